Background: an optimization exercise with open tools, aiming at small area and a short achievable clock period. Do not read the settings as production practice.
Where RTL was checked, it was by simulation tests only, not by an equivalence proof against the original.
Runs are listed by start time; runs that overlapped did not see each other's results, and the first one shown may already differ from the original design.
Not every run is shown, and edits may drop behaviour that the tests do not exercise.
No functional check of the RTL was part of runs 5 to 15, 17, 18, 21, 24, 25, 37, 38, 40 and 42.
No activity file was given, so power comes from the tool's default toggle rates.

## design.v

```verilog
`default_nettype none
module wbps_regs (
   input  wire logic                                  clock,
   input  wire logic                                  reset,
   input  wire logic                                  psel,
   input  wire logic                                  penable,
   input  wire logic                                  pwrite,
   input  wire logic [5:0]                    paddr,
   input  wire logic [63:0]                   pwdata,
   output logic      [63:0]                   prdata,
   output logic                                       pready,
   output logic [212:0]                               cfg_bits
);
   localparam int CSR_ADDR_BITS = 6;
   localparam int CSR_INDEX_LSB = 3;
   localparam logic [2:0] REG_PATTERN_LOW    = 3'd0;
   localparam logic [2:0] REG_PATTERN_HIGH   = 3'd1;
   localparam logic [2:0] REG_WILDCARD_MASK  = 3'd2;
   localparam logic [2:0] REG_PATTERN_LENGTH = 3'd3;
   localparam logic [2:0] REG_REGION_BASE    = 3'd4;
   logic [63:0]             pattern_low_ff, pattern_low_in;
   logic [63:0]             pattern_high_ff, pattern_high_in;
   logic [15:0]             wildcard_mask_ff, wildcard_mask_in;
   logic [4:0]              pattern_length_ff, pattern_length_in;
   logic [63:0]             region_base_ff, region_base_in;
   logic [2:0]              index;
   logic                    write_strobe;
   assign index = paddr[CSR_ADDR_BITS-1:CSR_INDEX_LSB];
   assign write_strobe = psel && penable && pwrite;
   assign pready = 1'b1;
   assign cfg_bits = {pattern_low_ff, pattern_high_ff, wildcard_mask_ff, pattern_length_ff,
                      region_base_ff};
   always_comb begin
      pattern_low_in = pattern_low_ff;
      pattern_high_in = pattern_high_ff;
      wildcard_mask_in = wildcard_mask_ff;
      pattern_length_in = pattern_length_ff;
      region_base_in = region_base_ff;
      if (write_strobe) begin
         case (index)
            REG_PATTERN_LOW:    pattern_low_in = pwdata;
            REG_PATTERN_HIGH:   pattern_high_in = pwdata;
            REG_WILDCARD_MASK:  wildcard_mask_in = pwdata[15:0];
            REG_PATTERN_LENGTH: pattern_length_in = pwdata[4:0];
            REG_REGION_BASE:    region_base_in = pwdata;
            default: begin
            end
         endcase
      end
   end
   always_comb begin
      case (index)
         REG_PATTERN_LOW:    prdata = pattern_low_ff;
         REG_PATTERN_HIGH:   prdata = pattern_high_ff;
         REG_WILDCARD_MASK:  prdata = {48'd0, wildcard_mask_ff};
         REG_PATTERN_LENGTH: prdata = {59'd0, pattern_length_ff};
         REG_REGION_BASE:    prdata = region_base_ff;
         default:                      prdata = '0;
      endcase
   end
   always_ff @(posedge clock) begin
      if (reset) begin
         pattern_low_ff <= '0;
         pattern_high_ff <= '0;
         wildcard_mask_ff <= '0;
         pattern_length_ff <= '0;
         region_base_ff <= '0;
      end else begin
         pattern_low_ff <= pattern_low_in;
         pattern_high_ff <= pattern_high_in;
         wildcard_mask_ff <= wildcard_mask_in;
         pattern_length_ff <= pattern_length_in;
         region_base_ff <= region_base_in;
      end
   end
endmodule
`default_nettype wire
`default_nettype none
module wbps_match (
   input  wire logic [15:0][7:0] window,
   input  wire logic [127:0]                      pattern,
   input  wire logic [15:0]                       wildcard_mask,
   input  wire logic [4:0]     length,
   output logic                                   hit
);
   localparam int PATTERN_MAX = 16;
   localparam int LEN_BITS = $clog2(PATTERN_MAX + 1);
   logic [PATTERN_MAX:0] hit_len;
   always_comb begin
      hit_len = '0;
      for (int l = 1; l <= PATTERN_MAX; l++) begin
         hit_len[l] = 1'b1;
         for (int i = 0; i < PATTERN_MAX; i++) begin
            if (i < l) begin
               if (!wildcard_mask[i] && (window[l - 1 - i] != pattern[8 * i +: 8])) begin
                  hit_len[l] = 1'b0;
               end
            end
         end
      end
   end
   assign hit = hit_len[length];
endmodule
`default_nettype wire
`default_nettype none
module wbps_core (
   input  wire logic              clock,
   input  wire logic              reset,
   input  wire logic [212:0]      cfg_bits,
   input  wire logic              req_valid,
   output logic                   req_ready,
   input  wire logic [7:0]        req_data_byte,
   input  wire logic              req_last_byte,
   output logic                   rsp_valid,
   input  wire logic              rsp_ready,
   output logic                   rsp_found,
   output logic [63:0]            rsp_match_address
);
   localparam int PATTERN_MAX = 16;
   localparam int OFFSET_BITS = 32;
   localparam int LEN_BITS = $clog2(PATTERN_MAX + 1);
   localparam logic [OFFSET_BITS-1:0] COUNT_MAX = '1;
   logic [63:0]                         cfg_pattern_low;
   logic [63:0]                         cfg_pattern_high;
   logic [15:0]                         cfg_wildcard_mask;
   logic [4:0]                          cfg_pattern_length;
   logic [63:0]                         cfg_region_base;
   assign {cfg_pattern_low, cfg_pattern_high, cfg_wildcard_mask, cfg_pattern_length,
           cfg_region_base} = cfg_bits;
   logic                                in_valid_ff, in_valid_in;
   logic [7:0]                          in_byte_ff, in_byte_in;
   logic                                in_last_ff, in_last_in;
   logic [PATTERN_MAX-1:0][7:0] window_ff;
   logic [PATTERN_MAX-1:0][7:0] window_in;
   logic [OFFSET_BITS-1:0]    seen_ff, seen_in;
   logic                                done_ff, done_in;
   logic                                out_valid_ff, out_valid_in;
   logic                                out_found_ff, out_found_in;
   logic [63:0]                         out_address_ff, out_address_in;
   logic                                advance;
   logic                                step;
   logic [LEN_BITS-1:0]       length;
   logic [OFFSET_BITS-1:0]    seen_next;
   logic [OFFSET_BITS-1:0]    offset;
   logic                                window_hit;
   logic                                hit;
   assign advance = !out_valid_ff || rsp_ready;
   assign step = in_valid_ff && advance;
   assign req_ready = !in_valid_ff || advance;
   assign rsp_valid = out_valid_ff;
   assign rsp_found = out_found_ff;
   assign rsp_match_address = out_address_ff;
   always_comb begin
      if (cfg_pattern_length > 5'(PATTERN_MAX)) begin
         length = LEN_BITS'(PATTERN_MAX);
      end else begin
         length = LEN_BITS'(cfg_pattern_length);
      end
   end
   always_comb begin
      window_in[0] = in_byte_ff;
      for (int k = 1; k < PATTERN_MAX; k++) begin
         window_in[k] = window_ff[k - 1];
      end
   end
   assign seen_next = (seen_ff == COUNT_MAX) ? seen_ff : seen_ff + 1'b1;
   assign offset = seen_next - OFFSET_BITS'(length);
   wbps_match u_match (
      .window        (window_in),
      .pattern       ({cfg_pattern_high, cfg_pattern_low}),
      .wildcard_mask (cfg_wildcard_mask),
      .length        (length),
      .hit           (window_hit)
   );
   assign hit = window_hit && !done_ff && (length != '0)
      && (seen_next >= OFFSET_BITS'(length));
   always_comb begin
      in_valid_in = in_valid_ff;
      in_byte_in = in_byte_ff;
      in_last_in = in_last_ff;
      if (req_valid && req_ready) begin
         in_valid_in = 1'b1;
         in_byte_in = req_data_byte;
         in_last_in = req_last_byte;
      end else if (advance) begin
         in_valid_in = 1'b0;
      end
      seen_in = seen_ff;
      done_in = done_ff;
      if (step) begin
         if (in_last_ff) begin
            seen_in = '0;
            done_in = 1'b0;
         end else begin
            seen_in = seen_next;
            done_in = done_ff || hit;
         end
      end
      out_valid_in = out_valid_ff;
      out_found_in = out_found_ff;
      out_address_in = out_address_ff;
      if (advance) begin
         out_valid_in = step && (hit || (in_last_ff && !done_ff));
         out_found_in = hit;
         out_address_in = hit ? cfg_region_base + 64'(offset) : 64'd0;
      end
   end
   always_ff @(posedge clock) begin
      if (reset) begin
         in_valid_ff <= 1'b0;
         seen_ff <= '0;
         done_ff <= 1'b0;
         out_valid_ff <= 1'b0;
      end else begin
         in_valid_ff <= in_valid_in;
         seen_ff <= seen_in;
         done_ff <= done_in;
         out_valid_ff <= out_valid_in;
      end
   end
   always_ff @(posedge clock) begin
      in_byte_ff <= in_byte_in;
      in_last_ff <= in_last_in;
      out_found_ff <= out_found_in;
      out_address_ff <= out_address_in;
      if (step) begin
         window_ff <= window_in;
      end
   end
endmodule
`default_nettype wire
`default_nettype none
module wildcard_byte_pattern_search (
   input  wire logic                                  clock,
   input  wire logic                                  reset,
   input  wire logic                                  req_valid,
   output logic                                       req_ready,
   input  wire logic [7:0]                            req_data_byte,
   input  wire logic                                  req_last_byte,
   output logic                                       rsp_valid,
   input  wire logic                                  rsp_ready,
   output logic                                       rsp_found,
   output logic [63:0]                                rsp_match_address,
   input  wire logic                                  psel,
   input  wire logic                                  penable,
   input  wire logic                                  pwrite,
   input  wire logic [5:0]                    paddr,
   input  wire logic [63:0]                   pwdata,
   output logic      [63:0]                   prdata,
   output logic                                       pready
);
   logic [212:0] cfg_bits;
   wbps_regs u_regs (
      .clock   (clock),
      .reset   (reset),
      .psel    (psel),
      .penable (penable),
      .pwrite  (pwrite),
      .paddr   (paddr),
      .pwdata  (pwdata),
      .prdata  (prdata),
      .pready  (pready),
      .cfg_bits (cfg_bits)
   );
   wbps_core u_core (
      .clock (clock),
      .reset (reset),
      .cfg_bits (cfg_bits),
      .req_valid         (req_valid),
      .req_ready         (req_ready),
      .req_data_byte     (req_data_byte),
      .req_last_byte     (req_last_byte),
      .rsp_valid         (rsp_valid),
      .rsp_ready         (rsp_ready),
      .rsp_found         (rsp_found),
      .rsp_match_address (rsp_match_address)
   );
endmodule
`default_nettype wire
```

## run.sh

```bash
#!/bin/bash
# synth_recipe.tcl (not shown) runs the flow's synth.tcl, then flattens the netlist and writes it again
# the make line also repeats each setting of config.mk as NAME=value (left out here)
make -C /OpenROAD-flow-scripts/flow DESIGN_CONFIG=/design/flow/config.mk WORK_HOME=/design/flow/orfs CLKGATE_MAP_FILE= SYNTH_SCRIPT=/design/flow/synth_recipe.tcl finish
```

## config.mk

```make
export PLATFORM = sky130hd
export DESIGN_NAME = wildcard_byte_pattern_search
export DESIGN_NICKNAME = wildcard_byte_pattern_search
export VERILOG_FILES = /design/flow/design.v
export SDC_FILE = /design/flow/constraint.sdc
export NUM_CORES = 4
export LEC_CHECK = 0
export CAP_MARGIN = 20
export CORE_MARGIN = 2
export CORE_UTILIZATION = 40
export PLACE_DENSITY = 0.6
export SLEW_MARGIN = 20
```

## constraint.sdc

```tcl
create_clock -name core_clock -period 7.2 [get_ports {clock}]
set_input_delay 1.4400 -clock core_clock [delete_from_list [all_inputs] [get_ports {clock}]]
set_output_delay 1.4400 -clock core_clock [all_outputs]
set_load 0.01 [all_outputs]
```

==> results of run 1 <==
sequential cells by signal (all words and copies together), names as in the netlist:
| name | flops |
|---|---|
| u_core.out_valid_ff | 1 |
| u_regs.pattern_low_ff | 64 |
| u_regs.wildcard_mask_ff | 16 |
| u_regs.region_base_ff | 64 |
| u_core.in_valid_ff | 1 |
| u_regs.pattern_high_ff | 64 |
| u_core.in_last_ff | 1 |
| u_core.seen_ff | 32 |
| u_core.out_found_ff | 1 |
| u_core.window_ff | 120 |
| u_regs.pattern_length_ff | 5 |
| u_core.done_ff | 1 |
| u_core.out_address_ff | 64 |
| u_core.in_byte_ff | 8 |
worst max-delay path, stage by stage, from the launching register on:
cell	delay (ns)
dfxtp_1	0.42
nand3_1	0.17
or3_1	0.48
nor4_4	0.38
buf_4	0.25
nor2_1	0.07
xor2_1	0.20
ha_1	0.30
o21ai_0	0.10
nand2b_1	0.11
a21oi_1	0.20
or4b_4	0.54
nor3_4	0.26
nand4_1	0.20
nor2_1	0.24
xor2_1	0.30
ha_1	0.25
and3_1	0.19
and2_1	0.21
o2111ai_1	0.27
a41oi_2	0.34
nand2_1	0.13
or4_4	0.55
or3_1	0.33
a21oi_1	0.14
power breakdown:
group	switching (W)	leakage (nW)	internal (W)	total (W)
registers	0.000155	4.00	0.00267	0.00282
logic	0.000358	11.6	0.000242	0.000599
clock network	0.00114	0.827	0.00156	0.00270
cells in the mapped netlist (51+ instances only):
master / count
a21oi_1: 462
buf_1: 117
clkbuf_1: 302
dfxtp_1: 248
edfxtp_1: 194
mux2i_1: 71
nand2_1: 514
nor2_1: 266
nor4_1: 315
o21ai_0: 51
xnor2_1: 70
xor2_1: 1117
worst paths after layout:
path / end / from / slack, ns
hold reg to reg: u_regs.pattern_low_ff[5] / u_regs.pattern_low_ff[5] / 0.46
hold / removal: u_regs.pattern_low_ff[5] / u_regs.pattern_low_ff[5] / 0.46
setup reg to reg: u_core.out_address_ff[61] / u_core.seen_ff[29] / 0.38
setup / recovery: u_core.out_address_ff[61] / u_core.seen_ff[29] / 0.38
metal layers:
| layer | vias up | global-route usage [%] | routed length (um) | share of wire [%] |
|---|---|---|---|---|
| li1 | 13900 | - | - | - |
| met1 | 15100 | 39.3 | 53500 | 40 |
| met2 | 1846 | 46.6 | 59200 | 44 |
| met3 | 454 | 7.04 | 14700 | 11 |
| met4 | 6 | 13.8 | 6840 | 5.1 |
| met5 | - | 0 | 37 | 0.028 |
per-stage QoR:
stage / setup TNS, ns / cells / hold slack, ns / worst slack, ns
floorplan: 0 / 4138 / 0.424 / 0.726
global placement: 0 / 5185 / 0.447 / 0.287
detailed placement: 0 / 5185 / 0.447 / 0.213
CTS: 0 / 5281 / 0.455 / 0.173
global route: -0.0274 / 5284 / 0.472 / -0.0229
finish: 0 / 5285 / 0.456 / 0.382
cells by family (layout without fill, tap and decap cells):
group	after synthesis	count (layout)	share of synthesized area, %
other cells	1	4	0.0110
compound gates	640	640	10.5
buf+inv	464	474	5.31
simple gates	1286	1286	17.9
flops	442	442	31.8
fa+ha+maj	40	40	1.52
mux	78	78	2.33
xor+xnor	1187	1187	30.6
layout make-up:
type	count	area (sq um)	area share, %
multi-input combinational	3232	21400	55.5
sequential	442	10800	28.0
timing repair buffer	349	3160	8.20
tap	1134	1420	3.67
clock buffer	71	1410	3.66
clock inverter	25	278	0.719
inverter	29	111	0.288
antenna	3	7.51	0.0194
==> impl_metrics.yaml, run 1 <==
placement:
  gp_congestion: 1.03
  numPortBuffers: 213
  hpwl_um: 93400
  placed_area_sq_um: 36900
critical_path:
  required_ns: 7.64
  cp_max_fo: 11
  crit_arrival_ns: 7.25
  critPathCaptureType: "register"
  rr_worst_depth: 24
  cp-start-kind: "register"
  crit_type: "reg -> reg"
logic_synthesis:
  synth_area_leaders: "xor2_1, edfxtp_1, dfxtp_1, a21oi_1, nor4_1"
  synth_cell_types: 76
  synth_top_flop_cell: "dfxtp_1"
  synth_warnings: 3
  ys_seq_area_share_pct: 31.8
  yosysTopAreaCellShare_pct: 28.8
  yosys.area.top_type: "xor2_1"
  syn_nets: 4264
  syn_inst: 4138
  synthArstFlopShare_pct: 0
  syn-cell-area_sq_um: 34000
  ys_ff_latch: 442
  synth.avg_cell_area_sq_um: 8.21
  synth_edf_count: 194
cells_and_area:
  syn_to_final_growth_pct: 13.7
  drive_gt1_share_pct: 6.17
  stdcell_area_sq_um: 38600
  final_cell_mix: "xor2_1, nand2_1, a21oi_1"
  layout.nets: 4231
  postLayoutCoreUtil_pct: 46.1
  final_common_cell: "xor2_1"
  fill_cells: 8333
global_route:
  grt_pass1_wl_um: 197000
  grt_overflow: 0
  first_global_vias: 29800
  antenna_found_initial: 5
  grt_max_degree: 155
  grt_usage_pct: 30.0
clock_tree:
  cts_hold_buffers: 0
  cts_max_level: 2
  insertion_delay_ns: 0.63
  post-cts-setup-buffer-count: 0
  post_cts_resized: 0
  clk_root_buffer_cell: "clkbuf_16"
  cts.sinks: 442
  numCtsBuffers: 51
  clk_pin_slew_ns: 0.06
  cts_tree: "built"
  clock_path_buffers: 3
detailed_routing:
  dr.pass1.iters: 6
  via_per_inst: 5.93
  wl_per_cell_um: 25.4
  wirelength_um: 134000
  drc: 0
  drtIter0Drc: 3751
  vias: 31300
  antenna_left: 0
floorplanning:
  io_pins: 218
  die_h_um: 295
  core_sq_um: 83800
  row_count: 106
  die_x_um: 295
  start_util_pct: 40.5
  die_area_sq_um: 87200
sta:
  slew_headroom_pct: 22.7
  fmax_mhz: 147
  skew_ns: 0.0347
  fin_crit_ns: 6.82
  hold_violations: 0
  slew_viol_final: 0
  tightest_slew_ns: 1.15
  finalSetupViolCount: 0
  rsz0062_at_grt: "yes"
  period_share_pct: 94.7
power:
  finalPower_w: 0.00612
  worst_ir_drop_vdd_mv: 0.186
  p_per_area_nw_per_um2: 159
  leakagePower_nw: 16.5
min_path:
  whs_path_depth: 2
  hp-class: "reg -> reg"
flow_run:
  max_cap_viol_count: 0
run_status:
  outcome: "finished clean"
==> run 2, diff against run 1 <==
==> design.v (replaced) <==
`default_nettype none
module wbps_regs (
   input  wire logic          clock,
   input  wire logic          reset,
   input  wire logic          psel,
   input  wire logic          penable,
   input  wire logic          pwrite,
   input  wire logic [5:0]    paddr,
   input  wire logic [63:0]   pwdata,
   output logic      [63:0]   prdata,
   output logic               pready,
   output logic [127:0]       pattern,
   output logic [15:0]        wildcard_mask,
   output logic [4:0]         pattern_length,
   output logic [63:0]        region_base
);
   logic [63:0] pattern_low_ff, pattern_high_ff, region_base_ff;
   logic [15:0] wildcard_mask_ff;
   logic [4:0]  pattern_length_ff;
   logic [2:0]  index;
   logic        write_strobe;
   logic [63:0] wdata;
   assign index = paddr[5:3];
   assign write_strobe = psel && penable && pwrite;
   assign wdata = reset ? 64'd0 : pwdata;
   assign pready = 1'b1;
   assign pattern = {pattern_high_ff, pattern_low_ff};
   assign wildcard_mask = wildcard_mask_ff;
   assign pattern_length = pattern_length_ff;
   assign region_base = region_base_ff;
   always_ff @(posedge clock) begin
      if (reset || (write_strobe && index == 3'd0)) pattern_low_ff <= wdata;
      if (reset || (write_strobe && index == 3'd1)) pattern_high_ff <= wdata;
      if (reset || (write_strobe && index == 3'd2)) wildcard_mask_ff <= wdata[15:0];
      if (reset || (write_strobe && index == 3'd3)) pattern_length_ff <= wdata[4:0];
      if (reset || (write_strobe && index == 3'd4)) region_base_ff <= wdata;
   end
   always_comb begin
      case (index)
         3'd0:    prdata = pattern_low_ff;
         3'd1:    prdata = pattern_high_ff;
         3'd2:    prdata = {48'd0, wildcard_mask_ff};
         3'd3:    prdata = {59'd0, pattern_length_ff};
         3'd4:    prdata = region_base_ff;
         default: prdata = '0;
      endcase
   end
endmodule
`default_nettype wire
`default_nettype none
module wbps_match (
   input  wire logic [7:0]   data,
   input  wire logic [127:0] pattern,
   input  wire logic [15:0]  wildcard_mask,
   output logic [15:0]       match
);
   always_comb begin
      for (int i = 0; i < 16; i++) begin
         match[i] = wildcard_mask[i] || (data == pattern[8 * i +: 8]);
      end
   end
endmodule
`default_nettype wire
`default_nettype none
module wbps_core (
   input  wire logic          clock,
   input  wire logic          reset,
   input  wire logic [127:0]  pattern,
   input  wire logic [15:0]   wildcard_mask,
   input  wire logic [4:0]    pattern_length,
   input  wire logic [63:0]   region_base,
   input  wire logic          req_valid,
   output logic               req_ready,
   input  wire logic [7:0]    req_data_byte,
   input  wire logic          req_last_byte,
   output logic               rsp_valid,
   input  wire logic          rsp_ready,
   output logic               rsp_found,
   output logic [63:0]        rsp_match_address
);
   logic        in_valid_ff;
   logic [7:0]  in_byte_ff;
   logic        in_last_ff;
   logic        first_ff;       
   logic        done_ff;        
   logic [31:0] seen_ff;        
   logic [14:0] prefix_ff;
   logic [32:0] addr_ff;        
   logic        out_valid_ff;
   logic        out_found_ff;
   logic        advance, step;
   logic [4:0]  length;
   logic [15:0] match;
   logic [15:0] prefix;
   logic        done;
   logic        hit;
   logic [31:0] seen_next;
   logic        seen_max;
   logic        full;
   logic        inc;
   logic [32:0] addr_base;
   assign advance = !out_valid_ff || rsp_ready;
   assign step = in_valid_ff && advance;
   assign req_ready = !in_valid_ff || advance;
   assign length = (pattern_length > 5'd16) ? 5'd16 : pattern_length;
   wbps_match u_match (
      .data          (in_byte_ff),
      .pattern       (pattern),
      .wildcard_mask (wildcard_mask),
      .match         (match)
   );
   always_comb begin
      prefix[0] = match[0];
      for (int i = 1; i < 16; i++) begin
         prefix[i] = match[i] && prefix_ff[i - 1] && !first_ff;
      end
   end
   assign done = done_ff && !first_ff;
   assign hit = (length != 5'd0) && prefix[length - 5'd1] && !done;
   assign seen_max = &seen_ff[31:1];
   assign seen_next = first_ff ? 32'd1 : (seen_max ? 32'hffff_ffff : seen_ff + 32'd1);
   assign full = first_ff ? (length <= 5'd1)
                          : ((|seen_ff[31:4]) || ({1'b0, seen_ff[3:0]} >= length - 5'd1));
   assign inc = full && !hit && !(seen_max && !first_ff);
   assign addr_base = first_ff ? {1'b0, region_base[31:0]} : addr_ff;
   always_ff @(posedge clock) begin
      if (reset) begin
         in_valid_ff <= 1'b0;
         first_ff <= 1'b1;
         out_valid_ff <= 1'b0;
      end else begin
         if (req_ready) in_valid_ff <= req_valid;
         if (step) first_ff <= in_last_ff;
         if (advance) out_valid_ff <= step && (hit || (in_last_ff && !done));
      end
   end
   always_ff @(posedge clock) begin
      if (req_ready) begin
         in_byte_ff <= req_data_byte;
         in_last_ff <= req_last_byte;
      end
      if (step) begin
         done_ff <= done || hit;
         seen_ff <= seen_next;
         prefix_ff <= prefix[14:0];
         addr_ff <= addr_base + {32'd0, inc};
         out_found_ff <= hit;
      end
   end
   assign rsp_valid = out_valid_ff;
   assign rsp_found = out_found_ff;
   assign rsp_match_address = out_found_ff
      ? {region_base[63:32] + {31'd0, addr_ff[32]}, addr_ff[31:0]} : 64'd0;
endmodule
`default_nettype wire
`default_nettype none
module wildcard_byte_pattern_search (
   input  wire logic          clock,
   input  wire logic          reset,
   input  wire logic          req_valid,
   output logic               req_ready,
   input  wire logic [7:0]    req_data_byte,
   input  wire logic          req_last_byte,
   output logic               rsp_valid,
   input  wire logic          rsp_ready,
   output logic               rsp_found,
   output logic [63:0]        rsp_match_address,
   input  wire logic          psel,
   input  wire logic          penable,
   input  wire logic          pwrite,
   input  wire logic [5:0]    paddr,
   input  wire logic [63:0]   pwdata,
   output logic      [63:0]   prdata,
   output logic               pready
);
   logic [127:0] pattern;
   logic [15:0]  wildcard_mask;
   logic [4:0]   pattern_length;
   logic [63:0]  region_base;
   wbps_regs u_regs (
      .clock          (clock),
      .reset          (reset),
      .psel           (psel),
      .penable        (penable),
      .pwrite         (pwrite),
      .paddr          (paddr),
      .pwdata         (pwdata),
      .prdata         (prdata),
      .pready         (pready),
      .pattern        (pattern),
      .wildcard_mask  (wildcard_mask),
      .pattern_length (pattern_length),
      .region_base    (region_base)
   );
   wbps_core u_core (
      .clock             (clock),
      .reset             (reset),
      .pattern           (pattern),
      .wildcard_mask     (wildcard_mask),
      .pattern_length    (pattern_length),
      .region_base       (region_base),
      .req_valid         (req_valid),
      .req_ready         (req_ready),
      .req_data_byte     (req_data_byte),
      .req_last_byte     (req_last_byte),
      .rsp_valid         (rsp_valid),
      .rsp_ready         (rsp_ready),
      .rsp_found         (rsp_found),
      .rsp_match_address (rsp_match_address)
   );
endmodule
`default_nettype wire
==> impl_metrics.yaml, run 2 <==
global_route:
  first_global_vias: 12100
  grt_max_degree: 82
  grt_pass1_wl_um: 73400
  grt_overflow: 0
  antenna_found_initial: 1
  grt_usage_pct: 22.1
floorplanning:
  die_h_um: 207
  die_area_sq_um: 43000
  io_pins: 218
  core_sq_um: 40800
  row_count: 74
  start_util_pct: 40.5
  die_x_um: 207
sta:
  hold_violations: 0
  tightest_slew_ns: 1.07
  period_share_pct: 81.8
  layout_setup_ws_ns: 1.31
  fmax_mhz: 170
  slew_headroom_pct: 28.4
  whs_ns: 0.527
  slew_viol_final: 0
  finalSetupViolCount: 0
  skew_ns: 0.0116
  rsz0062_at_grt: "no"
  setup_tns_ns: 0
  fin_crit_ns: 5.89
cells_and_area:
  final_common_cell: "edfxtp_1"
  syn_to_final_growth_pct: 23.0
  fill_cells: 3687
  diodes: 0
  drive_gt1_share_pct: 6.37
  final_cell_mix: "edfxtp_1, clkdlybuf4s50_1, xor2_1"
  reg_top3: "u_regs.pattern_high_ff (64), u_regs.pattern_low_ff (64), u_regs.region_base_ff (64)"
  layout.nets: 1750
run_status:
  outcome: "finished clean"
clock_tree:
  cts_tree: "built"
  cts.sinks: 307
  numCtsBuffers: 37
  insertion_delay_ns: 0.53
  clk_root_buffer_cell: "clkbuf_16"
  cts_max_level: 2
  clock_path_buffers: 3
  cts_hold_buffers: 0
  post_cts_resized: 0
  clk_pin_slew_ns: 0.06
  post-cts-setup-buffer-count: 0
logic_synthesis:
  synth_cell_types: 61
  yosys.area.top_type: "edfxtp_1"
  synth-xor-area-share_pct: 11.8
  yosys-mux-area-fraction_pct: 5.50
  yosys-top-cells-count: "edfxtp_1, xor2_1, nor2_1"
  synth_comb_area_leader: "simple AND/OR/NAND/NOR gates"
  yosysTopAreaCellShare_pct: 55.2
  syn_inst: 1456
  synthAdderAreaFrac_pct: 0.832
  synth.avg_cell_area_sq_um: 11.4
  synth_compound_area_share_pct: 6.35
  synth-simple-area-share_pct: 17.1
  syn-cell-area_sq_um: 16500
  synth_top_flop_cell: "edfxtp_1"
  synth_area_leaders: "edfxtp_1, xor2_1, mux2i_1, a21oi_1, nor2_1"
  synth_edf_count: 304
  ys_seq_area_share_pct: 55.5
  synthArstFlopShare_pct: 0
  ys_ff_latch: 307
  syn_nets: 1553
  synth_warnings: 3
  synth.most_common_cell: "edfxtp_1"
critical_path:
  crit_type: "reg -> reg"
  cp-start-kind: "register"
  rr_endpoint: "u_core.addr_ff[32]"
  cp_max_fo: 10
  critPathLaunch: "u_regs.pattern_length_ff[4]"
  rr_worst_depth: 19
  crit-reg2reg-launch: "u_regs.pattern_length_ff[4]"
  r2r_slack_ns: 1.31
  crit_arrival_ns: 6.13
  endpoint: "u_core.addr_ff[32]"
  required_ns: 7.45
  critPathCaptureType: "register"
power:
  finalPower_w: 0.00477
  worst_ir_drop_vdd_mv: 0.127
  leakagePower_nw: 7.27
  p_per_area_nw_per_um2: 234
placement:
  dp_slack_ns: 1.39
  numPortBuffers: 213
  hpwl_um: 33000
  gp_congestion: 0.836
detailed_routing:
  dr.pass1.iters: 5
  drtIter0Drc: 793
  antenna_left: 0
  wl_per_cell_um: 21.9
  vias: 11900
  wirelength_um: 48400
  via_per_inst: 5.38
  drc: 0
flow_run:
  max_cap_viol_count: 0
min_path:
  hp-class: "reg -> reg"
[run 2: changes by cell type in the layout (fill, tap and decap cells not counted), moves of 28 or more]
cell and change:
and2_1 +57, a21oi_1 -339, xor2_1 -943, nor4_1 -271, nor2_1 -125, edfxtp_1 +110, nor2b_1 +66, nand2_1 -424
dfxtp_1 -245, buf_4 -109, nor3_1 -28
[run 2: cells by family (layout without fill, tap and decap cells)]
| family | Yosys count | after routing |
|---|---|---|
| simple gates | 541 | 541 |
| flops | 307 | 307 |
| other cells | 1 | 1 |
| mux | 88 | 88 |
| xor+xnor | 223 | 223 |
| buf+inv | 98 | 322 |
| compound gates | 187 | 187 |
| fa+ha+maj | 11 | 11 |
[run 2: area by class of cell]
class / instances / area [sq um] / area share [%]
clock buffers: 47 / 1010 / 4.94
multi-input cells: 1051 / 6930 / 34.1
inverters: 17 / 63.8 / 0.314
well taps: 532 / 666 / 3.27
clock inverters: 19 / 171 / 0.842
repair buffers: 239 / 2320 / 11.4
flip-flops and latches: 307 / 9190 / 45.2
[run 2: report_power, final]
part / switching [W] / internal (W) / total, W
registers: 0.000140 / 0.00213 / 0.00227
logic: 0.000361 / 0.000314 / 0.000676
clock network: 0.000730 / 0.00110 / 0.00183
[run 2: per-stage QoR]
stage                     cells  area [sq um]  utilization, %
after floorplan            1456         16600               -
after global placement     2145         19200            46.9
after detailed placement   2145         19200            46.9
after CTS                  2211         20300            49.8
after global routing       2212         20300            49.8
final                      2212         20300            49.8
[run 2: layer usage]
metal  routed length, um  part of all wire, %  vias up  GRT usage (%)
met3                3040                  6.3       54           3.60
met5                   0                    0        -              0
li1                    -                    -     5598              -
met2               23300                   48      370           37.0
met4                 637                  1.3        0           3.97
met1               21500                   44     5871           30.6
[run 2: worst max-delay path: stages (launching register included)]
cell and delay (ns):
edfxtp_1 0.48, nor2b_1 0.61, clkinv_1 0.47, ha_1 0.35, xnor2_1 0.50, a311oi_1 0.20, o41a_2 0.54, a21oi_1 0.18
a41o_1 0.12, ha_1 0.17, ha_1 0.22, inv_1 0.09, a2111oi_4 0.41, and4_1 0.42, and3_4 0.26, and2_4 0.17
and2b_1 0.15, nand2_1 0.07, xor2_1 0.13, o21ai_1 0.07
[run 2: how the worst min path moves through the flow]
stage	startpoint	to	slack (ns)	cells past startpoint
floorplan	u_core.in_last_ff	u_core.first_ff	0.47	2
global placement	u_core.in_last_ff	u_core.first_ff	0.51	2
detailed placement	u_core.in_last_ff	u_core.first_ff	0.52	2
CTS	u_core.in_last_ff	u_core.first_ff	0.53	2
global route	u_core.in_last_ff	u_core.first_ff	0.60	2
finish	u_core.in_last_ff	u_core.first_ff	0.53	2
==> run 3, diff against run 2 <==
--- a/config.mk
+++ b/config.mk
@@ -7,2 +7,3 @@
 export LEC_CHECK = 0
+export ABC_CLOCK_PERIOD_IN_PS = 3500
 export CAP_MARGIN = 20
@@ -11,2 +12,3 @@
 export PLACE_DENSITY = 0.6
+export SETUP_SLACK_MARGIN = 3.2
 export SLEW_MARGIN = 20
==> impl_metrics.yaml, run 3 <==
critical_path:
  critPathCaptureType: "register"
  crit-reg2reg-launch: "u_core.in_byte_ff[0]"
  cp-start-kind: "register"
  slowest_stage: "edfxtp_1"
  crit_arrival_ns: 4.74
  critPathLaunch: "u_core.in_byte_ff[0]"
  rr_worst_depth: 21
  cp_max_fo: 5
  crit_top_cell: "ha_4"
  crit_type: "reg -> reg"
  r2r_slack_ns: 2.71
  max_stage_delay_ns: 0.55
  worstPathCellList: "buf_6, xor2_4, nor4_4, a21oi_2, nor4b_2, a211oi_2, a311oi_2, o41a_4, nand3b_1, a41o_1, ha_4, ha_4, inv_2, a2111oi_4, and4_4, and3_4, and2_4, and2b_1, nand2_1, xor2_1, o21ai_1"
  required_ns: 7.45
cells_and_area:
  syn_to_final_growth_pct: 38.2
  final_common_cell: "edfxtp_1"
  multi_input_area_sq_um: 7970
  register_area_sq_um: 9190
  layout.nets: 1893
  drive_gt1_share_pct: 27.1
  fill_cells: 3442
  final_cell_mix: "edfxtp_1, xor2_1, nor2_1"
  final_cells: 2356
  reg_top3: "u_regs.pattern_high_ff (64), u_regs.pattern_low_ff (64), u_regs.region_base_ff (64)"
logic_synthesis:
  synthAdderAreaFrac_pct: 0.832
  yosys-mux-area-fraction_pct: 5.50
  synth_compound_area_share_pct: 6.35
  synth_area_leaders: "edfxtp_1, xor2_1, mux2i_1, a21oi_1, nor2_1"
  synth.most_common_cell: "edfxtp_1"
  yosys.area.top_type: "edfxtp_1"
  synth_cell_types: 61
  synthArstFlopShare_pct: 0
  synth-simple-area-share_pct: 17.1
  syn-cell-area_sq_um: 16500
  syn_nets: 1553
  synth_edf_count: 304
  synth_warnings: 3
  syn_inst: 1456
  synth-xor-area-share_pct: 11.8
  yosysTopAreaCellShare_pct: 55.2
  ys_ff_latch: 307
  synth.avg_cell_area_sq_um: 11.4
  yosys-top-cells-count: "edfxtp_1, xor2_1, nor2_1"
  ys_seq_area_share_pct: 55.5
  synth_comb_area_leader: "simple AND/OR/NAND/NOR gates"
  synth_top_flop_cell: "edfxtp_1"
min_path:
  min-delay-start: "u_core.in_last_ff"
  hp-class: "reg -> reg"
  whs_path_depth: 2
clock_tree:
  cts.sinks: 307
  clk_pin_slew_ns: 0.06
  clock_path_buffers: 3
  clk_root_buffer_cell: "clkbuf_16"
  cts_max_level: 2
  cts_tree: "built"
  insertion_delay_ns: 0.53
  numCtsBuffers: 35
placement:
  gp_congestion: 0.815
  hpwl_um: 32500
  place_inst: 2142
  numPortBuffers: 213
detailed_routing:
  wirelength_um: 53700
  vias: 12800
  dr.pass1.iters: 6
  antenna_left: 0
  via_per_inst: 5.42
  wl_per_cell_um: 22.8
  drc: 0
  drtIter0Drc: 1023
sta:
  hold_violations: 0
  rsz0062_at_grt: "yes"
  period_share_pct: 62.3
  slew_headroom_pct: 26.2
  whs_ns: 0.536
  fin_crit_ns: 4.49
  tightest_slew_ns: 1.11
  slew_viol_final: 0
  finalSetupViolCount: 0
  setup_tns_ns: 0
  skew_ns: 0.0103
  fmax_mhz: 223
power:
  worst_ir_drop_vdd_mv: 0.179
  leakagePower_nw: 8.65
  p_per_area_nw_per_um2: 215
floorplanning:
  die_h_um: 207
  row_count: 74
  core_sq_um: 40800
  die_x_um: 207
  io_pins: 218
  start_util_pct: 40.5
  die_area_sq_um: 43000
global_route:
  antenna_found_initial: 3
  grt_max_degree: 66
  grt_usage_pct: 24.0
  grt_pass1_wl_um: 78700
  first_global_vias: 12800
  grt_overflow: 0
run_status:
  outcome: "finished clean"
flow_run:
  max_cap_viol_count: 0
## run 3: cell counts after synthesis
No cell type changed its count.
## run 3: stage by stage
stage	total power (W)	setup WS (ns)	util [%]	area (sq um)
after floorplan	0.00266	2.71	-	16700
after global placement	0.00297	1.95	47.0	19200
after detailed placement	0.00298	1.90	47.0	19200
after CTS	0.00487	2.66	53.3	21800
after global routing	0.00509	2.59	56.0	22900
final	0.00492	2.71	56.0	22900
## run 3: logic make-up (layout without fill, tap and decap cells)
logic type / count (synthesis) / count (layout)
AND/OR/NAND/NOR: 541 / 541
XOR/XNOR: 223 / 223
flip-flops: 307 / 307
adder cells (fa/ha/maj): 11 / 11
AO/OA/AOI/OAI: 187 / 187
other: 1 / 2
buffers and inverters: 98 / 465
multiplexers: 88 / 88
## run 3: cell type report
type / count / area share (%)
Clock inverter: 13 / 0.766
Inverter: 17 / 0.339
Timing Repair Buffer: 384 / 16.7
Tap cell: 532 / 2.91
Multi-Input combinational cell: 1051 / 34.8
Clock buffer: 51 / 4.23
Antenna cell: 1 / 0.0109
Sequential cell: 307 / 40.2
## run 3: path summary, 6_finish.rpt
| path | endpoint |
|---|---|
| worst max register to register | u_core.addr_ff[32] |
| worst min register to register | u_core.first_ff |
| worst max-delay path | u_core.addr_ff[32] |
| worst min-delay path | u_core.first_ff |
## run 3: power by group
group          total [W]  switching [W]  internal [W]
clock            0.00181       0.000731       0.00108
sequential       0.00227       0.000140       0.00213
combinational   0.000844       0.000449      0.000394
## run 3: metal layers
| layer | wire, um | track usage, % |
|---|---|---|
| met5 | 22 | 0 |
| met4 | 1800 | 8.65 |
| met2 | 26000 | 40.0 |
| met3 | 3330 | 4.01 |
| met1 | 22600 | 31.7 |
## run 3: critical path, delay by kind of cell, from the launching register on
family | cells | cell delay [ns]
fa+ha+maj | 2 | 0.28
compound gates | 7 | 1.62
xor+xnor | 2 | 0.36
simple gates | 8 | 1.13
flops | 1 | 0.55
buf+inv | 2 | 0.25
## run 3: what timing repair did
action,CTS,global route
setup endpoints to repair,153,108
pin swaps,42,94
gates resized for setup,359,269
hold buffers,0,0
gates cloned,10,2
setup buffers,73,64
==> run 4, diff against run 3 <==
--- a/config.mk
+++ b/config.mk
@@ -7,3 +7,2 @@
 export LEC_CHECK = 0
-export ABC_CLOCK_PERIOD_IN_PS = 3500
 export CAP_MARGIN = 20
==> impl_metrics.yaml, run 4 <==
placement:
  gp_congestion: 0.815
  dp_slack_ns: 1.90
  numPortBuffers: 213
  hpwl_um: 32500
floorplanning:
  core_sq_um: 40800
  die_x_um: 207
  die_area_sq_um: 43000
  io_pins: 218
  row_count: 74
  die_h_um: 207
  start_util_pct: 40.5
global_route:
  grt_overflow: 0
  grt_max_degree: 66
  first_global_vias: 12800
  antenna_found_initial: 3
  grt_usage_pct: 24.0
  grt_pass1_wl_um: 78700
logic_synthesis:
  syn_inst: 1456
  synth_comb_area_leader: "simple AND/OR/NAND/NOR gates"
  synth.most_common_cell: "edfxtp_1"
  synth_cell_types: 61
  synth_warnings: 3
  synth_top_flop_cell: "edfxtp_1"
  synth_edf_count: 304
  ys_seq_area_share_pct: 55.5
  synthArstFlopShare_pct: 0
  yosys-top-cells-count: "edfxtp_1, xor2_1, nor2_1"
  ys_ff_latch: 307
  synth.avg_cell_area_sq_um: 11.4
  yosysTopAreaCellShare_pct: 55.2
  syn_nets: 1553
  syn-cell-area_sq_um: 16500
  yosys-mux-area-fraction_pct: 5.50
  synth-xor-area-share_pct: 11.8
  synthAdderAreaFrac_pct: 0.832
  synth_area_leaders: "edfxtp_1, xor2_1, mux2i_1, a21oi_1, nor2_1"
  synth_compound_area_share_pct: 6.35
  yosys.area.top_type: "edfxtp_1"
  synth-simple-area-share_pct: 17.1
cells_and_area:
  drive_gt1_share_pct: 27.1
  final_cell_mix: "edfxtp_1, xor2_1, nor2_1"
  fill_cells: 3442
  final_common_cell: "edfxtp_1"
  reg_top3: "u_regs.pattern_high_ff (64), u_regs.pattern_low_ff (64), u_regs.region_base_ff (64)"
  postLayoutCoreUtil_pct: 56.0
  layout.nets: 1893
  register_area_sq_um: 9190
  multi_input_area_sq_um: 7970
  syn_to_final_growth_pct: 38.2
clock_tree:
  cts_max_level: 2
  clock_path_buffers: 3
  clk_pin_slew_ns: 0.06
  cts_hold_buffers: 0
  cts.sinks: 307
  cts_tree: "built"
  clk_root_buffer_cell: "clkbuf_16"
  numCtsBuffers: 35
  insertion_delay_ns: 0.53
detailed_routing:
  drtIter0Drc: 1023
  dr.pass1.iters: 6
  via_per_inst: 5.42
  wl_per_cell_um: 22.8
  vias: 12800
  drc: 0
  wirelength_um: 53700
  antenna_left: 0
sta:
  setup_tns_ns: 0
  skew_ns: 0.0103
  period_share_pct: 62.3
  rsz0062_at_grt: "yes"
  slew_headroom_pct: 26.2
  tightest_slew_ns: 1.11
  finalSetupViolCount: 0
  fin_crit_ns: 4.49
  fmax_mhz: 223
  layout_setup_ws_ns: 2.71
  slew_viol_final: 0
  hold_violations: 0
critical_path:
  cp_max_fo: 5
  critPathCaptureType: "register"
  rr_endpoint: "u_core.addr_ff[32]"
  cp-start-kind: "register"
  required_ns: 7.45
  rr_worst_depth: 21
  crit-reg2reg-launch: "u_core.in_byte_ff[0]"
  crit_type: "reg -> reg"
  r2r_slack_ns: 2.71
  crit_arrival_ns: 4.74
run_status:
  outcome: "finished clean"
power:
  p_per_area_nw_per_um2: 215
  worst_ir_drop_vdd_mv: 0.179
  leakagePower_nw: 8.65
min_path:
  hp-class: "reg -> reg"
  whs_endpoint: "u_core.first_ff"
  whs_path_depth: 2
  min-delay-start: "u_core.in_last_ff"
flow_run:
  max_cap_viol_count: 0
==> run 4: power breakdown <==
part | switching (W) | internal [W]
clock network | 0.000731 | 0.00108
registers | 0.000140 | 0.00213
logic | 0.000449 | 0.000394
==> run 4: kinds of logic (layout without fill, tap and decap cells) <==
kind of cell	count (synthesis)	after routing
DFF	307	307
xor gates and xnor gates	223	223
other	1	2
buffers and inverters	98	465
muxes	88	88
and+or+nand+nor	541	541
AOI/OAI and AO/OA	187	187
adders and majority gates	11	11
==> run 4: layout make-up <==
| class | count | area share, % |
|---|---|---|
| sequential | 307 | 40.2 |
| multi-input combinational | 1051 | 34.8 |
| timing repair buffer | 384 | 16.7 |
| clock buffer | 51 | 4.23 |
| tap | 532 | 2.91 |
| clock inverter | 13 | 0.766 |
| inverter | 17 | 0.339 |
| antenna | 1 | 0.0109 |
==> run 4: through the flow <==
step                      area (sq um)  hold WS (ns)  cells  total power (W)
after global placement           19200         0.513   2142          0.00297
after CTS                        21800         0.550   2289          0.00487
after global routing             22900         0.580   2355          0.00509
after floorplan                  16700         0.475   1456          0.00266
final                            22900         0.536   2356          0.00492
after detailed placement         19200         0.537   2142          0.00298
==> run 4: metal layers <==
metal / track usage (%) / vias to the layer above / wire length (um)
met1: 31.7 / 6327 / 22600
met4: 8.65 / 4 / 1800
met3: 4.01 / 95 / 3330
met2: 40.0 / 472 / 26000
li1: - / 5871 / -
met5: 0 / - / 22
==> run 4: worst max-delay path, cell delays in order, from the launching register on <==
cell and delay (ns):
edfxtp_1 0.55, buf_6 0.21, xor2_4 0.17, nor4_4 0.06
a21oi_2 0.25, nor4b_2 0.09, a211oi_2 0.23, a311oi_2 0.07
o41a_4 0.52, nand3b_1 0.09, a41o_1 0.20, ha_4 0.15
ha_4 0.13, inv_2 0.04, a2111oi_4 0.26, and4_4 0.32
and3_4 0.19, and2_4 0.14, and2b_1 0.16, nand2_1 0.08
xor2_1 0.19, o21ai_1 0.09
==> run 4: how the worst max path moves through the flow <==
stage | endpoint | from | depth (start not counted)
final | u_core.addr_ff[32] | u_core.in_byte_ff[0] | 21
after global routing | u_core.addr_ff[32] | u_core.in_byte_ff[2] | 22
after global placement | prdata[16] | paddr[5] | 7
after CTS | u_core.addr_ff[32] | u_core.in_byte_ff[0] | 21
after floorplan | u_regs.pattern_high_ff[0] | paddr[5] | 4
after detailed placement | u_core.addr_ff[32] | u_regs.pattern_length_ff[4] | 20
==> run 4: timing repair <==
item                                    in CTS  in global routing
cloned                                      10                  2
endpoints found under the setup margin     153                108
setup buffers                               73                 64
pin swaps                                   42                 94
resized for setup                          359                269
==> run 5, diff against run 4 <==
--- a/design.v
+++ b/design.v
@@ -81,3 +81,3 @@
    logic        in_valid_ff;
-   logic [7:0]  in_byte_ff;
+   logic [15:0] in_match_ff;
    logic        in_last_ff;
@@ -85,3 +85,3 @@
    logic        done_ff;        
-   logic [31:0] seen_ff;        
+   logic [4:0]  count_ff;       
    logic [14:0] prefix_ff;
@@ -92,2 +92,3 @@
    logic [4:0]  length;
+   logic [16:0] length_sel;
    logic [15:0] match;
@@ -96,7 +97,12 @@
    logic        hit;
-   logic [31:0] seen_next;
-   logic        seen_max;
+   logic [4:0]  count_next;
    logic        full;
+   logic [31:0] stop_offset;
+   logic [31:0] stop_carry_in;
+   logic [31:0] stop_carry_out;
+   logic        stop;
    logic        inc;
-   logic [32:0] addr_base;
+   logic [32:0] addr_cur;
+   logic [32:0] addr_ones;
+   logic [31:0] base_ones;
    assign advance = !out_valid_ff || rsp_ready;
@@ -105,4 +111,9 @@
    assign length = (pattern_length > 5'd16) ? 5'd16 : pattern_length;
+   always_comb begin
+      for (int l = 0; l <= 16; l++) begin
+         length_sel[l] = (length == 5'(l));
+      end
+   end
    wbps_match u_match (
-      .data          (in_byte_ff),
+      .data          (req_data_byte),
       .pattern       (pattern),
@@ -112,5 +123,5 @@
    always_comb begin
-      prefix[0] = match[0];
+      prefix[0] = in_match_ff[0];
       for (int i = 1; i < 16; i++) begin
-         prefix[i] = match[i] && prefix_ff[i - 1] && !first_ff;
+         prefix[i] = in_match_ff[i] && prefix_ff[i - 1] && !first_ff;
       end
@@ -118,9 +129,22 @@
    assign done = done_ff && !first_ff;
-   assign hit = (length != 5'd0) && prefix[length - 5'd1] && !done;
-   assign seen_max = &seen_ff[31:1];
-   assign seen_next = first_ff ? 32'd1 : (seen_max ? 32'hffff_ffff : seen_ff + 32'd1);
-   assign full = first_ff ? (length <= 5'd1)
-                          : ((|seen_ff[31:4]) || ({1'b0, seen_ff[3:0]} >= length - 5'd1));
-   assign inc = full && !hit && !(seen_max && !first_ff);
-   assign addr_base = first_ff ? {1'b0, region_base[31:0]} : addr_ff;
+   assign hit = |(length_sel[16:1] & prefix) && !done;
+   assign count_next = first_ff ? 5'd1 : (count_ff[4] ? count_ff : count_ff + 5'd1);
+   assign full = (count_next >= length);
+   assign stop_offset = {27'h7ff_ffff, ~length};
+   assign stop_carry_in = region_base[31:0] ^ stop_offset ^ addr_ff[31:0];
+   assign stop_carry_out = (region_base[31:0] & stop_offset)
+      | ((region_base[31:0] | stop_offset) & ~addr_ff[31:0]);
+   assign stop = !first_ff && (stop_carry_in == {stop_carry_out[30:0], 1'b0});
+   assign inc = full && !hit && !stop;
+   assign addr_cur = first_ff ? {1'b0, region_base[31:0]} : addr_ff;
+   always_comb begin
+      addr_ones[0] = 1'b1;
+      for (int k = 1; k <= 32; k++) begin
+         addr_ones[k] = addr_ones[k - 1] && addr_cur[k - 1];
+      end
+      base_ones[0] = 1'b1;
+      for (int k = 1; k < 32; k++) begin
+         base_ones[k] = base_ones[k - 1] && region_base[32 + k - 1];
+      end
+   end
    always_ff @(posedge clock) begin
@@ -138,3 +162,3 @@
       if (req_ready) begin
-         in_byte_ff <= req_data_byte;
+         in_match_ff <= match;
          in_last_ff <= req_last_byte;
@@ -143,5 +167,5 @@
          done_ff <= done || hit;
-         seen_ff <= seen_next;
+         count_ff <= count_next;
          prefix_ff <= prefix[14:0];
-         addr_ff <= addr_base + {32'd0, inc};
+         addr_ff <= addr_cur ^ (addr_ones & {33{inc}});
          out_found_ff <= hit;
@@ -152,3 +176,3 @@
    assign rsp_match_address = out_found_ff
-      ? {region_base[63:32] + {31'd0, addr_ff[32]}, addr_ff[31:0]} : 64'd0;
+      ? {region_base[63:32] ^ (base_ones & {32{addr_ff[32]}}), addr_ff[31:0]} : 64'd0;
 endmodule
--- a/config.mk
+++ b/config.mk
@@ -7,2 +7,3 @@
 export LEC_CHECK = 0
+export ABC_AREA = 1
 export CAP_MARGIN = 20
@@ -11,3 +12,3 @@
 export PLACE_DENSITY = 0.6
-export SETUP_SLACK_MARGIN = 3.2
+export SETUP_SLACK_MARGIN = 3.4
 export SLEW_MARGIN = 20
==> impl_metrics.yaml, run 5 <==
run_status:
  outcome: "finished clean"
placement:
  dp_slack_ns: 1.78
  placed_area_sq_um: 18500
  numPortBuffers: 213
  gp_congestion: 0.915
  hpwl_um: 35100
critical_path:
  worstPathCellList: "nand3_2, nor2_4, nand4_1, nor2_1, nand2_1, nor2_2, nand2_1, nor2_1, inv_1, nor3_2, nand4_1, nor4_2, nand2_1, nor3_2, nand3_1, buf_4, o21ai_2, a21oi_2, buf_2"
  cp_max_fo: 2
  critPathCaptureType: "output port"
  crit_top_cell: "nand2_1"
  max_stage_delay_ns: 0.42
  path_delay_family: "simple AND/OR/NAND/NOR gates"
  cp-start-kind: "register"
  required_ns: 5.76
  crit_type: "reg -> out"
  critPathBufInv: 3
  crit_arrival_ns: 3.45
  slowest_stage: "edfxtp_1"
min_path:
  hp-class: "reg -> reg"
global_route:
  grt_usage_pct: 26.4
  grt_pass1_wl_um: 81600
  first_global_vias: 13400
  antenna_found_initial: 0
  grt_overflow: 0
  grt_max_degree: 65
floorplanning:
  die_h_um: 203
  start_util_pct: 40.6
  die_x_um: 203
  io_pins: 218
  row_count: 72
  die_area_sq_um: 41000
  core_sq_um: 38800
logic_synthesis:
  ys_ff_latch: 288
  synth.avg_cell_area_sq_um: 9.42
  ys_seq_area_share_pct: 54.6
  yosys-top-cells-count: "nand2_1, inv_1, edfxtp_1"
  synth_warnings: 3
  synth_cell_types: 47
  yosys.area.top_type: "edfxtp_1"
  syn-cell-area_sq_um: 15800
  syn_inst: 1674
  synth.most_common_cell: "nand2_1"
  yosysTopAreaCellShare_pct: 54.3
  synth_area_leaders: "edfxtp_1, nand2_1, inv_1, nor2_1, xnor2_1"
  syn_nets: 1799
  synthArstFlopShare_pct: 0
  synth_top_flop_cell: "edfxtp_1"
  synth_edf_count: 285
clock_tree:
  clk_pin_slew_ns: 0.06
  numCtsBuffers: 31
  clk_root_buffer_cell: "clkbuf_16"
  insertion_delay_ns: 0.60
  cts_tree: "built"
  cts_hold_buffers: 0
  cts_max_level: 1
  clock_path_buffers: 3
  cts.sinks: 288
sta:
  rsz0062_at_grt: "yes"
  hold_violations: 0
  slew_viol_final: 0
  fmax_mhz: 204
  period_share_pct: 68.0
  finalSetupViolCount: 0
  fin_crit_ns: 4.89
  slew_headroom_pct: 25.6
  layout_setup_ws_ns: 2.31
  skew_ns: 0.0301
  setup_tns_ns: 0
  tightest_slew_ns: 1.11
detailed_routing:
  antenna_left: 0
  drtIter0Drc: 1265
  vias: 13700
  wirelength_um: 56100
  highest_layer: "met4"
  wl_met3_um: 4920
  via_per_inst: 5.35
  wl_met2_um: 26400
  wl_met1_um: 22400
  wl_per_cell_um: 22.0
  dr.pass1.iters: 7
  drc: 0
cells_and_area:
  diodes: 0
  reg_top3: "u_regs.pattern_high_ff (64), u_regs.pattern_low_ff (64), u_regs.region_base_ff (64)"
  final_common_cell: "inv_1"
  syn_to_final_growth_pct: 40.3
  drive_gt1_share_pct: 24.0
  postLayoutCoreUtil_pct: 57.0
  fill_cells: 3243
  layout.nets: 2136
  stdcell_area_sq_um: 22100
  final_cell_mix: "inv_1, edfxtp_1, nand2_1"
power:
  worst_ir_drop_vdd_mv: 0.163
  p_per_area_nw_per_um2: 212
  leakagePower_nw: 9.62
  finalPower_w: 0.00468
flow_run:
  max_cap_viol_count: 0
run 5: changes by cell type after synthesis, moves of 60 or more:
cell      change
nor2b_1      -77
and2_1       -60
xor2_1      -157
a21oi_1     -101
mux2i_1      -83
nand2_1     +254
inv_1       +301
o221ai_1     +62
run 5: per-layer routing:
metal  track usage, %  vias up
li1                 -     6296
met1             34.1     6519
met2             43.8      714
met3             4.74      136
met4             11.1        0
met5                0        -
run 5: what timing repair did:
action / in CTS / in global routing
pin swaps: 37 / 74
setup endpoints to repair: 147 / 100
gates cloned: 12 / 1
setup buffers: 77 / 43
endpoints found under the hold margin: 0 / 0
gates resized for setup: 524 / 198
run 5: report_power, final:
| group | switching (W) | internal, W | total [W] |
|---|---|---|---|
| Combinational | 0.000527 | 0.000366 | 0.000893 |
| Clock | 0.000679 | 0.000996 | 0.00168 |
| Sequential | 0.000112 | 0.00200 | 0.00212 |
| Total | 0.00132 | 0.00337 | 0.00468 |
run 5: area by class of cell:
class	count	area (sq um)	share of cell area (%)
sequential	288	8620	38.9
multi-input combinational	1005	6840	30.9
timing repair buffer	365	3730	16.9
inverter	319	1230	5.56
clock buffer	40	840	3.79
tap	518	648	2.93
clock inverter	16	210	0.950
timing repair inverter	1	7.51	0.0339
run 5: per-stage QoR:
stage | cells | hold WS, ns
final | 2552 | 0.466
after global routing | 2552 | 0.480
after CTS | 2508 | 0.469
after detailed placement | 2363 | 0.459
after global placement | 2363 | 0.453
after floorplan | 1674 | 0.427
run 5: final timing paths:
check,endpoint,slack (ns),start,depth (start not counted)
worst max-delay path,rsp_match_address[58],2.31,u_core.addr_ff[32],19
worst min-delay path,u_core.prefix_ff[0],0.47,u_core.in_match_ff[0],0
worst max register to register,u_core.addr_ff[32],3.42,u_regs.pattern_length_ff[2],23
worst min register to register,u_core.prefix_ff[0],0.47,u_core.in_match_ff[0],0
run 5: cell families (layout without fill, tap and decap cells):
group | after synthesis | count (layout) | synth area share (%)
compound gates | 231 | 231 | 10.3
fa+ha+maj | 39 | 39 | 3.33
simple gates | 644 | 644 | 17.5
other cells | 1 | 1 | 0.0238
flops | 288 | 288 | 54.6
xor+xnor | 90 | 90 | 5.00
buf+inv | 381 | 741 | 9.27
==> run 6, diff against run 5 <==
--- a/config.mk
+++ b/config.mk
@@ -7,3 +7,2 @@
 export LEC_CHECK = 0
-export ABC_AREA = 1
 export CAP_MARGIN = 20
==> impl_metrics.yaml, run 6 <==
detailed_routing:
  via_per_inst: 5.63
  drc: 0
  antenna_left: 0
  wirelength_um: 56600
  drtIter0Drc: 1100
  wl_per_cell_um: 23.8
  dr.pass1.iters: 5
  vias: 13400
global_route:
  grt_max_degree: 77
  grt_usage_pct: 25.2
  grt_pass1_wl_um: 82600
  first_global_vias: 13100
  antenna_found_initial: 6
  grt_overflow: 0
logic_synthesis:
  synth_edf_count: 285
  synth_cell_types: 86
  synth.avg_cell_area_sq_um: 11.2
  ys_ff_latch: 288
  yosysTopAreaCellShare_pct: 51.6
  syn_nets: 1603
  synth.most_common_cell: "edfxtp_1"
  yosys-top-cells-count: "edfxtp_1, nor2_1, xor2_1"
  synth_warnings: 3
  ys_seq_area_share_pct: 51.9
  syn-cell-area_sq_um: 16600
  syn_inst: 1478
  synth_area_leaders: "edfxtp_1, xor2_1, xnor2_1, mux2i_1, nor2_1"
  yosys.area.top_type: "edfxtp_1"
  synthArstFlopShare_pct: 0
  synth_top_flop_cell: "edfxtp_1"
cells_and_area:
  final_common_cell: "edfxtp_1"
  stdcell_area_sq_um: 23000
  syn_to_final_growth_pct: 38.4
  drive_gt1_share_pct: 27.6
  fill_cells: 3475
  layout.nets: 1943
  final_cell_mix: "edfxtp_1, nor2_1, xor2_1, clkdlybuf4s50_1, xnor2_1"
  reg_top3: "u_regs.pattern_high_ff (64), u_regs.pattern_low_ff (64), u_regs.region_base_ff (64)"
  final_cells: 2373
sta:
  slew_headroom_pct: 31.7
  slew_viol_final: 0
  tightest_slew_ns: 1.03
  period_share_pct: 58.2
  setup_tns_ns: 0
  fin_crit_ns: 4.19
  finalSetupViolCount: 0
  skew_ns: 0.0196
  rsz0062_at_grt: "yes"
  fmax_mhz: 239
  hold_violations: 0
placement:
  placed_area_sq_um: 19300
  place_inst: 2164
  hpwl_um: 34400
  numPortBuffers: 213
  gp_congestion: 0.903
critical_path:
  cp_max_fo: 6
  cp-start-kind: "register"
  critPathBufInv: 3
  max_stage_delay_ns: 0.48
  critPathCaptureType: "output port"
  crit-reg2reg-launch: "u_core.first_ff"
  crit_top_cell: "and4_4"
  crit_type: "reg -> out"
  r2r_slack_ns: 3.54
  required_ns: 5.76
  rr_worst_depth: 8
  rr_endpoint: "u_core.addr_ff[6]"
  crit_arrival_ns: 2.75
  path_delay_family: "simple AND/OR/NAND/NOR gates"
  critPathLaunch: "u_core.addr_ff[32]"
  worstPathCellList: "and4_4, and4_4, and4_4, nand4_1, buf_4, buf_6, nor2_4, xor2_1, and2_1, buf_2"
  slowest_stage: "edfxtp_1"
  cp.depth: 10
  endpoint: "rsp_match_address[61]"
floorplanning:
  die_x_um: 208
  die_area_sq_um: 43100
  start_util_pct: 40.5
  row_count: 74
  core_sq_um: 40900
  die_h_um: 208
  io_pins: 218
power:
  clkPwrFrac_pct: 35.8
  leakagePower_nw: 8.94
  sw_frac_of_total_pct: 28.2
  power_switching_w: 0.00137
  internal-power_w: 0.00348
  worst_ir_drop_vdd_mv: 0.137
  power_frac_comb_pct: 19.8
  p_per_area_nw_per_um2: 211
  seqPwrFrac_pct: 44.5
clock_tree:
  numCtsBuffers: 35
  insertion_delay_ns: 0.54
  cts.sinks: 288
  clk_root_buffer_cell: "clkbuf_16"
  cts_max_level: 2
  cts_tree: "built"
  clk_pin_slew_ns: 0.06
  clock_path_buffers: 3
min_path:
  hp-class: "reg -> reg"
flow_run:
  max_cap_viol_count: 0
run_status:
  outcome: "finished clean"
run 6: cell count changes after synthesis, moves of 38 or more:
| cell | delta |
|---|---|
| nand2_1 | -281 |
| inv_1 | -272 |
| xor2_1 | +100 |
| mux2i_1 | +76 |
| nor2b_1 | +75 |
| and2_1 | +64 |
| o221ai_1 | -62 |
| a21oi_1 | +53 |
| o21ai_0 | -38 |
run 6: power by group through the flow:
stage	combinational (W)	sequential, W	clock (W)
finish	0.000959	0.00216	0.00174
global route	0.00103	0.00217	0.00182
CTS	0.000882	0.00214	0.00175
detailed placement	0.000784	0.00217	0
global placement	0.000778	0.00217	0
floorplan	0.000495	0.00212	0
run 6: cells by family (layout without fill, tap and decap cells):
logic type               Yosys count  count (layout)  share of synthesized area [%]
other                              1               2                         0.0226
XOR/XNOR                         213             213                           11.2
flip-flops                       288             288                           51.9
buffers and inverters            131             492                           3.20
AND/OR/NAND/NOR                  511             512                           16.5
multiplexers                      85              85                           5.19
AO/OA/AOI/OAI                    210             210                           8.75
adder cells (fa/ha/maj)           39              39                           3.17
run 6: worst reg2reg max path: stages (launching register included):
cell      delay, ns
dfxtp_2        0.40
buf_4          0.68
and3b_1        0.35
a32oi_1        0.16
nand4_1        0.21
a2111o_2       0.64
a211oi_4       0.65
nand2_1        0.14
xor2_1         0.19
run 6: worst min-delay path by stage:
stage,slack (ns),end,depth (start not counted),startpoint
finish,0.45,u_core.prefix_ff[0],0,u_core.in_match_ff[0]
global route,0.48,u_core.prefix_ff[0],0,u_core.in_match_ff[0]
CTS,0.45,u_core.prefix_ff[0],0,u_core.in_match_ff[0]
detailed placement,0.43,u_core.prefix_ff[0],0,u_core.in_match_ff[0]
global placement,0.43,u_core.prefix_ff[0],0,u_core.in_match_ff[0]
floorplan,0.42,u_core.prefix_ff[0],0,u_core.in_match_ff[0]
run 6: area by class of cell:
type                            instances  area, sq um  share of cell area (%)
Clock inverter                         20          195                   0.850
Inverter                               47          179                   0.779
Multi-Input combinational cell       1060         8440                    36.7
Antenna cell                            1         2.50                  0.0109
Sequential cell                       288         8620                    37.5
Tap cell                              532          666                    2.90
Timing Repair Buffer                  386         3960                    17.2
Clock buffer                           39          912                    3.97
run 6: repair_timing:
item                       4_1_cts  5_1_grt
setup endpoints to repair       98      117
gates resized for setup        542      175
hold buffers                     0        0
pin swaps                       59      109
setup buffers                   84       43
cloned                          19        2
run 6: per-layer routing:
| metal | global-route usage (%) | vias to the layer above | wire length, um | share of wire [%] |
|---|---|---|---|---|
| met3 | 4.86 | 104 | 4130 | 7.3 |
| met2 | 41.1 | 569 | 26400 | 47 |
| li1 | - | 6032 | - | - |
| met4 | 8.46 | 6 | 2010 | 3.6 |
| met1 | 33.9 | 6649 | 24000 | 42 |
| met5 | 0 | - | 41 | 0.072 |
run 6: through the flow:
step | utilization [%] | hold slack [ns] | total power, W | worst slack (ns)
after CTS | 53.5 | 0.445 | 0.00477 | 3.01
after global routing | 56.1 | 0.482 | 0.00501 | 2.95
after floorplan | - | 0.418 | 0.00261 | 2.77
after detailed placement | 47.1 | 0.431 | 0.00296 | 1.78
after global placement | 47.1 | 0.428 | 0.00295 | 1.65
final | 56.1 | 0.450 | 0.00485 | 3.01
==> run 7, diff against run 6 <==
--- a/design.v
+++ b/design.v
@@ -80,2 +80,4 @@
 );
+   localparam int OFFSET_BITS = 32;    
+   localparam int W = OFFSET_BITS;
    logic        in_valid_ff;
@@ -87,3 +89,3 @@
    logic [14:0] prefix_ff;
-   logic [32:0] addr_ff;        
+   logic [W:0]  addr_ff;        
    logic        out_valid_ff;
@@ -99,10 +101,10 @@
    logic        full;
-   logic [31:0] stop_offset;
-   logic [31:0] stop_carry_in;
-   logic [31:0] stop_carry_out;
+   logic [W-1:0] stop_offset;
+   logic [W-1:0] stop_carry_in;
+   logic [W-1:0] stop_carry_out;
    logic        stop;
    logic        inc;
-   logic [32:0] addr_cur;
-   logic [32:0] addr_ones;
-   logic [31:0] base_ones;
+   logic [W:0]  addr_cur;
+   logic [W:0]  addr_ones;
+   logic [63-W:0] base_ones;
    assign advance = !out_valid_ff || rsp_ready;
@@ -132,12 +134,12 @@
    assign full = (count_next >= length);
-   assign stop_offset = {27'h7ff_ffff, ~length};
-   assign stop_carry_in = region_base[31:0] ^ stop_offset ^ addr_ff[31:0];
-   assign stop_carry_out = (region_base[31:0] & stop_offset)
-      | ((region_base[31:0] | stop_offset) & ~addr_ff[31:0]);
-   assign stop = !first_ff && (stop_carry_in == {stop_carry_out[30:0], 1'b0});
+   assign stop_offset = {{(W-5){1'b1}}, ~length};
+   assign stop_carry_in = region_base[W-1:0] ^ stop_offset ^ addr_ff[W-1:0];
+   assign stop_carry_out = (region_base[W-1:0] & stop_offset)
+      | ((region_base[W-1:0] | stop_offset) & ~addr_ff[W-1:0]);
+   assign stop = !first_ff && (stop_carry_in == {stop_carry_out[W-2:0], 1'b0});
    assign inc = full && !hit && !stop;
-   assign addr_cur = first_ff ? {1'b0, region_base[31:0]} : addr_ff;
+   assign addr_cur = first_ff ? {1'b0, region_base[W-1:0]} : addr_ff;
    always_comb begin
       addr_ones[0] = 1'b1;
-      for (int k = 1; k <= 32; k++) begin
+      for (int k = 1; k <= W; k++) begin
          addr_ones[k] = addr_ones[k - 1] && addr_cur[k - 1];
@@ -145,4 +147,4 @@
       base_ones[0] = 1'b1;
-      for (int k = 1; k < 32; k++) begin
-         base_ones[k] = base_ones[k - 1] && region_base[32 + k - 1];
+      for (int k = 1; k < 64 - W; k++) begin
+         base_ones[k] = base_ones[k - 1] && region_base[W + k - 1];
       end
@@ -169,3 +171,3 @@
          prefix_ff <= prefix[14:0];
-         addr_ff <= addr_cur ^ (addr_ones & {33{inc}});
+         addr_ff <= addr_cur ^ (addr_ones & {(W+1){inc}});
          out_found_ff <= hit;
@@ -176,3 +178,3 @@
    assign rsp_match_address = out_found_ff
-      ? {region_base[63:32] ^ (base_ones & {32{addr_ff[32]}}), addr_ff[31:0]} : 64'd0;
+      ? {region_base[63:W] ^ (base_ones & {(64-W){addr_ff[W]}}), addr_ff[W-1:0]} : 64'd0;
 endmodule
==> flow/run.sh (new file) <==
#!/bin/bash
# The standard layout, with the port buffers that placement inserts made
# sky130_fd_sc_hd__buf_1 instead of the resizer's default choice.
set -euo pipefail
export BUFFER_PORTS_ARGS="-buffer_cell sky130_fd_sc_hd__buf_1"
bash standard.sh > standard.log 2>&1
==> standard.sh (new file) <==
#!/bin/bash
# synth_recipe.tcl (not shown) runs the flow's synth.tcl, then flattens the netlist and writes it again
# the make line also repeats each setting of config.mk as NAME=value (left out here)
make -C /OpenROAD-flow-scripts/flow DESIGN_CONFIG=/design/flow/config.mk WORK_HOME=/design/flow/orfs CLKGATE_MAP_FILE= SYNTH_SCRIPT=/design/flow/synth_recipe.tcl "${@:-finish}"
removed: run.sh
==> impl_metrics.yaml, run 7 <==
global_route:
  first_global_vias: 12700
  grt_max_degree: 78
  grt_overflow: 0
  grt_usage_pct: 24.5
  grt_pass1_wl_um: 80400
  antenna_found_initial: 0
logic_synthesis:
  synth_edf_count: 285
  synth_warnings: 3
  yosys.area.top_type: "edfxtp_1"
  syn_inst: 1478
  synth.most_common_cell: "edfxtp_1"
  synth_top_flop_cell: "edfxtp_1"
  synth.avg_cell_area_sq_um: 11.2
  ys_ff_latch: 288
  synth_cell_types: 86
  syn-cell-area_sq_um: 16600
  yosys-top-cells-count: "edfxtp_1, nor2_1, xor2_1"
  syn_nets: 1603
  synthArstFlopShare_pct: 0
  synth_area_leaders: "edfxtp_1, xor2_1, xnor2_1, mux2i_1, nor2_1"
  yosysTopAreaCellShare_pct: 51.6
  ys_seq_area_share_pct: 51.9
min_path:
  hp-class: "reg -> reg"
  whs_path_depth: 0
  min-delay-start: "u_core.in_match_ff[0]"
clock_tree:
  clk_pin_slew_ns: 0.06
  clk_root_buffer_cell: "clkbuf_16"
  cts_tree: "built"
  cts_max_level: 1
  cts.sinks: 288
  clock_path_buffers: 3
  numCtsBuffers: 31
  insertion_delay_ns: 0.60
detailed_routing:
  drc: 0
  via_per_inst: 5.66
  antenna_left: 0
  vias: 13000
  wl_per_cell_um: 24.1
  dr.pass1.iters: 5
  wirelength_um: 55300
  drtIter0Drc: 1090
critical_path:
  cp_max_fo: 5
  crit_arrival_ns: 2.74
  required_ns: 5.76
  crit_type: "reg -> out"
  critPathCaptureType: "output port"
  cp-start-kind: "register"
  crit-reg2reg-launch: "u_regs.pattern_length_ff[1]"
  rr_worst_depth: 10
  critPathLaunch: "u_core.addr_ff[32]"
sta:
  finalSetupViolCount: 0
  fin_crit_ns: 4.18
  layout_setup_ws_ns: 3.02
  slew_viol_final: 0
  slew_headroom_pct: 32.6
  rsz0062_at_grt: "yes"
  tightest_slew_ns: 1.01
  skew_ns: 0.00850
  setup_tns_ns: 0
  period_share_pct: 58.0
  hold_violations: 0
  fmax_mhz: 239
power:
  worst_ir_drop_vdd_mv: 0.240
  p_per_area_nw_per_um2: 220
  leakagePower_nw: 7.97
floorplanning:
  io_pins: 218
  die_area_sq_um: 43100
  die_h_um: 208
  row_count: 74
  core_sq_um: 40900
  die_x_um: 208
  start_util_pct: 40.5
cells_and_area:
  stdcell_area_sq_um: 21100
  syn_to_final_growth_pct: 27.3
  layout.nets: 1864
  final_common_cell: "edfxtp_1"
  diodes: 0
  final_cell_mix: "edfxtp_1, nor2_1, buf_1"
  reg_top3: "u_regs.pattern_high_ff (64), u_regs.pattern_low_ff (64), u_regs.region_base_ff (64)"
  drive_gt1_share_pct: 22.4
placement:
  placed_area_sq_um: 18000
  hpwl_um: 33900
  gp_congestion: 0.906
  dp_slack_ns: 2.17
  numPortBuffers: 213
flow_run:
  max_cap_viol_count: 0
run_status:
  outcome: "finished clean"
## run 7: changes by cell type in the layout (fill, tap and decap cells not counted), moves of 31 or more
cell	before	now
buf_1	0	129
buf_4	78	47
buf_6	63	11
clkdlybuf4s50_1	116	0
## run 7: cells by family (layout without fill, tap and decap cells)
logic type / count (synthesis) / count (layout) / synth area share, %
adders and majority gates: 39 / 39 / 3.17
and+or+nand+nor: 511 / 512 / 16.5
xor gates and xnor gates: 213 / 213 / 11.2
buffers and inverters: 131 / 415 / 3.20
muxes: 85 / 85 / 5.19
DFF: 288 / 288 / 51.9
other: 1 / 1 / 0.0226
AOI/OAI and AO/OA: 210 / 210 / 8.75
## run 7: critical path: stages (launching register included)
cell and delay (ns):
edfxtp_1 0.46, and4_4 0.27, and4_4 0.24, and4_4 0.28, nand4_1 0.20, buf_4 0.22
nor2_4 0.07, xor2_1 0.14, and2_1 0.13, buf_2 0.12
## run 7: area by class of cell
class	count	area, sq um
well taps	532	666
clock inverters	21	228
flip-flops and latches	288	8620
repair buffers	311	2410
inverters	47	179
multi-input cells	1060	8220
clock buffers	36	795
fillers	3594	19800
## run 7: final timing paths
check / endpoint / slack (ns)
setup reg to reg: u_core.addr_ff[14] / 3.52
hold / removal: u_core.prefix_ff[0] / 0.45
hold reg to reg: u_core.prefix_ff[0] / 0.45
setup / recovery: rsp_match_address[61] / 3.02
## run 7: power by group
group	switching (W)	internal, W
clock network	0.000698	0.000936
logic	0.000486	0.000367
registers	0.000151	0.00201
total	0.00133	0.00331
## run 7: metal layers
metal | GRT usage (%) | routed length [um] | part of all wire [%] | vias to the layer above
met2 | 40.7 | 26300 | 48 | 556
li1 | - | - | - | 5865
met4 | 9.24 | 2210 | 4.0 | 0
met1 | 32.7 | 22900 | 41 | 6459
met3 | 3.49 | 3890 | 7.0 | 121
met5 | 0 | 0 | 0 | -
## run 7: timing repair
item,in CTS,in global routing
hold endpoints to repair,0,0
resized for setup,228,109
setup buffers,37,11
pin swaps,52,41
hold buffers,0,0
cloned,23,1
setup endpoints to repair,92,107
## run 7: metrics by stage
| step | power (W) | cells | util [%] | hold WS, ns |
|---|---|---|---|---|
| floorplan | 0.00261 | 1478 | - | 0.418 |
| global placement | 0.00286 | 2166 | 44.0 | 0.438 |
| detailed placement | 0.00287 | 2166 | 44.0 | 0.438 |
| CTS | 0.00462 | 2283 | 50.5 | 0.443 |
| global route | 0.00480 | 2295 | 51.6 | 0.461 |
| finish | 0.00464 | 2295 | 51.6 | 0.452 |
==> run 8, diff against run 7 <==
==> run.sh (new file) <==
#!/bin/bash
# synth_recipe.tcl (not shown) runs the flow's synth.tcl, then flattens the netlist and writes it again
# the make line also repeats each setting of config.mk as NAME=value (left out here)
make -C /OpenROAD-flow-scripts/flow DESIGN_CONFIG=/design/flow/config.mk WORK_HOME=/design/flow/orfs CLKGATE_MAP_FILE= SYNTH_SCRIPT=/design/flow/synth_recipe.tcl finish
--- a/config.mk
+++ b/config.mk
@@ -9,4 +9,4 @@
 export CORE_MARGIN = 2
-export CORE_UTILIZATION = 40
-export PLACE_DENSITY = 0.6
+export CORE_UTILIZATION = 65
+export PLACE_DENSITY = 0.75
 export SETUP_SLACK_MARGIN = 3.4
removed: flow/run.sh
removed: standard.sh
==> impl_metrics.yaml, run 8 <==
clock_tree:
  clock_path_buffers: 3
  clk_pin_slew_ns: 0.07
  clk_root_buffer_cell: "clkbuf_16"
  insertion_delay_ns: 0.60
  numCtsBuffers: 30
  cts.sinks: 288
  cts_hold_buffers: 0
  cts_tree: "built"
  cts_max_level: 1
placement:
  dp_slack_ns: 1.63
  gp_congestion: 0.942
  numPortBuffers: 213
  hpwl_um: 31500
logic_synthesis:
  synth_area_leaders: "edfxtp_1, xor2_1, xnor2_1, mux2i_1, nor2_1"
  synth.most_common_cell: "edfxtp_1"
  syn-cell-area_sq_um: 16600
  ys_seq_area_share_pct: 51.9
  synthArstFlopShare_pct: 0
  ys_ff_latch: 288
  yosys.area.top_type: "edfxtp_1"
  yosysTopAreaCellShare_pct: 51.6
  synth_top_flop_cell: "edfxtp_1"
  syn_nets: 1603
  yosys-top-cells-count: "edfxtp_1, nor2_1, xor2_1"
  synth.avg_cell_area_sq_um: 11.2
  synth_warnings: 3
  synth_cell_types: 86
  syn_inst: 1478
  synth_edf_count: 285
sta:
  finalSetupViolCount: 0
  rsz0062_at_grt: "yes"
  fmax_mhz: 229
  fin_crit_ns: 4.37
  slew_headroom_pct: 36.3
  setup_tns_ns: 0
  slew_viol_final: 0
  layout_setup_ws_ns: 2.83
  tightest_slew_ns: 0.955
  period_share_pct: 60.7
  skew_ns: 0.0322
  hold_violations: 0
floorplanning:
  io_pins: 218
  die_area_sq_um: 26800
  core_sq_um: 25100
  die_h_um: 164
  start_util_pct: 66.1
  row_count: 58
  die_x_um: 164
detailed_routing:
  via_per_inst: 7.05
  antenna_left: 0
  drc: 0
  dr.pass1.iters: 6
  wirelength_um: 64800
  drtIter0Drc: 2447
  wl_per_cell_um: 30.0
  vias: 15300
power:
  worst_ir_drop_vdd_mv: 0.217
  leakagePower_nw: 8.78
  p_per_area_nw_per_um2: 214
critical_path:
  rr_endpoint: "u_core.addr_ff[14]"
  critPathLaunch: "u_core.addr_ff[32]"
  rr_worst_depth: 10
  cp_max_fo: 5
  crit_arrival_ns: 2.93
  endpoint: "rsp_match_address[62]"
  crit_type: "reg -> out"
  cp-start-kind: "register"
  r2r_slack_ns: 3.32
  required_ns: 5.76
  critPathCaptureType: "output port"
  crit-reg2reg-launch: "u_regs.pattern_length_ff[1]"
cells_and_area:
  reg_top3: "u_regs.pattern_high_ff (64), u_regs.pattern_low_ff (64), u_regs.region_base_ff (64)"
  syn_to_final_growth_pct: 34.7
  final_cell_mix: "edfxtp_1, nor2_1, xor2_1, clkdlybuf4s50_1, xnor2_1"
  layout.nets: 1934
  final_common_cell: "edfxtp_1"
  drive_gt1_share_pct: 26.4
global_route:
  grt_overflow: 0
  grt_usage_pct: 41.3
  grt_pass1_wl_um: 82700
  antenna_found_initial: 1
  first_global_vias: 13900
  grt_max_degree: 57
flow_run:
  max_cap_viol_count: 0
min_path:
  hp-class: "reg -> reg"
run_status:
  outcome: "finished clean"
==> run 8: cell counts after synthesis <==
No cell type changed its count.
==> run 8: cells by family after synthesis <==
kind of cell             after synthesis  share of synthesized area (%)
flip-flops                           288                           51.9
AO/OA/AOI/OAI                        210                           8.75
XOR/XNOR                             213                           11.2
buffers and inverters                131                           3.20
AND/OR/NAND/NOR                      511                           16.5
multiplexers                          85                           5.19
other                                  1                         0.0226
adder cells (fa/ha/maj)               39                           3.17
==> run 8: worst min-delay path by stage <==
stage | startpoint | to | slack (ns) | depth (start not counted)
after detailed placement | u_core.in_match_ff[0] | u_core.prefix_ff[0] | 0.46 | 0
after CTS | u_core.in_match_ff[0] | u_core.prefix_ff[0] | 0.47 | 0
after global placement | u_core.in_match_ff[0] | u_core.prefix_ff[0] | 0.43 | 0
after global routing | u_core.in_match_ff[0] | u_core.prefix_ff[0] | 0.50 | 0
final | u_core.in_match_ff[0] | u_core.prefix_ff[0] | 0.49 | 0
after floorplan | u_core.in_match_ff[0] | u_core.prefix_ff[0] | 0.42 | 0
==> run 8: cell type report <==
class | instances | area (sq um)
Multi-Input combinational cell | 1061 | 8310
Antenna cell | 2 | 5.00
Fill cell | 1012 | 2750
Timing Repair Buffer | 381 | 3850
Sequential cell | 288 | 8620
Tap cell | 330 | 413
Inverter | 47 | 179
Clock inverter | 21 | 210
Clock buffer | 34 | 766
==> run 8: where the power goes <==
group	internal (W)	switching [W]	total, W
Clock	0.000904	0.000706	0.00161
Combinational	0.000443	0.000545	0.000989
Sequential	0.00201	0.000178	0.00218
Total	0.00335	0.00143	0.00478
==> run 8: through the flow <==
step / cell area [sq um] / total power (W) / utilization [%] / hold slack, ns / cells
2_1_floorplan: 16700 / 0.00261 / - / 0.418 / 1478
3_3_place_gp: 19000 / 0.00291 / 75.8 / 0.428 / 1963
3_5_place_dp: 19000 / 0.00294 / 75.8 / 0.457 / 1963
4_1_cts: 21400 / 0.00455 / 85.1 / 0.467 / 2116
5_1_grt: 22400 / 0.00486 / 89.0 / 0.503 / 2162
6_report: 22400 / 0.00478 / 89.0 / 0.486 / 2164
==> run 8: critical path, stage by stage (launching register included) <==
cell,delay [ns]
edfxtp_1,0.42
and4_4,0.27
and4_4,0.28
and4_4,0.31
nand4_1,0.21
buf_4,0.21
or3_4,0.33
a21boi_2,0.17
buf_2,0.15
==> run 8: metal layers <==
layer	routed length [um]	global-route usage [%]
met5	0	0
met4	5490	21.3
met3	8980	7.85
met2	28900	66.7
met1	21400	53.4
==> run 8: what timing repair did <==
item                                    4_1_cts  5_1_grt
gates cloned                                 17        3
resized for setup                           512      153
pin swaps                                    56      100
setup buffers                                81       43
endpoints found under the setup margin      120      105
==> run 9, diff against run 8 <==
--- a/design.v
+++ b/design.v
@@ -14,4 +14,6 @@
    output logic [4:0]         pattern_length,
-   output logic [63:0]        region_base
-);
+   output logic [63:0]        region_base,
+   output logic [5:0]         region_base_hi_ones
+);
+   localparam int OFFSET_BITS = 32;    
    logic [63:0] pattern_low_ff, pattern_high_ff, region_base_ff;
@@ -22,2 +24,3 @@
    logic [63:0] wdata;
+   logic [5:0]  base_hi_ones_ff, base_hi_ones_in;
    assign index = paddr[5:3];
@@ -30,2 +33,9 @@
    assign region_base = region_base_ff;
+   assign region_base_hi_ones = base_hi_ones_ff;
+   always_comb begin
+      base_hi_ones_in = 6'(64 - OFFSET_BITS);
+      for (int k = 63 - OFFSET_BITS; k >= 0; k--) begin
+         if (!wdata[OFFSET_BITS + k]) base_hi_ones_in = 6'(k);
+      end
+   end
    always_ff @(posedge clock) begin
@@ -35,3 +45,6 @@
       if (reset || (write_strobe && index == 3'd3)) pattern_length_ff <= wdata[4:0];
-      if (reset || (write_strobe && index == 3'd4)) region_base_ff <= wdata;
+      if (reset || (write_strobe && index == 3'd4)) begin
+         region_base_ff <= wdata;
+         base_hi_ones_ff <= base_hi_ones_in;
+      end
    end
@@ -71,2 +84,3 @@
    input  wire logic [63:0]   region_base,
+   input  wire logic [5:0]    region_base_hi_ones,
    input  wire logic          req_valid,
@@ -146,5 +160,4 @@
       end
-      base_ones[0] = 1'b1;
-      for (int k = 1; k < 64 - W; k++) begin
-         base_ones[k] = base_ones[k - 1] && region_base[W + k - 1];
+      for (int k = 0; k < 64 - W; k++) begin
+         base_ones[k] = (region_base_hi_ones >= 6'(k));
       end
@@ -205,2 +218,3 @@
    logic [63:0]  region_base;
+   logic [5:0]   region_base_hi_ones;
    wbps_regs u_regs (
@@ -218,3 +232,4 @@
       .pattern_length (pattern_length),
-      .region_base    (region_base)
+      .region_base    (region_base),
+      .region_base_hi_ones (region_base_hi_ones)
    );
@@ -227,2 +242,3 @@
       .region_base       (region_base),
+      .region_base_hi_ones (region_base_hi_ones),
       .req_valid         (req_valid),
==> flow/run.sh (new file) <==
#!/bin/bash
# The standard layout, with the port buffers that placement inserts made
# sky130_fd_sc_hd__buf_1 instead of the resizer's default choice.
set -euo pipefail
export BUFFER_PORTS_ARGS="-buffer_cell sky130_fd_sc_hd__buf_1"
bash standard.sh > standard.log 2>&1
==> standard.sh (new file) <==
#!/bin/bash
# synth_recipe.tcl (not shown) runs the flow's synth.tcl, then flattens the netlist and writes it again
# the make line also repeats each setting of config.mk as NAME=value (left out here)
make -C /OpenROAD-flow-scripts/flow DESIGN_CONFIG=/design/flow/config.mk WORK_HOME=/design/flow/orfs CLKGATE_MAP_FILE= SYNTH_SCRIPT=/design/flow/synth_recipe.tcl "${@:-finish}"
--- a/config.mk
+++ b/config.mk
@@ -9,4 +9,4 @@
 export CORE_MARGIN = 2
-export CORE_UTILIZATION = 65
-export PLACE_DENSITY = 0.75
+export CORE_UTILIZATION = 40
+export PLACE_DENSITY = 0.6
 export SETUP_SLACK_MARGIN = 3.4
removed: run.sh
==> impl_metrics.yaml, run 9 <==
run_status:
  outcome: "finished clean"
global_route:
  grt_usage_pct: 24.0
  grt_max_degree: 82
  first_global_vias: 12800
  antenna_found_initial: 2
  grt_overflow: 0
  grt_pass1_wl_um: 78800
sta:
  fmax_mhz: 252
  fin_crit_ns: 3.97
  slew_headroom_pct: 33.1
  slew_viol_final: 0
  tightest_slew_ns: 1.00
  skew_ns: 0.0225
  setup_tns_ns: 0
  finalSetupViolCount: 0
  hold_violations: 0
  rsz0062_at_grt: "yes"
  period_share_pct: 55.1
clock_tree:
  clk_pin_slew_ns: 0.06
  insertion_delay_ns: 0.53
  cts_hold_buffers: 0
  cts.sinks: 294
  clk_root_buffer_cell: "clkbuf_16"
  cts_max_level: 2
  clock_path_buffers: 3
  numCtsBuffers: 34
  cts_tree: "built"
logic_synthesis:
  synth.avg_cell_area_sq_um: 11.0
  syn-cell-area_sq_um: 17000
  synth_cell_types: 75
  synth_edf_count: 291
  synth_top_flop_cell: "edfxtp_1"
  ys_seq_area_share_pct: 51.9
  synth_warnings: 3
  synthArstFlopShare_pct: 0
  synth.most_common_cell: "edfxtp_1"
  synth_area_leaders: "edfxtp_1, xor2_1, mux2i_1, nor2_1, xnor2_1"
  yosys-top-cells-count: "edfxtp_1, nor2_1, xor2_1"
  yosys.area.top_type: "edfxtp_1"
  ys_ff_latch: 294
  yosysTopAreaCellShare_pct: 51.5
  syn_inst: 1547
  syn_nets: 1671
critical_path:
  worstPathCellList: "clkbuf_16, nor2b_4, buf_6, buf_12, buf_16, a21oi_4, nor2_2, buf_2"
  required_ns: 5.76
  crit-reg2reg-launch: "u_core.first_ff"
  critPathCaptureType: "output port"
  slowest_stage: "nor2b_4"
  max_stage_delay_ns: 0.19
  critPathLaunch: "paddr[5]"
  crit_type: "in -> out"
  crit_arrival_ns: 2.53
  r2r_slack_ns: 3.65
  cp_max_fo: 8
  rr_worst_depth: 10
  cp-start-kind: "input port"
power:
  sw_frac_of_total_pct: 28.0
  leakagePower_nw: 8.11
  clkPwrFrac_pct: 36.5
  seqPwrFrac_pct: 45.6
  worst_ir_drop_vdd_mv: 0.176
  power_frac_comb_pct: 17.8
  power_switching_w: 0.00134
  internal-power_w: 0.00345
  p_per_area_nw_per_um2: 226
detailed_routing:
  wl_per_cell_um: 23.0
  vias: 13100
  via_per_inst: 5.58
  dr.pass1.iters: 6
  antenna_left: 0
  drtIter0Drc: 1042
  drc: 0
  wirelength_um: 53900
min_path:
  min-delay-start: "u_core.in_match_ff[0]"
  hp-class: "reg -> reg"
  whs_path_depth: 0
floorplanning:
  die_x_um: 210
  io_pins: 218
  start_util_pct: 40.5
  row_count: 75
  die_area_sq_um: 44100
  die_h_um: 210
  core_sq_um: 41900
cells_and_area:
  postLayoutCoreUtil_pct: 50.7
  syn_to_final_growth_pct: 25.1
  drive_gt1_share_pct: 18.3
  fill_cells: 3755
  reg_top3: "u_regs.pattern_high_ff (64), u_regs.pattern_low_ff (64), u_regs.region_base_ff (64)"
  final_common_cell: "edfxtp_1"
  diodes: 0
  layout.nets: 1907
  final_cell_mix: "edfxtp_1, nor2_1, xor2_1"
placement:
  gp_congestion: 0.883
  hpwl_um: 36300
  numPortBuffers: 213
flow_run:
  max_cap_viol_count: 0
[run 9: path summary, 6_finish.rpt]
kind	end
max	prdata[34]
min	u_core.prefix_ff[0]
max reg2reg	u_core.addr_ff[12]
min reg2reg	u_core.prefix_ff[0]
[run 9: cells by family (layout without fill, tap and decap cells)]
logic type	Yosys count	after routing	synth area share, %
AND/OR/NAND/NOR	550	550	16.6
AO/OA/AOI/OAI	217	217	8.29
flip-flops	294	294	51.9
buffers and inverters	141	402	3.47
adder cells (fa/ha/maj)	38	38	3.03
XOR/XNOR	213	213	11.0
other	1	1	0.0221
multiplexers	93	93	5.69
[run 9: what timing repair did]
action,in CTS,in global routing
cloned,15,0
endpoints found under the setup margin,133,97
resized for setup,222,81
hold endpoints to repair,0,0
setup buffers,34,2
pin swaps,42,37
[run 9: layer usage]
layer / part of all wire [%] / wire length (um) / GRT usage, % / vias to the layer above
li1: - / - / - / 6003
met1: 43 / 23000 / 32.5 / 6521
met2: 48 / 26000 / 40.1 / 498
met3: 6.4 / 3470 / 3.41 / 81
met4: 2.6 / 1390 / 7.07 / 2
met5: 0.024 / 13 / 0 / -
[run 9: metrics by stage]
step / cell area [sq um] / power, W / setup slack (ns) / hold slack [ns] / std cells
6_report: 21200 / 0.00480 / 3.23 / 0.483 / 2347
5_1_grt: 21200 / 0.00497 / 3.20 / 0.483 / 2347
4_1_cts: 20800 / 0.00479 / 3.22 / 0.482 / 2345
3_5_place_dp: 18200 / 0.00292 / 2.17 / 0.469 / 2235
3_3_place_gp: 18200 / 0.00291 / 2.14 / 0.462 / 2235
2_1_floorplan: 17100 / 0.00265 / 3.35 / 0.426 / 1547
[run 9: power by group through the flow]
stage / combinational [W] / clock (W) / sequential (W)
floorplan: 0.000504 / 0 / 0.00215
global placement: 0.000703 / 0 / 0.00221
detailed placement: 0.000709 / 0 / 0.00221
CTS: 0.000826 / 0.00178 / 0.00218
finish: 0.000856 / 0.00175 / 0.00219
global route: 0.000925 / 0.00184 / 0.00220
[run 9: area by class of cell]
cell class                      instances  area (sq um)  share of cell area [%]
Clock buffer                           46           927                    4.37
Clock inverter                         15           193                   0.908
Inverter                               57           216                    1.02
Multi-Input combinational cell       1112          8370                    39.5
Sequential cell                       294          8800                    41.5
Tap cell                              539           674                    3.18
Timing Repair Buffer                  284          2030                    9.55
[run 9: worst max-delay path, delay by kind of cell]
| family | cells | cell delay (ns) |
|---|---|---|
| buffers and inverters | 5 | 0.68 |
| AND/OR/NAND/NOR | 2 | 0.31 |
| AO/OA/AOI/OAI | 1 | 0.08 |
==> run 10, diff against run 9 <==
--- a/config.mk
+++ b/config.mk
@@ -7,2 +7,3 @@
 export LEC_CHECK = 0
+export ABC_AREA = 1
 export CAP_MARGIN = 20
==> impl_metrics.yaml, run 10 <==
cells_and_area:
  stdcell_area_sq_um: 20300
  syn_to_final_growth_pct: 24.9
  drive_gt1_share_pct: 15.6
  final_common_cell: "nand2_1"
  final_cell_mix: "nand2_1, inv_1, edfxtp_1"
  diodes: 0
  layout.nets: 2063
  reg_top3: "u_regs.pattern_high_ff (64), u_regs.pattern_low_ff (64), u_regs.region_base_ff (64)"
  fill_cells: 3611
placement:
  placed_area_sq_um: 17700
  gp_congestion: 0.919
  hpwl_um: 38000
  numPortBuffers: 213
logic_synthesis:
  syn-cell-area_sq_um: 16200
  synth.most_common_cell: "nand2_1"
  synth.avg_cell_area_sq_um: 9.63
  ys_ff_latch: 294
  syn_nets: 1812
  yosys-top-cells-count: "nand2_1, inv_1, edfxtp_1"
  synth_top_flop_cell: "edfxtp_1"
  synth_warnings: 3
  synth_area_leaders: "edfxtp_1, nand2_1, inv_1, xnor2_1, o221ai_1"
  yosys.area.top_type: "edfxtp_1"
  yosysTopAreaCellShare_pct: 53.8
  ys_seq_area_share_pct: 54.2
  synth_cell_types: 50
  synthArstFlopShare_pct: 0
  syn_inst: 1688
  synth_edf_count: 291
global_route:
  grt_max_degree: 58
  grt_usage_pct: 25.3
  grt_overflow: 0
  antenna_found_initial: 0
  grt_pass1_wl_um: 78700
  first_global_vias: 13000
sta:
  hold_violations: 0
  fmax_mhz: 244
  tightest_slew_ns: 1.01
  skew_ns: 0.0325
  finalSetupViolCount: 0
  rsz0062_at_grt: "yes"
  fin_crit_ns: 4.11
  slew_headroom_pct: 32.9
  setup_tns_ns: 0
  slew_viol_final: 0
  period_share_pct: 57.0
detailed_routing:
  vias: 13500
  drc: 0
  wirelength_um: 55400
  antenna_left: 0
  dr.pass1.iters: 6
  drtIter0Drc: 1181
  via_per_inst: 5.43
  wl_per_cell_um: 22.3
clock_tree:
  cts_max_level: 2
  cts_hold_buffers: 0
  clock_path_buffers: 3
  clk_root_buffer_cell: "clkbuf_16"
  numCtsBuffers: 35
  cts.sinks: 294
  cts_tree: "built"
  insertion_delay_ns: 0.53
  clk_pin_slew_ns: 0.05
critical_path:
  critPathBufInv: 5
  cp_max_fo: 21
  worstPathCellList: "buf_6, nor2_4, inv_2, nor2_4, buf_12, buf_12, a221oi_4, o221ai_4, buf_2"
  cp-start-kind: "input port"
  required_ns: 5.76
  critPathCaptureType: "output port"
  max_stage_delay_ns: 0.30
  slowest_stage: "a221oi_4"
  crit_type: "in -> out"
  path_delay_family: "buffers and inverters"
  crit_arrival_ns: 2.67
power:
  leakagePower_nw: 8.29
  finalPower_w: 0.00466
  worst_ir_drop_vdd_mv: 0.139
  p_per_area_nw_per_um2: 230
run_status:
  outcome: "finished clean"
floorplanning:
  core_sq_um: 39900
  io_pins: 218
  die_h_um: 206
  row_count: 73
  die_area_sq_um: 42200
  start_util_pct: 40.7
  die_x_um: 206
flow_run:
  max_cap_viol_count: 0
min_path:
  hp-class: "reg -> reg"
## run 10: cell types whose count changed in the layout (fill, tap and decap cells not counted), sizes merged, moves of 35 or more
| cell | before | now |
|---|---|---|
| and2 | 60 | 3 |
| o21ai | 45 | 80 |
| xor2 | 147 | 24 |
| inv | 59 | 312 |
| nor2b | 70 | 0 |
| o221ai | 1 | 73 |
| nand2 | 84 | 332 |
| nor2 | 189 | 132 |
| nand3 | 28 | 68 |
| mux2i | 84 | 0 |
## run 10: cell families after synthesis
family / share of synthesized area, %
AND/OR/NAND/NOR: 15.5
other: 0.0231
AO/OA/AOI/OAI: 12.3
buffers and inverters: 9.13
XOR/XNOR: 5.71
adder cells (fa/ha/maj): 3.16
flip-flops: 54.2
## run 10: worst paths after layout
| check | cells past startpoint | start | slack, ns | end |
|---|---|---|---|---|
| setup / recovery | 9 | paddr[4] | 3.09 | prdata[1] |
| hold / removal | 0 | u_core.in_match_ff[0] | 0.47 | u_core.prefix_ff[0] |
| setup reg to reg | 24 | u_regs.pattern_length_ff[2] | 3.42 | u_core.addr_ff[29] |
| hold reg to reg | 0 | u_core.in_match_ff[0] | 0.47 | u_core.prefix_ff[0] |
## run 10: stage by stage
stage	worst slack [ns]	hold WS, ns	instances	utilization [%]
after detailed placement	2.40	0.474	2384	44.4
after floorplan	3.34	0.427	1688	-
after global placement	2.41	0.451	2384	44.4
final	3.09	0.469	2487	50.9
after CTS	3.09	0.476	2466	49.3
after global routing	3.05	0.499	2487	50.9
## run 10: area by class of cell
| cell class | instances | area, sq um | share of cell area [%] |
|---|---|---|---|
| inverter | 315 | 1220 | 5.99 |
| clock buffer | 44 | 910 | 4.48 |
| tap | 525 | 657 | 3.24 |
| multi-input combinational | 1012 | 6650 | 32.7 |
| sequential | 294 | 8800 | 43.4 |
| timing repair inverter | 2 | 18.8 | 0.0925 |
| timing repair buffer | 279 | 1870 | 9.23 |
| clock inverter | 16 | 176 | 0.869 |
## run 10: power breakdown
part / internal, W / leakage, nW / switching [W]
registers: 0.00204 / 2.84 / 0.000100
logic: 0.000294 / 4.92 / 0.000524
clock network: 0.00101 / 0.529 / 0.000693
total: 0.00334 / 8.29 / 0.00132
## run 10: metal layers
metal / share of wire (%) / vias to the layer above / routed length [um] / GRT usage [%]
li1: - / 6261 / - / -
met1: 40 / 6481 / 22200 / 32.8
met3: 7.5 / 105 / 4130 / 3.60
met4: 4.1 / 0 / 2270 / 9.53
met2: 48 / 664 / 26900 / 42.9
met5: 0 / - / 0 / 0
## run 10: what timing repair did
action / 4_1_cts / 5_1_grt
setup buffers: 18 / 16
pin swaps: 10 / 20
cloned: 4 / 5
endpoints found under the setup margin: 90 / 83
gates resized for setup: 151 / 84
==> run 11, diff against run 10 <==
--- a/config.mk
+++ b/config.mk
@@ -7,3 +7,2 @@
 export LEC_CHECK = 0
-export ABC_AREA = 1
 export CAP_MARGIN = 20
@@ -11,2 +10,5 @@
 export CORE_UTILIZATION = 40
+export CTS_BUF_LIST = sky130_fd_sc_hd__clkbuf_8
+export CTS_CLUSTER_DIAMETER = 50
+export CTS_CLUSTER_SIZE = 20
 export PLACE_DENSITY = 0.6
==> impl_metrics.yaml, run 11 <==
run_status:
  outcome: "finished clean"
clock_tree:
  clk_root_buffer_cell: "clkbuf_8"
  cts_tree: "built"
  insertion_delay_ns: 0.66
  cts.sinks: 294
  numCtsBuffers: 31
  clock_path_buffers: 3
  clk_pin_slew_ns: 0.08
  cts_max_level: 1
  cts_hold_buffers: 0
detailed_routing:
  via_per_inst: 5.57
  wl_per_cell_um: 23.3
  antenna_left: 0
  vias: 13100
  drc: 0
  wirelength_um: 54800
  drtIter0Drc: 993
  dr.pass1.iters: 5
power:
  worst_ir_drop_vdd_mv: 0.131
  leakagePower_nw: 7.94
  p_per_area_nw_per_um2: 205
cells_and_area:
  final_common_cell: "edfxtp_1"
  fill_cells: 3851
  final_cell_mix: "edfxtp_1, nor2_1, xor2_1"
  reg_top3: "u_regs.pattern_high_ff (64), u_regs.pattern_low_ff (64), u_regs.region_base_ff (64)"
  layout.nets: 1912
  drive_gt1_share_pct: 20.0
  stdcell_area_sq_um: 20800
  syn_to_final_growth_pct: 22.6
critical_path:
  cp.depth: 8
  crit_top_cell: "buf_6"
  endpoint: "prdata[46]"
  rr_worst_depth: 10
  max_stage_delay_ns: 0.19
  cp_max_fo: 8
  r2r_slack_ns: 3.62
  path_delay_family: "buffers and inverters"
  worstPathCellList: "clkbuf_16, nor2b_4, buf_6, buf_6, buf_16, a21oi_2, nor2_1, buf_2"
  slowest_stage: "a21oi_2"
  crit-reg2reg-launch: "u_core.first_ff"
  critPathCaptureType: "output port"
  critPathLaunch: "paddr[5]"
  required_ns: 5.76
  crit_type: "in -> out"
  crit_arrival_ns: 2.51
  rr_endpoint: "u_core.addr_ff[12]"
  critPathBufInv: 5
  cp-start-kind: "input port"
logic_synthesis:
  synth_cell_types: 75
  synth_warnings: 3
  synth_edf_count: 291
  syn-cell-area_sq_um: 17000
  ys_seq_area_share_pct: 51.9
  synth_top_flop_cell: "edfxtp_1"
  synth.most_common_cell: "edfxtp_1"
  yosys.area.top_type: "edfxtp_1"
  yosys-top-cells-count: "edfxtp_1, nor2_1, xor2_1"
  ys_ff_latch: 294
  synthArstFlopShare_pct: 0
  syn_nets: 1671
  syn_inst: 1547
  synth.avg_cell_area_sq_um: 11.0
  synth_area_leaders: "edfxtp_1, xor2_1, mux2i_1, nor2_1, xnor2_1"
  yosysTopAreaCellShare_pct: 51.5
global_route:
  grt_overflow: 0
  grtUsageMet2_pct: 40.8
  use_met1_pct: 32.3
  grt-busiest-layer: "met2"
  first_global_vias: 12700
  grt_pass1_wl_um: 78600
  grt_max_degree: 82
  antenna_found_initial: 0
  gr-usage-met3_pct: 2.89
  grt_usage_pct: 23.8
sta:
  setup_tns_ns: 0
  tightest_slew_ns: 1.02
  hold_violations: 0
  whs_ns: 0.488
  rsz0062_at_grt: "yes"
  slew_viol_final: 0
  fin_crit_ns: 3.95
  finalSetupViolCount: 0
  fmax_mhz: 253
  period_share_pct: 54.8
  layout_setup_ws_ns: 3.25
  skew_ns: 0.0289
  slew_headroom_pct: 32.1
placement:
  hpwl_um: 36300
  placed_area_sq_um: 18200
  gp_congestion: 0.883
  dp_slack_ns: 2.17
  numPortBuffers: 213
floorplanning:
  start_util_pct: 40.5
  die_h_um: 210
  die_area_sq_um: 44100
  io_pins: 218
  core_sq_um: 41900
  die_x_um: 210
  row_count: 75
min_path:
  hp-class: "reg -> reg"
  whs_path_depth: 0
flow_run:
  max_cap_viol_count: 0
-- run 11: worst min-delay path by stage --
stage / endpoint / from
finish: u_core.prefix_ff[0] / u_core.in_match_ff[0]
global route: u_core.prefix_ff[0] / u_core.in_match_ff[0]
CTS: u_core.prefix_ff[0] / u_core.in_match_ff[0]
detailed placement: u_core.prefix_ff[0] / u_core.in_match_ff[0]
global placement: u_core.prefix_ff[0] / u_core.in_match_ff[0]
floorplan: u_core.prefix_ff[0] / u_core.in_match_ff[0]
-- run 11: cell families after synthesis --
| family | share of synthesized area [%] |
|---|---|
| xor gates and xnor gates | 11.0 |
| and+or+nand+nor | 16.6 |
| buffers and inverters | 3.47 |
| muxes | 5.69 |
| AOI/OAI and AO/OA | 8.29 |
| adders and majority gates | 3.03 |
| other | 0.0221 |
| DFF | 51.9 |
-- run 11: area by class of cell --
type / count / area, sq um / area share (%)
clock buffer: 31 / 427 / 2.05
multi-input combinational: 1113 / 8370 / 40.3
clock inverter: 26 / 273 / 1.31
antenna: 2 / 5.00 / 0.0241
timing repair buffer: 291 / 2030 / 9.75
inverter: 57 / 216 / 1.04
tap: 539 / 674 / 3.24
sequential: 294 / 8800 / 42.3
-- run 11: per-stage QoR --
stage / instances / power (W) / util, %
final: 2353 / 0.00426 / 49.7
after global routing: 2351 / 0.00442 / 49.7
after CTS: 2335 / 0.00423 / 48.2
after detailed placement: 2235 / 0.00292 / 43.6
after global placement: 2235 / 0.00291 / 43.6
after floorplan: 1547 / 0.00265 / -
-- run 11: metal layers --
layer / vias to the layer above / share of wire [%]
li1: 6008 / -
met1: 6556 / 43
met2: 468 / 49
met3: 80 / 5.6
met4: 0 / 2.4
met5: - / 0
-- run 11: what timing repair did --
item	in CTS	in global routing
setup buffers	29	11
pin swaps	42	29
cloned	14	5
resized for setup	201	113
endpoints found under the setup margin	135	106
-- run 11: power by group --
part	switching, W	internal (W)
clock	0.000704	0.000517
sequential	0.000144	0.00204
combinational	0.000503	0.000354
==> run 12, diff against run 11 <==
--- a/design.v
+++ b/design.v
@@ -21,2 +21,6 @@
    logic [4:0]  pattern_length_ff;
+   logic [63:0] pattern_low_n_ff, pattern_high_n_ff, region_base_n_ff;
+   logic [15:0] wildcard_mask_n_ff;
+   logic [4:0]  pattern_length_n_ff;
+   logic [63:0] wdata_n;
    logic [2:0]  index;
@@ -28,2 +32,8 @@
    assign wdata = reset ? 64'd0 : pwdata;
+   assign wdata_n = ~wdata;
+   assign pattern_low_ff = ~pattern_low_n_ff;
+   assign pattern_high_ff = ~pattern_high_n_ff;
+   assign region_base_ff = ~region_base_n_ff;
+   assign wildcard_mask_ff = ~wildcard_mask_n_ff;
+   assign pattern_length_ff = ~pattern_length_n_ff;
    assign pready = 1'b1;
@@ -41,8 +51,8 @@
    always_ff @(posedge clock) begin
-      if (reset || (write_strobe && index == 3'd0)) pattern_low_ff <= wdata;
-      if (reset || (write_strobe && index == 3'd1)) pattern_high_ff <= wdata;
-      if (reset || (write_strobe && index == 3'd2)) wildcard_mask_ff <= wdata[15:0];
-      if (reset || (write_strobe && index == 3'd3)) pattern_length_ff <= wdata[4:0];
+      if (reset || (write_strobe && index == 3'd0)) pattern_low_n_ff <= wdata_n;
+      if (reset || (write_strobe && index == 3'd1)) pattern_high_n_ff <= wdata_n;
+      if (reset || (write_strobe && index == 3'd2)) wildcard_mask_n_ff <= wdata_n[15:0];
+      if (reset || (write_strobe && index == 3'd3)) pattern_length_n_ff <= wdata_n[4:0];
       if (reset || (write_strobe && index == 3'd4)) begin
-         region_base_ff <= wdata;
+         region_base_n_ff <= wdata_n;
          base_hi_ones_ff <= base_hi_ones_in;
@@ -50,12 +60,29 @@
    end
-   always_comb begin
-      case (index)
-         3'd0:    prdata = pattern_low_ff;
-         3'd1:    prdata = pattern_high_ff;
-         3'd2:    prdata = {48'd0, wildcard_mask_ff};
-         3'd3:    prdata = {59'd0, pattern_length_ff};
-         3'd4:    prdata = region_base_ff;
-         default: prdata = '0;
-      endcase
-   end
+   wbps_rdata u_rdata (
+      .index          (index),
+      .pattern_low    (pattern_low_ff),
+      .pattern_high   (pattern_high_ff),
+      .wildcard_mask  (wildcard_mask_ff),
+      .pattern_length (pattern_length_ff),
+      .region_base    (region_base_ff),
+      .prdata         (prdata)
+   );
+endmodule
+`default_nettype wire
+`default_nettype none
+module wbps_rdata (
+   input  wire logic [2:0]    index,
+   input  wire logic [63:0]   pattern_low,
+   input  wire logic [63:0]   pattern_high,
+   input  wire logic [15:0]   wildcard_mask,
+   input  wire logic [4:0]    pattern_length,
+   input  wire logic [63:0]   region_base,
+   output logic      [63:0]   prdata
+);
+   logic [63:0] pair0, pair1, low4, high4;
+   assign pair0 = index[0] ? pattern_high : pattern_low;
+   assign pair1 = index[0] ? {59'd0, pattern_length} : {48'd0, wildcard_mask};
+   assign low4 = index[1] ? pair1 : pair0;
+   assign high4 = (index[1] || index[0]) ? 64'd0 : region_base;
+   assign prdata = index[2] ? high4 : low4;
 endmodule
--- a/config.mk
+++ b/config.mk
@@ -10,5 +10,2 @@
 export CORE_UTILIZATION = 40
-export CTS_BUF_LIST = sky130_fd_sc_hd__clkbuf_8
-export CTS_CLUSTER_DIAMETER = 50
-export CTS_CLUSTER_SIZE = 20
 export PLACE_DENSITY = 0.6
==> impl_metrics.yaml, run 12 <==
detailed_routing:
  via_per_inst: 5.70
  wl_per_cell_um: 24.2
  drtIter0Drc: 1093
  vias: 13100
  wirelength_um: 55500
  dr.pass1.iters: 5
  drc: 0
  antenna_left: 0
critical_path:
  critPathCaptureType: "output port"
  required_ns: 5.76
  worstPathCellList: "buf_12, buf_16, buf_12, nand2b_4, nor2_1, a21oi_2, nor2_1, buf_2"
  crit_arrival_ns: 2.49
  cp_max_fo: 6
  slowest_stage: "nand2b_4"
  cp-start-kind: "input port"
  max_stage_delay_ns: 0.22
  crit_type: "in -> out"
logic_synthesis:
  synth.avg_cell_area_sq_um: 11.1
  syn-cell-area_sq_um: 16500
  yosys-top-cells-count: "edfxtp_1, xor2_1, nor2_1"
  ys_ff_latch: 294
  synth_area_leaders: "edfxtp_1, xor2_1, mux2i_1, nor2_1, ha_1"
  synth.most_common_cell: "edfxtp_1"
  yosys.area.top_type: "edfxtp_1"
  synth_top_flop_cell: "edfxtp_1"
  syn_inst: 1489
  synthArstFlopShare_pct: 0
  yosysTopAreaCellShare_pct: 52.9
  syn_nets: 1613
  synth_warnings: 3
  synth_edf_count: 291
  synth_cell_types: 75
  ys_seq_area_share_pct: 53.3
placement:
  hpwl_um: 34400
  dp_slack_ns: 2.13
  numPortBuffers: 213
  gp_congestion: 0.851
global_route:
  grt_overflow: 0
  grt_usage_pct: 24.8
  first_global_vias: 12700
  antenna_found_initial: 3
  grt_pass1_wl_um: 80200
  grt_max_degree: 71
min_path:
  hp-class: "reg -> reg"
cells_and_area:
  multi_input_area_sq_um: 8240
  register_area_sq_um: 8800
  fill_cells: 3591
  final_common_cell: "edfxtp_1"
  layout.nets: 1860
  drive_gt1_share_pct: 20.9
  final_cell_mix: "edfxtp_1, xor2_1, buf_1"
  reg_top3: "u_regs.pattern_high_n_ff (64), u_regs.pattern_low_n_ff (64), u_regs.region_base_n_ff (64)"
  syn_to_final_growth_pct: 27.9
power:
  power_switching_w: 0.00135
  seqPwrFrac_pct: 45.7
  internal-power_w: 0.00344
  leakagePower_nw: 7.88
  worst_ir_drop_vdd_mv: 0.135
  sw_frac_of_total_pct: 28.3
  power_frac_comb_pct: 18.1
  p_per_area_nw_per_um2: 227
  clkPwrFrac_pct: 36.3
floorplanning:
  row_count: 74
  start_util_pct: 40.5
  die_area_sq_um: 42900
  core_sq_um: 40800
  die_h_um: 207
  io_pins: 218
  die_x_um: 207
flow_run:
  max_cap_viol_count: 0
sta:
  skew_ns: 0.0266
  fin_crit_ns: 3.93
  layout_setup_ws_ns: 3.27
  finalSetupViolCount: 0
  whs_ns: 0.472
  tightest_slew_ns: 1.11
  rsz0062_at_grt: "yes"
  slew_headroom_pct: 26.0
  slew_viol_final: 0
  fmax_mhz: 254
  hold_violations: 0
  setup_tns_ns: 0
  period_share_pct: 54.6
clock_tree:
  cts.sinks: 294
  clock_path_buffers: 3
  cts_max_level: 2
  cts_tree: "built"
  numCtsBuffers: 34
  clk_root_buffer_cell: "clkbuf_16"
  insertion_delay_ns: 0.53
  clk_pin_slew_ns: 0.06
run_status:
  outcome: "finished clean"
## run 12: changes by cell type after synthesis, sizes merged, moves of 27 or more
cell and change:
xor2 +45, nor2b -56, mux2i -27, nor2 -38
xnor2 -40
## run 12: cell families (layout without fill, tap and decap cells)
logic type | after synthesis | count (layout) | share of synthesized area (%)
and+or+nand+nor | 498 | 505 | 15.1
xor gates and xnor gates | 218 | 218 | 11.6
adders and majority gates | 38 | 38 | 3.11
muxes | 73 | 73 | 4.89
AOI/OAI and AO/OA | 238 | 238 | 9.01
DFF | 294 | 294 | 53.3
other | 1 | 2 | 0.0227
buffers and inverters | 129 | 395 | 3.07
## run 12: area by class of cell
cell class / instances / share of cell area, %
sequential: 294 / 41.7
multi-input combinational: 1073 / 39.0
timing repair buffer: 295 / 10.1
clock buffer: 44 / 4.40
tap: 532 / 3.15
clock inverter: 18 / 0.871
inverter: 38 / 0.805
antenna: 1 / 0.0118
## run 12: per-stage QoR
step                cells  cell area (sq um)  util [%]  power [W]
finish               2295              21100      51.7    0.00479
global route         2294              21100      51.7    0.00495
CTS                  2278              20400      49.9    0.00473
floorplan            1489              16700         -    0.00263
detailed placement   2167              17800      43.7    0.00289
global placement     2167              17800      43.7    0.00287
## run 12: power by group through the flow
stage | logic, W | clock network, W | registers, W
after detailed placement | 0.000679 | 0 | 0.00221
after global placement | 0.000671 | 0 | 0.00220
after CTS | 0.000804 | 0.00176 | 0.00217
after floorplan | 0.000478 | 0 | 0.00215
after global routing | 0.000929 | 0.00182 | 0.00220
final | 0.000866 | 0.00174 | 0.00219
## run 12: worst paths after layout
kind | from | end | slack, ns | depth (start not counted)
setup / recovery | paddr[5] | prdata[26] | 3.27 | 8
hold / removal | u_core.in_match_ff[0] | u_core.prefix_ff[0] | 0.47 | 0
setup reg to reg | u_regs.pattern_length_n_ff[4] | u_core.addr_ff[24] | 3.64 | 11
hold reg to reg | u_core.in_match_ff[0] | u_core.prefix_ff[0] | 0.47 | 0
## run 12: worst max-delay path: cells and delay by family
family / cells / cell delay (ns)
AO/OA/AOI/OAI: 1 / 0.13
buffers and inverters: 4 / 0.54
AND/OR/NAND/NOR: 3 / 0.36
## run 12: metal layers
metal	up-vias	wire length (um)	track usage [%]
li1	5885	-	-
met1	6478	22700	32.8
met5	-	28	0
met3	136	3550	3.27
met4	4	2370	8.99
met2	584	26900	42.0
## run 12: what timing repair did
action                                  in CTS  in global routing
hold buffers                                 0                  0
pin swaps                                   21                 37
setup buffers                               24                 15
endpoints found under the setup margin      78                 82
gates cloned                                25                  1
resized for setup                          199                157
==> run 13, diff against run 12 <==
--- a/config.mk
+++ b/config.mk
@@ -13 +13,3 @@
 export SLEW_MARGIN = 20
+export SYNTH_HIERARCHICAL = 1
+export SYNTH_MINIMUM_KEEP_SIZE = 0
==> impl_metrics.yaml, run 13 <==
sta:
  fin_crit_ns: 4.03
  rsz0062_at_grt: "yes"
  setup_tns_ns: 0
  tightest_slew_ns: 0.765
  period_share_pct: 56.0
  slew_viol_final: 0
  finalSetupViolCount: 0
  hold_violations: 0
  slew_headroom_pct: 49.0
  fmax_mhz: 248
  skew_ns: 0.0284
logic_synthesis:
  yosys-top-cells-count: "edfxtp_1, inv_1, xor2_1"
  ys_seq_area_share_pct: 50.3
  ys_ff_latch: 294
  synth.avg_cell_area_sq_um: 10.7
  syn_inst: 1638
  syn-cell-area_sq_um: 17500
  synth_area_leaders: "edfxtp_1, xor2_1, inv_1, mux2i_1, xnor2_1"
  synth_warnings: 9
  synth.most_common_cell: "edfxtp_1"
  synthArstFlopShare_pct: 0
  yosysTopAreaCellShare_pct: 50.0
  synth_edf_count: 291
  synth_top_flop_cell: "edfxtp_1"
  syn_nets: 1762
  yosys.area.top_type: "edfxtp_1"
  synth_cell_types: 75
min_path:
  hp-class: "reg -> reg"
flow_run:
  max_cap_viol_count: 0
detailed_routing:
  wl_per_cell_um: 21.8
  via_per_inst: 5.36
  wirelength_um: 54200
  dr.pass1.iters: 5
  drtIter0Drc: 1143
  drc: 0
  vias: 13300
  antenna_left: 0
cells_and_area:
  final_cell_mix: "edfxtp_1, inv_1, buf_1"
  diodes: 0
  drive_gt1_share_pct: 12.7
  fill_cells: 3892
  postLayoutCoreUtil_pct: 49.1
  syn_to_final_growth_pct: 21.1
  final_common_cell: "edfxtp_1"
  layout.nets: 2004
  reg_top3: "u_regs.pattern_high_n_ff (64), u_regs.pattern_low_n_ff (64), u_regs.region_base_n_ff (64)"
critical_path:
  worstPathCellList: "clkbuf_16, nor2b_4, nor2b_4, buf_6, a221o_1, buf_2"
  cp_max_fo: 6
  crit_arrival_ns: 2.59
  max_stage_delay_ns: 0.25
  critPathCaptureType: "output port"
  critPathBufInv: 3
  slowest_stage: "nor2b_4"
  crit_type: "in -> out"
  r2r_slack_ns: 3.58
  path_delay_family: "buffers and inverters"
  required_ns: 5.76
  cp-start-kind: "input port"
  crit_top_cell: "nor2b_4"
power:
  worst_ir_drop_vdd_mv: 0.138
  seqPwrFrac_pct: 44.3
  power_frac_comb_pct: 19.9
  internal-power_w: 0.00336
  clkPwrFrac_pct: 35.9
  leakagePower_nw: 8.93
  power_switching_w: 0.00137
  sw_frac_of_total_pct: 28.9
  p_per_area_nw_per_um2: 224
floorplanning:
  start_util_pct: 40.6
  row_count: 76
  io_pins: 218
  core_sq_um: 43100
  die_x_um: 213
  die_area_sq_um: 45400
  die_h_um: 213
placement:
  hpwl_um: 36500
  gp_congestion: 0.889
  numPortBuffers: 213
global_route:
  grt_overflow: 0
  grt_usage_pct: 23.8
  antenna_found_initial: 0
  grt_pass1_wl_um: 79400
  grt_max_degree: 65
  first_global_vias: 12900
clock_tree:
  clk_root_buffer_cell: "clkbuf_16"
  numCtsBuffers: 37
  clock_path_buffers: 3
  cts_max_level: 2
  cts.sinks: 294
  cts_tree: "built"
  clk_pin_slew_ns: 0.05
  insertion_delay_ns: 0.56
run_status:
  outcome: "finished clean"
==> run 13: cell types whose count changed in the layout (fill, tap and decap cells not counted), sizes merged, moves of 18 or more <==
cell and delta:
a2bb2oi +48, inv +235, nand3 +18, nor2 -44, o21ai -41, xor2 -69
xnor2 +77, nor4 +20, a21oi -50, nand4 -28, mux2i +34
==> run 13: routing by layer <==
| layer | share of wire (%) | up-vias | wire (um) | global-route usage [%] |
|---|---|---|---|---|
| met1 | 42 | 6468 | 22800 | 32.2 |
| met5 | 0 | - | 0 | 0 |
| met3 | 7.6 | 108 | 4140 | 3.07 |
| met4 | 3.1 | 0 | 1690 | 8.87 |
| met2 | 47 | 638 | 25600 | 39.2 |
| li1 | - | 6124 | - | - |
==> run 13: kinds of logic after synthesis <==
group / after synthesis / share of synthesized area, %
XOR/XNOR: 226 / 11.3
buffers and inverters: 350 / 8.37
AND/OR/NAND/NOR: 434 / 12.6
multiplexers: 97 / 5.60
AO/OA/AOI/OAI: 198 / 8.78
adder cells (fa/ha/maj): 38 / 2.94
flip-flops: 294 / 50.3
other: 1 / 0.0215
==> run 13: path summary, 6_finish.rpt <==
check	start	endpoint	cells after the start
min	u_core.in_match_ff[0]	u_core.prefix_ff[0]	0
max reg2reg	u_regs.pattern_length_n_ff[4]	u_core.addr_ff[22]	14
min reg2reg	u_core.in_match_ff[0]	u_core.prefix_ff[0]	0
max	paddr[3]	prdata[15]	6
==> run 13: per-module statistics from Yosys (local to each module, per instance), a selection <==
module | area (sq um) | cells | flops+latches
wbps_regs | 8130 | 586 | 219
wbps_core | 6070 | 629 | 75
wbps_rdata | 1690 | 231 | 0
wbps_match | 1580 | 192 | 0
==> run 13: what timing repair did <==
| action | in CTS | in global routing |
|---|---|---|
| setup endpoints to repair | 118 | 82 |
| setup buffers | 20 | 7 |
| pin swaps | 10 | 9 |
| cloned | 16 | 1 |
| gates resized for setup | 128 | 40 |
| hold buffers | 0 | 0 |
==> run 13: final cells by class <==
type                    count  area (sq um)  area share, %
repair buffers            281          1830           8.64
clock buffers              47           973           4.60
clock inverters            17           111          0.526
well taps                 585           732           3.46
flip-flops and latches    294          8800           41.6
multi-input cells         995          7680           36.3
inverters                 271          1030           4.87
==> run 13: stage by stage <==
stage	hold slack [ns]	cells	total power [W]	setup slack (ns)	cell area (sq um)
after floorplan	0.422	1638	0.00269	2.84	17500
after global placement	0.448	2382	0.00294	2.38	18800
after detailed placement	0.443	2382	0.00296	2.37	18800
after CTS	0.464	2482	0.00473	3.23	20900
after global routing	0.470	2490	0.00490	3.15	21200
final	0.467	2490	0.00473	3.17	21200
==> run 13: power groups by stage <==
| stage | sequential, W | clock (W) | combinational (W) |
|---|---|---|---|
| after global routing | 0.00211 | 0.00178 | 0.00102 |
| after floorplan | 0.00211 | 0 | 0.000577 |
| after CTS | 0.00209 | 0.00172 | 0.000917 |
| final | 0.00209 | 0.00170 | 0.000940 |
| after detailed placement | 0.00213 | 0 | 0.000827 |
| after global placement | 0.00213 | 0 | 0.000816 |
==> run 14, diff against run 13 <==
==> flow/run.sh (replaced) <==
#!/bin/bash
# The standard layout (standard.sh), with two placement and clock-tree choices:
# the port buffers that placement inserts are sky130_fd_sc_hd__buf_1, and the
# clock tree is built without dummy loads. make's output goes to standard.log;
# each ORFS step keeps its own log under orfs/logs.
set -euo pipefail
export BUFFER_PORTS_ARGS="-buffer_cell sky130_fd_sc_hd__buf_1"
export CTS_ARGS="-sink_clustering_enable -repair_clock_nets -sink_clustering_size 20 -sink_clustering_max_diameter 50 -buf_list sky130_fd_sc_hd__clkbuf_8 -dont_use_dummy_load"
bash standard.sh > standard.log 2>&1
--- a/config.mk
+++ b/config.mk
@@ -10,2 +10,5 @@
 export CORE_UTILIZATION = 40
+export CTS_BUF_LIST = sky130_fd_sc_hd__clkbuf_8
+export CTS_CLUSTER_DIAMETER = 50
+export CTS_CLUSTER_SIZE = 20
 export PLACE_DENSITY = 0.6
@@ -13,3 +16 @@
 export SLEW_MARGIN = 20
-export SYNTH_HIERARCHICAL = 1
-export SYNTH_MINIMUM_KEEP_SIZE = 0
==> impl_metrics.yaml, run 14 <==
sta:
  tightest_slew_ns: 1.09
  setup_tns_ns: 0
  rsz0062_at_grt: "yes"
  slew_viol_final: 0
  layout_setup_ws_ns: 3.25
  period_share_pct: 54.8
  skew_ns: 0.124
  finalSetupViolCount: 0
  fin_crit_ns: 3.95
  fmax_mhz: 253
  slew_headroom_pct: 27.5
  hold_violations: 0
floorplanning:
  die_x_um: 207
  die_area_sq_um: 42900
  row_count: 74
  die_h_um: 207
  start_util_pct: 40.5
  core_sq_um: 40800
  io_pins: 218
critical_path:
  rr_worst_depth: 10
  rr_endpoint: "u_core.addr_ff[32]"
  critPathLaunch: "paddr[3]"
  critPathCaptureType: "output port"
  cp_max_fo: 5
  crit_arrival_ns: 2.51
  crit-reg2reg-launch: "u_core.first_ff"
  endpoint: "prdata[11]"
  required_ns: 5.76
  cp-start-kind: "input port"
  r2r_slack_ns: 3.61
  crit_type: "in -> out"
global_route:
  grt_usage_pct: 24.5
  first_global_vias: 12600
  grt_pass1_wl_um: 79000
  grt_max_degree: 71
  grt_overflow: 0
  antenna_found_initial: 3
logic_synthesis:
  ys_seq_area_share_pct: 53.3
  yosys-top-cells-count: "edfxtp_1, xor2_1, nor2_1"
  syn_inst: 1489
  synth.most_common_cell: "edfxtp_1"
  synth_cell_types: 75
  synth.avg_cell_area_sq_um: 11.1
  ys_ff_latch: 294
  synth_edf_count: 291
  syn-cell-area_sq_um: 16500
  synth_warnings: 3
  synthArstFlopShare_pct: 0
  yosys.area.top_type: "edfxtp_1"
  yosysTopAreaCellShare_pct: 52.9
  syn_nets: 1613
  synth_top_flop_cell: "edfxtp_1"
  synth_area_leaders: "edfxtp_1, xor2_1, mux2i_1, nor2_1, ha_1"
clock_tree:
  numCtsBuffers: 36
  clk_root_buffer_cell: "clkbuf_8"
  cts_tree: "built"
  clock_path_buffers: 3
  cts.sinks: 294
  cts_max_level: 2
  insertion_delay_ns: 0.62
  clk_pin_slew_ns: 0.09
cells_and_area:
  drive_gt1_share_pct: 19.4
  layout.nets: 1861
  final_common_cell: "edfxtp_1"
  reg_top3: "u_regs.pattern_high_n_ff (64), u_regs.pattern_low_n_ff (64), u_regs.region_base_n_ff (64)"
  final_cell_mix: "edfxtp_1, xor2_1, buf_1"
  diodes: 0
  fill_cells: 3719
  syn_to_final_growth_pct: 21.6
power:
  power_switching_w: 0.00121
  clkPwrFrac_pct: 25.6
  worst_ir_drop_vdd_mv: 0.0923
  sw_frac_of_total_pct: 30.0
  seqPwrFrac_pct: 54.0
  p_per_area_nw_per_um2: 201
  leakagePower_nw: 7.52
  power_frac_comb_pct: 20.5
  internal-power_w: 0.00283
detailed_routing:
  drc: 0
  antenna_left: 0
  drtIter0Drc: 1045
  wl_per_cell_um: 24.4
  via_per_inst: 5.71
  dr.pass1.iters: 5
  vias: 13000
  wirelength_um: 55300
placement:
  dp_slack_ns: 2.13
  numPortBuffers: 213
  gp_congestion: 0.851
  hpwl_um: 34400
run_status:
  outcome: "finished clean"
min_path:
  hp-class: "reg -> reg"
flow_run:
  max_cap_viol_count: 0
-- run 14: metal layers --
| metal | vias up | share of wire [%] | global-route usage (%) |
|---|---|---|---|
| met4 | 4 | 3.7 | 9.06 |
| met2 | 565 | 49 | 41.5 |
| li1 | 5847 | - | - |
| met5 | - | 0.043 | 0 |
| met1 | 6416 | 41 | 31.9 |
| met3 | 118 | 7.1 | 3.62 |
-- run 14: stage by stage --
stage	area [sq um]	power, W	hold slack [ns]	util (%)	cells
after floorplan	16700	0.00263	0.427	-	1489
after global placement	17800	0.00287	0.467	43.7	2167
after detailed placement	17800	0.00289	0.477	43.7	2167
after CTS	19300	0.00398	0.511	47.3	2244
after global routing	20100	0.00419	0.511	49.2	2267
final	20100	0.00405	0.500	49.2	2267
-- run 14: timing repair --
item / in CTS / in global routing
gates resized for setup: 136 / 168
pin swaps: 16 / 30
endpoints found under the setup margin: 98 / 82
gates cloned: 19 / 4
setup buffers: 22 / 19
endpoints found under the hold margin: 0 / 0
hold buffers: 0 / 0
-- run 14: worst max-delay path: stages --
cell	delay [ns]
clkbuf_16	0.15
mux2_4	0.30
o22a_1	0.22
o22ai_2	0.21
buf_2	0.18
-- run 14: cells by family after synthesis --
kind of cell | count (synthesis) | synth area share [%]
AO/OA/AOI/OAI | 238 | 9.01
XOR/XNOR | 218 | 11.6
adder cells (fa/ha/maj) | 38 | 3.11
buffers and inverters | 129 | 3.07
flip-flops | 294 | 53.3
multiplexers | 73 | 4.89
other | 1 | 0.0227
AND/OR/NAND/NOR | 498 | 15.1
-- run 14: final cells by class --
cell class | count | area [sq um] | share of cell area, %
flip-flops and latches | 294 | 8800 | 43.8
multi-input cells | 1073 | 7950 | 39.6
repair buffers | 294 | 2020 | 10.1
well taps | 532 | 666 | 3.31
clock buffers | 36 | 495 | 2.47
inverters | 38 | 156 | 0.778
-- run 14: power by group through the flow --
stage	clock [W]	combinational [W]	sequential, W
after global placement	0	0.000671	0.00220
after CTS	0.00104	0.000770	0.00217
after global routing	0.00111	0.000891	0.00220
final	0.00103	0.000828	0.00218
after floorplan	0	0.000478	0.00215
after detailed placement	0	0.000679	0.00221
-- run 14: how the worst min path moves through the flow --
stage / from / depth (start not counted) / slack [ns] / endpoint
finish: u_core.in_match_ff[0] / 0 / 0.50 / u_core.prefix_ff[0]
global route: u_core.in_match_ff[0] / 0 / 0.51 / u_core.prefix_ff[0]
CTS: u_core.in_match_ff[0] / 0 / 0.51 / u_core.prefix_ff[0]
detailed placement: u_core.in_match_ff[0] / 0 / 0.48 / u_core.prefix_ff[0]
global placement: u_core.in_match_ff[0] / 0 / 0.47 / u_core.prefix_ff[0]
floorplan: u_core.in_match_ff[0] / 0 / 0.43 / u_core.prefix_ff[0]
==> run 15, diff against run 14 <==
--- a/flow/run.sh
+++ b/flow/run.sh
@@ -7,3 +7,3 @@
 export BUFFER_PORTS_ARGS="-buffer_cell sky130_fd_sc_hd__buf_1"
-export CTS_ARGS="-sink_clustering_enable -repair_clock_nets -sink_clustering_size 20 -sink_clustering_max_diameter 50 -buf_list sky130_fd_sc_hd__clkbuf_8 -dont_use_dummy_load"
+export CTS_ARGS="-sink_clustering_enable -repair_clock_nets -sink_clustering_size 20 -sink_clustering_max_diameter 50 -buf_list sky130_fd_sc_hd__clkbuf_8"
 bash standard.sh > standard.log 2>&1
==> impl_metrics.yaml, run 15 <==
clock_tree:
  cts_max_level: 2
  clk_pin_slew_ns: 0.08
  cts_tree: "built"
  insertion_delay_ns: 0.64
  clk_root_buffer_cell: "clkbuf_8"
  clock_path_buffers: 3
  cts.sinks: 294
  cts_hold_buffers: 0
  numCtsBuffers: 36
min_path:
  whs_endpoint: "u_core.prefix_ff[0]"
  whs_path_depth: 0
  min-delay-start: "u_core.in_match_ff[0]"
  hp-class: "reg -> reg"
detailed_routing:
  drtIter0Drc: 1029
  wirelength_um: 55200
  antenna_left: 0
  dr.pass1.iters: 6
  via_per_inst: 5.65
  wl_per_cell_um: 24.1
  vias: 13000
  drc: 0
critical_path:
  cp-start-kind: "input port"
  worstPathCellList: "clkbuf_16, mux2_4, o22a_1, o22ai_2, buf_2"
  cp_max_fo: 5
  required_ns: 5.76
  r2r_slack_ns: 3.63
  critPathCaptureType: "output port"
  max_stage_delay_ns: 0.29
  rr_endpoint: "u_core.addr_ff[32]"
  crit_arrival_ns: 2.51
  rr_worst_depth: 10
  crit_type: "in -> out"
  crit-reg2reg-launch: "u_core.first_ff"
  slowest_stage: "mux2_4"
power:
  p_per_area_nw_per_um2: 215
  worst_ir_drop_vdd_mv: 0.128
  leakagePower_nw: 7.60
sta:
  skew_ns: 0.0830
  setup_tns_ns: 0
  period_share_pct: 54.9
  slew_headroom_pct: 28.3
  fin_crit_ns: 3.95
  rsz0062_at_grt: "yes"
  hold_violations: 0
  fmax_mhz: 253
  slew_viol_final: 0
  finalSetupViolCount: 0
  tightest_slew_ns: 1.08
cells_and_area:
  final_cells: 2294
  drive_gt1_share_pct: 19.5
  final_common_cell: "edfxtp_1"
  layout.nets: 1856
  final_cell_mix: "edfxtp_1, xor2_1, buf_1"
  syn_to_final_growth_pct: 22.9
  reg_top3: "u_regs.pattern_high_n_ff (64), u_regs.pattern_low_n_ff (64), u_regs.region_base_n_ff (64)"
global_route:
  grt_overflow: 0
  grt-busiest-layer: "met2"
  first_global_vias: 12600
  gr-usage-met3_pct: 4.10
  grt_usage_pct: 24.6
  use_met1_pct: 32.1
  antenna_found_initial: 3
  grt_pass1_wl_um: 79500
  grt_max_degree: 71
  grtUsageMet2_pct: 41.2
logic_synthesis:
  synth_edf_count: 291
  synth.avg_cell_area_sq_um: 11.1
  yosysTopAreaCellShare_pct: 52.9
  yosys-top-cells-count: "edfxtp_1, xor2_1, nor2_1"
  syn-cell-area_sq_um: 16500
  syn_nets: 1613
  syn_inst: 1489
  synth.most_common_cell: "edfxtp_1"
  ys_seq_area_share_pct: 53.3
  synth_warnings: 3
  synth_area_leaders: "edfxtp_1, xor2_1, mux2i_1, nor2_1, ha_1"
  synthArstFlopShare_pct: 0
  synth_top_flop_cell: "edfxtp_1"
  yosys.area.top_type: "edfxtp_1"
  ys_ff_latch: 294
  synth_cell_types: 75
floorplanning:
  die_area_sq_um: 42900
  row_count: 74
  die_x_um: 207
  core_sq_um: 40800
  die_h_um: 207
  io_pins: 218
  start_util_pct: 40.5
run_status:
  outcome: "finished clean"
placement:
  gp_congestion: 0.851
  numPortBuffers: 213
  place_inst: 2167
  hpwl_um: 34400
flow_run:
  max_cap_viol_count: 0
run 15: metrics by stage:
step           setup slack (ns)  instance area [sq um]  hold slack (ns)  total power [W]  util [%]
2_1_floorplan              2.47                  16700            0.427          0.00263         -
3_3_place_gp               2.13                  17800            0.467          0.00287      43.7
3_5_place_dp               2.13                  17800            0.477          0.00289      43.7
4_1_cts                    3.24                  19600            0.494          0.00431      48.1
5_1_grt                    3.26                  20300            0.495          0.00452      49.7
6_report                   3.25                  20300            0.480          0.00436      49.7
run 15: worst max path at each step:
stage | from | end | slack (ns)
final | paddr[3] | prdata[11] | 3.25
after global routing | paddr[5] | prdata[24] | 3.26
after CTS | paddr[3] | prdata[15] | 3.24
after detailed placement | paddr[3] | prdata[13] | 2.13
after global placement | paddr[3] | prdata[13] | 2.13
after floorplan | paddr[4] | u_regs.base_hi_ones_ff[0] | 2.47
run 15: cell families (layout without fill, tap and decap cells):
family          Yosys count  after routing  synth area share (%)
flops                   294            294                  53.3
simple gates            498            505                  15.1
other cells               1              3                0.0227
mux                      73             73                  4.89
xor+xnor                218            218                  11.6
fa+ha+maj                38             38                  3.11
compound gates          238            238                  9.01
buf+inv                 129            393                  3.07
run 15: power by group:
group	internal (W)	total [W]	switching, W
logic	0.000338	0.000820	0.000482
registers	0.00204	0.00218	0.000137
clock network	0.000574	0.00136	0.000783
total	0.00295	0.00436	0.00140
run 15: cell type report:
type | instances | area, sq um
repair buffers | 289 | 1930
flip-flops and latches | 294 | 8800
well taps | 532 | 666
inverters | 38 | 156
diodes | 2 | 5.00
multi-input cells | 1073 | 7940
fillers | 3710 | 20500
clock inverters | 30 | 312
clock buffers | 36 | 495
run 15: layer usage:
metal | vias to the layer above | part of all wire, %
met1 | 6398 | 40
met3 | 131 | 7.6
met2 | 567 | 48
met5 | - | 0.029
li1 | 5870 | -
met4 | 2 | 4.2
run 15: timing repair:
item | CTS | global route
cloned | 19 | 5
setup buffers | 22 | 13
pin swaps | 16 | 29
gates resized for setup | 137 | 145
setup endpoints to repair | 98 | 86
run 15: critical path: cells and delay by family:
| kind | cells | cell delay (ns) |
|---|---|---|
| mux | 1 | 0.29 |
| compound gates | 2 | 0.44 |
| buf+inv | 2 | 0.33 |
==> run 16, diff against run 15 <==
--- a/design.v
+++ b/design.v
@@ -124,3 +124,3 @@
    logic        in_valid_ff;
-   logic [15:0] in_match_ff;
+   logic [7:0]  in_byte_ff;
    logic        in_last_ff;
@@ -160,3 +160,3 @@
    wbps_match u_match (
-      .data          (req_data_byte),
+      .data          (in_byte_ff),
       .pattern       (pattern),
@@ -166,5 +166,5 @@
    always_comb begin
-      prefix[0] = in_match_ff[0];
+      prefix[0] = match[0];
       for (int i = 1; i < 16; i++) begin
-         prefix[i] = in_match_ff[i] && prefix_ff[i - 1] && !first_ff;
+         prefix[i] = match[i] && prefix_ff[i - 1] && !first_ff;
       end
@@ -204,3 +204,3 @@
       if (req_ready) begin
-         in_match_ff <= match;
+         in_byte_ff <= req_data_byte;
          in_last_ff <= req_last_byte;
--- a/flow/run.sh
+++ b/flow/run.sh
@@ -7,3 +7,3 @@
 export BUFFER_PORTS_ARGS="-buffer_cell sky130_fd_sc_hd__buf_1"
-export CTS_ARGS="-sink_clustering_enable -repair_clock_nets -sink_clustering_size 20 -sink_clustering_max_diameter 50 -buf_list sky130_fd_sc_hd__clkbuf_8"
+export CTS_ARGS="-sink_clustering_enable -repair_clock_nets -sink_clustering_size 20 -sink_clustering_max_diameter 50 -buf_list sky130_fd_sc_hd__clkbuf_8 -dont_use_dummy_load"
 bash standard.sh > standard.log 2>&1
==> impl_metrics.yaml, run 16 <==
global_route:
  grt_max_degree: 71
  grt_pass1_wl_um: 74800
  antenna_found_initial: 1
  first_global_vias: 12100
  grt_overflow: 0
  grt_usage_pct: 23.9
cells_and_area:
  final_cells: 2261
  layout.nets: 1862
  reg_top3: "u_regs.pattern_high_n_ff (64), u_regs.pattern_low_n_ff (64), u_regs.region_base_n_ff (64)"
  diodes: 0
  final_cell_mix: "edfxtp_1, xor2_1, buf_1"
  syn_to_final_growth_pct: 21.7
  drive_gt1_share_pct: 19.8
  final_common_cell: "edfxtp_1"
detailed_routing:
  vias: 12500
  antenna_left: 0
  via_per_inst: 5.55
  wl_per_cell_um: 23.1
  wirelength_um: 52200
  drc: 0
  drtIter0Drc: 1125
  dr.pass1.iters: 5
logic_synthesis:
  synth_cell_types: 69
  syn_nets: 1597
  synth.most_common_cell: "edfxtp_1"
  ys_ff_latch: 286
  syn-cell-area_sq_um: 16300
  ys_seq_area_share_pct: 52.4
  synth_warnings: 3
  synthArstFlopShare_pct: 0
  synth_edf_count: 283
  yosysTopAreaCellShare_pct: 52.1
  syn_inst: 1473
  synth_top_flop_cell: "edfxtp_1"
  synth_area_leaders: "edfxtp_1, xor2_1, mux2i_1, nor2_1, nand2_1"
  yosys-top-cells-count: "edfxtp_1, xor2_1, nor2_1"
  yosys.area.top_type: "edfxtp_1"
  synth.avg_cell_area_sq_um: 11.1
sta:
  layout_setup_ws_ns: 3.16
  hold_violations: 0
  skew_ns: 0.108
  fmax_mhz: 248
  slew_viol_final: 0
  rsz0062_at_grt: "yes"
  period_share_pct: 56.1
  tightest_slew_ns: 1.08
  slew_headroom_pct: 28.0
  finalSetupViolCount: 0
  fin_crit_ns: 4.04
  setup_tns_ns: 0
clock_tree:
  cts_hold_buffers: 0
  cts_max_level: 2
  clk_pin_slew_ns: 0.06
  clock_path_buffers: 3
  cts.sinks: 286
  clk_root_buffer_cell: "clkbuf_8"
  numCtsBuffers: 36
  cts_tree: "built"
  insertion_delay_ns: 0.60
critical_path:
  critPathCaptureType: "output port"
  required_ns: 5.76
  crit_type: "in -> out"
  cp-start-kind: "input port"
  cp_max_fo: 7
  crit_arrival_ns: 2.60
placement:
  numPortBuffers: 213
  place_inst: 2148
  gp_congestion: 0.913
  dp_slack_ns: 2.00
  hpwl_um: 34900
flow_run:
  max_cap_viol_count: 0
floorplanning:
  io_pins: 218
  row_count: 73
  die_h_um: 206
  die_x_um: 206
  die_area_sq_um: 42400
  start_util_pct: 40.8
  core_sq_um: 40000
power:
  leakagePower_nw: 7.51
  p_per_area_nw_per_um2: 201
  worst_ir_drop_vdd_mv: 0.112
run_status:
  outcome: "finished clean"
min_path:
  hp-class: "reg -> reg"
[run 16: cell type report]
cell class	count	area [sq um]
fillers	3703	20100
flip-flops and latches	286	8560
multi-input cells	1066	7820
repair buffers	310	2170
well taps	525	657
clock buffers	36	495
inverters	38	163
[run 16: worst max-delay path, stage by stage]
cell	delay, ns
clkbuf_16	0.16
buf_16	0.16
clkbuf_16	0.17
mux4_2	0.32
a21oi_4	0.22
buf_6	0.13
[run 16: power by group]
| part | total [W] | leakage [nW] | switching, W | internal, W |
|---|---|---|---|---|
| clock network | 0.00102 | 0.259 | 0.000574 | 0.000445 |
| logic | 0.000852 | 4.44 | 0.000490 | 0.000361 |
| registers | 0.00212 | 2.81 | 0.000129 | 0.00199 |
[run 16: repair_timing]
item,4_1_cts,5_1_grt
pin swaps,24,49
setup buffers,39,24
setup endpoints to repair,229,111
resized for setup,142,149
gates cloned,11,3
[run 16: cell families (layout without fill, tap and decap cells)]
family	after synthesis	after routing	share of synthesized area, %
XOR/XNOR	226	226	12.1
buffers and inverters	122	384	3.51
adder cells (fa/ha/maj)	38	38	3.14
AND/OR/NAND/NOR	499	500	15.3
other	1	1	0.0230
multiplexers	76	76	5.15
AO/OA/AOI/OAI	225	225	8.32
flip-flops	286	286	52.4
[run 16: final timing paths]
kind | to | cells past startpoint | from | slack [ns]
setup / recovery | prdata[4] | 6 | paddr[3] | 3.16
hold / removal | u_core.first_ff | 2 | u_core.in_last_ff | 0.51
setup reg to reg | u_core.addr_ff[32] | 13 | u_core.in_byte_ff[0] | 3.65
hold reg to reg | u_core.first_ff | 2 | u_core.in_last_ff | 0.51
[run 16: stage by stage]
| stage | utilization (%) | hold WS (ns) | instance area, sq um | power (W) |
|---|---|---|---|---|
| detailed placement | 43.9 | 0.523 | 17600 | 0.00284 |
| global placement | 43.9 | 0.515 | 17600 | 0.00283 |
| CTS | 47.9 | 0.494 | 19200 | 0.00394 |
| finish | 49.6 | 0.514 | 19900 | 0.00399 |
| floorplan | - | 0.468 | 16500 | 0.00258 |
| global route | 49.6 | 0.521 | 19900 | 0.00414 |
[run 16: routing by layer]
layer  track usage (%)  share of wire (%)  up-vias
met5                 0              0.025        -
met3              4.24                7.3      106
met1              30.5                 41     6083
met4              8.52                3.2        2
met2              40.9                 49      584
li1                  -                  -     5771
==> run 17, diff against run 16 <==
--- a/design.v
+++ b/design.v
@@ -124,3 +124,3 @@
    logic        in_valid_ff;
-   logic [7:0]  in_byte_ff;
+   logic [15:0] in_match_ff;
    logic        in_last_ff;
@@ -160,3 +160,3 @@
    wbps_match u_match (
-      .data          (in_byte_ff),
+      .data          (req_data_byte),
       .pattern       (pattern),
@@ -166,5 +166,5 @@
    always_comb begin
-      prefix[0] = match[0];
+      prefix[0] = in_match_ff[0];
       for (int i = 1; i < 16; i++) begin
-         prefix[i] = match[i] && prefix_ff[i - 1] && !first_ff;
+         prefix[i] = in_match_ff[i] && prefix_ff[i - 1] && !first_ff;
       end
@@ -204,3 +204,3 @@
       if (req_ready) begin
-         in_byte_ff <= req_data_byte;
+         in_match_ff <= match;
          in_last_ff <= req_last_byte;
--- a/config.mk
+++ b/config.mk
@@ -14,3 +14,3 @@
 export PLACE_DENSITY = 0.6
-export SETUP_SLACK_MARGIN = 3.4
+export SETUP_SLACK_MARGIN = 3.0
 export SLEW_MARGIN = 20
==> impl_metrics.yaml, run 17 <==
floorplanning:
  row_count: 74
  start_util_pct: 40.5
  die_h_um: 207
  io_pins: 218
  core_sq_um: 40800
  die_x_um: 207
  die_area_sq_um: 42900
critical_path:
  required_ns: 5.76
  r2r_slack_ns: 3.74
  critPathCaptureType: "output port"
  critPathLaunch: "paddr[3]"
  cp.depth: 6
  crit_type: "in -> out"
  cp_max_fo: 19
  rr_worst_depth: 11
  slowest_stage: "mux2_2"
  crit_arrival_ns: 2.74
  critPathBufInv: 3
  rr_endpoint: "u_core.addr_ff[24]"
  crit-reg2reg-launch: "u_regs.pattern_length_n_ff[3]"
  worstPathCellList: "clkbuf_16, buf_16, mux2_2, o22a_1, o22ai_2, buf_2"
  path_delay_family: "buffers and inverters"
  cp-start-kind: "input port"
  endpoint: "prdata[11]"
  max_stage_delay_ns: 0.33
power:
  internal-power_w: 0.00275
  seqPwrFrac_pct: 55.9
  worst_ir_drop_vdd_mv: 0.0911
  clkPwrFrac_pct: 25.9
  power_frac_comb_pct: 18.2
  sw_frac_of_total_pct: 29.3
  p_per_area_nw_per_um2: 208
  leakagePower_nw: 6.84
  power_switching_w: 0.00114
global_route:
  grt_usage_pct: 22.4
  grt_overflow: 0
  grt_pass1_wl_um: 73600
  first_global_vias: 12300
  grt_max_degree: 58
  antenna_found_initial: 4
logic_synthesis:
  synth_area_leaders: "edfxtp_1, xor2_1, mux2i_1, nor2_1, ha_1"
  synth.avg_cell_area_sq_um: 11.1
  ys_seq_area_share_pct: 53.3
  synth_top_flop_cell: "edfxtp_1"
  yosys-top-cells-count: "edfxtp_1, xor2_1, nor2_1"
  synthArstFlopShare_pct: 0
  syn-cell-area_sq_um: 16500
  synth_warnings: 3
  synth.most_common_cell: "edfxtp_1"
  yosysTopAreaCellShare_pct: 52.9
  yosys.area.top_type: "edfxtp_1"
  ys_ff_latch: 294
  syn_nets: 1613
  synth_cell_types: 75
  synth_edf_count: 291
  syn_inst: 1489
sta:
  setup_tns_ns: 0
  period_share_pct: 58.0
  finalSetupViolCount: 0
  fmax_mhz: 239
  slew_headroom_pct: 29.5
  hold_violations: 0
  rsz0062_at_grt: "no"
  skew_ns: 0.0839
  tightest_slew_ns: 1.05
  fin_crit_ns: 4.18
  slew_viol_final: 0
cells_and_area:
  fill_cells: 3861
  diodes: 0
  reg_top3: "u_regs.pattern_high_n_ff (64), u_regs.pattern_low_n_ff (64), u_regs.region_base_n_ff (64)"
  final_cell_mix: "edfxtp_1, buf_1, xor2_1"
  syn_to_final_growth_pct: 13.2
  layout.nets: 1807
  drive_gt1_share_pct: 7.20
  final_common_cell: "edfxtp_1"
  stdcell_area_sq_um: 18700
detailed_routing:
  wl_per_cell_um: 22.8
  drtIter0Drc: 843
  antenna_left: 0
  vias: 12300
  dr.pass1.iters: 5
  wirelength_um: 50400
  via_per_inst: 5.56
  drc: 0
placement:
  placed_area_sq_um: 17800
  numPortBuffers: 213
  hpwl_um: 35100
  gp_congestion: 0.884
clock_tree:
  cts_max_level: 2
  clock_path_buffers: 3
  clk_root_buffer_cell: "clkbuf_8"
  insertion_delay_ns: 0.59
  cts_tree: "built"
  numCtsBuffers: 35
  cts.sinks: 294
  clk_pin_slew_ns: 0.06
  cts_hold_buffers: 0
min_path:
  hp-class: "reg -> reg"
run_status:
  outcome: "finished clean"
flow_run:
  max_cap_viol_count: 0
[run 17: cell types whose count changed after synthesis, sizes merged, moves of 7 or more]
cell	delta
a21boi	-7
clkbuf	+13
o22a	+9
nor4	-11
xnor2	-26
edfxtp	+8
nand2	-17
xor2	+18
nand3b	+8
[run 17: repair_timing]
item / in CTS / in global routing
endpoints found under the setup margin: 65 / 16
gates cloned: 3 / 2
endpoints found under the hold margin: 0 / 0
gates resized for setup: 31 / 10
pin swaps: 0 / 1
setup buffers: 4 / 0
[run 17: per-stage QoR]
stage	utilization, %	cells	total power (W)	hold slack (ns)	worst slack, ns
after floorplan	-	1489	0.00262	0.427	2.47
after global placement	43.7	2168	0.00287	0.473	1.98
after detailed placement	43.7	2168	0.00289	0.486	1.96
after CTS	45.5	2210	0.00390	0.517	2.97
after global routing	45.8	2213	0.00404	0.523	3.00
final	45.8	2213	0.00389	0.520	3.02
[run 17: how the worst min path moves through the flow]
stage	start	to	slack, ns	cells after the start
after floorplan	u_core.in_match_ff[0]	u_core.prefix_ff[0]	0.43	0
after global placement	u_core.in_match_ff[0]	u_core.prefix_ff[0]	0.47	0
after detailed placement	u_core.in_match_ff[0]	u_core.prefix_ff[0]	0.49	0
after CTS	u_core.out_valid_ff	u_core.out_valid_ff	0.52	2
after global routing	u_core.in_match_ff[0]	u_core.prefix_ff[0]	0.52	0
final	u_core.out_valid_ff	u_core.out_valid_ff	0.52	2
[run 17: worst register-to-register path, stage by stage, from the launching register on]
cell       delay, ns
edfxtp_1        0.52
nand2b_1        0.33
fa_1            0.58
xor2_1          0.14
nand4_1         0.19
nor4_1          0.23
nand3_1         0.20
o2111ai_2       0.13
buf_4           0.31
nand3b_2        0.27
o21bai_1        0.09
a32o_1          0.24
[run 17: routing by layer]
| layer | routed length, um | global-route usage (%) | up-vias | part of all wire (%) |
|---|---|---|---|---|
| li1 | - | - | 5716 | - |
| met1 | 21400 | 29.3 | 6038 | 42 |
| met2 | 24400 | 38.2 | 464 | 48 |
| met3 | 3040 | 3.34 | 88 | 6.0 |
| met4 | 1550 | 7.49 | 6 | 3.1 |
| met5 | 47 | 0 | - | 0.093 |
[run 17: layout make-up]
class | instances | area [sq um] | share of cell area (%)
repair buffers | 248 | 1310 | 6.99
clock buffers | 35 | 482 | 2.58
multi-input cells | 1066 | 7300 | 39.0
inverters | 38 | 145 | 0.776
flip-flops and latches | 294 | 8800 | 47.1
well taps | 532 | 666 | 3.56
[run 17: power groups by stage]
stage,Combinational [W],Sequential [W],Clock [W]
finish,0.000709,0.00217,0.00101
global route,0.000773,0.00219,0.00108
CTS,0.000701,0.00217,0.00103
detailed placement,0.000677,0.00221,0
global placement,0.000670,0.00220,0
floorplan,0.000471,0.00215,0
[run 17: logic make-up after synthesis]
family                   after synthesis  synth area share, %
AO/OA/AOI/OAI                        238                 9.01
XOR/XNOR                             218                 11.6
adder cells (fa/ha/maj)               38                 3.11
buffers and inverters                129                 3.07
flip-flops                           294                 53.3
multiplexers                          73                 4.89
other                                  1               0.0227
AND/OR/NAND/NOR                      498                 15.1
==> run 18, diff against run 17 <==
--- a/config.mk
+++ b/config.mk
@@ -14,3 +14,3 @@
 export PLACE_DENSITY = 0.6
-export SETUP_SLACK_MARGIN = 3.0
+export SETUP_SLACK_MARGIN = 2.6
 export SLEW_MARGIN = 20
==> impl_metrics.yaml, run 18 <==
clock_tree:
  clock_path_buffers: 3
  cts_max_level: 2
  clk_pin_slew_ns: 0.08
  insertion_delay_ns: 0.59
  numCtsBuffers: 35
  cts_tree: "built"
  cts.sinks: 294
  clk_root_buffer_cell: "clkbuf_8"
sta:
  slew_headroom_pct: 26.9
  period_share_pct: 63.4
  finalSetupViolCount: 0
  skew_ns: 0.0708
  setup_tns_ns: 0
  fin_crit_ns: 4.56
  tightest_slew_ns: 1.10
  rsz0062_at_grt: "yes"
  whs_ns: 0.515
  hold_violations: 0
  slew_viol_final: 0
  fmax_mhz: 219
detailed_routing:
  antenna_left: 0
  vias: 12200
  dr.pass1.iters: 6
  drtIter0Drc: 980
  wl_per_cell_um: 22.1
  wirelength_um: 48800
  via_per_inst: 5.51
  drc: 0
cells_and_area:
  diodes: 0
  syn_to_final_growth_pct: 11.4
  drive_gt1_share_pct: 6.15
  final_cell_mix: "edfxtp_1, buf_1, xor2_1"
  multi_input_area_sq_um: 7250
  reg_top3: "u_regs.pattern_high_n_ff (64), u_regs.pattern_low_n_ff (64), u_regs.region_base_n_ff (64)"
  final_common_cell: "edfxtp_1"
  layout.nets: 1801
  fill_cells: 3849
  register_area_sq_um: 8800
  stdcell_area_sq_um: 18400
critical_path:
  crit_type: "in -> out"
  cp_max_fo: 52
  critPathCaptureType: "output port"
  crit_arrival_ns: 3.12
  required_ns: 5.76
  cp-start-kind: "input port"
floorplanning:
  io_pins: 218
  die_h_um: 207
  die_area_sq_um: 42900
  start_util_pct: 40.5
  row_count: 74
  core_sq_um: 40800
  die_x_um: 207
logic_synthesis:
  synth.most_common_cell: "edfxtp_1"
  synth_cell_types: 75
  syn_nets: 1613
  synth_top_flop_cell: "edfxtp_1"
  yosys.area.top_type: "edfxtp_1"
  yosysTopAreaCellShare_pct: 52.9
  synthArstFlopShare_pct: 0
  synth_warnings: 3
  synth_edf_count: 291
  ys_ff_latch: 294
  synth.avg_cell_area_sq_um: 11.1
  synth_area_leaders: "edfxtp_1, xor2_1, mux2i_1, nor2_1, ha_1"
  syn_inst: 1489
  yosys-top-cells-count: "edfxtp_1, xor2_1, nor2_1"
  syn-cell-area_sq_um: 16500
  ys_seq_area_share_pct: 53.3
placement:
  numPortBuffers: 213
  placed_area_sq_um: 17800
  gp_congestion: 0.879
  hpwl_um: 34800
global_route:
  grt_overflow: 0
  first_global_vias: 12000
  grt_pass1_wl_um: 72600
  antenna_found_initial: 3
  grt_max_degree: 71
  grt_usage_pct: 22.1
run_status:
  outcome: "finished clean"
flow_run:
  max_cap_viol_count: 0
power:
  leakagePower_nw: 6.70
  p_per_area_nw_per_um2: 210
  worst_ir_drop_vdd_mv: 0.0953
  finalPower_w: 0.00386
min_path:
  hp-class: "reg -> reg"
run 18: final cells by class:
| class | count | area share (%) |
|---|---|---|
| timing repair buffer | 242 | 5.77 |
| multi-input combinational | 1066 | 39.4 |
| tap | 532 | 3.62 |
| inverter | 38 | 0.775 |
| clock buffer | 35 | 2.62 |
| sequential | 294 | 47.8 |
run 18: through the flow:
step,std cells,setup slack [ns],utilization [%]
5_1_grt,2207,2.57,45.1
4_1_cts,2203,2.64,44.9
3_3_place_gp,2168,2.08,43.7
2_1_floorplan,1489,2.47,-
6_report,2207,2.64,45.1
3_5_place_dp,2168,2.10,43.7
run 18: power breakdown:
group / internal, W / switching (W) / total [W] / leakage, nW
logic: 0.000257 / 0.000426 / 0.000683 / 3.55
clock network: 0.000433 / 0.000569 / 0.00100 / 0.252
registers: 0.00204 / 0.000127 / 0.00217 / 2.90
total: 0.00273 / 0.00112 / 0.00386 / 6.70
run 18: worst max-delay path: stages:
cell,delay [ns]
buf_4,0.27
buf_8,0.37
mux2_2,0.38
o22ai_1,0.12
nand2_1,0.07
o21ai_1,0.24
buf_1,0.20
run 18: final timing paths:
check,from,endpoint,slack [ns],depth (start not counted)
setup / recovery,paddr[4],prdata[9],2.64,7
hold / removal,u_core.in_match_ff[0],u_core.prefix_ff[0],0.51,0
setup reg to reg,u_regs.pattern_length_n_ff[3],u_core.addr_ff[13],3.73,11
hold reg to reg,u_core.in_match_ff[0],u_core.prefix_ff[0],0.51,0
run 18: timing repair:
item	CTS	global route
gates resized for setup	9	3
hold buffers	0	0
endpoints found under the setup margin	51	6
setup buffers	0	3
cloned	0	0
run 18: logic make-up after synthesis:
group                      Yosys count  synth area share (%)
AOI/OAI and AO/OA                  238                  9.01
xor gates and xnor gates           218                  11.6
adders and majority gates           38                  3.11
buffers and inverters              129                  3.07
DFF                                294                  53.3
muxes                               73                  4.89
other                                1                0.0227
and+or+nand+nor                    498                  15.1
run 18: routing by layer:
layer,part of all wire [%],up-vias,global-route usage [%]
met2,48,444,36.9
li1,-,5702,-
met4,2.8,6,6.90
met3,6.7,82,3.65
met1,43,5929,29.4
met5,0.094,-,0
==> run 19, diff against run 18 <==
--- a/design.v
+++ b/design.v
@@ -124,3 +124,3 @@
    logic        in_valid_ff;
-   logic [15:0] in_match_ff;
+   logic [7:0]  in_byte_ff;
    logic        in_last_ff;
@@ -160,3 +160,3 @@
    wbps_match u_match (
-      .data          (req_data_byte),
+      .data          (in_byte_ff),
       .pattern       (pattern),
@@ -166,5 +166,5 @@
    always_comb begin
-      prefix[0] = in_match_ff[0];
+      prefix[0] = match[0];
       for (int i = 1; i < 16; i++) begin
-         prefix[i] = in_match_ff[i] && prefix_ff[i - 1] && !first_ff;
+         prefix[i] = match[i] && prefix_ff[i - 1] && !first_ff;
       end
@@ -204,3 +204,3 @@
       if (req_ready) begin
-         in_match_ff <= match;
+         in_byte_ff <= req_data_byte;
          in_last_ff <= req_last_byte;
--- a/config.mk
+++ b/config.mk
@@ -14,3 +14,3 @@
 export PLACE_DENSITY = 0.6
-export SETUP_SLACK_MARGIN = 2.6
+export SETUP_SLACK_MARGIN = 3.0
 export SLEW_MARGIN = 20
==> impl_metrics.yaml, run 19 <==
detailed_routing:
  antenna_left: 0
  dr.pass1.iters: 5
  vias: 12000
  wirelength_um: 49000
  drc: 0
  via_per_inst: 5.44
  wl_per_cell_um: 22.3
  drtIter0Drc: 888
power:
  worst_ir_drop_vdd_mv: 0.118
  power_frac_comb_pct: 19.5
  p_per_area_nw_per_um2: 203
  power_switching_w: 0.00110
  leakagePower_nw: 6.72
  clkPwrFrac_pct: 24.1
  sw_frac_of_total_pct: 29.5
  internal-power_w: 0.00263
  seqPwrFrac_pct: 56.3
placement:
  hpwl_um: 34500
  gp_congestion: 0.935
  placed_area_sq_um: 17500
  place_inst: 2148
  numPortBuffers: 213
  dp_slack_ns: 2.17
critical_path:
  rr_worst_depth: 11
  crit_arrival_ns: 2.67
  required_ns: 5.76
  critPathBufInv: 3
  rr_endpoint: "u_core.addr_ff[10]"
  endpoint: "prdata[57]"
  crit_type: "in -> out"
  r2r_slack_ns: 3.31
  path_delay_family: "buffers and inverters"
  cp_max_fo: 31
  cp.depth: 7
  critPathCaptureType: "output port"
  cp-start-kind: "input port"
  slowest_stage: "nand2b_4"
  max_stage_delay_ns: 0.25
  critPathLaunch: "paddr[3]"
  worstPathCellList: "buf_8, nand2b_4, buf_8, nor2_1, a21oi_1, nor2_1, buf_1"
  crit-reg2reg-launch: "u_core.in_byte_ff[3]"
min_path:
  hp-class: "reg -> reg"
global_route:
  grt_pass1_wl_um: 72000
  grt_overflow: 0
  grt_usage_pct: 22.7
  first_global_vias: 12000
  antenna_found_initial: 3
  grt_max_degree: 71
logic_synthesis:
  ys_ff_latch: 286
  yosysTopAreaCellShare_pct: 52.1
  ys_seq_area_share_pct: 52.4
  synth.avg_cell_area_sq_um: 11.1
  synth_top_flop_cell: "edfxtp_1"
  synth_cell_types: 69
  synth.most_common_cell: "edfxtp_1"
  syn-cell-area_sq_um: 16300
  yosys-top-cells-count: "edfxtp_1, xor2_1, nor2_1"
  synth_edf_count: 283
  synthArstFlopShare_pct: 0
  yosys.area.top_type: "edfxtp_1"
  syn_inst: 1473
  syn_nets: 1597
  synth_area_leaders: "edfxtp_1, xor2_1, mux2i_1, nor2_1, nand2_1"
  synth_warnings: 3
sta:
  skew_ns: 0.0889
  setup_tns_ns: 0
  slew_viol_final: 0
  hold_violations: 0
  finalSetupViolCount: 0
  fin_crit_ns: 4.11
  rsz0062_at_grt: "no"
  tightest_slew_ns: 1.05
  fmax_mhz: 243
  whs_ns: 0.528
  period_share_pct: 57.1
  slew_headroom_pct: 30.2
  layout_setup_ws_ns: 3.09
run_status:
  outcome: "finished clean"
clock_tree:
  cts_max_level: 1
  insertion_delay_ns: 0.62
  clk_root_buffer_cell: "clkbuf_8"
  clock_path_buffers: 3
  clk_pin_slew_ns: 0.06
  cts_tree: "built"
  numCtsBuffers: 30
  cts.sinks: 286
floorplanning:
  io_pins: 218
  die_h_um: 206
  die_area_sq_um: 42400
  core_sq_um: 40000
  start_util_pct: 40.8
  row_count: 73
  die_x_um: 206
cells_and_area:
  final_cells: 2199
  layout.nets: 1799
  stdcell_area_sq_um: 18300
  fill_cells: 3856
  syn_to_final_growth_pct: 12.4
  final_common_cell: "edfxtp_1"
  reg_top3: "u_regs.pattern_high_n_ff (64), u_regs.pattern_low_n_ff (64), u_regs.region_base_n_ff (64)"
  drive_gt1_share_pct: 7.89
  final_cell_mix: "edfxtp_1, buf_1, xor2_1"
flow_run:
  max_cap_viol_count: 0
[run 19: cells by family after synthesis]
family	count (synthesis)	synth area share (%)
buf+inv	122	3.51
xor+xnor	226	12.1
other cells	1	0.0230
fa+ha+maj	38	3.14
compound gates	225	8.32
mux	76	5.15
simple gates	499	15.3
flops	286	52.4
[run 19: repair_timing]
action | 4_1_cts | 5_1_grt
gates resized for setup | 32 | 16
setup buffers | 10 | 6
endpoints found under the setup margin | 72 | 68
cloned | 3 | 1
pin swaps | 0 | 1
hold buffers | 0 | 0
hold endpoints to repair | 0 | 0
[run 19: worst min path at each step]
stage / from / to / slack (ns) / cells after the start
after floorplan: u_core.in_last_ff / u_core.first_ff / 0.47 / 2
after global placement: u_core.out_valid_ff / u_core.out_valid_ff / 0.50 / 2
after detailed placement: u_core.out_valid_ff / u_core.out_valid_ff / 0.51 / 2
after CTS: u_core.out_valid_ff / u_core.out_valid_ff / 0.52 / 2
after global routing: u_core.out_valid_ff / u_core.out_valid_ff / 0.53 / 2
final: u_core.out_valid_ff / u_core.out_valid_ff / 0.53 / 2
[run 19: worst reg2reg max path: cells and delay by family (launching register included)]
kind                   cells  cell delay [ns]
XOR/XNOR                   2             0.35
buffers and inverters      1             0.36
AND/OR/NAND/NOR            4             0.87
flip-flops                 1             0.53
AO/OA/AOI/OAI              4             1.53
[run 19: per-layer routing]
layer	track usage (%)	routed length, um
met1	29.3	20200
met2	38.4	23500
met3	3.39	3200
met4	9.11	2050
met5	0	12
[run 19: final cells by class]
type                            instances  area, sq um  share of cell area (%)
Antenna cell                            1         2.50                  0.0136
Inverter                               38          150                   0.818
Multi-Input combinational cell       1065         7260                    39.6
Sequential cell                       286         8560                    46.7
Tap cell                              525          657                    3.58
Clock buffer                           30          413                    2.25
Timing Repair Buffer                  254         1300                    7.10
[run 19: through the flow]
step	total power (W)	utilization, %
2_1_floorplan	0.00258	-
3_3_place_gp	0.00282	43.8
3_5_place_dp	0.00283	43.8
4_1_cts	0.00374	45.6
5_1_grt	0.00389	45.9
6_report	0.00373	45.9
[run 19: power by group through the flow]
| stage | Sequential, W | Clock [W] | Combinational (W) |
|---|---|---|---|
| floorplan | 0.00209 | 0 | 0.000490 |
| global placement | 0.00214 | 0 | 0.000687 |
| detailed placement | 0.00214 | 0 | 0.000693 |
| CTS | 0.00210 | 0.000921 | 0.000724 |
| global route | 0.00212 | 0.000977 | 0.000799 |
| finish | 0.00210 | 0.000901 | 0.000729 |
==> run 20, diff against run 19 <==
--- a/config.mk
+++ b/config.mk
@@ -14,3 +14,3 @@
 export PLACE_DENSITY = 0.6
-export SETUP_SLACK_MARGIN = 3.0
+export SETUP_SLACK_MARGIN = 3.2
 export SLEW_MARGIN = 20
==> impl_metrics.yaml, run 20 <==
critical_path:
  critPathLaunch: "paddr[3]"
  cp-start-kind: "input port"
  r2r_slack_ns: 3.36
  crit_arrival_ns: 2.60
  critPathBufInv: 4
  critPathCaptureType: "output port"
  max_stage_delay_ns: 0.32
  slowest_stage: "mux2i_1"
  rr_endpoint: "u_core.addr_ff[32]"
  crit_type: "in -> out"
  cp_max_fo: 12
  crit-reg2reg-launch: "u_core.in_byte_ff[2]"
  required_ns: 5.76
  path_delay_family: "buffers and inverters"
  rr_worst_depth: 11
  worstPathCellList: "clkbuf_16, buf_12, buf_16, mux2i_1, a21oi_1, nor2_1, buf_2"
logic_synthesis:
  syn_inst: 1473
  synth.most_common_cell: "edfxtp_1"
  synth_cell_types: 69
  yosys.area.top_type: "edfxtp_1"
  synth_area_leaders: "edfxtp_1, xor2_1, mux2i_1, nor2_1, nand2_1"
  synth_warnings: 3
  yosys-top-cells-count: "edfxtp_1, xor2_1, nor2_1"
  synth.avg_cell_area_sq_um: 11.1
  ys_ff_latch: 286
  syn-cell-area_sq_um: 16300
  yosysTopAreaCellShare_pct: 52.1
  syn_nets: 1597
  synth_edf_count: 283
  ys_seq_area_share_pct: 52.4
  synthArstFlopShare_pct: 0
  synth_top_flop_cell: "edfxtp_1"
detailed_routing:
  drc: 0
  wirelength_um: 50600
  via_per_inst: 5.49
  drtIter0Drc: 977
  dr.pass1.iters: 7
  antenna_left: 0
  vias: 12200
  wl_per_cell_um: 22.9
cells_and_area:
  register_area_sq_um: 8560
  syn_to_final_growth_pct: 16.1
  fill_cells: 3805
  final_common_cell: "edfxtp_1"
  diodes: 0
  drive_gt1_share_pct: 14.1
  layout.nets: 1816
  stdcell_area_sq_um: 18900
  final_cell_mix: "edfxtp_1, xor2_1, buf_1"
  reg_top3: "u_regs.pattern_high_n_ff (64), u_regs.pattern_low_n_ff (64), u_regs.region_base_n_ff (64)"
  multi_input_area_sq_um: 7460
clock_tree:
  cts_max_level: 2
  cts.sinks: 286
  clk_pin_slew_ns: 0.07
  clk_root_buffer_cell: "clkbuf_8"
  insertion_delay_ns: 0.58
  clock_path_buffers: 3
  numCtsBuffers: 34
  cts_tree: "built"
global_route:
  first_global_vias: 11900
  antenna_found_initial: 0
  grt_overflow: 0
  grt_max_degree: 71
  grt_pass1_wl_um: 73500
  grt_usage_pct: 23.4
sta:
  finalSetupViolCount: 0
  setup_tns_ns: 0
  hold_violations: 0
  skew_ns: 0.105
  fmax_mhz: 247
  tightest_slew_ns: 1.10
  period_share_pct: 56.1
  rsz0062_at_grt: "yes"
  slew_headroom_pct: 26.9
  slew_viol_final: 0
  fin_crit_ns: 4.04
  layout_setup_ws_ns: 3.16
  whs_ns: 0.556
floorplanning:
  row_count: 73
  io_pins: 218
  die_h_um: 206
  start_util_pct: 40.8
  die_area_sq_um: 42400
  die_x_um: 206
  core_sq_um: 40000
placement:
  placed_area_sq_um: 17500
  dp_slack_ns: 2.04
  numPortBuffers: 213
  gp_congestion: 0.939
  hpwl_um: 34500
power:
  leakagePower_nw: 7.10
  worst_ir_drop_vdd_mv: 0.108
  p_per_area_nw_per_um2: 203
  finalPower_w: 0.00385
min_path:
  whs_path_depth: 2
  min-delay-start: "u_core.out_valid_ff"
  whs_endpoint: "u_core.out_valid_ff"
  hp-class: "reg -> reg"
run_status:
  outcome: "finished clean"
flow_run:
  max_cap_viol_count: 0
run 20: cell counts after synthesis:
Identical to the previous run, type by type.
run 20: power breakdown:
group | internal (W) | total (W) | leakage (nW) | switching (W)
Clock | 0.000421 | 0.000964 | 0.244 | 0.000543
Combinational | 0.000309 | 0.000774 | 4.04 | 0.000465
Sequential | 0.00199 | 0.00211 | 2.81 | 0.000122
Total | 0.00272 | 0.00385 | 7.10 | 0.00113
run 20: cell type report:
cell class	instances	share of cell area [%]
clock buffer	34	2.47
tap	525	3.47
sequential	286	45.2
timing repair buffer	267	8.71
multi-input combinational	1065	39.4
inverter	38	0.793
run 20: logic make-up after synthesis:
| group | count (synthesis) | share of synthesized area [%] |
|---|---|---|
| compound gates | 225 | 8.32 |
| xor+xnor | 226 | 12.1 |
| fa+ha+maj | 38 | 3.14 |
| buf+inv | 122 | 3.51 |
| flops | 286 | 52.4 |
| mux | 76 | 5.15 |
| other cells | 1 | 0.0230 |
| simple gates | 499 | 15.3 |
run 20: worst register-to-register path: stages, from the launching register on:
cell and delay, ns:
edfxtp_1 0.37, buf_4 0.26, xnor2_1 0.27, nor4_1 0.09, a21boi_0 0.33, o41a_1 0.20
o21ai_0 0.08, a222oi_1 0.78, o211ai_4 0.36, or4b_1 0.61, xor2_1 0.18, o21ai_2 0.06
run 20: routing by layer:
metal / vias up / global-route usage (%) / wire length, um
met4: 0 / 8.27 / 1860
li1: 5678 / - / -
met2: 455 / 40.2 / 24700
met3: 96 / 2.40 / 2690
met5: - / 0 / 0
met1: 5929 / 30.8 / 21400
run 20: through the flow:
stage	utilization, %	instances
2_1_floorplan	-	1473
3_3_place_gp	43.8	2148
3_5_place_dp	43.8	2148
4_1_cts	46.5	2207
5_1_grt	47.3	2215
6_report	47.3	2215
run 20: worst max-delay path by stage:
stage / cells after the start / slack, ns / to
after floorplan: 4 / 2.51 / u_regs.base_hi_ones_ff[0]
final: 7 / 3.16 / prdata[43]
after CTS: 8 / 3.18 / prdata[50]
after global routing: 8 / 3.14 / prdata[47]
after global placement: 7 / 2.08 / prdata[13]
after detailed placement: 7 / 2.04 / prdata[13]
run 20: timing repair:
item,4_1_cts,5_1_grt
pin swaps,4,12
resized for setup,74,90
setup buffers,17,6
setup endpoints to repair,96,80
cloned,8,2
hold buffers,0,0
==> run 21, diff against run 20 <==
--- a/design.v
+++ b/design.v
@@ -11,6 +11,6 @@
    output logic               pready,
-   output logic [127:0]       pattern,
-   output logic [15:0]        wildcard_mask,
-   output logic [4:0]         pattern_length,
-   output logic [63:0]        region_base,
+   output logic [127:0]       pattern_n,
+   output logic [15:0]        wildcard_mask_n,
+   output logic [4:0]         pattern_length_n,
+   output logic [63:0]        region_base_n,
    output logic [5:0]         region_base_hi_ones
@@ -18,5 +18,2 @@
    localparam int OFFSET_BITS = 32;    
-   logic [63:0] pattern_low_ff, pattern_high_ff, region_base_ff;
-   logic [15:0] wildcard_mask_ff;
-   logic [4:0]  pattern_length_ff;
    logic [63:0] pattern_low_n_ff, pattern_high_n_ff, region_base_n_ff;
@@ -24,3 +21,3 @@
    logic [4:0]  pattern_length_n_ff;
-   logic [63:0] wdata_n;
+   logic [5:0]  base_hi_ones_ff, base_hi_ones_in;
    logic [2:0]  index;
@@ -28,3 +25,3 @@
    logic [63:0] wdata;
-   logic [5:0]  base_hi_ones_ff, base_hi_ones_in;
+   logic [63:0] wdata_n;
    assign index = paddr[5:3];
@@ -33,12 +30,7 @@
    assign wdata_n = ~wdata;
-   assign pattern_low_ff = ~pattern_low_n_ff;
-   assign pattern_high_ff = ~pattern_high_n_ff;
-   assign region_base_ff = ~region_base_n_ff;
-   assign wildcard_mask_ff = ~wildcard_mask_n_ff;
-   assign pattern_length_ff = ~pattern_length_n_ff;
    assign pready = 1'b1;
-   assign pattern = {pattern_high_ff, pattern_low_ff};
-   assign wildcard_mask = wildcard_mask_ff;
-   assign pattern_length = pattern_length_ff;
-   assign region_base = region_base_ff;
+   assign pattern_n = {pattern_high_n_ff, pattern_low_n_ff};
+   assign wildcard_mask_n = wildcard_mask_n_ff;
+   assign pattern_length_n = pattern_length_n_ff;
+   assign region_base_n = region_base_n_ff;
    assign region_base_hi_ones = base_hi_ones_ff;
@@ -60,29 +52,39 @@
    end
-   wbps_rdata u_rdata (
-      .index          (index),
-      .pattern_low    (pattern_low_ff),
-      .pattern_high   (pattern_high_ff),
-      .wildcard_mask  (wildcard_mask_ff),
-      .pattern_length (pattern_length_ff),
-      .region_base    (region_base_ff),
-      .prdata         (prdata)
-   );
-endmodule
-`default_nettype wire
-`default_nettype none
-module wbps_rdata (
+   for (genvar s = 0; s < 8; s++) begin : g_read
+      wbps_rdata #(.LO(8 * s)) u_rdata (
+         .index            (index),
+         .pattern_low_n    (pattern_low_n_ff[8 * s +: 8]),
+         .pattern_high_n   (pattern_high_n_ff[8 * s +: 8]),
+         .wildcard_mask_n  (wildcard_mask_n_ff[(s < 2 ? 8 * s : 0) +: 8]),
+         .pattern_length_n (pattern_length_n_ff),
+         .region_base_n    (region_base_n_ff[8 * s +: 8]),
+         .prdata           (prdata[8 * s +: 8])
+      );
+   end
+endmodule
+`default_nettype wire
+`default_nettype none
+module wbps_rdata #(
+   parameter int LO = 0
+) (
    input  wire logic [2:0]    index,
-   input  wire logic [63:0]   pattern_low,
-   input  wire logic [63:0]   pattern_high,
-   input  wire logic [15:0]   wildcard_mask,
-   input  wire logic [4:0]    pattern_length,
-   input  wire logic [63:0]   region_base,
-   output logic      [63:0]   prdata
-);
-   logic [63:0] pair0, pair1, low4, high4;
-   assign pair0 = index[0] ? pattern_high : pattern_low;
-   assign pair1 = index[0] ? {59'd0, pattern_length} : {48'd0, wildcard_mask};
-   assign low4 = index[1] ? pair1 : pair0;
-   assign high4 = (index[1] || index[0]) ? 64'd0 : region_base;
-   assign prdata = index[2] ? high4 : low4;
+   input  wire logic [7:0]    pattern_low_n,
+   input  wire logic [7:0]    pattern_high_n,
+   input  wire logic [7:0]    wildcard_mask_n,
+   input  wire logic [4:0]    pattern_length_n,
+   input  wire logic [7:0]    region_base_n,
+   output logic      [7:0]    prdata
+);
+   always_comb begin
+      for (int i = 0; i < 8; i++) begin
+         case (index)
+            3'd0:    prdata[i] = !pattern_low_n[i];
+            3'd1:    prdata[i] = !pattern_high_n[i];
+            3'd2:    prdata[i] = (LO + i < 16) ? !wildcard_mask_n[i] : 1'b0;
+            3'd3:    prdata[i] = (LO + i < 5) ? !pattern_length_n[i % 5] : 1'b0;
+            3'd4:    prdata[i] = !region_base_n[i];
+            default: prdata[i] = 1'b0;
+         endcase
+      end
+   end
 endmodule
@@ -107,6 +109,6 @@
    input  wire logic          reset,
-   input  wire logic [127:0]  pattern,
-   input  wire logic [15:0]   wildcard_mask,
-   input  wire logic [4:0]    pattern_length,
-   input  wire logic [63:0]   region_base,
+   input  wire logic [127:0]  pattern_n,          
+   input  wire logic [15:0]   wildcard_mask_n,
+   input  wire logic [4:0]    pattern_length_n,
+   input  wire logic [63:0]   region_base_n,
    input  wire logic [5:0]    region_base_hi_ones,
@@ -123,2 +125,6 @@
    localparam int W = OFFSET_BITS;
+   logic [127:0] pattern;
+   logic [15:0] wildcard_mask;
+   logic [4:0]  pattern_length;
+   logic [63:0] region_base;
    logic        in_valid_ff;
@@ -150,2 +156,6 @@
    logic [63-W:0] base_ones;
+   assign pattern = ~pattern_n;
+   assign wildcard_mask = ~wildcard_mask_n;
+   assign pattern_length = ~pattern_length_n;
+   assign region_base = ~region_base_n;
    assign advance = !out_valid_ff || rsp_ready;
@@ -241,6 +251,6 @@
 );
-   logic [127:0] pattern;
-   logic [15:0]  wildcard_mask;
-   logic [4:0]   pattern_length;
-   logic [63:0]  region_base;
+   logic [127:0] pattern_n;
+   logic [15:0]  wildcard_mask_n;
+   logic [4:0]   pattern_length_n;
+   logic [63:0]  region_base_n;
    logic [5:0]   region_base_hi_ones;
@@ -256,6 +266,6 @@
       .pready         (pready),
-      .pattern        (pattern),
-      .wildcard_mask  (wildcard_mask),
-      .pattern_length (pattern_length),
-      .region_base    (region_base),
+      .pattern_n        (pattern_n),
+      .wildcard_mask_n  (wildcard_mask_n),
+      .pattern_length_n (pattern_length_n),
+      .region_base_n    (region_base_n),
       .region_base_hi_ones (region_base_hi_ones)
@@ -265,6 +275,6 @@
       .reset             (reset),
-      .pattern           (pattern),
-      .wildcard_mask     (wildcard_mask),
-      .pattern_length    (pattern_length),
-      .region_base       (region_base),
+      .pattern_n         (pattern_n),
+      .wildcard_mask_n   (wildcard_mask_n),
+      .pattern_length_n  (pattern_length_n),
+      .region_base_n     (region_base_n),
       .region_base_hi_ones (region_base_hi_ones),
--- a/config.mk
+++ b/config.mk
@@ -14,3 +14,5 @@
 export PLACE_DENSITY = 0.6
-export SETUP_SLACK_MARGIN = 3.2
+export SETUP_SLACK_MARGIN = 3.0
 export SLEW_MARGIN = 20
+export SYNTH_HIERARCHICAL = 1
+export SYNTH_MINIMUM_KEEP_SIZE = 0
==> impl_metrics.yaml, run 21 <==
critical_path:
  rr_endpoint: "u_core.addr_ff[1]"
  worstPathCellList: "clkbuf_8, buf_12, nand2b_1, o32ai_1, buf_1"
  slowest_stage: "o32ai_1"
  critPathCaptureType: "output port"
  rr_worst_depth: 13
  crit-reg2reg-launch: "u_core.in_byte_ff[6]"
  crit_type: "in -> out"
  path_delay_family: "buffers and inverters"
  max_stage_delay_ns: 0.45
  crit_arrival_ns: 2.78
  cp_max_fo: 23
  cp-start-kind: "input port"
  r2r_slack_ns: 3.15
  required_ns: 5.76
  critPathBufInv: 3
clock_tree:
  clock_path_buffers: 3
  cts.sinks: 286
  cts_tree: "built"
  cts_max_level: 2
  clk_pin_slew_ns: 0.09
  numCtsBuffers: 36
  insertion_delay_ns: 0.57
  clk_root_buffer_cell: "clkbuf_8"
logic_synthesis:
  ys_seq_area_share_pct: 49.3
  yosysTopAreaCellShare_pct: 48.9
  ys_ff_latch: 286
  synthArstFlopShare_pct: 0
  yosys-top-cells-count: "edfxtp_1, inv_1, xor2_1"
  synth_edf_count: 283
  synth-simple-area-share_pct: 14.8
  synth_warnings: 17
  synth_compound_area_share_pct: 9.32
  syn_nets: 1692
  synth_cell_types: 90
  yosys.area.top_type: "edfxtp_1"
  synth_area_leaders: "edfxtp_1, xor2_1, xnor2_1, inv_1, nand2_1"
  synthAdderAreaFrac_pct: 2.95
  syn-cell-area_sq_um: 17400
  synth_comb_area_leader: "simple AND/OR/NAND/NOR gates"
  synth_top_flop_cell: "edfxtp_1"
  syn_inst: 1568
  synth-xor-area-share_pct: 11.3
  synth.avg_cell_area_sq_um: 11.1
  yosys-mux-area-fraction_pct: 5.02
  synth.most_common_cell: "edfxtp_1"
sta:
  finalSetupViolCount: 0
  hold_violations: 0
  rsz0062_at_grt: "yes"
  skew_ns: 0.0619
  slew_headroom_pct: 29.0
  fmax_mhz: 237
  tightest_slew_ns: 1.06
  setup_tns_ns: 0
  slew_viol_final: 0
  fin_crit_ns: 4.22
  period_share_pct: 58.6
  layout_setup_ws_ns: 2.98
global_route:
  grt_pass1_wl_um: 73900
  first_global_vias: 12100
  grt-busiest-layer: "met2"
  grt_usage_pct: 22.1
  grt_overflow: 0
  grt_max_degree: 71
  use_met1_pct: 29.8
  grtUsageMet2_pct: 36.6
  gr-usage-met3_pct: 3.18
  antenna_found_initial: 0
floorplanning:
  io_pins: 218
  die_h_um: 212
  start_util_pct: 40.4
  row_count: 76
  die_area_sq_um: 45100
  die_x_um: 212
  core_sq_um: 43000
detailed_routing:
  antenna_left: 0
  drc: 0
  via_per_inst: 5.38
  wirelength_um: 51000
  wl_per_cell_um: 21.6
  drtIter0Drc: 1114
  dr.pass1.iters: 5
  vias: 12700
placement:
  dp_slack_ns: 2.27
  numPortBuffers: 213
  gp_congestion: 0.880
  hpwl_um: 35500
power:
  internal-power_w: 0.00275
  leakagePower_nw: 7.47
  seqPwrFrac_pct: 53.8
  worst_ir_drop_vdd_mv: 0.111
  clkPwrFrac_pct: 25.6
  power_switching_w: 0.00114
  sw_frac_of_total_pct: 29.4
  power_frac_comb_pct: 20.5
  p_per_area_nw_per_um2: 199
cells_and_area:
  drive_gt1_share_pct: 10.9
  reg_top3: "u_regs.pattern_high_n_ff (64), u_regs.pattern_low_n_ff (64), u_regs.region_base_n_ff (64)"
  diodes: 0
  syn_to_final_growth_pct: 12.7
  final_common_cell: "edfxtp_1"
  layout.nets: 1909
  final_cell_mix: "edfxtp_1, buf_1, inv_1"
min_path:
  whs_path_depth: 2
  whs_endpoint: "u_core.out_valid_ff"
  hp-class: "reg -> reg"
  min-delay-start: "u_core.out_valid_ff"
run_status:
  outcome: "finished clean"
flow_run:
  max_cap_viol_count: 0
run 21: changes by cell type in the layout (fill, tap and decap cells not counted), moves of 28 or more:
cell and change:
a21oi_1 -28, buf_1 +44, buf_2 -29, inv_1 +135
nand4_1 -32, nor2_1 -50, o32ai_1 +42, xnor2_1 +48
xor2_1 -50
run 21: layer usage:
layer	wire length (um)	vias to the layer above	part of all wire (%)
met5	0	-	0
met2	24200	523	47
met1	21800	6140	43
li1	-	6001	-
met3	3430	81	6.7
met4	1550	0	3.0
run 21: kinds of logic after synthesis:
kind of cell             after synthesis
XOR/XNOR                             224
multiplexers                          74
AND/OR/NAND/NOR                      470
AO/OA/AOI/OAI                        218
buffers and inverters                257
other                                  1
adder cells (fa/ha/maj)               38
flip-flops                           286
run 21: through the flow:
stage	std cells	hold WS (ns)	instance area (sq um)	util (%)	power (W)
detailed placement	2302	0.510	18500	43.1	0.00289
finish	2368	0.518	19600	45.6	0.00390
global route	2368	0.548	19600	45.6	0.00407
floorplan	1568	0.449	17400	-	0.00263
CTS	2350	0.521	19300	44.9	0.00391
global placement	2302	0.492	18500	43.1	0.00288
run 21: power groups by stage:
| stage | Sequential (W) | Combinational, W | Clock, W |
|---|---|---|---|
| global placement | 0.00214 | 0.000739 | 0 |
| finish | 0.00210 | 0.000799 | 0.000999 |
| CTS | 0.00210 | 0.000780 | 0.00103 |
| global route | 0.00211 | 0.000871 | 0.00109 |
| floorplan | 0.00208 | 0.000549 | 0 |
| detailed placement | 0.00214 | 0.000746 | 0 |
run 21: timing repair:
item                                   CTS  global route
endpoints found under the hold margin    0             0
hold buffers                             0             0
cloned                                   2             3
gates resized for setup                 27            19
setup buffers                           10            15
setup endpoints to repair               87            36
pin swaps                                0             1
run 21: modules after synthesis, one instance, submodules excluded, excerpt:
module      cell area (sq um)  times used
wbps_core                6470           1
wbps_match               1580           1
wbps_regs                7300           1
run 21: area by class of cell:
| type | count | area [sq um] |
|---|---|---|
| clock buffer | 36 | 495 |
| fill | 4094 | 23400 |
| inverter | 172 | 649 |
| multi-input combinational | 1025 | 7680 |
| sequential | 286 | 8560 |
| tap | 585 | 732 |
| timing repair buffer | 264 | 1460 |
run 21: how the worst max path moves through the flow:
stage | end | slack (ns) | from | cells past startpoint
2_1_floorplan | u_regs.base_hi_ones_ff[0] | 2.84 | pwrite | 2
3_3_place_gp | prdata[16] | 2.24 | paddr[3] | 5
3_5_place_dp | prdata[16] | 2.27 | paddr[3] | 5
4_1_cts | prdata[16] | 2.95 | paddr[4] | 5
5_1_grt | prdata[22] | 2.96 | paddr[4] | 5
6_report | prdata[18] | 2.98 | paddr[4] | 5
run 21: worst reg2reg max path, stage by stage, from the launching register on:
cell	delay (ns)
edfxtp_1	0.36
buf_4	0.28
xor2_1	0.22
nor4_1	0.58
a41o_1	0.33
nand3b_1	0.11
a2111oi_0	0.44
a311oi_1	0.11
nand3_1	0.19
o21ai_4	0.16
inv_2	0.42
nor2_2	0.23
ha_1	0.26
xnor2_1	0.12
==> run 22, diff against run 21 <==
==> design.v: back to that of run 16 <==
--- a/config.mk
+++ b/config.mk
@@ -9,3 +9,3 @@
 export CORE_MARGIN = 2
-export CORE_UTILIZATION = 40
+export CORE_UTILIZATION = 55
 export CTS_BUF_LIST = sky130_fd_sc_hd__clkbuf_8
@@ -13,6 +13,4 @@
 export CTS_CLUSTER_SIZE = 20
-export PLACE_DENSITY = 0.6
+export PLACE_DENSITY = 0.7
 export SETUP_SLACK_MARGIN = 3.0
 export SLEW_MARGIN = 20
-export SYNTH_HIERARCHICAL = 1
-export SYNTH_MINIMUM_KEEP_SIZE = 0
==> impl_metrics.yaml, run 22 <==
logic_synthesis:
  synthArstFlopShare_pct: 0
  synth_area_leaders: "edfxtp_1, xor2_1, mux2i_1, nor2_1, nand2_1"
  syn_inst: 1473
  yosysTopAreaCellShare_pct: 52.1
  synth_edf_count: 283
  synth_cell_types: 69
  synth.avg_cell_area_sq_um: 11.1
  yosys-top-cells-count: "edfxtp_1, xor2_1, nor2_1"
  syn-cell-area_sq_um: 16300
  ys_ff_latch: 286
  syn_nets: 1597
  synth_top_flop_cell: "edfxtp_1"
  ys_seq_area_share_pct: 52.4
  synth_warnings: 3
  yosys.area.top_type: "edfxtp_1"
  synth.most_common_cell: "edfxtp_1"
clock_tree:
  cts.sinks: 286
  clock_path_buffers: 3
  cts_max_level: 1
  clk_root_buffer_cell: "clkbuf_8"
  numCtsBuffers: 30
  insertion_delay_ns: 0.61
  cts_tree: "built"
  clk_pin_slew_ns: 0.09
  cts_hold_buffers: 0
cells_and_area:
  syn_to_final_growth_pct: 11.1
  layout.nets: 1797
  reg_top3: "u_regs.pattern_high_n_ff (64), u_regs.pattern_low_n_ff (64), u_regs.region_base_n_ff (64)"
  final_cell_mix: "edfxtp_1, buf_1, xor2_1"
  final_common_cell: "edfxtp_1"
  drive_gt1_share_pct: 7.42
  fill_cells: 2472
  final_cells: 2063
critical_path:
  critPathBufInv: 3
  max_stage_delay_ns: 0.24
  critPathCaptureType: "output port"
  crit_arrival_ns: 2.72
  crit-reg2reg-launch: "u_core.first_ff"
  path_delay_family: "buffers and inverters"
  worstPathCellList: "clkbuf_16, nand2b_2, buf_12, nor2_1, a21oi_1, nor2_1, buf_1"
  rr_endpoint: "u_core.addr_ff[32]"
  crit_type: "in -> out"
  required_ns: 5.76
  rr_worst_depth: 14
  cp_max_fo: 48
  r2r_slack_ns: 3.29
  slowest_stage: "clkbuf_16"
  cp-start-kind: "input port"
  crit_top_cell: "nor2_1"
run_status:
  outcome: "finished clean"
global_route:
  grt_usage_pct: 28.6
  antenna_found_initial: 1
  grt_overflow: 0
  grt_pass1_wl_um: 67300
  grt_max_degree: 65
  first_global_vias: 11700
min_path:
  min-delay-start: "u_core.in_last_ff"
  hp-class: "reg -> reg"
  whs_path_depth: 2
  whs_endpoint: "u_core.first_ff"
floorplanning:
  die_x_um: 176
  row_count: 63
  io_pins: 218
  start_util_pct: 55.5
  die_h_um: 176
  die_area_sq_um: 31100
  core_sq_um: 29400
sta:
  finalSetupViolCount: 0
  rsz0062_at_grt: "no"
  fin_crit_ns: 4.16
  setup_tns_ns: 0
  period_share_pct: 57.8
  fmax_mhz: 240
  hold_violations: 0
  slew_headroom_pct: 35.1
  skew_ns: 0.0440
  tightest_slew_ns: 0.973
  slew_viol_final: 0
detailed_routing:
  dr.pass1.iters: 5
  wl_per_cell_um: 22.0
  vias: 12300
  antenna_left: 0
  drtIter0Drc: 1320
  wirelength_um: 45300
  via_per_inst: 5.95
  drc: 0
power:
  worst_ir_drop_vdd_mv: 0.144
  finalPower_w: 0.00371
  leakagePower_nw: 6.69
  p_per_area_nw_per_um2: 205
placement:
  place_inst: 2012
  numPortBuffers: 213
  gp_congestion: 0.965
  hpwl_um: 31700
flow_run:
  max_cap_viol_count: 0
run 22: cell types whose count changed after synthesis, moves of 30 or more:
| cell | change |
|---|---|
| xnor2_1 | -48 |
| nand4_1 | +32 |
| inv_1 | -135 |
| a21oi_1 | +34 |
| o21ai_0 | +30 |
| mux2i_1 | +34 |
| o32ai_1 | -46 |
| xor2_1 | +50 |
| nor2_1 | +68 |
run 22: worst reg2reg max path: cells and delay by family (launching register included):
kind                     cells  cell delay (ns)
AO/OA/AOI/OAI                7             1.13
flip-flops                   1             0.33
buffers and inverters        2             0.69
adder cells (fa/ha/maj)      1             0.26
AND/OR/NAND/NOR              3             1.04
XOR/XNOR                     1             0.18
run 22: cells by family (layout without fill, tap and decap cells):
kind of cell	Yosys count	count (layout)	synth area share (%)
AOI/OAI and AO/OA	225	225	8.32
xor gates and xnor gates	226	226	12.1
adders and majority gates	38	38	3.14
buffers and inverters	122	320	3.51
DFF	286	286	52.4
muxes	76	76	5.15
other	1	3	0.0230
and+or+nand+nor	499	499	15.3
run 22: layout make-up:
class | count | area [sq um] | area share [%]
diodes | 2 | 5.00 | 0.0276
clock buffers | 30 | 413 | 2.28
inverters | 38 | 148 | 0.814
multi-input cells | 1065 | 7220 | 39.8
flip-flops and latches | 286 | 8560 | 47.2
well taps | 390 | 488 | 2.69
repair buffers | 252 | 1300 | 7.17
run 22: how the worst max path moves through the flow:
stage | start | to | cells past startpoint | slack [ns]
global placement | paddr[4] | prdata[11] | 7 | 2.28
finish | paddr[3] | prdata[45] | 7 | 3.04
CTS | paddr[5] | prdata[63] | 6 | 3.00
detailed placement | paddr[4] | prdata[15] | 7 | 2.25
global route | paddr[3] | prdata[45] | 7 | 2.99
floorplan | paddr[3] | u_regs.base_hi_ones_ff[0] | 4 | 2.50
run 22: stage by stage:
| step | instance area (sq um) | utilization (%) | setup WS [ns] | hold slack (ns) |
|---|---|---|---|---|
| floorplan | 16400 | - | 2.50 | 0.468 |
| global placement | 17400 | 59.0 | 2.28 | 0.491 |
| detailed placement | 17400 | 59.0 | 2.25 | 0.487 |
| CTS | 18000 | 61.1 | 3.00 | 0.466 |
| global route | 18100 | 61.7 | 2.99 | 0.507 |
| finish | 18100 | 61.7 | 3.04 | 0.484 |
run 22: repair_timing:
| action | CTS | global route |
|---|---|---|
| resized for setup | 22 | 9 |
| setup endpoints to repair | 92 | 56 |
| setup buffers | 5 | 11 |
| pin swaps | 0 | 2 |
| gates cloned | 1 | 2 |
run 22: where the power goes:
part / leakage (nW) / total [W] / internal, W / switching [W]
logic: 3.66 / 0.000718 / 0.000277 / 0.000441
clock network: 0.216 / 0.000893 / 0.000367 / 0.000526
registers: 2.81 / 0.00210 / 0.00198 / 0.000116
run 22: metal layers:
layer	share of wire [%]	up-vias	routed length [um]	GRT usage, %
met4	4.0	0	1820	11.3
met3	8.2	97	3720	3.88
li1	-	5651	-	-
met2	47	598	21400	46.9
met5	0	-	0	0
met1	41	5922	18400	38.7
==> run 23, diff against run 22 <==
--- a/config.mk
+++ b/config.mk
@@ -7,5 +7,6 @@
 export LEC_CHECK = 0
+export ABC_AREA = 1
 export CAP_MARGIN = 20
 export CORE_MARGIN = 2
-export CORE_UTILIZATION = 55
+export CORE_UTILIZATION = 40
 export CTS_BUF_LIST = sky130_fd_sc_hd__clkbuf_8
@@ -13,3 +14,3 @@
 export CTS_CLUSTER_SIZE = 20
-export PLACE_DENSITY = 0.7
+export PLACE_DENSITY = 0.6
 export SETUP_SLACK_MARGIN = 3.0
==> impl_metrics.yaml, run 23 <==
cells_and_area:
  final_common_cell: "nand2_1"
  drive_gt1_share_pct: 13.9
  syn_to_final_growth_pct: 18.4
  layout.nets: 2028
  final_cell_mix: "nand2_1, edfxtp_1, buf_1"
  fill_cells: 3739
  reg_top3: "u_regs.pattern_high_n_ff (64), u_regs.pattern_low_n_ff (64), u_regs.region_base_n_ff (64)"
  postLayoutCoreUtil_pct: 47.7
power:
  sw_frac_of_total_pct: 29.7
  clkPwrFrac_pct: 25.6
  p_per_area_nw_per_um2: 201
  power_switching_w: 0.00113
  power_frac_comb_pct: 18.8
  internal-power_w: 0.00267
  worst_ir_drop_vdd_mv: 0.116
  leakagePower_nw: 7.42
  seqPwrFrac_pct: 55.6
logic_synthesis:
  synth.most_common_cell: "nand2_1"
  syn_inst: 1666
  synth_edf_count: 283
  ys_seq_area_share_pct: 53.7
  yosys-top-cells-count: "nand2_1, edfxtp_1, inv_1"
  yosys.area.top_type: "edfxtp_1"
  syn-cell-area_sq_um: 15900
  synth_area_leaders: "edfxtp_1, nand2_1, xor2_1, inv_1, o221ai_1"
  ys_ff_latch: 286
  synthArstFlopShare_pct: 0
  syn_nets: 1790
  synth_top_flop_cell: "edfxtp_1"
  synth_warnings: 3
  synth_cell_types: 55
  yosysTopAreaCellShare_pct: 53.3
  synth.avg_cell_area_sq_um: 9.57
critical_path:
  rr_worst_depth: 19
  crit-reg2reg-launch: "u_core.in_byte_ff[7]"
  crit_type: "in -> out"
  r2r_slack_ns: 3.39
  critPathCaptureType: "output port"
  required_ns: 5.76
  crit_arrival_ns: 2.80
  cp-start-kind: "input port"
  rr_endpoint: "u_core.addr_ff[32]"
  cp_max_fo: 12
min_path:
  whs_path_depth: 2
  min-delay-start: "u_core.out_valid_ff"
  whs_endpoint: "u_core.out_valid_ff"
  hp-class: "reg -> reg"
floorplanning:
  row_count: 73
  core_sq_um: 39500
  start_util_pct: 40.3
  die_h_um: 204
  die_x_um: 204
  io_pins: 218
  die_area_sq_um: 41500
sta:
  tightest_slew_ns: 1.12
  layout_setup_ws_ns: 2.96
  fmax_mhz: 236
  slew_viol_final: 0
  finalSetupViolCount: 0
  skew_ns: 0.0669
  slew_headroom_pct: 25.1
  setup_tns_ns: 0
  hold_violations: 0
  rsz0062_at_grt: "yes"
  fin_crit_ns: 4.24
  period_share_pct: 58.9
clock_tree:
  numCtsBuffers: 34
  cts_tree: "built"
  clk_pin_slew_ns: 0.07
  clk_root_buffer_cell: "clkbuf_8"
  cts_max_level: 2
  insertion_delay_ns: 0.57
  cts.sinks: 286
  clock_path_buffers: 3
placement:
  hpwl_um: 35500
  gp_congestion: 0.931
  dp_slack_ns: 2.08
  numPortBuffers: 213
detailed_routing:
  drc: 0
  drtIter0Drc: 1009
  wirelength_um: 50700
  via_per_inst: 5.32
  antenna_left: 0
  wl_per_cell_um: 20.9
  dr.pass1.iters: 7
  vias: 12900
global_route:
  grt_overflow: 0
  first_global_vias: 12700
  grt_pass1_wl_um: 74500
  grt_usage_pct: 23.9
  antenna_found_initial: 3
  grt_max_degree: 71
run_status:
  outcome: "finished clean"
flow_run:
  max_cap_viol_count: 0
-- run 23: cell type report --
type | count | area, sq um | area share, %
Timing Repair Buffer | 266 | 1610 | 8.51
Timing Repair inverter | 3 | 26.3 | 0.139
Tap cell | 525 | 657 | 3.48
Clock buffer | 34 | 468 | 2.48
Inverter | 168 | 671 | 3.55
Antenna cell | 2 | 5.00 | 0.0265
Sequential cell | 286 | 8560 | 45.4
Multi-Input combinational cell | 1145 | 6880 | 36.5
-- run 23: critical path, cell delays in order --
cell and delay [ns]:
buf_6 0.14, inv_12 0.07, buf_4 0.19, nor2_4 0.15, buf_12 0.15, inv_16 0.05
buf_12 0.12, buf_12 0.14, o221ai_4 0.15, buf_2 0.16
-- run 23: kinds of logic (layout without fill, tap and decap cells) --
| logic type | after synthesis | in the layout | synth area share (%) |
|---|---|---|---|
| AND/OR/NAND/NOR | 725 | 727 | 20.1 |
| flip-flops | 286 | 286 | 53.7 |
| AO/OA/AOI/OAI | 276 | 276 | 11.0 |
| buffers and inverters | 237 | 471 | 6.35 |
| XOR/XNOR | 103 | 103 | 5.66 |
| adder cells (fa/ha/maj) | 38 | 38 | 3.22 |
| other | 1 | 3 | 0.0235 |
-- run 23: layer usage --
metal | share of wire [%] | wire length (um) | GRT usage [%]
met3 | 6.4 | 3230 | 4.12
met2 | 48 | 24300 | 40.9
met5 | 0.045 | 23 | 0
met4 | 3.2 | 1610 | 7.59
met1 | 42 | 21500 | 30.9
-- run 23: worst max-delay path by stage --
stage	slack [ns]	depth (start not counted)	to	startpoint
final	2.96	10	prdata[45]	paddr[5]
after CTS	2.93	11	prdata[45]	paddr[4]
after detailed placement	2.08	10	prdata[63]	paddr[4]
after floorplan	3.02	7	prdata[13]	paddr[4]
after global routing	2.92	11	prdata[45]	paddr[3]
after global placement	2.10	10	prdata[63]	paddr[4]
-- run 23: per-stage QoR --
stage	cells	total power, W	cell area [sq um]	hold WS [ns]
2_1_floorplan	1666	0.00253	16000	0.459
3_3_place_gp	2356	0.00277	17300	0.506
3_5_place_dp	2356	0.00278	17300	0.524
4_1_cts	2414	0.00379	18500	0.535
5_1_grt	2427	0.00396	18900	0.564
6_report	2429	0.00379	18900	0.521
-- run 23: timing repair --
| action | in CTS | in global routing |
|---|---|---|
| gates resized for setup | 124 | 55 |
| cloned | 7 | 2 |
| hold endpoints to repair | 0 | 0 |
| pin swaps | 7 | 5 |
| setup buffers | 17 | 11 |
| hold buffers | 0 | 0 |
| endpoints found under the setup margin | 80 | 69 |
-- run 23: power by group through the flow --
stage          sequential (W)  clock (W)  combinational (W)
4_1_cts               0.00211   0.000990           0.000690
5_1_grt               0.00213    0.00105           0.000786
3_5_place_dp          0.00214          0           0.000640
3_3_place_gp          0.00213          0           0.000632
6_report              0.00211   0.000971           0.000712
2_1_floorplan         0.00208          0           0.000446
==> run 24, diff against run 23 <==
--- a/design.v
+++ b/design.v
@@ -14,6 +14,4 @@
    output logic [4:0]         pattern_length,
-   output logic [63:0]        region_base,
-   output logic [5:0]         region_base_hi_ones
-);
-   localparam int OFFSET_BITS = 32;    
+   output logic [63:0]        region_base
+);
    logic [63:0] pattern_low_ff, pattern_high_ff, region_base_ff;
@@ -21,6 +19,2 @@
    logic [4:0]  pattern_length_ff;
-   logic [63:0] pattern_low_n_ff, pattern_high_n_ff, region_base_n_ff;
-   logic [15:0] wildcard_mask_n_ff;
-   logic [4:0]  pattern_length_n_ff;
-   logic [63:0] wdata_n;
    logic [2:0]  index;
@@ -28,3 +22,2 @@
    logic [63:0] wdata;
-   logic [5:0]  base_hi_ones_ff, base_hi_ones_in;
    assign index = paddr[5:3];
@@ -32,8 +25,2 @@
    assign wdata = reset ? 64'd0 : pwdata;
-   assign wdata_n = ~wdata;
-   assign pattern_low_ff = ~pattern_low_n_ff;
-   assign pattern_high_ff = ~pattern_high_n_ff;
-   assign region_base_ff = ~region_base_n_ff;
-   assign wildcard_mask_ff = ~wildcard_mask_n_ff;
-   assign pattern_length_ff = ~pattern_length_n_ff;
    assign pready = 1'b1;
@@ -43,45 +30,14 @@
    assign region_base = region_base_ff;
-   assign region_base_hi_ones = base_hi_ones_ff;
-   always_comb begin
-      base_hi_ones_in = 6'(64 - OFFSET_BITS);
-      for (int k = 63 - OFFSET_BITS; k >= 0; k--) begin
-         if (!wdata[OFFSET_BITS + k]) base_hi_ones_in = 6'(k);
-      end
-   end
    always_ff @(posedge clock) begin
-      if (reset || (write_strobe && index == 3'd0)) pattern_low_n_ff <= wdata_n;
-      if (reset || (write_strobe && index == 3'd1)) pattern_high_n_ff <= wdata_n;
-      if (reset || (write_strobe && index == 3'd2)) wildcard_mask_n_ff <= wdata_n[15:0];
-      if (reset || (write_strobe && index == 3'd3)) pattern_length_n_ff <= wdata_n[4:0];
-      if (reset || (write_strobe && index == 3'd4)) begin
-         region_base_n_ff <= wdata_n;
-         base_hi_ones_ff <= base_hi_ones_in;
-      end
-   end
-   wbps_rdata u_rdata (
-      .index          (index),
-      .pattern_low    (pattern_low_ff),
-      .pattern_high   (pattern_high_ff),
-      .wildcard_mask  (wildcard_mask_ff),
-      .pattern_length (pattern_length_ff),
-      .region_base    (region_base_ff),
-      .prdata         (prdata)
-   );
-endmodule
-`default_nettype wire
-`default_nettype none
-module wbps_rdata (
-   input  wire logic [2:0]    index,
-   input  wire logic [63:0]   pattern_low,
-   input  wire logic [63:0]   pattern_high,
-   input  wire logic [15:0]   wildcard_mask,
-   input  wire logic [4:0]    pattern_length,
-   input  wire logic [63:0]   region_base,
-   output logic      [63:0]   prdata
-);
+      if (reset || (write_strobe && index == 3'd0)) pattern_low_ff <= wdata;
+      if (reset || (write_strobe && index == 3'd1)) pattern_high_ff <= wdata;
+      if (reset || (write_strobe && index == 3'd2)) wildcard_mask_ff <= wdata[15:0];
+      if (reset || (write_strobe && index == 3'd3)) pattern_length_ff <= wdata[4:0];
+      if (reset || (write_strobe && index == 3'd4)) region_base_ff <= wdata;
+   end
    logic [63:0] pair0, pair1, low4, high4;
-   assign pair0 = index[0] ? pattern_high : pattern_low;
-   assign pair1 = index[0] ? {59'd0, pattern_length} : {48'd0, wildcard_mask};
+   assign pair0 = index[0] ? pattern_high_ff : pattern_low_ff;
+   assign pair1 = index[0] ? {59'd0, pattern_length_ff} : {48'd0, wildcard_mask_ff};
    assign low4 = index[1] ? pair1 : pair0;
-   assign high4 = (index[1] || index[0]) ? 64'd0 : region_base;
+   assign high4 = (index[1] || index[0]) ? 64'd0 : region_base_ff;
    assign prdata = index[2] ? high4 : low4;
@@ -111,3 +67,2 @@
    input  wire logic [63:0]   region_base,
-   input  wire logic [5:0]    region_base_hi_ones,
    input  wire logic          req_valid,
@@ -187,4 +142,5 @@
       end
-      for (int k = 0; k < 64 - W; k++) begin
-         base_ones[k] = (region_base_hi_ones >= 6'(k));
+      base_ones[0] = 1'b1;
+      for (int k = 1; k < 64 - W; k++) begin
+         base_ones[k] = base_ones[k - 1] && region_base[W + k - 1];
       end
@@ -245,3 +201,2 @@
    logic [63:0]  region_base;
-   logic [5:0]   region_base_hi_ones;
    wbps_regs u_regs (
@@ -259,4 +214,3 @@
       .pattern_length (pattern_length),
-      .region_base    (region_base),
-      .region_base_hi_ones (region_base_hi_ones)
+      .region_base    (region_base)
    );
@@ -269,3 +223,2 @@
       .region_base       (region_base),
-      .region_base_hi_ones (region_base_hi_ones),
       .req_valid         (req_valid),
--- a/config.mk
+++ b/config.mk
@@ -7,3 +7,2 @@
 export LEC_CHECK = 0
-export ABC_AREA = 1
 export CAP_MARGIN = 20
==> impl_metrics.yaml, run 24 <==
global_route:
  grt_usage_pct: 22.5
  grt_overflow: 0
  gr-usage-met3_pct: 3.10
  antenna_found_initial: 1
  use_met1_pct: 30.9
  grtUsageMet2_pct: 37.3
  grt_pass1_wl_um: 71100
  grt-busiest-layer: "met2"
  first_global_vias: 11700
  grt_max_degree: 66
sta:
  slew_viol_final: 0
  rsz0062_at_grt: "yes"
  tightest_slew_ns: 0.944
  finalSetupViolCount: 0
  setup_tns_ns: 0
  hold_violations: 0
  skew_ns: 0.0858
  fin_crit_ns: 4.64
  period_share_pct: 64.4
  fmax_mhz: 216
  slew_headroom_pct: 37.1
logic_synthesis:
  syn_nets: 1565
  ys_seq_area_share_pct: 51.7
  yosys.area.top_type: "edfxtp_1"
  synth_warnings: 3
  syn-cell-area_sq_um: 16200
  synth_cell_types: 67
  synth.most_common_cell: "edfxtp_1"
  synth_area_leaders: "edfxtp_1, xor2_1, mux2i_1, nor2b_1, nor2_1"
  synth_top_flop_cell: "edfxtp_1"
  ys_ff_latch: 280
  synth_edf_count: 277
  syn_inst: 1440
  synthArstFlopShare_pct: 0
  synth.avg_cell_area_sq_um: 11.3
  yosys-top-cells-count: "edfxtp_1, xor2_1, nor2_1"
  yosysTopAreaCellShare_pct: 51.3
clock_tree:
  clk_root_buffer_cell: "clkbuf_8"
  cts_tree: "built"
  numCtsBuffers: 35
  clk_pin_slew_ns: 0.08
  cts_max_level: 2
  cts_hold_buffers: 0
  clock_path_buffers: 3
  insertion_delay_ns: 0.57
  cts.sinks: 280
power:
  p_per_area_nw_per_um2: 200
  leakagePower_nw: 7.01
  worst_ir_drop_vdd_mv: 0.110
floorplanning:
  row_count: 73
  io_pins: 218
  core_sq_um: 39900
  die_area_sq_um: 42200
  start_util_pct: 40.6
  die_h_um: 205
  die_x_um: 205
critical_path:
  slowest_stage: "edfxtp_1"
  rr_endpoint: "u_core.addr_ff[4]"
  path_delay_family: "simple AND/OR/NAND/NOR gates"
  crit_arrival_ns: 3.20
  cp_max_fo: 3
  critPathBufInv: 1
  crit-reg2reg-launch: "u_regs.pattern_length_ff[4]"
  r2r_slack_ns: 3.19
  critPathCaptureType: "output port"
  rr_worst_depth: 14
  cp-start-kind: "register"
  required_ns: 5.76
  crit_type: "reg -> out"
  max_stage_delay_ns: 0.47
  worstPathCellList: "and4_4, nand4_1, nor4_4, nand4_4, nor4_4, and4_4, nand4_1, or3_1, a21boi_1, buf_2"
min_path:
  whs_path_depth: 1
  whs_endpoint: "u_core.first_ff"
  hp-class: "reg -> reg"
  min-delay-start: "u_core.in_last_ff"
detailed_routing:
  antenna_left: 0
  drtIter0Drc: 970
  drc: 0
  wl_per_cell_um: 21.8
  wirelength_um: 48100
  vias: 11900
  via_per_inst: 5.39
  dr.pass1.iters: 5
cells_and_area:
  drive_gt1_share_pct: 11.1
  syn_to_final_growth_pct: 15.6
  final_common_cell: "edfxtp_1"
  fill_cells: 3779
  layout.nets: 1806
  final_cell_mix: "edfxtp_1, buf_1, xor2_1"
  postLayoutCoreUtil_pct: 47.0
  reg_top3: "u_regs.pattern_high_ff (64), u_regs.pattern_low_ff (64), u_regs.region_base_ff (64)"
placement:
  gp_congestion: 0.892
  hpwl_um: 32200
  numPortBuffers: 213
flow_run:
  max_cap_viol_count: 0
run_status:
  outcome: "finished clean"
-- run 24: cell count changes after synthesis, moves of 28 or more --
| cell | change |
|---|---|
| mux2i_1 | +78 |
| a21oi_1 | +30 |
| o21ai_0 | -61 |
| xnor2_1 | +32 |
| xor2_1 | +91 |
| inv_1 | -107 |
| o221ai_1 | -48 |
| nand2_1 | -348 |
| nor2b_1 | +89 |
| and2_1 | +56 |
| nor2_1 | +28 |
-- run 24: power breakdown --
group / internal [W] / switching [W] / total, W
combinational: 0.000279 / 0.000407 / 0.000686
clock: 0.000432 / 0.000553 / 0.000986
sequential: 0.00194 / 0.000135 / 0.00208
total: 0.00266 / 0.00110 / 0.00375
-- run 24: worst max path at each step --
stage	startpoint	end	slack, ns	cells past startpoint
after floorplan	paddr[3]	prdata[39]	2.88	7
after global placement	paddr[3]	prdata[4]	1.80	7
after detailed placement	paddr[3]	prdata[4]	1.79	7
after CTS	u_core.addr_ff[32]	rsp_match_address[63]	2.28	10
after global routing	u_core.addr_ff[32]	rsp_match_address[63]	2.45	10
final	u_core.addr_ff[32]	rsp_match_address[63]	2.56	10
-- run 24: logic make-up after synthesis --
logic type,Yosys count,share of synthesized area [%]
other,1,0.0231
xor gates and xnor gates,226,12.2
adders and majority gates,39,3.24
DFF,280,51.7
AOI/OAI and AO/OA,175,6.96
buffers and inverters,137,3.91
and+or+nand+nor,496,16.3
muxes,86,5.72
-- run 24: cell type report --
cell class	instances	area [sq um]	area share [%]
Sequential cell	280	8380	44.7
Multi-Input combinational cell	1024	7390	39.4
Timing Repair Buffer	287	1630	8.70
Tap cell	525	657	3.50
Clock buffer	35	482	2.57
Inverter	53	199	1.06
Antenna cell	1	2.50	0.0133
-- run 24: metrics by stage --
| stage | total power, W | std cells | hold slack (ns) | setup WS [ns] | cell area, sq um |
|---|---|---|---|---|---|
| after detailed placement | 0.00275 | 2115 | 0.479 | 1.79 | 17400 |
| after global routing | 0.00391 | 2204 | 0.512 | 2.45 | 18700 |
| after global placement | 0.00274 | 2115 | 0.486 | 1.80 | 17400 |
| after CTS | 0.00376 | 2185 | 0.499 | 2.28 | 18500 |
| final | 0.00375 | 2205 | 0.497 | 2.56 | 18700 |
| after floorplan | 0.00252 | 1440 | 0.455 | 2.88 | 16200 |
-- run 24: timing repair --
action / CTS / global route
gates resized for setup: 71 / 19
setup endpoints to repair: 166 / 44
setup buffers: 29 / 18
gates cloned: 6 / 1
pin swaps: 13 / 10
-- run 24: layer usage --
layer / vias to the layer above / wire (um)
met3: 69 / 2980
met5: - / 0
met1: 5869 / 20900
li1: 5536 / -
met2: 407 / 23000
met4: 0 / 1260
==> run 25, diff against run 24 <==
--- a/design.v
+++ b/design.v
@@ -14,4 +14,6 @@
    output logic [4:0]         pattern_length,
-   output logic [63:0]        region_base
-);
+   output logic [63:0]        region_base,
+   output logic [5:0]         region_base_hi_ones
+);
+   localparam int OFFSET_BITS = 32;    
    logic [63:0] pattern_low_ff, pattern_high_ff, region_base_ff;
@@ -19,2 +21,6 @@
    logic [4:0]  pattern_length_ff;
+   logic [63:0] pattern_low_n_ff, pattern_high_n_ff, region_base_n_ff;
+   logic [15:0] wildcard_mask_n_ff;
+   logic [4:0]  pattern_length_n_ff;
+   logic [63:0] wdata_n;
    logic [2:0]  index;
@@ -22,2 +28,3 @@
    logic [63:0] wdata;
+   logic [5:0]  base_hi_ones_ff, base_hi_ones_in;
    assign index = paddr[5:3];
@@ -25,2 +32,8 @@
    assign wdata = reset ? 64'd0 : pwdata;
+   assign wdata_n = ~wdata;
+   assign pattern_low_ff = ~pattern_low_n_ff;
+   assign pattern_high_ff = ~pattern_high_n_ff;
+   assign region_base_ff = ~region_base_n_ff;
+   assign wildcard_mask_ff = ~wildcard_mask_n_ff;
+   assign pattern_length_ff = ~pattern_length_n_ff;
    assign pready = 1'b1;
@@ -30,14 +43,45 @@
    assign region_base = region_base_ff;
+   assign region_base_hi_ones = base_hi_ones_ff;
+   always_comb begin
+      base_hi_ones_in = 6'(64 - OFFSET_BITS);
+      for (int k = 63 - OFFSET_BITS; k >= 0; k--) begin
+         if (!wdata[OFFSET_BITS + k]) base_hi_ones_in = 6'(k);
+      end
+   end
    always_ff @(posedge clock) begin
-      if (reset || (write_strobe && index == 3'd0)) pattern_low_ff <= wdata;
-      if (reset || (write_strobe && index == 3'd1)) pattern_high_ff <= wdata;
-      if (reset || (write_strobe && index == 3'd2)) wildcard_mask_ff <= wdata[15:0];
-      if (reset || (write_strobe && index == 3'd3)) pattern_length_ff <= wdata[4:0];
-      if (reset || (write_strobe && index == 3'd4)) region_base_ff <= wdata;
-   end
+      if (reset || (write_strobe && index == 3'd0)) pattern_low_n_ff <= wdata_n;
+      if (reset || (write_strobe && index == 3'd1)) pattern_high_n_ff <= wdata_n;
+      if (reset || (write_strobe && index == 3'd2)) wildcard_mask_n_ff <= wdata_n[15:0];
+      if (reset || (write_strobe && index == 3'd3)) pattern_length_n_ff <= wdata_n[4:0];
+      if (reset || (write_strobe && index == 3'd4)) begin
+         region_base_n_ff <= wdata_n;
+         base_hi_ones_ff <= base_hi_ones_in;
+      end
+   end
+   wbps_rdata u_rdata (
+      .index          (index),
+      .pattern_low    (pattern_low_ff),
+      .pattern_high   (pattern_high_ff),
+      .wildcard_mask  (wildcard_mask_ff),
+      .pattern_length (pattern_length_ff),
+      .region_base    (region_base_ff),
+      .prdata         (prdata)
+   );
+endmodule
+`default_nettype wire
+`default_nettype none
+module wbps_rdata (
+   input  wire logic [2:0]    index,
+   input  wire logic [63:0]   pattern_low,
+   input  wire logic [63:0]   pattern_high,
+   input  wire logic [15:0]   wildcard_mask,
+   input  wire logic [4:0]    pattern_length,
+   input  wire logic [63:0]   region_base,
+   output logic      [63:0]   prdata
+);
    logic [63:0] pair0, pair1, low4, high4;
-   assign pair0 = index[0] ? pattern_high_ff : pattern_low_ff;
-   assign pair1 = index[0] ? {59'd0, pattern_length_ff} : {48'd0, wildcard_mask_ff};
+   assign pair0 = index[0] ? pattern_high : pattern_low;
+   assign pair1 = index[0] ? {59'd0, pattern_length} : {48'd0, wildcard_mask};
    assign low4 = index[1] ? pair1 : pair0;
-   assign high4 = (index[1] || index[0]) ? 64'd0 : region_base_ff;
+   assign high4 = (index[1] || index[0]) ? 64'd0 : region_base;
    assign prdata = index[2] ? high4 : low4;
@@ -67,2 +111,3 @@
    input  wire logic [63:0]   region_base,
+   input  wire logic [5:0]    region_base_hi_ones,
    input  wire logic          req_valid,
@@ -105,2 +150,4 @@
    logic [63-W:0] base_ones;
+   logic [63-W:0] base_hi_up;
+   logic        found_carry, found_no_carry;
    assign advance = !out_valid_ff || rsp_ready;
@@ -142,5 +189,4 @@
       end
-      base_ones[0] = 1'b1;
-      for (int k = 1; k < 64 - W; k++) begin
-         base_ones[k] = base_ones[k - 1] && region_base[W + k - 1];
+      for (int k = 0; k < 64 - W; k++) begin
+         base_ones[k] = (region_base_hi_ones >= 6'(k));
       end
@@ -173,4 +219,8 @@
    assign rsp_found = out_found_ff;
-   assign rsp_match_address = out_found_ff
-      ? {region_base[63:W] ^ (base_ones & {(64-W){addr_ff[W]}}), addr_ff[W-1:0]} : 64'd0;
+   assign base_hi_up = region_base[63:W] ^ base_ones;
+   assign found_carry = out_found_ff && addr_ff[W];
+   assign found_no_carry = out_found_ff && !addr_ff[W];
+   assign rsp_match_address[63:W] = ({(64-W){found_no_carry}} & region_base[63:W])
+      | ({(64-W){found_carry}} & base_hi_up);
+   assign rsp_match_address[W-1:0] = {W{out_found_ff}} & addr_ff[W-1:0];
 endmodule
@@ -201,2 +251,3 @@
    logic [63:0]  region_base;
+   logic [5:0]   region_base_hi_ones;
    wbps_regs u_regs (
@@ -214,3 +265,4 @@
       .pattern_length (pattern_length),
-      .region_base    (region_base)
+      .region_base    (region_base),
+      .region_base_hi_ones (region_base_hi_ones)
    );
@@ -223,2 +275,3 @@
       .region_base       (region_base),
+      .region_base_hi_ones (region_base_hi_ones),
       .req_valid         (req_valid),
==> impl_metrics.yaml, run 25 <==
run_status:
  outcome: "finished clean"
detailed_routing:
  antenna_left: 0
  drc: 0
  via_per_inst: 5.63
  vias: 12200
  drtIter0Drc: 1188
  wl_per_cell_um: 23.4
  wirelength_um: 50700
  dr.pass1.iters: 5
cells_and_area:
  diodes: 0
  final_cell_mix: "edfxtp_1, buf_1, xor2_1"
  fill_cells: 3851
  final_common_cell: "edfxtp_1"
  layout.nets: 1762
  syn_to_final_growth_pct: 13.6
  drive_gt1_share_pct: 11.6
  reg_top3: "u_regs.pattern_high_n_ff (64), u_regs.pattern_low_n_ff (64), u_regs.region_base_n_ff (64)"
critical_path:
  cp-start-kind: "input port"
  max_stage_delay_ns: 0.27
  cp_max_fo: 16
  rr_endpoint: "u_core.addr_ff[27]"
  critPathCaptureType: "output port"
  critPathLaunch: "paddr[3]"
  endpoint: "prdata[10]"
  critPathBufInv: 3
  path_delay_family: "buffers and inverters"
  cp.depth: 6
  required_ns: 5.76
  crit_arrival_ns: 2.74
  rr_worst_depth: 13
  r2r_slack_ns: 3.33
  crit_type: "in -> out"
  slowest_stage: "o22a_1"
  worstPathCellList: "buf_6, buf_12, nand2b_2, o22a_1, o22ai_1, buf_1"
  crit-reg2reg-launch: "u_regs.pattern_length_n_ff[4]"
logic_synthesis:
  synth_edf_count: 283
  yosys-top-cells-count: "edfxtp_1, xor2_1, nand2_1"
  yosys.area.top_type: "edfxtp_1"
  yosysTopAreaCellShare_pct: 51.8
  synth_area_leaders: "edfxtp_1, xor2_1, mux2_2, o22a_1, xnor2_1"
  synth.most_common_cell: "edfxtp_1"
  synth_cell_types: 71
  syn_nets: 1557
  synth_top_flop_cell: "edfxtp_1"
  ys_seq_area_share_pct: 52.2
  synth.avg_cell_area_sq_um: 11.4
  syn-cell-area_sq_um: 16400
  synthArstFlopShare_pct: 0
  syn_inst: 1433
  synth_warnings: 3
  ys_ff_latch: 286
floorplanning:
  core_sq_um: 40600
  io_pins: 218
  die_area_sq_um: 42600
  die_x_um: 206
  die_h_um: 206
  row_count: 74
  start_util_pct: 40.3
clock_tree:
  numCtsBuffers: 34
  clk_pin_slew_ns: 0.07
  cts_max_level: 2
  insertion_delay_ns: 0.55
  cts.sinks: 286
  clock_path_buffers: 3
  cts_tree: "built"
  clk_root_buffer_cell: "clkbuf_8"
global_route:
  antenna_found_initial: 0
  grt_pass1_wl_um: 72800
  grt_usage_pct: 23.0
  grt_overflow: 0
  first_global_vias: 11900
  grt_max_degree: 68
sta:
  slew_viol_final: 0
  skew_ns: 0.0643
  finalSetupViolCount: 0
  fmax_mhz: 240
  hold_violations: 0
  fin_crit_ns: 4.18
  period_share_pct: 58.0
  slew_headroom_pct: 30.8
  rsz0062_at_grt: "yes"
  setup_tns_ns: 0
  tightest_slew_ns: 1.03
placement:
  hpwl_um: 35000
  gp_congestion: 0.867
  numPortBuffers: 213
power:
  finalPower_w: 0.00384
  leakagePower_nw: 6.62
  worst_ir_drop_vdd_mv: 0.0848
  p_per_area_nw_per_um2: 206
flow_run:
  max_cap_viol_count: 0
min_path:
  hp-class: "reg -> reg"
[run 25: worst min-delay path by stage]
stage / startpoint / slack (ns) / end / depth (start not counted)
2_1_floorplan: u_core.in_last_ff / 0.47 / u_core.first_ff / 2
3_3_place_gp: u_core.out_valid_ff / 0.50 / u_core.out_valid_ff / 2
3_5_place_dp: u_core.out_valid_ff / 0.51 / u_core.out_valid_ff / 2
4_1_cts: u_core.in_last_ff / 0.52 / u_core.first_ff / 2
5_1_grt: u_core.in_last_ff / 0.54 / u_core.first_ff / 2
6_report: u_core.in_last_ff / 0.51 / u_core.first_ff / 2
[run 25: tightest hold or removal path: stages, from the launching register on]
cell,delay (ns)
edfxtp_1,0.37
nand2_1,0.06
o211ai_1,0.08
[run 25: cells by family after synthesis]
group / Yosys count / share of synthesized area (%)
other: 1 / 0.0229
XOR/XNOR: 223 / 11.9
multiplexers: 78 / 5.60
AND/OR/NAND/NOR: 464 / 14.6
AO/OA/AOI/OAI: 217 / 9.38
flip-flops: 286 / 52.2
buffers and inverters: 126 / 3.18
adder cells (fa/ha/maj): 38 / 3.13
[run 25: timing repair]
| action | in CTS | in global routing |
|---|---|---|
| setup buffers | 0 | 12 |
| endpoints found under the setup margin | 67 | 62 |
| gates cloned | 1 | 6 |
| pin swaps | 0 | 1 |
| gates resized for setup | 22 | 22 |
| hold buffers | 0 | 0 |
[run 25: power by group]
part,switching [W],internal (W)
Sequential,0.000121,0.00199
Clock,0.000549,0.000421
Combinational,0.000455,0.000308
[run 25: final cells by class]
| class | count | area (sq um) | area share [%] |
|---|---|---|---|
| flip-flops and latches | 286 | 8560 | 46.0 |
| multi-input cells | 1022 | 7410 | 39.8 |
| clock buffers | 34 | 468 | 2.51 |
| repair buffers | 258 | 1390 | 7.44 |
| well taps | 532 | 666 | 3.57 |
| inverters | 36 | 135 | 0.726 |
[run 25: per-layer routing]
metal  global-route usage, %  share of wire, %  up-vias
met4                    8.60               4.0        0
met1                    30.8                42     6014
met2                    37.8                47      500
met3                    3.42               7.2       85
met5                       0                 0        -
li1                        -                 -     5602
[run 25: per-stage QoR]
stage / util [%] / setup WS (ns) / hold WS [ns] / area (sq um) / cells
after floorplan: - / 2.99 / 0.468 / 16400 / 1433
after global placement: 43.6 / 2.11 / 0.505 / 17700 / 2114
after detailed placement: 43.7 / 2.11 / 0.511 / 17700 / 2115
after CTS: 45.1 / 2.83 / 0.519 / 18300 / 2150
after global routing: 45.8 / 2.98 / 0.535 / 18600 / 2168
final: 45.8 / 3.02 / 0.509 / 18600 / 2168
==> run 26, diff against run 25 <==
--- a/design.v
+++ b/design.v
@@ -150,4 +150,2 @@
    logic [63-W:0] base_ones;
-   logic [63-W:0] base_hi_up;
-   logic        found_carry, found_no_carry;
    assign advance = !out_valid_ff || rsp_ready;
@@ -219,8 +217,4 @@
    assign rsp_found = out_found_ff;
-   assign base_hi_up = region_base[63:W] ^ base_ones;
-   assign found_carry = out_found_ff && addr_ff[W];
-   assign found_no_carry = out_found_ff && !addr_ff[W];
-   assign rsp_match_address[63:W] = ({(64-W){found_no_carry}} & region_base[63:W])
-      | ({(64-W){found_carry}} & base_hi_up);
-   assign rsp_match_address[W-1:0] = {W{out_found_ff}} & addr_ff[W-1:0];
+   assign rsp_match_address = out_found_ff
+      ? {region_base[63:W] ^ (base_ones & {(64-W){addr_ff[W]}}), addr_ff[W-1:0]} : 64'd0;
 endmodule
--- a/config.mk
+++ b/config.mk
@@ -16 +16,2 @@
 export SLEW_MARGIN = 20
+export TNS_END_PERCENT = 30
==> impl_metrics.yaml, run 26 <==
run_status:
  outcome: "finished clean"
detailed_routing:
  wirelength_um: 48700
  drc: 0
  via_per_inst: 5.41
  wl_per_cell_um: 22.1
  vias: 11900
  dr.pass1.iters: 5
  antenna_left: 0
  drtIter0Drc: 961
sta:
  hold_violations: 0
  skew_ns: 0.0987
  tightest_slew_ns: 1.05
  slew_viol_final: 0
  fin_crit_ns: 4.19
  finalSetupViolCount: 0
  rsz0062_at_grt: "yes"
  setup_tns_ns: 0
  period_share_pct: 58.1
  slew_headroom_pct: 30.3
  fmax_mhz: 239
clock_tree:
  insertion_delay_ns: 0.63
  cts_max_level: 1
  clk_pin_slew_ns: 0.06
  cts.sinks: 286
  numCtsBuffers: 30
  cts_tree: "built"
  clk_root_buffer_cell: "clkbuf_8"
  cts_hold_buffers: 0
  clock_path_buffers: 3
critical_path:
  cp_max_fo: 19
  required_ns: 5.76
  crit_arrival_ns: 2.75
  crit_type: "in -> out"
  r2r_slack_ns: 3.33
  rr_endpoint: "u_core.addr_ff[21]"
  rr_worst_depth: 11
  crit-reg2reg-launch: "u_core.in_byte_ff[3]"
  cp-start-kind: "input port"
  critPathCaptureType: "output port"
cells_and_area:
  final_common_cell: "edfxtp_1"
  reg_top3: "u_regs.pattern_high_n_ff (64), u_regs.pattern_low_n_ff (64), u_regs.region_base_n_ff (64)"
  register_area_sq_um: 8560
  layout.nets: 1801
  syn_to_final_growth_pct: 12.3
  drive_gt1_share_pct: 7.70
  final_cell_mix: "edfxtp_1, buf_1, xor2_1"
  final_cells: 2201
  fill_cells: 3863
  multi_input_area_sq_um: 7250
power:
  leakagePower_nw: 6.71
  p_per_area_nw_per_um2: 203
  worst_ir_drop_vdd_mv: 0.118
floorplanning:
  die_area_sq_um: 42400
  die_x_um: 206
  row_count: 73
  die_h_um: 206
  start_util_pct: 40.8
  core_sq_um: 40000
  io_pins: 218
placement:
  hpwl_um: 34500
  place_inst: 2148
  numPortBuffers: 213
  gp_congestion: 0.935
min_path:
  whs_path_depth: 2
  hp-class: "reg -> reg"
  min-delay-start: "u_core.out_valid_ff"
  whs_endpoint: "u_core.out_valid_ff"
logic_synthesis:
  synthArstFlopShare_pct: 0
  yosysTopAreaCellShare_pct: 52.1
  synth.avg_cell_area_sq_um: 11.1
  synth_warnings: 3
  syn_nets: 1597
  synth_edf_count: 283
  synth_cell_types: 69
  ys_ff_latch: 286
  yosys-top-cells-count: "edfxtp_1, xor2_1, nor2_1"
  synth.most_common_cell: "edfxtp_1"
  yosys.area.top_type: "edfxtp_1"
  syn-cell-area_sq_um: 16300
  ys_seq_area_share_pct: 52.4
  syn_inst: 1473
  synth_top_flop_cell: "edfxtp_1"
  synth_area_leaders: "edfxtp_1, xor2_1, mux2i_1, nor2_1, nand2_1"
global_route:
  grt_pass1_wl_um: 71900
  grt_usage_pct: 22.7
  grt_max_degree: 71
  antenna_found_initial: 3
  grt_overflow: 0
  first_global_vias: 12000
flow_run:
  max_cap_viol_count: 0
[run 26: cell types whose count changed after synthesis, moves of 8 or more]
cell	change
xor2_1	+8
o21ai_0	+11
buf_2	-13
o22a_1	-60
buf_6	+8
nor2_1	+57
mux2_2	-46
a21oi_1	+56
mux2i_1	+44
[run 26: critical path, stage by stage]
cell and delay [ns]:
buf_12 0.17, buf_16 0.17, mux2_2 0.34, o22ai_1 0.12, nand2_1 0.07, o21ai_1 0.21, buf_1 0.21
[run 26: how the worst max path moves through the flow]
stage | cells after the start | to | slack [ns] | from
2_1_floorplan | 4 | u_regs.base_hi_ones_ff[0] | 2.50 | paddr[3]
3_3_place_gp | 7 | prdata[13] | 2.17 | paddr[4]
3_5_place_dp | 7 | prdata[13] | 2.17 | paddr[4]
4_1_cts | 6 | rsp_match_address[63] | 2.96 | u_regs.base_hi_ones_ff[2]
5_1_grt | 7 | prdata[10] | 2.96 | paddr[4]
6_report | 7 | prdata[13] | 3.01 | paddr[4]
[run 26: kinds of logic (layout without fill, tap and decap cells)]
group           after synthesis  count (layout)  share of synthesized area, %
compound gates              225             225                          8.32
xor+xnor                    226             226                          12.1
fa+ha+maj                    38              38                          3.14
buf+inv                     122             324                          3.51
flops                       286             286                          52.4
mux                          76              76                          5.15
other cells                   1               2                        0.0230
simple gates                499             499                          15.3
[run 26: layer usage]
metal	vias to the layer above	GRT usage, %	part of all wire (%)
met2	421	38.3	48
met5	-	0	0.025
met4	2	8.95	4.1
met1	5733	29.3	41
met3	102	3.47	6.5
li1	5644	-	-
[run 26: area by class of cell]
cell class                      count  area share, %
Antenna cell                        1         0.0137
Clock buffer                       30           2.25
Inverter                           38          0.819
Multi-Input combinational cell   1065           39.5
Sequential cell                   286           46.7
Tap cell                          525           3.58
Timing Repair Buffer              256           7.07
[run 26: power breakdown]
group	switching, W	internal, W
sequential	0.000117	0.00198
clock	0.000532	0.000367
combinational	0.000447	0.000278
total	0.00110	0.00263
[run 26: repair_timing]
item / 4_1_cts / 5_1_grt
setup buffers: 7 / 12
setup endpoints to repair: 72 / 71
resized for setup: 32 / 9
cloned: 3 / 0
pin swaps: 0 / 1
[run 26: through the flow]
stage	area [sq um]	total power, W	util [%]	setup WS, ns	hold slack (ns)
final	18300	0.00373	45.8	3.01	0.528
after global routing	18300	0.00389	45.8	2.96	0.533
after CTS	18200	0.00374	45.5	2.96	0.519
after detailed placement	17500	0.00283	43.8	2.17	0.507
after global placement	17500	0.00282	43.8	2.17	0.497
after floorplan	16400	0.00258	-	2.50	0.468
==> run 27, diff against run 26 <==
--- a/config.mk
+++ b/config.mk
@@ -14,4 +14,4 @@
 export PLACE_DENSITY = 0.6
-export SETUP_SLACK_MARGIN = 3.0
+export SETUP_SLACK_MARGIN = 3.4
 export SLEW_MARGIN = 20
-export TNS_END_PERCENT = 30
+export TNS_END_PERCENT = 10
==> impl_metrics.yaml, run 27 <==
critical_path:
  critPathLaunch: "paddr[3]"
  crit_arrival_ns: 2.55
  crit_top_cell: "nor2_2"
  critPathCaptureType: "output port"
  cp-start-kind: "input port"
  r2r_slack_ns: 3.36
  worstPathCellList: "clkbuf_16, nand2b_4, buf_6, buf_8, nor2_2, a21oi_1, nor2_2, buf_2"
  crit-reg2reg-launch: "u_core.in_byte_ff[3]"
  cp_max_fo: 6
  slowest_stage: "nand2b_4"
  rr_worst_depth: 12
  critPathBufInv: 4
  required_ns: 5.76
  path_delay_family: "buffers and inverters"
  crit_type: "in -> out"
  rr_endpoint: "u_core.addr_ff[32]"
  max_stage_delay_ns: 0.19
  cp.depth: 8
  endpoint: "prdata[16]"
placement:
  place_inst: 2148
  gp_congestion: 0.935
  dp_slack_ns: 2.17
  numPortBuffers: 213
  hpwl_um: 34500
power:
  seqPwrFrac_pct: 55.2
  power_switching_w: 0.00113
  worst_ir_drop_vdd_mv: 0.119
  clkPwrFrac_pct: 23.6
  leakagePower_nw: 7.20
  sw_frac_of_total_pct: 29.7
  internal-power_w: 0.00269
  p_per_area_nw_per_um2: 198
  power_frac_comb_pct: 21.2
detailed_routing:
  drc: 0
  drtIter0Drc: 983
  vias: 12200
  via_per_inst: 5.47
  antenna_left: 0
  dr.pass1.iters: 5
  wirelength_um: 50900
  wl_per_cell_um: 22.8
cells_and_area:
  final_cell_mix: "edfxtp_1, xor2_1, buf_1"
  syn_to_final_growth_pct: 18.4
  final_cells: 2234
  postLayoutCoreUtil_pct: 48.3
  drive_gt1_share_pct: 15.9
  layout.nets: 1834
  reg_top3: "u_regs.pattern_high_n_ff (64), u_regs.pattern_low_n_ff (64), u_regs.region_base_n_ff (64)"
  final_common_cell: "edfxtp_1"
global_route:
  antenna_found_initial: 3
  use_met1_pct: 30.1
  gr-usage-met3_pct: 3.42
  first_global_vias: 12200
  grt_usage_pct: 23.5
  grt_max_degree: 71
  grtUsageMet2_pct: 40.1
  grt-busiest-layer: "met2"
  grt_pass1_wl_um: 74100
  grt_overflow: 0
logic_synthesis:
  syn-cell-area_sq_um: 16300
  syn_inst: 1473
  synthArstFlopShare_pct: 0
  synth_edf_count: 283
  synth.avg_cell_area_sq_um: 11.1
  synth_area_leaders: "edfxtp_1, xor2_1, mux2i_1, nor2_1, nand2_1"
  synth.most_common_cell: "edfxtp_1"
  yosys.area.top_type: "edfxtp_1"
  ys_seq_area_share_pct: 52.4
  syn_nets: 1597
  yosysTopAreaCellShare_pct: 52.1
  ys_ff_latch: 286
  yosys-top-cells-count: "edfxtp_1, xor2_1, nor2_1"
  synth_cell_types: 69
  synth_top_flop_cell: "edfxtp_1"
  synth_warnings: 3
clock_tree:
  insertion_delay_ns: 0.63
  clock_path_buffers: 3
  clk_pin_slew_ns: 0.06
  cts_hold_buffers: 0
  cts.sinks: 286
  cts_tree: "built"
  cts_max_level: 1
  numCtsBuffers: 30
  clk_root_buffer_cell: "clkbuf_8"
min_path:
  hp-class: "reg -> reg"
floorplanning:
  die_x_um: 206
  die_area_sq_um: 42400
  io_pins: 218
  start_util_pct: 40.8
  row_count: 73
  die_h_um: 206
  core_sq_um: 40000
run_status:
  outcome: "finished clean"
sta:
  slew_viol_final: 0
  layout_setup_ws_ns: 3.21
  setup_tns_ns: 0
  whs_ns: 0.528
  hold_violations: 0
  rsz0062_at_grt: "yes"
  tightest_slew_ns: 1.06
  fmax_mhz: 250
  finalSetupViolCount: 0
  fin_crit_ns: 3.99
  period_share_pct: 55.5
  slew_headroom_pct: 29.5
  skew_ns: 0.102
flow_run:
  max_cap_viol_count: 0
run 27: area by class of cell:
class	instances	area (sq um)
fill	3759	20700
sequential	286	8560
multi-input combinational	1065	7610
timing repair buffer	289	1920
tap	525	657
clock buffer	30	413
inverter	38	155
antenna	1	2.50
run 27: worst min-delay path by stage:
stage	startpoint	depth (start not counted)	slack (ns)	endpoint
3_3_place_gp	u_core.out_valid_ff	2	0.50	u_core.out_valid_ff
3_5_place_dp	u_core.out_valid_ff	2	0.51	u_core.out_valid_ff
6_report	u_core.out_valid_ff	2	0.53	u_core.out_valid_ff
5_1_grt	u_core.out_valid_ff	2	0.53	u_core.out_valid_ff
4_1_cts	u_core.out_valid_ff	2	0.52	u_core.out_valid_ff
2_1_floorplan	u_core.in_last_ff	2	0.47	u_core.first_ff
run 27: power by group through the flow:
stage          Combinational [W]  Clock, W  Sequential, W
2_1_floorplan           0.000490         0        0.00209
3_3_place_gp            0.000687         0        0.00214
3_5_place_dp            0.000693         0        0.00214
4_1_cts                 0.000780  0.000921        0.00210
5_1_grt                 0.000880  0.000978        0.00212
6_report                0.000811  0.000901        0.00211
run 27: metrics by stage:
step,power (W),instance area [sq um]
detailed placement,0.00283,17500
global route,0.00398,19300
finish,0.00382,19300
global placement,0.00282,17500
floorplan,0.00258,16400
CTS,0.00381,19000
run 27: tightest hold or removal path, cell delays in order, from the launching register on:
cell,delay (ns)
dfxtp_1,0.32
nand2b_1,0.10
a21oi_1,0.07
run 27: timing repair:
action,4_1_cts,5_1_grt
pin swaps,21,14
cloned,14,1
endpoints found under the setup margin,199,128
resized for setup,162,48
setup buffers,22,18
run 27: kinds of logic after synthesis:
group                      share of synthesized area (%)
AOI/OAI and AO/OA                                   8.32
and+or+nand+nor                                     15.3
adders and majority gates                           3.14
xor gates and xnor gates                            12.1
other                                             0.0230
DFF                                                 52.4
buffers and inverters                               3.51
muxes                                               5.15
run 27: layer usage:
layer  share of wire [%]  vias to the layer above
met1                  40                     5909
met5               0.065                        -
met4                 4.3                        4
met3                 6.6                      110
li1                    -                     5730
met2                  49                      465
==> run 28, diff against run 27 <==
--- a/config.mk
+++ b/config.mk
@@ -14,3 +14,3 @@
 export PLACE_DENSITY = 0.6
-export SETUP_SLACK_MARGIN = 3.4
+export SETUP_SLACK_MARGIN = 3.3
 export SLEW_MARGIN = 20
==> impl_metrics.yaml, run 28 <==
logic_synthesis:
  yosysTopAreaCellShare_pct: 52.1
  ys_ff_latch: 286
  synth_warnings: 3
  synth_edf_count: 283
  synth_top_flop_cell: "edfxtp_1"
  synth_cell_types: 69
  synth_area_leaders: "edfxtp_1, xor2_1, mux2i_1, nor2_1, nand2_1"
  synth.avg_cell_area_sq_um: 11.1
  yosys.area.top_type: "edfxtp_1"
  syn_inst: 1473
  synthArstFlopShare_pct: 0
  synth.most_common_cell: "edfxtp_1"
  syn_nets: 1597
  syn-cell-area_sq_um: 16300
  ys_seq_area_share_pct: 52.4
  yosys-top-cells-count: "edfxtp_1, xor2_1, nor2_1"
detailed_routing:
  drtIter0Drc: 1041
  via_per_inst: 5.46
  dr.pass1.iters: 5
  wirelength_um: 50500
  wl_per_cell_um: 22.7
  vias: 12100
  antenna_left: 0
  drc: 0
placement:
  hpwl_um: 34500
  numPortBuffers: 213
  place_inst: 2148
  gp_congestion: 0.935
  dp_slack_ns: 2.17
  placed_area_sq_um: 17500
critical_path:
  crit_arrival_ns: 2.57
  cp_max_fo: 11
  crit_type: "in -> out"
  critPathCaptureType: "output port"
  cp-start-kind: "input port"
  required_ns: 5.76
run_status:
  outcome: "finished clean"
cells_and_area:
  final_common_cell: "edfxtp_1"
  stdcell_area_sq_um: 18900
  reg_top3: "u_regs.pattern_high_n_ff (64), u_regs.pattern_low_n_ff (64), u_regs.region_base_n_ff (64)"
  layout.nets: 1824
  final_cells: 2224
  final_cell_mix: "edfxtp_1, xor2_1, buf_1"
  drive_gt1_share_pct: 12.9
  syn_to_final_growth_pct: 16.1
global_route:
  grt_pass1_wl_um: 74000
  grt_max_degree: 71
  antenna_found_initial: 3
  grt_usage_pct: 23.5
  grt_overflow: 0
  first_global_vias: 12200
clock_tree:
  clock_path_buffers: 3
  clk_root_buffer_cell: "clkbuf_8"
  cts_tree: "built"
  insertion_delay_ns: 0.63
  numCtsBuffers: 30
  cts_max_level: 1
  cts_hold_buffers: 0
  cts.sinks: 286
  clk_pin_slew_ns: 0.06
floorplanning:
  io_pins: 218
  start_util_pct: 40.8
  die_h_um: 206
  die_area_sq_um: 42400
  die_x_um: 206
  core_sq_um: 40000
  row_count: 73
min_path:
  hp-class: "reg -> reg"
sta:
  fin_crit_ns: 4.01
  tightest_slew_ns: 1.04
  skew_ns: 0.0994
  fmax_mhz: 249
  period_share_pct: 55.8
  layout_setup_ws_ns: 3.19
  hold_violations: 0
  slew_viol_final: 0
  finalSetupViolCount: 0
  setup_tns_ns: 0
  rsz0062_at_grt: "yes"
  slew_headroom_pct: 30.3
flow_run:
  max_cap_viol_count: 0
power:
  leakagePower_nw: 7.12
  finalPower_w: 0.00379
  p_per_area_nw_per_um2: 200
  worst_ir_drop_vdd_mv: 0.118
-- run 28: what timing repair did --
action / in CTS / in global routing
setup endpoints to repair: 191 / 112
cloned: 13 / 0
pin swaps: 14 / 1
gates resized for setup: 135 / 4
setup buffers: 22 / 10
endpoints found under the hold margin: 0 / 0
-- run 28: worst paths after layout --
| kind | from | cells past startpoint | endpoint | slack (ns) |
|---|---|---|---|---|
| hold / removal | u_core.out_valid_ff | 2 | u_core.out_valid_ff | 0.53 |
| setup reg to reg | u_core.in_byte_ff[3] | 12 | u_core.addr_ff[32] | 3.38 |
| setup / recovery | paddr[3] | 8 | prdata[16] | 3.19 |
| hold reg to reg | u_core.out_valid_ff | 2 | u_core.out_valid_ff | 0.53 |
-- run 28: area by class of cell --
| class | instances | area [sq um] |
|---|---|---|
| fill | 3807 | 21100 |
| sequential | 286 | 8560 |
| multi-input combinational | 1065 | 7360 |
| timing repair buffer | 279 | 1800 |
| tap | 525 | 657 |
| clock buffer | 30 | 413 |
| inverter | 38 | 155 |
| antenna | 1 | 2.50 |
-- run 28: routing by layer --
layer / GRT usage [%] / share of wire (%) / vias up
li1: - / - / 5702
met1: 30.0 / 41 / 5865
met2: 40.4 / 49 / 459
met3: 3.15 / 6.1 / 106
met5: 0 / 0.065 / -
met4: 9.08 / 4.0 / 4
-- run 28: stage by stage --
stage	hold WS [ns]	util, %
6_report	0.529	47.4
5_1_grt	0.533	47.4
4_1_cts	0.519	47.1
3_5_place_dp	0.507	43.8
3_3_place_gp	0.497	43.8
2_1_floorplan	0.468	-
-- run 28: kinds of logic after synthesis --
kind of cell | synth area share, %
other | 0.0230
xor gates and xnor gates | 12.1
buffers and inverters | 3.51
and+or+nand+nor | 15.3
muxes | 5.15
DFF | 52.4
AOI/OAI and AO/OA | 8.32
adders and majority gates | 3.14
-- run 28: worst max-delay path, stage by stage --
cell and delay [ns]:
clkbuf_16 0.14, nand2b_4 0.19, buf_6 0.15, buf_6 0.14
nor2_1 0.09, a21oi_1 0.07, nor2_2 0.18, buf_2 0.17
-- run 28: power breakdown --
group          switching (W)  internal, W
combinational       0.000466     0.000317
clock               0.000534     0.000367
sequential          0.000118      0.00199
total                0.00112      0.00267
==> run 29, diff against run 28 <==
--- a/config.mk
+++ b/config.mk
@@ -14,4 +14,4 @@
 export PLACE_DENSITY = 0.6
-export SETUP_SLACK_MARGIN = 3.3
+export SETUP_SLACK_MARGIN = 3.2
 export SLEW_MARGIN = 20
-export TNS_END_PERCENT = 10
+export TNS_END_PERCENT = 5
==> impl_metrics.yaml, run 29 <==
global_route:
  antenna_found_initial: 3
  grt_max_degree: 71
  grt_pass1_wl_um: 72100
  first_global_vias: 12000
  grt_usage_pct: 22.7
  grt_overflow: 0
logic_synthesis:
  synth_top_flop_cell: "edfxtp_1"
  yosys.area.top_type: "edfxtp_1"
  syn_inst: 1473
  ys_ff_latch: 286
  synthArstFlopShare_pct: 0
  syn_nets: 1597
  synth_area_leaders: "edfxtp_1, xor2_1, mux2i_1, nor2_1, nand2_1"
  synth_warnings: 3
  ys_seq_area_share_pct: 52.4
  synth_cell_types: 69
  syn-cell-area_sq_um: 16300
  synth.avg_cell_area_sq_um: 11.1
  yosys-top-cells-count: "edfxtp_1, xor2_1, nor2_1"
  synth.most_common_cell: "edfxtp_1"
  synth_edf_count: 283
  yosysTopAreaCellShare_pct: 52.1
critical_path:
  crit_arrival_ns: 2.59
  path_delay_family: "simple AND/OR/NAND/NOR gates"
  critPathBufInv: 3
  crit_type: "in -> out"
  slowest_stage: "nand2b_4"
  required_ns: 5.76
  crit_top_cell: "nor2_1"
  cp_max_fo: 14
  worstPathCellList: "clkbuf_16, nand2b_4, buf_8, nor2_1, a21oi_1, nor2_1, buf_1"
  max_stage_delay_ns: 0.24
  r2r_slack_ns: 3.45
  cp-start-kind: "input port"
  critPathCaptureType: "output port"
cells_and_area:
  final_cell_mix: "edfxtp_1, buf_1, xor2_1"
  final_common_cell: "edfxtp_1"
  syn_to_final_growth_pct: 14.4
  layout.nets: 1816
  reg_top3: "u_regs.pattern_high_n_ff (64), u_regs.pattern_low_n_ff (64), u_regs.region_base_n_ff (64)"
  final_cells: 2216
  drive_gt1_share_pct: 9.82
sta:
  rsz0062_at_grt: "yes"
  tightest_slew_ns: 1.04
  skew_ns: 0.0938
  fmax_mhz: 248
  hold_violations: 0
  slew_viol_final: 0
  finalSetupViolCount: 0
  period_share_pct: 55.9
  slew_headroom_pct: 30.4
  setup_tns_ns: 0
  fin_crit_ns: 4.03
  whs_ns: 0.528
detailed_routing:
  drc: 0
  via_per_inst: 5.44
  drtIter0Drc: 1005
  dr.pass1.iters: 6
  vias: 12100
  wl_per_cell_um: 22.6
  wirelength_um: 50100
  antenna_left: 0
clock_tree:
  cts_hold_buffers: 0
  clock_path_buffers: 3
  insertion_delay_ns: 0.63
  clk_root_buffer_cell: "clkbuf_8"
  cts_max_level: 1
  cts.sinks: 286
  cts_tree: "built"
  numCtsBuffers: 30
  clk_pin_slew_ns: 0.06
placement:
  hpwl_um: 34500
  gp_congestion: 0.935
  place_inst: 2148
  numPortBuffers: 213
power:
  worst_ir_drop_vdd_mv: 0.119
  leakagePower_nw: 6.89
  p_per_area_nw_per_um2: 202
floorplanning:
  io_pins: 218
  die_x_um: 206
  core_sq_um: 40000
  row_count: 73
  die_h_um: 206
  start_util_pct: 40.8
  die_area_sq_um: 42400
run_status:
  outcome: "finished clean"
flow_run:
  max_cap_viol_count: 0
min_path:
  hp-class: "reg -> reg"
run 29: area by class of cell:
class | instances | area, sq um
antenna | 1 | 2.50
clock buffer | 30 | 413
fill | 3827 | 21300
inverter | 38 | 155
multi-input combinational | 1065 | 7330
sequential | 286 | 8560
tap | 525 | 657
timing repair buffer | 270 | 1540
timing repair inverter | 1 | 8.76
run 29: logic make-up after synthesis:
kind of cell / after synthesis / share of synthesized area (%)
AO/OA/AOI/OAI: 225 / 8.32
XOR/XNOR: 226 / 12.1
adder cells (fa/ha/maj): 38 / 3.14
buffers and inverters: 122 / 3.51
flip-flops: 286 / 52.4
multiplexers: 76 / 5.15
other: 1 / 0.0230
AND/OR/NAND/NOR: 499 / 15.3
run 29: worst reg2reg max path, cell delays in order (launching register included):
cell and delay, ns:
edfxtp_1 0.53, buf_4 0.35, xnor2_1 0.17, nor4_1 0.08, a21boi_0 0.36, o41a_1 0.20
o21ai_0 0.08, a222oi_1 0.62, o211ai_4 0.18, buf_4 0.21, or4b_1 0.52, xor2_1 0.18
o21ai_2 0.06
run 29: metal layers:
layer / vias to the layer above / part of all wire, % / wire length, um / global-route usage (%)
met3: 108 / 6.4 / 3220 / 3.39
met1: 5836 / 41 / 20700 / 29.3
met2: 442 / 48 / 24200 / 38.4
met4: 2 / 4.1 / 2050 / 9.16
li1: 5669 / - / - / -
met5: - / 0.024 / 12 / 0
run 29: what timing repair did:
item | CTS | global route
hold endpoints to repair | 0 | 0
setup endpoints to repair | 95 | 100
setup buffers | 12 | 16
resized for setup | 49 | 29
pin swaps | 1 | 3
gates cloned | 3 | 6
run 29: stage by stage:
stage | power (W) | setup WS [ns] | instance area (sq um) | utilization [%]
final | 0.00376 | 3.17 | 18700 | 46.7
after CTS | 0.00375 | 3.09 | 18300 | 45.8
after floorplan | 0.00258 | 2.50 | 16400 | -
after detailed placement | 0.00283 | 2.17 | 17500 | 43.8
after global placement | 0.00282 | 2.17 | 17500 | 43.8
after global routing | 0.00392 | 3.10 | 18700 | 46.7
run 29: worst paths after layout:
path	cells after the start	from	end
worst max-delay path	7	paddr[3]	prdata[16]
worst min-delay path	2	u_core.out_valid_ff	u_core.out_valid_ff
worst max register to register	12	u_core.in_byte_ff[3]	u_core.addr_ff[32]
worst min register to register	2	u_core.out_valid_ff	u_core.out_valid_ff
run 29: power by group:
part           switching (W)  total, W  internal, W
Combinational       0.000459  0.000757     0.000298
Sequential          0.000118   0.00210      0.00199
Clock               0.000536  0.000904     0.000367
==> run 30, diff against run 29 <==
--- a/config.mk
+++ b/config.mk
@@ -16,2 +16,2 @@
 export SLEW_MARGIN = 20
-export TNS_END_PERCENT = 5
+export TNS_END_PERCENT = 20
==> impl_metrics.yaml, run 30 <==
logic_synthesis:
  yosys-top-cells-count: "edfxtp_1, xor2_1, nor2_1"
  synth_warnings: 3
  synthArstFlopShare_pct: 0
  ys_ff_latch: 286
  synth_area_leaders: "edfxtp_1, xor2_1, mux2i_1, nor2_1, nand2_1"
  syn_inst: 1473
  syn_nets: 1597
  synth.most_common_cell: "edfxtp_1"
  synth_edf_count: 283
  syn-cell-area_sq_um: 16300
  synth_cell_types: 69
  yosys.area.top_type: "edfxtp_1"
  ys_seq_area_share_pct: 52.4
  synth.avg_cell_area_sq_um: 11.1
  yosysTopAreaCellShare_pct: 52.1
  synth_top_flop_cell: "edfxtp_1"
floorplanning:
  io_pins: 218
  die_area_sq_um: 42400
  row_count: 73
  start_util_pct: 40.8
  core_sq_um: 40000
  die_x_um: 206
  die_h_um: 206
run_status:
  outcome: "finished clean"
flow_run:
  max_cap_viol_count: 0
critical_path:
  cp.depth: 7
  crit_arrival_ns: 2.56
  slowest_stage: "nand2b_4"
  cp_max_fo: 15
  path_delay_family: "buffers and inverters"
  worstPathCellList: "clkbuf_16, nand2b_4, clkbuf_16, nor2_1, a21oi_1, nor2_1, buf_1"
  max_stage_delay_ns: 0.25
  crit_type: "in -> out"
  critPathBufInv: 3
  required_ns: 5.76
  critPathCaptureType: "output port"
  cp-start-kind: "input port"
  rr_worst_depth: 12
placement:
  numPortBuffers: 213
  placed_area_sq_um: 17500
  gp_congestion: 0.935
  hpwl_um: 34500
global_route:
  grtUsageMet2_pct: 38.8
  grt_max_degree: 71
  first_global_vias: 12000
  use_met1_pct: 29.4
  antenna_found_initial: 3
  grt_usage_pct: 22.9
  grt-busiest-layer: "met2"
  grt_overflow: 0
  gr-usage-met3_pct: 3.34
  grt_pass1_wl_um: 72400
sta:
  finalSetupViolCount: 0
  fin_crit_ns: 4.00
  setup_tns_ns: 0
  fmax_mhz: 250
  tightest_slew_ns: 1.06
  skew_ns: 0.0989
  rsz0062_at_grt: "yes"
  hold_violations: 0
  slew_viol_final: 0
  slew_headroom_pct: 29.5
  period_share_pct: 55.5
  whs_ns: 0.528
detailed_routing:
  antenna_left: 0
  via_per_inst: 5.46
  wl_per_cell_um: 22.5
  vias: 12100
  drc: 0
  wirelength_um: 50100
  dr.pass1.iters: 5
  drtIter0Drc: 1036
clock_tree:
  numCtsBuffers: 30
  cts.sinks: 286
  clk_root_buffer_cell: "clkbuf_8"
  cts_tree: "built"
  cts_max_level: 1
  insertion_delay_ns: 0.63
  clock_path_buffers: 3
  clk_pin_slew_ns: 0.06
cells_and_area:
  reg_top3: "u_regs.pattern_high_n_ff (64), u_regs.pattern_low_n_ff (64), u_regs.region_base_n_ff (64)"
  syn_to_final_growth_pct: 15.0
  diodes: 0
  layout.nets: 1823
  final_common_cell: "edfxtp_1"
  final_cell_mix: "edfxtp_1, buf_1, xor2_1"
  stdcell_area_sq_um: 18800
  multi_input_area_sq_um: 7320
  fill_cells: 3816
  drive_gt1_share_pct: 10.4
  register_area_sq_um: 8560
min_path:
  hp-class: "reg -> reg"
  whs_path_depth: 2
power:
  worst_ir_drop_vdd_mv: 0.117
  p_per_area_nw_per_um2: 201
  leakagePower_nw: 6.98
## run 30: through the flow
step                total power, W  util (%)  setup WS [ns]  instances
floorplan                  0.00258         -           2.50       1473
global placement           0.00282      43.8           2.17       2148
detailed placement         0.00283      43.8           2.17       2148
CTS                        0.00376      46.0           3.09       2195
global route               0.00393      46.9           3.13       2222
finish                     0.00377      46.9           3.20       2222
## run 30: logic make-up after synthesis
group | after synthesis | synth area share [%]
DFF | 286 | 52.4
xor gates and xnor gates | 226 | 12.1
muxes | 76 | 5.15
other | 1 | 0.0230
adders and majority gates | 38 | 3.14
and+or+nand+nor | 499 | 15.3
AOI/OAI and AO/OA | 225 | 8.32
buffers and inverters | 122 | 3.51
## run 30: area by class of cell
type | instances | share of cell area (%)
Clock buffer | 30 | 2.20
Inverter | 38 | 0.827
Multi-Input combinational cell | 1065 | 39.0
Sequential cell | 286 | 45.6
Tap cell | 525 | 3.50
Timing Repair Buffer | 278 | 8.89
## run 30: timing repair
action                                  CTS  global route
endpoints found under the setup margin   95           101
gates resized for setup                  62            24
hold buffers                              0             0
pin swaps                                 1             2
cloned                                    5             5
setup buffers                            12            22
## run 30: layer usage
metal,vias up,routed length (um),share of wire [%]
met2,451,24200,48
li1,5685,-,-
met5,-,33,0.066
met1,5883,20600,41
met3,103,3260,6.5
met4,4,1990,4.0
## run 30: worst paths after layout
check	from	endpoint	slack, ns
max	paddr[3]	prdata[45]	3.20
min	u_core.out_valid_ff	u_core.out_valid_ff	0.53
max reg2reg	u_core.in_byte_ff[3]	u_core.addr_ff[32]	3.42
min reg2reg	u_core.out_valid_ff	u_core.out_valid_ff	0.53
## run 30: where the power goes
| group | internal [W] | switching (W) |
|---|---|---|
| Clock | 0.000367 | 0.000534 |
| Combinational | 0.000305 | 0.000460 |
| Sequential | 0.00199 | 0.000117 |
| Total | 0.00266 | 0.00111 |
## run 30: tightest hold or removal path: stages, from the launching register on
cell and delay, ns:
dfxtp_1 0.32, nand2b_1 0.10, a21oi_1 0.07
==> run 31, diff against run 30 <==
--- a/flow/run.sh
+++ b/flow/run.sh
@@ -7,3 +7,3 @@
 export BUFFER_PORTS_ARGS="-buffer_cell sky130_fd_sc_hd__buf_1"
-export CTS_ARGS="-sink_clustering_enable -repair_clock_nets -sink_clustering_size 20 -sink_clustering_max_diameter 50 -buf_list sky130_fd_sc_hd__clkbuf_8 -dont_use_dummy_load"
+export CTS_ARGS="-sink_clustering_enable -repair_clock_nets -sink_clustering_size 30 -sink_clustering_max_diameter 80 -buf_list sky130_fd_sc_hd__clkbuf_16 -dont_use_dummy_load"
 bash standard.sh > standard.log 2>&1
--- a/config.mk
+++ b/config.mk
@@ -10,5 +10,5 @@
 export CORE_UTILIZATION = 40
-export CTS_BUF_LIST = sky130_fd_sc_hd__clkbuf_8
-export CTS_CLUSTER_DIAMETER = 50
-export CTS_CLUSTER_SIZE = 20
+export CTS_BUF_LIST = sky130_fd_sc_hd__clkbuf_16
+export CTS_CLUSTER_DIAMETER = 80
+export CTS_CLUSTER_SIZE = 30
 export PLACE_DENSITY = 0.6
==> impl_metrics.yaml, run 31 <==
logic_synthesis:
  yosys-top-cells-count: "edfxtp_1, xor2_1, nor2_1"
  syn_nets: 1597
  synth-xor-area-share_pct: 12.1
  synth_area_leaders: "edfxtp_1, xor2_1, mux2i_1, nor2_1, nand2_1"
  synthArstFlopShare_pct: 0
  synth_cell_types: 69
  synth.most_common_cell: "edfxtp_1"
  synth-simple-area-share_pct: 15.3
  yosys.area.top_type: "edfxtp_1"
  synth_warnings: 3
  ys_seq_area_share_pct: 52.4
  synth_top_flop_cell: "edfxtp_1"
  synth_comb_area_leader: "simple AND/OR/NAND/NOR gates"
  yosysTopAreaCellShare_pct: 52.1
  synth_edf_count: 283
  synth_compound_area_share_pct: 8.32
  synth.avg_cell_area_sq_um: 11.1
  synthAdderAreaFrac_pct: 3.14
  yosys-mux-area-fraction_pct: 5.15
  syn_inst: 1473
  ys_ff_latch: 286
  syn-cell-area_sq_um: 16300
detailed_routing:
  drc: 0
  via_per_inst: 5.45
  dr.pass1.iters: 5
  vias: 12000
  drtIter0Drc: 926
  antenna_left: 0
  wirelength_um: 49800
  wl_per_cell_um: 22.6
sta:
  fin_crit_ns: 4.03
  fmax_mhz: 248
  slew_viol_final: 0
  skew_ns: 0.0610
  hold_violations: 0
  period_share_pct: 56.0
  tightest_slew_ns: 1.04
  setup_tns_ns: 0
  layout_setup_ws_ns: 3.17
  rsz0062_at_grt: "yes"
  slew_headroom_pct: 30.5
  finalSetupViolCount: 0
clock_tree:
  cts_max_level: 1
  insertion_delay_ns: 0.54
  cts_tree: "built"
  clock_path_buffers: 3
  cts_hold_buffers: 0
  cts.sinks: 286
  clk_root_buffer_cell: "clkbuf_16"
  numCtsBuffers: 16
  clk_pin_slew_ns: 0.06
critical_path:
  required_ns: 5.76
  crit_arrival_ns: 2.59
  crit_type: "in -> out"
  r2r_slack_ns: 3.43
  cp_max_fo: 11
  crit-reg2reg-launch: "u_regs.pattern_length_n_ff[4]"
  cp-start-kind: "input port"
  critPathCaptureType: "output port"
  rr_endpoint: "u_core.addr_ff[32]"
  rr_worst_depth: 13
floorplanning:
  die_x_um: 206
  core_sq_um: 40000
  die_h_um: 206
  row_count: 73
  start_util_pct: 40.8
  die_area_sq_um: 42400
  io_pins: 218
cells_and_area:
  final_cell_mix: "edfxtp_1, buf_1, xor2_1"
  drive_gt1_share_pct: 9.60
  reg_top3: "u_regs.pattern_high_n_ff (64), u_regs.pattern_low_n_ff (64), u_regs.region_base_n_ff (64)"
  stdcell_area_sq_um: 18700
  final_common_cell: "edfxtp_1"
  syn_to_final_growth_pct: 14.4
  final_cells: 2203
  layout.nets: 1803
global_route:
  grt_max_degree: 71
  grt_pass1_wl_um: 71900
  antenna_found_initial: 3
  grt_usage_pct: 22.7
  grt_overflow: 0
  first_global_vias: 11900
min_path:
  hp-class: "reg -> reg"
  min-delay-start: "u_core.out_valid_ff"
  whs_path_depth: 2
  whs_endpoint: "u_core.out_valid_ff"
power:
  worst_ir_drop_vdd_mv: 0.131
  finalPower_w: 0.00378
  p_per_area_nw_per_um2: 203
  leakagePower_nw: 6.92
placement:
  dp_slack_ns: 2.17
  placed_area_sq_um: 17500
  numPortBuffers: 213
  hpwl_um: 34500
  gp_congestion: 0.935
  place_inst: 2148
flow_run:
  max_cap_viol_count: 0
run_status:
  outcome: "finished clean"
-- run 31: cell counts after synthesis --
No cell type changed its count.
-- run 31: kinds of logic after synthesis --
logic type                 count (synthesis)
adders and majority gates                 38
muxes                                     76
DFF                                      286
xor gates and xnor gates                 226
buffers and inverters                    122
and+or+nand+nor                          499
AOI/OAI and AO/OA                        225
other                                      1
-- run 31: layout make-up --
cell class	instances	area [sq um]
Sequential cell	286	8560
Inverter	38	155
Antenna cell	1	2.50
Tap cell	525	657
Clock buffer	16	400
Fill cell	3816	21300
Multi-Input combinational cell	1065	7310
Timing Repair Buffer	272	1580
-- run 31: per-layer routing --
layer  GRT usage, %  up-vias  wire (um)
li1               -     5665          -
met1           29.6     5805      20700
met2           38.9      444      24200
met3           3.14       91       3160
met4           7.83        2       1750
met5              0        -         16
-- run 31: critical path, stage by stage --
cell	delay [ns]
clkbuf_16	0.15
buf_4	0.17
nor2_4	0.18
nand2_4	0.17
o21ai_1	0.27
buf_2	0.18
-- run 31: how the worst max path moves through the flow --
| stage | from | endpoint | slack [ns] |
|---|---|---|---|
| 3_5_place_dp | paddr[4] | prdata[13] | 2.17 |
| 6_report | paddr[3] | prdata[9] | 3.17 |
| 3_3_place_gp | paddr[4] | prdata[13] | 2.17 |
| 5_1_grt | paddr[3] | prdata[9] | 3.14 |
| 4_1_cts | paddr[3] | prdata[16] | 3.13 |
| 2_1_floorplan | paddr[3] | u_regs.base_hi_ones_ff[0] | 2.50 |
-- run 31: repair_timing --
item / CTS / global route
gates resized for setup: 62 / 33
pin swaps: 3 / 8
gates cloned: 5 / 5
setup endpoints to repair: 149 / 89
hold endpoints to repair: 0 / 0
setup buffers: 14 / 14
-- run 31: metrics by stage --
stage | hold slack [ns] | util [%]
floorplan | 0.468 | -
global placement | 0.497 | 43.8
detailed placement | 0.507 | 43.8
CTS | 0.519 | 46.0
global route | 0.533 | 46.7
finish | 0.529 | 46.7
-- run 31: where the power goes --
group / total [W] / internal, W / switching (W)
Sequential: 0.00210 / 0.00198 / 0.000117
Clock: 0.000923 / 0.000400 / 0.000523
Combinational: 0.000757 / 0.000299 / 0.000458
Total: 0.00378 / 0.00268 / 0.00110
==> run 32, diff against run 31 <==
--- a/flow/run.sh
+++ b/flow/run.sh
@@ -7,3 +7,3 @@
 export BUFFER_PORTS_ARGS="-buffer_cell sky130_fd_sc_hd__buf_1"
-export CTS_ARGS="-sink_clustering_enable -repair_clock_nets -sink_clustering_size 30 -sink_clustering_max_diameter 80 -buf_list sky130_fd_sc_hd__clkbuf_16 -dont_use_dummy_load"
+export CTS_ARGS="-sink_clustering_enable -repair_clock_nets -sink_clustering_size 20 -sink_clustering_max_diameter 50 -buf_list sky130_fd_sc_hd__clkbuf_8 -dont_use_dummy_load"
 bash standard.sh > standard.log 2>&1
--- a/config.mk
+++ b/config.mk
@@ -7,11 +7,11 @@
 export LEC_CHECK = 0
-export CAP_MARGIN = 20
+export CAP_MARGIN = 5
 export CORE_MARGIN = 2
 export CORE_UTILIZATION = 40
-export CTS_BUF_LIST = sky130_fd_sc_hd__clkbuf_16
-export CTS_CLUSTER_DIAMETER = 80
-export CTS_CLUSTER_SIZE = 30
+export CTS_BUF_LIST = sky130_fd_sc_hd__clkbuf_8
+export CTS_CLUSTER_DIAMETER = 50
+export CTS_CLUSTER_SIZE = 20
 export PLACE_DENSITY = 0.6
 export SETUP_SLACK_MARGIN = 3.2
-export SLEW_MARGIN = 20
+export SLEW_MARGIN = 5
 export TNS_END_PERCENT = 20
==> impl_metrics.yaml, run 32 <==
sta:
  finalSetupViolCount: 0
  slew_viol_final: 0
  tightest_slew_ns: 1.06
  setup_tns_ns: 0
  rsz0062_at_grt: "yes"
  slew_headroom_pct: 29.5
  fmax_mhz: 250
  skew_ns: 0.0989
  fin_crit_ns: 4.00
  period_share_pct: 55.5
  hold_violations: 0
floorplanning:
  core_sq_um: 40000
  die_area_sq_um: 42400
  io_pins: 218
  start_util_pct: 40.8
  row_count: 73
  die_x_um: 206
  die_h_um: 206
min_path:
  hp-class: "reg -> reg"
power:
  leakagePower_nw: 6.98
  p_per_area_nw_per_um2: 201
  worst_ir_drop_vdd_mv: 0.117
  finalPower_w: 0.00377
logic_synthesis:
  yosys-top-cells-count: "edfxtp_1, xor2_1, nor2_1"
  synth.avg_cell_area_sq_um: 11.1
  yosys.area.top_type: "edfxtp_1"
  synth_top_flop_cell: "edfxtp_1"
  synth_warnings: 3
  synth_edf_count: 283
  synthArstFlopShare_pct: 0
  syn_nets: 1597
  synth_area_leaders: "edfxtp_1, xor2_1, mux2i_1, nor2_1, nand2_1"
  yosysTopAreaCellShare_pct: 52.1
  ys_ff_latch: 286
  synth_cell_types: 69
  ys_seq_area_share_pct: 52.4
  syn-cell-area_sq_um: 16300
  synth.most_common_cell: "edfxtp_1"
  syn_inst: 1473
global_route:
  grt_usage_pct: 22.9
  grt_max_degree: 71
  grt_pass1_wl_um: 72400
  grt_overflow: 0
  antenna_found_initial: 3
  first_global_vias: 12000
clock_tree:
  clk_root_buffer_cell: "clkbuf_8"
  cts.sinks: 286
  clk_pin_slew_ns: 0.06
  cts_max_level: 1
  cts_hold_buffers: 0
  numCtsBuffers: 30
  cts_tree: "built"
  clock_path_buffers: 3
  insertion_delay_ns: 0.63
cells_and_area:
  final_cell_mix: "edfxtp_1, buf_1, xor2_1"
  fill_cells: 3816
  diodes: 0
  layout.nets: 1823
  syn_to_final_growth_pct: 15.0
  drive_gt1_share_pct: 10.4
  reg_top3: "u_regs.pattern_high_n_ff (64), u_regs.pattern_low_n_ff (64), u_regs.region_base_n_ff (64)"
  final_common_cell: "edfxtp_1"
  postLayoutCoreUtil_pct: 46.9
detailed_routing:
  antenna_left: 0
  wirelength_um: 50100
  wl_per_cell_um: 22.5
  via_per_inst: 5.46
  drtIter0Drc: 1036
  dr.pass1.iters: 5
  drc: 0
  vias: 12100
placement:
  hpwl_um: 34500
  numPortBuffers: 213
  gp_congestion: 0.935
flow_run:
  max_cap_viol_count: 0
critical_path:
  crit_type: "in -> out"
  crit_arrival_ns: 2.56
  cp_max_fo: 15
  critPathCaptureType: "output port"
  required_ns: 5.76
  cp-start-kind: "input port"
run_status:
  outcome: "finished clean"
## run 32: cell counts after synthesis
No cell type changed its count.
## run 32: area by class of cell
type / count / area (sq um) / share of cell area [%]
Timing Repair Buffer: 278 / 1670 / 8.89
Sequential cell: 286 / 8560 / 45.6
Inverter: 38 / 155 / 0.827
Tap cell: 525 / 657 / 3.50
Multi-Input combinational cell: 1065 / 7320 / 39.0
Clock buffer: 30 / 413 / 2.20
## run 32: through the flow
step / setup WS [ns] / instance area [sq um] / hold WS [ns] / cells
6_report: 3.20 / 18800 / 0.528 / 2222
5_1_grt: 3.13 / 18800 / 0.533 / 2222
4_1_cts: 3.09 / 18400 / 0.519 / 2195
3_5_place_dp: 2.17 / 17500 / 0.507 / 2148
3_3_place_gp: 2.17 / 17500 / 0.497 / 2148
2_1_floorplan: 2.50 / 16400 / 0.468 / 1473
## run 32: per-layer routing
metal	wire (um)	up-vias	track usage [%]
li1	-	5685	-
met1	20600	5883	29.4
met2	24200	451	38.8
met3	3260	103	3.34
met4	1990	4	9.23
met5	33	-	0
## run 32: final timing paths
| path | start | end | slack, ns | depth (start not counted) |
|---|---|---|---|---|
| setup / recovery | paddr[3] | prdata[45] | 3.20 | 7 |
| hold / removal | u_core.out_valid_ff | u_core.out_valid_ff | 0.53 | 2 |
| setup reg to reg | u_core.in_byte_ff[3] | u_core.addr_ff[32] | 3.42 | 12 |
| hold reg to reg | u_core.out_valid_ff | u_core.out_valid_ff | 0.53 | 2 |
## run 32: cell families (layout without fill, tap and decap cells)
group                      after synthesis  in the layout  synth area share (%)
and+or+nand+nor                        499            499                  15.3
DFF                                    286            286                  52.4
xor gates and xnor gates               226            226                  12.1
AOI/OAI and AO/OA                      225            225                  8.32
buffers and inverters                  122            346                  3.51
muxes                                   76             76                  5.15
adders and majority gates               38             38                  3.14
other                                    1              1                0.0230
## run 32: repair_timing
item / 4_1_cts / 5_1_grt
endpoints found under the setup margin: 95 / 101
gates cloned: 5 / 5
setup buffers: 12 / 22
pin swaps: 1 / 2
resized for setup: 62 / 24
## run 32: report_power, final
group,leakage [nW],internal [W],switching (W)
sequential,2.81,0.00199,0.000117
combinational,3.96,0.000305,0.000460
clock,0.216,0.000367,0.000534
## run 32: worst max-delay path, stage by stage
cell and delay [ns]:
clkbuf_16 0.16, nand2b_4 0.25, clkbuf_16 0.23, nor2_1 0.09, a21oi_1 0.05, nor2_1 0.16, buf_1 0.18
==> run 33, diff against run 32 <==
==> flow/run.sh (replaced) <==
#!/bin/bash
# The standard layout (standard.sh), with these placement and clock-tree
# choices: the port buffers that placement inserts are sky130_fd_sc_hd__buf_1,
# the clock tree is built without dummy loads, and after floorplan the logic
# on the slowest paths is remapped for timing. make's output goes to
# standard.log; each ORFS step keeps its own log under orfs/logs.
set -euo pipefail
export BUFFER_PORTS_ARGS="-buffer_cell sky130_fd_sc_hd__buf_1"
export CTS_ARGS="-sink_clustering_enable -repair_clock_nets -sink_clustering_size 20 -sink_clustering_max_diameter 50 -buf_list sky130_fd_sc_hd__clkbuf_8 -dont_use_dummy_load"
export POST_FLOORPLAN_TCL="$PWD/flow/post_floorplan.tcl"
mkdir -p orfs
bash standard.sh > standard.log 2>&1
==> flow/post_floorplan.tcl (new file) <==
# Remap the logic cones on the slowest paths with timing-driven ABC.
restructure -target timing -slack_threshold 3.3 \
  -liberty_file /OpenROAD-flow-scripts/flow/platforms/sky130hd/lib/sky130_fd_sc_hd__tt_025C_1v80.lib \
  -tielo_port sky130_fd_sc_hd__conb_1/LO -tiehi_port sky130_fd_sc_hd__conb_1/HI \
  -work_dir [file join $::env(OBJECTS_DIR) rmp]
--- a/config.mk
+++ b/config.mk
@@ -7,3 +7,3 @@
 export LEC_CHECK = 0
-export CAP_MARGIN = 5
+export CAP_MARGIN = 20
 export CORE_MARGIN = 2
@@ -15,3 +15,3 @@
 export SETUP_SLACK_MARGIN = 3.2
-export SLEW_MARGIN = 5
+export SLEW_MARGIN = 20
 export TNS_END_PERCENT = 20
==> impl_metrics.yaml, run 33 <==
logic_synthesis:
  yosys.area.top_type: "edfxtp_1"
  syn_nets: 1597
  synth_area_leaders: "edfxtp_1, xor2_1, mux2i_1, nor2_1, nand2_1"
  synth.most_common_cell: "edfxtp_1"
  synth.avg_cell_area_sq_um: 11.1
  synth_edf_count: 283
  yosys-top-cells-count: "edfxtp_1, xor2_1, nor2_1"
  synth_cell_types: 69
  syn_inst: 1473
  synthArstFlopShare_pct: 0
  ys_seq_area_share_pct: 52.4
  ys_ff_latch: 286
  synth_top_flop_cell: "edfxtp_1"
  synth_warnings: 3
  yosysTopAreaCellShare_pct: 52.1
  syn-cell-area_sq_um: 16300
run_status:
  outcome: "aborted with a tool error"
  haltStage: "floorplan"
  firstError: "[ERROR RMP-0003] Cannot open file /design/flow/orfs/objects/sky130hd/wildcard_byte_pattern_search/base/rmp/wildcard_byte_pattern_search0ord_abc_script.tcl for writing."
floorplanning:
  die_h_um: 206
  die_x_um: 206
  start_util_pct: 40.8
  row_count: 73
-- run 33: cell counts after synthesis --
No cell type changed its count.
-- run 33: cell families after synthesis --
logic type	count (synthesis)	synth area share [%]
adders and majority gates	38	3.14
muxes	76	5.15
buffers and inverters	122	3.51
and+or+nand+nor	499	15.3
DFF	286	52.4
AOI/OAI and AO/OA	225	8.32
xor gates and xnor gates	226	12.1
other	1	0.0230
==> run 34, diff against run 33 <==
==> flow/run.sh (replaced) <==
#!/bin/bash
# The standard layout (standard.sh), with two placement and clock-tree choices:
# the port buffers that placement inserts are sky130_fd_sc_hd__buf_1, and the
# clock tree is built without dummy loads. make's output goes to standard.log;
# each ORFS step keeps its own log under orfs/logs.
set -euo pipefail
export BUFFER_PORTS_ARGS="-buffer_cell sky130_fd_sc_hd__buf_1"
export CTS_ARGS="-sink_clustering_enable -repair_clock_nets -sink_clustering_size 20 -sink_clustering_max_diameter 50 -buf_list sky130_fd_sc_hd__clkbuf_8 -dont_use_dummy_load"
bash standard.sh > standard.log 2>&1
--- a/config.mk
+++ b/config.mk
@@ -13,3 +13,3 @@
 export CTS_CLUSTER_SIZE = 20
-export PLACE_DENSITY = 0.6
+export PLACE_DENSITY = 0.5
 export SETUP_SLACK_MARGIN = 3.2
removed: flow/post_floorplan.tcl
==> impl_metrics.yaml, run 34 <==
floorplanning:
  row_count: 73
  start_util_pct: 40.8
  die_area_sq_um: 42400
  die_x_um: 206
  die_h_um: 206
  io_pins: 218
  core_sq_um: 40000
clock_tree:
  cts.sinks: 286
  numCtsBuffers: 38
  clock_path_buffers: 3
  cts_max_level: 2
  clk_root_buffer_cell: "clkbuf_8"
  cts_tree: "built"
  clk_pin_slew_ns: 0.08
  insertion_delay_ns: 0.61
sta:
  slew_headroom_pct: 34.2
  setup_tns_ns: 0
  rsz0062_at_grt: "yes"
  finalSetupViolCount: 0
  fmax_mhz: 247
  period_share_pct: 56.1
  hold_violations: 0
  slew_viol_final: 0
  skew_ns: 0.0767
  tightest_slew_ns: 0.975
  fin_crit_ns: 4.04
  whs_ns: 0.557
logic_synthesis:
  synthArstFlopShare_pct: 0
  synth.avg_cell_area_sq_um: 11.1
  yosys-mux-area-fraction_pct: 5.15
  yosysTopAreaCellShare_pct: 52.1
  yosys-top-cells-count: "edfxtp_1, xor2_1, nor2_1"
  synth_warnings: 3
  synth_area_leaders: "edfxtp_1, xor2_1, mux2i_1, nor2_1, nand2_1"
  ys_seq_area_share_pct: 52.4
  synth_compound_area_share_pct: 8.32
  synthAdderAreaFrac_pct: 3.14
  synth-xor-area-share_pct: 12.1
  syn-cell-area_sq_um: 16300
  yosys.area.top_type: "edfxtp_1"
  synth.most_common_cell: "edfxtp_1"
  synth-simple-area-share_pct: 15.3
  synth_comb_area_leader: "simple AND/OR/NAND/NOR gates"
  syn_inst: 1473
  synth_cell_types: 69
  synth_top_flop_cell: "edfxtp_1"
  synth_edf_count: 283
  ys_ff_latch: 286
  syn_nets: 1597
detailed_routing:
  antenna_left: 0
  wirelength_um: 53000
  drc: 0
  drtIter0Drc: 950
  wl_per_cell_um: 23.8
  via_per_inst: 5.47
  dr.pass1.iters: 5
  vias: 12200
min_path:
  hp-class: "reg -> reg"
  min-delay-start: "u_core.out_valid_ff"
cells_and_area:
  fill_cells: 3883
  drive_gt1_share_pct: 10.1
  syn_to_final_growth_pct: 14.8
  multi_input_area_sq_um: 7330
  final_cell_mix: "edfxtp_1, buf_1, xor2_1"
  layout.nets: 1825
  diodes: 0
  final_cells: 2224
  reg_top3: "u_regs.pattern_high_n_ff (64), u_regs.pattern_low_n_ff (64), u_regs.region_base_n_ff (64)"
  final_common_cell: "edfxtp_1"
  register_area_sq_um: 8560
flow_run:
  max_cap_viol_count: 0
power:
  p_per_area_nw_per_um2: 209
  worst_ir_drop_vdd_mv: 0.106
  leakagePower_nw: 6.97
critical_path:
  critPathCaptureType: "output port"
  cp-start-kind: "input port"
  crit_type: "in -> out"
  crit-reg2reg-launch: "u_core.in_byte_ff[7]"
  crit_arrival_ns: 2.60
  required_ns: 5.76
  critPathLaunch: "paddr[3]"
  cp_max_fo: 10
run_status:
  outcome: "finished clean"
placement:
  hpwl_um: 36800
  numPortBuffers: 213
  place_inst: 2150
  gp_congestion: 0.825
global_route:
  grt_overflow: 0
  grt_max_degree: 63
  first_global_vias: 12100
  grt_pass1_wl_um: 76700
  antenna_found_initial: 1
  grt_usage_pct: 24.7
==> run 34: cell counts after synthesis <==
Identical to the previous run, type by type.
==> run 34: area by class of cell <==
cell class / count / area share (%)
flip-flops and latches: 286 / 45.7
repair buffers: 270 / 8.09
well taps: 525 / 3.51
multi-input cells: 1067 / 39.1
clock buffers: 38 / 2.79
inverters: 38 / 0.801
==> run 34: final timing paths <==
kind	endpoint	slack (ns)	depth (start not counted)
worst max-delay path	prdata[46]	3.16	7
worst min-delay path	u_core.out_valid_ff	0.56	2
worst max register to register	u_core.addr_ff[32]	3.40	11
worst min register to register	u_core.out_valid_ff	0.56	2
==> run 34: critical path, cell delays in order <==
cell,delay [ns]
clkbuf_16,0.17
buf_16,0.16
buf_4,0.13
mux2i_1,0.26
a21oi_1,0.13
nor2_1,0.13
buf_1,0.16
==> run 34: timing repair <==
item	in CTS	in global routing
gates resized for setup	62	5
setup endpoints to repair	98	86
cloned	8	1
pin swaps	0	4
setup buffers	24	3
hold buffers	0	0
==> run 34: metrics by stage <==
step / setup WS, ns / cell area (sq um) / total power (W) / util [%]
global placement: 2.02 / 17500 / 0.00284 / 43.9
CTS: 3.12 / 18700 / 0.00395 / 46.7
global route: 3.09 / 18700 / 0.00409 / 46.8
finish: 3.16 / 18700 / 0.00392 / 46.8
floorplan: 2.50 / 16400 / 0.00258 / -
detailed placement: 2.04 / 17500 / 0.00285 / 43.9
==> run 34: kinds of logic after synthesis <==
kind of cell,count (synthesis)
fa+ha+maj,38
other cells,1
mux,76
flops,286
xor+xnor,226
simple gates,499
compound gates,225
buf+inv,122
==> run 34: report_power, final <==
group	switching, W	total, W	internal [W]
clock	0.000584	0.00105	0.000468
combinational	0.000464	0.000758	0.000294
sequential	0.000120	0.00211	0.00199
==> run 34: metal layers <==
metal	vias to the layer above	track usage, %	wire length [um]
li1	5686	-	-
met1	6035	33.3	23400
met2	379	41.9	25700
met3	61	3.64	2770
met4	2	6.35	1090
met5	-	0	16
==> run 35, diff against run 34 <==
--- a/config.mk
+++ b/config.mk
@@ -13,3 +13,3 @@
 export CTS_CLUSTER_SIZE = 20
-export PLACE_DENSITY = 0.5
+export PLACE_DENSITY = 0.85
 export SETUP_SLACK_MARGIN = 3.2
==> impl_metrics.yaml, run 35 <==
clock_tree:
  cts_tree: "built"
  clk_root_buffer_cell: "clkbuf_8"
  cts_max_level: 1
  clock_path_buffers: 3
  insertion_delay_ns: 0.63
  cts.sinks: 286
  clk_pin_slew_ns: 0.08
  numCtsBuffers: 28
  cts_hold_buffers: 0
power:
  worst_ir_drop_vdd_mv: 0.127
  finalPower_w: 0.00373
  power_switching_w: 0.00111
  p_per_area_nw_per_um2: 200
  power_frac_comb_pct: 20.4
  clkPwrFrac_pct: 23.3
  leakagePower_nw: 6.87
  seqPwrFrac_pct: 56.3
  internal-power_w: 0.00262
  sw_frac_of_total_pct: 29.6
critical_path:
  critPathBufInv: 3
  critPathCaptureType: "output port"
  cp_max_fo: 48
  max_stage_delay_ns: 0.22
  crit_arrival_ns: 2.65
  rr_endpoint: "u_core.addr_ff[19]"
  rr_worst_depth: 12
  slowest_stage: "nor2_1"
  worstPathCellList: "clkbuf_16, nand2b_2, buf_12, nor2_2, a21oi_1, nor2_1, clkbuf_2"
  critPathLaunch: "paddr[3]"
  path_delay_family: "simple AND/OR/NAND/NOR gates"
  crit-reg2reg-launch: "u_regs.pattern_length_n_ff[4]"
  r2r_slack_ns: 3.48
  cp.depth: 7
  required_ns: 5.76
  cp-start-kind: "input port"
  endpoint: "prdata[49]"
  crit_type: "in -> out"
flow_run:
  max_cap_viol_count: 0
logic_synthesis:
  ys_ff_latch: 286
  yosys-top-cells-count: "edfxtp_1, xor2_1, nor2_1"
  synth_edf_count: 283
  yosys.area.top_type: "edfxtp_1"
  synth_top_flop_cell: "edfxtp_1"
  synth.most_common_cell: "edfxtp_1"
  syn_inst: 1473
  synth_cell_types: 69
  ys_seq_area_share_pct: 52.4
  syn-cell-area_sq_um: 16300
  synth.avg_cell_area_sq_um: 11.1
  synth_warnings: 3
  syn_nets: 1597
  yosysTopAreaCellShare_pct: 52.1
  synth_area_leaders: "edfxtp_1, xor2_1, mux2i_1, nor2_1, nand2_1"
  synthArstFlopShare_pct: 0
detailed_routing:
  drtIter0Drc: 1227
  drc: 0
  vias: 12600
  via_per_inst: 5.67
  wirelength_um: 49000
  wl_per_cell_um: 22.1
  antenna_left: 0
  dr.pass1.iters: 7
cells_and_area:
  final_common_cell: "edfxtp_1"
  postLayoutCoreUtil_pct: 46.5
  final_cell_mix: "edfxtp_1, buf_1, xor2_1"
  syn_to_final_growth_pct: 14.1
  diodes: 0
  register_area_sq_um: 8560
  layout.nets: 1816
  multi_input_area_sq_um: 7310
  fill_cells: 3648
  reg_top3: "u_regs.pattern_high_n_ff (64), u_regs.pattern_low_n_ff (64), u_regs.region_base_n_ff (64)"
  drive_gt1_share_pct: 9.82
global_route:
  antenna_found_initial: 2
  grt-busiest-layer: "met2"
  grt_overflow: 0
  gr-usage-met3_pct: 3.17
  use_met1_pct: 29.5
  grt_pass1_wl_um: 72200
  grt_usage_pct: 22.6
  grt_max_degree: 71
  grtUsageMet2_pct: 37.8
  first_global_vias: 12100
sta:
  slew_headroom_pct: 31.2
  skew_ns: 0.104
  rsz0062_at_grt: "yes"
  slew_viol_final: 0
  layout_setup_ws_ns: 3.11
  tightest_slew_ns: 1.03
  fmax_mhz: 244
  setup_tns_ns: 0
  fin_crit_ns: 4.09
  hold_violations: 0
  period_share_pct: 56.9
  whs_ns: 0.538
  finalSetupViolCount: 0
floorplanning:
  die_area_sq_um: 42400
  die_x_um: 206
  row_count: 73
  io_pins: 218
  core_sq_um: 40000
  die_h_um: 206
  start_util_pct: 40.8
placement:
  dp_slack_ns: 1.99
  hpwl_um: 34500
  numPortBuffers: 213
  gp_congestion: 0.918
run_status:
  outcome: "finished clean"
min_path:
  hp-class: "reg -> reg"
run 35: worst min-delay path by stage:
stage                              from                  end  slack [ns]  depth (start not counted)
finish              u_core.out_valid_ff  u_core.out_valid_ff        0.54                          2
global route        u_core.out_valid_ff  u_core.out_valid_ff        0.57                          2
CTS                 u_core.out_valid_ff  u_core.out_valid_ff        0.54                          2
detailed placement  u_core.out_valid_ff  u_core.out_valid_ff        0.53                          2
global placement    u_core.out_valid_ff  u_core.out_valid_ff        0.49                          2
floorplan             u_core.in_last_ff      u_core.first_ff        0.47                          2
run 35: per-stage QoR:
step                      cell area (sq um)  std cells
after global placement                17500       2146
final                                 18600       2215
after CTS                             18500       2206
after detailed placement              17500       2146
after global routing                  18600       2215
after floorplan                       16400       1473
run 35: what timing repair did:
action / CTS / global route
resized for setup: 65 / 10
setup endpoints to repair: 103 / 96
setup buffers: 28 / 9
gates cloned: 4 / 0
pin swaps: 1 / 4
run 35: routing by layer:
metal | routed length (um) | vias up
li1 | - | 5669
met3 | 4690 | 117
met2 | 23300 | 776
met4 | 2330 | 4
met1 | 18700 | 5992
met5 | 27 | -
run 35: cell type report:
type | count | share of cell area, %
multi-input combinational | 1065 | 39.3
sequential | 286 | 46.0
timing repair buffer | 273 | 8.31
clock buffer | 28 | 2.07
inverter | 38 | 0.833
tap | 525 | 3.53
run 35: cell families after synthesis:
| logic type | Yosys count | synth area share, % |
|---|---|---|
| flip-flops | 286 | 52.4 |
| buffers and inverters | 122 | 3.51 |
| AND/OR/NAND/NOR | 499 | 15.3 |
| AO/OA/AOI/OAI | 225 | 8.32 |
| adder cells (fa/ha/maj) | 38 | 3.14 |
| multiplexers | 76 | 5.15 |
| XOR/XNOR | 226 | 12.1 |
| other | 1 | 0.0230 |
run 35: worst register-to-register path, delay by kind of cell, from the launching register on:
| kind | cells | cell delay, ns |
|---|---|---|
| fa+ha+maj | 1 | 0.55 |
| xor+xnor | 1 | 0.14 |
| buf+inv | 2 | 0.40 |
| compound gates | 4 | 0.91 |
| flops | 1 | 0.46 |
| simple gates | 4 | 0.98 |
run 35: power groups by stage:
stage	Clock [W]	Combinational (W)	Sequential, W
floorplan	0	0.000490	0.00209
finish	0.000869	0.000761	0.00210
global placement	0	0.000667	0.00214
detailed placement	0	0.000683	0.00215
global route	0.000930	0.000825	0.00211
CTS	0.000871	0.000746	0.00210
==> run 36, diff against run 35 <==
--- a/config.mk
+++ b/config.mk
@@ -13,4 +13,4 @@
 export CTS_CLUSTER_SIZE = 20
-export PLACE_DENSITY = 0.85
-export SETUP_SLACK_MARGIN = 3.2
+export PLACE_DENSITY = 0.75
+export SETUP_SLACK_MARGIN = 3.3
 export SLEW_MARGIN = 20
==> impl_metrics.yaml, run 36 <==
sta:
  finalSetupViolCount: 0
  slew_viol_final: 0
  slew_headroom_pct: 29.4
  setup_tns_ns: 0
  tightest_slew_ns: 1.06
  skew_ns: 0.0762
  fin_crit_ns: 3.98
  hold_violations: 0
  fmax_mhz: 252
  rsz0062_at_grt: "yes"
  whs_ns: 0.525
  period_share_pct: 55.2
power:
  sw_frac_of_total_pct: 29.6
  worst_ir_drop_vdd_mv: 0.114
  internal-power_w: 0.00270
  power_switching_w: 0.00114
  leakagePower_nw: 6.95
  power_frac_comb_pct: 19.8
  p_per_area_nw_per_um2: 205
  seqPwrFrac_pct: 54.8
  clkPwrFrac_pct: 25.4
floorplanning:
  io_pins: 218
  core_sq_um: 40000
  start_util_pct: 40.8
  row_count: 73
  die_area_sq_um: 42400
  die_x_um: 206
  die_h_um: 206
placement:
  gp_congestion: 0.883
  numPortBuffers: 213
  place_inst: 2150
  hpwl_um: 34700
cells_and_area:
  drive_gt1_share_pct: 10.9
  final_cells: 2211
  multi_input_area_sq_um: 7420
  register_area_sq_um: 8560
  layout.nets: 1811
  syn_to_final_growth_pct: 14.8
  fill_cells: 3731
  postLayoutCoreUtil_pct: 46.8
  final_cell_mix: "edfxtp_1, buf_1, xor2_1"
  final_common_cell: "edfxtp_1"
  reg_top3: "u_regs.pattern_high_n_ff (64), u_regs.pattern_low_n_ff (64), u_regs.region_base_n_ff (64)"
run_status:
  outcome: "finished clean"
logic_synthesis:
  synth.most_common_cell: "edfxtp_1"
  yosys.area.top_type: "edfxtp_1"
  synth_warnings: 3
  syn_nets: 1597
  synth.avg_cell_area_sq_um: 11.1
  syn_inst: 1473
  ys_seq_area_share_pct: 52.4
  synth_edf_count: 283
  yosys-top-cells-count: "edfxtp_1, xor2_1, nor2_1"
  synthArstFlopShare_pct: 0
  ys_ff_latch: 286
  synth_top_flop_cell: "edfxtp_1"
  synth_cell_types: 69
  syn-cell-area_sq_um: 16300
  yosysTopAreaCellShare_pct: 52.1
  synth_area_leaders: "edfxtp_1, xor2_1, mux2i_1, nor2_1, nand2_1"
clock_tree:
  clk_root_buffer_cell: "clkbuf_8"
  insertion_delay_ns: 0.56
  cts_hold_buffers: 0
  clk_pin_slew_ns: 0.07
  cts_tree: "built"
  clock_path_buffers: 3
  cts_max_level: 2
  numCtsBuffers: 34
  cts.sinks: 286
min_path:
  hp-class: "reg -> reg"
detailed_routing:
  wirelength_um: 49600
  via_per_inst: 5.64
  drtIter0Drc: 1141
  antenna_left: 0
  dr.pass1.iters: 5
  drc: 0
  wl_per_cell_um: 22.4
  vias: 12500
critical_path:
  critPathCaptureType: "output port"
  cp_max_fo: 12
  cp-start-kind: "register"
  crit_type: "reg -> out"
  slowest_stage: "edfxtp_1"
  critPathBufInv: 1
  required_ns: 5.76
  crit_arrival_ns: 2.54
  path_delay_family: "flip-flops"
  max_stage_delay_ns: 0.58
  worstPathCellList: "and3_1, o211ai_1, o21bai_1, xor2_2, and2_1, buf_1"
global_route:
  grt_overflow: 0
  antenna_found_initial: 1
  grt_usage_pct: 22.9
  first_global_vias: 12300
  grt_pass1_wl_um: 72900
  grt_max_degree: 71
flow_run:
  max_cap_viol_count: 0
## run 36: cell counts after synthesis
No cell type changed its count.
## run 36: logic make-up (layout without fill, tap and decap cells)
group	after synthesis	after routing	synth area share (%)
other	1	2	0.0230
multiplexers	76	76	5.15
flip-flops	286	286	52.4
adder cells (fa/ha/maj)	38	38	3.14
AO/OA/AOI/OAI	225	225	8.32
buffers and inverters	122	333	3.51
XOR/XNOR	226	226	12.1
AND/OR/NAND/NOR	499	500	15.3
## run 36: area by class of cell
cell class | instances | area share, %
antenna | 1 | 0.0134
multi-input combinational | 1066 | 39.6
tap | 525 | 3.51
timing repair inverter | 1 | 0.0334
sequential | 286 | 45.7
clock buffer | 34 | 2.50
inverter | 38 | 0.801
timing repair buffer | 260 | 7.88
## run 36: metrics by stage
step | setup slack (ns) | cell area, sq um | total power [W]
5_1_grt | 3.16 | 18700 | 0.00399
4_1_cts | 3.21 | 18600 | 0.00383
2_1_floorplan | 2.50 | 16400 | 0.00258
3_5_place_dp | 2.14 | 17500 | 0.00283
3_3_place_gp | 2.14 | 17500 | 0.00281
6_report | 3.22 | 18700 | 0.00384
## run 36: layer usage
metal	wire, um	vias up	track usage (%)
li1	-	5676	-
met1	20000	6044	29.8
met4	1880	0	8.01
met2	24000	650	39.6
met5	0	-	0
met3	3680	111	2.73
## run 36: worst register-to-register path: stages, from the launching register on
cell	delay [ns]
edfxtp_1	0.37
buf_4	0.26
xnor2_1	0.31
nor4_1	0.09
a21boi_0	0.33
o41a_1	0.19
o21ai_0	0.08
a222oi_1	0.67
o211ai_4	0.30
buf_4	0.24
nor4_1	0.33
xor2_1	0.18
mux2i_1	0.09
## run 36: final timing paths
path                           endpoint                       from  depth (start not counted)  slack, ns
setup / recovery  rsp_match_address[63]  u_regs.base_hi_ones_ff[1]                          6       3.22
hold / removal      u_core.out_valid_ff        u_core.out_valid_ff                          2       0.52
setup reg to reg     u_core.addr_ff[28]       u_core.in_byte_ff[6]                         12       3.47
hold reg to reg     u_core.out_valid_ff        u_core.out_valid_ff                          2       0.52
## run 36: timing repair
action,in CTS,in global routing
cloned,10,1
resized for setup,85,24
setup buffers,8,6
setup endpoints to repair,117,101
pin swaps,2,5
## run 36: power groups by stage
stage / clock (W) / combinational [W] / sequential (W)
floorplan: 0 / 0.000490 / 0.00209
global placement: 0 / 0.000685 / 0.00213
detailed placement: 0 / 0.000696 / 0.00214
CTS: 0.000984 / 0.000745 / 0.00210
global route: 0.00104 / 0.000826 / 0.00212
finish: 0.000975 / 0.000761 / 0.00210
==> run 37, diff against run 36 <==
==> design.v (replaced) <==
`default_nettype none
module wbps_rdata #(
   parameter int LO = 0
) (
   input  wire logic [2:0]    index,
   input  wire logic [7:0]    pattern_low_n,
   input  wire logic [7:0]    pattern_high_n,
   input  wire logic [7:0]    wildcard_mask_n,
   input  wire logic [4:0]    pattern_length_n,
   input  wire logic [7:0]    region_base_n,
   output logic      [7:0]    prdata
);
   always_comb begin
      for (int i = 0; i < 8; i++) begin
         case (index)
            3'd0:    prdata[i] = !pattern_low_n[i];
            3'd1:    prdata[i] = !pattern_high_n[i];
            3'd2:    prdata[i] = (LO + i < 16) ? !wildcard_mask_n[i] : 1'b0;
            3'd3:    prdata[i] = (LO + i < 5) ? !pattern_length_n[i % 5] : 1'b0;
            3'd4:    prdata[i] = !region_base_n[i];
            default: prdata[i] = 1'b0;
         endcase
      end
   end
endmodule
`default_nettype wire
`default_nettype none
module wbps_match (
   input  wire logic [7:0]   data,
   input  wire logic [127:0] pattern,
   input  wire logic [15:0]  wildcard_mask,
   output logic [15:0]       match
);
   always_comb begin
      for (int i = 0; i < 16; i++) begin
         match[i] = wildcard_mask[i] || (data == pattern[8 * i +: 8]);
      end
   end
endmodule
`default_nettype wire
`default_nettype none
module wbps_core (
   input  wire logic          clock,
   input  wire logic          reset,
   input  wire logic          psel,
   input  wire logic          penable,
   input  wire logic          pwrite,
   input  wire logic [5:0]    paddr,
   input  wire logic [63:0]   pwdata,
   output logic               pready,
   output logic [127:0]       pattern_n,
   output logic [15:0]        wildcard_mask_n,
   output logic [4:0]         pattern_length_n,
   output logic [63:0]        region_base_n,
   input  wire logic          req_valid,
   output logic               req_ready,
   input  wire logic [7:0]    req_data_byte,
   input  wire logic          req_last_byte,
   output logic               rsp_valid,
   input  wire logic          rsp_ready,
   output logic               rsp_found,
   output logic [63:0]        rsp_match_address
);
   localparam int OFFSET_BITS = 32;    
   localparam int W = OFFSET_BITS;
   localparam int HI = 64 - W;         
   localparam int HQ = HI / 8;
   logic [63:0] pattern_low_n_ff, pattern_high_n_ff, region_base_n_ff;
   logic [15:0] wildcard_mask_n_ff;
   logic [4:0]  pattern_length_n_ff;
   logic [HQ:1] hi_ones_q_ff, hi_ones_q_in;    
   logic [7:1]  hi_ones_r_ff, hi_ones_r_in;    
   logic [2:0]  index;
   logic        write_strobe;
   logic [63:0] wdata;
   logic [6:0]  hi_ones;
   assign index = paddr[5:3];
   assign write_strobe = psel && penable && pwrite;
   assign wdata = reset ? 64'd0 : pwdata;
   assign pready = 1'b1;
   assign pattern_n = {pattern_high_n_ff, pattern_low_n_ff};
   assign wildcard_mask_n = wildcard_mask_n_ff;
   assign pattern_length_n = pattern_length_n_ff;
   assign region_base_n = region_base_n_ff;
   always_comb begin
      hi_ones = 7'(HI);
      for (int k = HI - 1; k >= 0; k--) begin
         if (!wdata[W + k]) hi_ones = 7'(k);
      end
      for (int j = 1; j <= HQ; j++) begin
         hi_ones_q_in[j] = (hi_ones >= 7'(8 * j));
      end
      for (int b = 1; b < 8; b++) begin
         hi_ones_r_in[b] = (hi_ones[2:0] >= 3'(b));
      end
   end
   always_ff @(posedge clock) begin
      if (reset || (write_strobe && index == 3'd0)) pattern_low_n_ff <= ~wdata;
      if (reset || (write_strobe && index == 3'd1)) pattern_high_n_ff <= ~wdata;
      if (reset || (write_strobe && index == 3'd2)) wildcard_mask_n_ff <= ~wdata[15:0];
      if (reset || (write_strobe && index == 3'd3)) pattern_length_n_ff <= ~wdata[4:0];
      if (reset || (write_strobe && index == 3'd4)) begin
         region_base_n_ff <= ~wdata;
         hi_ones_q_ff <= hi_ones_q_in;
         hi_ones_r_ff <= hi_ones_r_in;
      end
   end
   logic [127:0] pattern;
   logic [15:0] wildcard_mask;
   logic [4:0]  pattern_length;
   logic [63:0] region_base;
   logic        in_valid_ff;
   logic [7:0]  in_byte_ff;
   logic        in_last_ff;
   logic        first_ff;       
   logic        done_ff;        
   logic [4:0]  count_ff;       
   logic [14:0] prefix_ff;
   logic [W:0]  addr_ff;        
   logic        out_valid_ff;
   logic        out_found_ff;
   logic        advance, step;
   logic [4:0]  length;
   logic [16:0] length_sel;
   logic [15:0] match;
   logic [15:0] prefix;
   logic        done;
   logic        hit;
   logic [4:0]  count_next;
   logic        full;
   logic [W-1:0] stop_offset;
   logic [W-1:0] stop_carry_in;
   logic [W-1:0] stop_carry_out;
   logic        stop;
   logic        inc;
   logic [W:0]  addr_cur;
   logic [W:0]  addr_ones;
   logic [HQ:0] q_ones;
   logic [7:0]  r_ones;
   logic [HI-1:0] base_ones;
   assign pattern = {~pattern_high_n_ff, ~pattern_low_n_ff};
   assign wildcard_mask = ~wildcard_mask_n_ff;
   assign pattern_length = ~pattern_length_n_ff;
   assign region_base = ~region_base_n_ff;
   assign advance = !out_valid_ff || rsp_ready;
   assign step = in_valid_ff && advance;
   assign req_ready = !in_valid_ff || advance;
   assign length = (pattern_length > 5'd16) ? 5'd16 : pattern_length;
   always_comb begin
      for (int l = 0; l <= 16; l++) begin
         length_sel[l] = (length == 5'(l));
      end
   end
   wbps_match u_match (
      .data          (in_byte_ff),
      .pattern       (pattern),
      .wildcard_mask (wildcard_mask),
      .match         (match)
   );
   always_comb begin
      prefix[0] = match[0];
      for (int i = 1; i < 16; i++) begin
         prefix[i] = match[i] && prefix_ff[i - 1] && !first_ff;
      end
   end
   assign done = done_ff && !first_ff;
   assign hit = |(length_sel[16:1] & prefix) && !done;
   assign count_next = first_ff ? 5'd1 : (count_ff[4] ? count_ff : count_ff + 5'd1);
   assign full = (count_next >= length);
   assign stop_offset = {{(W-5){1'b1}}, ~length};
   assign stop_carry_in = region_base[W-1:0] ^ stop_offset ^ addr_ff[W-1:0];
   assign stop_carry_out = (region_base[W-1:0] & stop_offset)
      | ((region_base[W-1:0] | stop_offset) & ~addr_ff[W-1:0]);
   assign stop = !first_ff && (stop_carry_in == {stop_carry_out[W-2:0], 1'b0});
   assign inc = full && !hit && !stop;
   assign addr_cur = first_ff ? {1'b0, region_base[W-1:0]} : addr_ff;
   assign q_ones = {hi_ones_q_ff, 1'b1};
   assign r_ones = {hi_ones_r_ff, 1'b1};
   always_comb begin
      addr_ones[0] = 1'b1;
      for (int k = 1; k <= W; k++) begin
         addr_ones[k] = addr_ones[k - 1] && addr_cur[k - 1];
      end
      for (int k = 0; k < HI; k++) begin
         base_ones[k] = q_ones[k / 8 + 1] || (q_ones[k / 8] && r_ones[k % 8]);
      end
   end
   always_ff @(posedge clock) begin
      if (reset) begin
         in_valid_ff <= 1'b0;
         first_ff <= 1'b1;
         out_valid_ff <= 1'b0;
      end else begin
         if (req_ready) in_valid_ff <= req_valid;
         if (step) first_ff <= in_last_ff;
         if (advance) out_valid_ff <= step && (hit || (in_last_ff && !done));
      end
   end
   always_ff @(posedge clock) begin
      if (req_ready) begin
         in_byte_ff <= req_data_byte;
         in_last_ff <= req_last_byte;
      end
      if (step) begin
         done_ff <= done || hit;
         count_ff <= count_next;
         prefix_ff <= prefix[14:0];
         addr_ff <= addr_cur ^ (addr_ones & {(W+1){inc}});
         out_found_ff <= hit;
      end
   end
   assign rsp_valid = out_valid_ff;
   assign rsp_found = out_found_ff;
   assign rsp_match_address = out_found_ff
      ? {region_base[63:W] ^ (base_ones & {HI{addr_ff[W]}}), addr_ff[W-1:0]} : 64'd0;
endmodule
`default_nettype wire
`default_nettype none
module wildcard_byte_pattern_search (
   input  wire logic          clock,
   input  wire logic          reset,
   input  wire logic          req_valid,
   output logic               req_ready,
   input  wire logic [7:0]    req_data_byte,
   input  wire logic          req_last_byte,
   output logic               rsp_valid,
   input  wire logic          rsp_ready,
   output logic               rsp_found,
   output logic [63:0]        rsp_match_address,
   input  wire logic          psel,
   input  wire logic          penable,
   input  wire logic          pwrite,
   input  wire logic [5:0]    paddr,
   input  wire logic [63:0]   pwdata,
   output logic      [63:0]   prdata,
   output logic               pready
);
   logic [127:0] pattern_n;
   logic [15:0]  wildcard_mask_n;
   logic [4:0]   pattern_length_n;
   logic [63:0]  region_base_n;
   wbps_core u_core (
      .clock             (clock),
      .reset             (reset),
      .psel              (psel),
      .penable           (penable),
      .pwrite            (pwrite),
      .paddr             (paddr),
      .pwdata            (pwdata),
      .pready            (pready),
      .pattern_n         (pattern_n),
      .wildcard_mask_n   (wildcard_mask_n),
      .pattern_length_n  (pattern_length_n),
      .region_base_n     (region_base_n),
      .req_valid         (req_valid),
      .req_ready         (req_ready),
      .req_data_byte     (req_data_byte),
      .req_last_byte     (req_last_byte),
      .rsp_valid         (rsp_valid),
      .rsp_ready         (rsp_ready),
      .rsp_found         (rsp_found),
      .rsp_match_address (rsp_match_address)
   );
   for (genvar s = 0; s < 8; s++) begin : g_read
      wbps_rdata #(.LO(8 * s)) u_rdata (
         .index            (paddr[5:3]),
         .pattern_low_n    (pattern_n[8 * s +: 8]),
         .pattern_high_n   (pattern_n[64 + 8 * s +: 8]),
         .wildcard_mask_n  (wildcard_mask_n[(s < 2 ? 8 * s : 0) +: 8]),
         .pattern_length_n (pattern_length_n),
         .region_base_n    (region_base_n[8 * s +: 8]),
         .prdata           (prdata[8 * s +: 8])
      );
   end
endmodule
`default_nettype wire
--- a/config.mk
+++ b/config.mk
@@ -16,2 +16,4 @@
 export SLEW_MARGIN = 20
+export SYNTH_HIERARCHICAL = 1
+export SYNTH_MINIMUM_KEEP_SIZE = 0
 export TNS_END_PERCENT = 20
==> impl_metrics.yaml, run 37 <==
run_status:
  outcome: "finished clean"
logic_synthesis:
  synthArstFlopShare_pct: 0
  synth.avg_cell_area_sq_um: 11.2
  synth_cell_types: 87
  yosys-top-cells-count: "edfxtp_1, inv_1, xor2_1"
  syn-cell-area_sq_um: 17700
  syn_inst: 1587
  synth_comb_area_leader: "simple AND/OR/NAND/NOR gates"
  synthAdderAreaFrac_pct: 2.89
  yosys.area.top_type: "edfxtp_1"
  synth.most_common_cell: "edfxtp_1"
  synth_compound_area_share_pct: 9.26
  synth_area_leaders: "edfxtp_1, xor2_1, xnor2_1, inv_1, and2_1"
  ys_ff_latch: 291
  synth_top_flop_cell: "edfxtp_1"
  synth-xor-area-share_pct: 11.5
  synth-simple-area-share_pct: 15.0
  yosys-mux-area-fraction_pct: 5.10
  synth_warnings: 16
  ys_seq_area_share_pct: 49.1
  syn_nets: 1711
  synth_edf_count: 288
  yosysTopAreaCellShare_pct: 48.7
cells_and_area:
  final_common_cell: "edfxtp_1"
  layout.nets: 1930
  drive_gt1_share_pct: 14.6
  final_cells: 2397
  syn_to_final_growth_pct: 16.2
  reg_top3: "u_core.pattern_high_n_ff (64), u_core.pattern_low_n_ff (64), u_core.region_base_n_ff (64)"
  final_cell_mix: "edfxtp_1, buf_1, inv_1"
critical_path:
  crit_arrival_ns: 2.61
  critPathCaptureType: "output port"
  worstPathCellList: "clkbuf_16, buf_12, nand2b_4, o22a_1, o22ai_2, buf_2"
  max_stage_delay_ns: 0.25
  crit_type: "in -> out"
  slowest_stage: "o22ai_2"
  cp-start-kind: "input port"
  cp_max_fo: 7
  required_ns: 5.76
sta:
  period_share_pct: 56.3
  tightest_slew_ns: 0.985
  fmax_mhz: 247
  hold_violations: 0
  rsz0062_at_grt: "yes"
  slew_viol_final: 0
  setup_tns_ns: 0
  layout_setup_ws_ns: 3.15
  whs_ns: 0.515
  skew_ns: 0.0593
  fin_crit_ns: 4.05
  finalSetupViolCount: 0
  slew_headroom_pct: 34.1
clock_tree:
  cts.sinks: 291
  clock_path_buffers: 3
  cts_hold_buffers: 0
  cts_max_level: 1
  insertion_delay_ns: 0.63
  clk_pin_slew_ns: 0.06
  numCtsBuffers: 31
  cts_tree: "built"
  clk_root_buffer_cell: "clkbuf_8"
global_route:
  first_global_vias: 13300
  grt_overflow: 0
  grt_max_degree: 75
  antenna_found_initial: 2
  grt_usage_pct: 23.4
  grt_pass1_wl_um: 82400
power:
  worst_ir_drop_vdd_mv: 0.138
  finalPower_w: 0.00394
  p_per_area_nw_per_um2: 191
  leakagePower_nw: 7.93
floorplanning:
  io_pins: 218
  die_h_um: 215
  die_x_um: 215
  core_sq_um: 44000
  start_util_pct: 40.3
  row_count: 77
  die_area_sq_um: 46100
flow_run:
  max_cap_viol_count: 0
detailed_routing:
  drc: 0
  antenna_left: 0
  drtIter0Drc: 1397
  vias: 13500
  wirelength_um: 55800
  wl_per_cell_um: 23.3
  via_per_inst: 5.62
  dr.pass1.iters: 5
placement:
  gp_congestion: 0.960
  place_inst: 2327
  dp_slack_ns: 2.24
  numPortBuffers: 213
  hpwl_um: 37200
min_path:
  hp-class: "reg -> reg"
## run 37: Yosys stat by module (local to each module, per instance), a selection
module | times used | cell area [sq um]
wbps_core | 1 | 14100
wbps_match | 1 | 1580
## run 37: final timing paths
path	from	endpoint	slack (ns)	cells after the start
setup / recovery	paddr[5]	prdata[3]	3.15	6
hold / removal	u_core.in_last_ff	u_core.first_ff	0.51	2
setup reg to reg	u_core.in_byte_ff[6]	u_core.addr_ff[9]	3.38	12
hold reg to reg	u_core.in_last_ff	u_core.first_ff	0.51	2
## run 37: power breakdown
group	internal, W	switching, W
Sequential	0.00202	0.000124
Combinational	0.000358	0.000514
Clock	0.000379	0.000544
## run 37: what timing repair did
item                                    in CTS  in global routing
setup buffers                               18                  3
gates cloned                                17                  0
hold endpoints to repair                     0                  0
endpoints found under the setup margin     143                106
gates resized for setup                    124                 19
pin swaps                                   20                  3
## run 37: stage by stage
stage / area, sq um / utilization [%]
2_1_floorplan: 17800 / -
3_3_place_gp: 18900 / 43.0
4_1_cts: 20500 / 46.6
5_1_grt: 20600 / 46.8
6_report: 20600 / 46.8
3_5_place_dp: 18900 / 43.0
## run 37: cells by family (layout without fill, tap and decap cells)
logic type,after synthesis,in the layout
buf+inv,265,482
mux,76,76
flops,291,291
fa+ha+maj,38,38
other cells,1,2
xor+xnor,233,233
compound gates,229,229
simple gates,454,454
## run 37: final cells by class
| type | instances | area, sq um |
|---|---|---|
| Sequential cell | 291 | 8710 |
| Multi-Input combinational cell | 1031 | 8280 |
| Clock buffer | 31 | 427 |
| Tap cell | 592 | 741 |
| Fill cell | 3974 | 23400 |
| Antenna cell | 1 | 2.50 |
| Timing Repair Buffer | 273 | 1770 |
| Inverter | 178 | 686 |
## run 37: routing by layer
metal	global-route usage [%]	routed length, um
met5	0	11
met4	7.22	1670
met3	4.65	4760
met2	39.9	26900
met1	30.0	22400
## run 37: worst max-delay path: cells and delay by family
family                 cells  cell delay [ns]
buffers and inverters      3             0.48
AO/OA/AOI/OAI              2             0.49
AND/OR/NAND/NOR            1             0.18
==> run 38, diff against run 37 <==
--- a/design.v
+++ b/design.v
@@ -112,3 +112,3 @@
    logic        in_valid_ff;
-   logic [7:0]  in_byte_ff;
+   logic [15:0] in_match_ff;
    logic        in_last_ff;
@@ -154,3 +154,3 @@
    wbps_match u_match (
-      .data          (in_byte_ff),
+      .data          (req_data_byte),
       .pattern       (pattern),
@@ -160,5 +160,5 @@
    always_comb begin
-      prefix[0] = match[0];
+      prefix[0] = in_match_ff[0];
       for (int i = 1; i < 16; i++) begin
-         prefix[i] = match[i] && prefix_ff[i - 1] && !first_ff;
+         prefix[i] = in_match_ff[i] && prefix_ff[i - 1] && !first_ff;
       end
@@ -200,3 +200,3 @@
       if (req_ready) begin
-         in_byte_ff <= req_data_byte;
+         in_match_ff <= match;
          in_last_ff <= req_last_byte;
==> impl_metrics.yaml, run 38 <==
logic_synthesis:
  syn_inst: 1595
  syn-cell-area_sq_um: 18000
  synth_cell_types: 87
  synth.most_common_cell: "edfxtp_1"
  synth_warnings: 16
  synthArstFlopShare_pct: 0
  ys_seq_area_share_pct: 49.7
  syn_nets: 1719
  yosys.area.top_type: "edfxtp_1"
  yosysTopAreaCellShare_pct: 49.4
  synth.avg_cell_area_sq_um: 11.3
  yosys-top-cells-count: "edfxtp_1, inv_1, xor2_1"
  synth_top_flop_cell: "edfxtp_1"
  synth_area_leaders: "edfxtp_1, xor2_1, xnor2_1, inv_1, and2_1"
  synth_edf_count: 296
  ys_ff_latch: 299
global_route:
  grt_max_degree: 76
  grt_pass1_wl_um: 80100
  first_global_vias: 13300
  antenna_found_initial: 2
  grt_usage_pct: 22.6
  grt_overflow: 0
critical_path:
  required_ns: 5.76
  crit_arrival_ns: 2.58
  max_stage_delay_ns: 0.41
  critPathLaunch: "paddr[3]"
  crit_type: "in -> out"
  cp-start-kind: "input port"
  slowest_stage: "or3b_1"
  endpoint: "prdata[5]"
  crit-reg2reg-launch: "u_core.first_ff"
  rr_endpoint: "u_core.addr_ff[9]"
  critPathCaptureType: "output port"
  worstPathCellList: "clkbuf_16, or3b_1, o32ai_1, a21o_1, buf_1"
  cp_max_fo: 8
  rr_worst_depth: 11
  r2r_slack_ns: 3.44
floorplanning:
  row_count: 77
  start_util_pct: 40.6
  die_x_um: 216
  core_sq_um: 44300
  die_area_sq_um: 46700
  die_h_um: 216
  io_pins: 218
placement:
  numPortBuffers: 213
  place_inst: 2336
  hpwl_um: 36900
  placed_area_sq_um: 19200
  dp_slack_ns: 2.19
  gp_congestion: 0.902
clock_tree:
  clock_path_buffers: 3
  numCtsBuffers: 30
  cts.sinks: 299
  clk_root_buffer_cell: "clkbuf_8"
  cts_max_level: 1
  cts_hold_buffers: 0
  clk_pin_slew_ns: 0.07
  insertion_delay_ns: 0.67
  cts_tree: "built"
cells_and_area:
  multi_input_area_sq_um: 8340
  register_area_sq_um: 8950
  layout.nets: 1925
  fill_cells: 4051
  drive_gt1_share_pct: 14.2
  reg_top3: "u_core.pattern_high_n_ff (64), u_core.pattern_low_n_ff (64), u_core.region_base_n_ff (64)"
  final_cells: 2392
  stdcell_area_sq_um: 20700
  final_common_cell: "edfxtp_1"
  final_cell_mix: "edfxtp_1, buf_1, inv_1"
  syn_to_final_growth_pct: 14.9
sta:
  fin_crit_ns: 4.02
  rsz0062_at_grt: "yes"
  slew_headroom_pct: 41.5
  setup_tns_ns: 0
  layout_setup_ws_ns: 3.18
  skew_ns: 0.0801
  finalSetupViolCount: 0
  tightest_slew_ns: 0.877
  slew_viol_final: 0
  period_share_pct: 55.9
  fmax_mhz: 249
  hold_violations: 0
min_path:
  hp-class: "reg -> reg"
power:
  leakagePower_nw: 7.86
  worst_ir_drop_vdd_mv: 0.112
  p_per_area_nw_per_um2: 193
detailed_routing:
  antenna_left: 0
  drtIter0Drc: 1244
  drc: 0
  wirelength_um: 54800
  via_per_inst: 5.68
  wl_per_cell_um: 22.9
  vias: 13600
  dr.pass1.iters: 6
flow_run:
  max_cap_viol_count: 0
run_status:
  outcome: "finished clean"
run 38: changes by cell type in the layout (fill, tap and decap cells not counted), moves of 4 or more:
| cell | before | now |
|---|---|---|
| o32ai_2 | 12 | 18 |
| o32ai_1 | 24 | 17 |
| buf_12 | 8 | 1 |
| buf_2 | 30 | 22 |
| mux2_2 | 25 | 31 |
| nand2b_1 | 22 | 18 |
| edfxtp_1 | 288 | 296 |
| nor4b_1 | 14 | 10 |
| mux2_4 | 27 | 20 |
| buf_1 | 177 | 183 |
| nor4b_2 | 3 | 9 |
| nor4_1 | 24 | 28 |
run 38: where the power goes:
| part | switching [W] | internal, W | total [W] |
|---|---|---|---|
| clock network | 0.000567 | 0.000368 | 0.000935 |
| logic | 0.000501 | 0.000344 | 0.000846 |
| registers | 0.000130 | 0.00208 | 0.00220 |
| total | 0.00120 | 0.00279 | 0.00399 |
run 38: worst min path at each step:
stage	startpoint	end	depth (start not counted)	slack [ns]
floorplan	u_core.in_match_ff[0]	u_core.prefix_ff[0]	0	0.43
global placement	u_core.in_match_ff[0]	u_core.prefix_ff[0]	0	0.44
detailed placement	u_core.in_match_ff[0]	u_core.prefix_ff[0]	0	0.44
CTS	u_core.in_last_ff	u_core.first_ff	2	0.51
global route	u_core.in_match_ff[0]	u_core.prefix_ff[0]	0	0.54
finish	u_core.in_last_ff	u_core.first_ff	2	0.51
run 38: metrics by stage:
step / total power [W] / util, % / hold slack (ns)
floorplan: 0.00272 / - / 0.427
global placement: 0.00296 / 43.3 / 0.443
detailed placement: 0.00298 / 43.3 / 0.441
CTS: 0.00397 / 46.3 / 0.512
global route: 0.00412 / 46.7 / 0.540
finish: 0.00399 / 46.7 / 0.508
run 38: worst max-delay path, delay by kind of cell:
family          cells  cell delay (ns)
compound gates      2             0.28
buf+inv             2             0.44
simple gates        1             0.41
run 38: logic make-up (layout without fill, tap and decap cells):
family	Yosys count	after routing	share of synthesized area (%)
XOR/XNOR	233	233	11.3
AO/OA/AOI/OAI	229	229	9.13
other	1	2	0.0208
multiplexers	76	76	5.04
flip-flops	299	299	49.7
AND/OR/NAND/NOR	454	454	14.8
adder cells (fa/ha/maj)	38	38	2.85
buffers and inverters	265	469	7.06
run 38: layout make-up:
class	count	area share, %
antenna	1	0.0121
clock buffer	30	2.00
inverter	178	3.30
multi-input combinational	1031	40.3
sequential	299	43.3
tap	592	3.58
timing repair buffer	261	7.49
run 38: modules after synthesis, one instance, submodules excluded, excerpt:
module	copies in the design	cells	area, sq um
wbps_core	1	1187	14400
wbps_match	1	192	1580
run 38: per-layer routing:
layer	track usage [%]	vias up	part of all wire, %
li1	-	6066	-
met3	3.37	119	8.2
met4	7.69	2	3.6
met2	38.1	746	48
met5	0	-	0.024
met1	29.6	6657	40
run 38: what timing repair did:
item                                    CTS  global route
setup buffers                             9             4
pin swaps                                 8             1
endpoints found under the setup margin  114           101
resized for setup                       134            17
gates cloned                             10             2
==> run 39, diff against run 38 <==
==> design.v: back to that of run 16 <==
--- a/config.mk
+++ b/config.mk
@@ -14,6 +14,4 @@
 export PLACE_DENSITY = 0.75
-export SETUP_SLACK_MARGIN = 3.3
+export SETUP_SLACK_MARGIN = 3.2
 export SLEW_MARGIN = 20
-export SYNTH_HIERARCHICAL = 1
-export SYNTH_MINIMUM_KEEP_SIZE = 0
 export TNS_END_PERCENT = 20
==> impl_metrics.yaml, run 39 <==
critical_path:
  crit_arrival_ns: 2.58
  cp.depth: 7
  cp-start-kind: "input port"
  max_stage_delay_ns: 0.34
  crit_top_cell: "buf_16"
  crit-reg2reg-launch: "u_core.in_byte_ff[6]"
  cp_max_fo: 13
  critPathBufInv: 3
  path_delay_family: "buffers and inverters"
  crit_type: "in -> out"
  critPathLaunch: "paddr[4]"
  rr_worst_depth: 12
  critPathCaptureType: "output port"
  required_ns: 5.76
  slowest_stage: "mux2_2"
  worstPathCellList: "buf_16, buf_16, mux2_2, o22ai_1, nand2_1, o21ai_1, buf_2"
logic_synthesis:
  synth_edf_count: 283
  synthArstFlopShare_pct: 0
  synth_compound_area_share_pct: 8.32
  ys_seq_area_share_pct: 52.4
  ys_ff_latch: 286
  synth.avg_cell_area_sq_um: 11.1
  yosys-top-cells-count: "edfxtp_1, xor2_1, nor2_1"
  synthAdderAreaFrac_pct: 3.14
  syn-cell-area_sq_um: 16300
  syn_inst: 1473
  synth_warnings: 3
  synth_top_flop_cell: "edfxtp_1"
  synth.most_common_cell: "edfxtp_1"
  synth_comb_area_leader: "simple AND/OR/NAND/NOR gates"
  synth_area_leaders: "edfxtp_1, xor2_1, mux2i_1, nor2_1, nand2_1"
  yosys-mux-area-fraction_pct: 5.15
  synth_cell_types: 69
  synth-simple-area-share_pct: 15.3
  yosysTopAreaCellShare_pct: 52.1
  synth-xor-area-share_pct: 12.1
  yosys.area.top_type: "edfxtp_1"
  syn_nets: 1597
detailed_routing:
  wl_per_cell_um: 22.4
  wirelength_um: 49400
  vias: 12400
  dr.pass1.iters: 5
  drc: 0
  via_per_inst: 5.62
  drtIter0Drc: 1158
  antenna_left: 0
global_route:
  grt_usage_pct: 22.8
  grt_pass1_wl_um: 72500
  grt_max_degree: 71
  first_global_vias: 12300
  antenna_found_initial: 1
  grt_overflow: 0
floorplanning:
  io_pins: 218
  core_sq_um: 40000
  row_count: 73
  die_area_sq_um: 42400
  start_util_pct: 40.8
  die_h_um: 206
  die_x_um: 206
run_status:
  outcome: "finished clean"
sta:
  rsz0062_at_grt: "yes"
  skew_ns: 0.0645
  slew_headroom_pct: 29.2
  hold_violations: 0
  slew_viol_final: 0
  fmax_mhz: 249
  tightest_slew_ns: 1.06
  setup_tns_ns: 0
  fin_crit_ns: 4.02
  period_share_pct: 55.9
  layout_setup_ws_ns: 3.18
  finalSetupViolCount: 0
clock_tree:
  insertion_delay_ns: 0.56
  numCtsBuffers: 34
  cts_max_level: 2
  cts_tree: "built"
  cts_hold_buffers: 0
  clock_path_buffers: 3
  clk_pin_slew_ns: 0.05
  clk_root_buffer_cell: "clkbuf_8"
  cts.sinks: 286
cells_and_area:
  layout.nets: 1804
  final_cell_mix: "edfxtp_1, buf_1, xor2_1"
  diodes: 0
  drive_gt1_share_pct: 9.00
  reg_top3: "u_regs.pattern_high_n_ff (64), u_regs.pattern_low_n_ff (64), u_regs.region_base_n_ff (64)"
  syn_to_final_growth_pct: 13.6
  final_common_cell: "edfxtp_1"
flow_run:
  max_cap_viol_count: 0
placement:
  hpwl_um: 34700
  gp_congestion: 0.883
  dp_slack_ns: 2.14
  numPortBuffers: 213
min_path:
  hp-class: "reg -> reg"
  whs_path_depth: 2
  min-delay-start: "u_core.out_valid_ff"
power:
  worst_ir_drop_vdd_mv: 0.115
  finalPower_w: 0.00382
  leakagePower_nw: 6.83
  p_per_area_nw_per_um2: 206
## run 39: changes by cell type in the layout (fill, tap and decap cells not counted), sizes merged, moves of 26 or more
cell / delta
nand4: +34
xor2: +35
o21ai: +26
mux2i: +34
a21oi: +29
nand2: +33
xnor2: -42
o32ai: -44
nor2: +82
inv: -139
mux2: -38
## run 39: report_power, final
group | internal (W) | total, W | leakage (nW) | switching (W)
logic | 0.000289 | 0.000747 | 3.77 | 0.000458
registers | 0.00199 | 0.00210 | 2.81 | 0.000118
clock network | 0.000421 | 0.000970 | 0.244 | 0.000549
total | 0.00270 | 0.00382 | 6.83 | 0.00113
## run 39: cell type report
class	count	area, sq um
fill	3752	21500
sequential	286	8560
multi-input combinational	1066	7320
timing repair buffer	253	1370
tap	525	657
clock buffer	34	468
inverter	38	150
timing repair inverter	1	6.26
## run 39: final timing paths
kind / end / slack, ns
worst max-delay path: prdata[15] / 3.18
worst min-delay path: u_core.out_valid_ff / 0.53
worst min register to register: u_core.out_valid_ff / 0.53
worst max register to register: u_core.addr_ff[32] / 3.38
## run 39: kinds of logic after synthesis
group           Yosys count
mux                      76
compound gates          225
flops                   286
buf+inv                 122
xor+xnor                226
other cells               1
simple gates            499
fa+ha+maj                38
## run 39: layer usage
metal	track usage (%)	part of all wire [%]	vias up	routed length, um
met5	0	0.024	-	12
met4	7.83	3.7	2	1850
met3	2.79	7.7	100	3820
met2	39.3	48	657	23900
met1	29.7	40	5976	19800
li1	-	-	5654	-
## run 39: through the flow
step           instances  hold slack [ns]  cell area (sq um)  util (%)
2_1_floorplan       1473            0.468              16400         -
3_3_place_gp        2150            0.491              17500      43.9
3_5_place_dp        2150            0.512              17500      43.9
4_1_cts             2197            0.521              18400      46.0
5_1_grt             2203            0.563              18500      46.3
6_report            2203            0.525              18500      46.3
## run 39: worst register-to-register path: stages (launching register included)
cell      delay [ns]
edfxtp_1        0.37
buf_4           0.26
xnor2_1         0.31
nor4_1          0.09
a21boi_0        0.33
o41a_1          0.19
o21ai_0         0.08
a222oi_1        0.67
o211ai_4        0.30
buf_4           0.23
or4b_1          0.52
xor2_1          0.19
o21ai_2         0.07
## run 39: repair_timing
item / CTS / global route
setup buffers: 5 / 4
gates cloned: 8 / 1
resized for setup: 57 / 16
pin swaps: 2 / 0
endpoints found under the setup margin: 79 / 79
==> run 40, diff against run 39 <==
==> design.v: back to that of run 37 <==
==> flow/run.sh (replaced) <==
#!/bin/bash
# The standard layout (standard.sh), with these placement and clock-tree
# choices: the port buffers that placement inserts are sky130_fd_sc_hd__buf_1,
# the clock tree is built without dummy loads, and after floorplan the
# read-data logic is rebuilt as a NAND-NAND selection (flow/rdata.tcl). make's
# output goes to standard.log; each ORFS step keeps its own log under orfs/logs.
set -euo pipefail
export BUFFER_PORTS_ARGS="-buffer_cell sky130_fd_sc_hd__buf_1"
export CTS_ARGS="-sink_clustering_enable -repair_clock_nets -sink_clustering_size 20 -sink_clustering_max_diameter 50 -buf_list sky130_fd_sc_hd__clkbuf_8 -dont_use_dummy_load"
export POST_FLOORPLAN_TCL="$PWD/flow/rdata.tcl"
bash standard.sh > standard.log 2>&1
==> flow/rdata.tcl (new file) <==
# Rebuild the read-data logic (prdata from paddr[5:3] and the configuration
# registers) as one decode of paddr and a NAND-NAND selection per bit, so that
# paddr passes through three gates; then remove the cells that only fed the
# old read-data logic. Runs after floorplan, before placement.
set block [ord::get_db_block]
set rd_count 0

proc rd_master {name} {
  set m [[ord::get_db] findMaster sky130_fd_sc_hd__$name]
  if {$m eq "NULL"} { error "no master $name" }
  return $m
}

proc rd_net {} {
  global block rd_count
  incr rd_count
  return [odb::dbNet_create $block "rd_net_$rd_count"]
}

proc rd_inst {master conns} {
  global block rd_count
  incr rd_count
  set inst [odb::dbInst_create $block [rd_master $master] "rd_inst_$rd_count"]
  foreach {pin net} $conns {
    set it [$inst findITerm $pin]
    if {$it eq "NULL"} { error "no pin $pin on $master" }
    $it connect $net
  }
  return $inst
}

# the registers' outputs (the values are kept inverted)
array set reg_q {}
foreach inst [$block getInsts] {
  if {[regexp {^u_\w+\.(pattern_low_n_ff|pattern_high_n_ff|wildcard_mask_n_ff|pattern_length_n_ff|region_base_n_ff)\\?\[(\d+)\\?\]} \
         [$inst getName] -> reg bit]} {
    foreach it [$inst getITerms] {
      if {[$it isOutputSignal]} { set reg_q($reg,$bit) [$it getNet] }
    }
  }
}
if {[array size reg_q] != 213} { error "found [array size reg_q] register outputs, expected 213" }

set a3 [$block findNet {paddr[3]}]
set a4 [$block findNet {paddr[4]}]
set a5 [$block findNet {paddr[5]}]

# one-hot decode of paddr[5:3]
set sel0 [rd_net]; rd_inst nor3_1  [list A $a5 B $a4 C $a3 Y $sel0]
set sel1 [rd_net]; rd_inst nor3b_1 [list A $a5 B $a4 C_N $a3 Y $sel1]
set sel2 [rd_net]; rd_inst nor3b_1 [list A $a5 B $a3 C_N $a4 Y $sel2]
set sel3 [rd_net]; rd_inst and3b_1 [list A_N $a5 B $a4 C $a3 X $sel3]
set sel4 [rd_net]; rd_inst nor3b_1 [list A $a4 B $a3 C_N $a5 Y $sel4]

for {set b 0} {$b < 64} {incr b} {
  set port [$block findNet "prdata\[$b\]"]
  set pairs [list $sel0 $reg_q(pattern_low_n_ff,$b) $sel1 $reg_q(pattern_high_n_ff,$b)]
  if {$b < 16} { lappend pairs $sel2 $reg_q(wildcard_mask_n_ff,$b) }
  if {$b < 5} { lappend pairs $sel3 $reg_q(pattern_length_n_ff,$b) }
  lappend pairs $sel4 $reg_q(region_base_n_ff,$b)
  # term = !(sel && value), value = !q
  set terms {}
  foreach {sel q} $pairs {
    set t [rd_net]
    rd_inst nand2b_1 [list A_N $q B $sel Y $t]
    lappend terms $t
  }
  # detach the old driver of prdata[b]
  foreach it [$port getITerms] {
    if {[$it isOutputSignal]} { $it disconnect }
  }
  switch [llength $terms] {
    3 { rd_inst nand3_1 [list A [lindex $terms 0] B [lindex $terms 1] C [lindex $terms 2] Y $port] }
    4 { rd_inst nand4_1 [list A [lindex $terms 0] B [lindex $terms 1] C [lindex $terms 2] D [lindex $terms 3] Y $port] }
    5 {
      set u [rd_net]
      rd_inst and2_1 [list A [lindex $terms 3] B [lindex $terms 4] X $u]
      rd_inst nand4_1 [list A [lindex $terms 0] B [lindex $terms 1] C [lindex $terms 2] D $u Y $port]
    }
  }
}

# remove the combinational cells whose outputs no longer reach anything
set removed 0
set changed 1
while {$changed} {
  set changed 0
  foreach inst [$block getInsts] {
    set master [$inst getMaster]
    if {[$master isSequential]} { continue }
    set outs 0
    set used 0
    foreach it [$inst getITerms] {
      if {![$it isOutputSignal]} { continue }
      incr outs
      set net [$it getNet]
      if {$net eq "NULL"} { continue }
      if {[llength [$net getITerms]] > 1 || [llength [$net getBTerms]] > 0} { set used 1 }
    }
    if {$outs > 0 && !$used} {
      set nets {}
      foreach it [$inst getITerms] {
        set net [$it getNet]
        if {$net ne "NULL"} { lappend nets $net }
      }
      odb::dbInst_destroy $inst
      foreach net $nets {
        if {[llength [$net getITerms]] == 0 && [llength [$net getBTerms]] == 0} { odb::dbNet_destroy $net }
      }
      incr removed
      set changed 1
    }
  }
}
puts "rdata.tcl: rebuilt prdata, removed $removed cells"
--- a/config.mk
+++ b/config.mk
@@ -14,3 +14,3 @@
 export PLACE_DENSITY = 0.75
-export SETUP_SLACK_MARGIN = 3.2
+export SETUP_SLACK_MARGIN = 3.3
 export SLEW_MARGIN = 20
==> impl_metrics.yaml, run 40 <==
logic_synthesis:
  ys_seq_area_share_pct: 52.4
  yosys-top-cells-count: "edfxtp_1, xor2_1, nand2_1"
  synth_top_flop_cell: "edfxtp_1"
  synth.most_common_cell: "edfxtp_1"
  syn-cell-area_sq_um: 16600
  ys_ff_latch: 291
  syn_nets: 1566
  synth.avg_cell_area_sq_um: 11.5
  synth_cell_types: 74
  yosys.area.top_type: "edfxtp_1"
  syn_inst: 1442
  synth_area_leaders: "edfxtp_1, xor2_1, mux2_2, xnor2_1, o22a_1"
  synth_edf_count: 288
  synth_warnings: 10
  yosysTopAreaCellShare_pct: 52.0
  synthArstFlopShare_pct: 0
floorplanning:
  start_util_pct: 40.6
  row_count: 74
  die_x_um: 208
  die_h_um: 208
run_status:
  haltStage: "floorplan"
  firstError: "Error: floorplan.tcl, 161 can't read \"block\": no such variable"
  outcome: "aborted with a tool error"
[run 40: kinds of logic after synthesis]
kind of cell / synth area share, %
AO/OA/AOI/OAI: 9.90
XOR/XNOR: 12.1
adder cells (fa/ha/maj): 3.09
buffers and inverters: 3.34
flip-flops: 52.4
multiplexers: 5.19
other: 0.0226
AND/OR/NAND/NOR: 14.0
==> run 41, diff against run 40 <==
==> design.v: back to that of run 16 <==
--- a/config.mk
+++ b/config.mk
@@ -14,3 +14,3 @@
 export PLACE_DENSITY = 0.75
-export SETUP_SLACK_MARGIN = 3.3
+export SETUP_SLACK_MARGIN = 3.2
 export SLEW_MARGIN = 20
==> impl_metrics.yaml, run 41 <==
logic_synthesis:
  synthArstFlopShare_pct: 0
  yosys.area.top_type: "edfxtp_1"
  yosysTopAreaCellShare_pct: 52.1
  synth_warnings: 3
  syn_inst: 1473
  yosys-top-cells-count: "edfxtp_1, xor2_1, nor2_1"
  syn_nets: 1597
  synth_cell_types: 69
  synth_area_leaders: "edfxtp_1, xor2_1, mux2i_1, nor2_1, nand2_1"
  ys_seq_area_share_pct: 52.4
  synth_top_flop_cell: "edfxtp_1"
  synth_edf_count: 283
  synth.avg_cell_area_sq_um: 11.1
  synth.most_common_cell: "edfxtp_1"
  syn-cell-area_sq_um: 16300
  ys_ff_latch: 286
floorplanning:
  die_h_um: 206
  start_util_pct: 40.8
  die_x_um: 206
  row_count: 73
run_status:
  haltStage: "floorplan"
  firstError: "Error: floorplan.tcl, 161 can't read \"block\": no such variable"
  outcome: "aborted with a tool error"
==> run 41: changes by cell type after synthesis, moves of 17 or more <==
cell / before / now
nor2b_1: 30 / 8
o22a_1: 65 / 0
mux2_2: 66 / 14
mux2i_1: 12 / 57
a21oi_1: 36 / 73
xnor2_1: 72 / 52
nand2_1: 106 / 127
xor2_1: 157 / 174
nor2_1: 85 / 145
==> run 41: logic make-up after synthesis <==
group,share of synthesized area (%)
flops,52.4
xor+xnor,12.1
mux,5.15
other cells,0.0230
compound gates,8.32
simple gates,15.3
fa+ha+maj,3.14
buf+inv,3.51
==> run 42, diff against run 41 <==
==> design.v: back to that of run 37 <==
--- a/flow/rdata.tcl
+++ b/flow/rdata.tcl
@@ -5,3 +5,4 @@
 set block [ord::get_db_block]
-set rd_count 0
+set ::rd_block $block
+set ::rd_count 0
 
@@ -14,5 +15,4 @@
 proc rd_net {} {
-  global block rd_count
-  incr rd_count
-  return [odb::dbNet_create $block "rd_net_$rd_count"]
+  incr ::rd_count
+  return [odb::dbNet_create $::rd_block "rd_net_$::rd_count"]
 }
@@ -20,5 +20,4 @@
 proc rd_inst {master conns} {
-  global block rd_count
-  incr rd_count
-  set inst [odb::dbInst_create $block [rd_master $master] "rd_inst_$rd_count"]
+  incr ::rd_count
+  set inst [odb::dbInst_create $::rd_block [rd_master $master] "rd_inst_$::rd_count"]
   foreach {pin net} $conns {
--- a/config.mk
+++ b/config.mk
@@ -14,3 +14,3 @@
 export PLACE_DENSITY = 0.75
-export SETUP_SLACK_MARGIN = 3.2
+export SETUP_SLACK_MARGIN = 3.3
 export SLEW_MARGIN = 20
==> impl_metrics.yaml, run 42 <==
critical_path:
  rr_worst_depth: 12
  critPathCaptureType: "output port"
  crit-reg2reg-launch: "u_core.in_byte_ff[0]"
  cp_max_fo: 6
  max_stage_delay_ns: 0.23
  slowest_stage: "buf_2"
  worstPathCellList: "buf_12, nor3b_4, buf_6, buf_12, buf_16, nand2b_4, nand4_1, buf_2"
  crit_top_cell: "buf_12"
  cp-start-kind: "input port"
  rr_endpoint: "u_core.addr_ff[11]"
  crit_arrival_ns: 2.61
  r2r_slack_ns: 3.38
  critPathBufInv: 5
  path_delay_family: "buffers and inverters"
  required_ns: 5.76
  crit_type: "in -> out"
floorplanning:
  io_pins: 218
  core_sq_um: 40900
  die_area_sq_um: 43200
  die_x_um: 208
  die_h_um: 208
  row_count: 74
  start_util_pct: 40.6
sta:
  setup_tns_ns: 0
  tightest_slew_ns: 1.05
  rsz0062_at_grt: "yes"
  slew_viol_final: 0
  fmax_mhz: 247
  finalSetupViolCount: 0
  slew_headroom_pct: 29.8
  period_share_pct: 56.3
  skew_ns: 0.0770
  fin_crit_ns: 4.05
  hold_violations: 0
detailed_routing:
  wirelength_um: 53600
  vias: 12900
  drtIter0Drc: 1366
  wl_per_cell_um: 23.5
  antenna_left: 0
  drc: 0
  dr.pass1.iters: 6
  via_per_inst: 5.65
logic_synthesis:
  syn-cell-area_sq_um: 16600
  synthArstFlopShare_pct: 0
  synth_warnings: 10
  synth_edf_count: 288
  yosys.area.top_type: "edfxtp_1"
  synth.avg_cell_area_sq_um: 11.5
  synth_area_leaders: "edfxtp_1, xor2_1, mux2_2, xnor2_1, o22a_1"
  synth_cell_types: 74
  yosys-top-cells-count: "edfxtp_1, xor2_1, nand2_1"
  syn_inst: 1442
  ys_ff_latch: 291
  ys_seq_area_share_pct: 52.4
  syn_nets: 1566
  synth_top_flop_cell: "edfxtp_1"
  synth.most_common_cell: "edfxtp_1"
  yosysTopAreaCellShare_pct: 52.0
clock_tree:
  insertion_delay_ns: 0.66
  clk_root_buffer_cell: "clkbuf_8"
  clk_pin_slew_ns: 0.08
  cts_max_level: 1
  numCtsBuffers: 31
  cts.sinks: 291
  cts_hold_buffers: 0
  clock_path_buffers: 3
  cts_tree: "built"
cells_and_area:
  stdcell_area_sq_um: 19900
  final_cells: 2286
  syn_to_final_growth_pct: 19.6
  drive_gt1_share_pct: 13.3
  final_common_cell: "edfxtp_1"
  final_cell_mix: "edfxtp_1, nand2b_1, xor2_1"
  reg_top3: "u_core.pattern_high_n_ff (64), u_core.pattern_low_n_ff (64), u_core.region_base_n_ff (64)"
  layout.nets: 1879
global_route:
  grt_overflow: 0
  grt_max_degree: 69
  gr-usage-met3_pct: 5.20
  grt-busiest-layer: "met2"
  first_global_vias: 12700
  grtUsageMet2_pct: 38.0
  grt_usage_pct: 23.2
  antenna_found_initial: 2
  grt_pass1_wl_um: 76600
  use_met1_pct: 30.0
min_path:
  whs_path_depth: 2
  min-delay-start: "u_core.out_valid_ff"
  hp-class: "reg -> reg"
  whs_endpoint: "u_core.out_valid_ff"
placement:
  hpwl_um: 34100
  numPortBuffers: 213
  place_inst: 2202
  placed_area_sq_um: 18000
  gp_congestion: 0.896
power:
  finalPower_w: 0.00387
  p_per_area_nw_per_um2: 195
  leakagePower_nw: 7.40
  worst_ir_drop_vdd_mv: 0.143
flow_run:
  max_cap_viol_count: 0
run_status:
  outcome: "finished clean"
[run 42: tightest hold or removal path: stages (launching register included)]
cell and delay (ns):
dfxtp_1 0.32, nand2b_1 0.08, a21oi_1 0.06
[run 42: power by group]
| part | internal [W] | switching, W |
|---|---|---|
| Clock | 0.000380 | 0.000567 |
| Sequential | 0.00202 | 0.000126 |
| Combinational | 0.000330 | 0.000447 |
[run 42: how the worst max path moves through the flow]
stage | start | end | cells past startpoint
floorplan | paddr[3] | u_core.pattern_low_n_ff[0] | 4
global placement | paddr[5] | prdata[3] | 7
detailed placement | paddr[5] | prdata[3] | 7
CTS | paddr[3] | prdata[3] | 8
global route | paddr[4] | prdata[3] | 8
finish | paddr[5] | prdata[9] | 8
[run 42: final cells by class]
type | instances | area, sq um
clock buffer | 31 | 427
antenna | 1 | 2.50
timing repair buffer | 284 | 2050
sequential | 291 | 8710
fill | 3749 | 21000
tap | 532 | 666
multi-input combinational | 1109 | 7880
inverter | 38 | 145
[run 42: kinds of logic (layout without fill, tap and decap cells)]
group / after synthesis / in the layout / synth area share (%)
compound gates: 234 / 153 / 9.90
xor+xnor: 229 / 229 / 12.1
fa+ha+maj: 38 / 38 / 3.09
buf+inv: 128 / 353 / 3.34
flops: 291 / 291 / 52.4
mux: 78 / 11 / 5.19
other cells: 1 / 2 / 0.0226
simple gates: 443 / 677 / 14.0
[run 42: metal layers]
layer  share of wire (%)  vias up
li1                    -     5786
met1                  39     6273
met2                  47      727
met3                 9.6      139
met4                 4.4        2
met5               0.028        -
[run 42: through the flow]
stage                     worst slack, ns  hold WS [ns]  util (%)
after CTS                            3.17         0.515      47.4
after detailed placement             2.27         0.503      44.0
after global placement               2.30         0.493      44.0
final                                3.15         0.508      48.6
after global routing                 3.11         0.545      48.6
after floorplan                      2.99         0.474         -
[run 42: timing repair]
action	4_1_cts	5_1_grt
gates resized for setup	133	41
setup buffers	25	9
pin swaps	24	11
gates cloned	10	7
endpoints found under the setup margin	105	119
==> run 43, diff against run 42 <==
==> design.v: back to that of run 16 <==
--- a/config.mk
+++ b/config.mk
@@ -14,3 +14,3 @@
 export PLACE_DENSITY = 0.75
-export SETUP_SLACK_MARGIN = 3.3
+export SETUP_SLACK_MARGIN = 3.2
 export SLEW_MARGIN = 20
==> impl_metrics.yaml, run 43 <==
sta:
  hold_violations: 0
  tightest_slew_ns: 1.13
  whs_ns: 0.513
  setup_tns_ns: 0
  skew_ns: 0.0985
  rsz0062_at_grt: "yes"
  fmax_mhz: 246
  fin_crit_ns: 4.06
  slew_viol_final: 0
  period_share_pct: 56.4
  slew_headroom_pct: 24.8
  finalSetupViolCount: 0
power:
  worst_ir_drop_vdd_mv: 0.140
  leakagePower_nw: 6.85
  p_per_area_nw_per_um2: 201
  seqPwrFrac_pct: 55.4
  power_frac_comb_pct: 19.2
  power_switching_w: 0.00110
  internal-power_w: 0.00269
  clkPwrFrac_pct: 25.4
  sw_frac_of_total_pct: 28.9
cells_and_area:
  fill_cells: 3724
  final_common_cell: "edfxtp_1"
  reg_top3: "u_regs.pattern_high_n_ff (64), u_regs.pattern_low_n_ff (64), u_regs.region_base_n_ff (64)"
  final_cells: 2242
  drive_gt1_share_pct: 8.85
  final_cell_mix: "edfxtp_1, nand2b_1, buf_1"
  postLayoutCoreUtil_pct: 47.0
  stdcell_area_sq_um: 18800
  layout.nets: 1843
  diodes: 0
  syn_to_final_growth_pct: 15.2
logic_synthesis:
  synth.avg_cell_area_sq_um: 11.1
  syn_nets: 1597
  synth_edf_count: 283
  synth_warnings: 3
  synth_comb_area_leader: "simple AND/OR/NAND/NOR gates"
  synth.most_common_cell: "edfxtp_1"
  yosys-mux-area-fraction_pct: 5.15
  ys_ff_latch: 286
  synth_compound_area_share_pct: 8.32
  synth_area_leaders: "edfxtp_1, xor2_1, mux2i_1, nor2_1, nand2_1"
  syn-cell-area_sq_um: 16300
  yosys.area.top_type: "edfxtp_1"
  synth-simple-area-share_pct: 15.3
  synthAdderAreaFrac_pct: 3.14
  synth_cell_types: 69
  synthArstFlopShare_pct: 0
  synth-xor-area-share_pct: 12.1
  ys_seq_area_share_pct: 52.4
  yosysTopAreaCellShare_pct: 52.1
  syn_inst: 1473
  synth_top_flop_cell: "edfxtp_1"
  yosys-top-cells-count: "edfxtp_1, xor2_1, nor2_1"
floorplanning:
  core_sq_um: 40000
  die_x_um: 206
  io_pins: 218
  die_h_um: 206
  die_area_sq_um: 42400
  row_count: 73
  start_util_pct: 40.8
critical_path:
  crit_arrival_ns: 2.62
  critPathBufInv: 5
  worstPathCellList: "buf_12, buf_12, nor3_4, buf_12, buf_16, nand2b_1, nand4_1, buf_2"
  cp_max_fo: 32
  crit_type: "in -> out"
  cp-start-kind: "input port"
  max_stage_delay_ns: 0.20
  required_ns: 5.76
  slowest_stage: "buf_16"
  critPathCaptureType: "output port"
  crit_top_cell: "buf_12"
  path_delay_family: "buffers and inverters"
flow_run:
  max_cap_viol_count: 0
placement:
  placed_area_sq_um: 17700
  hpwl_um: 34400
  gp_congestion: 0.937
  numPortBuffers: 213
  place_inst: 2180
clock_tree:
  insertion_delay_ns: 0.59
  cts_max_level: 2
  numCtsBuffers: 34
  clk_root_buffer_cell: "clkbuf_8"
  clk_pin_slew_ns: 0.05
  cts_tree: "built"
  clock_path_buffers: 3
  cts.sinks: 286
global_route:
  grt_usage_pct: 23.6
  antenna_found_initial: 2
  grt_pass1_wl_um: 74000
  grt_max_degree: 71
  grt_overflow: 0
  first_global_vias: 11900
detailed_routing:
  drtIter0Drc: 1332
  vias: 12600
  wirelength_um: 50600
  wl_per_cell_um: 22.6
  drc: 0
  dr.pass1.iters: 5
  antenna_left: 0
  via_per_inst: 5.63
run_status:
  outcome: "finished clean"
min_path:
  hp-class: "reg -> reg"
## run 43: cell types whose count changed in the layout (fill, tap and decap cells not counted), moves of 14 or more
cell      before  now
buf_1        151  183
buf_2         44   27
nand3_1       49   63
nand2b_1     204  225
nand2b_4      21    0
xnor2_1       72   52
nor2b_1       30    8
xor2_1       157  174
## run 43: per-stage QoR
| stage | total power [W] | setup slack [ns] |
|---|---|---|
| after floorplan | 0.00258 | 2.50 |
| after global placement | 0.00279 | 2.50 |
| after detailed placement | 0.00281 | 2.44 |
| after CTS | 0.00378 | 3.13 |
| after global routing | 0.00394 | 3.08 |
| final | 0.00379 | 3.14 |
## run 43: cell type report
type	instances	area (sq um)	share of cell area (%)
well taps	525	657	3.49
repair buffers	263	1500	7.99
inverters	38	145	0.772
flip-flops and latches	286	8560	45.5
clock buffers	34	468	2.49
multi-input cells	1096	7480	39.7
## run 43: worst reg2reg max path, stage by stage, from the launching register on
cell and delay (ns):
dfxtp_2 0.33, buf_8 0.32, inv_4 0.26, buf_4 0.28, o31ai_4 0.39, nand3b_4 0.14
nor4_4 0.40, nand3_4 0.18, nor4b_4 0.43, inv_2 0.13, or4b_1 0.52, xor2_1 0.18
o21ai_2 0.06
## run 43: metal layers
metal | wire, um | GRT usage (%) | vias to the layer above | share of wire (%)
li1 | - | - | 5671 | -
met1 | 21000 | 32.7 | 6148 | 41
met5 | 12 | 0 | - | 0.024
met2 | 23500 | 37.9 | 695 | 46
met3 | 4710 | 4.08 | 96 | 9.3
met4 | 1430 | 6.91 | 2 | 2.8
## run 43: repair_timing
item | in CTS | in global routing
setup endpoints to repair | 101 | 108
setup buffers | 13 | 8
gates cloned | 6 | 0
hold buffers | 0 | 0
gates resized for setup | 69 | 8
pin swaps | 8 | 2
## run 43: path summary, 6_finish.rpt
check             slack, ns             endpoint                 from  cells past startpoint
setup / recovery       3.14           prdata[15]             paddr[3]                      8
hold / removal         0.51  u_core.out_valid_ff  u_core.out_valid_ff                      2
setup reg to reg       3.34   u_core.addr_ff[32]      u_core.first_ff                     12
hold reg to reg        0.51  u_core.out_valid_ff  u_core.out_valid_ff                      2
## run 43: power by group through the flow
| stage | Clock, W | Sequential [W] | Combinational, W |
|---|---|---|---|
| after detailed placement | 0 | 0.00213 | 0.000673 |
| after floorplan | 0 | 0.00209 | 0.000490 |
| after CTS | 0.000976 | 0.00210 | 0.000711 |
| after global placement | 0 | 0.00213 | 0.000662 |
| after global routing | 0.00104 | 0.00211 | 0.000785 |
| final | 0.000962 | 0.00210 | 0.000726 |
## run 43: cells by family after synthesis
group / after synthesis
muxes: 76
xor gates and xnor gates: 226
adders and majority gates: 38
other: 1
and+or+nand+nor: 499
DFF: 286
buffers and inverters: 122
AOI/OAI and AO/OA: 225
==> run 44, diff against run 43 <==
==> flow/run.sh (replaced) <==
#!/bin/bash
# The standard layout (standard.sh), with two placement and clock-tree choices:
# the port buffers that placement inserts are sky130_fd_sc_hd__buf_1, and the
# clock tree is built without dummy loads. make's output goes to standard.log;
# each ORFS step keeps its own log under orfs/logs.
set -euo pipefail
export BUFFER_PORTS_ARGS="-buffer_cell sky130_fd_sc_hd__buf_1"
export CTS_ARGS="-sink_clustering_enable -repair_clock_nets -sink_clustering_size 20 -sink_clustering_max_diameter 50 -buf_list sky130_fd_sc_hd__clkbuf_8 -dont_use_dummy_load"
bash standard.sh > standard.log 2>&1
--- a/config.mk
+++ b/config.mk
@@ -16,2 +16,2 @@
 export SLEW_MARGIN = 20
-export TNS_END_PERCENT = 20
+export TNS_END_PERCENT = 10
removed: flow/rdata.tcl
==> impl_metrics.yaml, run 44 <==
placement:
  gp_congestion: 0.883
  numPortBuffers: 213
  place_inst: 2150
  hpwl_um: 34700
cells_and_area:
  diodes: 0
  reg_top3: "u_regs.pattern_high_n_ff (64), u_regs.pattern_low_n_ff (64), u_regs.region_base_n_ff (64)"
  final_cell_mix: "edfxtp_1, buf_1, xor2_1"
  final_cells: 2200
  layout.nets: 1801
  postLayoutCoreUtil_pct: 46.2
  syn_to_final_growth_pct: 13.2
  drive_gt1_share_pct: 8.90
  final_common_cell: "edfxtp_1"
logic_synthesis:
  ys_seq_area_share_pct: 52.4
  synth_edf_count: 283
  syn_nets: 1597
  synth_area_leaders: "edfxtp_1, xor2_1, mux2i_1, nor2_1, nand2_1"
  syn_inst: 1473
  syn-cell-area_sq_um: 16300
  yosys-top-cells-count: "edfxtp_1, xor2_1, nor2_1"
  synth.most_common_cell: "edfxtp_1"
  synth.avg_cell_area_sq_um: 11.1
  synthArstFlopShare_pct: 0
  yosysTopAreaCellShare_pct: 52.1
  synth_cell_types: 69
  synth_top_flop_cell: "edfxtp_1"
  yosys.area.top_type: "edfxtp_1"
  ys_ff_latch: 286
  synth_warnings: 3
global_route:
  first_global_vias: 12200
  use_met1_pct: 29.4
  gr-usage-met3_pct: 2.96
  grtUsageMet2_pct: 39.2
  grt_pass1_wl_um: 72200
  grt-busiest-layer: "met2"
  antenna_found_initial: 1
  grt_usage_pct: 22.7
  grt_max_degree: 71
  grt_overflow: 0
critical_path:
  critPathCaptureType: "output port"
  cp-start-kind: "input port"
  crit_type: "in -> out"
  r2r_slack_ns: 3.37
  cp_max_fo: 20
  crit_arrival_ns: 2.62
  required_ns: 5.76
detailed_routing:
  drc: 0
  vias: 12400
  dr.pass1.iters: 5
  via_per_inst: 5.64
  wl_per_cell_um: 22.4
  drtIter0Drc: 1075
  antenna_left: 0
  wirelength_um: 49300
flow_run:
  max_cap_viol_count: 0
clock_tree:
  clk_pin_slew_ns: 0.05
  cts_max_level: 2
  clk_root_buffer_cell: "clkbuf_8"
  insertion_delay_ns: 0.56
  cts_tree: "built"
  cts.sinks: 286
  cts_hold_buffers: 0
  clock_path_buffers: 3
  numCtsBuffers: 34
sta:
  skew_ns: 0.0665
  fin_crit_ns: 4.06
  rsz0062_at_grt: "yes"
  whs_ns: 0.525
  fmax_mhz: 246
  period_share_pct: 56.4
  finalSetupViolCount: 0
  slew_headroom_pct: 30.0
  slew_viol_final: 0
  tightest_slew_ns: 1.05
  hold_violations: 0
  setup_tns_ns: 0
min_path:
  hp-class: "reg -> reg"
floorplanning:
  start_util_pct: 40.8
  die_area_sq_um: 42400
  io_pins: 218
  die_h_um: 206
  die_x_um: 206
  row_count: 73
  core_sq_um: 40000
power:
  p_per_area_nw_per_um2: 207
  leakagePower_nw: 6.79
  worst_ir_drop_vdd_mv: 0.113
run_status:
  outcome: "finished clean"
==> run 44: cell counts after synthesis <==
Identical to the previous run, type by type.
==> run 44: metal layers <==
metal / up-vias / part of all wire (%) / routed length [um]
li1: 5655 / - / -
met1: 6011 / 40 / 19700
met2: 626 / 48 / 23700
met3: 115 / 7.7 / 3800
met4: 2 / 4.0 / 1950
met5: - / 0.024 / 12
==> run 44: cell type report <==
cell class	count	area, sq um
fillers	3762	21500
flip-flops and latches	286	8560
multi-input cells	1066	7330
repair buffers	250	1300
well taps	525	657
clock buffers	34	468
inverters	38	150
repair inverters	1	6.26
==> run 44: critical path, stage by stage <==
cell,delay [ns]
clkbuf_16,0.20
buf_16,0.21
mux2i_1,0.33
a21oi_1,0.12
nor2_1,0.12
buf_1,0.16
==> run 44: per-stage QoR <==
stage	instance area, sq um	setup slack [ns]	total power, W
after CTS	18300	3.09	0.00381
after detailed placement	17500	2.14	0.00283
after global routing	18500	3.13	0.00396
after global placement	17500	2.14	0.00281
final	18500	3.14	0.00382
after floorplan	16400	2.50	0.00258
==> run 44: cell families after synthesis <==
| logic type | share of synthesized area, % |
|---|---|
| AND/OR/NAND/NOR | 15.3 |
| buffers and inverters | 3.51 |
| XOR/XNOR | 12.1 |
| adder cells (fa/ha/maj) | 3.14 |
| AO/OA/AOI/OAI | 8.32 |
| flip-flops | 52.4 |
| other | 0.0230 |
| multiplexers | 5.15 |
==> run 44: path summary, 6_finish.rpt <==
check                             end                  from  depth (start not counted)
hold / removal    u_core.out_valid_ff   u_core.out_valid_ff                          2
setup reg to reg   u_core.addr_ff[32]  u_core.in_byte_ff[6]                         12
hold reg to reg   u_core.out_valid_ff   u_core.out_valid_ff                          2
setup / recovery           prdata[43]              paddr[3]                          6
==> run 44: timing repair <==
action | CTS | global route
cloned | 6 | 1
pin swaps | 2 | 0
setup buffers | 5 | 4
resized for setup | 51 | 23
setup endpoints to repair | 79 | 83
==> run 44: power breakdown <==
group          switching [W]  internal (W)
combinational       0.000458      0.000285
sequential          0.000118       0.00199
clock               0.000551      0.000421
total                0.00113       0.00269
==> run 45, diff against run 44 <==
--- a/config.mk
+++ b/config.mk
@@ -14,4 +14,4 @@
 export PLACE_DENSITY = 0.75
-export SETUP_SLACK_MARGIN = 3.2
+export SETUP_SLACK_MARGIN = 3.1
 export SLEW_MARGIN = 20
-export TNS_END_PERCENT = 10
+export TNS_END_PERCENT = 20
==> impl_metrics.yaml, run 45 <==
sta:
  tightest_slew_ns: 1.06
  finalSetupViolCount: 0
  slew_viol_final: 0
  setup_tns_ns: 0
  skew_ns: 0.0641
  rsz0062_at_grt: "yes"
  fin_crit_ns: 4.16
  slew_headroom_pct: 29.1
  fmax_mhz: 241
  period_share_pct: 57.7
  hold_violations: 0
detailed_routing:
  drc: 0
  via_per_inst: 5.60
  vias: 12300
  drtIter0Drc: 1107
  antenna_left: 0
  wl_per_cell_um: 22.3
  wirelength_um: 49000
  dr.pass1.iters: 5
logic_synthesis:
  syn-cell-area_sq_um: 16300
  synth-xor-area-share_pct: 12.1
  synthAdderAreaFrac_pct: 3.14
  synth.avg_cell_area_sq_um: 11.1
  syn_nets: 1597
  syn_inst: 1473
  synth_warnings: 3
  synth_compound_area_share_pct: 8.32
  ys_ff_latch: 286
  synth-simple-area-share_pct: 15.3
  synth_comb_area_leader: "simple AND/OR/NAND/NOR gates"
  synth_top_flop_cell: "edfxtp_1"
  synth_cell_types: 69
  yosysTopAreaCellShare_pct: 52.1
  synth_area_leaders: "edfxtp_1, xor2_1, mux2i_1, nor2_1, nand2_1"
  synthArstFlopShare_pct: 0
  synth_edf_count: 283
  ys_seq_area_share_pct: 52.4
  synth.most_common_cell: "edfxtp_1"
  yosys-top-cells-count: "edfxtp_1, xor2_1, nor2_1"
  yosys.area.top_type: "edfxtp_1"
  yosys-mux-area-fraction_pct: 5.15
cells_and_area:
  layout.nets: 1800
  final_cell_mix: "edfxtp_1, buf_1, xor2_1"
  final_common_cell: "edfxtp_1"
  multi_input_area_sq_um: 7270
  postLayoutCoreUtil_pct: 45.9
  drive_gt1_share_pct: 7.83
  reg_top3: "u_regs.pattern_high_n_ff (64), u_regs.pattern_low_n_ff (64), u_regs.region_base_n_ff (64)"
  syn_to_final_growth_pct: 12.6
  fill_cells: 3768
  final_cells: 2200
  register_area_sq_um: 8560
critical_path:
  r2r_slack_ns: 3.46
  slowest_stage: "edfxtp_1"
  max_stage_delay_ns: 0.57
  worstPathCellList: "and3_1, o211ai_1, o21bai_1, xor2_2, and2_1, buf_1"
  crit_type: "reg -> out"
  cp_max_fo: 12
  crit_arrival_ns: 2.72
  critPathCaptureType: "output port"
  cp-start-kind: "register"
  crit-reg2reg-launch: "u_regs.pattern_length_n_ff[4]"
  rr_endpoint: "u_core.addr_ff[10]"
  required_ns: 5.76
  rr_worst_depth: 12
floorplanning:
  die_x_um: 206
  start_util_pct: 40.8
  die_area_sq_um: 42400
  io_pins: 218
  core_sq_um: 40000
  row_count: 73
  die_h_um: 206
clock_tree:
  clock_path_buffers: 3
  cts_tree: "built"
  insertion_delay_ns: 0.56
  numCtsBuffers: 34
  cts_max_level: 2
  clk_root_buffer_cell: "clkbuf_8"
  cts_hold_buffers: 0
  cts.sinks: 286
  clk_pin_slew_ns: 0.07
global_route:
  grt_usage_pct: 22.7
  grt_pass1_wl_um: 72000
  grt_overflow: 0
  grt_max_degree: 71
  first_global_vias: 12200
  antenna_found_initial: 1
placement:
  gp_congestion: 0.883
  hpwl_um: 34700
  place_inst: 2150
  numPortBuffers: 213
min_path:
  whs_path_depth: 2
  min-delay-start: "u_core.out_valid_ff"
  whs_endpoint: "u_core.out_valid_ff"
  hp-class: "reg -> reg"
power:
  finalPower_w: 0.00381
  p_per_area_nw_per_um2: 207
  worst_ir_drop_vdd_mv: 0.112
  leakagePower_nw: 6.73
run_status:
  outcome: "finished clean"
flow_run:
  max_cap_viol_count: 0
[run 45: cell counts after synthesis]
No cell type changed its count.
[run 45: timing repair]
item | in CTS | in global routing
cloned | 5 | 1
endpoints found under the setup margin | 65 | 57
resized for setup | 38 | 6
setup buffers | 2 | 6
[run 45: cell families after synthesis]
family	Yosys count
AO/OA/AOI/OAI	225
buffers and inverters	122
other	1
XOR/XNOR	226
AND/OR/NAND/NOR	499
adder cells (fa/ha/maj)	38
multiplexers	76
flip-flops	286
[run 45: final cells by class]
type                            instances  area share, %
Multi-Input combinational cell       1066           39.6
Antenna cell                            1         0.0136
Clock buffer                           34           2.55
Inverter                               38          0.817
Tap cell                              525           3.58
Sequential cell                       286           46.6
Timing Repair inverter                  1         0.0340
Timing Repair Buffer                  249           6.87
[run 45: per-layer routing]
metal	vias to the layer above	global-route usage, %	share of wire (%)
met2	573	38.9	48
met1	5992	29.5	41
li1	5659	-	-
met4	2	7.96	3.5
met3	90	3.03	7.6
met5	-	0	0.024
[run 45: where the power goes]
group | total (W) | switching, W | internal, W | leakage [nW]
clock network | 0.000973 | 0.000552 | 0.000421 | 0.244
registers | 0.00210 | 0.000117 | 0.00199 | 2.81
logic | 0.000730 | 0.000454 | 0.000276 | 3.68
[run 45: metrics by stage]
step	hold WS, ns	cell area [sq um]	setup WS (ns)
final	0.524	18400	3.04
after global routing	0.563	18400	3.01
after CTS	0.521	18300	3.02
after detailed placement	0.512	17500	2.14
after global placement	0.491	17500	2.14
after floorplan	0.468	16400	2.50
[run 45: how the worst max path moves through the flow]
stage | start | end | slack [ns] | cells past startpoint
2_1_floorplan | paddr[3] | u_regs.base_hi_ones_ff[0] | 2.50 | 4
6_report | u_regs.base_hi_ones_ff[1] | rsp_match_address[63] | 3.04 | 6
5_1_grt | paddr[4] | prdata[4] | 3.01 | 4
3_5_place_dp | paddr[4] | prdata[13] | 2.14 | 7
3_3_place_gp | paddr[3] | prdata[56] | 2.14 | 7
4_1_cts | paddr[4] | prdata[13] | 3.02 | 7
[run 45: worst max-delay path, delay by kind of cell (launching register included)]
kind / cells / cell delay, ns
buffers and inverters: 1 / 0.15
AO/OA/AOI/OAI: 2 / 0.62
flip-flops: 1 / 0.57
XOR/XNOR: 1 / 0.39
AND/OR/NAND/NOR: 2 / 0.47
==> run 46, diff against run 45 <==
--- a/flow/run.sh
+++ b/flow/run.sh
@@ -7,3 +7,3 @@
 export BUFFER_PORTS_ARGS="-buffer_cell sky130_fd_sc_hd__buf_1"
-export CTS_ARGS="-sink_clustering_enable -repair_clock_nets -sink_clustering_size 20 -sink_clustering_max_diameter 50 -buf_list sky130_fd_sc_hd__clkbuf_8 -dont_use_dummy_load"
+export CTS_ARGS="-sink_clustering_enable -repair_clock_nets -sink_clustering_size 30 -sink_clustering_max_diameter 80 -buf_list sky130_fd_sc_hd__clkbuf_16 -dont_use_dummy_load"
 bash standard.sh > standard.log 2>&1
--- a/config.mk
+++ b/config.mk
@@ -10,7 +10,7 @@
 export CORE_UTILIZATION = 40
-export CTS_BUF_LIST = sky130_fd_sc_hd__clkbuf_8
-export CTS_CLUSTER_DIAMETER = 50
-export CTS_CLUSTER_SIZE = 20
+export CTS_BUF_LIST = sky130_fd_sc_hd__clkbuf_16
+export CTS_CLUSTER_DIAMETER = 80
+export CTS_CLUSTER_SIZE = 30
 export PLACE_DENSITY = 0.75
-export SETUP_SLACK_MARGIN = 3.1
+export SETUP_SLACK_MARGIN = 3.2
 export SLEW_MARGIN = 20
==> impl_metrics.yaml, run 46 <==
global_route:
  grt_pass1_wl_um: 72000
  first_global_vias: 12100
  grt_max_degree: 71
  grt_usage_pct: 22.7
  grt_overflow: 0
  antenna_found_initial: 1
logic_synthesis:
  yosys-top-cells-count: "edfxtp_1, xor2_1, nor2_1"
  synth_top_flop_cell: "edfxtp_1"
  ys_ff_latch: 286
  syn_inst: 1473
  syn_nets: 1597
  synth_edf_count: 283
  syn-cell-area_sq_um: 16300
  synth_cell_types: 69
  synth.most_common_cell: "edfxtp_1"
  synth_warnings: 3
  synth_area_leaders: "edfxtp_1, xor2_1, mux2i_1, nor2_1, nand2_1"
  synth.avg_cell_area_sq_um: 11.1
  yosysTopAreaCellShare_pct: 52.1
  ys_seq_area_share_pct: 52.4
  synthArstFlopShare_pct: 0
  yosys.area.top_type: "edfxtp_1"
sta:
  whs_ns: 0.528
  period_share_pct: 55.8
  slew_headroom_pct: 29.7
  tightest_slew_ns: 1.05
  slew_viol_final: 0
  fin_crit_ns: 4.02
  finalSetupViolCount: 0
  setup_tns_ns: 0
  skew_ns: 0.0574
  hold_violations: 0
  fmax_mhz: 249
  rsz0062_at_grt: "yes"
detailed_routing:
  drc: 0
  vias: 12400
  wl_met1_um: 19500
  wl_met2_um: 24000
  drtIter0Drc: 1184
  wl_per_cell_um: 22.5
  wirelength_um: 49200
  antenna_left: 0
  via_per_inst: 5.67
  highest_layer: "met5"
  wl_met3_um: 3740
  dr.pass1.iters: 5
cells_and_area:
  drive_gt1_share_pct: 8.54
  final_cell_mix: "edfxtp_1, buf_1, xor2_1"
  reg_top3: "u_regs.pattern_high_n_ff (64), u_regs.pattern_low_n_ff (64), u_regs.region_base_n_ff (64)"
  layout.nets: 1789
  final_cells: 2188
  syn_to_final_growth_pct: 13.4
  diodes: 0
  final_common_cell: "edfxtp_1"
  fill_cells: 3747
power:
  worst_ir_drop_vdd_mv: 0.132
  finalPower_w: 0.00376
  p_per_area_nw_per_um2: 203
  leakagePower_nw: 6.80
critical_path:
  r2r_slack_ns: 3.41
  rr_worst_depth: 12
  critPathLaunch: "paddr[4]"
  cp-start-kind: "input port"
  crit_arrival_ns: 2.58
  required_ns: 5.76
  crit-reg2reg-launch: "u_core.in_byte_ff[6]"
  rr_endpoint: "u_core.addr_ff[32]"
  critPathCaptureType: "output port"
  endpoint: "prdata[13]"
  crit_type: "in -> out"
  cp_max_fo: 13
clock_tree:
  clk_root_buffer_cell: "clkbuf_16"
  insertion_delay_ns: 0.52
  numCtsBuffers: 16
  cts_tree: "built"
  cts.sinks: 286
  clock_path_buffers: 3
  cts_max_level: 1
  clk_pin_slew_ns: 0.08
min_path:
  hp-class: "reg -> reg"
placement:
  gp_congestion: 0.883
  numPortBuffers: 213
  place_inst: 2150
  hpwl_um: 34700
floorplanning:
  die_area_sq_um: 42400
  die_h_um: 206
  start_util_pct: 40.8
  die_x_um: 206
  core_sq_um: 40000
  row_count: 73
  io_pins: 218
run_status:
  outcome: "finished clean"
flow_run:
  max_cap_viol_count: 0
[run 46: logic make-up (layout without fill, tap and decap cells)]
| logic type | count (synthesis) | in the layout | synth area share, % |
|---|---|---|---|
| and+or+nand+nor | 499 | 500 | 15.3 |
| DFF | 286 | 286 | 52.4 |
| xor gates and xnor gates | 226 | 226 | 12.1 |
| AOI/OAI and AO/OA | 225 | 225 | 8.32 |
| buffers and inverters | 122 | 311 | 3.51 |
| muxes | 76 | 76 | 5.15 |
| adders and majority gates | 38 | 38 | 3.14 |
| other | 1 | 1 | 0.0230 |
[run 46: critical path: stages]
cell and delay (ns):
buf_16 0.15, buf_16 0.15, mux2_2 0.35, o22ai_2 0.11, nand2_1 0.09, o21ai_2 0.10, buf_2 0.17
[run 46: routing by layer]
layer / track usage (%) / vias to the layer above
met4: 8.47 / 2
li1: - / 5630
met2: 39.0 / 606
met5: 0 / -
met3: 2.60 / 99
met1: 29.4 / 6060
[run 46: area by class of cell]
class                   count  area, sq um  area share, %
repair inverters            1         6.26         0.0338
clock buffers              16          400           2.16
inverters                  38          150          0.811
flip-flops and latches    286         8560           46.2
well taps                 525          657           3.55
multi-input cells        1066         7340           39.6
repair buffers            256         1400           7.57
[run 46: worst min path at each step]
stage	start	end	slack (ns)	cells past startpoint
3_3_place_gp	u_core.out_valid_ff	u_core.out_valid_ff	0.49	2
6_report	u_core.out_valid_ff	u_core.out_valid_ff	0.53	2
3_5_place_dp	u_core.out_valid_ff	u_core.out_valid_ff	0.51	2
2_1_floorplan	u_core.in_last_ff	u_core.first_ff	0.47	2
4_1_cts	u_core.out_valid_ff	u_core.out_valid_ff	0.52	2
5_1_grt	u_core.out_valid_ff	u_core.out_valid_ff	0.57	2
[run 46: metrics by stage]
step / utilization (%) / area, sq um / setup WS (ns)
global placement: 43.9 / 17500 / 2.14
detailed placement: 43.9 / 17500 / 2.14
floorplan: - / 16400 / 2.50
CTS: 45.9 / 18400 / 3.15
global route: 46.3 / 18500 / 3.14
finish: 46.3 / 18500 / 3.18
[run 46: where the power goes]
part | leakage [nW] | internal (W) | switching (W)
clock | 0.197 | 0.000399 | 0.000509
combinational | 3.79 | 0.000292 | 0.000463
sequential | 2.81 | 0.00198 | 0.000116
total | 6.80 | 0.00268 | 0.00109
[run 46: repair_timing]
action / in CTS / in global routing
setup endpoints to repair: 95 / 80
gates resized for setup: 58 / 24
endpoints found under the hold margin: 0 / 0
pin swaps: 1 / 1
hold buffers: 0 / 0
gates cloned: 7 / 2
setup buffers: 8 / 4
==> run 47, diff against run 46 <==
--- a/flow/run.sh
+++ b/flow/run.sh
@@ -7,3 +7,3 @@
 export BUFFER_PORTS_ARGS="-buffer_cell sky130_fd_sc_hd__buf_1"
-export CTS_ARGS="-sink_clustering_enable -repair_clock_nets -sink_clustering_size 30 -sink_clustering_max_diameter 80 -buf_list sky130_fd_sc_hd__clkbuf_16 -dont_use_dummy_load"
+export CTS_ARGS="-sink_clustering_enable -repair_clock_nets -sink_clustering_size 20 -sink_clustering_max_diameter 50 -buf_list sky130_fd_sc_hd__clkbuf_8 -dont_use_dummy_load"
 bash standard.sh > standard.log 2>&1
--- a/config.mk
+++ b/config.mk
@@ -10,5 +10,6 @@
 export CORE_UTILIZATION = 40
-export CTS_BUF_LIST = sky130_fd_sc_hd__clkbuf_16
-export CTS_CLUSTER_DIAMETER = 80
-export CTS_CLUSTER_SIZE = 30
+export CTS_BUF_LIST = sky130_fd_sc_hd__clkbuf_8
+export CTS_CLUSTER_DIAMETER = 50
+export CTS_CLUSTER_SIZE = 20
+export GPL_ROUTABILITY_DRIVEN = 0
 export PLACE_DENSITY = 0.75
==> impl_metrics.yaml, run 47 <==
critical_path:
  path_delay_family: "simple AND/OR/NAND/NOR gates"
  cp.depth: 6
  r2r_slack_ns: 3.42
  crit_type: "reg -> out"
  worstPathCellList: "or2_2, o211ai_1, o21bai_1, xor2_2, and2_1, buf_1"
  cp-start-kind: "register"
  rr_worst_depth: 13
  required_ns: 5.76
  critPathCaptureType: "output port"
  max_stage_delay_ns: 0.44
  crit_arrival_ns: 2.66
  cp_max_fo: 10
  slowest_stage: "edfxtp_1"
  critPathBufInv: 1
clock_tree:
  clk_root_buffer_cell: "clkbuf_8"
  numCtsBuffers: 30
  cts_max_level: 1
  cts.sinks: 286
  cts_tree: "built"
  clk_pin_slew_ns: 0.06
  insertion_delay_ns: 0.64
  clock_path_buffers: 3
  cts_hold_buffers: 0
placement:
  hpwl_um: 35200
  numPortBuffers: 213
  dp_slack_ns: 1.94
  placed_area_sq_um: 17600
sta:
  tightest_slew_ns: 1.10
  period_share_pct: 56.9
  fmax_mhz: 244
  skew_ns: 0.0881
  layout_setup_ws_ns: 3.10
  setup_tns_ns: 0
  hold_violations: 0
  fin_crit_ns: 4.10
  slew_headroom_pct: 26.6
  rsz0062_at_grt: "yes"
  slew_viol_final: 0
  finalSetupViolCount: 0
floorplanning:
  row_count: 73
  start_util_pct: 40.8
  die_h_um: 206
  core_sq_um: 40000
  die_x_um: 206
  die_area_sq_um: 42400
  io_pins: 218
cells_and_area:
  stdcell_area_sq_um: 18500
  reg_top3: "u_regs.pattern_high_n_ff (64), u_regs.pattern_low_n_ff (64), u_regs.region_base_n_ff (64)"
  layout.nets: 1810
  diodes: 0
  final_common_cell: "edfxtp_1"
  syn_to_final_growth_pct: 13.4
  drive_gt1_share_pct: 8.97
  final_cell_mix: "edfxtp_1, buf_1, xor2_1"
  fill_cells: 3719
logic_synthesis:
  synth_edf_count: 283
  synth_top_flop_cell: "edfxtp_1"
  synth_area_leaders: "edfxtp_1, xor2_1, mux2i_1, nor2_1, nand2_1"
  synth-simple-area-share_pct: 15.3
  ys_ff_latch: 286
  ys_seq_area_share_pct: 52.4
  synth.avg_cell_area_sq_um: 11.1
  yosysTopAreaCellShare_pct: 52.1
  syn_inst: 1473
  syn_nets: 1597
  synth_compound_area_share_pct: 8.32
  yosys.area.top_type: "edfxtp_1"
  yosys-mux-area-fraction_pct: 5.15
  synth.most_common_cell: "edfxtp_1"
  synth_cell_types: 69
  syn-cell-area_sq_um: 16300
  synth-xor-area-share_pct: 12.1
  synth_comb_area_leader: "simple AND/OR/NAND/NOR gates"
  yosys-top-cells-count: "edfxtp_1, xor2_1, nor2_1"
  synth_warnings: 3
  synthAdderAreaFrac_pct: 3.14
  synthArstFlopShare_pct: 0
global_route:
  first_global_vias: 12300
  grt_pass1_wl_um: 74100
  use_met1_pct: 31.0
  grt_max_degree: 62
  grt_usage_pct: 23.3
  antenna_found_initial: 1
  grt_overflow: 0
  gr-usage-met3_pct: 2.38
  grt-busiest-layer: "met2"
  grtUsageMet2_pct: 39.0
flow_run:
  max_cap_viol_count: 0
power:
  p_per_area_nw_per_um2: 203
  worst_ir_drop_vdd_mv: 0.126
  finalPower_w: 0.00376
  leakagePower_nw: 6.81
detailed_routing:
  antenna_left: 0
  wirelength_um: 50100
  dr.pass1.iters: 6
  via_per_inst: 5.69
  drc: 0
  drtIter0Drc: 1215
  vias: 12600
  wl_per_cell_um: 22.7
min_path:
  whs_path_depth: 2
  hp-class: "reg -> reg"
run_status:
  outcome: "finished clean"
-- run 47: cell counts after synthesis --
Identical to the previous run, type by type.
-- run 47: path summary, 6_finish.rpt --
path | startpoint | endpoint
max | u_regs.base_hi_ones_ff[4] | rsp_match_address[63]
max reg2reg | u_regs.pattern_length_n_ff[4] | u_core.addr_ff[32]
min reg2reg | u_core.out_valid_ff | u_core.out_valid_ff
min | u_core.out_valid_ff | u_core.out_valid_ff
-- run 47: kinds of logic (layout without fill, tap and decap cells) --
family / count (synthesis) / after routing
AOI/OAI and AO/OA: 225 / 225
xor gates and xnor gates: 226 / 226
adders and majority gates: 38 / 38
buffers and inverters: 122 / 332
DFF: 286 / 286
muxes: 76 / 76
other: 1 / 1
and+or+nand+nor: 499 / 500
-- run 47: tightest hold or removal path, cell delays in order, from the launching register on --
cell	delay, ns
dfxtp_1	0.32
nand2b_1	0.12
a21oi_1	0.07
-- run 47: metal layers --
| metal | share of wire, % | routed length, um |
|---|---|---|
| met2 | 48 | 23900 |
| met5 | 0 | 0 |
| met3 | 8.5 | 4260 |
| met4 | 4.3 | 2130 |
| met1 | 40 | 19800 |
-- run 47: where the power goes --
part	total, W	switching, W	internal (W)	leakage (nW)
combinational	0.000760	0.000466	0.000293	3.78
sequential	0.00210	0.000117	0.00198	2.81
clock	0.000903	0.000536	0.000367	0.216
total	0.00376	0.00112	0.00265	6.81
-- run 47: area by class of cell --
| cell class | count | area, sq um | area share (%) |
|---|---|---|---|
| Multi-Input combinational cell | 1066 | 7310 | 39.5 |
| Clock buffer | 30 | 413 | 2.23 |
| Tap cell | 525 | 657 | 3.55 |
| Inverter | 38 | 155 | 0.839 |
| Sequential cell | 286 | 8560 | 46.3 |
| Timing Repair Buffer | 264 | 1400 | 7.58 |
-- run 47: metrics by stage --
| stage | util [%] | hold slack (ns) | instances |
|---|---|---|---|
| after detailed placement | 43.9 | 0.546 | 2151 |
| after CTS | 46.0 | 0.556 | 2201 |
| final | 46.2 | 0.558 | 2209 |
| after global routing | 46.2 | 0.585 | 2209 |
| after floorplan | - | 0.468 | 1473 |
| after global placement | 43.9 | 0.492 | 2151 |
-- run 47: timing repair --
item	CTS	global route
cloned	6	0
setup buffers	14	8
pin swaps	1	0
resized for setup	59	4
setup endpoints to repair	84	98

re-timing with driven ports:
How much do the figures lean on ideal ports? The routed layouts below were timed once more, with nothing changed but the port constraints.
Step 1 (the two cells are an assumption about what drives the block):
set clk [get_ports {clock}]
set_driving_cell -lib_cell sky130_fd_sc_hd__clkbuf_16 $clk
set_driving_cell -lib_cell sky130_fd_sc_hd__buf_2 [delete_from_list [all_inputs] $clk]
Step 2 moves the port delays by t, midway between the first and last clock arrival at a register: inputs arrive t later, outputs are due t later. That takes back most of the time a late clock gives input paths.
Three values: ideal, step 1, step 2; two values: the first two.
run | t, ns | setup WS [ns] | worst setup path after step 2 | clock arrival spread, ns | worst register clock-pin slew, ns
run 1 | 0.676 | 0.382 / 0.382 / 0.382 | register to register | 0.035 / 0.035 | 0.07 / 0.07
run 2 | 0.577 | 1.312 / 1.312 / 1.312 | register to register | 0.013 / 0.013 | 0.06 / 0.06
run 3 | 0.585 | 2.713 / 2.698 / 2.713 | register to register | 0.011 / 0.011 | 0.06 / 0.06
run 4 | 0.585 | 2.713 / 2.698 / 2.713 | register to register | 0.011 / 0.011 | 0.06 / 0.06
run 5 | 0.633 | 2.306 / 2.255 / 2.753 | input to output | 0.031 / 0.031 | 0.07 / 0.07
run 6 | 0.589 | 3.010 / 2.902 / 2.902 | input to output | 0.023 / 0.023 | 0.06 / 0.06
run 7 | 0.649 | 3.022 / 2.963 / 2.973 | input to output | 0.013 / 0.013 | 0.06 / 0.06
run 8 | 0.631 | 2.832 / 2.755 / 2.755 | input to output | 0.033 / 0.033 | 0.08 / 0.08
run 9 | 0.575 | 3.233 / 3.042 / 3.042 | input to output | 0.025 / 0.025 | 0.06 / 0.06
run 10 | 0.575 | 3.094 / 3.049 / 3.049 | input to output | 0.034 / 0.033 | 0.06 / 0.06
run 11 | 0.702 | 3.254 / 3.040 / 3.040 | input to output | 0.029 / 0.029 | 0.11 / 0.11
run 12 | 0.579 | 3.267 / 2.901 / 2.901 | input to output | 0.028 / 0.029 | 0.06 / 0.06
run 13 | 0.601 | 3.170 / 2.994 / 2.994 | input to output | 0.029 / 0.029 | 0.06 / 0.06
run 14 | 0.613 | 3.252 / 2.880 / 2.880 | input to output | 0.124 / 0.124 | 0.11 / 0.11
run 15 | 0.651 | 3.245 / 2.925 / 2.925 | input to output | 0.083 / 0.083 | 0.12 / 0.12
run 16 | 0.597 | 3.162 / 2.999 / 2.981 | input to register | 0.108 / 0.108 | 0.10 / 0.10
run 17 | 0.599 | 3.024 / 2.895 / 2.895 | input to output | 0.084 / 0.084 | 0.11 / 0.11
run 18 | 0.597 | 2.638 / 2.609 / 2.609 | input to output | 0.072 / 0.072 | 0.11 / 0.11
run 19 | 0.631 | 3.085 / 3.023 / 3.023 | input to output | 0.089 / 0.089 | 0.11 / 0.11
run 20 | 0.579 | 3.159 / 2.992 / 2.992 | input to output | 0.106 / 0.105 | 0.10 / 0.10
run 21 | 0.591 | 2.982 / 2.902 / 2.902 | input to output | 0.062 / 0.061 | 0.10 / 0.10
run 22 | 0.634 | 3.036 / 2.975 / 2.975 | input to output | 0.044 / 0.044 | 0.11 / 0.11
run 23 | 0.585 | 2.956 / 2.912 / 2.912 | input to output | 0.067 / 0.067 | 0.10 / 0.10
run 24 | 0.575 | 2.565 / 2.516 / 2.889 | input to output | 0.097 / 0.098 | 0.11 / 0.11
run 25 | 0.569 | 3.025 / 2.816 / 2.816 | input to output | 0.064 / 0.064 | 0.10 / 0.10
run 26 | 0.637 | 3.015 / 2.951 / 2.951 | input to output | 0.099 / 0.099 | 0.11 / 0.11
run 27 | 0.636 | 3.206 / 3.057 / 3.057 | input to output | 0.102 / 0.102 | 0.11 / 0.11
run 28 | 0.634 | 3.185 / 3.056 / 3.056 | input to output | 0.099 / 0.100 | 0.11 / 0.11
run 29 | 0.635 | 3.172 / 3.063 / 3.063 | input to output | 0.094 / 0.095 | 0.11 / 0.11
run 30 | 0.629 | 3.202 / 3.081 / 3.081 | input to output | 0.099 / 0.099 | 0.11 / 0.11
run 31 | 0.561 | 3.171 / 3.060 / 3.060 | input to output | 0.061 / 0.060 | 0.12 / 0.12
run 32 | 0.629 | 3.202 / 3.081 / 3.081 | input to output | 0.099 / 0.099 | 0.11 / 0.11
run 34 | 0.625 | 3.159 / 2.939 / 2.891 | input to register | 0.076 / 0.077 | 0.10 / 0.10
run 35 | 0.631 | 3.105 / 2.964 / 2.964 | input to output | 0.104 / 0.104 | 0.12 / 0.12
run 36 | 0.575 | 3.224 / 2.975 / 2.975 | input to output | 0.079 / 0.080 | 0.10 / 0.10
run 37 | 0.651 | 3.150 / 2.929 / 2.929 | input to output | 0.061 / 0.061 | 0.11 / 0.11
run 38 | 0.682 | 3.176 / 2.934 / 2.934 | input to output | 0.080 / 0.080 | 0.12 / 0.12
run 39 | 0.571 | 3.177 / 2.923 / 2.923 | input to output | 0.071 / 0.071 | 0.09 / 0.09
run 42 | 0.667 | 3.146 / 3.090 / 3.090 | input to output | 0.077 / 0.077 | 0.11 / 0.11
run 43 | 0.583 | 3.137 / 3.076 / 3.076 | input to output | 0.098 / 0.098 | 0.11 / 0.11
run 44 | 0.576 | 3.139 / 2.912 / 2.912 | input to output | 0.071 / 0.071 | 0.09 / 0.09
run 45 | 0.578 | 3.042 / 2.975 / 2.975 | input to output | 0.072 / 0.071 | 0.09 / 0.09
run 46 | 0.551 | 3.183 / 2.950 / 2.950 | input to output | 0.057 / 0.058 | 0.12 / 0.12
run 47 | 0.655 | 3.101 / 2.960 / 2.960 | input to output | 0.097 / 0.098 | 0.11 / 0.11
After both steps every run listed still meets setup and hold. The setup slack of run 14, which loses most, moves by -0.372 ns with the drivers and by -0.372 ns with both steps.
